Source: an optimization exercise on an open RTL-to-GDS flow (aim: small area, a short achievable clock period and few clock cycles per item). Production flows keep margins and buffers that such runs may drop. RTL that was checked went through simulation tests only; none was proved equivalent to the original. Order is by start time. A run may have started before the one above it ended, and the first run may already hold edits. Some runs may be left out. An edit can pass the tests and still lose a function that they never use. Function not checked in runs 2 to 7, 9 to 16, 18, 19, 21 to 24, 28, 37, 45 and 48: the RTL went through the layout flow alone.

--- design.v ---
module gcd_multilane #(
    parameter int width_p = 32,
    parameter int els_p   = 4
) (
    input  logic                       clk_i,
    input  logic                       reset_i,
    input  logic [2*width_p-1:0]       data_i,
    input  logic                       v_i,
    output logic                       ready_o,
    output logic [width_p-1:0]         data_o,
    output logic                       v_o,
    input  logic                       yumi_i,
    output logic [$clog2(els_p+1)-1:0] count_o
);
    localparam int ptr_w = (els_p > 1) ? $clog2(els_p) : 1;
    localparam int cnt_w = $clog2(els_p + 1);
    localparam logic [ptr_w-1:0] last_ptr = ptr_w'(els_p - 1);
    typedef enum logic [1:0] {
        LANE_IDLE = 2'd0,
        LANE_BUSY = 2'd1,
        LANE_DONE = 2'd2
    } lane_state_e;
    logic [ptr_w-1:0]                wr_ptr;
    logic [ptr_w-1:0]                rd_ptr;
    logic [cnt_w-1:0]                count_q;
    logic [els_p-1:0]                wr_sel;
    logic [els_p-1:0]                rd_sel;
    logic [els_p-1:0]                lane_idle;
    logic [els_p-1:0]                lane_done;
    logic [els_p-1:0][width_p-1:0]   lane_result;
    logic                            accept;
    logic                            retire;
    logic [width_p-1:0]              op_a_in;
    logic [width_p-1:0]              op_b_in;
    assign op_a_in = data_i[width_p-1:0];
    assign op_b_in = data_i[2*width_p-1:width_p];
    always_comb begin
        ready_o = !reset_i && (|(lane_idle & wr_sel));
        v_o     = |(lane_done & rd_sel);
        data_o  = '0;
        for (int i = 0; i < els_p; i++) begin
            if (rd_sel[i]) begin
                data_o = lane_result[i];
            end
        end
    end
    assign accept  = v_i & ready_o;
    assign retire  = yumi_i & v_o;
    assign count_o = count_q;
    for (genvar i = 0; i < els_p; i++) begin : g_lane
        lane_state_e        state_q;
        logic [width_p-1:0] a_q;
        logic [width_p-1:0] b_q;
        logic [width_p-1:0] result_q;
        assign wr_sel[i]      = (wr_ptr == ptr_w'(i));
        assign rd_sel[i]      = (rd_ptr == ptr_w'(i));
        assign lane_idle[i]   = (state_q == LANE_IDLE);
        assign lane_done[i]   = (state_q == LANE_DONE);
        assign lane_result[i] = result_q;
        always_ff @(posedge clk_i) begin
            if (reset_i) begin
                state_q  <= LANE_IDLE;
                a_q      <= '0;
                b_q      <= '0;
                result_q <= '0;
            end else begin
                case (state_q)
                    LANE_IDLE: begin
                        if (accept && wr_sel[i]) begin
                            a_q     <= op_a_in;
                            b_q     <= op_b_in;
                            state_q <= LANE_BUSY;
                        end
                    end
                    LANE_BUSY: begin
                        if (a_q == '0) begin
                            result_q <= b_q;
                            state_q  <= LANE_DONE;
                        end else if (b_q == '0) begin
                            result_q <= a_q;
                            state_q  <= LANE_DONE;
                        end else if (a_q == b_q) begin
                            result_q <= a_q;
                            state_q  <= LANE_DONE;
                        end else if (a_q > b_q) begin
                            a_q <= a_q - b_q;
                        end else begin
                            b_q <= b_q - a_q;
                        end
                    end
                    LANE_DONE: begin
                        if (retire && rd_sel[i]) begin
                            state_q <= LANE_IDLE;
                        end
                    end
                    default: state_q <= LANE_IDLE;
                endcase
            end
        end
    end
    always_ff @(posedge clk_i) begin
        if (reset_i) begin
            wr_ptr  <= '0;
            rd_ptr  <= '0;
            count_q <= '0;
        end else begin
            if (accept) begin
                wr_ptr <= (wr_ptr == last_ptr) ? '0 : wr_ptr + 1'b1;
            end
            if (retire) begin
                rd_ptr <= (rd_ptr == last_ptr) ? '0 : rd_ptr + 1'b1;
            end
            if (accept && !retire) begin
                count_q <= count_q + 1'b1;
            end else if (!accept && retire) begin
                count_q <= count_q - 1'b1;
            end
        end
    end
endmodule
--- run.sh ---
#!/bin/bash
# synth_recipe.tcl (not shown) runs the flow's synth.tcl, then flattens the netlist and writes it again
# the make line also repeats each setting of config.mk as NAME=value (left out here)
make -C /OpenROAD-flow-scripts/flow DESIGN_CONFIG=/design/flow/config.mk WORK_HOME=/design/flow/orfs CLKGATE_MAP_FILE= SYNTH_SCRIPT=/design/flow/synth_recipe.tcl finish
--- config.mk ---
export PLATFORM = sky130hd
export DESIGN_NAME = gcd_multilane
export DESIGN_NICKNAME = gcd_multilane
export VERILOG_FILES = /design/flow/design.v
export SDC_FILE = /design/flow/constraint.sdc
export NUM_CORES = 4
export LEC_CHECK = 0
export CAP_MARGIN = 20
export CORE_MARGIN = 2
export CORE_UTILIZATION = 40
export SLEW_MARGIN = 20
--- constraint.sdc ---
create_clock -name core_clock -period 8.0 [get_ports {clk_i}]
set_input_delay 1.6000 -clock core_clock [delete_from_list [all_inputs] [get_ports {clk_i}]]
set_output_delay 1.6000 -clock core_clock [all_outputs]
set_load 0.01 [all_outputs]
==> notes.md, run 1 <==
- Status: complete, no violations
- Crit. End Element: output pin
- Final setup violation count: 0
- Vias in the first global route: ~31000
- Die Y: roughly 290 um
- Post-synth EDFFs: 0
- Worst setup SP type: register
- Crit path arrival time: between 3 and 4 ns
- Resized Gates After CTS: 0
- Fmax: 191.5 MHz
- Actual slew at the worst max-slew pin: 1.080 ns
- Die X: 290.0 um
- CTS tree: done
- Layout Utilization: 44.24%
- Ys Warns: 1
- Vias per cell: 6.114
- Core area: about 81000 um^2
- Critical Path Fanout Max: between 40 and 50
- Slew margin rel.: about 28%
- Met3 GRT Util: under 10%
- GR peak layer: met2
- # H-tree levels: 2
- CTS sink count: 399
- Synthesized area per cell: 7.101 um^2
- Row Count: 104
- Worst Reg-to-Reg Cells: 12
- Post-Synthesis Cells: between 4000 and 5000
- Gr ovfl total: 0
- Sum Neg Setup Slack: 0 ns
- Final net count: 4797
- Asr flop ratio synth: 0%
- Max_cap viols: 0
- 1st-iter DRT viols: 3513
- Worst min path class: reg2reg
- Initial Util: 40.48%
- Die ar.: 84080 um^2
- Layout filler cell count: 8424
- Register area share after synthesis: 24.42%
- FF+latch count, synth: 399
- Via count: 33984
- Placed wire-length estimate: approximately 100000 um
- WL per Instance: approximately 24 um
- IO Pins: between 100 and 150
- Initial antenna violation count: 3
- Clock Tree Buf Depth: 3
- Clk_skew: 0.03929 ns
- Final Hold Vio Count: 0
- P&R area growth vs syn: 9.288%
- Tmin final: 5.221 ns
- Antenna diodes: 0
- Largest net degree at the start of global routing: 133
- Total Wirelength: 134200 um
- Cell variety after synth: 84
- Clock Tree Root: clkbuf_16
- Met1 usage: approximately 43%
- Clock transition at the registers of the reported paths: around 0.060 ns
- Routed Antenna Nets: 0
- Mapped cell area: 32710 um^2
- Worst Path Required: 6.40 ns
- Share of cells above drive strength 1: 4.469%
- DRC: 0
- Gpl congestion: 0.9885
- Met2 Resource Use GR: between 40 and 50%
- Clock Latency Late Sink: 0.63 ns
- Worst hold stages: 2
- First-pass GRT wire length: roughly 200000 um
- CP Class: reg2out
- Hold-fix buffers, CTS: 0
- Final Cycle Share: 65.27%
- Final Max Tran Viols: 0
- Initial DRT Pass Iterations: 5
- # Post-CTS Setup Buffers: 0
- RSZ-0062 raised after global routing: false
- GRT Total Usage: between 30% and 40%
- Total CTS buffers: 48
- Top_reg_cell synth: dfxtp_1
- IO buf count: 104
-- state kept, by name (all words and copies together), names as in the netlist --
name / flops
rd_ptr: 2
g_lane.a_q: 128
count_q: 3
g_lane.b_q: 128
g_lane.result_q: 128
g_lane.state_q: 8
wr_ptr: 2
-- cells in the mapped netlist (all sizes together) (24+ instances only) --
cell | instances | area share, %
and2 | 24 | 0.46
nor3 | 62 | 0.95
xnor2 | 112 | 3.0
nand3 | 60 | 0.92
nor2b | 31 | 0.62
buf | 75 | 1.1
o21bai | 35 | 0.80
a211oi | 255 | 6.1
and3 | 26 | 0.50
inv | 316 | 3.6
clkbuf | 260 | 3.0
nand2 | 457 | 5.2
o21ai | 275 | 4.2
a21o | 108 | 2.5
xor2 | 72 | 1.9
a31oi | 73 | 1.4
ha | 261 | 10
dfxtp | 399 | 24
nor2 | 582 | 6.7
a21oi | 554 | 8.5
nor4 | 80 | 1.5
o211ai | 24 | 0.55
a311oi | 80 | 2.5
o21a | 24 | 0.55
nand4 | 69 | 1.3
-- layer usage --
| metal | up-vias | wire, um | share of wire [%] |
|---|---|---|---|
| met5 | - | 11 | 0.0082 |
| met4 | 2 | 7715 | 5.7 |
| li1 | 16150 | - | - |
| met1 | 16231 | 61020 | 45 |
| met3 | 266 | 8562 | 6.4 |
| met2 | 1335 | 56910 | 42 |
-- metrics by stage --
stage	hold WS, ns	instances	instance area, um^2	setup WS (ns)
2_1_floorplan	0.4732	4606	32710	4.593
3_3_place_gp	0.4876	5469	34120	3.302
3_5_place_dp	0.4910	5469	34120	3.312
4_1_cts	0.4991	5558	35730	2.813
5_1_grt	0.5131	5558	35750	2.637
6_report	0.4976	5558	35750	2.779
-- logic make-up after synthesis --
logic type | after synthesis | share of synthesized area, %
compound gates | 1593 | 31.41
xor+xnor | 184 | 4.927
fa+ha+maj | 270 | 10.53
buf+inv | 651 | 7.742
flops | 399 | 24.42
mux | 20 | 0.6311
simple gates | 1489 | 20.34
-- critical path: stages, from the launching register on --
cell and delay, ns:
dfxtp_1 0.35, inv_1 0.10, ha_2 0.85, buf_4 0.45, a21oi_1 0.11, o21ai_0 0.39, clkdlybuf4s50_1 0.73
-- cell usage in the layout, fill, tap and decap left out, types with 13 or more instances in the layout --
cell type	instances
a21oi_1	553
or2_2	14
mux2i_1	15
nand2_1	455
clkbuf_16	50
nor4_1	79
o21a_1	24
a21o_1	108
clkdlybuf4s50_1	103
a221oi_1	17
nand2b_1	18
nand4_1	69
or3_1	20
xor2_1	72
o211ai_1	24
a211oi_1	242
nor2_1	573
inv_1	314
clkbuf_1	14
xnor2_1	112
a41oi_1	15
nor2b_1	26
o21ai_0	271
a311oi_1	67
ha_1	258
o21bai_1	35
a31oi_1	73
nand3_1	60
dfxtp_1	399
nor3_1	62
buf_4	34
a211oi_2	13
o31ai_1	19
and2_1	21
and3_1	26
-- path summary, 6_finish.rpt --
check | slack (ns) | end | start
worst min register to register | 0.50 | g_lane[0].result_q[20] | g_lane[0].result_q[20]
worst max register to register | 3.60 | g_lane[3].a_q[22] | g_lane[3].a_q[0]
worst max-delay path | 2.78 | data_o[1] | rd_ptr[0]
worst min-delay path | 0.50 | g_lane[0].result_q[20] | g_lane[0].result_q[20]
-- area by class of cell --
type / instances / area [um^2] / share of cell area, %
multi-input cells: 3556 / 22340 / 62.49
clock buffers: 75 / 1455 / 4.071
inverters: 316 / 1186 / 3.318
repair buffers: 138 / 1301 / 3.640
flip-flops and latches: 399 / 7988 / 22.35
clock inverters: 14 / 153.9 / 0.4305
well taps: 1060 / 1326 / 3.710
Testbench counts, summed over its fixed seeds: cycles 98,194, items 1,920.
Power of run 1 is not shown: the default activity estimate is doubtful for this run.
==> run 2, diff against run 1 <==
==> design.v (replaced) <==
module gcd_multilane #(
    parameter int width_p = 32,
    parameter int els_p   = 4
) (
    input  logic                       clk_i,
    input  logic                       reset_i,
    input  logic [2*width_p-1:0]       data_i,
    input  logic                       v_i,
    output logic                       ready_o,
    output logic [width_p-1:0]         data_o,
    output logic                       v_o,
    input  logic                       yumi_i,
    output logic [$clog2(els_p+1)-1:0] count_o
);
    localparam int sh_w  = $clog2(width_p);
    localparam int max_sh = width_p - 1;
    function automatic logic [sh_w-1:0] ctz(input logic [width_p-1:0] x);
        logic [width_p-1:0] below;   
        logic [width_p-1:0] first;   
        logic [sh_w-1:0]    r;
        below = x << 1;
        for (int d = 1; d < width_p; d = d * 2) begin
            below = below | (below << d);
        end
        first = x & ~below;
        r = '0;
        for (int i = 0; i < width_p; i++) begin
            if (first[i]) r = r | sh_w'(i);
        end
        ctz = r;
    endfunction
    logic                busy_q;
    logic [width_p-1:0]  a_q, b_q;
    logic [sh_w-1:0]     k_q;
    logic                na_q, nb_q;    
    logic [width_p-1:0]  op_a_in, op_b_in;
    logic [sh_w-1:0]     tz_a_in, tz_b_in;
    logic                accept, retire, done;
    assign op_a_in = data_i[width_p-1:0];
    assign op_b_in = data_i[2*width_p-1:width_p];
    assign done    = (a_q == b_q) || (a_q == '0) || (b_q == '0);
    assign ready_o = !reset_i && !busy_q;
    assign v_o     = busy_q && done;
    assign data_o  = a_q | b_q;
    assign count_o = {{($bits(count_o)-1){1'b0}}, busy_q};
    assign accept  = v_i && ready_o;
    assign retire  = yumi_i && v_o;
    assign tz_a_in = ctz(op_a_in);
    assign tz_b_in = ctz(op_b_in);
    logic [width_p:0]    diff_ab, diff_ba;
    logic                a_ge_b;
    logic [width_p-1:0]  diff, a_step, b_step;
    logic [sh_w-1:0]     tz_x, sh;
    logic                sh_over;
    always_comb begin
        diff_ab = {1'b0, a_q} - {1'b0, b_q};
        diff_ba = {1'b0, b_q} - {1'b0, a_q};
        a_ge_b  = !diff_ab[width_p];
        diff    = a_ge_b ? diff_ab[width_p-1:0] : diff_ba[width_p-1:0];
        tz_x    = ctz(a_q ^ b_q);
        sh      = tz_x - k_q;
        sh_over = (sh > sh_w'(max_sh));
        if (sh_over) sh = sh_w'(max_sh);
        b_step  = diff >> sh;
        if (na_q)            a_step = b_q;
        else if (nb_q)       a_step = a_q;
        else if (a_ge_b)     a_step = b_q;
        else                 a_step = a_q;
    end
    always_ff @(posedge clk_i) begin
        if (reset_i) begin
            busy_q <= 1'b0;
        end else if (accept) begin
            busy_q <= 1'b1;
        end else if (retire) begin
            busy_q <= 1'b0;
        end
    end
    always_ff @(posedge clk_i) begin
        if (accept) begin
            a_q  <= op_a_in;
            b_q  <= op_b_in;
            k_q  <= (tz_a_in < tz_b_in) ? tz_a_in : tz_b_in;
            na_q <= (tz_a_in > tz_b_in);
            nb_q <= (tz_b_in > tz_a_in);
        end else if (busy_q && !done) begin
            a_q  <= a_step;
            b_q  <= b_step;
            na_q <= 1'b0;
            nb_q <= sh_over;
        end
    end
endmodule
==> run 2 against run 1 <==
Area after synthesis shrank 68%. Final cell count fell by 68%. Global-route usage rose by 0.23 points. Non-clock buffer count decreased by 22. Sequential cell count decreased by 327. Critical endpoint is now k_q[2].
==> notes.md, run 2 <==
- Status: complete, no violations
- Finished Cell Area: 12150 um^2 (-66%)
- Top_reg_cell synth: edfxtp_1
- Routed Antenna Nets: 0 (unchanged)
- CTS sink count: 72 (-82%)
- Post-synth EDFFs: 71 (+71)
- Total Wirelength: 44640 um (-67%)
- DRC: 0 (unchanged)
- Mapped cell area: 10590 um^2 (-68%)
- Largest cells by area after synthesis: edfxtp_1 (20%), ha_1 (12%), inv_1 (5.5%)
- Register area share after synthesis: 20.31% (-4.1 points)
- Total CTS buffers: 9 (-81%)
- Sequence of cells on the critical path: clkdlybuf4s50_1 -> or4_1 -> nor4b_1 -> and3_1 -> nand2_1 -> nor4_1 -> nand2b_1 -> or2_2 -> nor3_1 -> and2_1 -> nand3_1 -> o211ai_1 -> nor3_1 -> ha_1 -> nor2b_1 -> o21a_1 -> o21a_1 -> o21ai_0 -> nand2b_1 -> o21a_1 -> nor3_1 -> a21oi_1
- # Post-CTS Setup Buffers: 0 (unchanged)
- Vias per cell: 6.401 (+4.7%)
- Final Hold Vio Count: 0 (unchanged)
- P&R area growth vs syn: 14.69%
- Core area: 26060 um^2 (-68%)
- Asr flop ratio synth: 0% (unchanged)
- Gpl congestion: 1.010 (+2.1%)
- Worst min path class: reg2reg
- CP top delay family: simple AND/OR/NAND/NOR gates
- Slew margin rel.: 33.17% (+5.2 points)
- Layout filler cell count: 2681 (-68%)
- Fmax: 144.6 MHz (-24%)
- IO Pins: 105 (unchanged)
- Tmin final: 6.915 ns (+1.693 ns)
- Resized Gates After CTS: 0 (unchanged)
- Final net count: 1636 (-66%)
- CTS tree: done
- Crit path arrival time: 7.00 ns (+3.38 ns)
- Hold-fix buffers, CTS: 0 (unchanged)
- CP Class: in2reg
- Row Count: 59 (-43%)
- Largest net degree at the start of global routing: 68 (-49%)
- Count leader, synth: inv_1
- Post-synth top area share: 20.13% (-4.3 points)
- WHS: 0.5580 ns (+0.06048 ns)
- Worst setup SP type: primary input
- Critical Path Fanout Max: 10 (-76%)
- Commonest non-fill, non-tap cells in the layout: inv_1 (155), nand2_1 (144), nor2_1 (119)
- # H-tree levels: 3 (+1)
- Via count: 11522 (-66%)
- Final Cycle Share: 86.43% (+21 points)
- Clock Tree Root: clkbuf_16
- Initial antenna violation count: 0 (-3)
- Initial Util: 40.65% (+0.18 points)
- Synth area leader: edfxtp_1
- Die X: 166.7 um (-42%)
- Sum Neg Setup Slack: 0 ns (unchanged)
- Max_cap viols: 0 (unchanged)
- 1st-iter DRT viols: 1309 (-63%)
- Synth top cells by count: inv_1 (155), nand2_1 (144), nor2_1 (119)
- First-pass GRT wire length: 66040 um (-67%)
- Largest registers: a_q x32, b_q x32, k_q x5
- Initial DRT Pass Iterations: 8 (+3)
- Area after DPL: 11880 um^2 (-65%)
- Actual slew at the worst max-slew pin: 0.9933 ns (-0.08692 ns)
- Worst Path Required: 8.09 ns (+1.69 ns)
- RSZ-0062 raised after global routing: false
- GRT Total Usage: 30.97% (+0.23 points)
- Final Max Tran Viols: 0 (unchanged)
- Vias in the first global route: 10914 (-65%)
- Slowest cell delay on critical path: 0.69 ns (-0.16 ns)
- Synthesized area per cell: 7.583 um^2 (+6.8%)
- FF+latch count, synth: 72 (-82%)
- Cell variety after synth: 87 (+3.6%)
- Crit. End Element: register
- Clock Latency Late Sink: 0.35 ns (-0.28 ns)
- Gr ovfl total: 0 (unchanged)
- IO buf count: 102 (-1.9%)
- Clk_skew: 0.009915 ns (-0.02937 ns)
- Die Y: 166.7 um (-42%)
- Post-Synthesis Cells: 1397 (-70%)
- Clock transition at the registers of the reported paths: 0.07 ns (about the same)
- Ys Warns: 1 (unchanged)
- Antenna diodes: 0 (unchanged)
- Bufs and invs on worst path: 1 (-2)
- Final setup violation count: 0 (unchanged)
- Share of cells above drive strength 1: 5.324% (+0.86 points)
- Most common cell after layout, fill and taps aside: inv_1
- WL per Instance: 24.80 um (+2.7%)
- Critical-path cell with the highest stage delay: or4_1
- Placed wire-length estimate: 36660 um (-64%)
- Die ar.: 27800 um^2 (-67%)
- Clock Tree Buf Depth: 2 (-1)
[run 2: per-stage QoR]
stage,setup WS [ns],util (%),instances
after global routing,0.5661,46.63,1800
after detailed placement,0.7642,45.57,1784
after CTS,1.103,46.63,1800
after floorplan,1.949,-,1398
final,1.085,46.63,1800
after global placement,0.8506,45.57,1784
[run 2: final timing paths]
path         startpoint  endpoint  slack [ns]  cells after the start
max           data_i[3]    k_q[2]        1.09                     22
min              busy_q    busy_q        0.56                      2
max reg2reg     b_q[23]   b_q[25]        1.44                     14
min reg2reg      busy_q    busy_q        0.56                      2
[run 2: metal layers]
| layer | track usage, % | vias to the layer above | part of all wire [%] |
|---|---|---|---|
| met2 | 47.16 | 672 | 43 |
| met1 | 42.39 | 5478 | 42 |
| met4 | 17.43 | 0 | 6.3 |
| met3 | 3.992 | 131 | 8.2 |
| li1 | - | 5241 | - |
| met5 | 0 | - | 0 |
[run 2: cell families (layout without fill, tap and decap cells)]
logic type | Yosys count | count (layout) | share of synthesized area, %
AO/OA/AOI/OAI | 418 | 418 | 26.47
buffers and inverters | 224 | 291 | 8.456
adder cells (fa/ha/maj) | 108 | 108 | 12.97
XOR/XNOR | 35 | 35 | 2.894
AND/OR/NAND/NOR | 474 | 474 | 21.81
other | 1 | 2 | 0.03540
flip-flops | 72 | 72 | 20.31
multiplexers | 65 | 65 | 7.051
[run 2: final cells by class]
class	count	area [um^2]	area share (%)
Clock buffer	11	242.7	1.998
Clock inverter	5	32.53	0.2677
Inverter	159	596.8	4.912
Multi-Input combinational cell	1102	7581	62.39
Sequential cell	72	2152	17.71
Tap cell	335	419.2	3.450
Timing Repair Buffer	116	1126	9.268
[run 2: worst reg2reg max path, cell delays in order (launching register included)]
cell	delay, ns
edfxtp_1	0.58
inv_1	0.15
ha_1	0.60
or4_1	0.31
nand2b_1	0.30
a211oi_1	0.12
or4_1	0.80
nor2_4	0.73
mux2i_1	0.61
o31ai_1	0.14
a222oi_1	0.55
mux2i_1	0.31
o21ai_0	0.53
mux2i_1	0.19
o21ai_0	0.40
Power of run 2 is not shown: the default activity estimate is doubtful for this run.
==> run 3, diff against run 2 <==
==> design.v (replaced) <==
module gcd_multilane #(
    parameter int width_p = 32,
    parameter int els_p   = 4
) (
    input  logic                       clk_i,
    input  logic                       reset_i,
    input  logic [2*width_p-1:0]       data_i,
    input  logic                       v_i,
    output logic                       ready_o,
    output logic [width_p-1:0]         data_o,
    output logic                       v_o,
    input  logic                       yumi_i,
    output logic [$clog2(els_p+1)-1:0] count_o
);
    localparam int sh_w   = $clog2(width_p);
    localparam int max_sh = 7;
    function automatic logic [width_p-1:0] below_of(input logic [width_p-1:0] x);
        logic [width_p-1:0] r;
        r = x << 1;
        for (int d = 1; d < width_p; d = d * 2) begin
            r = r | (r << d);
        end
        below_of = r;
    endfunction
    function automatic logic [sh_w-1:0] enc(input logic [width_p-1:0] oh);
        logic [sh_w-1:0] r;
        r = '0;
        for (int i = 0; i < width_p; i++) begin
            if (oh[i]) r = r | sh_w'(i);
        end
        enc = r;
    endfunction
    logic                busy_q;
    logic                first_q;    
    logic                nb_q;       
    logic [width_p-1:0]  a_q, b_q;
    logic [sh_w-1:0]     k_q;
    logic                accept, retire, done;
    assign done    = (a_q == b_q) || (a_q == '0) || (b_q == '0);
    assign ready_o = !reset_i && !busy_q;
    assign v_o     = busy_q && done;
    assign data_o  = a_q | b_q;
    assign count_o = {{($bits(count_o)-1){1'b0}}, busy_q};
    assign accept  = v_i && ready_o;
    assign retire  = yumi_i && v_o;
    logic [width_p:0]    diff;
    logic                neg;
    logic [width_p-1:0]  x, bx, y, by, fy, absd, a_step, b_step;
    logic [sh_w-1:0]     k_new, k_use, sh;
    logic                na_c, nb_c, sh_over, keep_a, take_b;
    always_comb begin
        diff    = {1'b0, a_q} - {1'b0, b_q};
        neg     = diff[width_p];
        x       = a_q ^ b_q;
        bx      = below_of(x);
        absd    = diff[width_p-1:0] ^ ({width_p{neg}} & bx);
        y       = a_q | b_q;
        by      = below_of(y);
        fy      = y & ~by;
        k_new   = enc(fy);
        na_c    = !(|(a_q & fy));
        nb_c    = !(|(b_q & fy));
        k_use   = first_q ? k_new : k_q;
        sh      = enc(x & ~bx) - k_use;
        sh_over = (sh > sh_w'(max_sh));
        if (sh_over) sh = sh_w'(max_sh);
        b_step  = absd >> sh;
        keep_a  = first_q ? nb_c : nb_q;
        take_b  = first_q && na_c;
        if (take_b)          a_step = b_q;
        else if (keep_a)     a_step = a_q;
        else if (neg)        a_step = a_q;
        else                 a_step = b_q;
    end
    always_ff @(posedge clk_i) begin
        if (reset_i) begin
            busy_q <= 1'b0;
        end else if (accept) begin
            busy_q <= 1'b1;
        end else if (retire) begin
            busy_q <= 1'b0;
        end
    end
    always_ff @(posedge clk_i) begin
        if (accept) begin
            a_q     <= data_i[width_p-1:0];
            b_q     <= data_i[2*width_p-1:width_p];
            first_q <= 1'b1;
            nb_q    <= 1'b0;
        end else begin
            a_q     <= a_step;
            b_q     <= b_step;
            first_q <= 1'b0;
            nb_q    <= sh_over;
        end
        if (first_q) begin
            k_q <= k_new;
        end
    end
endmodule
==> run 3 against run 2 <==
Still clean on timing, DRC and antenna. Sequential share of layout area fell by 1.0 points. Via count fell by 12%. Register-to-register slack improved by 0.04 ns. Final cell count fell by 13%. Utilization rose by 0.47 points. Hold slack got worse by 0.072 ns. Global-route usage rose by 2.3 points. Count of clock-buffer cells in the layout fell by 1. Non-clock buffer count fell by 3. First-iteration DRC count rose by 4.1%. Synthesized cell count fell by 13%. Area after synthesis fell by 14%.
==> notes.md, run 3 <==
- Status: complete, no violations
- Antenna diodes: 0 (unchanged)
- Total CTS buffers: 9 (unchanged)
- Bufs and invs on worst path: 4 (+3)
- Synth area leader: edfxtp_1
- Register area share after synthesis: 19.39% (-0.92 points)
- Final Max Tran Viols: 0 (unchanged)
- Asr flop ratio synth: 0% (unchanged)
- Largest registers: a_q x32, b_q x32, k_q x5
- Routed Antenna Nets: 0 (unchanged)
- Hold Crit Start: k_q[2]
- Die X: 154.7 um (-7.2%)
- Initial antenna violation count: 0 (unchanged)
- # H-tree levels: 3 (unchanged)
- Total Wirelength: 40710 um (-8.8%)
- Count leader, synth: inv_1
- Reg2Reg Launch Point: a_q[1]
- Hold-fix buffers, CTS: 0 (unchanged)
- First-pass GRT wire length: 59660 um (-9.7%)
- Worst Reg-to-Reg Cells: 22 (+8)
- Multi-input logic area: 6509 um^2 (-14%)
- Die Y: 154.7 um (-7.2%)
- RSZ-0062 raised after global routing: false
- Layout filler cell count: 2270 (-15%)
- Endpoint with the worst hold slack: k_q[2]
- Placed wire-length estimate: 33120 um (-9.7%)
- IO Pins: 105 (unchanged)
- Critical Path Fanout Max: 9 (-1)
- Via count: 10183 (-12%)
- Post-Synthesis Cells: 1216 (-13%)
- WL per Instance: 25.92 um (+4.5%)
- Slew margin rel.: 36.05% (+2.9 points)
- Row Count: 55 (-6.8%)
- CP most frequent cell: inv_1
- Setup slack, reg-to-reg: 1.48 ns (+0.04 ns)
- Final Hold Vio Count: 0 (unchanged)
- DRC: 0 (unchanged)
- Sum Neg Setup Slack: 0 ns (unchanged)
- Clock transition at the registers of the reported paths: 0.07 ns (about the same)
- Worst hold stages: 2 (unchanged)
- CP top delay family: simple AND/OR/NAND/NOR gates
- Commonest non-fill, non-tap cells in the layout: inv_1 (133), nand2_1 (132), clkdlybuf4s50_1 (102)
- Final net count: 1419 (-13%)
- Synthesized area per cell: 7.470 um^2 (-1.5%)
- Mapped cell area: 9084 um^2 (-14%)
- Gpl congestion: 1.020 (+1.0%)
- Final setup violation count: 0 (unchanged)
- Synth top cells by count: inv_1 (133), nand2_1 (132), nor2_1 (94)
- Top_reg_cell synth: dfxtp_1
- Clk_skew: 0.01053 ns (+0.0006125 ns)
- Resized Gates After CTS: 0 (unchanged)
- Share of cells above drive strength 1: 6.765% (+1.4 points)
- Core area: 22430 um^2 (-14%)
- Crit path arrival time: 6.73 ns (-0.27 ns)
- Largest net degree at the start of global routing: 100 (+47%)
- R2R Path End: b_q[13]
- 1st-iter DRT viols: 1363 (+4.1%)
- Vias in the first global route: 9529 (-13%)
- # Post-CTS Setup Buffers: 0 (unchanged)
- Die ar.: 23930 um^2 (-14%)
- Fmax: 153.5 MHz (+6.1%)
- GRT Total Usage: 33.26% (+2.3 points)
- Gr ovfl total: 0 (unchanged)
- CTS tree: done
- FF+latch count, synth: 72 (unchanged)
- CP Class: reg2reg
- Max_cap viols: 0 (unchanged)
- Initial Util: 40.49% (-0.16 points)
- Worst min path class: reg2reg
- Cell variety after synth: 85 (-2.3%)
- Final Cycle Share: 81.46% (-5.0 points)
- Actual slew at the worst max-slew pin: 0.9593 ns (-0.03406 ns)
- FF+latch area: 1762 um^2 (-18%)
- P&R area growth vs syn: 16.32%
- Worst Path Required: 8.22 ns (+0.13 ns)
- Clock Latency Late Sink: 0.36 ns (about the same)
- Clock Tree Root: clkbuf_16
- CTS sink count: 72 (unchanged)
- Clock Tree Buf Depth: 2 (unchanged)
- Initial DRT Pass Iterations: 6 (-2)
- IO buf count: 102 (unchanged)
- Crit. End Element: register
- Slowest cell delay on critical path: 0.53 ns (-0.16 ns)
- Post-synth top area share: 10.58% (-9.5 points)
- Largest cells by area after synthesis: edfxtp_1 (11%), ha_1 (9.4%), dfxtp_1 (8.8%)
- Ys Warns: 1 (unchanged)
- Sequence of cells on the critical path: inv_1 -> ha_1 -> nand4_1 -> nor3_1 -> nand3_1 -> nor3_1 -> inv_1 -> nor2_1 -> nand4_1 -> o311ai_0 -> o21ai_0 -> inv_1 -> fa_1 -> inv_1 -> a21o_1 -> a21oi_1 -> xor2_2 -> xnor2_1 -> nor2b_2 -> mux2i_1 -> mux2i_1 -> a221o_1
- Post-synth EDFFs: 32 (-55%)
- Tmin final: 6.517 ns (-0.3982 ns)
- Vias per cell: 6.482 (+1.3%)
- Most common cell after layout, fill and taps aside: inv_1
- Worst setup SP type: register
- Critical-path cell with the highest stage delay: nor2b_2
run 3: layout make-up:
cell class | count | area share, %
sequential | 72 | 16.67
timing repair buffer | 113 | 10.44
clock inverter | 6 | 0.7460
clock buffer | 10 | 2.368
multi-input combinational | 950 | 61.60
inverter | 135 | 4.796
tap | 285 | 3.375
run 3: worst max-delay path by stage:
| stage | from | end | slack, ns | cells after the start |
|---|---|---|---|---|
| 4_1_cts | a_q[1] | b_q[8] | 1.65 | 23 |
| 2_1_floorplan | a_q[1] | b_q[5] | 2.50 | 20 |
| 6_report | a_q[1] | b_q[13] | 1.48 | 22 |
| 3_3_place_gp | a_q[13] | b_q[26] | 1.80 | 20 |
| 3_5_place_dp | a_q[1] | b_q[13] | 1.68 | 22 |
| 5_1_grt | a_q[1] | b_q[21] | 0.91 | 22 |
run 3: routing by layer:
metal / vias to the layer above / global-route usage (%) / wire length (um)
li1: 4616 / - / -
met1: 4859 / 44.20 / 16930
met2: 593 / 54.36 / 18430
met3: 115 / 5.660 / 3646
met4: 0 / 11.99 / 1703
met5: - / 0 / 0
run 3: kinds of logic (layout without fill, tap and decap cells):
kind of cell	after synthesis	count (layout)	share of synthesized area (%)
and+or+nand+nor	417	417	22.96
other	1	2	0.04128
DFF	72	72	19.39
AOI/OAI and AO/OA	367	367	28.15
xor gates and xnor gates	47	47	4.917
muxes	47	47	5.647
buffers and inverters	195	264	9.077
adders and majority gates	70	70	9.807
run 3: per-stage QoR:
| step | util [%] | cell area (um^2) | cells | hold slack, ns | setup WS [ns] |
|---|---|---|---|---|---|
| 5_1_grt | 47.10 | 10570 | 1571 | 0.5147 | 0.9133 |
| 4_1_cts | 47.10 | 10570 | 1571 | 0.4877 | 1.652 |
| 6_report | 47.10 | 10570 | 1571 | 0.4865 | 1.483 |
| 2_1_floorplan | - | 9087 | 1217 | 0.4407 | 2.496 |
| 3_3_place_gp | 45.63 | 10240 | 1555 | 0.4578 | 1.804 |
| 3_5_place_dp | 45.63 | 10240 | 1555 | 0.4716 | 1.678 |
run 3: tightest hold or removal path, cell delays in order (launching register included):
cell     delay, ns
dfxtp_1       0.31
o22ai_1       0.09
inv_1         0.06
Power of run 3 is left out: the tool's default activity adds up to more than one toggle a clock period on the data nets, which glitch-free logic cannot reach.
==> run 4, diff against run 3 <==
--- a/config.mk
+++ b/config.mk
@@ -5,7 +5,9 @@
 export SDC_FILE = /design/flow/constraint.sdc
 export NUM_CORES = 4
 export LEC_CHECK = 0
+export ABC_CLOCK_PERIOD_IN_PS = 3800
 export CAP_MARGIN = 20
 export CORE_MARGIN = 2
 export CORE_UTILIZATION = 40
+export SETUP_SLACK_MARGIN = 4.2
 export SLEW_MARGIN = 20
==> run 4 against run 3 <==
Register-to-register slack better by 1.5 ns. Global-route usage is 3.8 points higher. Die area unchanged. First-iteration DRC count down 5.3%. Highest routed layer unchanged.
==> notes.md, run 4 <==
- CTS tree: done
- Gpl congestion: 0.9934 (-2.6%)
- DRC: 0 (unchanged)
- Routed Antenna Nets: 0 (unchanged)
- Clock Tree Buf Depth: 2 (unchanged)
- Core area: 22430 um^2 (unchanged)
- FF+latch count, synth: 72 (unchanged)
- Register area share after synthesis: 19.39% (unchanged)
- Post-Synthesis Cells: 1216 (unchanged)
- Asr flop ratio synth: 0% (unchanged)
- Placed wire-length estimate: 33220 um (+0.31%)
- Final Cycle Share: 62.61% (-19 points)
- Final Hold Vio Count: 0 (unchanged)
- Worst Path Required: 8.19 ns (-0.03 ns)
- Status: complete, no violations
- # H-tree levels: 3 (unchanged)
- Final Max Tran Viols: 0 (unchanged)
- Antenna diodes: 0 (unchanged)
- Synth top cells by count: inv_1 (133), nand2_1 (132), nor2_1 (94)
- Initial antenna violation count: 0 (unchanged)
- Most common cell after layout, fill and taps aside: inv_1
- Gr ovfl total: 0 (unchanged)
- First-pass GRT wire length: 66960 um (+12%)
- Initial Util: 40.49% (unchanged)
- Slew margin rel.: 32.90% (-3.1 points)
- Total CTS buffers: 9 (unchanged)
- Final net count: 1576 (+11%)
- IO buf count: 102 (unchanged)
- Largest cells by area after synthesis: edfxtp_1 (11%), ha_1 (9.4%), dfxtp_1 (8.8%)
- Worst min path class: reg2reg
- Synthesized area per cell: 7.470 um^2 (unchanged)
- Actual slew at the worst max-slew pin: 1.004 ns (+0.04472 ns)
- CTS sink count: 72 (unchanged)
- Clk_skew: 0.01193 ns (+0.001407 ns)
- Die X: 154.7 um (unchanged)
- Post-synth EDFFs: 32 (unchanged)
- Top_reg_cell synth: dfxtp_1
- Hold-fix buffers, CTS: 0 (unchanged)
- Clock Latency Late Sink: 0.34 ns (-0.02 ns)
- Sum Neg Setup Slack: 0 ns (unchanged)
- Commonest non-fill, non-tap cells in the layout: inv_1 (120), nand2_1 (113), buf_4 (106)
- GRT Total Usage: 37.10% (+3.8 points)
- IO Pins: 105 (unchanged)
- Initial DRT Pass Iterations: 5 (-1)
- P&R area growth vs syn: 49.34%
- Die ar.: 23930 um^2 (unchanged)
- Share of cells above drive strength 1: 29.73% (+23 points)
- Fmax: 199.7 MHz (+30%)
- Largest registers: a_q x32, b_q x32, k_q x5
- RSZ-0062 raised after global routing: true
- Count leader, synth: inv_1
- Tmin final: 5.009 ns (-1.508 ns)
- Die Y: 154.7 um (unchanged)
- 1st-iter DRT viols: 1291 (-5.3%)
- Total Wirelength: 46460 um (+14%)
- Post-synth top area share: 10.58% (unchanged)
- Crit path arrival time: 5.20 ns (-1.53 ns)
- Critical Path Fanout Max: 11 (+2)
- Ys Warns: 1 (unchanged)
- Synth area leader: edfxtp_1
- Clock Tree Root: clkbuf_16
- Vias per cell: 6.595 (+1.7%)
- Vias in the first global route: 11035 (+16%)
- Worst setup SP type: register
- Crit. End Element: register
- Clock transition at the registers of the reported paths: 0.07 ns (about the same)
- Largest net degree at the start of global routing: 53 (-47%)
- Via count: 11396 (+12%)
- Mapped cell area: 9084 um^2 (unchanged)
- Cell variety after synth: 85 (unchanged)
- Max_cap viols: 0 (unchanged)
- Final setup violation count: 0 (unchanged)
- CP Class: reg2reg
- Row Count: 55 (unchanged)
- WL per Instance: 26.89 um (+3.8%)
run 4: critical path, stage by stage, from the launching register on:
cell	delay (ns)
dfxtp_1	0.39
inv_1	0.12
ha_2	0.62
nor4_4	0.13
and2_1	0.23
a21o_1	0.20
a32oi_1	0.28
nand4_1	0.28
ha_1	0.40
a21o_1	0.19
a21oi_2	0.20
xor2_2	0.32
buf_4	0.19
nand2_2	0.06
or2_4	0.27
mux2i_4	0.18
nor2_1	0.08
buf_6	0.19
buf_12	0.14
a221o_1	0.38
run 4: cell families after synthesis:
family                     Yosys count  synth area share (%)
and+or+nand+nor                    417                 22.96
xor gates and xnor gates            47                 4.917
adders and majority gates           70                 9.807
other                                1               0.04128
AOI/OAI and AO/OA                  367                 28.15
muxes                               47                 5.647
DFF                                 72                 19.39
buffers and inverters              195                 9.077
run 4: area by class of cell:
cell class / count / area, um^2
well taps: 285 / 356.6
repair buffers: 266 / 2630
inverters: 135 / 509.2
multi-input cells: 954 / 7969
flip-flops and latches: 72 / 1774
clock inverters: 7 / 101.3
clock buffers: 9 / 225.2
fillers: 1943 / 8869
run 4: worst paths after layout:
path                start      to  slack (ns)  cells after the start
setup / recovery  b_q[24]  b_q[5]        2.99                     19
hold / removal     k_q[1]  k_q[1]        0.53                      2
setup reg to reg  b_q[24]  b_q[5]        2.99                     19
hold reg to reg    k_q[1]  k_q[1]        0.53                      2
run 4: repair_timing:
action / in CTS / in global routing
setup endpoints to repair: 67 / 79
pin swaps: 66 / 31
resized for setup: 288 / 52
cloned: 9 / 2
setup buffers: 129 / 21
run 4: metal layers:
| metal | up-vias | track usage [%] | part of all wire (%) |
|---|---|---|---|
| met1 | 5477 | 47.27 | 39 |
| met3 | 190 | 6.276 | 9.4 |
| met4 | 0 | 22.93 | 7.4 |
| met2 | 784 | 58.63 | 44 |
| li1 | 4945 | - | - |
| met5 | - | 0 | 0 |
run 4: metrics by stage:
step           hold WS (ns)  utilization [%]  area, um^2  instances  worst slack [ns]
2_1_floorplan        0.4397                -        9275       1217             3.308
3_3_place_gp         0.4998            46.07       10340       1551             1.754
3_5_place_dp         0.5090            46.08       10340       1551             1.749
4_1_cts              0.5228            58.60       13150       1705             3.197
5_1_grt              0.5371            60.47       13570       1728             2.836
6_report             0.5262            60.47       13570       1728             2.991
Power of run 4 is left out for the same reason.
==> run 5, diff against run 4 <==
==> design.v (replaced) <==
module gcd_multilane #(
    parameter int width_p = 32,
    parameter int els_p   = 4
) (
    input  logic                       clk_i,
    input  logic                       reset_i,
    input  logic [2*width_p-1:0]       data_i,
    input  logic                       v_i,
    output logic                       ready_o,
    output logic [width_p-1:0]         data_o,
    output logic                       v_o,
    input  logic                       yumi_i,
    output logic [$clog2(els_p+1)-1:0] count_o
);
    localparam int sh_w   = $clog2(width_p);
    localparam int max_sh = 7;
    function automatic logic [sh_w-1:0] ctz(input logic [width_p-1:0] x);
        logic [width_p-1:0]           v;
        logic [width_p-1:0][sh_w-1:0] c;
        for (int i = 0; i < width_p; i++) begin
            v[i] = x[i];
            c[i] = '0;
        end
        for (int l = 0; l < sh_w; l++) begin
            for (int i = 0; i < (width_p >> (l + 1)); i++) begin
                c[i] = v[2*i] ? c[2*i] : (c[2*i+1] | sh_w'(1 << l));
                v[i] = v[2*i] | v[2*i+1];
            end
        end
        ctz = c[0];
    endfunction
    function automatic logic [sh_w-1:0] enc(input logic [width_p-1:0] oh);
        logic [sh_w-1:0] r;
        r = '0;
        for (int i = 0; i < width_p; i++) begin
            if (oh[i]) r = r | sh_w'(i);
        end
        enc = r;
    endfunction
    logic                busy_q;
    logic [width_p-1:0]  a_q, b_q;
    logic [sh_w-1:0]     k_q;
    logic                na_q;       
    logic                nb_q;       
    logic                accept, retire, done;
    assign done    = (a_q == b_q) || (a_q == '0) || (b_q == '0);
    assign ready_o = !reset_i && !busy_q;
    assign v_o     = busy_q && done;
    assign data_o  = a_q | b_q;
    assign count_o = {{($bits(count_o)-1){1'b0}}, busy_q};
    assign accept  = v_i && ready_o;
    assign retire  = yumi_i && v_o;
    logic [width_p-1:0]  op_a, op_b;
    logic [sh_w-1:0]     tz_a, tz_b;
    assign op_a = data_i[width_p-1:0];
    assign op_b = data_i[2*width_p-1:width_p];
    assign tz_a = ctz(op_a);
    assign tz_b = ctz(op_b);
    logic [width_p-1:0]  g, p, gg, pp, g2, p2;
    logic [width_p-1:0]  diff, below, absd, a_step, b_step;
    logic                neg;
    logic [sh_w-1:0]     tz_x;
    logic [2:0]          sh;
    logic                sh_over;
    always_comb begin
        g  = a_q & ~b_q;
        p  = ~(a_q ^ b_q);
        gg = g;
        pp = p;
        gg[0] = g[0] | p[0];      
        for (int l = 1; l < width_p; l = l * 2) begin
            g2 = gg;
            p2 = pp;
            for (int i = 0; i < width_p; i++) begin
                if ((i / l) % 2 == 1) begin
                    g2[i] = gg[i] | (pp[i] & gg[(i / l) * l - 1]);
                    p2[i] = pp[i] & pp[(i / l) * l - 1];
                end
            end
            gg = g2;
            pp = p2;
        end
        diff[0]  = ~p[0];
        below[0] = 1'b0;
        for (int i = 1; i < width_p; i++) begin
            diff[i]  = p[i] ^ gg[i-1];
            below[i] = ~pp[i-1];
        end
        neg  = ~gg[width_p-1];
        absd = diff ^ ({width_p{neg}} & below);
        tz_x    = enc(~p & ~below);
        sh_over = ({1'b0, tz_x} >= {1'b0, k_q} + 6'd8);
        sh      = sh_over ? 3'(max_sh) : (tz_x[2:0] - k_q[2:0]);
        b_step  = absd >> sh;
        if (na_q)            a_step = b_q;
        else if (nb_q)       a_step = a_q;
        else if (neg)        a_step = a_q;
        else                 a_step = b_q;
    end
    always_ff @(posedge clk_i) begin
        if (reset_i) begin
            busy_q <= 1'b0;
        end else if (accept) begin
            busy_q <= 1'b1;
        end else if (retire) begin
            busy_q <= 1'b0;
        end
    end
    always_ff @(posedge clk_i) begin
        if (accept) begin
            a_q  <= op_a;
            b_q  <= op_b;
            k_q  <= (tz_a < tz_b) ? tz_a : tz_b;
            na_q <= (tz_a > tz_b);
            nb_q <= (tz_b > tz_a);
        end else begin
            a_q  <= a_step;
            b_q  <= b_step;
            na_q <= 1'b0;
            nb_q <= sh_over;
        end
    end
endmodule
--- a/config.mk
+++ b/config.mk
@@ -5,9 +5,7 @@
 export SDC_FILE = /design/flow/constraint.sdc
 export NUM_CORES = 4
 export LEC_CHECK = 0
-export ABC_CLOCK_PERIOD_IN_PS = 3800
 export CAP_MARGIN = 20
 export CORE_MARGIN = 2
 export CORE_UTILIZATION = 40
-export SETUP_SLACK_MARGIN = 4.2
 export SLEW_MARGIN = 20
==> run 5 against run 4 <==
Worst setup slack worse by 1.5 ns. First-iteration DRC count down 14%. Sequential share of layout area up 5.4 points. Critical endpoint is now b_q[7].
==> notes.md, run 5 <==
- Clock Tree Buf Depth: 2 (unchanged)
- Worst min path class: reg2reg
- Synthesized area per cell: 7.500 um^2 (+0.40%)
- IO Pins: 105 (unchanged)
- Count leader, synth: inv_1
- DRC: 0 (unchanged)
- Routed Antenna Nets: 0 (unchanged)
- Ys Warns: 1 (unchanged)
- WL per Instance: 21.22 um (-21%)
- Die ar.: 21850 um^2 (-8.7%)
- Clock Tree Root: clkbuf_16
- CP Class: reg2reg
- Critical Path Fanout Max: 33 (+22)
- 1st-iter DRT viols: 1114 (-14%)
- Die Y: 147.8 um (-4.4%)
- Vias per cell: 5.941 (-9.9%)
- Via count: 8615 (-24%)
- Mapped cell area: 8273 um^2 (-8.9%)
- Worst Reg-to-Reg Cells: 21 (+2)
- Placed wire-length estimate: 25270 um (-24%)
- Synth top cells by count: inv_1 (133), nor2_1 (123), nand2_1 (110)
- Largest cells by area after synthesis: edfxtp_1 (13%), ha_1 (11%), dfxtp_1 (8.5%)
- Setup slack, reg-to-reg: 1.48 ns (-1.52 ns)
- Layout filler cell count: 2010 (+3.4%)
- Die X: 147.8 um (-4.4%)
- Total CTS buffers: 9 (unchanged)
- Row Count: 52 (-5.5%)
- Largest net degree at the start of global routing: 42 (-21%)
- Share of cells above drive strength 1: 5.847% (-24 points)
- Post-Synthesis Cells: 1103 (-9.3%)
- Register area share after synthesis: 21.90% (+2.5 points)
- Initial DRT Pass Iterations: 6 (+1)
- Post-synth EDFFs: 37 (+16%)
- Gpl congestion: 1.029 (+3.6%)
- RSZ-0062 raised after global routing: false
- Multi-input logic area: 5702 um^2 (-28%)
- Slew margin rel.: 27.78% (-5.1 points)
- Largest registers: a_q x32, b_q x32, k_q x5
- Final Max Tran Viols: 0 (unchanged)
- Worst setup SP type: register
- Asr flop ratio synth: 0% (unchanged)
- Clk_skew: 0.01295 ns (+0.001018 ns)
- Max_cap viols: 0 (unchanged)
- First-pass GRT wire length: 46600 um (-30%)
- Resized Gates After CTS: 0 (-100%)
- IO buf count: 102 (unchanged)
- Most common cell after layout, fill and taps aside: inv_1
- R2R Path End: b_q[7]
- Total Wirelength: 30780 um (-34%)
- # Post-CTS Setup Buffers: 0 (-100%)
- Clock transition at the registers of the reported paths: 0.06 ns (about the same)
- Worst Path Required: 8.21 ns (+0.02 ns)
- Initial antenna violation count: 0 (unchanged)
- Cell variety after synth: 94 (+11%)
- Final net count: 1323 (-16%)
- CTS tree: done
- Initial Util: 40.89% (+0.39 points)
- CTS sink count: 72 (unchanged)
- Vias in the first global route: 8044 (-27%)
- Synth area leader: edfxtp_1
- Reg2Reg Launch Point: a_q[2]
- Final Cycle Share: 81.56% (+19 points)
- Fmax: 153.3 MHz (-23%)
- Crit. End Element: register
- Gr ovfl total: 0 (unchanged)
- Commonest non-fill, non-tap cells in the layout: inv_1 (133), nor2_1 (122), nand2_1 (110)
- Worst setup path end: b_q[7]
- Hold-fix buffers, CTS: 0 (unchanged)
- Crit path arrival time: 6.73 ns (+1.53 ns)
- Core area: 20230 um^2 (-9.8%)
- Sum Neg Setup Slack: 0 ns (unchanged)
- Post-synth top area share: 13.43% (+2.9 points)
- Status: complete, no violations
- Clock Latency Late Sink: 0.35 ns (about the same)
- Antenna diodes: 0 (unchanged)
- Tmin final: 6.525 ns (+1.516 ns)
- Top_reg_cell synth: edfxtp_1
- Final setup violation count: 0 (unchanged)
- FF+latch area: 1812 um^2 (+2.1%)
- P&R area growth vs syn: 18.59%
- Final Hold Vio Count: 0 (unchanged)
- FF+latch count, synth: 72 (unchanged)
- Setup crit start: a_q[2]
- Actual slew at the worst max-slew pin: 1.081 ns (+0.07679 ns)
- GRT Total Usage: 27.78% (-9.3 points)
- # H-tree levels: 3 (unchanged)
run 5: cell count changes after synthesis, sizes merged, moves of 10 or more:
cell    before  now
o21ai       86   75
or3          3   19
nand2      133  112
mux2i       29   11
nand3       36   18
buf         35   19
nor2        94  125
a221o       23    8
mux2        18    3
o211ai      26   16
nand4       21    8
run 5: kinds of logic (layout without fill, tap and decap cells):
| kind of cell | Yosys count | count (layout) | synth area share (%) |
|---|---|---|---|
| XOR/XNOR | 41 | 41 | 4.341 |
| other | 1 | 2 | 0.04533 |
| AND/OR/NAND/NOR | 400 | 400 | 23.74 |
| adder cells (fa/ha/maj) | 80 | 80 | 12.64 |
| AO/OA/AOI/OAI | 309 | 309 | 26.29 |
| buffers and inverters | 186 | 262 | 9.301 |
| multiplexers | 14 | 14 | 1.739 |
| flip-flops | 72 | 72 | 21.90 |
run 5: worst max-delay path: stages (launching register included):
cell      delay, ns
edfxtp_1       0.41
inv_1          0.10
ha_1           0.39
nor4_1         0.71
nand4_1        0.47
nor2_2         0.50
nand2_1        0.13
o32ai_1        0.21
nor3_1         0.09
ha_1           0.19
inv_1          0.07
fa_1           0.20
a21o_1         0.09
a21oi_1        0.07
o21bai_1       0.13
a21oi_1        0.08
or2_2          0.32
nand2_1        0.81
nor2_1         0.29
a222oi_1       0.44
o21ai_0        0.19
a211oi_1       0.45
run 5: stage by stage:
step / cell area [um^2] / std cells / setup slack [ns] / util [%] / hold WS (ns)
floorplan: 8277 / 1104 / 3.045 / - / 0.4819
global placement: 9437 / 1433 / 1.714 / 46.64 / 0.5125
detailed placement: 9437 / 1433 / 1.767 / 46.64 / 0.5097
CTS: 9793 / 1449 / 1.714 / 48.40 / 0.5168
global route: 9811 / 1450 / 1.150 / 48.49 / 0.5356
finish: 9811 / 1450 / 1.475 / 48.49 / 0.5101
run 5: worst min path at each step:
stage / startpoint / to / slack (ns) / cells after the start
after floorplan: busy_q / busy_q / 0.48 / 2
after global placement: busy_q / busy_q / 0.51 / 2
after detailed placement: busy_q / busy_q / 0.51 / 2
after CTS: busy_q / busy_q / 0.52 / 2
after global routing: busy_q / busy_q / 0.54 / 2
final: busy_q / busy_q / 0.51 / 2
run 5: per-layer routing:
layer | share of wire (%) | GRT usage [%]
met5 | 0 | 0
met1 | 44 | 39.52
met4 | 2.8 | 8.810
met2 | 44 | 42.60
met3 | 8.9 | 5.185
run 5: final cells by class:
class,instances,share of cell area (%)
Timing Repair Buffer,111,11.17
Clock inverter,2,0.3954
Tap cell,270,3.443
Multi-Input combinational cell,846,58.12
Sequential cell,72,18.47
Clock buffer,14,3.239
Inverter,135,5.165
Power of run 5 is left out for the same reason.
==> run 6, diff against run 5 <==
--- a/config.mk
+++ b/config.mk
@@ -8,4 +8,5 @@
 export CAP_MARGIN = 20
 export CORE_MARGIN = 2
 export CORE_UTILIZATION = 40
+export SETUP_SLACK_MARGIN = 3.5
 export SLEW_MARGIN = 20
==> run 6 against run 5 <==
Largest cell class unchanged. First-iteration DRC count is 5.4% higher. Final area is 18% higher. Wire length is 10% higher. Clock skew is 0.0017 ns lower. Count of clock-buffer cells in the layout is 4 lower.
==> notes.md, run 6 <==
- Most common cell after layout, fill and taps aside: inv_1
- Slew margin rel.: 35.24% (+7.5 points)
- Simple-gate share of the synthesized area: 23.74% (unchanged)
- # H-tree levels: 3 (unchanged)
- Largest registers: a_q x32, b_q x32, k_q x5
- CTS sink count: 72 (unchanged)
- CP Class: reg2reg
- WL per Instance: 21.98 um (+3.6%)
- Worst Reg-to-Reg Cells: 22 (+4.8%)
- Die Y: 147.8 um (unchanged)
- Final Max Tran Viols: 0 (unchanged)
- Post-synthesis mux area share: 1.739% (unchanged)
- Final Cycle Share: 59.45% (-22 points)
- Vias per cell: 6.113 (+2.9%)
- Sum Neg Setup Slack: 0 ns (unchanged)
- Crit. End Element: register
- CP most frequent cell: ha_4
- Largest net degree at the start of global routing: 55 (+31%)
- Gpl congestion: 0.9620 (-6.5%)
- CTS tree: done
- Sequence of cells on the critical path: inv_2 -> ha_4 -> or4_4 -> nor4_4 -> buf_6 -> nand2_4 -> o32ai_4 -> a31oi_1 -> nand3_1 -> buf_4 -> ha_4 -> a21o_1 -> a21oi_2 -> o21bai_1 -> a21oi_1 -> or2_4 -> and2_4 -> buf_12 -> nor2_4 -> a222oi_1 -> o21ai_1 -> a221oi_2
- Crit path arrival time: 5.01 ns (-1.72 ns)
- Initial Util: 40.89% (unchanged)
- Worst Path Required: 8.26 ns (+0.05 ns)
- Share of cells above drive strength 1: 23.35% (+18 points)
- Largest cells by area after synthesis: edfxtp_1 (13%), ha_1 (11%), dfxtp_1 (8.5%)
- Fmax: 210.3 MHz (+37%)
- Mapped cell area: 8273 um^2 (unchanged)
- Post-placement setup slack: 2.092 ns (+0.3256 ns)
- IO Pins: 105 (unchanged)
- Worst setup path end: b_q[3]
- Core area: 20230 um^2 (unchanged)
- Compound-Gate Fraction of Synth Area: 26.29% (unchanged)
- Worst setup margin: 3.244 ns (+1.768 ns)
- FF+latch count, synth: 72 (unchanged)
- Finished Cell Area: 11590 um^2 (+18%)
- Register area share after synthesis: 21.90% (unchanged)
- Critical Path Fanout Max: 6 (-82%)
- RSZ-0062 raised after global routing: true
- Main combinational cell family by area after synthesis: compound AO/OA/AOI/OAI gates
- Synth top cells by count: inv_1 (133), nor2_1 (123), nand2_1 (110)
- Setup slack, reg-to-reg: 3.24 ns (+1.77 ns)
- Clock Latency Late Sink: 0.35 ns (about the same)
- Crit path depth: 22 (+4.8%)
- First-pass GRT wire length: 49740 um (+6.7%)
- Final net count: 1419 (+7.3%)
- Post-synth top area share: 13.43% (unchanged)
- Initial antenna violation count: 2 (+2)
- GRT Total Usage: 29.51% (+1.7 points)
- Placed wire-length estimate: 25230 um (-0.16%)
- Status: complete, no violations
- Slowest cell delay on critical path: 0.54 ns (-0.27 ns)
- Antenna diodes: 0 (unchanged)
- Bufs and invs on worst path: 4 (+2)
- Synthesized area per cell: 7.500 um^2 (unchanged)
- Max_cap viols: 0 (unchanged)
- 1st-iter DRT viols: 1174 (+5.4%)
- Routed Antenna Nets: 0 (unchanged)
- Layout Utilization: 57.29% (+8.8 points)
- Worst min path class: reg2reg
- Tmin final: 4.756 ns (-1.768 ns)
- Hold-fix buffers, CTS: 0 (unchanged)
- Clock Tree Buf Depth: 2 (unchanged)
- DRC: 0 (unchanged)
- Post-synthesis xor/xnor area fraction: 4.341% (unchanged)
- Gr ovfl total: 0 (unchanged)
- Vias in the first global route: 8593 (+6.8%)
- IO buf count: 102 (unchanged)
- Post-synth EDFFs: 37 (unchanged)
- CP top delay family: compound AO/OA/AOI/OAI gates
- Final Hold Vio Count: 0 (unchanged)
- Worst hold stages: 2 (unchanged)
- Adder-cell share of the synthesized area: 12.64% (unchanged)
- Row Count: 52 (unchanged)
- Area after DPL: 9498 um^2 (+0.65%)
- Via count: 9451 (+9.7%)
- Initial DRT Pass Iterations: 6 (unchanged)
- Setup crit start: a_q[2]
- Ys Warns: 1 (unchanged)
- Reg2Reg Launch Point: a_q[2]
- R2R Path End: b_q[3]
- Commonest non-fill, non-tap cells in the layout: inv_1 (128), nor2_1 (108), nand2_1 (96)
- Worst setup SP type: register
- Count leader, synth: inv_1
- Die X: 147.8 um (unchanged)
- Post-Synthesis Cells: 1103 (unchanged)
- Actual slew at the worst max-slew pin: 0.9700 ns (-0.1107 ns)
- Critical-path cell with the highest stage delay: or4_4
- P&R area growth vs syn: 40.12%
- Final setup violation count: 0 (unchanged)
- Total CTS buffers: 9 (unchanged)
- Cell variety after synth: 94 (unchanged)
- Die ar.: 21850 um^2 (unchanged)
- Clk_skew: 0.01123 ns (-0.001719 ns)
- Clock Tree Root: clkbuf_16
- Asr flop ratio synth: 0% (unchanged)
- Clock transition at the registers of the reported paths: 0.06 ns (about the same)
- Synth area leader: edfxtp_1
- Total Wirelength: 33980 um (+10%)
- Top_reg_cell synth: edfxtp_1
-- run 6: changes by cell type in the layout (fill, tap and decap cells not counted), sizes merged --
cell           previous run  this run
buf                       9       102
clkdlybuf4s50           102        87
dlymetal6s2s              0        14
clkinv                    1         3
clkinvlp                  0         2
bufinv                    1         0
clkbuf                   14        13
dlygate4sd2               0         1
inv                     135       136
-- run 6: cell families after synthesis --
logic type                 Yosys count
xor gates and xnor gates            41
muxes                               14
other                                1
buffers and inverters              186
AOI/OAI and AO/OA                  309
and+or+nand+nor                    400
adders and majority gates           80
DFF                                 72
-- run 6: area by class of cell --
class                      count  area (um^2)
multi-input combinational    846         6606
timing repair buffer         207         2049
clock inverter                 6        45.04
clock buffer                  10        229.0
tap                          270        337.8
sequential                    72         1818
inverter                     135        506.7
fill                        1796         8642
-- run 6: metal layers --
metal / part of all wire (%) / wire length (um) / GRT usage [%] / vias to the layer above
met5: 0.079 / 27 / 0 / -
met4: 4.7 / 1595 / 11.90 / 4
met3: 8.7 / 2944 / 4.228 / 105
met2: 43 / 14760 / 44.86 / 567
met1: 43 / 14660 / 42.07 / 4468
li1: - / - / - / 4307
-- run 6: worst reg2reg max path, cell delays in order (launching register included) --
cell and delay [ns]:
edfxtp_1 0.45, inv_2 0.11, ha_4 0.21, or4_4 0.54
nor4_4 0.30, buf_6 0.19, nand2_4 0.08, o32ai_4 0.26
a31oi_1 0.10, nand3_1 0.16, buf_4 0.14, ha_4 0.19
a21o_1 0.18, a21oi_2 0.14, o21bai_1 0.10, a21oi_1 0.13
or2_4 0.18, and2_4 0.20, buf_12 0.13, nor2_4 0.06
a222oi_1 0.32, o21ai_1 0.18, a221oi_2 0.32
-- run 6: how the worst min path moves through the flow --
stage | startpoint | end | slack, ns
3_5_place_dp | busy_q | busy_q | 0.52
4_1_cts | busy_q | busy_q | 0.53
6_report | busy_q | busy_q | 0.52
2_1_floorplan | busy_q | busy_q | 0.48
3_3_place_gp | busy_q | busy_q | 0.50
5_1_grt | busy_q | busy_q | 0.55
-- run 6: per-stage QoR --
step                hold WS [ns]  cells
floorplan                 0.4819   1104
CTS                       0.5255   1509
global route              0.5548   1546
detailed placement        0.5162   1434
finish                    0.5241   1546
global placement          0.5006   1434
-- run 6: repair_timing --
action / in CTS / in global routing
setup buffers: 56 / 34
gates resized for setup: 146 / 83
endpoints found under the setup margin: 39 / 38
gates cloned: 3 / 3
pin swaps: 52 / 41
Power of run 6 is left out for the same reason.
==> run 7, diff against run 6 <==
--- a/config.mk
+++ b/config.mk
@@ -5,8 +5,9 @@
 export SDC_FILE = /design/flow/constraint.sdc
 export NUM_CORES = 4
 export LEC_CHECK = 0
+export ABC_CLOCK_PERIOD_IN_PS = 4000
 export CAP_MARGIN = 20
 export CORE_MARGIN = 2
-export CORE_UTILIZATION = 40
-export SETUP_SLACK_MARGIN = 3.5
+export CORE_UTILIZATION = 60
+export SETUP_SLACK_MARGIN = 4.2
 export SLEW_MARGIN = 20
==> run 7 against run 6 <==
The flow now stops in 5_1_grt. Synthesized cell count unchanged. Area after synthesis unchanged.
==> notes.md, run 7 <==
- Status: did not finish
- Failed at: 5_1_grt
- First Err: [ERROR GRT-0232] Routing congestion too high. Check the congestion heatmap in the GUI.
- Initial Util: 61.98% (+21 points)
- Adder-cell share of the synthesized area: 12.64% (unchanged)
- Gr ovfl total: 139
- IO Pins: 105 (unchanged)
- Asr flop ratio synth: 0% (unchanged)
- GRT Total Usage: 77.67%
- Post-synth top area share: 13.43% (unchanged)
- Largest net degree at the start of global routing: between 50 and 60
- Post-synthesis xor/xnor area fraction: 4.341% (unchanged)
- Simple-gate share of the synthesized area: 23.74% (unchanged)
- Mapped cell area: 8273 um^2 (unchanged)
- Main combinational cell family by area after synthesis: compound AO/OA/AOI/OAI gates
- Synth top cells by count: inv_1 (133), nor2_1 (123), nand2_1 (110)
- Hold-fix buffers, CTS: 0 (unchanged)
- Die X: 121.4 um (-18%)
- Worst ep type: register input
- Largest cells by area after synthesis: edfxtp_1 (13%), ha_1 (11%), dfxtp_1 (8.5%)
- FF+latch count, synth: 72 (unchanged)
- Post-synth EDFFs: 37 (unchanged)
- Post-Synthesis Cells: 1103 (unchanged)
- Post-synthesis mux area share: 1.739% (unchanged)
- Placed wire-length estimate: 23060 um (-8.6%)
- Post-placement setup slack: 2.129 ns (+0.03632 ns)
- Synthesized area per cell: 7.500 um^2 (unchanged)
- Clock Tree Buf Depth: 2 (unchanged)
- Cell variety after synth: 94 (unchanged)
- Area after DPL: 9449 um^2 (-0.51%)
- Synth area leader: edfxtp_1
- Register area share after synthesis: 21.90% (unchanged)
- # H-tree levels: 3 (unchanged)
- Compound-Gate Fraction of Synth Area: 26.29% (unchanged)
- IO buf count: 102 (unchanged)
- Top_reg_cell synth: edfxtp_1
- Worst setup endpoint GRT: b_q[7]$_DFF_P_/D
- Ys Warns: 1 (unchanged)
- Die Y: 121.4 um (-18%)
- Row Count: 42 (-19%)
- Count leader, synth: inv_1
- CTS sink count: 72 (unchanged)
- Total CTS buffers: 9 (unchanged)
- Clock Tree Root: clkbuf_16
- Gpl congestion: 1.086 (+13%)
## run 7: how the worst max path moves through the flow
stage,slack (ns),startpoint,cells past startpoint,end
2_1_floorplan,3.58,a_q[0],22,b_q[4]
3_3_place_gp,2.16,b_q[10],20,b_q[3]
3_5_place_dp,2.13,a_q[6],20,b_q[3]
4_1_cts,3.59,a_q[0],20,b_q[3]
## run 7: logic make-up after synthesis
| logic type | count (synthesis) |
|---|---|
| buf+inv | 186 |
| mux | 14 |
| other cells | 1 |
| xor+xnor | 41 |
| compound gates | 309 |
| fa+ha+maj | 80 |
| flops | 72 |
| simple gates | 400 |
## run 7: repair_timing
item                       4_1_cts
gates cloned                    10
gates resized for setup        285
pin swaps                      119
setup endpoints to repair       95
setup buffers                  127
## run 7: metal layers
metal	overflow	track usage, %
met1	0	78.63
met2	68	94.63
met3	1	59.16
met4	70	80.17
met5	0	20.22
## run 7: per-stage QoR
stage                     hold slack, ns  std cells
after CTS                         0.5394       1490
after detailed placement          0.5128       1337
after global placement            0.5093       1337
after floorplan                   0.4819       1104
==> run 8, diff against run 7 <==
--- a/design.v
+++ b/design.v
@@ -47,7 +47,7 @@
     assign ready_o = !reset_i && !busy_q;
     assign v_o     = busy_q && done;
     assign data_o  = a_q | b_q;
-    assign count_o = {{($bits(count_o)-1){1'b0}}, busy_q};
+    assign count_o = {{($clog2(els_p+1)-1){1'b0}}, busy_q};
     assign accept  = v_i && ready_o;
     assign retire  = yumi_i && v_o;
     logic [width_p-1:0]  op_a, op_b;
==> config.mk (replaced) <==
export PLATFORM = sky130hd
export DESIGN_NAME = gcd_multilane
export DESIGN_NICKNAME = gcd_multilane
export VERILOG_FILES = /design/flow/design.v
export SDC_FILE = /design/flow/constraint.sdc
export NUM_CORES = 4
export LEC_CHECK = 0
export CAP_MARGIN = 20
export CORE_MARGIN = 2
export CORE_UTILIZATION = 40
export SETUP_SLACK_MARGIN = 3.5
export SLEW_MARGIN = 20
==> run 8 against run 7 <==
Now clean on timing, DRC and antenna. Area after synthesis stayed put. Synthesized cell count did not move.
==> notes.md, run 8 <==
- Fmax: 210.3 MHz
- Sequence of cells on the critical path: inv_2 -> ha_4 -> or4_4 -> nor4_4 -> buf_6 -> nand2_4 -> o32ai_4 -> a31oi_1 -> nand3_1 -> buf_4 -> ha_4 -> a21o_1 -> a21oi_2 -> o21bai_1 -> a21oi_1 -> or2_4 -> and2_4 -> buf_12 -> nor2_4 -> a222oi_1 -> o21ai_1 -> a221oi_2
- Mapped cell area: 8273 um^2 (unchanged)
- Clock Latency Late Sink: 0.35 ns
- Status: complete, no violations
- Gpl congestion: 0.9620 (-11%)
- Hold-fix buffers, CTS: 0 (unchanged)
- Synth area leader: edfxtp_1
- Layout filler cell count: 1796
- Placed wire-length estimate: 25230 um (+9.4%)
- RSZ-0062 raised after global routing: true
- Tmin final: 4.756 ns
- CP most frequent cell: ha_4
- Die X: 147.8 um (+22%)
- Final net count: 1419
- Initial DRT Pass Iterations: 6
- CTS tree: done
- Ys Warns: 1 (unchanged)
- Worst setup SP type: register
- Reg2Reg Launch Point: a_q[2]
- Setup slack, reg-to-reg: 3.24 ns
- Slew margin rel.: a little over a third
- Critical Path Fanout Max: 6
- P&R area growth vs syn: 40.12%
- Largest net degree at the start of global routing: 55
- Die Y: 147.8 um (+22%)
- Row Count: 52 (+24%)
- Post-synth EDFFs: 37 (unchanged)
- Post-Layout Cell Count: approximately 1500
- Most common cell after layout, fill and taps aside: inv_1
- Endpoint with the worst hold slack: busy_q
- Hold Crit Start: busy_q
- CP Class: reg2reg
- FF+latch count, synth: 72 (unchanged)
- CTS sink count: 72 (unchanged)
- Commonest non-fill, non-tap cells in the layout: inv_1 (128), nor2_1 (108), nand2_1 (96)
- Largest cells by area after synthesis: edfxtp_1 (13%), ha_1 (11%), dfxtp_1 (8.5%)
- Synth top cells by count: inv_1 (133), nor2_1 (123), nand2_1 (110)
- Post-Synthesis Cells: 1103 (unchanged)
- Clock Tree Buf Depth: 2 (unchanged)
- WL per Instance: approximately 22 um
- Count leader, synth: inv_1
- Final Max Tran Viols: 0
- Largest registers: a_q x32, b_q x32, k_q x5
- Antenna diodes: 0
- 1st-iter DRT viols: around 1200
- Cell variety after synth: 94 (unchanged)
- Initial antenna violation count: 2
- Die ar.: ~22000 um^2
- Sum Neg Setup Slack: 0 ns
- R2R Path End: b_q[3]
- Synthesized area per cell: 7.500 um^2 (unchanged)
- First-pass GRT wire length: 49740 um
- Worst hold stages: 2
- Critical-path cell with the highest stage delay: or4_4
- DRC: 0
- Worst min path class: reg2reg
- Initial Util: 40.89% (-21 points)
- Slowest cell delay on critical path: 0.54 ns
- Inst Count DP: 1434 (+7.3%)
- Total CTS buffers: 9 (unchanged)
- Final Hold Vio Count: 0
- Clock Tree Root: clkbuf_16
- Register area share after synthesis: 21.90% (unchanged)
- Routed Antenna Nets: 0
- Final setup violation count: 0
- Core area: 20230 um^2
- Worst Reg-to-Reg Cells: 22
- Gr ovfl total: 0
- Clock transition at the registers of the reported paths: ~0.060 ns
- Total Wirelength: 33980 um
- Worst Path Required: roughly 8.3 ns
- Clk_skew: 0.01123 ns
- Actual slew at the worst max-slew pin: 0.9700 ns
- Share of cells above drive strength 1: 23.35%
- Post-synth top area share: 13.43% (unchanged)
- CP top delay family: compound AO/OA/AOI/OAI gates
- Via count: approximately 9500
- Final Cycle Share: between 50% and 60%
- GRT Total Usage: 29.51%
- Asr flop ratio synth: 0% (unchanged)
- Crit. End Element: register
- IO buf count: 102 (unchanged)
- Vias in the first global route: 8593
- Vias per cell: roughly 6
- Max_cap viols: 0
- Layout Utilization: 57.29%
- Crit path arrival time: between 5 and 6 ns
- # H-tree levels: 3 (unchanged)
- Top_reg_cell synth: edfxtp_1
- Bufs and invs on worst path: 4
- IO Pins: 105 (unchanged)
## run 8: cell counts after synthesis
No cell type changed its count.
## run 8: cell type report
| class | instances | area, um^2 | share of cell area [%] |
|---|---|---|---|
| clock inverters | 6 | 45.04 | 0.3886 |
| flip-flops and latches | 72 | 1818 | 15.68 |
| multi-input cells | 846 | 6606 | 56.99 |
| inverters | 135 | 506.7 | 4.371 |
| well taps | 270 | 337.8 | 2.914 |
| repair buffers | 207 | 2049 | 17.68 |
| clock buffers | 10 | 229.0 | 1.975 |
## run 8: cells by family after synthesis
family | after synthesis | synth area share, %
flops | 72 | 21.90
other cells | 1 | 0.04533
mux | 14 | 1.739
fa+ha+maj | 80 | 12.64
compound gates | 309 | 26.29
buf+inv | 186 | 9.301
simple gates | 400 | 23.74
xor+xnor | 41 | 4.341
## run 8: worst max path at each step
stage | start | to | slack, ns | depth (start not counted)
after floorplan | a_q[0] | b_q[2] | 3.50 | 22
after global placement | a_q[1] | b_q[7] | 2.11 | 18
after detailed placement | a_q[14] | b_q[7] | 2.09 | 17
after CTS | a_q[2] | b_q[3] | 3.37 | 22
after global routing | a_q[0] | b_q[3] | 3.03 | 22
final | a_q[2] | b_q[3] | 3.24 | 22
## run 8: stage by stage
stage                     instance area [um^2]  setup slack, ns  hold slack [ns]
after global routing                     11590            3.030           0.5548
after detailed placement                  9498            2.092           0.5162
after CTS                                10920            3.369           0.5255
after floorplan                           8361            3.500           0.4819
after global placement                    9498            2.106           0.5006
final                                    11590            3.244           0.5241
## run 8: layer usage
metal  global-route usage (%)  share of wire [%]
met1                    42.07                 43
met2                    44.86                 43
met3                    4.228                8.7
met4                    11.90                4.7
met5                        0              0.079
## run 8: timing repair
action	in CTS	in global routing
gates cloned	3	3
pin swaps	52	41
gates resized for setup	146	83
setup buffers	56	34
setup endpoints to repair	39	38
## run 8: worst reg2reg max path: stages, from the launching register on
cell and delay, ns:
edfxtp_1 0.45, inv_2 0.11, ha_4 0.21, or4_4 0.54
nor4_4 0.30, buf_6 0.19, nand2_4 0.08, o32ai_4 0.26
a31oi_1 0.10, nand3_1 0.16, buf_4 0.14, ha_4 0.19
a21o_1 0.18, a21oi_2 0.14, o21bai_1 0.10, a21oi_1 0.13
or2_4 0.18, and2_4 0.20, buf_12 0.13, nor2_4 0.06
a222oi_1 0.32, o21ai_1 0.18, a221oi_2 0.32
Testbench counts for the RTL of run 8, summed over its fixed seeds: cycles 37,357, items 1,920.
Power of run 8 is left out for the same reason.
==> run 9, diff against run 8 <==
--- a/design.v
+++ b/design.v
@@ -29,24 +29,19 @@
         end
         ctz = c[0];
     endfunction
-    function automatic logic [sh_w-1:0] enc(input logic [width_p-1:0] oh);
-        logic [sh_w-1:0] r;
-        r = '0;
-        for (int i = 0; i < width_p; i++) begin
-            if (oh[i]) r = r | sh_w'(i);
-        end
-        enc = r;
-    endfunction
     logic                busy_q;
-    logic [width_p-1:0]  a_q, b_q;
+    logic [width_p-1:0]  a_q, d_q;
+    logic [2:0]          s_q;
     logic [sh_w-1:0]     k_q;
     logic                na_q;       
     logic                nb_q;       
-    logic                accept, retire, done;
-    assign done    = (a_q == b_q) || (a_q == '0) || (b_q == '0);
+    logic [width_p-1:0]  b;
+    logic                accept, retire, done, eq;
+    assign b       = d_q >> s_q;
+    assign done    = eq || (a_q == '0) || (d_q == '0);
     assign ready_o = !reset_i && !busy_q;
     assign v_o     = busy_q && done;
-    assign data_o  = a_q | b_q;
+    assign data_o  = a_q | b;
     assign count_o = {{($clog2(els_p+1)-1){1'b0}}, busy_q};
     assign accept  = v_i && ready_o;
     assign retire  = yumi_i && v_o;
@@ -57,14 +52,14 @@
     assign tz_a = ctz(op_a);
     assign tz_b = ctz(op_b);
     logic [width_p-1:0]  g, p, gg, pp, g2, p2;
-    logic [width_p-1:0]  diff, below, absd, a_step, b_step;
+    logic [width_p-1:0]  diff, below, absd, a_step;
     logic                neg;
     logic [sh_w-1:0]     tz_x;
     logic [2:0]          sh;
     logic                sh_over;
     always_comb begin
-        g  = a_q & ~b_q;
-        p  = ~(a_q ^ b_q);
+        g  = a_q & ~b;
+        p  = ~(a_q ^ b);
         gg = g;
         pp = p;
         gg[0] = g[0] | p[0];      
@@ -87,15 +82,15 @@
             below[i] = ~pp[i-1];
         end
         neg  = ~gg[width_p-1];
+        eq   = pp[width_p-1];
         absd = diff ^ ({width_p{neg}} & below);
-        tz_x    = enc(~p & ~below);
+        tz_x    = ctz(~p);
         sh_over = ({1'b0, tz_x} >= {1'b0, k_q} + 6'd8);
         sh      = sh_over ? 3'(max_sh) : (tz_x[2:0] - k_q[2:0]);
-        b_step  = absd >> sh;
-        if (na_q)            a_step = b_q;
+        if (na_q)            a_step = b;
         else if (nb_q)       a_step = a_q;
         else if (neg)        a_step = a_q;
-        else                 a_step = b_q;
+        else                 a_step = b;
     end
     always_ff @(posedge clk_i) begin
         if (reset_i) begin
@@ -109,13 +104,15 @@
     always_ff @(posedge clk_i) begin
         if (accept) begin
             a_q  <= op_a;
-            b_q  <= op_b;
+            d_q  <= op_b;
+            s_q  <= '0;
             k_q  <= (tz_a < tz_b) ? tz_a : tz_b;
             na_q <= (tz_a > tz_b);
             nb_q <= (tz_b > tz_a);
         end else begin
             a_q  <= a_step;
-            b_q  <= b_step;
+            d_q  <= absd;
+            s_q  <= sh;
             na_q <= 1'b0;
             nb_q <= sh_over;
         end
--- a/config.mk
+++ b/config.mk
@@ -8,5 +8,5 @@
 export CAP_MARGIN = 20
 export CORE_MARGIN = 2
 export CORE_UTILIZATION = 40
-export SETUP_SLACK_MARGIN = 3.5
+export SETUP_SLACK_MARGIN = 4.3
 export SLEW_MARGIN = 20
==> run 9 against run 8 <==
Still clean on timing, DRC and antenna. Hold slack better by 0.024 ns. Worst setup slack worse by 0.30 ns. Via count shrank 5.3%. Critical path type is now reg2out.
==> notes.md, run 9 <==
- Status: complete, no violations
- Largest net degree at the start of global routing: 53 (-3.6%)
- Slowest cell delay on critical path: 0.60 ns (+0.06 ns)
- Worst hold stages: 2 (unchanged)
- Via count: 8954 (-5.3%)
- Hold-fix buffers, CTS: 0 (unchanged)
- IO buf count: 102 (unchanged)
- Worst setup SP type: register
- WL per Instance: 22.85 um (+4.0%)
- Ys Warns: 1 (unchanged)
- FF+latch count, synth: 75 (+4.2%)
- Worst Reg-to-Reg Cells: 25 (+14%)
- Actual slew at the worst max-slew pin: 0.8704 ns (-0.09960 ns)
- Final Cycle Share: 63.21% (+3.8 points)
- Register area share after synthesis: 24.27% (+2.4 points)
- Gr ovfl total: 0 (unchanged)
- Total CTS buffers: 9 (unchanged)
- Clock Tree Root: clkbuf_16
- Critical-path cell with the highest stage delay: mux4_2
- Sequence of cells on the critical path: buf_12 -> mux4_2 -> mux2i_4 -> ha_4 -> nor4b_4 -> nand3_2 -> or2_4 -> nor3_4 -> a21oi_2 -> nor2b_2 -> buf_2
- DRC: 0 (unchanged)
- # H-tree levels: 3 (unchanged)
- P&R area growth vs syn: 66.49%
- Vias in the first global route: 7639 (-11%)
- Met3 GRT Util: 5.835% (+1.6 points)
- Asr flop ratio synth: 0% (unchanged)
- Die X: 142.8 um (-3.4%)
- Clk_skew: 0.009694 ns (-0.001539 ns)
- Setup slack, reg-to-reg: 3.08 ns (-0.16 ns)
- Routed Antenna Nets: 0 (unchanged)
- Reg2Reg Launch Point: s_q[0]
- Core area: 18830 um^2 (-6.9%)
- Finished Cell Area: 12840 um^2 (+11%)
- GRT Total Usage: 29.51% (about the same)
- CTS sink count: 75 (+4.2%)
- Total Wirelength: 34070 um (+0.26%)
- Commonest non-fill, non-tap cells in the layout: buf_4 (134), inv_1 (99), nor2_1 (95)
- Synthesized area per cell: 7.893 um^2 (+5.2%)
- Antenna diodes: 0 (unchanged)
- Synth area leader: edfxtp_1
- 1st-iter DRT viols: 921 (-22%)
- Synth top cells by count: nor2_1 (120), a21oi_1 (107), inv_1 (104)
- First-pass GRT wire length: 45260 um (-9.0%)
- Die Y: 142.8 um (-3.4%)
- Die ar.: 20400 um^2 (-6.6%)
- Worst Path Required: 6.40 ns (-1.86 ns)
- Slew margin rel.: 41.44% (+6.2 points)
- Largest cells by area after synthesis: edfxtp_1 (14%), ha_1 (12%), dfxtp_1 (9.9%)
- Initial antenna violation count: 0 (-2)
- Sum Neg Setup Slack: 0 ns (unchanged)
- Row Count: 50 (-3.8%)
- Post-synth top area share: 14.41% (+0.98 points)
- Initial DRT Pass Iterations: 6 (unchanged)
- Met1 usage: 42.37% (+0.30 points)
- Final net count: 1374 (-3.2%)
- Worst min path class: reg2reg
- Hold Crit Start: busy_q
- Placed wire-length estimate: 21560 um (-15%)
- Largest registers: a_q x32, d_q x32, k_q x5
- Endpoint with the worst hold slack: busy_q
- Clock Latency Late Sink: 0.36 ns (about the same)
- Final Max Tran Viols: 0 (unchanged)
- Met2 Resource Use GR: 45.24% (+0.38 points)
- Most common cell after layout, fill and taps aside: buf_4
- Cell variety after synth: 76 (-19%)
- CP Class: reg2out
- Area after DPL: 9193 um^2 (-3.2%)
- Share of cells above drive strength 1: 40.13% (+17 points)
- Mapped cell area: 7711 um^2 (-6.8%)
- Count leader, synth: nor2_1
- Vias per cell: 6.005 (-1.8%)
- Critical Path Fanout Max: 8 (+2)
- Top_reg_cell synth: dfxtp_1
- CTS tree: done
- Gpl congestion: 0.9507 (-1.2%)
- R2R Path End: s_q[0]
- Max_cap viols: 0 (unchanged)
- IO Pins: 105 (unchanged)
- Final Hold Vio Count: 0 (unchanged)
- Post-synth EDFFs: 37 (unchanged)
- Final setup violation count: 0 (unchanged)
- GR peak layer: met2
- RSZ-0062 raised after global routing: true
- Layout Utilization: 68.18% (+11 points)
- Clock Tree Buf Depth: 2 (unchanged)
- Initial Util: 40.95% (+0.065 points)
- Fmax: 197.7 MHz (-5.9%)
- Crit. End Element: output pin
- Clock transition at the registers of the reported paths: 0.06 ns (about the same)
- Post-Synthesis Cells: 977 (-11%)
- Crit path arrival time: 3.46 ns (-1.55 ns)
- Tmin final: 5.057 ns (+0.3007 ns)
-- run 9: changes by cell type after synthesis, moves of 8 or more --
cell,change
o21ai_1,+18
nor3_1,-20
o211ai_1,-11
a21oi_1,+51
o21ai_0,-38
a22oi_1,-8
mux2i_1,+44
inv_1,-29
nand3_1,-10
nand2_1,-37
or3_1,-14
o22ai_1,-9
-- run 9: timing repair --
item | in CTS | in global routing
setup buffers | 88 | 74
resized for setup | 229 | 321
cloned | 1 | 5
pin swaps | 52 | 101
setup endpoints to repair | 108 | 104
-- run 9: how the worst max path moves through the flow --
stage / from / slack [ns] / depth (start not counted) / to
4_1_cts: s_q[0] / 3.01 / 11 / v_o
3_3_place_gp: s_q[1] / 1.82 / 12 / v_o
3_5_place_dp: s_q[1] / 1.67 / 12 / v_o
5_1_grt: s_q[0] / 2.87 / 12 / v_o
6_report: s_q[0] / 2.94 / 11 / v_o
2_1_floorplan: s_q[0] / 3.47 / 11 / v_o
-- run 9: cell families (layout without fill, tap and decap cells) --
family                   count (synthesis)  count (layout)  share of synthesized area, %
AND/OR/NAND/NOR                        302             302                         18.51
AO/OA/AOI/OAI                          264             264                         21.60
buffers and inverters                  148             401                         7.577
adder cells (fa/ha/maj)                 80              80                         13.56
flip-flops                              75              75                         24.27
multiplexers                            66              66                         9.768
XOR/XNOR                                41              41                         4.657
other                                    1               2                       0.04863
-- run 9: cell type report --
cell class / instances / area [um^2]
Inverter: 106 / 402.9
Tap cell: 260 / 325.3
Multi-Input combinational cell: 755 / 7307
Sequential cell: 75 / 1883
Timing Repair Buffer: 279 / 2649
Fill cell: 1429 / 5992
Clock buffer: 16 / 271.5
-- run 9: routing by layer --
metal / vias to the layer above / share of wire (%)
li1: 3995 / -
met1: 4305 / 42
met2: 562 / 44
met3: 92 / 10
met4: 0 / 3.9
met5: - / 0
-- run 9: per-stage QoR --
step / hold slack (ns) / setup slack [ns] / std cells
finish: 0.5479 / 2.943 / 1491
global route: 0.6163 / 2.867 / 1491
CTS: 0.5479 / 3.014 / 1412
detailed placement: 0.5279 / 1.669 / 1307
global placement: 0.5192 / 1.824 / 1307
floorplan: 0.4941 / 3.471 / 978
-- run 9: worst max-delay path: cells and delay by family (launching register included) --
family                   cells  cell delay (ns)
adder cells (fa/ha/maj)      1             0.25
multiplexers                 2             0.85
AO/OA/AOI/OAI                1             0.12
AND/OR/NAND/NOR              5             1.09
flip-flops                   1             0.46
buffers and inverters        2             0.32
Power of run 9 is left out for the same reason.
==> run 10, diff against run 9 <==
--- a/config.mk
+++ b/config.mk
@@ -8,5 +8,5 @@
 export CAP_MARGIN = 20
 export CORE_MARGIN = 2
 export CORE_UTILIZATION = 40
-export SETUP_SLACK_MARGIN = 4.3
+export SETUP_SLACK_MARGIN = 3.5
 export SLEW_MARGIN = 20
==> run 10 against run 9 <==
Worst setup slack improved by 0.061 ns. Synthesized cell count unchanged. Utilization down 12 points. Clock skew rose by 0.0019 ns. Count of clock-buffer cells in the layout is 4 lower.
==> notes.md, run 10 <==
- 1st-iter DRT viols: 823 (-11%)
- IO Pins: 105 (unchanged)
- Final Cycle Share: 62.45% (-0.76 points)
- Via count: 7930 (-11%)
- Worst Path Required: 6.40 ns (about the same)
- Crit. End Element: output pin
- Clock transition at the registers of the reported paths: 0.06 ns (about the same)
- Routed Antenna Nets: 0 (unchanged)
- Clock Tree Buf Depth: 2 (unchanged)
- # H-tree levels: 3 (unchanged)
- Critical Path Fanout Max: 6 (-2)
- GRT Total Usage: 27.31% (-2.2 points)
- First-pass GRT wire length: 41830 um (-7.6%)
- Placed wire-length estimate: 21570 um (about the same)
- Vias in the first global route: 7452 (-2.4%)
- Cell variety after synth: 76 (unchanged)
- Gr ovfl total: 0 (unchanged)
- Core area: 18830 um^2 (unchanged)
- CTS tree: done
- Most common cell after layout, fill and taps aside: nor2_1
- Vias per cell: 5.751 (-4.2%)
- Fmax: 200.2 MHz (+1.2%)
- Worst min path class: reg2reg
- Synth area leader: edfxtp_1
- Reg2Reg Launch Point: s_q[0]
- Largest registers: a_q x32, d_q x32, k_q x5
- Total CTS buffers: 9 (unchanged)
- Tmin final: 4.996 ns (-0.06080 ns)
- Gpl congestion: 0.9517 (+0.11%)
- Largest net degree at the start of global routing: 62 (+17%)
- Ys Warns: 1 (unchanged)
- Register area share after synthesis: 24.27% (unchanged)
- Share of cells above drive strength 1: 20.29% (-20 points)
- Final Max Tran Viols: 0 (unchanged)
- Synthesized area per cell: 7.893 um^2 (unchanged)
- Final net count: 1262 (-8.2%)
- Layout filler cell count: 1725 (+21%)
- Row Count: 50 (unchanged)
- Final Hold Vio Count: 0 (unchanged)
- Die ar.: 20400 um^2 (unchanged)
- Post-synth EDFFs: 37 (unchanged)
- CTS sink count: 75 (unchanged)
- Hold-fix buffers, CTS: 0 (unchanged)
- Total Wirelength: 28820 um (-15%)
- Initial Util: 40.95% (unchanged)
- Hold Crit Start: busy_q
- Top_reg_cell synth: dfxtp_1
- Count leader, synth: nor2_1
- P&R area growth vs syn: 37.85%
- Setup crit start: s_q[0]
- Initial antenna violation count: 0 (unchanged)
- FF+latch count, synth: 75 (unchanged)
- Post-synth top area share: 14.41% (unchanged)
- Asr flop ratio synth: 0% (unchanged)
- Crit path arrival time: 3.40 ns (-0.06 ns)
- Clock Latency Late Sink: 0.35 ns (about the same)
- RSZ-0062 raised after global routing: true
- Die Y: 142.8 um (unchanged)
- Mapped cell area: 7711 um^2 (unchanged)
- Post-placement setup slack: 1.606 ns (-0.06311 ns)
- WL per Instance: 20.90 um (-8.5%)
- Die X: 142.8 um (unchanged)
- Initial DRT Pass Iterations: 7 (+1)
- Sum Neg Setup Slack: 0 ns (unchanged)
- IO buf count: 102 (unchanged)
- Slew margin rel.: 46.87% (+5.4 points)
- Actual slew at the worst max-slew pin: 0.7969 ns (-0.07347 ns)
- Clk_skew: 0.01156 ns (+0.001868 ns)
- CP Class: reg2out
- Largest cells by area after synthesis: edfxtp_1 (14%), ha_1 (12%), dfxtp_1 (9.9%)
- Synth top cells by count: nor2_1 (120), a21oi_1 (107), inv_1 (104)
- Status: complete, no violations
- WHS: 0.5377 ns (-0.01016 ns)
- Max_cap viols: 0 (unchanged)
- Final setup violation count: 0 (unchanged)
- Antenna diodes: 0 (unchanged)
- Commonest non-fill, non-tap cells in the layout: nor2_1 (113), inv_1 (103), a21oi_1 (97)
- Worst setup margin: 3.004 ns (+0.06080 ns)
- Worst setup SP type: register
- DRC: 0 (unchanged)
- Clock Tree Root: clkbuf_16
- Post-Synthesis Cells: 977 (unchanged)
[run 10: changes by cell type in the layout (fill, tap and decap cells not counted), sizes merged]
cell,previous run,this run
clkdlybuf4s15,4,0
buf,188,65
dlymetal6s2s,27,10
dlygate4sd2,20,3
clkbuf,30,12
clkinv,1,4
bufbuf,0,1
clkdlybuf4s50,26,88
bufinv,0,1
[run 10: path summary, 6_finish.rpt]
kind	depth (start not counted)	slack [ns]	endpoint
setup / recovery	12	3.00	v_o
hold reg to reg	2	0.54	busy_q
setup reg to reg	16	3.26	d_q[21]
hold / removal	2	0.54	busy_q
[run 10: area by class of cell]
type / count / area (um^2) / share of cell area [%]
inverters: 106 / 410.4 / 3.861
well taps: 260 / 325.3 / 3.060
flip-flops and latches: 75 / 1879 / 17.68
repair buffers: 167 / 1618 / 15.22
multi-input cells: 755 / 6092 / 57.31
clock inverters: 4 / 48.80 / 0.4590
clock buffers: 12 / 256.5 / 2.413
[run 10: critical path, cell delays in order, from the launching register on]
cell and delay, ns:
dfxtp_4 0.39, buf_6 0.12, buf_12 0.13, mux4_2 0.58
mux2i_4 0.22, ha_4 0.24, nor4_4 0.38, nand3_2 0.14
or2_4 0.27, nor3_4 0.19, a21oi_2 0.10, nor2b_2 0.13
buf_2 0.14
[run 10: metrics by stage]
stage / std cells / util [%] / cell area (um^2)
6_report: 1379 / 56.45 / 10630
5_1_grt: 1379 / 56.45 / 10630
4_1_cts: 1353 / 52.49 / 9883
3_5_place_dp: 1307 / 48.17 / 9071
3_3_place_gp: 1307 / 48.17 / 9071
2_1_floorplan: 978 / - / 7881
[run 10: repair_timing]
| action | 4_1_cts | 5_1_grt |
|---|---|---|
| pin swaps | 15 | 37 |
| gates cloned | 1 | 0 |
| hold endpoints to repair | 0 | 0 |
| gates resized for setup | 57 | 114 |
| setup buffers | 29 | 26 |
| endpoints found under the setup margin | 102 | 72 |
[run 10: kinds of logic after synthesis]
family / share of synthesized area, %
DFF: 24.27
muxes: 9.768
xor gates and xnor gates: 4.657
other: 0.04863
adders and majority gates: 13.56
AOI/OAI and AO/OA: 21.60
buffers and inverters: 7.577
and+or+nand+nor: 18.51
[run 10: per-layer routing]
metal | part of all wire [%] | GRT usage [%]
met2 | 48 | 47.17
met1 | 39 | 32.04
met4 | 5.4 | 13.55
met3 | 7.4 | 5.869
met5 | 0 | 0
Power of run 10 is left out for the same reason.
==> run 11, diff against run 10 <==
--- a/design.v
+++ b/design.v
@@ -35,12 +35,13 @@
     logic [sh_w-1:0]     k_q;
     logic                na_q;       
     logic                nb_q;       
+    logic                done_q;     
     logic [width_p-1:0]  b;
     logic                accept, retire, done, eq;
     assign b       = d_q >> s_q;
     assign done    = eq || (a_q == '0) || (d_q == '0);
     assign ready_o = !reset_i && !busy_q;
-    assign v_o     = busy_q && done;
+    assign v_o     = busy_q && done_q;
     assign data_o  = a_q | b;
     assign count_o = {{($clog2(els_p+1)-1){1'b0}}, busy_q};
     assign accept  = v_i && ready_o;
@@ -109,7 +110,9 @@
             k_q  <= (tz_a < tz_b) ? tz_a : tz_b;
             na_q <= (tz_a > tz_b);
             nb_q <= (tz_b > tz_a);
+            done_q <= 1'b0;
         end else begin
+            done_q <= done_q || done;
             a_q  <= a_step;
             d_q  <= absd;
             s_q  <= sh;
--- a/config.mk
+++ b/config.mk
@@ -8,5 +8,5 @@
 export CAP_MARGIN = 20
 export CORE_MARGIN = 2
 export CORE_UTILIZATION = 40
-export SETUP_SLACK_MARGIN = 3.5
+export SETUP_SLACK_MARGIN = 4.3
 export SLEW_MARGIN = 20
==> run 11 against run 10 <==
Highest routed layer unchanged. Via count increased by 9.6%. Area after synthesis about the same. Sequential cell count increased by 1.
==> notes.md, run 11 <==
- WL per Instance: 22.65 um (+8.4%)
- Total CTS buffers: 9 (unchanged)
- RSZ-0062 raised after global routing: true
- Via count: 8689 (+9.6%)
- Post-synth top area share: 14.41% (about the same)
- Max_cap viols: 0 (unchanged)
- IO Pins: 105 (unchanged)
- Critical Path Fanout Max: 8 (+2)
- Top_reg_cell synth: dfxtp_1
- Final net count: 1345 (+6.6%)
- Clock Tree Root: clkbuf_16
- Worst min path class: reg2reg
- GRT Total Usage: 29.16% (+1.9 points)
- Core area: 18830 um^2 (unchanged)
- Tmin final: 4.449 ns (-0.5469 ns)
- Total Wirelength: 33110 um (+15%)
- DRC: 0 (unchanged)
- Final Hold Vio Count: 0 (unchanged)
- Initial antenna violation count: 0 (unchanged)
- Metal2 WL: 14940 um (+8.2%)
- Post-placement setup slack: 1.956 ns (+0.3509 ns)
- Actual slew at the worst max-slew pin: 0.8905 ns (+0.09351 ns)
- Die X: 142.8 um (about the same)
- 1st-iter DRT viols: 1059 (+29%)
- Layout filler cell count: 1453 (-16%)
- FF+latch area: 1903 um^2 (+1.3%)
- Sum Neg Setup Slack: 0 ns (unchanged)
- Final Cycle Share: 55.62% (-6.8 points)
- Crit. End Element: register
- CTS sink count: 76 (+1.3%)
- Worst setup SP type: register
- First-pass GRT wire length: 44910 um (+7.4%)
- Count leader, synth: nor2_1
- Asr flop ratio synth: 0% (unchanged)
- Post-synth EDFFs: 37 (unchanged)
- Die Y: 142.8 um (about the same)
- Worst Path Required: 8.24 ns (+1.84 ns)
- Status: complete, no violations
- Row Count: 50 (unchanged)
- Register area share after synthesis: 24.54% (+0.26 points)
- Fmax: 224.8 MHz (+12%)
- Setup crit start: s_q[0]
- DR WL met3: 3152 um (+49%)
- Ys Warns: 1 (unchanged)
- Crit path arrival time: 4.69 ns (+1.29 ns)
- Worst setup margin: 3.551 ns (+0.5469 ns)
- Gpl congestion: 0.9364 (-1.6%)
- Largest registers: a_q x32, d_q x32, k_q x5
- FF+latch count, synth: 76 (+1.3%)
- Most common cell after layout, fill and taps aside: buf_4
- Antenna diodes: 0 (unchanged)
- CTS tree: done
- Synthesized area per cell: 7.891 um^2 (about the same)
- Clock transition at the registers of the reported paths: 0.07 ns (about the same)
- Gr ovfl total: 0 (unchanged)
- Slowest cell delay on critical path: 0.60 ns (+0.02 ns)
- Post-Layout Cell Count: 1462 (+6.0%)
- Commonest non-fill, non-tap cells in the layout: buf_4 (119), nor2_1 (109), inv_1 (88)
- Vias in the first global route: 7657 (+2.8%)
- Final setup violation count: 0 (unchanged)
- Multi-input logic area: 7293 um^2 (+20%)
- Clock Latency Late Sink: 0.36 ns (about the same)
- Slew margin rel.: 40.64% (-6.2 points)
- Clk_skew: 0.01032 ns (-0.001241 ns)
- Reg2Reg Launch Point: s_q[0]
- Die ar.: 20400 um^2 (about the same)
- Share of cells above drive strength 1: 42.43% (+22 points)
- Final Max Tran Viols: 0 (unchanged)
- Sequence of cells on the critical path: buf_12 -> mux4_2 -> mux2i_4 -> ha_4 -> or4_4 -> nor2_4 -> nand3_4 -> a311oi_4 -> a31oi_2 -> fa_2 -> a21o_1 -> a21o_1 -> a21oi_2 -> a21oi_1 -> o21ai_1 -> o21ai_1 -> nand2_1 -> o21ai_1
- Largest net degree at the start of global routing: 78 (+26%)
- Synth top cells by count: nor2_1 (132), a21oi_1 (106), inv_1 (100)
- Initial Util: 40.94% (about the same)
- Top Layer Used: met4
- Cell variety after synth: 75 (-1.3%)
- Vias per cell: 5.943 (+3.4%)
- Critical-path cell with the highest stage delay: mux4_2
- IO buf count: 102 (unchanged)
- Mapped cell area: 7710 um^2 (about the same)
- Clock Tree Buf Depth: 2 (unchanged)
- CP most frequent cell: o21ai_1
- CP Class: reg2reg
- Post-Synthesis Cells: 977 (unchanged)
- # H-tree levels: 3 (unchanged)
- Inst Count DP: 1299 (-0.61%)
- P&R area growth vs syn: 62.45%
- M1 WL: 13590 um (+20%)
- Placed wire-length estimate: 21450 um (-0.54%)
- Largest cells by area after synthesis: edfxtp_1 (14%), ha_1 (12%), dfxtp_1 (10%)
- Routed Antenna Nets: 0 (unchanged)
- Hold-fix buffers, CTS: 0 (unchanged)
- Synth area leader: edfxtp_1
- Hold Crit Start: busy_q
- Initial DRT Pass Iterations: 5 (-2)
run 11: metal layers:
metal	vias up	track usage, %
met5	-	0
met4	0	8.755
met3	126	4.494
met2	521	45.12
met1	4119	41.99
li1	3923	-
run 11: timing repair:
action | CTS | global route
gates resized for setup | 330 | 294
endpoints found under the setup margin | 107 | 104
endpoints found under the hold margin | 0 | 0
setup buffers | 83 | 54
pin swaps | 67 | 107
cloned | 2 | 8
run 11: logic make-up (layout without fill, tap and decap cells):
| family | Yosys count | after routing | synth area share, % |
|---|---|---|---|
| simple gates | 316 | 317 | 19.56 |
| compound gates | 248 | 249 | 19.95 |
| buf+inv | 147 | 369 | 7.692 |
| fa+ha+maj | 80 | 80 | 13.57 |
| flops | 76 | 76 | 24.54 |
| mux | 66 | 66 | 9.770 |
| xor+xnor | 43 | 43 | 4.885 |
| other cells | 1 | 2 | 0.04864 |
run 11: path summary, 6_finish.rpt:
check	endpoint	slack, ns	cells after the start
max	s_q[0]	3.55	18
min reg2reg	busy_q	0.55	2
max reg2reg	s_q[0]	3.55	18
min	busy_q	0.55	2
run 11: layout make-up:
type	count	area share, %
multi-input combinational	757	58.23
timing repair buffer	251	18.52
clock buffer	9	1.798
clock inverter	7	0.4396
sequential	76	15.19
inverter	102	3.217
tap	260	2.597
run 11: metrics by stage:
stage / hold slack [ns] / cell area (um^2) / utilization [%]
finish: 0.5495 / 12520 / 66.51
global route: 0.5950 / 12520 / 66.51
CTS: 0.5533 / 10910 / 57.94
detailed placement: 0.5318 / 9010 / 47.85
global placement: 0.5286 / 9010 / 47.85
floorplan: 0.4747 / 7909 / -
run 11: worst max-delay path: cells and delay by family, from the launching register on:
kind	cells	cell delay [ns]
and+or+nand+nor	4	1.00
muxes	2	0.87
buffers and inverters	1	0.17
adders and majority gates	2	0.63
DFF	1	0.44
AOI/OAI and AO/OA	9	1.20
Power of run 11 is left out for the same reason.
==> run 12, diff against run 11 <==
--- a/design.v
+++ b/design.v
@@ -14,7 +14,7 @@
 );
     localparam int sh_w   = $clog2(width_p);
     localparam int max_sh = 7;
-    function automatic logic [sh_w-1:0] ctz(input logic [width_p-1:0] x);
+    function automatic logic [sh_w:0] ctz(input logic [width_p-1:0] x);
         logic [width_p-1:0]           v;
         logic [width_p-1:0][sh_w-1:0] c;
         for (int i = 0; i < width_p; i++) begin
@@ -27,7 +27,7 @@
                 v[i] = v[2*i] | v[2*i+1];
             end
         end
-        ctz = c[0];
+        ctz = {!v[0], c[0]};
     endfunction
     logic                busy_q;
     logic [width_p-1:0]  a_q, d_q;
@@ -37,21 +37,21 @@
     logic                nb_q;       
     logic                done_q;     
     logic [width_p-1:0]  b;
-    logic                accept, retire, done, eq;
+    logic                accept, retire, eq;
     assign b       = d_q >> s_q;
-    assign done    = eq || (a_q == '0) || (d_q == '0);
     assign ready_o = !reset_i && !busy_q;
     assign v_o     = busy_q && done_q;
-    assign data_o  = a_q | b;
+    assign data_o  = a_q | d_q;
     assign count_o = {{($clog2(els_p+1)-1){1'b0}}, busy_q};
     assign accept  = v_i && ready_o;
     assign retire  = yumi_i && v_o;
     logic [width_p-1:0]  op_a, op_b;
     logic [sh_w-1:0]     tz_a, tz_b;
+    logic                za, zb;
     assign op_a = data_i[width_p-1:0];
     assign op_b = data_i[2*width_p-1:width_p];
-    assign tz_a = ctz(op_a);
-    assign tz_b = ctz(op_b);
+    assign {za, tz_a} = ctz(op_a);
+    assign {zb, tz_b} = ctz(op_b);
     logic [width_p-1:0]  g, p, gg, pp, g2, p2;
     logic [width_p-1:0]  diff, below, absd, a_step;
     logic                neg;
@@ -85,7 +85,7 @@
         neg  = ~gg[width_p-1];
         eq   = pp[width_p-1];
         absd = diff ^ ({width_p{neg}} & below);
-        tz_x    = ctz(~p);
+        tz_x    = sh_w'(ctz(~p));
         sh_over = ({1'b0, tz_x} >= {1'b0, k_q} + 6'd8);
         sh      = sh_over ? 3'(max_sh) : (tz_x[2:0] - k_q[2:0]);
         if (na_q)            a_step = b;
@@ -108,11 +108,11 @@
             d_q  <= op_b;
             s_q  <= '0;
             k_q  <= (tz_a < tz_b) ? tz_a : tz_b;
-            na_q <= (tz_a > tz_b);
-            nb_q <= (tz_b > tz_a);
+            na_q <= za || (!zb && (tz_a > tz_b));
+            nb_q <= !za && (zb || (tz_b > tz_a));
             done_q <= 1'b0;
         end else begin
-            done_q <= done_q || done;
+            done_q <= done_q || eq;
             a_q  <= a_step;
             d_q  <= absd;
             s_q  <= sh;
==> run 12 against run 11 <==
Sequential cell count unchanged. Non-clock buffer count increased by 31. Register-to-register slack improved by 0.09 ns.
==> notes.md, run 12 <==
- Status: complete, no violations
- Max_cap viols: 0 (unchanged)
- Mapped cell area: 7261 um^2 (-5.8%)
- Final Max Tran Viols: 0 (unchanged)
- CTS tree: done
- Worst hold stages: 2 (unchanged)
- 1st-iter DRT viols: 911 (-14%)
- Largest net degree at the start of global routing: 54 (-31%)
- Initial antenna violation count: 0 (unchanged)
- Row Count: 49 (-2.0%)
- RSZ-0062 raised after global routing: true
- Initial Util: 40.56% (-0.39 points)
- Commonest non-fill, non-tap cells in the layout: buf_4 (136), nor2_1 (112), a21oi_1 (74)
- Slew margin rel.: 50.53% (+9.9 points)
- Synth area leader: edfxtp_1
- FF+latch count, synth: 76 (unchanged)
- Via count: 8376 (-3.6%)
- Cell variety after synth: 70 (-6.7%)
- Total Wirelength: 31260 um (-5.6%)
- Setup slack, reg-to-reg: 3.64 ns (+0.09 ns)
- Antenna diodes: 0 (unchanged)
- Clock Latency Late Sink: 0.36 ns (about the same)
- Clock transition at the registers of the reported paths: 0.06 ns (about the same)
- Gpl congestion: 0.9528 (+1.8%)
- Final Cycle Share: 58.10% (+2.5 points)
- Clock Tree Root: clkbuf_16
- Largest cells by area after synthesis: edfxtp_1 (15%), dfxtp_1 (11%), mux2i_1 (9.8%)
- Most common cell after layout, fill and taps aside: buf_4
- Worst setup SP type: primary input
- Post-synth top area share: 15.30% (+0.89 points)
- Count leader, synth: nor2_1
- Clock Tree Buf Depth: 2 (unchanged)
- Crit path arrival time: 4.83 ns (+0.14 ns)
- Die X: 138.7 um (-2.9%)
- Placed wire-length estimate: 18660 um (-13%)
- Actual slew at the worst max-slew pin: 0.7421 ns (-0.1484 ns)
- Post-Synthesis Cells: 901 (-7.8%)
- Synth top cells by count: nor2_1 (130), a21oi_1 (105), mux2i_1 (71)
- Critical Path Fanout Max: 7 (-1)
- Core area: 17900 um^2 (-4.9%)
- CTS sink count: 76 (unchanged)
- IO buf count: 102 (unchanged)
- FF+latch area: 1901 um^2 (-0.13%)
- Worst Path Required: 8.18 ns (-0.06 ns)
- Fmax: 215.2 MHz (-4.3%)
- Layout filler cell count: 1335 (-8.1%)
- DRC: 0 (unchanged)
- Worst Reg-to-Reg Cells: 24 (+6)
- Final setup violation count: 0 (unchanged)
- # H-tree levels: 3 (unchanged)
- Register area share after synthesis: 26.06% (+1.5 points)
- Clk_skew: 0.008104 ns (-0.002217 ns)
- Routed Antenna Nets: 0 (unchanged)
- Sum Neg Setup Slack: 0 ns (unchanged)
- Total CTS buffers: 9 (unchanged)
- Post-synth EDFFs: 37 (unchanged)
- CP Class: in2reg
- Tmin final: 4.648 ns (+0.1986 ns)
- Initial DRT Pass Iterations: 5 (unchanged)
- Largest registers: a_q x32, d_q x32, k_q x5
- Ys Warns: 1 (unchanged)
- Synthesized area per cell: 8.059 um^2 (+2.1%)
- WL per Instance: 22.53 um (-0.51%)
- P&R area growth vs syn: 65.55%
- Top_reg_cell synth: dfxtp_1
- First-pass GRT wire length: 45470 um (+1.2%)
- Gr ovfl total: 0 (unchanged)
- Vias in the first global route: 8232 (+7.5%)
- Final Hold Vio Count: 0 (unchanged)
- Multi-input logic area: 6699 um^2 (-8.1%)
- Asr flop ratio synth: 0% (unchanged)
- IO Pins: 105 (unchanged)
- GRT Total Usage: 30.19% (+1.0 points)
- Share of cells above drive strength 1: 42.83% (+0.40 points)
- Vias per cell: 6.039 (+1.6%)
- Crit. End Element: register
- Die ar.: 19250 um^2 (-5.7%)
- Die Y: 138.7 um (-2.9%)
- Final net count: 1274 (-5.3%)
- Worst min path class: reg2reg
run 12: per-stage QoR:
step	hold slack [ns]	util, %	setup WS, ns	std cells	instance area, um^2
after floorplan	0.4292	-	3.540	902	7430
after global placement	0.4512	47.68	2.209	1196	8536
after detailed placement	0.4586	47.68	2.229	1196	8536
after CTS	0.4735	62.41	3.427	1347	11170
after global routing	0.5450	67.14	3.178	1387	12020
final	0.5175	67.14	3.352	1387	12020
run 12: timing repair:
item / 4_1_cts / 5_1_grt
setup buffers: 129 / 39
endpoints found under the hold margin: 0 / 0
cloned: 6 / 1
hold buffers: 0 / 0
resized for setup: 307 / 112
setup endpoints to repair: 75 / 74
pin swaps: 103 / 71
run 12: area by class of cell:
cell class              instances  area share, %
flip-flops and latches         76          15.81
clock inverters                 4         0.3955
multi-input cells             742          55.73
clock buffers                  12          2.051
repair buffers                282          22.23
well taps                     229          2.384
inverters                      42          1.395
run 12: routing by layer:
layer  global-route usage [%]  vias to the layer above  share of wire, %
li1                         -                     3758                 -
met1                    37.33                     3987                38
met2                    50.03                      468                48
met3                    4.627                      163               7.3
met4                    17.92                        0               6.9
met5                        0                        -                 0
run 12: path summary, 6_finish.rpt:
check,start,end
min reg2reg,done_q,done_q
max,data_i[11],k_q[3]
min,done_q,done_q
max reg2reg,s_q[0],s_q[0]
run 12: logic make-up after synthesis:
logic type	after synthesis	share of synthesized area [%]
other	1	0.05165
XOR/XNOR	45	5.428
multiplexers	79	11.03
adder cells (fa/ha/maj)	53	9.754
buffers and inverters	86	5.342
AO/OA/AOI/OAI	248	21.64
AND/OR/NAND/NOR	313	20.70
flip-flops	76	26.06
run 12: critical path, stage by stage:
cell	delay, ns
clkdlybuf4s50_1	0.56
nor4_2	0.34
and3_1	0.26
inv_1	0.07
a211oi_1	0.30
o31a_1	0.20
nor3_1	0.07
ha_1	0.23
nor2b_4	0.11
o21a_1	0.12
o21ai_1	0.07
nand2b_1	0.08
a21oi_2	0.08
a31oi_4	0.32
buf_4	0.18
mux2i_1	0.24
Power of run 12 is left out for the same reason.
==> run 13, diff against run 12 <==
--- a/design.v
+++ b/design.v
@@ -30,37 +30,27 @@
         ctz = {!v[0], c[0]};
     endfunction
     logic                busy_q;
-    logic [width_p-1:0]  a_q, d_q;
-    logic [2:0]          s_q;
-    logic [sh_w-1:0]     k_q;
-    logic                na_q;       
+    logic                first_q;    
     logic                nb_q;       
     logic                done_q;     
-    logic [width_p-1:0]  b;
+    logic [width_p-1:0]  a_q, b_q;
+    logic [sh_w-1:0]     k_q;
     logic                accept, retire, eq;
-    assign b       = d_q >> s_q;
     assign ready_o = !reset_i && !busy_q;
-    assign v_o     = busy_q && done_q;
-    assign data_o  = a_q | d_q;
+    assign v_o     = busy_q && (eq || done_q);
+    assign data_o  = a_q | b_q;
     assign count_o = {{($clog2(els_p+1)-1){1'b0}}, busy_q};
     assign accept  = v_i && ready_o;
     assign retire  = yumi_i && v_o;
-    logic [width_p-1:0]  op_a, op_b;
-    logic [sh_w-1:0]     tz_a, tz_b;
-    logic                za, zb;
-    assign op_a = data_i[width_p-1:0];
-    assign op_b = data_i[2*width_p-1:width_p];
-    assign {za, tz_a} = ctz(op_a);
-    assign {zb, tz_b} = ctz(op_b);
     logic [width_p-1:0]  g, p, gg, pp, g2, p2;
-    logic [width_p-1:0]  diff, below, absd, a_step;
+    logic [width_p-1:0]  diff, below, absd, a_step, b_step;
     logic                neg;
-    logic [sh_w-1:0]     tz_x;
+    logic [sh_w-1:0]     tz_a, tz_b, tz_x, k_new;
+    logic                za, zb, na, nb, keep_a, sh_over;
     logic [2:0]          sh;
-    logic                sh_over;
     always_comb begin
-        g  = a_q & ~b;
-        p  = ~(a_q ^ b);
+        g  = a_q & ~b_q;
+        p  = ~(a_q ^ b_q);
         gg = g;
         pp = p;
         gg[0] = g[0] | p[0];      
@@ -85,13 +75,22 @@
         neg  = ~gg[width_p-1];
         eq   = pp[width_p-1];
         absd = diff ^ ({width_p{neg}} & below);
+        {za, tz_a} = ctz(a_q);
+        {zb, tz_b} = ctz(b_q);
+        na    = za || (!zb && (tz_a > tz_b));
+        nb    = !za && (zb || (tz_b > tz_a));
+        k_new = na ? tz_b : tz_a;
         tz_x    = sh_w'(ctz(~p));
-        sh_over = ({1'b0, tz_x} >= {1'b0, k_q} + 6'd8);
-        sh      = sh_over ? 3'(max_sh) : (tz_x[2:0] - k_q[2:0]);
-        if (na_q)            a_step = b;
-        else if (nb_q)       a_step = a_q;
+        sh_over = !first_q && ({1'b0, tz_x} >= {1'b0, k_q} + 6'd8);
+        if (first_q)      sh = '0;
+        else if (sh_over) sh = 3'(max_sh);
+        else              sh = tz_x[2:0] - k_q[2:0];
+        b_step  = absd >> sh;
+        keep_a = first_q ? nb : nb_q;
+        if (first_q && na)   a_step = b_q;
+        else if (keep_a)     a_step = a_q;
         else if (neg)        a_step = a_q;
-        else                 a_step = b;
+        else                 a_step = b_q;
     end
     always_ff @(posedge clk_i) begin
         if (reset_i) begin
@@ -104,19 +103,20 @@
     end
     always_ff @(posedge clk_i) begin
         if (accept) begin
-            a_q  <= op_a;
-            d_q  <= op_b;
-            s_q  <= '0;
-            k_q  <= (tz_a < tz_b) ? tz_a : tz_b;
-            na_q <= za || (!zb && (tz_a > tz_b));
-            nb_q <= !za && (zb || (tz_b > tz_a));
-            done_q <= 1'b0;
+            a_q     <= data_i[width_p-1:0];
+            b_q     <= data_i[2*width_p-1:width_p];
+            first_q <= 1'b1;
+            done_q  <= 1'b0;
         end else begin
-            done_q <= done_q || eq;
-            a_q  <= a_step;
-            d_q  <= absd;
-            s_q  <= sh;
-            na_q <= 1'b0;
+            a_q     <= a_step;
+            b_q     <= b_step;
+            first_q <= 1'b0;
+            done_q  <= done_q || eq;
+        end
+        if (first_q) begin
+            k_q  <= k_new;
+            nb_q <= !na && !nb;
+        end else begin
             nb_q <= sh_over;
         end
     end
--- a/config.mk
+++ b/config.mk
@@ -8,5 +8,5 @@
 export CAP_MARGIN = 20
 export CORE_MARGIN = 2
 export CORE_UTILIZATION = 40
-export SETUP_SLACK_MARGIN = 4.3
+export SETUP_SLACK_MARGIN = 3.5
 export SLEW_MARGIN = 20
==> run 13 against run 12 <==
Hold slack better by 0.017 ns. Via count up 20%. Sequential share of layout area down 0.66 points. First-iteration DRC count up 29%. Clock skew up 0.0021 ns. Highest routed layer unchanged. Register-to-register slack worse by 0.38 ns. Final area up 2.1%. Critical path type is now reg2reg. Global-route usage up 0.82 points. Sequential cell count down 3. Area after synthesis up 17%.
==> notes.md, run 13 <==
- CP Class: reg2reg
- Final Hold Vio Count: 0 (unchanged)
- DRC: 0 (unchanged)
- 1st-iter DRT viols: 1171 (+29%)
- CTS tree: done
- Total CTS buffers: 9 (unchanged)
- Final setup violation count: 0 (unchanged)
- Post-synth EDFFs: 37 (unchanged)
- Status: complete, no violations
- Worst min path class: reg2reg
- Final Cycle Share: 59.24% (+1.1 points)
- Final Max Tran Viols: 0 (unchanged)
- Largest cells by area after synthesis: edfxtp_1 (13%), ha_1 (11%), dfxtp_1 (8.5%)
- Worst Path Required: 8.27 ns (+0.09 ns)
- FF+latch count, synth: 73 (-3.9%)
- Slew margin rel.: 40.19% (-10 points)
- CTS sink count: 73 (-3.9%)
- Initial DRT Pass Iterations: 5 (unchanged)
- RSZ-0062 raised after global routing: true
- # H-tree levels: 3 (unchanged)
- Metal2 WL: 15600 um (+4.9%)
- Clock Latency Late Sink: 0.36 ns (about the same)
- Die Y: 150.0 um (+8.1%)
- Clock transition at the registers of the reported paths: 0.07 ns (about the same)
- Mapped cell area: 8528 um^2 (+17%)
- Top Layer Used: met4
- Sequence of cells on the critical path: inv_2 -> ha_4 -> or4_4 -> nor2_4 -> nand3_4 -> clkinv_4 -> nand3_4 -> a21oi_2 -> a21oi_2 -> nand2_1 -> ha_2 -> inv_2 -> fa_2 -> a21o_1 -> a211oi_2 -> o21ai_2 -> and2_4 -> a211oi_2 -> a31oi_1 -> o211ai_1 -> mux2i_1 -> o22ai_1 -> a21o_1
- Row Count: 53 (+8.2%)
- Asr flop ratio synth: 0% (unchanged)
- Routed Antenna Nets: 0 (unchanged)
- Die ar.: 22500 um^2 (+17%)
- Ys Warns: 1 (unchanged)
- Crit path arrival time: 5.01 ns (+0.18 ns)
- Most common cell after layout, fill and taps aside: buf_4
- First-pass GRT wire length: 53210 um (+17%)
- Via count: 10089 (+20%)
- Fmax: 211.0 MHz (-1.9%)
- Placed wire-length estimate: 25110 um (+35%)
- WL per Instance: 23.15 um (+2.8%)
- Vias in the first global route: 9055 (+10%)
- IO Pins: 105 (unchanged)
- Count leader, synth: inv_1
- DR WL met3: 4469 um (+95%)
- Final net count: 1462 (+15%)
- Synth area leader: edfxtp_1
- Largest registers: a_q x32, b_q x32, k_q x5
- Register area share after synthesis: 21.48% (-4.6 points)
- Tmin final: 4.739 ns (+0.09105 ns)
- Gpl congestion: 1.006 (+5.5%)
- Max_cap viols: 0 (unchanged)
- Clk_skew: 0.01018 ns (+0.002071 ns)
- Sum Neg Setup Slack: 0 ns (unchanged)
- Hold-fix buffers, CTS: 0 (unchanged)
- Synthesized area per cell: 7.614 um^2 (-5.5%)
- Post-Synthesis Cells: 1120 (+24%)
- Critical Path Fanout Max: 5 (-2)
- Layout filler cell count: 1930 (+45%)
- Clock Tree Buf Depth: 2 (unchanged)
- Slowest cell delay on critical path: 0.57 ns (about the same)
- Clock Tree Root: clkbuf_16
- Worst setup SP type: register
- Core area: 20960 um^2 (+17%)
- M1 WL: 15580 um (+30%)
- GRT Total Usage: 31.01% (+0.82 points)
- Synth top cells by count: inv_1 (126), nand2_1 (100), nor2_1 (97)
- Finished Cell Area: 12270 um^2 (+2.1%)
- Die X: 150.0 um (+8.1%)
- Total Wirelength: 36930 um (+18%)
- Actual slew at the worst max-slew pin: 0.8889 ns (+0.1468 ns)
- Top_reg_cell synth: edfxtp_1
- Cell variety after synth: 97 (+39%)
- Crit. End Element: register
- P&R area growth vs syn: 43.87%
- Commonest non-fill, non-tap cells in the layout: buf_4 (106), inv_1 (103), clkdlybuf4s50_1 (101)
- Critical-path cell with the highest stage delay: or4_4
- Largest net degree at the start of global routing: 47 (-13%)
- Initial antenna violation count: 1 (+1)
- Gr ovfl total: 0 (unchanged)
- Initial Util: 40.70% (+0.14 points)
- Area after DPL: 9768 um^2 (+14%)
- Share of cells above drive strength 1: 27.45% (-15 points)
- Vias per cell: 6.325 (+4.7%)
- IO buf count: 102 (unchanged)
- Post-synth top area share: 13.03% (-2.3 points)
## run 13: what timing repair did
| item | CTS | global route |
|---|---|---|
| cloned | 7 | 5 |
| endpoints found under the setup margin | 70 | 64 |
| gates resized for setup | 144 | 108 |
| setup buffers | 62 | 53 |
| pin swaps | 40 | 54 |
## run 13: kinds of logic after synthesis
group                    count (synthesis)  synth area share [%]
other                                    1               0.04397
AO/OA/AOI/OAI                          343                 28.42
multiplexers                            27                 3.286
AND/OR/NAND/NOR                        371                 21.45
flip-flops                              73                 21.48
XOR/XNOR                                41                 4.211
buffers and inverters                  184                 8.847
adder cells (fa/ha/maj)                 80                 12.27
## run 13: stage by stage
step	utilization [%]	cells	hold WS, ns	setup slack (ns)
2_1_floorplan	-	1121	0.4814	3.454
3_3_place_gp	46.61	1451	0.5223	1.780
3_5_place_dp	46.61	1451	0.5197	1.665
4_1_cts	53.58	1536	0.5386	3.375
5_1_grt	58.54	1594	0.5990	3.105
6_report	58.55	1595	0.5341	3.261
## run 13: critical path, delay by kind of cell, from the launching register on
kind / cells / cell delay, ns
compound gates: 10 / 1.94
fa+ha+maj: 3 / 0.72
buf+inv: 3 / 0.20
flops: 1 / 0.41
mux: 1 / 0.21
simple gates: 6 / 1.15
## run 13: area by class of cell
class,count,area (um^2),area share (%)
clock inverters,6,63.81,0.5201
clock buffers,10,229.0,1.866
diodes,1,2.502,0.02040
multi-input cells,871,7054,57.50
repair buffers,231,2225,18.13
inverters,128,491.7,4.008
well taps,275,344.1,2.804
flip-flops and latches,73,1859,15.15
## run 13: metal layers
layer,GRT usage (%),vias to the layer above
li1,-,4507
met1,45.41,4774
met2,44.98,716
met3,6.646,92
met4,9.953,0
met5,0,-
## run 13: path summary, 6_finish.rpt
check | startpoint | end | slack [ns] | depth (start not counted)
worst max-delay path | a_q[8] | b_q[8] | 3.26 | 23
worst min-delay path | busy_q | busy_q | 0.53 | 1
worst max register to register | a_q[8] | b_q[8] | 3.26 | 23
worst min register to register | busy_q | busy_q | 0.53 | 1
Power of run 13 is left out for the same reason.
==> run 14, diff against run 13 <==
--- a/config.mk
+++ b/config.mk
@@ -8,5 +8,5 @@
 export CAP_MARGIN = 20
 export CORE_MARGIN = 2
 export CORE_UTILIZATION = 40
-export SETUP_SLACK_MARGIN = 3.5
+export SETUP_SLACK_MARGIN = 4.3
 export SLEW_MARGIN = 20
==> run 14 against run 13 <==
Wire length shrank 0.19%. Final area up 0.83%. Worst setup slack improved by 0.046 ns. Critical endpoint is now b_q[17]. Still clean. Critical path type unchanged. Global-route usage is 1.1 points higher. Synthesized cell count stayed put. Critical path depth increased by 1. Final cell count rose by 0.69%. Utilization rose by 0.48 points. Sequential cell count unchanged. Sequential share of layout area is essentially flat.
==> notes.md, run 14 <==
- Status: complete, no violations
- Placed wire-length estimate: 26000 um (+3.6%)
- Commonest non-fill, non-tap cells in the layout: buf_4 (107), inv_1 (101), clkdlybuf4s50_1 (99)
- # H-tree levels: 3 (unchanged)
- M1 WL: 16030 um (+2.9%)
- Clock transition at the registers of the reported paths: 0.07 ns (about the same)
- Row Count: 53 (unchanged)
- Die X: 150.0 um (unchanged)
- Largest cells by area after synthesis: edfxtp_1 (13%), ha_1 (11%), dfxtp_1 (8.5%)
- Slew margin rel.: 30.21% (-10 points)
- Total Wirelength: 36860 um (-0.19%)
- IO buf count: 102 (unchanged)
- Fmax: 213.1 MHz (+0.97%)
- RSZ-0062 raised after global routing: true
- Top Layer Used: met5
- Worst Path Required: 8.24 ns (-0.03 ns)
- Gr ovfl total: 0 (unchanged)
- Vias in the first global route: 9205 (+1.7%)
- Final net count: 1474 (+0.82%)
- Routed Antenna Nets: 0 (unchanged)
- Most common cell after layout, fill and taps aside: buf_4
- Top_reg_cell synth: edfxtp_1
- P&R area growth vs syn: 45.06%
- Initial antenna violation count: 1 (unchanged)
- DRC: 0 (unchanged)
- Initial Util: 40.70% (unchanged)
- Post-Synthesis Cells: 1120 (unchanged)
- Critical-path cell with the highest stage delay: or4_4
- Core area: 20960 um^2 (unchanged)
- Sum Neg Setup Slack: 0 ns (unchanged)
- Metal2 WL: 14980 um (-4.0%)
- Final Max Tran Viols: 0 (unchanged)
- Die ar.: 22500 um^2 (unchanged)
- Gpl congestion: 0.9902 (-1.5%)
- Largest net degree at the start of global routing: 51 (+8.5%)
- 1st-iter DRT viols: 1255 (+7.2%)
- GRT Total Usage: 32.09% (+1.1 points)
- CTS sink count: 73 (unchanged)
- Synth top cells by count: inv_1 (126), nand2_1 (100), nor2_1 (97)
- Via count: 10035 (-0.54%)
- Critical Path Fanout Max: 5 (unchanged)
- Asr flop ratio synth: 0% (unchanged)
- Mapped cell area: 8528 um^2 (unchanged)
- Tmin final: 4.693 ns (-0.04572 ns)
- Worst min path class: reg2reg
- Clock Tree Root: clkbuf_16
- Post-synth EDFFs: 37 (unchanged)
- FF+latch count, synth: 73 (unchanged)
- Hold-fix buffers, CTS: 0 (unchanged)
- Actual slew at the worst max-slew pin: 1.037 ns (+0.1484 ns)
- DR WL met3: 4528 um (+1.3%)
- Die Y: 150.0 um (unchanged)
- Clk_skew: 0.01209 ns (+0.001917 ns)
- Post-synth top area share: 13.03% (unchanged)
- Final Cycle Share: 58.66% (-0.57 points)
- Clock Latency Late Sink: 0.36 ns (about the same)
- Largest registers: a_q x32, b_q x32, k_q x5
- Slowest cell delay on critical path: 0.55 ns (-0.02 ns)
- Post-synthesis mux area share: 3.286% (unchanged)
- Main combinational cell family by area after synthesis: compound AO/OA/AOI/OAI gates
- Synth area leader: edfxtp_1
- Total CTS buffers: 9 (unchanged)
- Worst setup SP type: register
- CTS tree: done
- Synthesized area per cell: 7.614 um^2 (unchanged)
- Register area share after synthesis: 21.48% (unchanged)
- IO Pins: 105 (unchanged)
- Post-synthesis xor/xnor area fraction: 4.211% (unchanged)
- Vias per cell: 6.248 (-1.2%)
- Crit path arrival time: 4.93 ns (-0.08 ns)
- Compound-Gate Fraction of Synth Area: 28.42% (unchanged)
- Final Hold Vio Count: 0 (unchanged)
- Sequence of cells on the critical path: inv_2 -> ha_4 -> or4_4 -> nor2_4 -> nand3_4 -> clkinv_4 -> nand3_4 -> a21oi_2 -> a21oi_2 -> nand2_1 -> ha_1 -> inv_1 -> fa_2 -> a21o_1 -> a211oi_2 -> nor2_2 -> o21bai_4 -> a21o_4 -> nand2_2 -> or4_4 -> o211ai_1 -> nand2b_1 -> nand3_1 -> nor3b_1
- Crit. End Element: register
- Simple-gate share of the synthesized area: 21.45% (unchanged)
- Ys Warns: 1 (unchanged)
- WL per Instance: 22.95 um (-0.87%)
- Share of cells above drive strength 1: 29.00% (+1.6 points)
- Adder-cell share of the synthesized area: 12.27% (unchanged)
- Cell variety after synth: 97 (unchanged)
- Initial DRT Pass Iterations: 10 (+5)
- CP Class: reg2reg
- Antenna diodes: 0 (-1)
- Final setup violation count: 0 (unchanged)
- Count leader, synth: inv_1
- Clock Tree Buf Depth: 2 (unchanged)
- Max_cap viols: 0 (unchanged)
- First-pass GRT wire length: 54630 um (+2.7%)
==> run 14: cell counts after synthesis <==
Identical to the previous run, type by type.
==> run 14: worst paths after layout <==
kind | startpoint | to | slack (ns) | depth (start not counted)
worst max-delay path | a_q[10] | b_q[17] | 3.31 | 24
worst min-delay path | busy_q | busy_q | 0.55 | 1
worst max register to register | a_q[10] | b_q[17] | 3.31 | 24
worst min register to register | busy_q | busy_q | 0.55 | 1
==> run 14: cell families (layout without fill, tap and decap cells) <==
logic type,Yosys count,after routing
AND/OR/NAND/NOR,371,372
AO/OA/AOI/OAI,343,348
buffers and inverters,184,388
adder cells (fa/ha/maj),80,80
flip-flops,73,73
XOR/XNOR,41,41
multiplexers,27,27
other,1,2
==> run 14: repair_timing <==
action	in CTS	in global routing
endpoints found under the setup margin	72	94
gates cloned	9	2
setup buffers	88	37
resized for setup	177	106
pin swaps	49	57
==> run 14: critical path: cells and delay by family, from the launching register on <==
family | cells | cell delay [ns]
flip-flops | 1 | 0.41
buffers and inverters | 3 | 0.22
AO/OA/AOI/OAI | 7 | 1.20
adder cells (fa/ha/maj) | 3 | 0.68
AND/OR/NAND/NOR | 11 | 2.06
==> run 14: final cells by class <==
cell class | instances | area (um^2)
Tap cell | 275 | 344.1
Clock buffer | 10 | 229.0
Timing Repair Buffer | 244 | 2336
Multi-Input combinational cell | 870 | 6979
Inverter | 128 | 496.7
Fill cell | 1881 | 8584
Sequential cell | 73 | 1879
Clock inverter | 6 | 106.4
==> run 14: per-layer routing <==
layer / track usage (%) / vias up
li1: - / 4530
met1: 46.00 / 4672
met2: 45.89 / 716
met3: 9.909 / 115
met4: 9.387 / 2
met5: 0 / -
==> run 14: metrics by stage <==
step           setup WS [ns]  hold slack, ns  instance area (um^2)  std cells  utilization (%)
6_report               3.307          0.5513                 12370       1606            59.03
5_1_grt                3.163          0.5798                 12370       1606            59.03
4_1_cts                3.451          0.5394                 11660       1567            55.64
3_5_place_dp           2.091          0.5251                  9849       1454            47.00
3_3_place_gp           2.055          0.5212                  9849       1454            47.00
2_1_floorplan          3.455          0.4814                  8813       1121                -
Power of run 14 is left out for the same reason.
==> run 15, diff against run 14 <==
--- a/design.v
+++ b/design.v
@@ -31,22 +31,24 @@
     endfunction
     logic                busy_q;
     logic                first_q;    
-    logic                nb_q;       
-    logic                done_q;     
+    logic                fin_q;      
     logic [width_p-1:0]  a_q, b_q;
-    logic [sh_w-1:0]     k_q;
-    logic                accept, retire, eq;
+    logic [sh_w-1:0]     k_q;        
+    logic                accept, retire, eq, found, k_zero, shift_a;
+    assign eq      = (a_q == b_q);
+    assign found   = eq && (a_q[0] || (a_q == '0));
+    assign k_zero  = (k_q == '0);
+    assign shift_a = busy_q && !k_zero && (fin_q || found);
     assign ready_o = !reset_i && !busy_q;
-    assign v_o     = busy_q && (eq || done_q);
-    assign data_o  = a_q | b_q;
+    assign v_o     = busy_q && k_zero && (fin_q || found);
+    assign data_o  = a_q;
     assign count_o = {{($clog2(els_p+1)-1){1'b0}}, busy_q};
     assign accept  = v_i && ready_o;
     assign retire  = yumi_i && v_o;
     logic [width_p-1:0]  g, p, gg, pp, g2, p2;
     logic [width_p-1:0]  diff, below, absd, a_step, b_step;
-    logic                neg;
-    logic [sh_w-1:0]     tz_a, tz_b, tz_x, k_new;
-    logic                za, zb, na, nb, keep_a, sh_over;
+    logic                neg, z_ab;
+    logic [sh_w-1:0]     tz_x, k_new;
     logic [2:0]          sh;
     always_comb begin
         g  = a_q & ~b_q;
@@ -73,24 +75,15 @@
             below[i] = ~pp[i-1];
         end
         neg  = ~gg[width_p-1];
-        eq   = pp[width_p-1];
         absd = diff ^ ({width_p{neg}} & below);
-        {za, tz_a} = ctz(a_q);
-        {zb, tz_b} = ctz(b_q);
-        na    = za || (!zb && (tz_a > tz_b));
-        nb    = !za && (zb || (tz_b > tz_a));
-        k_new = na ? tz_b : tz_a;
-        tz_x    = sh_w'(ctz(~p));
-        sh_over = !first_q && ({1'b0, tz_x} >= {1'b0, k_q} + 6'd8);
-        if (first_q)      sh = '0;
-        else if (sh_over) sh = 3'(max_sh);
-        else              sh = tz_x[2:0] - k_q[2:0];
-        b_step  = absd >> sh;
-        keep_a = first_q ? nb : nb_q;
-        if (first_q && na)   a_step = b_q;
-        else if (keep_a)     a_step = a_q;
+        tz_x   = sh_w'(ctz(~p));
+        sh     = (tz_x > sh_w'(max_sh)) ? 3'(max_sh) : tz_x[2:0];
+        b_step = absd >> sh;
+        if (!a_q[0])         a_step = b_q;
+        else if (!b_q[0])    a_step = a_q;
         else if (neg)        a_step = a_q;
         else                 a_step = b_q;
+        {z_ab, k_new} = ctz(a_q | b_q);
     end
     always_ff @(posedge clk_i) begin
         if (reset_i) begin
@@ -106,18 +99,22 @@
             a_q     <= data_i[width_p-1:0];
             b_q     <= data_i[2*width_p-1:width_p];
             first_q <= 1'b1;
-            done_q  <= 1'b0;
+            fin_q   <= 1'b0;
+            k_q     <= '0;
         end else begin
-            a_q     <= a_step;
+            if (shift_a) begin
+                a_q <= a_q << 1;
+            end else if (!(fin_q || found)) begin
+                a_q <= a_step;
+            end
             b_q     <= b_step;
             first_q <= 1'b0;
-            done_q  <= done_q || eq;
-        end
-        if (first_q) begin
-            k_q  <= k_new;
-            nb_q <= !na && !nb;
-        end else begin
-            nb_q <= sh_over;
+            fin_q   <= fin_q || found;
+            if (first_q && !found) begin
+                k_q <= z_ab ? '0 : k_new;
+            end else if (shift_a) begin
+                k_q <= k_q - 1'b1;
+            end
         end
     end
 endmodule
==> run 15 against run 14 <==
Die area is 6.9% lower. Hold slack better by 0.019 ns. Register-to-register slack better by 0.62 ns. Sequential share of layout area hardly changed. Non-clock buffer count is 22 lower. Final cell count is 5.3% lower. Final area is 6.4% lower.
==> notes.md, run 15 <==
- Slowest cell delay on critical path: 0.42 ns (-0.13 ns)
- Die Y: 144.8 um (-3.5%)
- Initial DRT Pass Iterations: 6 (-4)
- Row Count: 51 (-3.8%)
- Share of cells above drive strength 1: 27.23% (-1.8 points)
- Most common cell after layout, fill and taps aside: nand2_1
- Gpl congestion: 0.9228 (-6.8%)
- Count leader, synth: nor2_1
- GR peak layer: met2
- Slew margin rel.: 26.95% (-3.3 points)
- Vias in the first global route: 8365 (-9.1%)
- P&R area growth vs syn: 46.11%
- DRC: 0 (unchanged)
- Worst Reg-to-Reg Cells: 18 (-25%)
- Max_cap viols: 0 (unchanged)
- Actual slew at the worst max-slew pin: 1.086 ns (+0.04840 ns)
- Cell variety after synth: 85 (-12%)
- CTS tree: done
- Sum Neg Setup Slack: 0 ns (unchanged)
- Largest net degree at the start of global routing: 72 (+41%)
- Vias per cell: 5.903 (-5.5%)
- Met3 GRT Util: 5.133% (-4.8 points)
- Final Cycle Share: 54.32% (-4.3 points)
- Clock Latency Late Sink: 0.36 ns (about the same)
- Post-Layout Cell Count: 1521 (-5.3%)
- Gr ovfl total: 0 (unchanged)
- First-pass GRT wire length: 46610 um (-15%)
- Final Max Tran Viols: 0 (unchanged)
- Crit. End Element: output pin
- Post-synth EDFFs: 32 (-14%)
- Final net count: 1390 (-5.7%)
- Final Hold Vio Count: 0 (unchanged)
- Register area share after synthesis: 22.23% (+0.75 points)
- Top_reg_cell synth: dfxtp_1
- 1st-iter DRT viols: 1064 (-15%)
- Die X: 144.8 um (-3.5%)
- FF+latch count, synth: 72 (-1.4%)
- Status: complete, no violations
- Total Wirelength: 32030 um (-13%)
- Tmin final: 4.345 ns (-0.3479 ns)
- Mapped cell area: 7926 um^2 (-7.1%)
- Synth area leader: edfxtp_1
- CTS sink count: 72 (-1.4%)
- Die ar.: 20960 um^2 (-6.9%)
- Synthesized area per cell: 7.380 um^2 (-3.1%)
- Worst Path Required: 6.40 ns (-1.84 ns)
- Initial Util: 40.73% (about the same)
- Layout filler cell count: 1721 (-8.5%)
- Worst min path class: reg2reg
- Clock Tree Buf Depth: 2 (unchanged)
- Ys Warns: 1 (unchanged)
- # H-tree levels: 3 (unchanged)
- Core area: 19460 um^2 (-7.1%)
- Clock Tree Root: clkbuf_16
- Largest cells by area after synthesis: edfxtp_1 (12%), ha_1 (10%), dfxtp_1 (10%)
- Met2 Resource Use GR: 48.19% (+2.3 points)
- Clk_skew: 0.009757 ns (-0.002335 ns)
- Sequence of cells on the critical path: inv_2 -> ha_4 -> nor4_4 -> and4_4 -> nand3_4 -> or3b_4 -> nor2b_4 -> nand2b_4 -> nor2_4 -> buf_6
- Placed wire-length estimate: 22090 um (-15%)
- RSZ-0062 raised after global routing: true
- Total CTS buffers: 9 (unchanged)
- Via count: 8978 (-11%)
- Initial antenna violation count: 0 (-1)
- Fmax: 230.1 MHz (+8.0%)
- Commonest non-fill, non-tap cells in the layout: nand2_1 (118), nor2_1 (106), clkdlybuf4s50_1 (100)
- CP Class: reg2out
- Worst hold stages: 2 (+1)
- Area after DPL: 9233 um^2 (-6.3%)
- WL per Instance: 21.06 um (-8.2%)
- Critical-path cell with the highest stage delay: edfxtp_1
- Final setup violation count: 0 (unchanged)
- Worst setup SP type: register
- IO buf count: 102 (unchanged)
- IO Pins: 105 (unchanged)
- Post-Synthesis Cells: 1074 (-4.1%)
- Asr flop ratio synth: 0% (unchanged)
- Antenna diodes: 0 (unchanged)
- Routed Antenna Nets: 0 (unchanged)
- Clock transition at the registers of the reported paths: 0.06 ns (about the same)
- Met1 usage: 37.62% (-8.4 points)
- Largest registers: a_q x32, b_q x32, k_q x5
- Hold-fix buffers, CTS: 0 (unchanged)
- Post-synth top area share: 12.12% (-0.91 points)
- Layout Utilization: 59.50% (+0.47 points)
- Synth top cells by count: nor2_1 (125), nand2_1 (123), inv_1 (93)
- Critical Path Fanout Max: 7 (+2)
- Finished Cell Area: 11580 um^2 (-6.4%)
- GRT Total Usage: 29.47% (-2.6 points)
- Crit path arrival time: 2.75 ns (-2.18 ns)
- Inst Count DP: 1392 (-4.3%)
-- run 15: per-layer routing --
metal / part of all wire, % / routed length [um]
met1: 41 / 13270
met2: 46 / 14750
met3: 7.3 / 2344
met4: 5.2 / 1674
met5: 0 / 0
-- run 15: final timing paths --
| kind | from | end | slack, ns |
|---|---|---|---|
| worst max-delay path | a_q[2] | v_o | 3.65 |
| worst min-delay path | busy_q | busy_q | 0.57 |
| worst min register to register | busy_q | busy_q | 0.57 |
| worst max register to register | a_q[0] | b_q[20] | 3.93 |
-- run 15: stage by stage --
| stage | setup WS (ns) | hold WS (ns) |
|---|---|---|
| after detailed placement | 2.780 | 0.5544 |
| after floorplan | 4.033 | 0.5095 |
| final | 3.655 | 0.5706 |
| after CTS | 3.671 | 0.5723 |
| after global placement | 2.873 | 0.5616 |
| after global routing | 3.585 | 0.5889 |
-- run 15: timing repair --
action / in CTS / in global routing
pin swaps: 51 / 46
setup buffers: 84 / 28
endpoints found under the setup margin: 103 / 65
gates resized for setup: 160 / 97
gates cloned: 0 / 1
-- run 15: kinds of logic (layout without fill, tap and decap cells) --
| family | after synthesis | in the layout | synth area share [%] |
|---|---|---|---|
| DFF | 72 | 72 | 22.23 |
| adders and majority gates | 71 | 71 | 11.68 |
| other | 1 | 2 | 0.04731 |
| muxes | 23 | 23 | 3.110 |
| buffers and inverters | 154 | 334 | 7.782 |
| AOI/OAI and AO/OA | 311 | 311 | 26.55 |
| and+or+nand+nor | 403 | 404 | 23.77 |
| xor gates and xnor gates | 39 | 39 | 4.830 |
-- run 15: critical path: cells and delay by family (launching register included) --
| kind | cells | cell delay [ns] |
|---|---|---|
| fa+ha+maj | 1 | 0.24 |
| buf+inv | 2 | 0.21 |
| flops | 1 | 0.42 |
| simple gates | 7 | 1.52 |
-- run 15: cell type report --
type,count,area [um^2],share of cell area (%)
Timing Repair Buffer,222,2062,17.80
Multi-Input combinational cell,850,6770,58.46
Tap cell,265,331.6,2.863
Sequential cell,72,1762,15.21
Clock inverter,3,42.54,0.3673
Inverter,96,362.8,3.133
Clock buffer,13,250.2,2.161
Power of run 15 is left out for the same reason.
==> run 16, diff against run 15 <==
--- a/design.v
+++ b/design.v
@@ -48,7 +48,8 @@
     logic [width_p-1:0]  g, p, gg, pp, g2, p2;
     logic [width_p-1:0]  diff, below, absd, a_step, b_step;
     logic                neg, z_ab;
-    logic [sh_w-1:0]     tz_x, k_new;
+    logic [sh_w-1:0]     k_new;
+    logic [max_sh:0]     x_lo;
     logic [2:0]          sh;
     always_comb begin
         g  = a_q & ~b_q;
@@ -76,8 +77,8 @@
         end
         neg  = ~gg[width_p-1];
         absd = diff ^ ({width_p{neg}} & below);
-        tz_x   = sh_w'(ctz(~p));
-        sh     = (tz_x > sh_w'(max_sh)) ? 3'(max_sh) : tz_x[2:0];
+        x_lo   = ~p[max_sh:0];
+        sh     = 3'(ctz({{(width_p-max_sh-1){1'b0}}, x_lo}));
         b_step = absd >> sh;
         if (!a_q[0])         a_step = b_q;
         else if (!b_q[0])    a_step = a_q;
==> run 16 against run 15 <==
Worst setup slack gained 0.016 ns. Still clean. Largest cell class unchanged. Register-to-register slack is essentially flat. Non-clock buffer count up 6. Fmax rose by 0.36%. Critical path depth grew 1.
==> notes.md, run 16 <==
- Max_cap viols: 0 (unchanged)
- R2R Path End: b_q[24]
- Worst setup SP type: register
- Sequence of cells on the critical path: inv_2 -> ha_4 -> nor4_4 -> buf_6 -> and3_4 -> nand3_4 -> nor3_4 -> a31oi_4 -> nand2b_4 -> nor3_4 -> buf_2
- Vias in the first global route: 7934 (-5.2%)
- Post-synth EDFFs: 32 (unchanged)
- Reg2Reg Launch Point: a_q[28]
- Commonest non-fill, non-tap cells in the layout: nand2_1 (119), buf_4 (107), nor2_1 (102)
- Slowest cell delay on critical path: 0.41 ns (about the same)
- IO buf count: 102 (unchanged)
- Clock transition at the registers of the reported paths: 0.07 ns (about the same)
- Worst min path class: reg2reg
- Initial Util: 40.92% (+0.20 points)
- Cell variety after synth: 88 (+3.5%)
- Asr flop ratio synth: 0% (unchanged)
- P&R area growth vs syn: 46.61%
- Post-Synthesis Cells: 1014 (-5.6%)
- Gpl congestion: 0.9719 (+5.3%)
- Clock Tree Root: clkbuf_16
- Via count: 8775 (-2.3%)
- Vias per cell: 5.986 (+1.4%)
- Count leader, synth: nand2_1
- Critical Path Fanout Max: 2 (-5)
- Final setup violation count: 0 (unchanged)
- CP Class: reg2out
- WL per Instance: 22.03 um (+4.6%)
- Final Cycle Share: 54.12% (-0.20 points)
- Tmin final: 4.330 ns (-0.01566 ns)
- Post-synth top area share: 12.47% (+0.35 points)
- Slew margin rel.: 45.19% (+18 points)
- 1st-iter DRT viols: 954 (-10%)
- Critical-path cell with the highest stage delay: edfxtp_1
- Worst Path Required: 6.40 ns (about the same)
- First-pass GRT wire length: 47060 um (+0.96%)
- Clock Latency Late Sink: 0.36 ns (about the same)
- Crit. End Element: output pin
- Mapped cell area: 7706 um^2 (-2.8%)
- Hold Crit Start: first_q
- DRC: 0 (unchanged)
- Ys Warns: 1 (unchanged)
- # H-tree levels: 3 (unchanged)
- Final Hold Vio Count: 0 (unchanged)
- Final net count: 1339 (-3.7%)
- Largest net degree at the start of global routing: 100 (+39%)
- Initial DRT Pass Iterations: 6 (unchanged)
- Placed wire-length estimate: 22030 um (-0.27%)
- Register area share after synthesis: 22.86% (+0.64 points)
- Sum Neg Setup Slack: 0 ns (unchanged)
- CTS sink count: 72 (unchanged)
- IO Pins: 105 (unchanged)
- Row Count: 50 (-2.0%)
- Routed Antenna Nets: 0 (unchanged)
- Total Wirelength: 32300 um (+0.83%)
- RSZ-0062 raised after global routing: true
- Final Max Tran Viols: 0 (unchanged)
- Largest registers: a_q x32, b_q x32, k_q x5
- Setup slack, reg-to-reg: 3.92 ns (about the same)
- CTS tree: done
- Die Y: 142.8 um (-1.4%)
- Endpoint with the worst hold slack: k_q[4]
- Most common cell after layout, fill and taps aside: nand2_1
- Worst hold stages: 2 (unchanged)
- Status: complete, no violations
- GRT Total Usage: 30.54% (+1.1 points)
- CP top delay family: simple AND/OR/NAND/NOR gates
- Hold-fix buffers, CTS: 0 (unchanged)
- Core area: 18830 um^2 (-3.2%)
- Synth area leader: edfxtp_1
- Share of cells above drive strength 1: 27.36% (+0.13 points)
- Actual slew at the worst max-slew pin: 0.8221 ns (-0.2636 ns)
- CP most frequent cell: nor3_4
- Gr ovfl total: 0 (unchanged)
- Worst Reg-to-Reg Cells: 16 (-2)
- Antenna diodes: 0 (unchanged)
- Fmax: 231.0 MHz (+0.36%)
- Total CTS buffers: 9 (unchanged)
- Die X: 142.8 um (-1.4%)
- FF+latch count, synth: 72 (unchanged)
- Bufs and invs on worst path: 3 (+1)
- Synth top cells by count: nand2_1 (123), nor2_1 (110), inv_1 (91)
- Synthesized area per cell: 7.600 um^2 (+3.0%)
- Top_reg_cell synth: dfxtp_1
- Largest cells by area after synthesis: edfxtp_1 (12%), ha_1 (11%), dfxtp_1 (10%)
- Clk_skew: 0.01800 ns (+0.008246 ns)
- Crit path arrival time: 2.73 ns (-0.02 ns)
- Clock Tree Buf Depth: 2 (unchanged)
- Initial antenna violation count: 0 (unchanged)
- Die ar.: 20390 um^2 (-2.7%)
==> run 16: cell types whose count changed after synthesis, moves of 5 or more <==
cell	previous run	this run
nor2_1	125	110
o21ai_0	73	59
a21oi_1	77	70
a221oi_1	1	8
nor4_1	20	13
o211ai_1	14	20
or2_2	8	2
xnor2_1	26	32
o2111ai_1	0	5
o21a_1	10	5
or4_1	1	6
==> run 16: cell type report <==
class / instances / area [um^2]
sequential: 72 / 1768
timing repair buffer: 228 / 2093
tap: 260 / 325.3
clock inverter: 7 / 77.57
inverter: 92 / 345.3
multi-input combinational: 798 / 6464
fill: 1692 / 7532
clock buffer: 9 / 225.2
==> run 16: worst min-delay path, cell delays in order (launching register included) <==
cell,delay (ns)
dfxtp_1,0.31
nand4_1,0.07
a21oi_1,0.05
==> run 16: cell families after synthesis <==
| group | count (synthesis) | share of synthesized area [%] |
|---|---|---|
| adders and majority gates | 70 | 11.85 |
| DFF | 72 | 22.86 |
| AOI/OAI and AO/OA | 301 | 27.55 |
| xor gates and xnor gates | 42 | 5.520 |
| and+or+nand+nor | 362 | 21.82 |
| muxes | 20 | 2.825 |
| buffers and inverters | 146 | 7.518 |
| other | 1 | 0.04866 |
==> run 16: how the worst max path moves through the flow <==
stage / endpoint / slack, ns / cells after the start / start
floorplan: v_o / 4.04 / 10 / a_q[0]
global placement: v_o / 2.81 / 10 / a_q[4]
detailed placement: v_o / 2.85 / 10 / a_q[4]
CTS: v_o / 3.63 / 11 / a_q[3]
global route: v_o / 3.61 / 8 / b_q[16]
finish: v_o / 3.67 / 11 / a_q[0]
==> run 16: what timing repair did <==
action | CTS | global route
gates cloned | 1 | 1
endpoints found under the setup margin | 102 | 72
setup buffers | 61 | 50
pin swaps | 17 | 65
resized for setup | 80 | 138
==> run 16: metrics by stage <==
stage	setup WS (ns)	hold slack (ns)	utilization, %	cells	cell area (um^2)
floorplan	4.044	0.4468	-	1015	7825
global placement	2.810	0.4665	48.15	1337	9066
detailed placement	2.852	0.4735	48.15	1337	9066
CTS	3.632	0.4831	54.41	1415	10240
global route	3.611	0.5154	60.00	1466	11300
finish	3.670	0.4789	60.00	1466	11300
==> run 16: metal layers <==
metal | vias to the layer above | share of wire [%] | global-route usage [%]
met5 | - | 0 | 0
met4 | 0 | 4.2 | 12.77
met3 | 91 | 7.8 | 3.555
met2 | 467 | 46 | 48.48
met1 | 4172 | 42 | 42.09
li1 | 4045 | - | -
Power of run 16 is left out for the same reason.
==> run 17, diff against run 16 <==
==> design.v: back to that of run 8 <==
--- a/config.mk
+++ b/config.mk
@@ -8,5 +8,5 @@
 export CAP_MARGIN = 20
 export CORE_MARGIN = 2
 export CORE_UTILIZATION = 40
-export SETUP_SLACK_MARGIN = 4.3
+export SETUP_SLACK_MARGIN = 3.0
 export SLEW_MARGIN = 20
==> run 17 against run 16 <==
Global-route usage is 2.2 points lower. Wire length is 2.2% lower. Synthesized cell count is 8.8% higher. Final cell count is 1.1% higher. First-iteration DRC count is 7.1% higher. Hold slack better by 0.031 ns. Worst setup slack worse by 0.59 ns. Fmax is 12% lower. Count of clock-buffer cells in the layout is 5 higher. Non-clock buffer count is 87 lower. Critical endpoint unchanged. Largest cell class unchanged.
==> notes.md, run 17 <==
- Most common cell after layout, fill and taps aside: inv_1
- P&R area growth vs syn: 26.48%
- Bufs and invs on worst path: 3 (unchanged)
- Layout Utilization: 51.71% (-8.3 points)
- CTS sink count: 72 (unchanged)
- 1st-iter DRT viols: 1022 (+7.1%)
- Critical Path Fanout Max: 8 (+6)
- Clock Tree Root: clkbuf_16
- FF+latch area: 1817 um^2 (+2.8%)
- Gr ovfl total: 0 (unchanged)
- Initial antenna violation count: 0 (unchanged)
- Mapped cell area: 8273 um^2 (+7.4%)
- Finished Cell Area: 10460 um^2 (-7.4%)
- Routed Antenna Nets: 0 (unchanged)
- Core area: 20230 um^2 (+7.5%)
- Clock transition at the registers of the reported paths: 0.05 ns (-0.02 ns)
- Status: complete, no violations
- Crit path depth: 9 (-2)
- Commonest non-fill, non-tap cells in the layout: inv_1 (126), nor2_1 (118), nand2_1 (104)
- Initial DRT Pass Iterations: 5 (-1)
- DRC: 0 (unchanged)
- # H-tree levels: 3 (unchanged)
- Die X: 147.8 um (+3.5%)
- Ys Warns: 1 (unchanged)
- Largest net degree at the start of global routing: 42 (-58%)
- Gpl congestion: 1.029 (+5.9%)
- R2R Path End: b_q[12]
- Asr flop ratio synth: 0% (unchanged)
- Vias per cell: 5.973 (-0.21%)
- Worst setup SP type: register
- Multi-input logic area: 6121 um^2 (-5.3%)
- Main combinational cell family by area after synthesis: compound AO/OA/AOI/OAI gates
- Max_cap viols: 0 (unchanged)
- Worst Path Required: 6.40 ns (about the same)
- Layout filler cell count: 1962 (+16%)
- Placed wire-length estimate: 25270 um (+15%)
- First-pass GRT wire length: 47700 um (+1.4%)
- GRT Total Usage: 28.36% (-2.2 points)
- Final Cycle Share: 61.49% (+7.4 points)
- Post-synth EDFFs: 37 (+16%)
- Vias in the first global route: 8174 (+3.0%)
- Slew margin rel.: 38.23% (-7.0 points)
- FF+latch count, synth: 72 (unchanged)
- Post-synth top area share: 13.43% (+0.96 points)
- Fmax: 203.3 MHz (-12%)
- Total Wirelength: 31580 um (-2.2%)
- Tmin final: 4.919 ns (+0.5899 ns)
- Reg2Reg Launch Point: a_q[12]
- Setup crit start: a_q[21]
- Worst min path class: reg2reg
- CTS tree: done
- Simple-gate share of the synthesized area: 23.74% (+1.9 points)
- IO Pins: 105 (unchanged)
- Final Hold Vio Count: 0 (unchanged)
- Post-Synthesis Cells: 1103 (+8.8%)
- Largest registers: a_q x32, b_q x32, k_q x5
- Clock Tree Buf Depth: 2 (unchanged)
- Total CTS buffers: 9 (unchanged)
- Top_reg_cell synth: edfxtp_1
- Via count: 8852 (+0.88%)
- Die Y: 147.8 um (+3.5%)
- Crit path arrival time: 3.32 ns (+0.59 ns)
- Worst Reg-to-Reg Cells: 20 (+4)
- Register area share after synthesis: 21.90% (-0.96 points)
- Count leader, synth: inv_1
- Compound-Gate Fraction of Synth Area: 26.29% (-1.3 points)
- Cell variety after synth: 94 (+6.8%)
- Adder-cell share of the synthesized area: 12.64% (+0.79 points)
- Initial Util: 40.89% (about the same)
- Sequence of cells on the critical path: inv_1 -> ha_2 -> or3_1 -> or3_4 -> nor2_4 -> buf_4 -> a21oi_1 -> nor2b_1 -> clkdlybuf4s50_1
- Clk_skew: 0.01156 ns (-0.006443 ns)
- Clock Latency Late Sink: 0.35 ns (about the same)
- Sum Neg Setup Slack: 0 ns (unchanged)
- Post-synthesis xor/xnor area fraction: 4.341% (-1.2 points)
- RSZ-0062 raised after global routing: false
- Slowest cell delay on critical path: 0.55 ns (+0.14 ns)
- Largest cells by area after synthesis: edfxtp_1 (13%), ha_1 (11%), dfxtp_1 (8.5%)
- Final setup violation count: 0 (unchanged)
- CP Class: reg2out
- IO buf count: 102 (unchanged)
- Final Max Tran Viols: 0 (unchanged)
- Antenna diodes: 0 (unchanged)
- Row Count: 52 (+4.0%)
- CP top delay family: simple AND/OR/NAND/NOR gates
- Die ar.: 21850 um^2 (+7.1%)
- Setup slack, reg-to-reg: 3.13 ns (-0.79 ns)
- Final net count: 1355 (+1.2%)
- Synth top cells by count: inv_1 (133), nor2_1 (123), nand2_1 (110)
- Critical-path cell with the highest stage delay: clkdlybuf4s50_1
- Worst setup path end: v_o
- Post-synthesis mux area share: 1.739% (-1.1 points)
- Area after DPL: 9437 um^2 (+4.1%)
- Crit. End Element: output pin
- Synthesized area per cell: 7.500 um^2 (-1.3%)
- WL per Instance: 21.31 um (-3.3%)
- Share of cells above drive strength 1: 13.70% (-14 points)
- Synth area leader: edfxtp_1
- Actual slew at the worst max-slew pin: 0.9181 ns (+0.09596 ns)
[run 17: cell count changes after synthesis, moves of 10 or more]
cell	before	now
inv_1	91	133
nor4_1	13	30
a21oi_1	70	56
nand2_1	123	110
nor2_1	110	123
nor3_1	26	37
or3_1	8	18
[run 17: timing repair]
item                                    CTS  global route
gates cloned                              2             0
endpoints found under the setup margin   33            36
setup buffers                            13            18
hold buffers                              0             0
resized for setup                        41            58
pin swaps                                 7            24
[run 17: worst min-delay path: cells and delay by family (launching register included)]
| kind | cells | cell delay [ns] |
|---|---|---|
| compound gates | 1 | 0.07 |
| flops | 1 | 0.33 |
| simple gates | 1 | 0.07 |
[run 17: logic make-up after synthesis]
family,count (synthesis)
mux,14
compound gates,309
flops,72
fa+ha+maj,80
simple gates,400
buf+inv,186
other cells,1
xor+xnor,41
[run 17: worst min-delay path by stage]
stage	endpoint	depth (start not counted)	startpoint	slack (ns)
3_3_place_gp	busy_q	2	busy_q	0.51
5_1_grt	busy_q	2	busy_q	0.54
4_1_cts	busy_q	2	busy_q	0.52
3_5_place_dp	busy_q	2	busy_q	0.51
6_report	busy_q	2	busy_q	0.51
2_1_floorplan	busy_q	2	busy_q	0.48
[run 17: metal layers]
| layer | global-route usage [%] | share of wire, % |
|---|---|---|
| met5 | 0 | 0 |
| met4 | 8.905 | 3.2 |
| met3 | 4.691 | 8.5 |
| met2 | 43.44 | 44 |
| met1 | 40.78 | 44 |
[run 17: stage by stage]
step	worst slack, ns	hold WS (ns)	std cells
finish	3.081	0.5102	1482
global route	3.004	0.5356	1482
CTS	3.001	0.5168	1464
detailed placement	1.767	0.5097	1433
global placement	1.714	0.5125	1433
floorplan	3.045	0.4819	1104
[run 17: cell type report]
cell class,instances,share of cell area (%)
Clock buffer,14,3.037
Clock inverter,2,0.3707
Inverter,135,4.843
Multi-Input combinational cell,848,58.50
Sequential cell,72,17.36
Tap cell,270,3.229
Timing Repair Buffer,141,12.66
Testbench counts for the RTL of run 17, summed over its fixed seeds: cycles 37,357, items 1,920.
Power of run 17 is left out for the same reason.
==> run 18, diff against run 17 <==
==> design.v (replaced) <==
module gcd_multilane #(
    parameter int width_p = 32,
    parameter int els_p   = 4
) (
    input  logic                       clk_i,
    input  logic                       reset_i,
    input  logic [2*width_p-1:0]       data_i,
    input  logic                       v_i,
    output logic                       ready_o,
    output logic [width_p-1:0]         data_o,
    output logic                       v_o,
    input  logic                       yumi_i,
    output logic [$clog2(els_p+1)-1:0] count_o
);
    localparam int sh_w   = $clog2(width_p);
    localparam int max_sh = 7;
    function automatic logic [sh_w:0] ctz(input logic [width_p-1:0] x);
        logic [width_p-1:0]           v;
        logic [width_p-1:0][sh_w-1:0] c;
        for (int i = 0; i < width_p; i++) begin
            v[i] = x[i];
            c[i] = '0;
        end
        for (int l = 0; l < sh_w; l++) begin
            for (int i = 0; i < (width_p >> (l + 1)); i++) begin
                c[i] = v[2*i] ? c[2*i] : (c[2*i+1] | sh_w'(1 << l));
                v[i] = v[2*i] | v[2*i+1];
            end
        end
        ctz = {!v[0], c[0]};
    endfunction
    logic                busy_q;
    logic                first_q;    
    logic                fin_q;      
    logic [width_p-1:0]  a_q, b_q;
    logic [sh_w-1:0]     k_q;        
    logic                accept, retire, eq, found, k_zero, shift_a;
    logic                v_fin, v_eq;
    assign eq      = (a_q == b_q);
    assign found   = eq && (a_q[0] || (a_q == '0));
    assign k_zero  = (k_q == '0);
    assign shift_a = busy_q && !k_zero && (fin_q || found);
    assign ready_o = !reset_i && !busy_q;
    assign v_fin   = busy_q && k_zero && fin_q;
    assign v_eq    = busy_q && k_zero && (a_q[0] || (a_q == '0));
    assign v_o     = v_fin || (v_eq && eq);
    assign data_o  = a_q;
    assign count_o = {{($clog2(els_p+1)-1){1'b0}}, busy_q};
    assign accept  = v_i && ready_o;
    assign retire  = yumi_i && v_o;
    logic [width_p-1:0]  g, p, gg, pp, g2, p2;
    logic [width_p-1:0]  diff, below, absd, a_step, b_step;
    logic                neg, z_ab;
    logic [sh_w-1:0]     k_new;
    logic [max_sh:0]     x_lo;
    logic [2:0]          sh;
    always_comb begin
        g  = a_q & ~b_q;
        p  = ~(a_q ^ b_q);
        gg = g;
        pp = p;
        gg[0] = g[0] | p[0];      
        for (int l = 1; l < width_p; l = l * 2) begin
            g2 = gg;
            p2 = pp;
            for (int i = 0; i < width_p; i++) begin
                if ((i / l) % 2 == 1) begin
                    g2[i] = gg[i] | (pp[i] & gg[(i / l) * l - 1]);
                    p2[i] = pp[i] & pp[(i / l) * l - 1];
                end
            end
            gg = g2;
            pp = p2;
        end
        diff[0]  = ~p[0];
        below[0] = 1'b0;
        for (int i = 1; i < width_p; i++) begin
            diff[i]  = p[i] ^ gg[i-1];
            below[i] = ~pp[i-1];
        end
        neg  = ~gg[width_p-1];
        absd = diff ^ ({width_p{neg}} & below);
        x_lo   = ~p[max_sh:0];
        sh     = 3'(ctz({{(width_p-max_sh-1){1'b0}}, x_lo}));
        b_step = absd >> sh;
        if (!a_q[0])         a_step = b_q;
        else if (!b_q[0])    a_step = a_q;
        else if (neg)        a_step = a_q;
        else                 a_step = b_q;
        {z_ab, k_new} = ctz(a_q | b_q);
    end
    always_ff @(posedge clk_i) begin
        if (reset_i) begin
            busy_q <= 1'b0;
        end else if (accept) begin
            busy_q <= 1'b1;
        end else if (retire) begin
            busy_q <= 1'b0;
        end
    end
    always_ff @(posedge clk_i) begin
        if (accept) begin
            a_q     <= data_i[width_p-1:0];
            b_q     <= data_i[2*width_p-1:width_p];
            first_q <= 1'b1;
            fin_q   <= 1'b0;
            k_q     <= '0;
        end else begin
            if (shift_a) begin
                a_q <= a_q << 1;
            end else if (!(fin_q || found)) begin
                a_q <= a_step;
            end
            b_q     <= b_step;
            first_q <= 1'b0;
            fin_q   <= fin_q || found;
            if (first_q && !found) begin
                k_q <= z_ab ? '0 : k_new;
            end else if (shift_a) begin
                k_q <= k_q - 1'b1;
            end
        end
    end
endmodule
--- a/config.mk
+++ b/config.mk
@@ -8,5 +8,5 @@
 export CAP_MARGIN = 20
 export CORE_MARGIN = 2
 export CORE_UTILIZATION = 40
-export SETUP_SLACK_MARGIN = 3.0
+export SETUP_SLACK_MARGIN = 4.3
 export SLEW_MARGIN = 20
==> run 18 against run 17 <==
First-iteration DRC count decreased by 10%. Utilization is 11 points higher. Area after synthesis fell by 6.2%. Sequential share of layout area shrank 2.6 points. Die area shrank 6.0%. Wire length grew 11%. Count of clock-buffer cells in the layout decreased by 2. Sequential cell count did not move. Final cell count grew 2.2%. Clock skew down 0.0011 ns.
==> notes.md, run 18 <==
- Crit path arrival time: 2.66 ns (-0.66 ns)
- Most common cell after layout, fill and taps aside: buf_4
- Mapped cell area: 7760 um^2 (-6.2%)
- Reg2Reg Launch Point: a_q[12]
- Largest net degree at the start of global routing: 71 (+69%)
- Clock Tree Buf Depth: 2 (unchanged)
- Tmin final: 4.260 ns (-0.6592 ns)
- CP Class: reg2out
- Synth top cells by count: nor2_1 (113), nand2_1 (112), inv_1 (88)
- Die X: 143.3 um (-3.1%)
- IO Pins: 105 (unchanged)
- Clock transition at the registers of the reported paths: 0.06 ns (about the same)
- Clock Latency Late Sink: 0.35 ns (about the same)
- Top_reg_cell synth: dfxtp_1
- FF+latch area: 1764 um^2 (-2.9%)
- Largest cells by area after synthesis: edfxtp_1 (12%), ha_1 (10%), dfxtp_1 (10%)
- Asr flop ratio synth: 0% (unchanged)
- Initial DRT Pass Iterations: 6 (+1)
- Cell variety after synth: 93 (-1.1%)
- Worst min path class: reg2reg
- 1st-iter DRT viols: 917 (-10%)
- Die ar.: 20530 um^2 (-6.0%)
- Vias in the first global route: 8709 (+6.5%)
- Adder-cell share of the synthesized area: 11.77% (-0.87 points)
- # H-tree levels: 3 (unchanged)
- Final Hold Vio Count: 0 (unchanged)
- Compound-Gate Fraction of Synth Area: 28.25% (+2.0 points)
- Layout filler cell count: 1631 (-17%)
- Clk_skew: 0.01046 ns (-0.001104 ns)
- Total CTS buffers: 9 (unchanged)
- Final Cycle Share: 53.25% (-8.2 points)
- GRT Total Usage: 33.05% (+4.7 points)
- Commonest non-fill, non-tap cells in the layout: buf_4 (125), nand2_1 (104), nor2_1 (99), clkdlybuf4s50_1 (99), inv_1 (73)
- Main combinational cell family by area after synthesis: compound AO/OA/AOI/OAI gates
- CTS sink count: 72 (unchanged)
- Crit. End Element: output pin
- Worst Path Required: 6.40 ns (about the same)
- Multi-input logic area: 6848 um^2 (+12%)
- Vias per cell: 6.081 (+1.8%)
- Worst setup path end: v_o
- Max_cap viols: 0 (unchanged)
- Register area share after synthesis: 22.70% (+0.80 points)
- Post-synth top area share: 12.38% (-1.0 points)
- Die Y: 143.3 um (-3.1%)
- Actual slew at the worst max-slew pin: 0.9032 ns (-0.01491 ns)
- Fmax: 234.7 MHz (+15%)
- Synthesized area per cell: 7.534 um^2 (+0.45%)
- Gpl congestion: 0.9235 (-10%)
- Synth area leader: edfxtp_1
- CTS tree: done
- IO buf count: 102 (unchanged)
- Clock Tree Root: clkbuf_16
- Setup slack, reg-to-reg: 4.00 ns (+0.87 ns)
- RSZ-0062 raised after global routing: true
- Row Count: 50 (-3.8%)
- Post-synthesis mux area share: 1.371% (-0.37 points)
- Final Max Tran Viols: 0 (unchanged)
- Hold-fix buffers, CTS: 0 (unchanged)
- Post-synthesis xor/xnor area fraction: 5.305% (+0.96 points)
- R2R Path End: b_q[9]
- Total Wirelength: 34900 um (+11%)
- First-pass GRT wire length: 50700 um (+6.3%)
- Final setup violation count: 0 (unchanged)
- Critical Path Fanout Max: 5 (-3)
- P&R area growth vs syn: 53.69%
- Via count: 9206 (+4.0%)
- Ys Warns: 1 (unchanged)
- DRC: 0 (unchanged)
- Placed wire-length estimate: 24010 um (-5.0%)
- Worst setup SP type: register
- Largest registers: a_q x32, b_q x32, k_q x5
- Routed Antenna Nets: 0 (unchanged)
- Slew margin rel.: 39.57% (+1.3 points)
- Status: complete, no violations
- FF+latch count, synth: 72 (unchanged)
- Gr ovfl total: 0 (unchanged)
- Post-synth EDFFs: 32 (-14%)
- Sum Neg Setup Slack: 0 ns (unchanged)
- Setup crit start: a_q[21]
- Count leader, synth: nor2_1
- Initial Util: 41.07% (+0.19 points)
- Post-Synthesis Cells: 1030 (-6.6%)
- Worst Reg-to-Reg Cells: 16 (-20%)
- Simple-gate share of the synthesized area: 22.99% (-0.75 points)
- Core area: 18890 um^2 (-6.6%)
- WL per Instance: 23.05 um (+8.2%)
- Initial antenna violation count: 1 (+1)
- Share of cells above drive strength 1: 33.52% (+20 points)
- Final net count: 1386 (+2.3%)
[run 18: cell types whose count changed in the layout (fill, tap and decap cells not counted), moves of 11 or more]
cell	previous run	this run
ha_1	54	30
nor4_1	29	9
xnor2_1	32	21
ha_4	10	21
a21oi_1	53	69
inv_1	126	73
buf_4	37	125
nor3_1	34	12
nor2_1	118	99
xnor2_2	0	13
buf_6	1	19
[run 18: worst min path at each step]
stage,startpoint,endpoint,slack (ns),depth (start not counted)
final,first_q,k_q[4],0.53,2
after global routing,first_q,k_q[4],0.57,2
after CTS,first_q,k_q[4],0.52,2
after detailed placement,first_q,k_q[4],0.52,2
after global placement,first_q,k_q[4],0.50,2
after floorplan,fin_q,fin_q,0.48,2
[run 18: cells by family after synthesis]
kind of cell	Yosys count
and+or+nand+nor	368
other	1
AOI/OAI and AO/OA	319
muxes	9
xor gates and xnor gates	47
DFF	72
buffers and inverters	144
adders and majority gates	70
[run 18: worst max-delay path, cell delays in order (launching register included)]
cell	delay, ns
edfxtp_1	0.42
inv_2	0.10
ha_4	0.22
or4_4	0.55
or2b_4	0.30
nor2_4	0.14
a31oi_4	0.11
nand2b_4	0.17
nor3_4	0.14
buf_2	0.16
[run 18: what timing repair did]
| action | CTS | global route |
|---|---|---|
| gates resized for setup | 172 | 124 |
| pin swaps | 78 | 79 |
| setup buffers | 106 | 37 |
| setup endpoints to repair | 89 | 69 |
| gates cloned | 2 | 0 |
[run 18: metal layers]
layer | wire (um) | vias to the layer above | global-route usage, %
met5 | 0 | - | 0
met4 | 2159 | 0 | 16.87
met3 | 3164 | 164 | 7.009
met2 | 16140 | 549 | 54.65
met1 | 13440 | 4352 | 40.55
li1 | - | 4141 | -
[run 18: cell type report]
type	instances	share of cell area [%]
Antenna cell	1	0.02098
Clock buffer	12	1.983
Clock inverter	4	0.1888
Inverter	91	2.906
Multi-Input combinational cell	817	57.42
Sequential cell	72	14.79
Tap cell	260	2.728
Timing Repair Buffer	257	19.96
[run 18: stage by stage]
step	cells	area (um^2)	setup slack (ns)	util, %	hold WS, ns
floorplan	1031	7873	4.168	-	0.4801
global placement	1351	9080	3.193	48.06	0.5042
detailed placement	1352	9100	3.180	48.17	0.5218
CTS	1476	11100	3.755	58.75	0.5207
global route	1514	11930	3.692	63.13	0.5661
finish	1514	11930	3.740	63.13	0.5298
Power of run 18 is left out for the same reason.
==> run 19, diff against run 18 <==
--- a/config.mk
+++ b/config.mk
@@ -8,5 +8,5 @@
 export CAP_MARGIN = 20
 export CORE_MARGIN = 2
 export CORE_UTILIZATION = 40
-export SETUP_SLACK_MARGIN = 4.3
+export SETUP_SLACK_MARGIN = 3.0
 export SLEW_MARGIN = 20
==> run 19 against run 18 <==
Still clean. Count of clock-buffer cells in the layout down 2. Critical path depth up 4. Wire length down 11%. Area after synthesis unchanged. Final cell count down 8.8%. Worst setup slack worse by 0.62 ns. Synthesized cell count unchanged. Die area unchanged. Register-to-register slack worse by 0.88 ns. Utilization down 13 points. Critical path type is now reg2reg.
==> notes.md, run 19 <==
- Most common cell after layout, fill and taps aside: nand2_1
- Worst Path Required: 8.15 ns (+1.75 ns)
- Vias in the first global route: 7600 (-13%)
- WL per Instance: 22.61 um (-1.9%)
- Clock Tree Root: clkbuf_16
- Worst Reg-to-Reg Cells: 13 (-3)
- Final Max Tran Viols: 0 (unchanged)
- IO buf count: 102 (unchanged)
- Clock Tree Buf Depth: 2 (unchanged)
- Clk_skew: 0.01056 ns (+0.0001003 ns)
- Reg2Reg Launch Point: a_q[29]
- Via count: 8246 (-10%)
- Final Hold Vio Count: 0 (unchanged)
- Gr ovfl total: 0 (unchanged)
- Endpoint with the worst hold slack: busy_q
- Crit path arrival time: 5.03 ns (+2.37 ns)
- Largest registers: a_q x32, b_q x32, k_q x5
- Row Count: 50 (unchanged)
- Asr flop ratio synth: 0% (unchanged)
- Final Cycle Share: 60.99% (+7.7 points)
- CP most frequent cell: nor3_1
- First-pass GRT wire length: 46060 um (-9.1%)
- CTS sink count: 72 (unchanged)
- R2R Path End: b_q[26]
- Tmin final: 4.879 ns (+0.6191 ns)
- Clock transition at the registers of the reported paths: 0.06 ns (about the same)
- Gpl congestion: 0.9556 (+3.5%)
- Initial DRT Pass Iterations: 5 (-1)
- IO Pins: 105 (unchanged)
- Worst hold stages: 2 (unchanged)
- Layout filler cell count: 1963 (+20%)
- Synthesized area per cell: 7.534 um^2 (unchanged)
- Total Wirelength: 31230 um (-11%)
- Final net count: 1254 (-9.5%)
- Cell variety after synth: 93 (unchanged)
- Hold-fix buffers, CTS: 0 (unchanged)
- Count leader, synth: nor2_1
- Max_cap viols: 0 (unchanged)
- Largest cells by area after synthesis: edfxtp_1 (12%), ha_1 (10%), dfxtp_1 (10%)
- Setup slack, reg-to-reg: 3.12 ns (-0.88 ns)
- Commonest non-fill, non-tap cells in the layout: nand2_1 (112), nor2_1 (111), clkdlybuf4s50_1 (101)
- Slew margin rel.: 29.62% (-10 points)
- Slowest cell delay on critical path: 0.58 ns (+0.03 ns)
- Die ar.: 20530 um^2 (unchanged)
- DRC: 0 (unchanged)
- Worst min path class: reg2reg
- GRT Total Usage: 30.21% (-2.8 points)
- Register area share after synthesis: 22.70% (unchanged)
- Mapped cell area: 7760 um^2 (unchanged)
- Final setup violation count: 0 (unchanged)
- Post-synth top area share: 12.38% (unchanged)
- CTS tree: done
- Post-synth EDFFs: 32 (unchanged)
- P&R area growth vs syn: 22.19%
- Routed Antenna Nets: 0 (unchanged)
- Hold Crit Start: busy_q
- Ys Warns: 1 (unchanged)
- RSZ-0062 raised after global routing: false
- Synth area leader: edfxtp_1
- # H-tree levels: 3 (unchanged)
- Status: complete, no violations
- Top_reg_cell synth: dfxtp_1
- FF+latch count, synth: 72 (unchanged)
- Actual slew at the worst max-slew pin: 1.047 ns (+0.1436 ns)
- 1st-iter DRT viols: 893 (-2.6%)
- Worst setup SP type: register
- Vias per cell: 5.971 (-1.8%)
- Placed wire-length estimate: 23930 um (-0.31%)
- Die X: 143.3 um (unchanged)
- Share of cells above drive strength 1: 8.921% (-25 points)
- Critical Path Fanout Max: 12 (+7)
- Largest net degree at the start of global routing: 71 (unchanged)
- Total CTS buffers: 9 (unchanged)
- CP Class: reg2reg
- Critical-path cell with the highest stage delay: nor3_1
- Die Y: 143.3 um (unchanged)
- Clock Latency Late Sink: 0.35 ns (about the same)
- Initial Util: 41.07% (unchanged)
- Antenna diodes: 0 (-1)
- Initial antenna violation count: 0 (-1)
- Core area: 18890 um^2 (unchanged)
- Sequence of cells on the critical path: inv_1 -> ha_1 -> nor3_1 -> nand2b_4 -> nor3_1 -> o31a_2 -> nor2_4 -> a221o_1 -> o311ai_0 -> xor2_1 -> nand2_1 -> a41oi_1 -> o21ai_0
- Crit. End Element: register
- Synth top cells by count: nor2_1 (113), nand2_1 (112), inv_1 (88)
- Post-Synthesis Cells: 1030 (unchanged)
- Sum Neg Setup Slack: 0 ns (unchanged)
- Fmax: 204.9 MHz (-13%)
==> run 19: cell counts after synthesis <==
Identical to the previous run, type by type.
==> run 19: metal layers <==
layer	routed length, um	GRT usage [%]
met1	13380	40.19
met5	0	0
met4	1082	11.15
met2	14570	50.21
met3	2191	3.756
==> run 19: worst max path at each step <==
stage          startpoint      end  cells past startpoint
6_report          a_q[29]  b_q[26]                     13
5_1_grt           a_q[29]  b_q[26]                     13
4_1_cts           a_q[29]  b_q[20]                     13
3_5_place_dp      a_q[11]      v_o                      9
3_3_place_gp       a_q[9]      v_o                      9
2_1_floorplan     a_q[26]      v_o                      8
==> run 19: what timing repair did <==
item	in CTS	in global routing
setup buffers	11	4
gates resized for setup	16	1
pin swaps	4	1
endpoints found under the setup margin	2	5
==> run 19: logic make-up after synthesis <==
group | share of synthesized area (%)
fa+ha+maj | 11.77
flops | 22.70
xor+xnor | 5.305
buf+inv | 7.562
simple gates | 22.99
compound gates | 28.25
mux | 1.370
other cells | 0.04833
==> run 19: worst max-delay path, delay by kind of cell (launching register included) <==
family,cells,cell delay [ns]
fa+ha+maj,1,0.42
compound gates,5,1.60
buf+inv,1,0.10
simple gates,5,1.53
xor+xnor,1,0.48
flops,1,0.51
==> run 19: final cells by class <==
type | instances | area [um^2] | area share [%]
Multi-Input combinational cell | 815 | 5529 | 58.31
Timing Repair Buffer | 127 | 1211 | 12.77
Clock buffer | 10 | 229.0 | 2.415
Tap cell | 260 | 325.3 | 3.431
Sequential cell | 72 | 1762 | 18.58
Clock inverter | 6 | 83.83 | 0.8841
Inverter | 91 | 341.6 | 3.603
==> run 19: per-stage QoR <==
step / worst slack, ns / util, % / hold WS, ns / area, um^2 / std cells
floorplan: 3.830 / - / 0.4658 / 7764 / 1031
global placement: 2.834 / 47.50 / 0.5059 / 8974 / 1350
detailed placement: 2.755 / 47.50 / 0.5101 / 8974 / 1350
CTS: 3.180 / 50.01 / 0.5181 / 9449 / 1377
global route: 3.018 / 50.19 / 0.5417 / 9482 / 1381
finish: 3.121 / 50.19 / 0.5168 / 9482 / 1381
Power of run 19 is left out for the same reason.
==> run 20, diff against run 19 <==
--- a/design.v
+++ b/design.v
@@ -49,8 +49,9 @@
     assign accept  = v_i && ready_o;
     assign retire  = yumi_i && v_o;
     logic [width_p-1:0]  g, p, gg, pp, g2, p2;
-    logic [width_p-1:0]  diff, below, absd, a_step, b_step;
-    logic                neg, z_ab;
+    logic [width_p-1:0]  diff, below, flip, a_step, b_step;
+    logic [width_p+max_sh-1:0] ext;
+    logic                neg, z_ab, over;
     logic [sh_w-1:0]     k_new;
     logic [max_sh:0]     x_lo;
     logic [2:0]          sh;
@@ -79,10 +80,15 @@
             below[i] = ~pp[i-1];
         end
         neg  = ~gg[width_p-1];
-        absd = diff ^ ({width_p{neg}} & below);
         x_lo   = ~p[max_sh:0];
         sh     = 3'(ctz({{(width_p-max_sh-1){1'b0}}, x_lo}));
-        b_step = absd >> sh;
+        over   = (x_lo == '0);
+        for (int i = 0; i < width_p; i++) begin
+            flip[i] = (i != 0) && (!over || (i + max_sh >= width_p) ||
+                                   below[(i + max_sh) % width_p]);
+        end
+        ext    = {{max_sh{neg}}, diff} >> sh;
+        b_step = ext[width_p-1:0] ^ ({width_p{neg}} & flip);
         if (!a_q[0])         a_step = b_q;
         else if (!b_q[0])    a_step = a_q;
         else if (neg)        a_step = a_q;
--- a/config.mk
+++ b/config.mk
@@ -8,5 +8,5 @@
 export CAP_MARGIN = 20
 export CORE_MARGIN = 2
 export CORE_UTILIZATION = 40
-export SETUP_SLACK_MARGIN = 3.0
+export SETUP_SLACK_MARGIN = 4.0
 export SLEW_MARGIN = 20
==> run 20 against run 19 <==
Final area grew 9.0%. Wire length shrank 4.3%. Final cell count is 5.7% higher. Register-to-register slack improved by 0.94 ns. Clock skew down 0.0028 ns. Utilization increased by 2.7 points. Synthesized cell count grew 4.0%. Count of clock-buffer cells in the layout up 1. Critical endpoint is now v_o. Critical path depth decreased by 3. Area after synthesis grew 3.0%. Worst setup slack improved by 0.46 ns.
==> notes.md, run 20 <==
- Worst hold stages: 2 (unchanged)
- FF+latch count, synth: 72 (unchanged)
- Die X: 145.4 um (+1.4%)
- FF+latch area: 1763 um^2 (about the same)
- Synth top cells by count: nand2_1 (120), nor2_1 (104), inv_1 (92)
- Commonest non-fill, non-tap cells in the layout: nand2_1 (119), nor2_1 (103), clkdlybuf4s50_1 (100)
- Vias in the first global route: 7966 (+4.8%)
- Clock Tree Buf Depth: 2 (unchanged)
- RSZ-0062 raised after global routing: true
- Sequence of cells on the critical path: inv_2 -> ha_4 -> or4_4 -> or3_4 -> nor3_4 -> nand3_2 -> nand2b_4 -> nand2_2 -> nor3_4 -> buf_2
- Largest cells by area after synthesis: edfxtp_1 (12%), ha_1 (10%), dfxtp_1 (10%)
- Clk_skew: 0.007756 ns (-0.002800 ns)
- Gpl congestion: 0.9358 (-2.1%)
- Critical Path Fanout Max: 3 (-9)
- Worst min path class: reg2reg
- Final Cycle Share: 55.22% (-5.8 points)
- Die ar.: 21130 um^2 (+2.9%)
- Via count: 8560 (+3.8%)
- DRC: 0 (unchanged)
- Worst setup SP type: register
- Routed Antenna Nets: 0 (unchanged)
- Cell variety after synth: 91 (-2.2%)
- Share of cells above drive strength 1: 14.98% (+6.1 points)
- Clock Tree Root: clkbuf_16
- Register area share after synthesis: 22.04% (-0.66 points)
- Hold-fix buffers, CTS: 0 (unchanged)
- Worst Reg-to-Reg Cells: 16 (+3)
- Row Count: 51 (+2.0%)
- Worst Path Required: 6.40 ns (-1.75 ns)
- Slowest cell delay on critical path: 0.53 ns (-0.05 ns)
- Multi-input logic area: 6048 um^2 (+9.4%)
- Actual slew at the worst max-slew pin: 0.8862 ns (-0.1606 ns)
- Final setup violation count: 0 (unchanged)
- IO Pins: 105 (unchanged)
- Post-placement setup slack: 2.748 ns (-0.007300 ns)
- # H-tree levels: 3 (unchanged)
- Fmax: 226.4 MHz (+10%)
- Die Y: 145.4 um (+1.4%)
- Max_cap viols: 0 (unchanged)
- Critical-path cell with the highest stage delay: or4_4
- Antenna diodes: 0 (unchanged)
- Total Wirelength: 29890 um (-4.3%)
- Initial Util: 40.93% (-0.14 points)
- Clock Latency Late Sink: 0.35 ns (about the same)
- GRT Total Usage: 27.89% (-2.3 points)
- Top_reg_cell synth: dfxtp_1
- Tmin final: 4.418 ns (-0.4617 ns)
- CTS tree: done
- Total CTS buffers: 9 (unchanged)
- Post-synth EDFFs: 32 (unchanged)
- Gr ovfl total: 0 (unchanged)
- Mapped cell area: 7993 um^2 (+3.0%)
- Crit path arrival time: 2.82 ns (-2.21 ns)
- Largest net degree at the start of global routing: 118 (+66%)
- Layout filler cell count: 1885 (-4.0%)
- Clock transition at the registers of the reported paths: 0.06 ns (about the same)
- Final Hold Vio Count: 0 (unchanged)
- Initial antenna violation count: 0 (unchanged)
- CTS sink count: 72 (unchanged)
- CP most frequent cell: nor3_4
- Ys Warns: 1 (unchanged)
- Crit. End Element: output pin
- Final Max Tran Viols: 0 (unchanged)
- 1st-iter DRT viols: 960 (+7.5%)
- Vias per cell: 5.863 (-1.8%)
- CP Class: reg2out
- Synthesized area per cell: 7.463 um^2 (-0.94%)
- Post-synth top area share: 12.02% (-0.36 points)
- Status: complete, no violations
- P&R area growth vs syn: 29.26%
- Most common cell after layout, fill and taps aside: nand2_1
- Synth area leader: edfxtp_1
- Sum Neg Setup Slack: 0 ns (unchanged)
- First-pass GRT wire length: 46400 um (+0.73%)
- Largest registers: a_q x32, b_q x32, k_q x5
- Slew margin rel.: 40.17% (+11 points)
- Core area: 19530 um^2 (+3.4%)
- Initial DRT Pass Iterations: 5 (unchanged)
- Count leader, synth: nand2_1
- Final net count: 1328 (+5.9%)
- WL per Instance: 20.47 um (-9.5%)
- Asr flop ratio synth: 0% (unchanged)
- Worst setup margin: 3.582 ns (+0.4616 ns)
- Post-Synthesis Cells: 1071 (+4.0%)
- Placed wire-length estimate: 21470 um (-10%)
- IO buf count: 102 (unchanged)
## run 20: cell count changes after synthesis, moves of 6 or more
cell | before | now
nor3_1 | 19 | 33
a211o_1 | 2 | 8
nor2_1 | 113 | 104
nand2_1 | 112 | 120
mux2i_1 | 5 | 19
a211oi_1 | 18 | 12
## run 20: cells by family after synthesis
| family | share of synthesized area (%) |
|---|---|
| adders and majority gates | 11.43 |
| muxes | 3.538 |
| and+or+nand+nor | 23.78 |
| other | 0.04692 |
| DFF | 22.04 |
| AOI/OAI and AO/OA | 26.50 |
| xor gates and xnor gates | 4.931 |
| buffers and inverters | 7.733 |
## run 20: worst paths after layout
kind | startpoint | endpoint | slack [ns]
worst min register to register | k_q[3] | k_q[3] | 0.58
worst min-delay path | k_q[3] | k_q[3] | 0.58
worst max-delay path | a_q[25] | v_o | 3.58
worst max register to register | a_q[0] | b_q[18] | 4.06
## run 20: layout make-up
type	count	share of cell area, %
Multi-Input combinational cell	846	58.54
Sequential cell	72	17.06
Timing Repair Buffer	166	14.82
Inverter	95	3.464
Tap cell	265	3.209
Clock buffer	11	2.350
Clock inverter	5	0.5450
## run 20: per-stage QoR
step | util, % | instances | area [um^2] | hold WS [ns]
2_1_floorplan | - | 1072 | 8094 | 0.5314
3_3_place_gp | 47.46 | 1390 | 9268 | 0.5505
3_5_place_dp | 47.46 | 1390 | 9268 | 0.5583
4_1_cts | 51.95 | 1451 | 10140 | 0.5804
5_1_grt | 52.91 | 1460 | 10330 | 0.6122
6_report | 52.91 | 1460 | 10330 | 0.5796
## run 20: critical path, delay by kind of cell (launching register included)
kind                     cells  cell delay [ns]
adder cells (fa/ha/maj)      1             0.21
flip-flops                   1             0.44
buffers and inverters        2             0.25
AND/OR/NAND/NOR              7             1.57
## run 20: layer usage
metal	part of all wire [%]	global-route usage, %	vias up
met5	0	0	-
met4	2.0	7.010	0
met3	8.1	3.762	40
met2	43	41.14	412
met1	47	42.64	4017
li1	-	-	4091
## run 20: timing repair
item / in CTS / in global routing
setup buffers: 44 / 9
endpoints found under the setup margin: 48 / 45
pin swaps: 17 / 10
gates cloned: 1 / 0
gates resized for setup: 58 / 24
endpoints found under the hold margin: 0 / 0
Testbench counts for the RTL of run 20, summed over its fixed seeds: cycles 38,972, items 1,920.
Power of run 20 is left out for the same reason.
==> run 21, diff against run 20 <==
--- a/design.v
+++ b/design.v
@@ -35,15 +35,12 @@
     logic [width_p-1:0]  a_q, b_q;
     logic [sh_w-1:0]     k_q;        
     logic                accept, retire, eq, found, k_zero, shift_a;
-    logic                v_fin, v_eq;
     assign eq      = (a_q == b_q);
     assign found   = eq && (a_q[0] || (a_q == '0));
     assign k_zero  = (k_q == '0);
     assign shift_a = busy_q && !k_zero && (fin_q || found);
     assign ready_o = !reset_i && !busy_q;
-    assign v_fin   = busy_q && k_zero && fin_q;
-    assign v_eq    = busy_q && k_zero && (a_q[0] || (a_q == '0));
-    assign v_o     = v_fin || (v_eq && eq);
+    assign v_o     = busy_q && k_zero && fin_q;
     assign data_o  = a_q;
     assign count_o = {{($clog2(els_p+1)-1){1'b0}}, busy_q};
     assign accept  = v_i && ready_o;
==> run 21 against run 20 <==
Count of clock-buffer cells in the layout down 2. Register-to-register slack better by 0.05 ns. Hold slack better by 0.012 ns. Final cell count down 1.4%. Critical path depth up 1. Utilization about the same. Still clean on timing, DRC and antenna. Die area up 0.64%. Non-clock buffer count down 9. First-iteration DRC count down 2.7%.
==> notes.md, run 21 <==
- 1st-iter DRT viols: 934 (-2.7%)
- Clock Tree Buf Depth: 2 (unchanged)
- Final Cycle Share: 48.60% (-6.6 points)
- Die X: 145.8 um (+0.32%)
- Final Hold Vio Count: 0 (unchanged)
- Status: complete, no violations
- Ys Warns: 1 (unchanged)
- Commonest non-fill, non-tap cells in the layout: nand2_1 (123), clkdlybuf4s50_1 (101), o21ai_0 (92)
- WL per Instance: 21.01 um (+2.6%)
- Worst Path Required: 8.23 ns (+1.83 ns)
- Antenna diodes: 0 (unchanged)
- Worst min path class: reg2reg
- Post-Synthesis Cells: 1061 (-0.93%)
- Clk_skew: 0.01853 ns (+0.01078 ns)
- Asr flop ratio synth: 0% (unchanged)
- Gpl congestion: 0.9100 (-2.8%)
- RSZ-0062 raised after global routing: true
- Largest registers: a_q x32, b_q x32, k_q x5
- Synth area leader: edfxtp_1
- Post-synth EDFFs: 32 (unchanged)
- IO buf count: 102 (unchanged)
- Post-synth top area share: 11.94% (-0.079 points)
- Initial Util: 41.07% (+0.13 points)
- Die ar.: 21260 um^2 (+0.64%)
- Clock transition at the registers of the reported paths: 0.06 ns (about the same)
- Synthesized area per cell: 7.583 um^2 (+1.6%)
- Inst Count DP: 1375 (-1.1%)
- Crit. End Element: register
- CTS tree: done
- Final net count: 1308 (-1.5%)
- Multi-input logic area: 6011 um^2 (-0.62%)
- GRT Total Usage: 27.55% (-0.34 points)
- Vias per cell: 5.915 (+0.89%)
- First-pass GRT wire length: 45720 um (-1.5%)
- P&R area growth vs syn: 28.80%
- # H-tree levels: 3 (unchanged)
- Hold-fix buffers, CTS: 0 (unchanged)
- Hold Crit Start: k_q[1]
- DRC: 0 (unchanged)
- Top_reg_cell synth: dfxtp_1
- Via count: 8518 (-0.49%)
- Max_cap viols: 0 (unchanged)
- Routed Antenna Nets: 0 (unchanged)
- Die Y: 145.8 um (+0.32%)
- Register area share after synthesis: 21.90% (-0.14 points)
- Largest net degree at the start of global routing: 67 (-43%)
- Reg2Reg Launch Point: a_q[12]
- Clock Latency Late Sink: 0.36 ns (about the same)
- Final Max Tran Viols: 0 (unchanged)
- Slew margin rel.: 37.90% (-2.3 points)
- Most common cell after layout, fill and taps aside: nand2_1
- Core area: 19590 um^2 (+0.33%)
- Share of cells above drive strength 1: 13.79% (-1.2 points)
- CP Class: reg2reg
- FF+latch count, synth: 72 (unchanged)
- Initial DRT Pass Iterations: 6 (+1)
- Final setup violation count: 0 (unchanged)
- Gr ovfl total: 0 (unchanged)
- Vias in the first global route: 7753 (-2.7%)
- Row Count: 51 (unchanged)
- Cell variety after synth: 83 (-8.8%)
- Worst setup SP type: register
- FF+latch area: 1763 um^2 (unchanged)
- Clock Tree Root: clkbuf_16
- Count leader, synth: nand2_1
- Total CTS buffers: 9 (unchanged)
- Largest cells by area after synthesis: edfxtp_1 (12%), ha_1 (10%), dfxtp_1 (10%)
- Post-Layout Cell Count: 1440 (-1.4%)
- Placed wire-length estimate: 21890 um (+1.9%)
- Critical Path Fanout Max: 9 (+6)
- Initial antenna violation count: 0 (unchanged)
- Crit path arrival time: 4.12 ns (+1.30 ns)
- Actual slew at the worst max-slew pin: 0.9243 ns (+0.03815 ns)
- Sum Neg Setup Slack: 0 ns (unchanged)
- IO Pins: 105 (unchanged)
- CTS sink count: 72 (unchanged)
- Tmin final: 3.888 ns (-0.5293 ns)
- Setup crit start: a_q[12]
- Synth top cells by count: nand2_1 (123), inv_1 (96), o21ai_0 (94)
- Layout filler cell count: 1923 (+2.0%)
- Fmax: 257.2 MHz (+14%)
- Mapped cell area: 8045 um^2 (+0.66%)
- Total Wirelength: 30260 um (+1.2%)
==> run 21: cell types whose count changed in the layout (fill, tap and decap cells not counted), sizes merged, moves of 8 or more <==
cell,delta
a21oi,-36
buf,-11
mux2i,+38
nor2,-29
nor4,-11
o21ai,+16
or3,-11
xnor2,-8
==> run 21: path summary, 6_finish.rpt <==
| path | endpoint | slack (ns) | cells past startpoint |
|---|---|---|---|
| worst max-delay path | b_q[22] | 4.11 | 11 |
| worst min-delay path | k_q[1] | 0.59 | 2 |
| worst max register to register | b_q[22] | 4.11 | 11 |
| worst min register to register | k_q[1] | 0.59 | 2 |
==> run 21: worst max-delay path, cell delays in order (launching register included) <==
cell      delay, ns
edfxtp_1       0.50
inv_2          0.12
ha_4           0.23
or4_4          0.58
a21oi_2        0.55
o311ai_0       0.35
and3_1         0.30
mux2_2         0.29
a211o_1        0.29
o21ai_0        0.21
mux2i_1        0.27
nor3_1         0.08
==> run 21: per-stage QoR <==
step	utilization, %	hold WS (ns)	cell area [um^2]	worst slack [ns]
6_report	52.90	0.5918	10360	4.112
2_1_floorplan	-	0.5421	8107	4.013
3_5_place_dp	47.40	0.5790	9285	2.770
5_1_grt	52.90	0.6353	10360	3.949
3_3_place_gp	47.40	0.5658	9285	2.906
4_1_cts	51.27	0.5865	10040	4.001
==> run 21: timing repair <==
item	4_1_cts	5_1_grt
pin swaps	11	10
cloned	4	0
endpoints found under the setup margin	96	95
resized for setup	29	42
endpoints found under the hold margin	0	0
setup buffers	25	20
==> run 21: kinds of logic (layout without fill, tap and decap cells) <==
group / Yosys count / after routing / share of synthesized area, %
adder cells (fa/ha/maj): 70 / 70 / 11.35
XOR/XNOR: 40 / 40 / 4.355
AO/OA/AOI/OAI: 289 / 290 / 23.97
other: 1 / 2 / 0.04661
flip-flops: 72 / 72 / 21.90
AND/OR/NAND/NOR: 363 / 364 / 22.04
buffers and inverters: 159 / 270 / 7.885
multiplexers: 67 / 67 / 8.460
==> run 21: cell type report <==
| class | count | area share, % |
|---|---|---|
| flip-flops and latches | 72 | 17.01 |
| repair buffers | 157 | 15.14 |
| well taps | 265 | 3.200 |
| multi-input cells | 833 | 58.01 |
| inverters | 97 | 3.562 |
| clock buffers | 9 | 2.173 |
| clock inverters | 7 | 0.9056 |
==> run 21: routing by layer <==
layer | routed length [um] | vias to the layer above | GRT usage, %
met5 | 0 | - | 0
met4 | 619 | 0 | 7.500
li1 | - | 4067 | -
met3 | 2651 | 38 | 4.451
met2 | 12440 | 401 | 38.87
met1 | 14540 | 4012 | 42.70
Power of run 21 is left out for the same reason.
==> run 22, diff against run 21 <==
--- a/config.mk
+++ b/config.mk
@@ -8,5 +8,5 @@
 export CAP_MARGIN = 20
 export CORE_MARGIN = 2
 export CORE_UTILIZATION = 40
-export SETUP_SLACK_MARGIN = 4.0
+export SETUP_SLACK_MARGIN = 3.5
 export SLEW_MARGIN = 20
==> run 22 against run 21 <==
Still clean on timing, DRC and antenna. Critical path depth is 5 higher. Count of clock-buffer cells in the layout stayed put. First-iteration DRC count is 0.54% higher. Hold slack better by 0.0032 ns. Final cell count is 2.5% lower. Sequential cell count stayed put. Register-to-register slack worse by 0.51 ns. Area after synthesis stayed put. Utilization is 2.9 points lower. Final area is 5.5% lower. Wire length is 3.6% lower. Clock skew is 0.0059 ns lower. Highest routed layer unchanged.
==> notes.md, run 22 <==
- R2R Path End: b_q[14]
- Worst Reg-to-Reg Cells: 16 (+5)
- Worst hold stages: 2 (unchanged)
- Largest registers: a_q x32, b_q x32, k_q x5
- Worst setup SP type: register
- Share of cells above drive strength 1: 7.638% (-6.1 points)
- Slew margin rel.: 36.83% (-1.1 points)
- Mapped cell area: 8045 um^2 (unchanged)
- Top_reg_cell synth: dfxtp_1
- Sum Neg Setup Slack: 0 ns (unchanged)
- Synthesized area per cell: 7.583 um^2 (unchanged)
- Layout filler cell count: 1969 (+2.4%)
- First-pass GRT wire length: 44440 um (-2.8%)
- Total CTS buffers: 9 (unchanged)
- Tmin final: 4.396 ns (+0.5072 ns)
- Die Y: 145.8 um (unchanged)
- Clock transition at the registers of the reported paths: 0.06 ns (about the same)
- Critical Path Fanout Max: 9 (unchanged)
- Crit path arrival time: 4.61 ns (+0.49 ns)
- DR WL met3: 2331 um (-12%)
- Setup slack, reg-to-reg: 3.60 ns (-0.51 ns)
- Post-Synthesis Cells: 1061 (unchanged)
- Ys Warns: 1 (unchanged)
- Vias per cell: 5.964 (+0.82%)
- Final Max Tran Viols: 0 (unchanged)
- Top Layer Used: met4
- Die X: 145.8 um (unchanged)
- Placed wire-length estimate: 22070 um (+0.83%)
- Post-synth top area share: 11.94% (unchanged)
- Most common cell after layout, fill and taps aside: nand2_1
- Reg2Reg Launch Point: a_q[3]
- Actual slew at the worst max-slew pin: 0.9475 ns (+0.02320 ns)
- IO buf count: 102 (unchanged)
- Final setup violation count: 0 (unchanged)
- Via count: 8373 (-1.7%)
- Routed Antenna Nets: 0 (unchanged)
- Critical-path cell with the highest stage delay: o31a_2
- Largest net degree at the start of global routing: 63 (-6.0%)
- M1 WL: 14130 um (-2.9%)
- Clock Tree Root: clkbuf_16
- WL per Instance: 20.78 um (-1.1%)
- Die ar.: 21260 um^2 (unchanged)
- # H-tree levels: 3 (unchanged)
- Asr flop ratio synth: 0% (unchanged)
- Final net count: 1272 (-2.8%)
- Max_cap viols: 0 (unchanged)
- Core area: 19590 um^2 (unchanged)
- CTS tree: done
- Gr ovfl total: 0 (unchanged)
- Metal2 WL: 12170 um (-2.2%)
- Count leader, synth: nand2_1
- Clock Latency Late Sink: 0.35 ns (about the same)
- Cell variety after synth: 83 (unchanged)
- Synth area leader: edfxtp_1
- Hold Crit Start: k_q[1]
- Status: complete, no violations
- Vias in the first global route: 7589 (-2.1%)
- Total Wirelength: 29180 um (-3.6%)
- Initial antenna violation count: 0 (unchanged)
- Post-synth EDFFs: 32 (unchanged)
- Register area share after synthesis: 21.90% (unchanged)
- Initial Util: 41.07% (unchanged)
- Clock Tree Buf Depth: 2 (unchanged)
- Sequence of cells on the critical path: inv_1 -> ha_1 -> nor3_1 -> o31a_1 -> o31a_2 -> nor3_4 -> inv_1 -> fa_1 -> xor2_1 -> nor2_1 -> a21oi_1 -> o311a_1 -> a211o_1 -> a2bb2oi_1 -> xor2_1 -> a21oi_1
- Gpl congestion: 0.9038 (-0.68%)
- P&R area growth vs syn: 21.73%
- CTS sink count: 72 (unchanged)
- Clk_skew: 0.01261 ns (-0.005918 ns)
- Synth top cells by count: nand2_1 (123), inv_1 (96), o21ai_0 (94)
- IO Pins: 105 (unchanged)
- Endpoint with the worst hold slack: k_q[1]
- CP Class: reg2reg
- 1st-iter DRT viols: 939 (+0.54%)
- Worst Path Required: 8.21 ns (-0.02 ns)
- Final Cycle Share: 54.94% (+6.3 points)
- Commonest non-fill, non-tap cells in the layout: nand2_1 (123), clkdlybuf4s50_1 (102), inv_1 (96)
- Row Count: 51 (unchanged)
- GRT Total Usage: 26.59% (-0.96 points)
- FF+latch count, synth: 72 (unchanged)
- Worst min path class: reg2reg
- Initial DRT Pass Iterations: 5 (-1)
- Final Hold Vio Count: 0 (unchanged)
- DRC: 0 (unchanged)
- Antenna diodes: 0 (unchanged)
- Hold-fix buffers, CTS: 0 (unchanged)
- RSZ-0062 raised after global routing: true
- Crit. End Element: register
- Largest cells by area after synthesis: edfxtp_1 (12%), ha_1 (10%), dfxtp_1 (10%)
- Slowest cell delay on critical path: 0.49 ns (-0.09 ns)
- Fmax: 227.5 MHz (-12%)
## run 22: cells by family (layout without fill, tap and decap cells)
| family | after synthesis | count (layout) | share of synthesized area (%) |
|---|---|---|---|
| XOR/XNOR | 40 | 40 | 4.355 |
| AND/OR/NAND/NOR | 363 | 363 | 22.04 |
| multiplexers | 67 | 67 | 8.460 |
| buffers and inverters | 159 | 235 | 7.885 |
| other | 1 | 2 | 0.04661 |
| AO/OA/AOI/OAI | 289 | 290 | 23.97 |
| adder cells (fa/ha/maj) | 70 | 70 | 11.35 |
| flip-flops | 72 | 72 | 21.90 |
## run 22: worst max-delay path by stage
| stage | start | to | cells past startpoint |
|---|---|---|---|
| 2_1_floorplan | a_q[2] | a_q[10] | 12 |
| 3_3_place_gp | a_q[0] | a_q[9] | 12 |
| 3_5_place_dp | a_q[0] | a_q[8] | 12 |
| 4_1_cts | a_q[2] | a_q[11] | 12 |
| 5_1_grt | a_q[3] | b_q[14] | 16 |
| 6_report | a_q[3] | b_q[14] | 16 |
## run 22: through the flow
stage | area (um^2) | util (%) | setup slack (ns) | hold WS, ns | std cells
CTS | 9699 | 49.51 | 3.544 | 0.5872 | 1398
floorplan | 8050 | - | 3.864 | 0.5431 | 1062
global route | 9793 | 49.99 | 3.437 | 0.6217 | 1404
detailed placement | 9240 | 47.17 | 2.808 | 0.5787 | 1376
finish | 9793 | 49.99 | 3.604 | 0.5950 | 1404
global placement | 9240 | 47.17 | 2.927 | 0.5796 | 1376
## run 22: final cells by class
type | instances | area (um^2) | share of cell area, %
Multi-Input combinational cell | 832 | 5758 | 58.80
Inverter | 97 | 365.4 | 3.731
Sequential cell | 72 | 1762 | 17.99
Clock inverter | 7 | 127.6 | 1.303
Tap cell | 265 | 331.6 | 3.386
Timing Repair Buffer | 122 | 1224 | 12.50
Clock buffer | 9 | 225.2 | 2.300
## run 22: worst max-delay path: cells and delay by family, from the launching register on
| kind | cells | cell delay [ns] |
|---|---|---|
| AO/OA/AOI/OAI | 7 | 1.67 |
| XOR/XNOR | 2 | 0.48 |
| adder cells (fa/ha/maj) | 2 | 0.88 |
| buffers and inverters | 2 | 0.23 |
| flip-flops | 1 | 0.43 |
| AND/OR/NAND/NOR | 3 | 0.57 |
## run 22: repair_timing
item                                    4_1_cts  5_1_grt
setup buffers                                 4        6
resized for setup                             6       13
gates cloned                                  2        0
endpoints found under the setup margin       73       58
pin swaps                                     3        2
## run 22: layer usage
metal | global-route usage, % | vias to the layer above
met3 | 3.166 | 25
li1 | - | 3986
met5 | 0 | -
met4 | 7.402 | 0
met1 | 41.16 | 3960
met2 | 38.35 | 402
Power of run 22 is left out for the same reason.
==> run 23, diff against run 22 <==
--- a/config.mk
+++ b/config.mk
@@ -8,5 +8,5 @@
 export CAP_MARGIN = 20
 export CORE_MARGIN = 2
 export CORE_UTILIZATION = 40
-export SETUP_SLACK_MARGIN = 3.5
+export SETUP_SLACK_MARGIN = 4.5
 export SLEW_MARGIN = 20
==> run 23 against run 22 <==
Still clean on timing, DRC and antenna. Final cell count rose by 6.1%. Worst setup slack improved by 0.46 ns. Synthesized cell count did not move. Non-clock buffer count rose by 84. Critical path depth fell by 2. Clock skew fell by 0.0057 ns. Hold slack improved by 0.0050 ns. Wire length rose by 13%. First-iteration DRC count rose by 25%. Die area did not move. Count of clock-buffer cells in the layout did not move. Sequential cell count did not move.
==> notes.md, run 23 <==
- Synth top cells by count: nand2_1 (123), inv_1 (96), o21ai_0 (94)
- Register area share after synthesis: 21.90% (unchanged)
- Actual slew at the worst max-slew pin: 1.129 ns (+0.1814 ns)
- Clock Tree Buf Depth: 2 (unchanged)
- Final setup violation count: 0 (unchanged)
- Top_reg_cell synth: dfxtp_1
- R2R Path End: a_q[7]
- Most common cell after layout, fill and taps aside: nand2_1
- Row Count: 51 (unchanged)
- Clock Tree Root: clkbuf_16
- DRC: 0 (unchanged)
- Commonest non-fill, non-tap cells in the layout: nand2_1 (120), clkdlybuf4s50_1 (99), inv_1 (86)
- Status: complete, no violations
- IO Pins: 105 (unchanged)
- Reg2Reg Launch Point: a_q[0]
- RSZ-0062 raised after global routing: true
- Clk_skew: 0.006927 ns (-0.005687 ns)
- IO buf count: 102 (unchanged)
- FF+latch count, synth: 72 (unchanged)
- Largest net degree at the start of global routing: 75 (+19%)
- CTS tree: done
- Post-synth EDFFs: 32 (unchanged)
- P&R area growth vs syn: 41.57%
- Antenna diodes: 0 (unchanged)
- Sum Neg Setup Slack: 0 ns (unchanged)
- Worst Path Required: 8.09 ns (-0.12 ns)
- GRT Total Usage: 28.98% (+2.4 points)
- Endpoint with the worst hold slack: a_q[30]
- Slew margin rel.: 24.16% (-13 points)
- Cell variety after synth: 83 (unchanged)
- Largest cells by area after synthesis: edfxtp_1 (12%), ha_1 (10%), dfxtp_1 (10%)
- Initial Util: 41.07% (unchanged)
- Die X: 145.8 um (unchanged)
- Mapped cell area: 8045 um^2 (unchanged)
- Worst min path class: reg2reg
- Vias per cell: 6.130 (+2.8%)
- Worst setup SP type: register
- Synth area leader: edfxtp_1
- Via count: 9134 (+9.1%)
- Post-synth top area share: 11.94% (unchanged)
- Layout Utilization: 58.14% (+8.1 points)
- Gr ovfl total: 0 (unchanged)
- # H-tree levels: 3 (unchanged)
- Fmax: 254.0 MHz (+12%)
- Final Cycle Share: 49.21% (-5.7 points)
- Placed wire-length estimate: 21720 um (-1.6%)
- Largest registers: a_q x32, b_q x32, k_q x5
- Final net count: 1358 (+6.8%)
- Post-Synthesis Cells: 1061 (unchanged)
- Gpl congestion: 0.8987 (-0.56%)
- Worst hold stages: 2 (unchanged)
- Vias in the first global route: 8162 (+7.6%)
- Clock Latency Late Sink: 0.35 ns (about the same)
- Initial DRT Pass Iterations: 5 (unchanged)
- Hold Crit Start: b_q[30]
- Setup slack, reg-to-reg: 4.06 ns (+0.46 ns)
- Ys Warns: 1 (unchanged)
- Finished Cell Area: 11390 um^2 (+16%)
- WL per Instance: 22.05 um (+6.1%)
- Asr flop ratio synth: 0% (unchanged)
- Final Max Tran Viols: 0 (unchanged)
- Final Hold Vio Count: 0 (unchanged)
- Worst Reg-to-Reg Cells: 14 (-2)
- Total CTS buffers: 9 (unchanged)
- Die ar.: 21260 um^2 (unchanged)
- Synthesized area per cell: 7.583 um^2 (unchanged)
- Die Y: 145.8 um (unchanged)
- Crit. End Element: register
- Area after DPL: 9336 um^2 (+1.0%)
- Critical Path Fanout Max: 17 (+8)
- Core area: 19590 um^2 (unchanged)
- First-pass GRT wire length: 48320 um (+8.7%)
- Max_cap viols: 0 (unchanged)
- Count leader, synth: nand2_1
- Share of cells above drive strength 1: 23.10% (+15 points)
- Tmin final: 3.937 ns (-0.4586 ns)
- Routed Antenna Nets: 0 (unchanged)
- Crit path arrival time: 4.03 ns (-0.58 ns)
- CP Class: reg2reg
- 1st-iter DRT viols: 1171 (+25%)
- CTS sink count: 72 (unchanged)
- Layout filler cell count: 1758 (-11%)
- Total Wirelength: 32850 um (+13%)
- Clock transition at the registers of the reported paths: 0.06 ns (about the same)
- Initial antenna violation count: 0 (unchanged)
[run 23: worst max-delay path by stage]
stage	from	end	cells past startpoint
floorplan	a_q[15]	a_q[10]	13
global placement	reset_i	a_q[27]	6
detailed placement	reset_i	a_q[30]	6
CTS	a_q[8]	a_q[13]	13
global route	a_q[1]	a_q[8]	14
finish	a_q[0]	a_q[7]	14
[run 23: stage by stage]
stage | hold slack, ns | setup WS (ns) | cells
after floorplan | 0.5421 | 4.101 | 1062
after global placement | 0.5789 | 3.282 | 1376
after detailed placement | 0.5822 | 3.297 | 1376
after CTS | 0.5905 | 4.142 | 1456
after global routing | 0.6420 | 4.003 | 1490
final | 0.6000 | 4.063 | 1490
[run 23: kinds of logic after synthesis]
| family | count (synthesis) | synth area share, % |
|---|---|---|
| buf+inv | 159 | 7.885 |
| fa+ha+maj | 70 | 11.35 |
| mux | 67 | 8.460 |
| compound gates | 289 | 23.97 |
| other cells | 1 | 0.04661 |
| simple gates | 363 | 22.04 |
| xor+xnor | 40 | 4.355 |
| flops | 72 | 21.90 |
[run 23: what timing repair did]
item                       in CTS  in global routing
gates resized for setup       119                103
setup endpoints to repair     103                101
hold buffers                    0                  0
cloned                          7                  3
pin swaps                      24                 31
setup buffers                  57                 31
[run 23: final cells by class]
cell class	instances	area (um^2)	share of cell area, %
Clock buffer	9	225.2	1.977
Inverter	97	380.4	3.340
Clock inverter	7	95.09	0.8349
Sequential cell	72	1765	15.50
Tap cell	265	331.6	2.911
Timing Repair Buffer	206	2085	18.30
Multi-Input combinational cell	834	6507	57.13
[run 23: worst max-delay path: stages, from the launching register on]
cell	delay, ns
edfxtp_1	0.43
inv_2	0.12
ha_4	0.29
or4_4	0.56
nor4_4	0.38
nand2_2	0.12
or4_4	0.44
nand3b_1	0.23
nor2b_4	0.19
nor3_4	0.21
buf_6	0.15
buf_16	0.12
buf_12	0.13
mux2i_2	0.22
o21ai_1	0.08
[run 23: per-layer routing]
metal | global-route usage (%) | share of wire [%]
met1 | 44.07 | 45
met2 | 41.16 | 42
met3 | 4.138 | 9.6
met4 | 10.29 | 3.3
met5 | 0 | 0
Power of run 23 is left out for the same reason.
==> run 24, diff against run 23 <==
==> flow/run.sh (new file) <==
#!/bin/bash
# The standard layout, with each port buffered by sky130_fd_sc_hd__buf_1
# instead of the delay-buffer cell buffer_ports picks by default.
set -euo pipefail
export BUFFER_PORTS_ARGS="-buffer_cell sky130_fd_sc_hd__buf_1"
bash standard.sh finish > flow_make.log 2>&1
==> standard.sh (new file) <==
#!/bin/bash
# synth_recipe.tcl (not shown) runs the flow's synth.tcl, then flattens the netlist and writes it again
# the make line also repeats each setting of config.mk as NAME=value (left out here)
make -C /OpenROAD-flow-scripts/flow DESIGN_CONFIG=/design/flow/config.mk WORK_HOME=/design/flow/orfs CLKGATE_MAP_FILE= SYNTH_SCRIPT=/design/flow/synth_recipe.tcl "${@:-finish}"
--- a/config.mk
+++ b/config.mk
@@ -8,5 +8,5 @@
 export CAP_MARGIN = 20
 export CORE_MARGIN = 2
 export CORE_UTILIZATION = 40
-export SETUP_SLACK_MARGIN = 4.5
+export SETUP_SLACK_MARGIN = 4.0
 export SLEW_MARGIN = 20
removed: run.sh
==> run 24 against run 23 <==
Register-to-register slack got worse by 0.07 ns. Fmax decreased by 1.8%. Hold slack improved by 0.023 ns. Critical path depth decreased by 1. First-iteration DRC count decreased by 13%. Count of clock-buffer cells in the layout unchanged. Critical endpoint is now a_q[15]. Critical path type unchanged. Sequential share of layout area increased by 2.5 points. Wire length decreased by 8.9%.
==> notes.md, run 24 <==
- IO Pins: 105 (unchanged)
- Fmax: 249.3 MHz (-1.8%)
- Final Hold Vio Count: 0 (unchanged)
- Vias per cell: 6.015 (-1.9%)
- 1st-iter DRT viols: 1021 (-13%)
- Sequence of cells on the critical path: inv_2 -> ha_2 -> or4_4 -> nor4_4 -> nand2_2 -> or4_4 -> nand3b_1 -> nor2b_4 -> nor3_4 -> buf_6 -> buf_12 -> mux2i_2 -> o21ai_0
- Worst setup SP type: register
- CP most frequent cell: or4_4
- Post-synth EDFFs: 32 (unchanged)
- Synthesized area per cell: 7.583 um^2 (unchanged)
- Clock Tree Buf Depth: 2 (unchanged)
- Layout filler cell count: 1899 (+8.0%)
- Commonest non-fill, non-tap cells in the layout: nand2_1 (123), buf_1 (102), inv_1 (90)
- Reg2Reg Launch Point: a_q[1]
- Slew margin rel.: 41.12% (+17 points)
- RSZ-0062 raised after global routing: true
- Actual slew at the worst max-slew pin: 0.8764 ns (-0.2525 ns)
- Clk_skew: 0.007715 ns (+0.0007885 ns)
- Largest cells by area after synthesis: edfxtp_1 (12%), ha_1 (10%), dfxtp_1 (10%)
- Slowest cell delay on critical path: 0.54 ns (-0.02 ns)
- Gr ovfl total: 0 (unchanged)
- Largest net degree at the start of global routing: 58 (-23%)
- Die Y: 145.8 um (unchanged)
- R2R Path End: a_q[15]
- Initial antenna violation count: 0 (unchanged)
- GRT Total Usage: 26.76% (-2.2 points)
- Most common cell after layout, fill and taps aside: nand2_1
- Worst Path Required: 8.05 ns (-0.04 ns)
- Post-placement setup slack: 2.413 ns (-0.8845 ns)
- IO buf count: 102 (unchanged)
- Row Count: 51 (unchanged)
- Top_reg_cell synth: dfxtp_1
- Antenna diodes: 0 (unchanged)
- DRC: 0 (unchanged)
- Gpl congestion: 0.9332 (+3.8%)
- Crit. End Element: register
- Count leader, synth: nand2_1
- Initial Util: 41.07% (unchanged)
- Mapped cell area: 8045 um^2 (unchanged)
- Final Max Tran Viols: 0 (unchanged)
- Tmin final: 4.011 ns (+0.07361 ns)
- Clock Latency Late Sink: 0.35 ns (about the same)
- WL per Instance: 20.70 um (-6.1%)
- Sum Neg Setup Slack: 0 ns (unchanged)
- Layout Utilization: 50.13% (-8.0 points)
- Core area: 19590 um^2 (unchanged)
- # H-tree levels: 3 (unchanged)
- Largest registers: a_q x32, b_q x32, k_q x5
- Initial DRT Pass Iterations: 5 (unchanged)
- Multi-input logic area: 6003 um^2 (-7.7%)
- Register area share after synthesis: 21.90% (unchanged)
- Worst min path class: reg2reg
- Routed Antenna Nets: 0 (unchanged)
- Clock Tree Root: clkbuf_16
- Final setup violation count: 0 (unchanged)
- CTS tree: done
- CTS sink count: 72 (unchanged)
- Endpoint with the worst hold slack: a_q[26]
- Post-synth top area share: 11.94% (unchanged)
- Critical-path cell with the highest stage delay: or4_4
- Max_cap viols: 0 (unchanged)
- Final net count: 1314 (-3.2%)
- Final Cycle Share: 50.13% (+0.92 points)
- Cell variety after synth: 83 (unchanged)
- Vias in the first global route: 7845 (-3.9%)
- Total Wirelength: 29930 um (-8.9%)
- Via count: 8698 (-4.8%)
- Worst setup margin: 3.989 ns (-0.07361 ns)
- CP Class: reg2reg
- Post-Synthesis Cells: 1061 (unchanged)
- Crit path arrival time: 4.06 ns (+0.03 ns)
- Ys Warns: 1 (unchanged)
- Share of cells above drive strength 1: 13.97% (-9.1 points)
- Critical Path Fanout Max: 7 (-10)
- Die X: 145.8 um (unchanged)
- P&R area growth vs syn: 22.07%
- Clock transition at the registers of the reported paths: 0.06 ns (about the same)
- Placed wire-length estimate: 21090 um (-2.9%)
- Synth area leader: edfxtp_1
- Hold Crit Start: b_q[26]
- Asr flop ratio synth: 0% (unchanged)
- Status: complete, no violations
- Die ar.: 21260 um^2 (unchanged)
- Synth top cells by count: nand2_1 (123), inv_1 (96), o21ai_0 (94)
- Worst Reg-to-Reg Cells: 13 (-1)
- First-pass GRT wire length: 45080 um (-6.7%)
- Worst hold stages: 2 (unchanged)
- Setup slack, reg-to-reg: 3.99 ns (-0.07 ns)
- WHS: 0.6227 ns (+0.02268 ns)
- FF+latch count, synth: 72 (unchanged)
- Total CTS buffers: 9 (unchanged)
- FF+latch area: 1764 um^2 (about the same)
[run 24: cell types whose count changed in the layout (fill, tap and decap cells not counted), sizes merged]
cell	change
a21oi	-1
buf	+56
bufbuf	+2
bufinv	+1
clkbuf	-1
clkdlybuf4s50	-99
clkinv	-1
clkinvlp	+1
dlygate4sd2	-1
inv	-1
[run 24: kinds of logic (layout without fill, tap and decap cells)]
logic type / after synthesis / in the layout / share of synthesized area (%)
adder cells (fa/ha/maj): 70 / 70 / 11.35
other: 1 / 2 / 0.04661
AND/OR/NAND/NOR: 363 / 364 / 22.04
multiplexers: 67 / 67 / 8.460
flip-flops: 72 / 72 / 21.90
buffers and inverters: 159 / 276 / 7.885
XOR/XNOR: 40 / 40 / 4.355
AO/OA/AOI/OAI: 289 / 290 / 23.97
[run 24: through the flow]
| stage | cells | instance area (um^2) |
|---|---|---|
| after floorplan | 1062 | 8107 |
| after global placement | 1375 | 8647 |
| after detailed placement | 1375 | 8647 |
| after CTS | 1423 | 9483 |
| after global routing | 1446 | 9821 |
| final | 1446 | 9821 |
[run 24: how the worst max path moves through the flow]
stage	start	endpoint	slack, ns	depth (start not counted)
floorplan	a_q[15]	a_q[10]	4.01	13
global placement	a_q[0]	a_q[8]	2.52	11
detailed placement	a_q[0]	a_q[28]	2.41	11
CTS	a_q[12]	a_q[24]	4.00	13
global route	a_q[1]	a_q[15]	3.91	13
finish	a_q[1]	a_q[15]	3.99	13
[run 24: critical path, delay by kind of cell, from the launching register on]
family	cells	cell delay, ns
compound gates	1	0.13
buf+inv	3	0.39
flops	1	0.47
fa+ha+maj	1	0.32
mux	1	0.24
simple gates	7	2.14
[run 24: area by class of cell]
class                   instances  area share, %
multi-input cells             833          61.13
flip-flops and latches         72          17.96
repair buffers                163          10.31
inverters                      97          3.720
well taps                     265          3.376
clock buffers                   9          2.293
clock inverters                 7          1.210
[run 24: what timing repair did]
item | 4_1_cts | 5_1_grt
hold buffers | 0 | 0
gates resized for setup | 33 | 37
cloned | 4 | 2
setup buffers | 28 | 21
endpoints found under the setup margin | 91 | 92
pin swaps | 11 | 12
[run 24: per-layer routing]
layer	up-vias	track usage (%)	wire length, um
met3	61	4.389	3004
met2	496	37.55	12260
met5	-	0	0
met4	0	10.05	1119
li1	4077	-	-
met1	4064	40.50	13540
Power of run 24 is left out for the same reason.
==> run 25, diff against run 24 <==
--- a/design.v
+++ b/design.v
@@ -38,7 +38,7 @@
     assign eq      = (a_q == b_q);
     assign found   = eq && (a_q[0] || (a_q == '0));
     assign k_zero  = (k_q == '0);
-    assign shift_a = busy_q && !k_zero && (fin_q || found);
+    assign shift_a = !k_zero && fin_q;
     assign ready_o = !reset_i && !busy_q;
     assign v_o     = busy_q && k_zero && fin_q;
     assign data_o  = a_q;
@@ -111,7 +111,7 @@
         end else begin
             if (shift_a) begin
                 a_q <= a_q << 1;
-            end else if (!(fin_q || found)) begin
+            end else if (!fin_q) begin
                 a_q <= a_step;
             end
             b_q     <= b_step;
--- a/config.mk
+++ b/config.mk
@@ -8,5 +8,5 @@
 export CAP_MARGIN = 20
 export CORE_MARGIN = 2
 export CORE_UTILIZATION = 40
-export SETUP_SLACK_MARGIN = 4.0
+export SETUP_SLACK_MARGIN = 4.3
 export SLEW_MARGIN = 20
==> run 25 against run 24 <==
Still clean. Count of clock-buffer cells in the layout did not move. Non-clock buffer count did not move. Clock skew rose by 0.0036 ns. Wire length fell by 0.49%. First-iteration DRC count fell by 22%. Utilization rose by 1.2 points. Final cell count rose by 1.2%. Hold slack got worse by 0.11 ns. Via count fell by 0.89%. Die area fell by 0.97%. Fmax rose by 11%. Area after synthesis fell by 1.0%.
==> notes.md, run 25 <==
- Status: complete, no violations
- Core area: 19530 um^2 (-0.33%)
- Slew margin rel.: 25.54% (-16 points)
- Crit path arrival time: 3.84 ns (-0.22 ns)
- # H-tree levels: 3 (unchanged)
- Clock Tree Root: clkbuf_16
- Cell variety after synth: 86 (+3.6%)
- Largest net degree at the start of global routing: 64 (+10%)
- Die X: 145.1 um (-0.49%)
- Initial DRT Pass Iterations: 7 (+2)
- Layout filler cell count: 1989 (+4.7%)
- CTS tree: done
- Antenna diodes: 0 (unchanged)
- Largest cells by area after synthesis: edfxtp_1 (12%), ha_1 (10%), dfxtp_1 (10%)
- Worst Path Required: 8.23 ns (+0.18 ns)
- Initial antenna violation count: 0 (unchanged)
- Post-synth top area share: 12.06% (+0.12 points)
- Worst min path class: reg2reg
- Vias in the first global route: 8011 (+2.1%)
- Register area share after synthesis: 22.12% (+0.22 points)
- Initial Util: 40.79% (-0.28 points)
- Synth top cells by count: nand2_1 (121), nor2_1 (102), inv_1 (94)
- Crit. End Element: register
- Total CTS buffers: 9 (unchanged)
- Fmax: 277.1 MHz (+11%)
- Row Count: 51 (unchanged)
- Post-Synthesis Cells: 1081 (+1.9%)
- Sum Neg Setup Slack: 0 ns (unchanged)
- Final Cycle Share: 45.11% (-5.0 points)
- Die ar.: 21060 um^2 (-0.97%)
- Count leader, synth: nand2_1
- Worst setup SP type: register
- Die Y: 145.1 um (-0.49%)
- Clock Tree Buf Depth: 2 (unchanged)
- Largest registers: a_q x32, b_q x32, k_q x5
- Actual slew at the worst max-slew pin: 1.108 ns (+0.2320 ns)
- Gpl congestion: 0.9895 (+6.0%)
- Final Max Tran Viols: 0 (unchanged)
- Final net count: 1332 (+1.4%)
- Total Wirelength: 29780 um (-0.49%)
- Via count: 8621 (-0.89%)
- Most common cell after layout, fill and taps aside: nand2_1
- IO Pins: 105 (unchanged)
- Hold-fix buffers, CTS: 0 (unchanged)
- Asr flop ratio synth: 0% (unchanged)
- IO buf count: 102 (unchanged)
- 1st-iter DRT viols: 798 (-22%)
- RSZ-0062 raised after global routing: true
- Tmin final: 3.609 ns (-0.4017 ns)
- WL per Instance: 20.34 um (-1.7%)
- Setup slack, reg-to-reg: 4.39 ns (+0.40 ns)
- Clock Latency Late Sink: 0.36 ns (about the same)
- Share of cells above drive strength 1: 17.43% (+3.5 points)
- Max_cap viols: 0 (unchanged)
- Final Hold Vio Count: 0 (unchanged)
- CTS sink count: 72 (unchanged)
- Top_reg_cell synth: dfxtp_1
- Clock transition at the registers of the reported paths: 0.07 ns (about the same)
- Mapped cell area: 7965 um^2 (-1.0%)
- Critical Path Fanout Max: 7 (unchanged)
- GRT Total Usage: 26.72% (-0.033 points)
- Post-synth EDFFs: 32 (unchanged)
- Commonest non-fill, non-tap cells in the layout: nand2_1 (119), buf_1 (102), nor2_1 (97)
- Layout Utilization: 51.31% (+1.2 points)
- Synth area leader: edfxtp_1
- Ys Warns: 1 (unchanged)
- Gr ovfl total: 0 (unchanged)
- FF+latch count, synth: 72 (unchanged)
- P&R area growth vs syn: 25.79%
- Synthesized area per cell: 7.368 um^2 (-2.8%)
- Placed wire-length estimate: 21140 um (+0.28%)
- Vias per cell: 5.889 (-2.1%)
- DRC: 0 (unchanged)
- Clk_skew: 0.01127 ns (+0.003560 ns)
- First-pass GRT wire length: 44770 um (-0.69%)
- Routed Antenna Nets: 0 (unchanged)
- Final setup violation count: 0 (unchanged)
- CP Class: reg2reg
[run 25: path summary, 6_finish.rpt]
check / startpoint / to / cells after the start
setup / recovery: a_q[9] / b_q[19] / 13
hold / removal: busy_q / busy_q / 2
setup reg to reg: a_q[9] / b_q[19] / 13
hold reg to reg: busy_q / busy_q / 2
[run 25: final cells by class]
| cell class | count | area, um^2 | share of cell area [%] |
|---|---|---|---|
| multi-input cells | 853 | 6315 | 63.02 |
| flip-flops and latches | 72 | 1762 | 17.58 |
| repair buffers | 163 | 920.9 | 9.191 |
| inverters | 95 | 361.6 | 3.609 |
| well taps | 265 | 331.6 | 3.309 |
| clock buffers | 9 | 225.2 | 2.248 |
| clock inverters | 7 | 103.9 | 1.036 |
[run 25: logic make-up (layout without fill, tap and decap cells)]
kind of cell | count (synthesis) | in the layout | share of synthesized area [%]
simple gates | 401 | 403 | 24.35
compound gates | 310 | 310 | 26.19
flops | 72 | 72 | 22.12
other cells | 1 | 2 | 0.04708
xor+xnor | 39 | 39 | 4.288
buf+inv | 159 | 274 | 7.807
mux | 29 | 29 | 3.739
fa+ha+maj | 70 | 70 | 11.47
[run 25: critical path, cell delays in order (launching register included)]
cell      delay (ns)
edfxtp_1        0.43
inv_1           0.11
ha_2            0.34
nor3b_2         0.33
o311ai_4        0.15
a31oi_4         0.36
nor2_4          0.10
buf_4           0.16
o311ai_1        0.31
xnor2_1         0.20
a221o_1         0.45
o22a_1          0.26
xnor2_1         0.19
a21oi_1         0.08
[run 25: stage by stage]
| stage | hold slack [ns] | worst slack (ns) | cells | cell area [um^2] |
|---|---|---|---|---|
| finish | 0.5100 | 4.391 | 1464 | 10020 |
| global route | 0.5291 | 4.245 | 1464 | 10020 |
| CTS | 0.5117 | 4.264 | 1430 | 9255 |
| detailed placement | 0.5018 | 3.879 | 1396 | 8534 |
| global placement | 0.5028 | 3.929 | 1396 | 8534 |
| floorplan | 0.4610 | 4.412 | 1082 | 7981 |
[run 25: timing repair]
item,in CTS,in global routing
cloned,1,3
pin swaps,5,45
setup buffers,17,31
resized for setup,41,102
endpoints found under the setup margin,65,83
[run 25: metal layers]
metal | up-vias | global-route usage, % | wire length, um
li1 | 4123 | - | -
met1 | 4063 | 36.47 | 13320
met2 | 375 | 44.55 | 13750
met3 | 60 | 2.956 | 1851
met4 | 0 | 7.990 | 856
met5 | - | 0 | 0
Testbench counts for the RTL of run 25, summed over its fixed seeds: cycles 40,892, items 1,920.
Power of run 25 is left out for the same reason.
==> run 26, diff against run 25 <==
--- a/config.mk
+++ b/config.mk
@@ -8,5 +8,5 @@
 export CAP_MARGIN = 20
 export CORE_MARGIN = 2
 export CORE_UTILIZATION = 40
-export SETUP_SLACK_MARGIN = 4.3
+export SETUP_SLACK_MARGIN = 4.0
 export SLEW_MARGIN = 20
==> run 26 against run 25 <==
Count of clock-buffer cells in the layout grew 2. Still clean on timing, DRC and antenna. Die area did not move. Global-route usage down 1.8 points. Synthesized cell count unchanged. Area after synthesis unchanged.
==> notes.md, run 26 <==
- Actual slew at the worst max-slew pin: 1.182 ns (+0.07315 ns)
- Post-Synthesis Cells: 1081 (unchanged)
- GRT Total Usage: 24.93% (-1.8 points)
- Commonest non-fill, non-tap cells in the layout: nand2_1 (120), buf_1 (102), nor2_1 (100)
- DRC: 0 (unchanged)
- Gr ovfl total: 0 (unchanged)
- Count leader, synth: nand2_1
- Die ar.: 21060 um^2 (unchanged)
- Clock Tree Root: clkbuf_16
- Critical Path Fanout Max: 5 (-2)
- Fmax: 255.2 MHz (-7.9%)
- Post-synth top area share: 12.06% (unchanged)
- IO Pins: 105 (unchanged)
- Register area share after synthesis: 22.12% (unchanged)
- WL per Instance: 19.27 um (-5.3%)
- Cell variety after synth: 86 (unchanged)
- Top_reg_cell synth: dfxtp_1
- Initial antenna violation count: 0 (unchanged)
- 1st-iter DRT viols: 719 (-9.9%)
- Main combinational cell family by area after synthesis: compound AO/OA/AOI/OAI gates
- IO buf count: 102 (unchanged)
- Synth area leader: edfxtp_1
- Asr flop ratio synth: 0% (unchanged)
- Vias in the first global route: 7603 (-5.1%)
- P&R area growth vs syn: 15.33%
- Clock Latency Late Sink: 0.35 ns (about the same)
- Via count: 8283 (-3.9%)
- Final Max Tran Viols: 0 (unchanged)
- Core area: 19530 um^2 (unchanged)
- Simple-gate share of the synthesized area: 24.35% (unchanged)
- Slew margin rel.: 20.62% (-4.9 points)
- Met1 usage: 33.80% (-2.7 points)
- Compound-Gate Fraction of Synth Area: 26.19% (unchanged)
- Ys Warns: 1 (unchanged)
- Clk_skew: 0.007806 ns (-0.003468 ns)
- Most common cell after layout, fill and taps aside: nand2_1
- # H-tree levels: 3 (unchanged)
- Gpl congestion: 0.9349 (-5.5%)
- Tmin final: 3.918 ns (+0.3093 ns)
- Final net count: 1301 (-2.3%)
- Worst setup SP type: register
- Clock Tree Buf Depth: 2 (unchanged)
- Share of cells above drive strength 1: 9.589% (-7.8 points)
- Vias per cell: 5.780 (-1.8%)
- Row Count: 51 (unchanged)
- Synthesized area per cell: 7.368 um^2 (unchanged)
- Crit. End Element: register
- Status: complete, no violations
- Layout filler cell count: 2052 (+3.2%)
- Crit path arrival time: 4.13 ns (+0.29 ns)
- CTS sink count: 72 (unchanged)
- Die X: 145.1 um (unchanged)
- Mapped cell area: 7965 um^2 (unchanged)
- First-pass GRT wire length: 41860 um (-6.5%)
- Initial Util: 40.79% (unchanged)
- Total Wirelength: 27610 um (-7.3%)
- Die Y: 145.1 um (unchanged)
- Final Hold Vio Count: 0 (unchanged)
- Final setup violation count: 0 (unchanged)
- Sum Neg Setup Slack: 0 ns (unchanged)
- Final Cycle Share: 48.98% (+3.9 points)
- Met3 GRT Util: 4.528% (+1.6 points)
- Max_cap viols: 0 (unchanged)
- Adder-cell share of the synthesized area: 11.47% (unchanged)
- Worst Path Required: 8.22 ns (about the same)
- CP Class: reg2reg
- Post-synthesis xor/xnor area fraction: 4.288% (unchanged)
- Met2 Resource Use GR: 39.74% (-4.8 points)
- Antenna diodes: 0 (unchanged)
- FF+latch count, synth: 72 (unchanged)
- Largest cells by area after synthesis: edfxtp_1 (12%), ha_1 (10%), dfxtp_1 (10%)
- CTS tree: done
- Post-synth EDFFs: 32 (unchanged)
- Worst min path class: reg2reg
- Post-synthesis mux area share: 3.739% (unchanged)
- Largest net degree at the start of global routing: 71 (+11%)
- Synth top cells by count: nand2_1 (121), nor2_1 (102), inv_1 (94)
- RSZ-0062 raised after global routing: true
- Routed Antenna Nets: 0 (unchanged)
- Largest registers: a_q x32, b_q x32, k_q x5
- Total CTS buffers: 9 (unchanged)
- Initial DRT Pass Iterations: 7 (unchanged)
- Clock transition at the registers of the reported paths: 0.07 ns (about the same)
- GR peak layer: met2
- Placed wire-length estimate: 20370 um (-3.7%)
==> run 26: cell counts after synthesis <==
No cell type changed its count.
==> run 26: metal layers <==
metal | part of all wire (%) | vias to the layer above
met3 | 7.4 | 58
met1 | 45 | 3823
li1 | - | 4056
met4 | 3.4 | 0
met2 | 44 | 346
met5 | 0 | -
==> run 26: what timing repair did <==
| action | in CTS | in global routing |
|---|---|---|
| setup buffers | 0 | 19 |
| pin swaps | 0 | 9 |
| resized for setup | 7 | 30 |
| hold buffers | 0 | 0 |
| gates cloned | 0 | 1 |
| endpoints found under the setup margin | 35 | 59 |
==> run 26: final timing paths <==
check | from | endpoint | slack [ns] | cells past startpoint
setup / recovery | a_q[0] | b_q[17] | 4.08 | 16
hold / removal | busy_q | busy_q | 0.52 | 2
setup reg to reg | a_q[0] | b_q[17] | 4.08 | 16
hold reg to reg | busy_q | busy_q | 0.52 | 2
==> run 26: kinds of logic (layout without fill, tap and decap cells) <==
logic type	Yosys count	in the layout
adders and majority gates	70	70
xor gates and xnor gates	39	39
buffers and inverters	159	244
other	1	2
muxes	29	29
and+or+nand+nor	401	402
DFF	72	72
AOI/OAI and AO/OA	310	310
==> run 26: area by class of cell <==
| type | count | area [um^2] | share of cell area, % |
|---|---|---|---|
| tap | 265 | 331.6 | 3.609 |
| multi-input combinational | 852 | 5798 | 63.12 |
| sequential | 72 | 1762 | 19.18 |
| clock buffer | 11 | 275.3 | 2.996 |
| clock inverter | 5 | 33.78 | 0.3677 |
| inverter | 95 | 357.8 | 3.895 |
| timing repair buffer | 133 | 628.1 | 6.837 |
==> run 26: worst max-delay path, stage by stage, from the launching register on <==
cell and delay (ns):
edfxtp_1 0.42, inv_2 0.11, ha_1 0.17, fa_2 0.22
nor3_2 0.06, o31a_1 0.38, o41a_4 0.54, nor2_4 0.18
inv_2 0.10, fa_1 0.42, xnor2_2 0.23, nand2_1 0.09
nor4bb_4 0.18, a211oi_1 0.26, o21bai_1 0.18, xnor2_1 0.14
a21oi_1 0.09
==> run 26: through the flow <==
stage | utilization, % | instances | instance area (um^2) | hold slack [ns] | setup slack (ns)
2_1_floorplan | - | 1082 | 7974 | 0.4610 | 4.270
3_3_place_gp | 43.71 | 1397 | 8534 | 0.4880 | 3.816
3_5_place_dp | 43.71 | 1397 | 8534 | 0.5130 | 3.714
4_1_cts | 45.51 | 1413 | 8886 | 0.5219 | 4.008
5_1_grt | 47.05 | 1433 | 9186 | 0.5370 | 3.871
6_report | 47.05 | 1433 | 9186 | 0.5177 | 4.082
Power of run 26 is left out for the same reason.
==> run 27, diff against run 26 <==
--- a/config.mk
+++ b/config.mk
@@ -8,5 +8,6 @@
 export CAP_MARGIN = 20
 export CORE_MARGIN = 2
 export CORE_UTILIZATION = 40
+export CTS_BUF_LIST = sky130_fd_sc_hd__clkbuf_4 sky130_fd_sc_hd__clkbuf_8
 export SETUP_SLACK_MARGIN = 4.0
 export SLEW_MARGIN = 20
==> run 27 against run 26 <==
Still clean. Register-to-register slack hardly changed. Sequential share of layout area is 0.20 points higher. Final area is 1.0% lower. Final cell count is 0.21% lower. Fmax is 0.38% higher. Via count is 0.29% lower. Count of clock-buffer cells in the layout is 2 lower. Critical path depth stayed put. Largest cell class unchanged.
==> notes.md, run 27 <==
- CTS tree: done
- Post-synth top area share: 12.06% (unchanged)
- WL per Instance: 19.24 um (-0.14%)
- GRT Total Usage: 25.03% (+0.093 points)
- Placed wire-length estimate: 20370 um (unchanged)
- Bufs and invs on worst path: 2 (unchanged)
- Actual slew at the worst max-slew pin: 1.191 ns (+0.009217 ns)
- Sum Neg Setup Slack: 0 ns (unchanged)
- Final net count: 1298 (-0.23%)
- Initial DRT Pass Iterations: 6 (-1)
- Ys Warns: 1 (unchanged)
- Critical Path Fanout Max: 5 (unchanged)
- Hold-fix buffers, CTS: 0 (unchanged)
- Final Hold Vio Count: 0 (unchanged)
- 1st-iter DRT viols: 763 (+6.1%)
- Core area: 19530 um^2 (unchanged)
- Post-Layout Cell Count: 1430 (-0.21%)
- Gpl congestion: 0.9349 (unchanged)
- Worst setup margin: 4.097 ns (+0.01491 ns)
- Layout filler cell count: 2052 (unchanged)
- CP most frequent cell: inv_2
- Worst Path Required: 8.25 ns (+0.03 ns)
- Final Cycle Share: 48.79% (-0.19 points)
- Mapped cell area: 7965 um^2 (unchanged)
- P&R area growth vs syn: 14.15%
- Die X: 145.1 um (unchanged)
- DRC: 0 (unchanged)
- Max_cap viols: 0 (unchanged)
- Largest net degree at the start of global routing: 71 (unchanged)
- Largest cells by area after synthesis: edfxtp_1 (12%), ha_1 (10%), dfxtp_1 (10%)
- CP top delay family: compound AO/OA/AOI/OAI gates
- Worst min path class: reg2reg
- Row Count: 51 (unchanged)
- Largest registers: a_q x32, b_q x32, k_q x5
- RSZ-0062 raised after global routing: true
- # H-tree levels: 3 (unchanged)
- Final Max Tran Viols: 0 (unchanged)
- Synth top cells by count: nand2_1 (121), nor2_1 (102), inv_1 (94)
- Status: complete, no violations
- Worst setup SP type: register
- Total CTS buffers: 9 (unchanged)
- Critical-path cell with the highest stage delay: o41a_4
- Routed Antenna Nets: 0 (unchanged)
- Clock transition at the registers of the reported paths: 0.09 ns (+0.02 ns)
- IO buf count: 102 (unchanged)
- Post-placement setup slack: 3.714 ns (unchanged)
- Cell variety after synth: 86 (unchanged)
- Antenna diodes: 0 (unchanged)
- Crit. End Element: register
- Post-Synthesis Cells: 1081 (unchanged)
- Inst Count DP: 1397 (unchanged)
- CTS sink count: 72 (unchanged)
- FF+latch count, synth: 72 (unchanged)
- Vias per cell: 5.776 (about the same)
- Die Y: 145.1 um (unchanged)
- First-pass GRT wire length: 42010 um (+0.35%)
- Die ar.: 21060 um^2 (unchanged)
- Count leader, synth: nand2_1
- Synthesized area per cell: 7.368 um^2 (unchanged)
- Initial Util: 40.79% (unchanged)
- Clock Latency Late Sink: 0.39 ns (+0.04 ns)
- IO Pins: 105 (unchanged)
- Tmin final: 3.903 ns (-0.01491 ns)
- Share of cells above drive strength 1: 9.614% (+0.025 points)
- Synth area leader: edfxtp_1
- Via count: 8259 (-0.29%)
- Gr ovfl total: 0 (unchanged)
- Asr flop ratio synth: 0% (unchanged)
- Sequence of cells on the critical path: inv_2 -> ha_1 -> fa_2 -> nor3_2 -> o31a_1 -> o41a_4 -> nor2_4 -> inv_2 -> fa_1 -> xnor2_2 -> nand2_1 -> nor4bb_4 -> a21oi_1 -> mux2i_1 -> xnor2_1 -> o21ai_0
- Final setup violation count: 0 (unchanged)
- Commonest non-fill, non-tap cells in the layout: nand2_1 (120), buf_1 (102), nor2_1 (100)
- Total Wirelength: 27520 um (-0.35%)
- Clock Tree Buf Depth: 2 (unchanged)
- Clock Tree Root: clkbuf_8
- Vias in the first global route: 7630 (+0.36%)
- Most common cell after layout, fill and taps aside: nand2_1
- Top_reg_cell synth: dfxtp_1
- CP Class: reg2reg
- Initial antenna violation count: 0 (unchanged)
- Fmax: 256.2 MHz (+0.38%)
- Slowest cell delay on critical path: 0.54 ns (about the same)
- Crit path arrival time: 4.15 ns (+0.02 ns)
- Clk_skew: 0.01027 ns (+0.002460 ns)
- Post-synth EDFFs: 32 (unchanged)
- Register area share after synthesis: 22.12% (unchanged)
- Slew margin rel.: 20.00% (-0.62 points)
-- run 27: cell counts after synthesis --
No cell type changed its count.
-- run 27: kinds of logic (layout without fill, tap and decap cells) --
kind of cell | Yosys count | after routing | synth area share [%]
and+or+nand+nor | 401 | 402 | 24.35
buffers and inverters | 159 | 241 | 7.807
muxes | 29 | 29 | 3.739
other | 1 | 2 | 0.04708
adders and majority gates | 70 | 70 | 11.47
xor gates and xnor gates | 39 | 39 | 4.288
AOI/OAI and AO/OA | 310 | 310 | 26.19
DFF | 72 | 72 | 22.12
-- run 27: timing repair --
item                                    CTS  global route
endpoints found under the setup margin   35            59
gates resized for setup                   7            31
cloned                                    0             1
setup buffers                             0            16
pin swaps                                 0            10
-- run 27: path summary, 6_finish.rpt --
path	start	end	slack, ns	cells after the start
worst min-delay path	busy_q	busy_q	0.52	2
worst min register to register	busy_q	busy_q	0.52	2
worst max register to register	a_q[0]	b_q[13]	4.10	16
worst max-delay path	a_q[0]	b_q[13]	4.10	16
-- run 27: area by class of cell --
type	instances	area [um^2]	area share, %
inverter	95	357.8	3.936
clock inverter	7	93.84	1.032
sequential	72	1762	19.38
tap	265	331.6	3.647
timing repair buffer	130	605.6	6.660
multi-input combinational	852	5818	63.99
clock buffer	9	123.9	1.362
-- run 27: worst register-to-register path, stage by stage (launching register included) --
cell      delay [ns]
edfxtp_1        0.43
inv_2           0.13
ha_1            0.18
fa_2            0.22
nor3_2          0.06
o31a_1          0.34
o41a_4          0.54
nor2_4          0.18
inv_2           0.10
fa_1            0.42
xnor2_2         0.26
nand2_1         0.10
nor4bb_4        0.19
a21oi_1         0.17
mux2i_1         0.11
xnor2_1         0.23
o21ai_0         0.11
-- run 27: layer usage --
metal	vias to the layer above	global-route usage, %	wire length (um)
met5	-	0	0
met4	0	8.775	890
met3	45	4.403	1772
met2	330	39.79	12300
met1	3832	34.19	12550
li1	4052	-	-
-- run 27: metrics by stage --
stage / hold slack [ns] / cell area [um^2] / util (%)
after global placement: 0.4880 / 8534 / 43.71
after CTS: 0.5258 / 8795 / 45.04
after global routing: 0.5413 / 9092 / 46.57
final: 0.5186 / 9092 / 46.57
after detailed placement: 0.5130 / 8534 / 43.71
after floorplan: 0.4610 / 7974 / -
Power of run 27 is left out for the same reason.
==> run 28, diff against run 27 <==
--- a/design.v
+++ b/design.v
@@ -40,7 +40,7 @@
     assign k_zero  = (k_q == '0);
     assign shift_a = !k_zero && fin_q;
     assign ready_o = !reset_i && !busy_q;
-    assign v_o     = busy_q && k_zero && fin_q;
+    assign v_o     = busy_q && k_zero && (fin_q || found);
     assign data_o  = a_q;
     assign count_o = {{($clog2(els_p+1)-1){1'b0}}, busy_q};
     assign accept  = v_i && ready_o;
==> run 28 against run 27 <==
Die area is 4.9% higher. Largest cell class unchanged. Register-to-register slack hardly changed. Final cell count is 6.4% higher. Fmax is 12% lower. Worst setup slack worse by 0.52 ns. Still clean on timing, DRC and antenna.
==> notes.md, run 28 <==
- Die ar.: 22100 um^2 (+4.9%)
- Post-synth top area share: 11.48% (-0.58 points)
- Total CTS buffers: 9 (unchanged)
- CP top delay family: simple AND/OR/NAND/NOR gates
- Ys Warns: 1 (unchanged)
- Slowest cell delay on critical path: 0.58 ns (+0.04 ns)
- Mapped cell area: 8369 um^2 (+5.1%)
- Core area: 20360 um^2 (+4.3%)
- Adder-cell share of the synthesized area: 10.91% (-0.55 points)
- Most common cell after layout, fill and taps aside: nand2_1
- First-pass GRT wire length: 47750 um (+14%)
- Final setup violation count: 0 (unchanged)
- Commonest non-fill, non-tap cells in the layout: nand2_1 (126), nor2_1 (109), buf_1 (101)
- Initial DRT Pass Iterations: 6 (unchanged)
- Synth top cells by count: nand2_1 (127), nor2_1 (115), inv_1 (96)
- Largest net degree at the start of global routing: 69 (-2.8%)
- Routed Antenna Nets: 0 (unchanged)
- Sequence of cells on the critical path: inv_2 -> ha_4 -> or4_4 -> nor4_4 -> nand3_2 -> nor2_4 -> nand4_1 -> buf_4 -> nor2b_4 -> nor2_4 -> buf_6
- Register area share after synthesis: 21.05% (-1.1 points)
- Bufs and invs on worst path: 3 (+1)
- P&R area growth vs syn: 20.03%
- Post-synthesis mux area share: 1.973% (-1.8 points)
- DRC: 0 (unchanged)
- Post-Synthesis Cells: 1151 (+6.5%)
- Largest registers: a_q x32, b_q x32, k_q x5
- Setup slack, reg-to-reg: 4.09 ns (about the same)
- Post-synth EDFFs: 32 (unchanged)
- Clock Tree Root: clkbuf_8
- Row Count: 52 (+2.0%)
- Simple-gate share of the synthesized area: 24.62% (+0.27 points)
- Actual slew at the worst max-slew pin: 0.9387 ns (-0.2521 ns)
- Critical-path cell with the highest stage delay: or4_4
- RSZ-0062 raised after global routing: true
- Asr flop ratio synth: 0% (unchanged)
- Antenna diodes: 0 (unchanged)
- Top_reg_cell synth: dfxtp_1
- Clock transition at the registers of the reported paths: 0.10 ns (about the same)
- Initial Util: 41.10% (+0.31 points)
- 1st-iter DRT viols: 1024 (+34%)
- GRT Total Usage: 28.23% (+3.2 points)
- Cell variety after synth: 97 (+13%)
- Clock Latency Late Sink: 0.37 ns (-0.02 ns)
- IO Pins: 105 (unchanged)
- Gr ovfl total: 0 (unchanged)
- Max_cap viols: 0 (unchanged)
- CP most frequent cell: nor2_4
- IO buf count: 102 (unchanged)
- Vias per cell: 6.087 (+5.4%)
- Crit path arrival time: 2.82 ns (-1.33 ns)
- Compound-Gate Fraction of Synth Area: 29.93% (+3.7 points)
- Fmax: 226.2 MHz (-12%)
- Final net count: 1385 (+6.7%)
- Sum Neg Setup Slack: 0 ns (unchanged)
- Gpl congestion: 0.9646 (+3.2%)
- CP Class: reg2out
- Count leader, synth: nand2_1
- Final Hold Vio Count: 0 (unchanged)
- Clock Tree Buf Depth: 2 (unchanged)
- Tmin final: 4.420 ns (+0.5168 ns)
- Die Y: 148.7 um (+2.4%)
- WL per Instance: 21.22 um (+10%)
- Initial antenna violation count: 0 (unchanged)
- Synthesized area per cell: 7.271 um^2 (-1.3%)
- Placed wire-length estimate: 24300 um (+19%)
- Vias in the first global route: 8048 (+5.5%)
- Share of cells above drive strength 1: 16.05% (+6.4 points)
- Largest cells by area after synthesis: edfxtp_1 (11%), ha_1 (9.7%), dfxtp_1 (9.6%)
- Synth area leader: edfxtp_1
- Post-synthesis xor/xnor area fraction: 3.558% (-0.73 points)
- Layout filler cell count: 2033 (-0.93%)
- Multi-input logic area: 6540 um^2 (+12%)
- Slew margin rel.: 36.63% (+17 points)
- FF+latch area: 1763 um^2 (about the same)
- # H-tree levels: 3 (unchanged)
- Status: complete, no violations
- Final Cycle Share: 55.25% (+6.5 points)
- Crit. End Element: output pin
- Worst Path Required: 6.40 ns (-1.85 ns)
- CTS tree: done
- Final Max Tran Viols: 0 (unchanged)
- Via count: 9265 (+12%)
- Worst min path class: reg2reg
- Worst setup SP type: register
- Critical Path Fanout Max: 3 (-2)
- FF+latch count, synth: 72 (unchanged)
- Main combinational cell family by area after synthesis: compound AO/OA/AOI/OAI gates
- CTS sink count: 72 (unchanged)
- Die X: 148.7 um (+2.4%)
- Clk_skew: 0.01459 ns (+0.004324 ns)
- Total Wirelength: 32290 um (+17%)
[run 28: changes by cell type after synthesis, sizes merged, moves of 5 or more]
cell / previous run / this run
o22ai: 5 / 10
mux2i: 23 / 12
nor2: 103 / 117
o21ai: 85 / 95
or3: 8 / 15
nand2: 121 / 127
a21oi: 88 / 93
a31oi: 11 / 21
nand3: 27 / 36
buf: 18 / 23
nor4: 25 / 19
[run 28: cell families after synthesis]
family / count (synthesis)
buf+inv: 168
simple gates: 429
other cells: 1
mux: 16
compound gates: 361
flops: 72
fa+ha+maj: 70
xor+xnor: 34
[run 28: per-stage QoR]
step	utilization [%]	cell area [um^2]	hold slack, ns	cells	worst slack (ns)
finish	49.33	10050	0.4701	1522	3.580
global route	49.33	10050	0.4932	1522	3.489
CTS	47.09	9590	0.4732	1501	3.564
detailed placement	44.11	8984	0.4604	1465	3.279
global placement	44.11	8984	0.4652	1465	3.382
floorplan	-	8443	0.4482	1152	3.931
[run 28: worst register-to-register path, cell delays in order, from the launching register on]
cell and delay, ns:
edfxtp_1 0.42, inv_2 0.13, buf_6 0.12, ha_4 0.13, fa_2 0.24, nor3_2 0.07
o31a_1 0.34, o31a_4 0.40, nor3_4 0.15, inv_2 0.09, fa_2 0.41, xnor2_4 0.18
a21oi_1 0.16, nor2_1 0.05, a31oi_1 0.24, o311ai_2 0.19, a21oi_2 0.22, xnor2_2 0.16
o21ai_0 0.09
[run 28: layout make-up]
class / count / area share (%)
Multi-Input combinational cell: 912 / 65.10
Sequential cell: 72 / 17.55
Tap cell: 270 / 3.363
Inverter: 98 / 3.674
Clock buffer: 11 / 1.507
Clock inverter: 5 / 0.6227
Timing Repair Buffer: 154 / 8.183
[run 28: final timing paths]
path,startpoint,end,depth (start not counted)
min,k_q[4],k_q[4],2
min reg2reg,k_q[4],k_q[4],2
max,a_q[8],v_o,11
max reg2reg,a_q[0],b_q[11],18
[run 28: routing by layer]
metal | vias to the layer above | wire [um] | GRT usage (%)
met4 | 0 | 692 | 7.095
met2 | 489 | 13700 | 40.58
met3 | 44 | 2908 | 4.724
met5 | - | 0 | 0
met1 | 4363 | 15000 | 43.40
li1 | 4369 | - | -
[run 28: timing repair]
action	4_1_cts	5_1_grt
gates resized for setup	48	61
hold buffers	0	0
endpoints found under the hold margin	0	0
cloned	1	0
pin swaps	12	16
setup buffers	19	21
endpoints found under the setup margin	60	47
Power of run 28 is left out for the same reason.
==> run 29, diff against run 28 <==
--- a/design.v
+++ b/design.v
@@ -40,7 +40,7 @@
     assign k_zero  = (k_q == '0);
     assign shift_a = !k_zero && fin_q;
     assign ready_o = !reset_i && !busy_q;
-    assign v_o     = busy_q && k_zero && (fin_q || found);
+    assign v_o     = busy_q && k_zero && fin_q;
     assign data_o  = a_q;
     assign count_o = {{($clog2(els_p+1)-1){1'b0}}, busy_q};
     assign accept  = v_i && ready_o;
--- a/config.mk
+++ b/config.mk
@@ -7,7 +7,7 @@
 export LEC_CHECK = 0
 export CAP_MARGIN = 20
 export CORE_MARGIN = 2
-export CORE_UTILIZATION = 40
+export CORE_UTILIZATION = 50
 export CTS_BUF_LIST = sky130_fd_sc_hd__clkbuf_4 sky130_fd_sc_hd__clkbuf_8
 export SETUP_SLACK_MARGIN = 4.0
 export SLEW_MARGIN = 20
==> run 29 against run 28 <==
Area after synthesis shrank 4.8%. Highest routed layer unchanged. Hold slack improved by 0.034 ns. First-iteration DRC count decreased by 9.0%. Utilization up 7.5 points. Worst setup slack better by 0.51 ns. Largest cell class unchanged. Synthesized cell count decreased by 6.1%. Final area shrank 11%. Fmax up 13%. Still clean on timing, DRC and antenna.
==> notes.md, run 29 <==
- Top_reg_cell synth: dfxtp_1
- Sum Neg Setup Slack: 0 ns (unchanged)
- DRC: 0 (unchanged)
- IO buf count: 102 (unchanged)
- Mapped cell area: 7965 um^2 (-4.8%)
- Max_cap viols: 0 (unchanged)
- Largest net degree at the start of global routing: 71 (+2.9%)
- Share of cells above drive strength 1: 8.752% (-7.3 points)
- # H-tree levels: 3 (unchanged)
- 1st-iter DRT viols: 932 (-9.0%)
- Fmax: 255.5 MHz (+13%)
- First-pass GRT wire length: 41820 um (-12%)
- Initial Util: 50.69% (+9.6 points)
- Clock transition at the registers of the reported paths: 0.08 ns (-0.02 ns)
- Routed Antenna Nets: 0 (unchanged)
- Count leader, synth: nand2_1
- Final setup violation count: 0 (unchanged)
- Ys Warns: 1 (unchanged)
- Total Wirelength: 27950 um (-13%)
- Worst Path Required: 8.25 ns (+1.85 ns)
- Hold-fix buffers, CTS: 0 (unchanged)
- Clock Tree Buf Depth: 2 (unchanged)
- Die Y: 130.2 um (-12%)
- Antenna diodes: 0 (unchanged)
- Synth top cells by count: nand2_1 (121), nor2_1 (102), inv_1 (94)
- Final net count: 1287 (-7.1%)
- Final Cycle Share: 48.92% (-6.3 points)
- Post-synth EDFFs: 32 (unchanged)
- Critical-path cell with the highest stage delay: o41ai_4
- Post-Synthesis Cells: 1081 (-6.1%)
- Commonest non-fill, non-tap cells in the layout: nand2_1 (121), buf_1 (102), nor2_1 (99)
- Final Max Tran Viols: 0 (unchanged)
- Cell variety after synth: 86 (-11%)
- CTS tree: done
- Gr ovfl total: 0 (unchanged)
- CP Class: reg2reg
- Vias in the first global route: 7371 (-8.4%)
- Clk_skew: 0.01459 ns (+0.0000003000 ns)
- Worst setup SP type: register
- Status: complete, no violations
- Final Hold Vio Count: 0 (unchanged)
- Gpl congestion: 0.9711 (+0.67%)
- GRT Total Usage: 32.54% (+4.3 points)
- Synth area leader: edfxtp_1
- Die X: 130.2 um (-12%)
- WL per Instance: 20.40 um (-3.8%)
- Total CTS buffers: 9 (unchanged)
- Crit. End Element: register
- Initial antenna violation count: 0 (unchanged)
- Crit path arrival time: 4.17 ns (+1.35 ns)
- Core area: 15710 um^2 (-23%)
- Via count: 8334 (-10%)
- FF+latch count, synth: 72 (unchanged)
- Most common cell after layout, fill and taps aside: nand2_1
- P&R area growth vs syn: 12.16%
- Slew margin rel.: 37.29% (+0.67 points)
- Register area share after synthesis: 22.12% (+1.1 points)
- Clock Latency Late Sink: 0.39 ns (+0.02 ns)
- Critical Path Fanout Max: 6 (+3)
- CTS sink count: 72 (unchanged)
- Placed wire-length estimate: 21100 um (-13%)
- Actual slew at the worst max-slew pin: 0.9334 ns (-0.005245 ns)
- RSZ-0062 raised after global routing: true
- Worst min path class: reg2reg
- Post-synth top area share: 12.06% (+0.58 points)
- Slowest cell delay on critical path: 0.61 ns (+0.03 ns)
- Tmin final: 3.914 ns (-0.5061 ns)
- Clock Tree Root: clkbuf_8
- Initial DRT Pass Iterations: 6 (unchanged)
- Synthesized area per cell: 7.368 um^2 (+1.3%)
- IO Pins: 105 (unchanged)
- Largest registers: a_q x32, b_q x32, k_q x5
- Vias per cell: 6.083 (about the same)
- Sequence of cells on the critical path: inv_2 -> ha_1 -> fa_1 -> nor3_2 -> o31a_1 -> o41ai_4 -> a21oi_1 -> or3_1 -> a31oi_1 -> a221o_1 -> o22a_1 -> xnor2_1 -> a21oi_1
- Largest cells by area after synthesis: edfxtp_1 (12%), ha_1 (10%), dfxtp_1 (10%)
- Asr flop ratio synth: 0% (unchanged)
- Row Count: 46 (-12%)
- Die ar.: 16960 um^2 (-23%)
- CP most frequent cell: a21oi_1
==> run 29: repair_timing <==
item | CTS | global route
setup endpoints to repair | 38 | 61
pin swaps | 0 | 8
setup buffers | 0 | 5
resized for setup | 9 | 32
cloned | 0 | 1
==> run 29: through the flow <==
stage | cells | area [um^2] | setup slack (ns) | util [%] | hold WS [ns]
after detailed placement | 1348 | 8473 | 3.672 | 53.93 | 0.4913
after floorplan | 1082 | 7974 | 4.270 | - | 0.4610
after CTS | 1364 | 8738 | 3.996 | 55.61 | 0.5081
final | 1370 | 8934 | 4.086 | 56.86 | 0.5039
after global routing | 1370 | 8934 | 3.943 | 56.86 | 0.5398
after global placement | 1348 | 8473 | 3.801 | 53.93 | 0.4914
==> run 29: kinds of logic after synthesis <==
| kind of cell | share of synthesized area [%] |
|---|---|
| DFF | 22.12 |
| and+or+nand+nor | 24.35 |
| xor gates and xnor gates | 4.288 |
| buffers and inverters | 7.807 |
| AOI/OAI and AO/OA | 26.19 |
| muxes | 3.739 |
| adders and majority gates | 11.47 |
| other | 0.04708 |
==> run 29: layout make-up <==
type	count	area [um^2]
Fill cell	1592	6779
Multi-Input combinational cell	852	5827
Sequential cell	72	1762
Timing Repair Buffer	119	514.2
Inverter	95	357.8
Tap cell	216	270.3
Clock buffer	9	123.9
Clock inverter	7	78.83
==> run 29: routing by layer <==
metal	vias up	routed length (um)	global-route usage [%]
met5	-	0	0
met4	0	952	10.94
met3	74	1978	4.551
met2	422	12780	52.85
met1	3802	12250	44.51
li1	4036	-	-
==> run 29: final timing paths <==
path	start	to	slack, ns	depth (start not counted)
setup / recovery	a_q[0]	b_q[19]	4.09	13
hold / removal	busy_q	busy_q	0.50	2
setup reg to reg	a_q[0]	b_q[19]	4.09	13
hold reg to reg	busy_q	busy_q	0.50	2
==> run 29: critical path, delay by kind of cell, from the launching register on <==
kind / cells / cell delay [ns]
xor+xnor: 1 / 0.18
buf+inv: 1 / 0.13
compound gates: 7 / 2.15
flops: 1 / 0.44
simple gates: 2 / 0.47
fa+ha+maj: 2 / 0.40
Testbench counts for the RTL of run 29, summed over its fixed seeds: cycles 40,892, items 1,920.
Power of run 29 is left out for the same reason.
==> run 30, diff against run 29 <==
--- a/config.mk
+++ b/config.mk
@@ -7,7 +7,7 @@
 export LEC_CHECK = 0
 export CAP_MARGIN = 20
 export CORE_MARGIN = 2
-export CORE_UTILIZATION = 50
+export CORE_UTILIZATION = 55
 export CTS_BUF_LIST = sky130_fd_sc_hd__clkbuf_4 sky130_fd_sc_hd__clkbuf_8
 export SETUP_SLACK_MARGIN = 4.0
 export SLEW_MARGIN = 20
==> run 30 against run 29 <==
Final cell count is 2.8% lower. Non-clock buffer count shrank 2. Critical path depth down 2. Global-route usage increased by 2.0 points. Die area down 8.8%. Register-to-register slack barely moved. Final area fell by 1.0%. Sequential cell count stayed put. Clock skew is 0.010 ns higher. Utilization is 6.4 points higher. Sequential share of layout area rose by 0.20 points.
==> notes.md, run 30 <==
- Status: complete, no violations
- Largest cells by area after synthesis: edfxtp_1 (12%), ha_1 (10%), dfxtp_1 (10%)
- Synthesized area per cell: 7.368 um^2 (unchanged)
- Max_cap viols: 0 (unchanged)
- Final setup violation count: 0 (unchanged)
- Actual slew at the worst max-slew pin: 0.9651 ns (+0.03170 ns)
- Final Hold Vio Count: 0 (unchanged)
- Worst setup margin: 4.098 ns (+0.01200 ns)
- IO buf count: 102 (unchanged)
- Slowest cell delay on critical path: 0.50 ns (-0.11 ns)
- CP Class: reg2reg
- Clock Latency Late Sink: 0.40 ns (about the same)
- First-pass GRT wire length: 42760 um (+2.2%)
- Hold-fix buffers, CTS: 0 (unchanged)
- Total CTS buffers: 9 (unchanged)
- Worst Path Required: 8.24 ns (about the same)
- Routed Antenna Nets: 0 (unchanged)
- Row Count: 43 (-6.5%)
- Die Y: 124.3 um (-4.5%)
- Post-synth top area share: 12.06% (unchanged)
- Worst Reg-to-Reg Cells: 11 (-2)
- Antenna diodes: 0 (unchanged)
- Sequence of cells on the critical path: inv_1 -> ha_1 -> nor3b_1 -> o31a_1 -> o21ai_0 -> nand2_1 -> a2111oi_4 -> o21ba_2 -> o21ai_0 -> xnor2_1 -> o21ai_0
- Placed wire-length estimate: 20480 um (-2.9%)
- Die ar.: 15460 um^2 (-8.8%)
- Worst setup SP type: register
- Final Cycle Share: 48.77% (-0.15 points)
- CTS tree: done
- RSZ-0062 raised after global routing: true
- Post-placement setup slack: 3.746 ns (+0.07391 ns)
- Largest registers: a_q x32, b_q x32, k_q x5
- Crit path arrival time: 4.14 ns (-0.03 ns)
- Ys Warns: 1 (unchanged)
- Commonest non-fill, non-tap cells in the layout: nand2_1 (121), buf_1 (102), nor2_1 (99)
- Core area: 13990 um^2 (-11%)
- CP most frequent cell: o21ai_0
- Via count: 8509 (+2.1%)
- Total Wirelength: 27730 um (-0.79%)
- Register area share after synthesis: 22.12% (unchanged)
- Clk_skew: 0.02484 ns (+0.01025 ns)
- Critical Path Fanout Max: 14 (+8)
- Initial Util: 56.94% (+6.2 points)
- Gpl congestion: 0.9610 (-1.0%)
- Setup slack, reg-to-reg: 4.10 ns (about the same)
- # H-tree levels: 3 (unchanged)
- Sum Neg Setup Slack: 0 ns (unchanged)
- DRC: 0 (unchanged)
- Final net count: 1285 (-0.16%)
- 1st-iter DRT viols: 904 (-3.0%)
- FF+latch count, synth: 72 (unchanged)
- Cell variety after synth: 86 (unchanged)
- Synth top cells by count: nand2_1 (121), nor2_1 (102), inv_1 (94)
- Clock transition at the registers of the reported paths: 0.09 ns (about the same)
- Worst hold stages: 2 (unchanged)
- Final Max Tran Viols: 0 (unchanged)
- Die X: 124.3 um (-4.5%)
- Post-Synthesis Cells: 1081 (unchanged)
- Bufs and invs on worst path: 1 (unchanged)
- Initial DRT Pass Iterations: 6 (unchanged)
- P&R area growth vs syn: 11.01%
- Layout filler cell count: 1353 (-15%)
- Mapped cell area: 7965 um^2 (unchanged)
- CP top delay family: compound AO/OA/AOI/OAI gates
- Initial antenna violation count: 0 (unchanged)
- Crit. End Element: register
- CTS sink count: 72 (unchanged)
- IO Pins: 105 (unchanged)
- Synth area leader: edfxtp_1
- GRT Total Usage: 34.58% (+2.0 points)
- Count leader, synth: nand2_1
- Clock Tree Buf Depth: 2 (unchanged)
- Vias per cell: 6.388 (+5.0%)
- Crit path depth: 11 (-2)
- Critical-path cell with the highest stage delay: a2111oi_4
- Post-synth EDFFs: 32 (unchanged)
- Tmin final: 3.902 ns (-0.01200 ns)
- Worst min path class: reg2reg
- Area after DPL: 8421 um^2 (-0.62%)
- Most common cell after layout, fill and taps aside: nand2_1
- WL per Instance: 20.82 um (+2.0%)
- Gr ovfl total: 0 (unchanged)
- Vias in the first global route: 7797 (+5.8%)
- Top_reg_cell synth: dfxtp_1
- Clock Tree Root: clkbuf_8
- Slew margin rel.: 35.66% (-1.6 points)
- Asr flop ratio synth: 0% (unchanged)
- Largest net degree at the start of global routing: 106 (+49%)
- Share of cells above drive strength 1: 8.333% (-0.42 points)
- Finished Cell Area: 8842 um^2 (-1.0%)
- Fmax: 256.3 MHz (+0.31%)
## run 30: changes by cell type in the layout (fill, tap and decap cells not counted), sizes merged
| cell | change |
|---|---|
| buf | -2 |
## run 30: per-layer routing
layer / GRT usage [%] / share of wire [%] / wire length (um)
met5: 0 / 0 / 0
met1: 46.24 / 42 / 11740
met2: 55.80 / 45 / 12510
met3: 5.670 / 8.3 / 2304
met4: 13.55 / 4.3 / 1179
## run 30: path summary, 6_finish.rpt
kind | end | start
worst min register to register | busy_q | busy_q
worst max-delay path | b_q[10] | a_q[17]
worst min-delay path | busy_q | busy_q
worst max register to register | b_q[10] | a_q[17]
## run 30: cells by family after synthesis
| group | after synthesis | share of synthesized area (%) |
|---|---|---|
| AND/OR/NAND/NOR | 401 | 24.35 |
| other | 1 | 0.04708 |
| adder cells (fa/ha/maj) | 70 | 11.47 |
| AO/OA/AOI/OAI | 310 | 26.19 |
| flip-flops | 72 | 22.12 |
| multiplexers | 29 | 3.739 |
| buffers and inverters | 159 | 7.807 |
| XOR/XNOR | 39 | 4.288 |
## run 30: final cells by class
type                    count  area [um^2]  area share (%)
multi-input cells         852         5801           65.60
flip-flops and latches     72         1762           19.92
repair buffers            117        495.5           5.604
inverters                  95        357.8           4.047
well taps                 180        225.2           2.547
clock buffers               9        123.9           1.401
clock inverters             7        77.57          0.8773
## run 30: per-stage QoR
| step | hold WS (ns) | util, % | instances |
|---|---|---|---|
| 6_report | 0.5093 | 63.21 | 1332 |
| 3_5_place_dp | 0.4997 | 60.20 | 1311 |
| 5_1_grt | 0.5701 | 63.21 | 1332 |
| 3_3_place_gp | 0.4989 | 60.20 | 1311 |
| 2_1_floorplan | 0.4610 | - | 1082 |
| 4_1_cts | 0.5123 | 61.88 | 1327 |
## run 30: worst min-delay path: cells and delay by family, from the launching register on
family | cells | cell delay [ns]
simple gates | 2 | 0.13
flops | 1 | 0.34
## run 30: what timing repair did
item / 4_1_cts / 5_1_grt
endpoints found under the setup margin: 33 / 63
hold endpoints to repair: 0 / 0
setup buffers: 0 / 4
resized for setup: 4 / 33
pin swaps: 0 / 5
cloned: 0 / 1
Power of run 30 is left out for the same reason.
==> run 31, diff against run 30 <==
--- a/config.mk
+++ b/config.mk
@@ -7,7 +7,8 @@
 export LEC_CHECK = 0
 export CAP_MARGIN = 20
 export CORE_MARGIN = 2
-export CORE_UTILIZATION = 55
+export CORE_UTILIZATION = 60
 export CTS_BUF_LIST = sky130_fd_sc_hd__clkbuf_4 sky130_fd_sc_hd__clkbuf_8
 export SETUP_SLACK_MARGIN = 4.0
 export SLEW_MARGIN = 20
+export TNS_END_PERCENT = 5
==> run 31 against run 30 <==
Final cell count shrank 0.30%. Fmax down 1.2%. Critical endpoint is now b_q[17]. Clock skew is 0.0067 ns lower. Critical path depth rose by 4. Hold slack better by 0.0049 ns. Die area decreased by 8.1%. Count of clock-buffer cells in the layout is 3 higher. Sequential cell count did not move. Sequential share of layout area is essentially flat.
==> notes.md, run 31 <==
- Status: complete, no violations
- Sum Neg Setup Slack: 0 ns (unchanged)
- Metal2 WL: 11890 um (-5.0%)
- Worst min path class: reg2reg
- Mapped cell area: 7965 um^2 (unchanged)
- Sequence of cells on the critical path: inv_1 -> ha_1 -> nor3_2 -> o31a_1 -> o41a_4 -> nor2_4 -> inv_2 -> fa_1 -> xnor2_2 -> nand2_1 -> nor4bb_4 -> a211oi_2 -> o21bai_1 -> xnor2_1 -> a21oi_1
- Post-synth EDFFs: 32 (unchanged)
- Asr flop ratio synth: 0% (unchanged)
- Gpl congestion: 1.006 (+4.7%)
- Slew margin rel.: 33.95% (-1.7 points)
- Max_cap viols: 0 (unchanged)
- Ys Warns: 1 (unchanged)
- Clock transition at the registers of the reported paths: 0.09 ns (about the same)
- IO Pins: 105 (unchanged)
- Register area share after synthesis: 22.12% (unchanged)
- M1 WL: 10980 um (-6.5%)
- IO buf count: 102 (unchanged)
- Synth top cells by count: nand2_1 (121), nor2_1 (102), inv_1 (94)
- Top_reg_cell synth: dfxtp_1
- Actual slew at the worst max-slew pin: 0.9831 ns (+0.01798 ns)
- Critical-path cell with the highest stage delay: o41a_4
- Worst setup SP type: register
- Initial DRT Pass Iterations: 6 (unchanged)
- Total CTS buffers: 9 (unchanged)
- Initial antenna violation count: 0 (unchanged)
- Synthesized area per cell: 7.368 um^2 (unchanged)
- DR WL met3: 2290 um (-0.61%)
- Gr ovfl total: 0 (unchanged)
- Clock Tree Buf Depth: 2 (unchanged)
- Most common cell after layout, fill and taps aside: nand2_1
- Vias in the first global route: 7547 (-3.2%)
- Cell variety after synth: 86 (unchanged)
- Crit path arrival time: 4.19 ns (+0.05 ns)
- WL per Instance: 19.76 um (-5.1%)
- Die X: 119.2 um (-4.1%)
- Clock Tree Root: clkbuf_8
- Post-synth top area share: 12.06% (unchanged)
- RSZ-0062 raised after global routing: true
- # H-tree levels: 3 (unchanged)
- Die Y: 119.2 um (-4.1%)
- First-pass GRT wire length: 39850 um (-6.8%)
- Post-Synthesis Cells: 1081 (unchanged)
- Worst Path Required: 8.24 ns (about the same)
- Placed wire-length estimate: 19090 um (-6.8%)
- Largest cells by area after synthesis: edfxtp_1 (12%), ha_1 (10%), dfxtp_1 (10%)
- Antenna diodes: 0 (unchanged)
- Setup slack, reg-to-reg: 4.05 ns (-0.05 ns)
- Final Max Tran Viols: 0 (unchanged)
- Fmax: 253.2 MHz (-1.2%)
- Clock Latency Late Sink: 0.39 ns (about the same)
- Final net count: 1285 (unchanged)
- P&R area growth vs syn: 10.81%
- Routed Antenna Nets: 0 (unchanged)
- Final Hold Vio Count: 0 (unchanged)
- Crit. End Element: register
- Row Count: 42 (-2.3%)
- Slowest cell delay on critical path: 0.53 ns (+0.03 ns)
- Largest registers: a_q x32, b_q x32, k_q x5
- CTS sink count: 72 (unchanged)
- Total Wirelength: 26240 um (-5.4%)
- CP Class: reg2reg
- Core area: 13090 um^2 (-6.5%)
- Largest net degree at the start of global routing: 71 (-33%)
- GRT Total Usage: 35.62% (+1.0 points)
- Clk_skew: 0.01809 ns (-0.006747 ns)
- Synth area leader: edfxtp_1
- Final setup violation count: 0 (unchanged)
- Final Cycle Share: 49.37% (+0.60 points)
- Critical Path Fanout Max: 8 (-6)
- DRC: 0 (unchanged)
- Initial Util: 60.87% (+3.9 points)
- CTS tree: done
- FF+latch count, synth: 72 (unchanged)
- Share of cells above drive strength 1: 7.986% (-0.35 points)
- Via count: 8392 (-1.4%)
- Top Layer Used: met4
- 1st-iter DRT viols: 957 (+5.9%)
- Vias per cell: 6.319 (-1.1%)
- Count leader, synth: nand2_1
- Commonest non-fill, non-tap cells in the layout: nand2_1 (120), buf_1 (102), nor2_1 (101)
- Die ar.: 14210 um^2 (-8.1%)
- Tmin final: 3.950 ns (+0.04776 ns)
run 31: cell counts after synthesis:
Identical to the previous run, type by type.
run 31: final cells by class:
| class | count | area, um^2 |
|---|---|---|
| Clock buffer | 12 | 152.6 |
| Clock inverter | 4 | 52.55 |
| Inverter | 95 | 357.8 |
| Sequential cell | 72 | 1762 |
| Fill cell | 1221 | 4259 |
| Timing Repair Buffer | 117 | 495.5 |
| Tap cell | 176 | 220.2 |
| Multi-Input combinational cell | 852 | 5786 |
run 31: per-layer routing:
metal,vias to the layer above,GRT usage (%)
li1,4036,-
met1,3824,47.66
met2,436,56.54
met3,96,7.184
met4,0,13.84
met5,-,0
run 31: metrics by stage:
step           hold WS (ns)  setup slack [ns]  cells  util (%)  cell area, um^2
6_report             0.5142             4.050   1328     67.45             8826
4_1_cts              0.5095             3.875   1324     66.00             8636
2_1_floorplan        0.4610             4.270   1082         -             7974
5_1_grt              0.5432             3.910   1328     67.45             8826
3_5_place_dp         0.4979             3.819   1308     64.37             8423
3_3_place_gp         0.4925             3.880   1308     64.37             8423
run 31: critical path, delay by kind of cell (launching register included):
kind                     cells  cell delay [ns]
flip-flops                   1             0.47
XOR/XNOR                     2             0.49
AO/OA/AOI/OAI                5             1.28
adder cells (fa/ha/maj)      2             0.76
AND/OR/NAND/NOR              4             0.57
buffers and inverters        2             0.22
run 31: final timing paths:
path               start  endpoint  cells after the start
setup / recovery  a_q[2]   b_q[17]                     15
hold reg to reg   busy_q    busy_q                      2
setup reg to reg  a_q[2]   b_q[17]                     15
hold / removal    busy_q    busy_q                      2
run 31: logic make-up (layout without fill, tap and decap cells):
kind of cell	count (synthesis)	in the layout	synth area share (%)
DFF	72	72	22.12
buffers and inverters	159	228	7.807
AOI/OAI and AO/OA	310	310	26.19
other	1	2	0.04708
xor gates and xnor gates	39	39	4.288
adders and majority gates	70	70	11.47
and+or+nand+nor	401	402	24.35
muxes	29	29	3.739
run 31: repair_timing:
action | CTS | global route
pin swaps | 0 | 5
gates cloned | 0 | 1
hold buffers | 0 | 0
setup buffers | 0 | 3
endpoints found under the setup margin | 32 | 60
gates resized for setup | 1 | 27
Power of run 31 is left out for the same reason.
==> run 32, diff against run 31 <==
--- a/config.mk
+++ b/config.mk
@@ -5,10 +5,9 @@
 export SDC_FILE = /design/flow/constraint.sdc
 export NUM_CORES = 4
 export LEC_CHECK = 0
-export CAP_MARGIN = 20
+export CAP_MARGIN = 5
 export CORE_MARGIN = 2
 export CORE_UTILIZATION = 60
 export CTS_BUF_LIST = sky130_fd_sc_hd__clkbuf_4 sky130_fd_sc_hd__clkbuf_8
 export SETUP_SLACK_MARGIN = 4.0
-export SLEW_MARGIN = 20
-export TNS_END_PERCENT = 5
+export SLEW_MARGIN = 5
==> run 32 against run 31 <==
Sequential share of layout area down 0.19 points. Register-to-register slack about the same. Fmax increased by 0.36%. Final cell count grew 0.38%. Synthesized cell count unchanged. Clock skew increased by 0.0014 ns. Count of clock-buffer cells in the layout did not move. Sequential cell count unchanged. Wire length grew 0.35%.
==> notes.md, run 32 <==
- Status: complete, no violations
- RSZ-0062 raised after global routing: false
- Bufs and invs on worst path: 2 (unchanged)
- Most common cell after layout, fill and taps aside: nand2_1
- Worst min path class: reg2reg
- Hold-fix buffers, CTS: 0 (unchanged)
- Die ar.: 14210 um^2 (unchanged)
- Initial DRT Pass Iterations: 8 (+2)
- Register area share after synthesis: 22.12% (unchanged)
- Share of cells above drive strength 1: 8.816% (+0.83 points)
- CTS sink count: 72 (unchanged)
- Slowest cell delay on critical path: 0.57 ns (+0.04 ns)
- Post-synth top area share: 12.06% (unchanged)
- Core area: 13090 um^2 (unchanged)
- Initial Util: 60.87% (unchanged)
- Total Wirelength: 26330 um (+0.35%)
- Post-Synthesis Cells: 1081 (unchanged)
- R2R Path End: b_q[17]
- Cell variety after synth: 86 (unchanged)
- Gr ovfl total: 0 (unchanged)
- Worst Reg-to-Reg Cells: 16 (+1)
- Post-placement setup slack: 3.819 ns (unchanged)
- IO Pins: 105 (unchanged)
- Clock Tree Root: clkbuf_8
- Clock Tree Buf Depth: 2 (unchanged)
- Largest cells by area after synthesis: edfxtp_1 (12%), ha_1 (10%), dfxtp_1 (10%)
- Clk_skew: 0.01951 ns (+0.001423 ns)
- Max_cap viols: 0 (unchanged)
- Final Hold Vio Count: 0 (unchanged)
- Final Max Tran Viols: 0 (unchanged)
- Count leader, synth: nand2_1
- Synth area leader: edfxtp_1
- P&R area growth vs syn: 11.89%
- CP most frequent cell: inv_2
- CP top delay family: compound AO/OA/AOI/OAI gates
- FF+latch area: 1762 um^2 (unchanged)
- Synth top cells by count: nand2_1 (121), nor2_1 (102), inv_1 (94)
- CP Class: reg2reg
- Tmin final: 3.935 ns (-0.01426 ns)
- Die Y: 119.2 um (unchanged)
- IO buf count: 102 (unchanged)
- Die X: 119.2 um (unchanged)
- Routed Antenna Nets: 0 (unchanged)
- Clock transition at the registers of the reported paths: 0.09 ns (about the same)
- Crit path arrival time: 4.17 ns (-0.02 ns)
- Antenna diodes: 0 (unchanged)
- Critical Path Fanout Max: 8 (unchanged)
- First-pass GRT wire length: 39900 um (+0.10%)
- Final net count: 1290 (+0.39%)
- Largest registers: a_q x32, b_q x32, k_q x5
- Commonest non-fill, non-tap cells in the layout: nand2_1 (120), buf_1 (102), nor2_1 (101)
- Vias per cell: 6.344 (+0.40%)
- CTS tree: done
- Vias in the first global route: 7548 (+0.013%)
- Mapped cell area: 7965 um^2 (unchanged)
- Via count: 8457 (+0.77%)
- Fmax: 254.1 MHz (+0.36%)
- 1st-iter DRT viols: 909 (-5.0%)
- Sum Neg Setup Slack: 0 ns (unchanged)
- Gpl congestion: 1.006 (unchanged)
- Initial antenna violation count: 0 (unchanged)
- Hold Crit Start: busy_q
- Worst setup SP type: register
- Worst setup margin: 4.065 ns (+0.01426 ns)
- Sequence of cells on the critical path: inv_2 -> ha_1 -> fa_2 -> nor3_2 -> o31a_1 -> o41a_4 -> nor2_4 -> inv_2 -> fa_1 -> xnor2_2 -> nand2_1 -> nor4bb_4 -> a211oi_2 -> o21bai_1 -> xnor2_1 -> a21oi_1
- Final Cycle Share: 49.19% (-0.18 points)
- Ys Warns: 1 (unchanged)
- Layout filler cell count: 1208 (-1.1%)
- Placed wire-length estimate: 19090 um (unchanged)
- Synthesized area per cell: 7.368 um^2 (unchanged)
- WL per Instance: 19.76 um (about the same)
- Multi-input logic area: 5822 um^2 (+0.63%)
- Worst Path Required: 8.24 ns (about the same)
- Crit. End Element: register
- Actual slew at the worst max-slew pin: 0.9477 ns (-0.03542 ns)
- Largest net degree at the start of global routing: 71 (unchanged)
- Clock Latency Late Sink: 0.39 ns (about the same)
- Asr flop ratio synth: 0% (unchanged)
- Critical-path cell with the highest stage delay: o41a_4
- Final setup violation count: 0 (unchanged)
- Top_reg_cell synth: dfxtp_1
- Post-synth EDFFs: 32 (unchanged)
- WHS: 0.5171 ns (+0.002900 ns)
- Slew margin rel.: 36.33% (+2.4 points)
- Setup slack, reg-to-reg: 4.06 ns (about the same)
- DRC: 0 (unchanged)
- # H-tree levels: 3 (unchanged)
- Reg2Reg Launch Point: a_q[0]
- GRT Total Usage: 35.66% (+0.041 points)
- Row Count: 42 (unchanged)
- Total CTS buffers: 9 (unchanged)
- FF+latch count, synth: 72 (unchanged)
- Worst hold stages: 2 (unchanged)
- Endpoint with the worst hold slack: busy_q
[run 32: tightest hold or removal path, stage by stage, from the launching register on]
cell      delay [ns]
dfxtp_1         0.35
nand3b_1        0.09
nand2_1         0.05
[run 32: layout make-up]
type / instances / area share [%]
multi-input combinational: 852 / 65.32
clock buffer: 12 / 1.713
clock inverter: 4 / 0.5896
sequential: 72 / 19.77
inverter: 95 / 4.015
tap: 176 / 2.471
timing repair buffer: 122 / 6.121
[run 32: stage by stage]
stage,cell area (um^2),utilization (%),std cells
3_3_place_gp,8423,64.37,1308
5_1_grt,8912,68.11,1333
3_5_place_dp,8423,64.37,1308
2_1_floorplan,7974,-,1082
6_report,8912,68.11,1333
4_1_cts,8643,66.05,1324
[run 32: worst max-delay path by stage]
stage | slack [ns] | end | cells past startpoint | startpoint
global placement | 3.88 | a_q[19] | 11 | a_q[0]
CTS | 4.00 | b_q[17] | 16 | a_q[0]
finish | 4.06 | b_q[17] | 16 | a_q[0]
global route | 3.91 | b_q[11] | 13 | a_q[8]
floorplan | 4.27 | a_q[10] | 12 | a_q[0]
detailed placement | 3.82 | a_q[19] | 11 | a_q[0]
[run 32: what timing repair did]
| item | CTS | global route |
|---|---|---|
| pin swaps | 0 | 7 |
| endpoints found under the setup margin | 32 | 60 |
| resized for setup | 2 | 33 |
| endpoints found under the hold margin | 0 | 0 |
| cloned | 0 | 1 |
| setup buffers | 0 | 8 |
[run 32: layer usage]
layer | global-route usage (%) | share of wire [%]
met5 | 0 | 0
met4 | 14.21 | 4.6
met3 | 7.375 | 8.9
met2 | 56.47 | 45
met1 | 47.57 | 42
[run 32: cell families after synthesis]
| group | Yosys count | share of synthesized area, % |
|---|---|---|
| DFF | 72 | 22.12 |
| adders and majority gates | 70 | 11.47 |
| AOI/OAI and AO/OA | 310 | 26.19 |
| muxes | 29 | 3.739 |
| xor gates and xnor gates | 39 | 4.288 |
| other | 1 | 0.04708 |
| and+or+nand+nor | 401 | 24.35 |
| buffers and inverters | 159 | 7.807 |
Power of run 32 is left out for the same reason.
==> run 33, diff against run 32 <==
--- a/config.mk
+++ b/config.mk
@@ -5,9 +5,9 @@
 export SDC_FILE = /design/flow/constraint.sdc
 export NUM_CORES = 4
 export LEC_CHECK = 0
-export CAP_MARGIN = 5
+export CAP_MARGIN = 20
 export CORE_MARGIN = 2
-export CORE_UTILIZATION = 60
+export CORE_UTILIZATION = 62
 export CTS_BUF_LIST = sky130_fd_sc_hd__clkbuf_4 sky130_fd_sc_hd__clkbuf_8
 export SETUP_SLACK_MARGIN = 4.0
-export SLEW_MARGIN = 5
+export SLEW_MARGIN = 20
==> run 33 against run 32 <==
Highest routed layer unchanged. Fmax hardly changed. Still clean on timing, DRC and antenna. Largest cell class unchanged. Utilization is 1.9 points higher. Count of clock-buffer cells in the layout is 3 lower.
==> notes.md, run 33 <==
- Mapped cell area: 7965 um^2 (unchanged)
- DRC: 0 (unchanged)
- P&R area growth vs syn: 10.46%
- Post-synthesis mux area share: 3.739% (unchanged)
- Top_reg_cell synth: dfxtp_1
- Worst min path class: reg2reg
- Die X: 117.3 um (-1.6%)
- M1 WL: 10740 um (-2.4%)
- Asr flop ratio synth: 0% (unchanged)
- Register area share after synthesis: 22.12% (unchanged)
- Layout filler cell count: 1127 (-6.7%)
- Core area: 12570 um^2 (-3.9%)
- Die Y: 117.3 um (-1.6%)
- Worst Path Required: 8.25 ns (about the same)
- GRT Total Usage: 35.75% (+0.093 points)
- First-pass GRT wire length: 39330 um (-1.4%)
- Final Hold Vio Count: 0 (unchanged)
- Gpl congestion: 1.054 (+4.8%)
- RSZ-0062 raised after global routing: true
- Bufs and invs on worst path: 3 (+1)
- Hold Crit Start: busy_q
- Post-synth EDFFs: 32 (unchanged)
- Synth top cells by count: nand2_1 (121), nor2_1 (102), inv_1 (94)
- Clock Tree Root: clkbuf_8
- IO Pins: 105 (unchanged)
- Commonest non-fill, non-tap cells in the layout: nand2_1 (120), buf_1 (102), nor2_1 (101)
- Worst setup SP type: register
- Routed Antenna Nets: 0 (unchanged)
- Placed wire-length estimate: 18710 um (-1.9%)
- # H-tree levels: 3 (unchanged)
- Slowest cell delay on critical path: 0.50 ns (-0.07 ns)
- Initial Util: 63.37% (+2.5 points)
- WL per Instance: 19.10 um (-3.3%)
- Clock Latency Late Sink: 0.39 ns (about the same)
- R2R Path End: b_q[17]
- Initial antenna violation count: 0 (unchanged)
- Synthesized area per cell: 7.368 um^2 (unchanged)
- Compound-Gate Fraction of Synth Area: 26.19% (unchanged)
- Clock Tree Buf Depth: 2 (unchanged)
- Antenna diodes: 0 (unchanged)
- Main combinational cell family by area after synthesis: compound AO/OA/AOI/OAI gates
- Clock transition at the registers of the reported paths: 0.09 ns (about the same)
- Vias in the first global route: 7625 (+1.0%)
- CTS sink count: 72 (unchanged)
- Post-synth top area share: 12.06% (unchanged)
- Final setup violation count: 0 (unchanged)
- Total CTS buffers: 9 (unchanged)
- Initial DRT Pass Iterations: 5 (-3)
- Endpoint with the worst hold slack: busy_q
- Largest registers: a_q x32, b_q x32, k_q x5
- Tmin final: 3.939 ns (+0.003660 ns)
- FF+latch count, synth: 72 (unchanged)
- Final net count: 1287 (-0.23%)
- CP top delay family: compound AO/OA/AOI/OAI gates
- Post-synthesis xor/xnor area fraction: 4.288% (unchanged)
- Clk_skew: 0.009077 ns (-0.01044 ns)
- Critical Path Fanout Max: 8 (unchanged)
- Final Cycle Share: 49.24% (about the same)
- Count leader, synth: nand2_1
- Crit path arrival time: 4.19 ns (+0.02 ns)
- Most common cell after layout, fill and taps aside: nand2_1
- Actual slew at the worst max-slew pin: 0.9648 ns (+0.01708 ns)
- CP Class: reg2reg
- Die ar.: 13770 um^2 (-3.1%)
- Share of cells above drive strength 1: 8.579% (-0.24 points)
- Via count: 8359 (-1.2%)
- Gr ovfl total: 0 (unchanged)
- Simple-gate share of the synthesized area: 24.35% (unchanged)
- Sum Neg Setup Slack: 0 ns (unchanged)
- Largest cells by area after synthesis: edfxtp_1 (12%), ha_1 (10%), dfxtp_1 (10%)
- Fmax: 253.9 MHz (about the same)
- Cell variety after synth: 86 (unchanged)
- Largest net degree at the start of global routing: 101 (+42%)
- Vias per cell: 6.304 (-0.64%)
- Worst hold stages: 2 (unchanged)
- Slew margin rel.: 35.19% (-1.1 points)
- CTS tree: done
- Ys Warns: 1 (unchanged)
- Max_cap viols: 0 (unchanged)
- Row Count: 41 (-2.4%)
- Total Wirelength: 25320 um (-3.9%)
- Metal2 WL: 11270 um (-4.2%)
- Status: complete, no violations
- Post-Synthesis Cells: 1081 (unchanged)
- 1st-iter DRT viols: 1041 (+15%)
- Top Layer Used: met4
- Worst Reg-to-Reg Cells: 16 (unchanged)
- IO buf count: 102 (unchanged)
- Reg2Reg Launch Point: a_q[3]
- Final Max Tran Viols: 0 (unchanged)
- Adder-cell share of the synthesized area: 11.47% (unchanged)
- DR WL met3: 2151 um (-8.0%)
- Sequence of cells on the critical path: inv_1 -> ha_2 -> nor2b_1 -> o31a_1 -> buf_4 -> o41a_4 -> nor2_4 -> inv_2 -> fa_1 -> xnor2_2 -> nand2_1 -> nor4bb_4 -> a211oi_2 -> o21bai_1 -> xnor2_1 -> a21oi_1
- Setup slack, reg-to-reg: 4.06 ns (about the same)
- Synth area leader: edfxtp_1
- Crit. End Element: register
- Critical-path cell with the highest stage delay: o41a_4
-- run 33: area by class of cell --
class | instances | area [um^2] | area share, %
Inverter | 95 | 357.8 | 4.067
Tap cell | 172 | 215.2 | 2.446
Timing Repair Buffer | 119 | 510.5 | 5.802
Sequential cell | 72 | 1762 | 20.02
Clock buffer | 9 | 123.9 | 1.408
Clock inverter | 7 | 46.29 | 0.5262
Multi-Input combinational cell | 852 | 5783 | 65.73
-- run 33: cell families after synthesis --
family	count (synthesis)
and+or+nand+nor	401
AOI/OAI and AO/OA	310
buffers and inverters	159
DFF	72
adders and majority gates	70
xor gates and xnor gates	39
muxes	29
other	1
-- run 33: how the worst max path moves through the flow --
| stage | end | cells after the start | slack, ns | start |
|---|---|---|---|---|
| after CTS | b_q[4] | 13 | 4.01 | a_q[5] |
| after global placement | a_q[17] | 11 | 3.90 | a_q[0] |
| final | b_q[17] | 16 | 4.06 | a_q[3] |
| after detailed placement | a_q[20] | 11 | 3.79 | a_q[0] |
| after floorplan | a_q[10] | 12 | 4.27 | a_q[0] |
| after global routing | b_q[4] | 13 | 3.87 | a_q[17] |
-- run 33: layer usage --
metal  vias up  track usage (%)
li1       4034                -
met3        77            5.253
met1      3819            48.13
met4         0            16.34
met2       429            56.80
met5         -                0
-- run 33: timing repair --
item / 4_1_cts / 5_1_grt
setup buffers: 0 / 5
setup endpoints to repair: 32 / 59
cloned: 0 / 1
pin swaps: 0 / 6
resized for setup: 2 / 31
hold buffers: 0 / 0
hold endpoints to repair: 0 / 0
-- run 33: stage by stage --
stage | utilization (%) | worst slack (ns) | area, um^2 | hold slack (ns) | std cells
6_report | 70.01 | 4.061 | 8798 | 0.5066 | 1326
5_1_grt | 70.01 | 3.866 | 8798 | 0.5465 | 1326
4_1_cts | 68.45 | 4.012 | 8603 | 0.5121 | 1320
3_5_place_dp | 66.98 | 3.790 | 8418 | 0.4989 | 1304
3_3_place_gp | 66.98 | 3.899 | 8418 | 0.4874 | 1304
2_1_floorplan | - | 4.270 | 7974 | 0.4610 | 1082
-- run 33: tightest hold or removal path: cells and delay by family (launching register included) --
kind / cells / cell delay [ns]
simple gates: 2 / 0.14
flops: 1 / 0.34
Power of run 33 is left out for the same reason.
==> run 34, diff against run 33 <==
--- a/config.mk
+++ b/config.mk
@@ -5,9 +5,10 @@
 export SDC_FILE = /design/flow/constraint.sdc
 export NUM_CORES = 4
 export LEC_CHECK = 0
+export ABC_CLOCK_PERIOD_IN_PS = 4000
 export CAP_MARGIN = 20
 export CORE_MARGIN = 2
-export CORE_UTILIZATION = 62
+export CORE_UTILIZATION = 60
 export CTS_BUF_LIST = sky130_fd_sc_hd__clkbuf_4 sky130_fd_sc_hd__clkbuf_8
 export SETUP_SLACK_MARGIN = 4.0
 export SLEW_MARGIN = 20
==> run 34 against run 33 <==
Still clean. Count of clock-buffer cells in the layout increased by 3. Clock skew increased by 0.010 ns. Global-route usage decreased by 0.093 points. Sequential cell count unchanged. Hold slack improved by 0.011 ns. Worst setup slack improved by 0.0037 ns. Fmax about the same. Sequential share of layout area decreased by 0.26 points. Die area increased by 3.2%. Utilization decreased by 1.9 points. Critical endpoint unchanged.
==> notes.md, run 34 <==
- Placed wire-length estimate: 19090 um (+2.0%)
- Status: complete, no violations
- Total CTS buffers: 9 (unchanged)
- Final Hold Vio Count: 0 (unchanged)
- Clock Tree Buf Depth: 2 (unchanged)
- Inst Count DP: 1308 (+0.31%)
- RSZ-0062 raised after global routing: false
- First-pass GRT wire length: 39900 um (+1.4%)
- Routed Antenna Nets: 0 (unchanged)
- Vias per cell: 6.344 (+0.64%)
- Commonest non-fill, non-tap cells in the layout: nand2_1 (120), buf_1 (102), nor2_1 (101)
- Final Max Tran Viols: 0 (unchanged)
- Synth area leader: edfxtp_1
- Post-Layout Cell Count: 1333 (+0.53%)
- Crit path arrival time: 4.17 ns (-0.02 ns)
- Critical Path Fanout Max: 8 (unchanged)
- Asr flop ratio synth: 0% (unchanged)
- WL per Instance: 19.76 um (+3.5%)
- Core area: 13090 um^2 (+4.1%)
- Via count: 8457 (+1.2%)
- WHS: 0.5171 ns (+0.01055 ns)
- Synth top cells by count: nand2_1 (121), nor2_1 (102), inv_1 (94)
- IO buf count: 102 (unchanged)
- Actual slew at the worst max-slew pin: 0.9477 ns (-0.01708 ns)
- Clock Latency Late Sink: 0.39 ns (about the same)
- GRT Total Usage: 35.66% (-0.093 points)
- # H-tree levels: 3 (unchanged)
- Initial DRT Pass Iterations: 8 (+3)
- Most common cell after layout, fill and taps aside: nand2_1
- Top_reg_cell synth: dfxtp_1
- Final net count: 1290 (+0.23%)
- FF+latch count, synth: 72 (unchanged)
- Register area share after synthesis: 22.12% (unchanged)
- Ys Warns: 1 (unchanged)
- Vias in the first global route: 7548 (-1.0%)
- Initial Util: 60.87% (-2.5 points)
- CTS tree: done
- Post-Synthesis Cells: 1081 (unchanged)
- Synthesized area per cell: 7.368 um^2 (unchanged)
- Worst hold stages: 2 (unchanged)
- 1st-iter DRT viols: 909 (-13%)
- IO Pins: 105 (unchanged)
- Max_cap viols: 0 (unchanged)
- Worst Reg-to-Reg Cells: 16 (unchanged)
- Worst min path class: reg2reg
- Slew margin rel.: 36.33% (+1.1 points)
- Layout Utilization: 68.11% (-1.9 points)
- Post-synth EDFFs: 32 (unchanged)
- Clock Tree Root: clkbuf_8
- Layout filler cell count: 1208 (+7.2%)
- Clk_skew: 0.01951 ns (+0.01044 ns)
- Fmax: 254.1 MHz (about the same)
- Cell variety after synth: 86 (unchanged)
- Worst setup SP type: register
- Die X: 119.2 um (+1.6%)
- Antenna diodes: 0 (unchanged)
- Largest registers: a_q x32, b_q x32, k_q x5
- Gr ovfl total: 0 (unchanged)
- Initial antenna violation count: 0 (unchanged)
- Crit. End Element: register
- CTS sink count: 72 (unchanged)
- Count leader, synth: nand2_1
- P&R area growth vs syn: 11.89%
- Tmin final: 3.935 ns (-0.003660 ns)
- Share of cells above drive strength 1: 8.816% (+0.24 points)
- Gpl congestion: 1.006 (-4.6%)
- Post-synth top area share: 12.06% (unchanged)
- Mapped cell area: 7965 um^2 (unchanged)
- CP Class: reg2reg
- DRC: 0 (unchanged)
- Clock transition at the registers of the reported paths: 0.09 ns (about the same)
- Hold-fix buffers, CTS: 0 (unchanged)
- Largest net degree at the start of global routing: 71 (-30%)
- Row Count: 42 (+2.4%)
- Largest cells by area after synthesis: edfxtp_1 (12%), ha_1 (10%), dfxtp_1 (10%)
- Sum Neg Setup Slack: 0 ns (unchanged)
- Final setup violation count: 0 (unchanged)
- Worst Path Required: 8.24 ns (about the same)
- Final Cycle Share: 49.19% (about the same)
- Total Wirelength: 26330 um (+4.0%)
- Die ar.: 14210 um^2 (+3.2%)
- Die Y: 119.2 um (+1.6%)
-- run 34: repair_timing --
item                       CTS  global route
pin swaps                    0             7
setup endpoints to repair   32            60
setup buffers                0             8
resized for setup            2            33
gates cloned                 0             1
-- run 34: worst max-delay path, cell delays in order (launching register included) --
cell and delay, ns:
edfxtp_1 0.43, inv_2 0.12, ha_1 0.18, fa_2 0.23, nor3_2 0.06, o31a_1 0.33
o41a_4 0.57, nor2_4 0.17, inv_2 0.09, fa_1 0.41, xnor2_2 0.25, nand2_1 0.09
nor4bb_4 0.18, a211oi_2 0.19, o21bai_1 0.16, xnor2_1 0.21, a21oi_1 0.12
-- run 34: final timing paths --
check,start,endpoint,slack (ns)
max reg2reg,a_q[0],b_q[17],4.06
min reg2reg,busy_q,busy_q,0.52
min,busy_q,busy_q,0.52
max,a_q[0],b_q[17],4.06
-- run 34: logic make-up (layout without fill, tap and decap cells) --
family / count (synthesis) / in the layout / share of synthesized area, %
and+or+nand+nor: 401 / 402 / 24.35
AOI/OAI and AO/OA: 310 / 310 / 26.19
buffers and inverters: 159 / 233 / 7.807
DFF: 72 / 72 / 22.12
adders and majority gates: 70 / 70 / 11.47
xor gates and xnor gates: 39 / 39 / 4.288
muxes: 29 / 29 / 3.739
other: 1 / 2 / 0.04708
-- run 34: layout make-up --
cell class	count	area, um^2	share of cell area, %
Clock buffer	12	152.6	1.713
Clock inverter	4	52.55	0.5896
Inverter	95	357.8	4.015
Multi-Input combinational cell	852	5822	65.32
Sequential cell	72	1762	19.77
Tap cell	176	220.2	2.471
Timing Repair Buffer	122	545.5	6.121
-- run 34: through the flow --
| stage | cell area [um^2] | setup WS [ns] |
|---|---|---|
| 5_1_grt | 8912 | 3.910 |
| 3_5_place_dp | 8423 | 3.819 |
| 3_3_place_gp | 8423 | 3.880 |
| 6_report | 8912 | 4.065 |
| 4_1_cts | 8643 | 4.005 |
| 2_1_floorplan | 7974 | 4.270 |
-- run 34: routing by layer --
layer,part of all wire (%),vias to the layer above,GRT usage (%)
li1,-,4050,-
met1,42,3847,47.57
met2,45,456,56.47
met3,8.9,104,7.375
met4,4.6,0,14.21
met5,0,-,0
Power of run 34 is left out for the same reason.
==> run 35, diff against run 34 <==
--- a/config.mk
+++ b/config.mk
@@ -5,10 +5,9 @@
 export SDC_FILE = /design/flow/constraint.sdc
 export NUM_CORES = 4
 export LEC_CHECK = 0
-export ABC_CLOCK_PERIOD_IN_PS = 4000
 export CAP_MARGIN = 20
 export CORE_MARGIN = 2
 export CORE_UTILIZATION = 60
 export CTS_BUF_LIST = sky130_fd_sc_hd__clkbuf_4 sky130_fd_sc_hd__clkbuf_8
-export SETUP_SLACK_MARGIN = 4.0
+export SETUP_SLACK_MARGIN = 4.3
 export SLEW_MARGIN = 20
==> run 35 against run 34 <==
Worst setup slack improved by 0.25 ns. Count of clock-buffer cells in the layout rose by 1. Final area rose by 6.8%. Largest cell class unchanged.
==> notes.md, run 35 <==
- Via count: 8654 (+2.3%)
- Post-Synthesis Cells: 1081 (unchanged)
- Worst setup SP type: register
- Crit. End Element: register
- Synth area leader: edfxtp_1
- CTS tree: done
- Worst Path Required: 8.25 ns (about the same)
- Largest net degree at the start of global routing: 72 (+1.4%)
- Clock transition at the registers of the reported paths: 0.08 ns (about the same)
- Cell variety after synth: 86 (unchanged)
- Die ar.: 14210 um^2 (unchanged)
- Status: complete, no violations
- FF+latch count, synth: 72 (unchanged)
- Top_reg_cell synth: dfxtp_1
- Crit path arrival time: 3.94 ns (-0.23 ns)
- Initial antenna violation count: 0 (unchanged)
- Max_cap viols: 0 (unchanged)
- Layout filler cell count: 1132 (-6.3%)
- Post-synth top area share: 12.06% (unchanged)
- Gpl congestion: 0.9442 (-6.2%)
- Total CTS buffers: 9 (unchanged)
- Final Hold Vio Count: 0 (unchanged)
- Post-synth EDFFs: 32 (unchanged)
- Fmax: 271.3 MHz (+6.8%)
- DRC: 0 (unchanged)
- Clock Latency Late Sink: 0.40 ns (about the same)
- Count leader, synth: nand2_1
- RSZ-0062 raised after global routing: true
- WL per Instance: 19.52 um (-1.2%)
- Routed Antenna Nets: 0 (unchanged)
- Initial DRT Pass Iterations: 7 (-1)
- Gr ovfl total: 0 (unchanged)
- Tmin final: 3.686 ns (-0.2497 ns)
- Critical-path cell with the highest stage delay: edfxtp_1
- Slew margin rel.: 23.05% (-13 points)
- Worst min path class: reg2reg
- Final Cycle Share: 46.07% (-3.1 points)
- # H-tree levels: 3 (unchanged)
- Row Count: 42 (unchanged)
- Largest registers: a_q x32, b_q x32, k_q x5
- IO Pins: 105 (unchanged)
- Most common cell after layout, fill and taps aside: nand2_1
- Setup crit start: a_q[13]
- Sum Neg Setup Slack: 0 ns (unchanged)
- CP top delay family: compound AO/OA/AOI/OAI gates
- Total Wirelength: 26570 um (+0.89%)
- Actual slew at the worst max-slew pin: 1.152 ns (+0.2038 ns)
- Commonest non-fill, non-tap cells in the layout: nand2_1 (119), buf_1 (102), nor2_1 (98)
- Initial Util: 60.87% (unchanged)
- Share of cells above drive strength 1: 15.70% (+6.9 points)
- Final net count: 1318 (+2.2%)
- Slowest cell delay on critical path: 0.46 ns (-0.11 ns)
- Layout Utilization: 72.75% (+4.6 points)
- Clock Tree Buf Depth: 2 (unchanged)
- Antenna diodes: 0 (unchanged)
- Bufs and invs on worst path: 2 (unchanged)
- Vias in the first global route: 7727 (+2.4%)
- Largest cells by area after synthesis: edfxtp_1 (12%), ha_1 (10%), dfxtp_1 (10%)
- Final setup violation count: 0 (unchanged)
- P&R area growth vs syn: 19.51%
- IO buf count: 102 (unchanged)
- CP most frequent cell: o32ai_1
- GRT Total Usage: 36.33% (+0.67 points)
- Mapped cell area: 7965 um^2 (unchanged)
- Reg2Reg Launch Point: a_q[13]
- Vias per cell: 6.359 (+0.22%)
- Critical Path Fanout Max: 7 (-1)
- Hold Crit Start: busy_q
- WHS: 0.5182 ns (+0.001025 ns)
- 1st-iter DRT viols: 1028 (+13%)
- Die Y: 119.2 um (unchanged)
- Asr flop ratio synth: 0% (unchanged)
- Register area share after synthesis: 22.12% (unchanged)
- Synthesized area per cell: 7.368 um^2 (unchanged)
- Synth top cells by count: nand2_1 (121), nor2_1 (102), inv_1 (94)
- CTS sink count: 72 (unchanged)
- Sequence of cells on the critical path: inv_1 -> ha_2 -> nor3_4 -> nand2_1 -> a31oi_4 -> buf_4 -> o21ai_4 -> a2111oi_4 -> nor4_1 -> o21bai_2 -> o32ai_1 -> o32ai_1 -> a31oi_1
- Ys Warns: 1 (unchanged)
- CP Class: reg2reg
- Die X: 119.2 um (unchanged)
- Final Max Tran Viols: 0 (unchanged)
- Clk_skew: 0.02313 ns (+0.003621 ns)
- First-pass GRT wire length: 40660 um (+1.9%)
- Core area: 13090 um^2 (unchanged)
- Hold-fix buffers, CTS: 0 (unchanged)
- Clock Tree Root: clkbuf_8
- Placed wire-length estimate: 19010 um (-0.40%)
## run 35: cells by family (layout without fill, tap and decap cells)
group,after synthesis,count (layout),share of synthesized area [%]
compound gates,310,310,26.19
xor+xnor,39,39,4.288
fa+ha+maj,70,70,11.47
buf+inv,159,261,7.807
flops,72,72,22.12
mux,29,29,3.739
other cells,1,2,0.04708
simple gates,401,402,24.35
## run 35: worst paths after layout
kind	endpoint	slack [ns]	cells after the start
worst max-delay path	b_q[27]	4.31	13
worst min-delay path	busy_q	0.52	2
worst max register to register	b_q[27]	4.31	13
worst min register to register	busy_q	0.52	2
## run 35: area by class of cell
cell class,instances,area (um^2),share of cell area (%)
tap,176,220.2,2.313
timing repair buffer,150,769.5,8.084
sequential,72,1762,18.51
clock buffer,13,166.4,1.748
inverter,95,361.6,3.799
multi-input combinational,852,6197,65.10
clock inverter,3,42.54,0.4469
## run 35: timing repair
item,4_1_cts,5_1_grt
pin swaps,8,31
gates resized for setup,42,74
endpoints found under the hold margin,0,0
setup buffers,16,20
setup endpoints to repair,59,64
cloned,1,1
## run 35: tightest hold or removal path, cell delays in order, from the launching register on
cell	delay [ns]
dfxtp_1	0.34
nand3b_1	0.09
nand2_1	0.05
## run 35: through the flow
stage	cell area (um^2)	std cells	worst slack (ns)
floorplan	7981	1082	4.412
detailed placement	8423	1307	3.739
finish	9519	1361	4.314
CTS	9014	1340	4.257
global placement	8423	1307	3.730
global route	9519	1361	4.182
## run 35: routing by layer
metal	up-vias	routed length [um]	track usage, %
met2	432	12040	58.94
met4	0	1180	14.06
met1	4009	11240	48.88
met3	98	2115	5.172
li1	4115	-	-
met5	-	0	0
Power of run 35 is left out for the same reason.
==> run 36, diff against run 35 <==
--- a/config.mk
+++ b/config.mk
@@ -7,7 +7,8 @@
 export LEC_CHECK = 0
 export CAP_MARGIN = 20
 export CORE_MARGIN = 2
-export CORE_UTILIZATION = 60
+export CORE_UTILIZATION = 62
 export CTS_BUF_LIST = sky130_fd_sc_hd__clkbuf_4 sky130_fd_sc_hd__clkbuf_8
-export SETUP_SLACK_MARGIN = 4.3
+export PLACE_DENSITY = 0.8
+export SETUP_SLACK_MARGIN = 4.0
 export SLEW_MARGIN = 20
==> run 36 against run 35 <==
Still clean on timing, DRC and antenna. Non-clock buffer count fell by 22. Register-to-register slack got worse by 0.28 ns. Wire length fell by 1.3%. Synthesized cell count did not move. Area after synthesis did not move. First-iteration DRC count rose by 5.0%. Global-route usage rose by 0.39 points. Sequential share of layout area rose by 1.2 points. Critical path type unchanged. Die area fell by 3.1%. Clock skew fell by 0.0055 ns. Fmax fell by 6.9%. Hold slack improved by 0.0088 ns.
==> notes.md, run 36 <==
- Status: complete, no violations
- Met2 Resource Use GR: 57.79% (-1.2 points)
- CP Class: reg2reg
- Die X: 117.3 um (-1.6%)
- Synth area leader: edfxtp_1
- Antenna diodes: 0 (unchanged)
- Row Count: 41 (-2.4%)
- Post-placement setup slack: 3.688 ns (-0.05063 ns)
- Setup crit start: a_q[17]
- GRT Total Usage: 36.71% (+0.39 points)
- Asr flop ratio synth: 0% (unchanged)
- Worst Path Required: 8.28 ns (+0.03 ns)
- P&R area growth vs syn: 12.49%
- Clock Latency Late Sink: 0.41 ns (about the same)
- Multi-input logic area: 5828 um^2 (-6.0%)
- RSZ-0062 raised after global routing: true
- Crit path arrival time: 4.24 ns (+0.30 ns)
- Clk_skew: 0.01759 ns (-0.005539 ns)
- R2R Path End: b_q[23]
- Initial Util: 63.37% (+2.5 points)
- Final net count: 1296 (-1.7%)
- Met1 usage: 49.33% (+0.46 points)
- Max_cap viols: 0 (unchanged)
- Critical Path Fanout Max: 7 (unchanged)
- Inst Count DP: 1304 (-0.23%)
- Reg2Reg Launch Point: a_q[17]
- Worst min path class: reg2reg
- CTS tree: done
- Clock Tree Buf Depth: 2 (unchanged)
- Mapped cell area: 7965 um^2 (unchanged)
- Setup slack, reg-to-reg: 4.04 ns (-0.28 ns)
- Vias in the first global route: 7797 (+0.91%)
- Actual slew at the worst max-slew pin: 1.105 ns (-0.04686 ns)
- Post-synthesis mux area share: 3.739% (unchanged)
- Fmax: 252.5 MHz (-6.9%)
- Hold Crit Start: busy_q
- Post-synthesis xor/xnor area fraction: 4.288% (unchanged)
- Die Y: 117.3 um (-1.6%)
- Commonest non-fill, non-tap cells in the layout: nand2_1 (120), buf_1 (102), nor2_1 (99)
- Share of cells above drive strength 1: 9.458% (-6.2 points)
- Synth top cells by count: nand2_1 (121), nor2_1 (102), inv_1 (94)
- Endpoint with the worst hold slack: busy_q
- Gpl congestion: 0.9906 (+4.9%)
- Sum Neg Setup Slack: 0 ns (unchanged)
- Clock Tree Root: clkbuf_8
- Synthesized area per cell: 7.368 um^2 (unchanged)
- Worst hold stages: 2 (unchanged)
- Routed Antenna Nets: 0 (unchanged)
- IO Pins: 105 (unchanged)
- Hold-fix buffers, CTS: 0 (unchanged)
- Main combinational cell family by area after synthesis: compound AO/OA/AOI/OAI gates
- Worst Reg-to-Reg Cells: 11 (-2)
- Simple-gate share of the synthesized area: 24.35% (unchanged)
- First-pass GRT wire length: 40700 um (+0.10%)
- 1st-iter DRT viols: 1079 (+5.0%)
- Initial DRT Pass Iterations: 8 (+1)
- Tmin final: 3.961 ns (+0.2753 ns)
- Post-synth EDFFs: 32 (unchanged)
- Ys Warns: 1 (unchanged)
- Cell variety after synth: 86 (unchanged)
- FF+latch count, synth: 72 (unchanged)
- Worst setup margin: 4.039 ns (-0.2753 ns)
- Total Wirelength: 26220 um (-1.3%)
- FF+latch area: 1762 um^2 (unchanged)
- Largest cells by area after synthesis: edfxtp_1 (12%), ha_1 (10%), dfxtp_1 (10%)
- Post-synth top area share: 12.06% (unchanged)
- Final Hold Vio Count: 0 (unchanged)
- Placed wire-length estimate: 18880 um (-0.68%)
- Crit. End Element: register
- Gr ovfl total: 0 (unchanged)
- Top_reg_cell synth: dfxtp_1
- Via count: 8680 (+0.30%)
- Register area share after synthesis: 22.12% (unchanged)
- Total CTS buffers: 9 (unchanged)
- Post-Synthesis Cells: 1081 (unchanged)
- Layout filler cell count: 1094 (-3.4%)
- # H-tree levels: 3 (unchanged)
- Largest net degree at the start of global routing: 71 (-1.4%)
- Most common cell after layout, fill and taps aside: nand2_1
- Final Cycle Share: 49.51% (+3.4 points)
- Initial antenna violation count: 0 (unchanged)
- Count leader, synth: nand2_1
- WL per Instance: 19.64 um (+0.62%)
- Clock transition at the registers of the reported paths: 0.09 ns (about the same)
- Worst setup SP type: register
- Compound-Gate Fraction of Synth Area: 26.19% (unchanged)
- Slew margin rel.: 25.79% (+2.7 points)
- Vias per cell: 6.502 (+2.3%)
- IO buf count: 102 (unchanged)
- Core area: 12570 um^2 (-3.9%)
- GR peak layer: met2
- Final setup violation count: 0 (unchanged)
- DRC: 0 (unchanged)
- Die ar.: 13770 um^2 (-3.1%)
- CTS sink count: 72 (unchanged)
- Adder-cell share of the synthesized area: 11.47% (unchanged)
- Largest registers: a_q x32, b_q x32, k_q x5
- Final Max Tran Viols: 0 (unchanged)
- Met3 GRT Util: 5.982% (+0.81 points)
- Post-Layout Cell Count: 1335 (-1.9%)
## run 36: layout make-up
class	instances	share of cell area [%]
clock inverters	7	1.061
inverters	95	3.994
multi-input cells	852	65.05
clock buffers	9	1.382
well taps	172	2.402
repair buffers	128	6.452
flip-flops and latches	72	19.66
## run 36: timing repair
action,in CTS,in global routing
resized for setup,3,35
setup buffers,0,14
pin swaps,0,5
gates cloned,0,1
endpoints found under the setup margin,32,64
## run 36: worst max-delay path by stage
stage	endpoint	slack, ns	depth (start not counted)
after global routing	b_q[23]	3.89	12
final	b_q[23]	4.04	11
after detailed placement	a_q[19]	3.69	11
after floorplan	a_q[10]	4.27	12
after CTS	a_q[19]	3.98	10
after global placement	a_q[18]	3.76	10
## run 36: through the flow
step	util, %	cell area, um^2	hold slack (ns)
2_1_floorplan	-	7974	0.4610
3_3_place_gp	66.98	8418	0.4926
3_5_place_dp	66.98	8418	0.5107
4_1_cts	68.87	8656	0.5230
5_1_grt	71.29	8960	0.5614
6_report	71.29	8960	0.5270
## run 36: worst max-delay path, cell delays in order, from the launching register on
cell	delay [ns]
edfxtp_1	0.43
inv_1	0.09
ha_1	0.43
or4_1	0.77
nor2_4	0.26
o21ai_1	0.22
a2111oi_2	0.44
nor4_1	0.10
o21bai_2	0.26
mux2_2	0.31
nor4b_1	0.16
nor4_2	0.37
## run 36: per-layer routing
layer / wire length, um / vias up
li1: - / 4051
met1: 10660 / 4011
met2: 11720 / 534
met3: 2657 / 84
met4: 1185 / 0
met5: 0 / -
## run 36: kinds of logic (layout without fill, tap and decap cells)
family	Yosys count	after routing
buf+inv	159	239
simple gates	401	402
mux	29	29
compound gates	310	310
other cells	1	2
xor+xnor	39	39
fa+ha+maj	70	70
flops	72	72
Power of run 36 is left out for the same reason.
==> run 37, diff against run 36 <==
--- a/design.v
+++ b/design.v
@@ -35,8 +35,7 @@
     logic [width_p-1:0]  a_q, b_q;
     logic [sh_w-1:0]     k_q;        
     logic                accept, retire, eq, found, k_zero, shift_a;
-    assign eq      = (a_q == b_q);
-    assign found   = eq && (a_q[0] || (a_q == '0));
+    assign found   = eq && (a_q[0] || (first_q && z_ab));
     assign k_zero  = (k_q == '0);
     assign shift_a = !k_zero && fin_q;
     assign ready_o = !reset_i && !busy_q;
@@ -77,6 +76,7 @@
             below[i] = ~pp[i-1];
         end
         neg  = ~gg[width_p-1];
+        eq   = pp[width_p-1];
         x_lo   = ~p[max_sh:0];
         sh     = 3'(ctz({{(width_p-max_sh-1){1'b0}}, x_lo}));
         over   = (x_lo == '0);
--- a/config.mk
+++ b/config.mk
@@ -9,6 +9,5 @@
 export CORE_MARGIN = 2
 export CORE_UTILIZATION = 62
 export CTS_BUF_LIST = sky130_fd_sc_hd__clkbuf_4 sky130_fd_sc_hd__clkbuf_8
-export PLACE_DENSITY = 0.8
 export SETUP_SLACK_MARGIN = 4.0
 export SLEW_MARGIN = 20
==> run 37 against run 36 <==
Critical path type unchanged. Via count fell by 1.3%. Synthesized cell count rose by 0.37%. Utilization fell by 0.90 points. Worst setup slack improved by 0.081 ns. Wire length rose by 3.5%. Register-to-register slack improved by 0.08 ns. Non-clock buffer count fell by 12. Critical path depth rose by 4. Still clean. Hold slack got worse by 0.020 ns. Clock skew rose by 0.0017 ns.
==> notes.md, run 37 <==
- Synth area leader: edfxtp_1
- Met3 GRT Util: 7.025% (+1.0 points)
- Clk_skew: 0.01930 ns (+0.001701 ns)
- Sum Neg Setup Slack: 0 ns (unchanged)
- WL per Instance: 20.38 um (+3.8%)
- Final setup violation count: 0 (unchanged)
- Register area share after synthesis: 21.93% (-0.19 points)
- Initial Util: 63.66% (+0.29 points)
- Worst Path Required: 8.27 ns (about the same)
- Asr flop ratio synth: 0% (unchanged)
- Slew margin rel.: 42.98% (+17 points)
- Worst Reg-to-Reg Cells: 15 (+4)
- Post-synth top area share: 11.96% (-0.10 points)
- Final Max Tran Viols: 0 (unchanged)
- Routed Antenna Nets: 0 (unchanged)
- Initial antenna violation count: 0 (unchanged)
- Largest cells by area after synthesis: edfxtp_1 (12%), ha_1 (10%), dfxtp_1 (10%)
- Slowest cell delay on critical path: 0.68 ns (-0.09 ns)
- Crit. End Element: register
- IO buf count: 102 (unchanged)
- Total CTS buffers: 9 (unchanged)
- Inst Count DP: 1310 (+0.46%)
- Worst setup SP type: register
- Critical Path Fanout Max: 8 (+1)
- CP Class: reg2reg
- Simple-gate share of the synthesized area: 24.39% (+0.041 points)
- DRC: 0 (unchanged)
- IO Pins: 105 (unchanged)
- Actual slew at the worst max-slew pin: 0.8541 ns (-0.2506 ns)
- Count leader, synth: nor2_1
- Die X: 117.8 um (+0.42%)
- Max_cap viols: 0 (unchanged)
- Final net count: 1293 (-0.23%)
- Status: complete, no violations
- Via count: 8564 (-1.3%)
- Adder-cell share of the synthesized area: 11.37% (-0.098 points)
- Main combinational cell family by area after synthesis: compound AO/OA/AOI/OAI gates
- Vias in the first global route: 7730 (-0.86%)
- Worst min path class: reg2reg
- Initial DRT Pass Iterations: 6 (-2)
- CTS tree: done
- Bufs and invs on worst path: 2 (+1)
- Clock Tree Buf Depth: 2 (unchanged)
- # H-tree levels: 3 (unchanged)
- Post-Synthesis Cells: 1085 (+0.37%)
- Clock Tree Root: clkbuf_8
- Antenna diodes: 0 (unchanged)
- Largest net degree at the start of global routing: 69 (-2.8%)
- Synthesized area per cell: 7.405 um^2 (+0.49%)
- Most common cell after layout, fill and taps aside: nand2_1
- P&R area growth vs syn: 10.56%
- Post-synthesis mux area share: 2.819% (-0.92 points)
- Ys Warns: 1 (unchanged)
- GR peak layer: met2
- Top_reg_cell synth: dfxtp_1
- Met1 usage: 45.13% (-4.2 points)
- 1st-iter DRT viols: 867 (-20%)
- Cell variety after synth: 96 (+12%)
- Die ar.: 13890 um^2 (+0.84%)
- Share of cells above drive strength 1: 8.448% (-1.0 points)
- Met2 Resource Use GR: 63.84% (+6.1 points)
- Synth top cells by count: nor2_1 (119), nand2_1 (118), inv_1 (96)
- Final Hold Vio Count: 0 (unchanged)
- Crit path depth: 15 (+4)
- CP top delay family: simple AND/OR/NAND/NOR gates
- Post-Layout Cell Count: 1332 (-0.22%)
- Post-synth EDFFs: 32 (unchanged)
- Core area: 12620 um^2 (+0.41%)
- Compound-Gate Fraction of Synth Area: 28.08% (+1.9 points)
- Critical-path cell with the highest stage delay: or4_1
- Post-synthesis xor/xnor area fraction: 3.707% (-0.58 points)
- Sequence of cells on the critical path: inv_1 -> ha_1 -> or4_1 -> nor2_2 -> o31ai_4 -> nand3_1 -> fa_1 -> inv_1 -> o21ai_0 -> a211oi_2 -> nor2_1 -> a211oi_1 -> a21oi_1 -> xor2_1 -> a21oi_1
- Placed wire-length estimate: 20540 um (+8.8%)
- Total Wirelength: 27150 um (+3.5%)
- Vias per cell: 6.429 (-1.1%)
- Die Y: 117.8 um (+0.42%)
- Crit path arrival time: 4.15 ns (-0.09 ns)
- Worst hold stages: 2 (unchanged)
- Gpl congestion: 1.033 (+4.3%)
- Clock Latency Late Sink: 0.39 ns (-0.02 ns)
- WHS: 0.5066 ns (-0.02039 ns)
- Largest registers: a_q x32, b_q x32, k_q x5
- Mapped cell area: 8034 um^2 (+0.86%)
- Tmin final: 3.880 ns (-0.08132 ns)
- Row Count: 41 (unchanged)
- RSZ-0062 raised after global routing: true
- GRT Total Usage: 37.83% (+1.1 points)
- CTS sink count: 72 (unchanged)
- Final Cycle Share: 48.50% (-1.0 points)
- FF+latch count, synth: 72 (unchanged)
- Hold-fix buffers, CTS: 0 (unchanged)
- Clock transition at the registers of the reported paths: 0.10 ns (about the same)
- Fmax: 257.8 MHz (+2.1%)
- First-pass GRT wire length: 41120 um (+1.0%)
- Commonest non-fill, non-tap cells in the layout: nand2_1 (118), nor2_1 (115), buf_1 (102)
- Gr ovfl total: 0 (unchanged)
-- run 37: worst register-to-register path: cells and delay by family, from the launching register on --
kind / cells / cell delay (ns)
simple gates: 4 / 1.15
compound gates: 6 / 0.98
fa+ha+maj: 2 / 0.87
flops: 1 / 0.42
xor+xnor: 1 / 0.18
buf+inv: 2 / 0.17
-- run 37: repair_timing --
item / CTS / global route
hold endpoints to repair: 0 / 0
endpoints found under the setup margin: 51 / 61
gates cloned: 0 / 1
setup buffers: 0 / 5
pin swaps: 0 / 7
gates resized for setup: 4 / 28
-- run 37: logic make-up after synthesis --
kind of cell	count (synthesis)
compound gates	331
xor+xnor	34
fa+ha+maj	70
buf+inv	155
flops	72
mux	22
other cells	1
simple gates	400
-- run 37: through the flow --
stage	cell area [um^2]	utilization (%)	setup slack, ns
after floorplan	8043	-	4.102
after global placement	8474	67.15	3.827
after detailed placement	8474	67.15	3.773
after CTS	8675	68.74	4.012
after global routing	8882	70.38	3.959
final	8882	70.38	4.120
-- run 37: area by class of cell --
class	instances	area [um^2]
repair buffers	116	504.2
clock inverters	6	42.54
multi-input cells	860	5867
flip-flops and latches	72	1762
clock buffers	10	131.4
inverters	96	360.3
well taps	172	215.2
fillers	1145	3737
-- run 37: path summary, 6_finish.rpt --
| kind | startpoint | end | slack [ns] |
|---|---|---|---|
| hold reg to reg | busy_q | busy_q | 0.51 |
| setup reg to reg | a_q[10] | b_q[9] | 4.12 |
| hold / removal | busy_q | busy_q | 0.51 |
| setup / recovery | a_q[10] | b_q[9] | 4.12 |
-- run 37: routing by layer --
metal / up-vias / wire (um) / share of wire [%]
li1: 4024 / - / -
met1: 3936 / 10340 / 38
met2: 488 / 12840 / 47
met3: 116 / 2310 / 8.5
met4: 0 / 1659 / 6.1
met5: - / 0 / 0
Power of run 37 is left out for the same reason.
==> run 38, diff against run 37 <==
--- a/design.v
+++ b/design.v
@@ -35,7 +35,8 @@
     logic [width_p-1:0]  a_q, b_q;
     logic [sh_w-1:0]     k_q;        
     logic                accept, retire, eq, found, k_zero, shift_a;
-    assign found   = eq && (a_q[0] || (first_q && z_ab));
+    assign eq      = (a_q == b_q);
+    assign found   = eq && (a_q[0] || (a_q == '0));
     assign k_zero  = (k_q == '0);
     assign shift_a = !k_zero && fin_q;
     assign ready_o = !reset_i && !busy_q;
@@ -76,7 +77,6 @@
             below[i] = ~pp[i-1];
         end
         neg  = ~gg[width_p-1];
-        eq   = pp[width_p-1];
         x_lo   = ~p[max_sh:0];
         sh     = 3'(ctz({{(width_p-max_sh-1){1'b0}}, x_lo}));
         over   = (x_lo == '0);
--- a/config.mk
+++ b/config.mk
@@ -9,5 +9,5 @@
 export CORE_MARGIN = 2
 export CORE_UTILIZATION = 62
 export CTS_BUF_LIST = sky130_fd_sc_hd__clkbuf_4 sky130_fd_sc_hd__clkbuf_8
-export SETUP_SLACK_MARGIN = 4.0
+export SETUP_SLACK_MARGIN = 3.8
 export SLEW_MARGIN = 20
==> run 38 against run 37 <==
Still clean on timing, DRC and antenna. First-iteration DRC count shrank 6.5%. Final cell count shrank 0.60%. Synthesized cell count shrank 0.37%. Via count shrank 2.0%. Critical path type unchanged.
==> notes.md, run 38 <==
- Clock Tree Buf Depth: 2 (unchanged)
- Max_cap viols: 0 (unchanged)
- Routed Antenna Nets: 0 (unchanged)
- Clock Latency Late Sink: 0.38 ns (about the same)
- IO Pins: 105 (unchanged)
- Synth top cells by count: nand2_1 (121), nor2_1 (102), inv_1 (94)
- Worst min path class: reg2reg
- Top_reg_cell synth: dfxtp_1
- Status: complete, no violations
- Post-Synthesis Cells: 1081 (-0.37%)
- Ys Warns: 1 (unchanged)
- Vias per cell: 6.337 (-1.4%)
- Gr ovfl total: 0 (unchanged)
- GRT Total Usage: 36.04% (-1.8 points)
- Synthesized area per cell: 7.368 um^2 (-0.49%)
- Clock Tree Root: clkbuf_8
- CP most frequent cell: nor4_2
- Multi-input logic area: 5736 um^2 (-2.2%)
- Die Y: 117.3 um (-0.42%)
- Sequence of cells on the critical path: inv_1 -> ha_1 -> nor4_2 -> o31a_1 -> o41ai_4 -> buf_4 -> a21oi_1 -> o2111ai_1 -> nand3_1 -> o21bai_1 -> mux2_2 -> nor4b_1 -> nor4_2
- GR peak layer: met2
- Final net count: 1285 (-0.62%)
- Actual slew at the worst max-slew pin: 1.113 ns (+0.2588 ns)
- CTS sink count: 72 (unchanged)
- Count leader, synth: nand2_1
- Tmin final: 4.025 ns (+0.1451 ns)
- Met3 GRT Util: 7.393% (+0.37 points)
- Core area: 12570 um^2 (-0.41%)
- Die ar.: 13770 um^2 (-0.83%)
- Share of cells above drive strength 1: 7.813% (-0.64 points)
- Final Max Tran Viols: 0 (unchanged)
- Final setup violation count: 0 (unchanged)
- Gpl congestion: 0.9841 (-4.7%)
- Initial DRT Pass Iterations: 6 (unchanged)
- Antenna diodes: 0 (unchanged)
- Worst Path Required: 8.26 ns (about the same)
- Mapped cell area: 7965 um^2 (-0.86%)
- Largest cells by area after synthesis: edfxtp_1 (12%), ha_1 (10%), dfxtp_1 (10%)
- Total CTS buffers: 9 (unchanged)
- Commonest non-fill, non-tap cells in the layout: nand2_1 (120), buf_1 (102), nor2_1 (99)
- WL per Instance: 19.03 um (-6.6%)
- Initial Util: 63.37% (-0.29 points)
- Initial antenna violation count: 0 (unchanged)
- Most common cell after layout, fill and taps aside: nand2_1
- Worst setup SP type: register
- P&R area growth vs syn: 10.07%
- Final Cycle Share: 50.31% (+1.8 points)
- Post-synth top area share: 12.06% (+0.10 points)
- Critical-path cell with the highest stage delay: nor4_2
- RSZ-0062 raised after global routing: false
- CTS tree: done
- Total Wirelength: 25200 um (-7.2%)
- Cell variety after synth: 86 (-10%)
- Hold-fix buffers, CTS: 0 (unchanged)
- Crit path arrival time: 4.29 ns (+0.14 ns)
- # H-tree levels: 3 (unchanged)
- FF+latch area: 1762 um^2 (unchanged)
- Sum Neg Setup Slack: 0 ns (unchanged)
- CP top delay family: simple AND/OR/NAND/NOR gates
- Final Hold Vio Count: 0 (unchanged)
- Slew margin rel.: 25.24% (-18 points)
- 1st-iter DRT viols: 811 (-6.5%)
- Placed wire-length estimate: 18610 um (-9.4%)
- Met2 Resource Use GR: 56.10% (-7.7 points)
- Fmax: 248.5 MHz (-3.6%)
- Crit. End Element: register
- IO buf count: 102 (unchanged)
- Slowest cell delay on critical path: 0.46 ns (-0.22 ns)
- Asr flop ratio synth: 0% (unchanged)
- Clk_skew: 0.009264 ns (-0.01003 ns)
- Critical Path Fanout Max: 6 (-2)
- Largest registers: a_q x32, b_q x32, k_q x5
- CP Class: reg2reg
- Die X: 117.3 um (-0.42%)
- Synth area leader: edfxtp_1
- Largest net degree at the start of global routing: 106 (+54%)
- Post-synth EDFFs: 32 (unchanged)
- Layout filler cell count: 1131 (-1.2%)
- Via count: 8390 (-2.0%)
- Vias in the first global route: 7855 (+1.6%)
- FF+latch count, synth: 72 (unchanged)
- Clock transition at the registers of the reported paths: 0.09 ns (about the same)
- DRC: 0 (unchanged)
- Met1 usage: 47.28% (+2.1 points)
- Bufs and invs on worst path: 2 (unchanged)
- First-pass GRT wire length: 39960 um (-2.8%)
- Row Count: 41 (unchanged)
- Register area share after synthesis: 22.12% (+0.19 points)
run 38: cell count changes after synthesis, sizes merged, moves of 6 or more:
| cell | before | now |
|---|---|---|
| a221o | 8 | 2 |
| clkbuf | 40 | 46 |
| nand3 | 21 | 27 |
| nor2 | 120 | 103 |
| nor2b | 17 | 11 |
| nor3 | 33 | 40 |
| nor4 | 10 | 25 |
| o21ai | 91 | 85 |
| xnor2 | 20 | 26 |
run 38: cells by family after synthesis:
kind of cell / Yosys count / share of synthesized area (%)
AO/OA/AOI/OAI: 310 / 26.19
XOR/XNOR: 39 / 4.288
adder cells (fa/ha/maj): 70 / 11.47
buffers and inverters: 159 / 7.807
flip-flops: 72 / 22.12
multiplexers: 29 / 3.739
other: 1 / 0.04708
AND/OR/NAND/NOR: 401 / 24.35
run 38: cell type report:
class                           instances  share of cell area, %
Multi-Input combinational cell        851                  65.42
Sequential cell                        72                  20.09
Timing Repair Buffer                  118                  5.737
Inverter                               95                  4.082
Tap cell                              172                  2.455
Clock buffer                            9                  1.413
Clock inverter                          7                 0.7992
run 38: worst register-to-register path, cell delays in order (launching register included):
cell and delay (ns):
edfxtp_1 0.43, inv_1 0.08, ha_1 0.41, nor4_2 0.46
o31a_1 0.36, o41ai_4 0.12, buf_4 0.19, a21oi_1 0.35
o2111ai_1 0.22, nand3_1 0.22, o21bai_1 0.16, mux2_2 0.36
nor4b_1 0.16, nor4_2 0.39
run 38: metrics by stage:
step                area [um^2]  setup slack [ns]  hold slack, ns  cells  utilization (%)
floorplan                  7969             3.932          0.4610   1082                -
global placement           8406             3.936          0.4938   1303            66.88
detailed placement         8406             3.801          0.5020   1303            66.88
CTS                        8603             3.828          0.5138   1319            68.45
global route               8767             3.758          0.5548   1324            69.76
finish                     8767             3.975          0.5085   1324            69.76
run 38: final timing paths:
check	from	endpoint	slack (ns)	depth (start not counted)
setup / recovery	a_q[7]	b_q[23]	3.98	13
setup reg to reg	a_q[7]	b_q[23]	3.98	13
hold / removal	busy_q	busy_q	0.51	2
hold reg to reg	busy_q	busy_q	0.51	2
run 38: layer usage:
metal | part of all wire, % | vias to the layer above | routed length [um]
met3 | 9.3 | 76 | 2334
li1 | - | 4019 | -
met4 | 4.6 | 0 | 1162
met5 | 0 | - | 0
met2 | 44 | 411 | 11030
met1 | 42 | 3884 | 10670
run 38: what timing repair did:
action	CTS	global route
pin swaps	0	3
setup buffers	0	5
setup endpoints to repair	31	55
resized for setup	1	21
Testbench counts for the RTL of run 38, summed over its fixed seeds: cycles 40,892, items 1,920.
Power of run 38 is left out for the same reason.
==> run 39, diff against run 38 <==
--- a/config.mk
+++ b/config.mk
@@ -9,5 +9,5 @@
 export CORE_MARGIN = 2
 export CORE_UTILIZATION = 62
 export CTS_BUF_LIST = sky130_fd_sc_hd__clkbuf_4 sky130_fd_sc_hd__clkbuf_8
-export SETUP_SLACK_MARGIN = 3.8
+export SETUP_SLACK_MARGIN = 4.15
 export SLEW_MARGIN = 20
==> run 39 against run 38 <==
Critical path depth down 2. Worst setup slack improved by 0.15 ns. Count of clock-buffer cells in the layout unchanged. Area after synthesis unchanged. Global-route usage decreased by 0.13 points. Critical path type unchanged. Fmax up 3.8%.
==> notes.md, run 39 <==
- Final Cycle Share: 48.45% (-1.9 points)
- Worst Path Required: 8.31 ns (+0.05 ns)
- Die Y: 117.3 um (unchanged)
- Gr ovfl total: 0 (unchanged)
- WL per Instance: 19.27 um (+1.2%)
- Initial DRT Pass Iterations: 6 (unchanged)
- Post-synth EDFFs: 32 (unchanged)
- IO buf count: 102 (unchanged)
- Gpl congestion: 1.054 (+7.1%)
- Tmin final: 3.876 ns (-0.1490 ns)
- Slowest cell delay on critical path: 0.54 ns (+0.08 ns)
- Simple-gate share of the synthesized area: 24.35% (unchanged)
- Die X: 117.3 um (unchanged)
- Synthesized area per cell: 7.368 um^2 (unchanged)
- Critical Path Fanout Max: 8 (+2)
- # H-tree levels: 3 (unchanged)
- First-pass GRT wire length: 39500 um (-1.2%)
- DRC: 0 (unchanged)
- 1st-iter DRT viols: 1050 (+29%)
- Post-Layout Cell Count: 1338 (+1.1%)
- Vias per cell: 6.413 (+1.2%)
- Clock transition at the registers of the reported paths: 0.08 ns (about the same)
- FF+latch count, synth: 72 (unchanged)
- Max_cap viols: 0 (unchanged)
- Post-Synthesis Cells: 1081 (unchanged)
- Post-synth top area share: 12.06% (unchanged)
- Compound-Gate Fraction of Synth Area: 26.19% (unchanged)
- Share of cells above drive strength 1: 11.06% (+3.3 points)
- Placed wire-length estimate: 18710 um (+0.57%)
- Ys Warns: 1 (unchanged)
- Clock Tree Buf Depth: 2 (unchanged)
- Worst hold stages: 2 (unchanged)
- Final net count: 1299 (+1.1%)
- Final Max Tran Viols: 0 (unchanged)
- Initial antenna violation count: 0 (unchanged)
- Routed Antenna Nets: 0 (unchanged)
- Crit. End Element: register
- Largest net degree at the start of global routing: 101 (-4.7%)
- Worst min path class: reg2reg
- CTS tree: done
- P&R area growth vs syn: 14.72%
- Worst setup SP type: register
- IO Pins: 105 (unchanged)
- R2R Path End: k_q[0]
- Via count: 8581 (+2.3%)
- Hold-fix buffers, CTS: 0 (unchanged)
- Vias in the first global route: 7659 (-2.5%)
- Mapped cell area: 7965 um^2 (unchanged)
- Adder-cell share of the synthesized area: 11.47% (unchanged)
- Antenna diodes: 0 (unchanged)
- Synth top cells by count: nand2_1 (121), nor2_1 (102), inv_1 (94)
- Fmax: 258.0 MHz (+3.8%)
- Row Count: 41 (unchanged)
- Inst Count DP: 1304 (+0.077%)
- GRT Total Usage: 35.92% (-0.13 points)
- Endpoint with the worst hold slack: busy_q
- Hold Crit Start: busy_q
- Crit path arrival time: 4.19 ns (-0.10 ns)
- Reg2Reg Launch Point: a_q[8]
- Core area: 12570 um^2 (unchanged)
- Setup slack, reg-to-reg: 4.12 ns (+0.15 ns)
- Most common cell after layout, fill and taps aside: nand2_1
- RSZ-0062 raised after global routing: true
- Final Hold Vio Count: 0 (unchanged)
- Largest cells by area after synthesis: edfxtp_1 (12%), ha_1 (10%), dfxtp_1 (10%)
- Synth area leader: edfxtp_1
- Actual slew at the worst max-slew pin: 0.9963 ns (-0.1165 ns)
- CTS sink count: 72 (unchanged)
- Slew margin rel.: 33.07% (+7.8 points)
- Final setup violation count: 0 (unchanged)
- CP Class: reg2reg
- Clk_skew: 0.008490 ns (-0.0007740 ns)
- Asr flop ratio synth: 0% (unchanged)
- Cell variety after synth: 86 (unchanged)
- Critical-path cell with the highest stage delay: nor2_1
- Main combinational cell family by area after synthesis: compound AO/OA/AOI/OAI gates
- Status: complete, no violations
- Top_reg_cell synth: dfxtp_1
- CP most frequent cell: nor2_1
- Bufs and invs on worst path: 1 (-1)
- Total Wirelength: 25780 um (+2.3%)
- Die ar.: 13770 um^2 (unchanged)
- Sum Neg Setup Slack: 0 ns (unchanged)
- Clock Latency Late Sink: 0.39 ns (about the same)
- CP top delay family: simple AND/OR/NAND/NOR gates
- Clock Tree Root: clkbuf_8
- Count leader, synth: nand2_1
- Post-synthesis xor/xnor area fraction: 4.288% (unchanged)
- Register area share after synthesis: 22.12% (unchanged)
- Initial Util: 63.37% (unchanged)
- Largest registers: a_q x32, b_q x32, k_q x5
- Post-synthesis mux area share: 3.739% (unchanged)
- Total CTS buffers: 9 (unchanged)
- Sequence of cells on the critical path: inv_1 -> ha_1 -> or3_1 -> nand2b_1 -> nor2_1 -> nand2_1 -> nor2_1 -> nand4b_1 -> nand2_1 -> nor2_1 -> a211oi_1
- Worst Reg-to-Reg Cells: 11 (-2)
- Commonest non-fill, non-tap cells in the layout: nand2_1 (119), buf_1 (102), nor2_1 (101)
## run 39: cell types whose count changed in the layout (fill, tap and decap cells not counted), sizes merged
cell / change
clkinvlp: -1
clkinv: +2
buf: +13
bufinv: -1
nand3: +1
## run 39: how the worst max path moves through the flow
stage	from	to	slack (ns)	depth (start not counted)
after CTS	a_q[9]	a_q[21]	4.10	10
after detailed placement	a_q[0]	a_q[20]	3.79	11
after floorplan	a_q[0]	a_q[10]	4.27	12
final	a_q[8]	k_q[0]	4.12	11
after global placement	a_q[0]	a_q[17]	3.90	11
after global routing	a_q[8]	b_q[23]	4.06	12
## run 39: cells by family after synthesis
kind of cell	Yosys count
flops	72
mux	29
buf+inv	159
other cells	1
compound gates	310
xor+xnor	39
fa+ha+maj	70
simple gates	401
## run 39: final cells by class
type | count | area [um^2]
Clock buffer | 9 | 123.9
Clock inverter | 7 | 46.29
Fill cell | 1072 | 3431
Inverter | 95 | 357.8
Multi-Input combinational cell | 852 | 5995
Sequential cell | 72 | 1762
Tap cell | 172 | 215.2
Timing Repair Buffer | 131 | 638.1
## run 39: per-stage QoR
stage               area (um^2)  hold slack, ns  setup slack, ns  util [%]
CTS                        8663          0.5121            4.105     68.93
global placement           8418          0.4874            3.899     66.98
detailed placement         8418          0.4989            3.790     66.98
global route               9138          0.5465            4.059     72.70
floorplan                  7974          0.4610            4.270         -
finish                     9138          0.5069            4.124     72.70
## run 39: timing repair
| action | CTS | global route |
|---|---|---|
| setup buffers | 1 | 16 |
| gates cloned | 0 | 1 |
| gates resized for setup | 11 | 62 |
| setup endpoints to repair | 37 | 57 |
| pin swaps | 1 | 21 |
| endpoints found under the hold margin | 0 | 0 |
## run 39: per-layer routing
layer	part of all wire (%)	GRT usage, %	vias to the layer above
met3	9.4	5.399	89
met5	0	0	-
li1	-	-	4065
met4	4.8	17.55	0
met2	45	56.80	476
met1	41	48.04	3951
## run 39: tightest hold or removal path, stage by stage (launching register included)
cell      delay, ns
dfxtp_1        0.34
nand3b_1       0.09
nand2_1        0.05
Power of run 39 is left out for the same reason.
==> run 40, diff against run 39 <==
--- a/config.mk
+++ b/config.mk
@@ -9,5 +9,6 @@
 export CORE_MARGIN = 2
 export CORE_UTILIZATION = 62
 export CTS_BUF_LIST = sky130_fd_sc_hd__clkbuf_4 sky130_fd_sc_hd__clkbuf_8
-export SETUP_SLACK_MARGIN = 4.15
+export GPL_ROUTABILITY_DRIVEN = 0
+export SETUP_SLACK_MARGIN = 4.0
 export SLEW_MARGIN = 20
==> run 40 against run 39 <==
Worst setup slack worse by 0.011 ns. Synthesized cell count unchanged. Sequential cell count is the same. Fmax shrank 0.29%. Register-to-register slack hardly changed. Global-route usage about the same. Utilization decreased by 1.9 points. Sequential share of layout area is 0.52 points higher. Die area stayed put. Via count is 0.97% lower. Hold slack barely moved.
==> notes.md, run 40 <==
- Routed Antenna Nets: 0 (unchanged)
- Clock Latency Late Sink: 0.40 ns (about the same)
- CP Class: reg2reg
- Sum Neg Setup Slack: 0 ns (unchanged)
- Initial antenna violation count: 0 (unchanged)
- Worst min path class: reg2reg
- Main combinational cell family by area after synthesis: compound AO/OA/AOI/OAI gates
- Total CTS buffers: 9 (unchanged)
- Final Cycle Share: 48.59% (+0.14 points)
- Register area share after synthesis: 22.12% (unchanged)
- Ys Warns: 1 (unchanged)
- First-pass GRT wire length: 39890 um (+0.98%)
- Slew margin rel.: 46.28% (+13 points)
- Simple-gate share of the synthesized area: 24.35% (unchanged)
- Critical-path cell with the highest stage delay: a221oi_1
- Mapped cell area: 7965 um^2 (unchanged)
- P&R area growth vs syn: 11.70%
- Final Max Tran Viols: 0 (unchanged)
- Sequence of cells on the critical path: inv_2 -> ha_1 -> fa_1 -> nor3_2 -> o31a_1 -> o41ai_4 -> buf_4 -> buf_4 -> nor3_4 -> o32ai_1 -> a221oi_1 -> mux2i_1 -> a22oi_1 -> xnor2_1 -> o21ai_1
- Critical Path Fanout Max: 6 (-2)
- Compound-Gate Fraction of Synth Area: 26.19% (unchanged)
- Worst Path Required: 8.26 ns (-0.05 ns)
- Clock transition at the registers of the reported paths: 0.09 ns (about the same)
- Cell variety after synth: 86 (unchanged)
- Worst hold stages: 2 (unchanged)
- Vias in the first global route: 7788 (+1.7%)
- Gr ovfl total: 0 (unchanged)
- Max_cap viols: 0 (unchanged)
- Asr flop ratio synth: 0% (unchanged)
- IO buf count: 102 (unchanged)
- Placed wire-length estimate: 18700 um (about the same)
- IO Pins: 105 (unchanged)
- Post-synthesis xor/xnor area fraction: 4.288% (unchanged)
- CTS tree: done
- Worst setup SP type: register
- Final Hold Vio Count: 0 (unchanged)
- CP most frequent cell: buf_4
- WL per Instance: 19.26 um (about the same)
- Clock Tree Buf Depth: 2 (unchanged)
- Die ar.: 13770 um^2 (unchanged)
- Largest cells by area after synthesis: edfxtp_1 (12%), ha_1 (10%), dfxtp_1 (10%)
- Clk_skew: 0.01067 ns (+0.002183 ns)
- GRT Total Usage: 35.93% (about the same)
- Crit path arrival time: 4.15 ns (-0.04 ns)
- Die Y: 117.3 um (unchanged)
- Adder-cell share of the synthesized area: 11.47% (unchanged)
- 1st-iter DRT viols: 1030 (-1.9%)
- Final setup violation count: 0 (unchanged)
- Largest net degree at the start of global routing: 91 (-9.9%)
- DRC: 0 (unchanged)
- Crit. End Element: register
- Reg2Reg Launch Point: a_q[0]
- R2R Path End: b_q[21]
- Largest registers: a_q x32, b_q x32, k_q x5
- Top_reg_cell synth: dfxtp_1
- Core area: 12570 um^2 (unchanged)
- Setup slack, reg-to-reg: 4.11 ns (about the same)
- Die X: 117.3 um (unchanged)
- Clock Tree Root: clkbuf_8
- Actual slew at the worst max-slew pin: 0.8058 ns (-0.1906 ns)
- Final net count: 1291 (-0.62%)
- Most common cell after layout, fill and taps aside: nand2_1
- Status: complete, no violations
- Initial DRT Pass Iterations: 6 (unchanged)
- Slowest cell delay on critical path: 0.44 ns (-0.10 ns)
- Worst Reg-to-Reg Cells: 15 (+4)
- Total Wirelength: 25620 um (-0.61%)
- Hold-fix buffers, CTS: 0 (unchanged)
- Post-synth EDFFs: 32 (unchanged)
- Synthesized area per cell: 7.368 um^2 (unchanged)
- Vias per cell: 6.389 (-0.37%)
- Worst setup path end: b_q[21]
- Fmax: 257.3 MHz (-0.29%)
- FF+latch count, synth: 72 (unchanged)
- RSZ-0062 raised after global routing: true
- Post-synthesis mux area share: 3.739% (unchanged)
- Tmin final: 3.887 ns (+0.01134 ns)
- Row Count: 41 (unchanged)
- CTS sink count: 72 (unchanged)
- Antenna diodes: 0 (unchanged)
- Synth area leader: edfxtp_1
- Setup crit start: a_q[0]
- Via count: 8498 (-0.97%)
- Share of cells above drive strength 1: 8.808% (-2.3 points)
- Initial Util: 63.37% (unchanged)
- Post-Synthesis Cells: 1081 (unchanged)
- Commonest non-fill, non-tap cells in the layout: nand2_1 (121), buf_1 (102), nor2_1 (101)
- Post-synth top area share: 12.06% (unchanged)
- # H-tree levels: 3 (unchanged)
- Count leader, synth: nand2_1
- Synth top cells by count: nand2_1 (121), nor2_1 (102), inv_1 (94)
run 40: cell counts after synthesis:
No cell type changed its count.
run 40: logic make-up (layout without fill, tap and decap cells):
logic type | count (synthesis) | count (layout)
compound gates | 310 | 310
other cells | 1 | 2
buf+inv | 159 | 234
mux | 29 | 29
simple gates | 401 | 402
fa+ha+maj | 70 | 70
flops | 72 | 72
xor+xnor | 39 | 39
run 40: repair_timing:
action | 4_1_cts | 5_1_grt
setup endpoints to repair | 31 | 62
setup buffers | 0 | 8
cloned | 0 | 1
resized for setup | 1 | 32
pin swaps | 0 | 12
run 40: routing by layer:
layer,part of all wire (%),GRT usage (%)
met5,0,0
met4,4.5,17.77
met2,44,55.67
met1,42,46.45
met3,10,9.290
run 40: how the worst min path moves through the flow:
stage,startpoint,end,slack [ns]
floorplan,k_q[4],k_q[4],0.46
global placement,busy_q,busy_q,0.49
detailed placement,busy_q,busy_q,0.49
CTS,busy_q,busy_q,0.50
global route,k_q[4],k_q[4],0.55
finish,busy_q,busy_q,0.51
run 40: cell type report:
class                      count  area, um^2
clock buffer                   9       123.9
clock inverter                 7       102.6
fill                        1093        3671
inverter                      95       357.8
multi-input combinational    852        5796
sequential                    72        1762
tap                          172       215.2
timing repair buffer         123       540.5
run 40: critical path: cells and delay by family (launching register included):
family	cells	cell delay (ns)
buffers and inverters	3	0.40
AND/OR/NAND/NOR	2	0.49
flip-flops	1	0.39
AO/OA/AOI/OAI	6	1.38
XOR/XNOR	1	0.19
adder cells (fa/ha/maj)	2	0.62
multiplexers	1	0.26
run 40: through the flow:
stage / utilization, % / instances / hold slack, ns / area (um^2) / setup slack (ns)
floorplan: - / 1082 / 0.4610 / 7974 / 4.270
global placement: 67.04 / 1305 / 0.4880 / 8426 / 3.826
detailed placement: 67.04 / 1305 / 0.4924 / 8426 / 3.799
CTS: 68.90 / 1321 / 0.5048 / 8660 / 4.044
global route: 70.79 / 1330 / 0.5502 / 8897 / 3.945
finish: 70.79 / 1330 / 0.5067 / 8897 / 4.113
Power of run 40 is left out for the same reason.
==> run 41, diff against run 40 <==
--- a/config.mk
+++ b/config.mk
@@ -9,6 +9,6 @@
 export CORE_MARGIN = 2
 export CORE_UTILIZATION = 62
 export CTS_BUF_LIST = sky130_fd_sc_hd__clkbuf_4 sky130_fd_sc_hd__clkbuf_8
-export GPL_ROUTABILITY_DRIVEN = 0
+export GPL_TIMING_DRIVEN = 0
 export SETUP_SLACK_MARGIN = 4.0
 export SLEW_MARGIN = 20
==> run 41 against run 40 <==
Utilization grew 2.2 points. Critical endpoint unchanged. Non-clock buffer count grew 63. Die area is the same.
==> notes.md, run 41 <==
- Crit. End Element: register
- First-pass GRT wire length: 47180 um (+18%)
- Vias in the first global route: 8434 (+8.3%)
- DRC: 0 (unchanged)
- Hold Crit Start: fin_q
- RSZ-0062 raised after global routing: true
- Clock transition at the registers of the reported paths: 0.08 ns (about the same)
- Endpoint with the worst hold slack: fin_q
- Final setup violation count: 0 (unchanged)
- Clock Latency Late Sink: 0.40 ns (about the same)
- Status: complete, no violations
- Synthesized area per cell: 7.368 um^2 (unchanged)
- Total CTS buffers: 9 (unchanged)
- Vias per cell: 6.741 (+5.5%)
- Synth area leader: edfxtp_1
- Worst setup SP type: register
- Die ar.: 13770 um^2 (unchanged)
- Initial Util: 63.37% (unchanged)
- Largest registers: a_q x32, b_q x32, k_q x5
- Fmax: 244.1 MHz (-5.1%)
- Die X: 117.3 um (unchanged)
- WL per Instance: 22.82 um (+18%)
- Sequence of cells on the critical path: inv_2 -> ha_1 -> fa_2 -> nor3_2 -> o31a_1 -> o41ai_4 -> buf_4 -> buf_4 -> nor3_2 -> o32ai_1 -> a221oi_1 -> mux2i_1 -> a22oi_1 -> xnor2_1 -> o21ai_1
- Post-synth top area share: 12.06% (unchanged)
- Most common cell after layout, fill and taps aside: nand2_1
- # H-tree levels: 3 (unchanged)
- GRT Total Usage: 44.21% (+8.3 points)
- Slowest cell delay on critical path: 0.47 ns (+0.03 ns)
- Mapped cell area: 7965 um^2 (unchanged)
- Layout filler cell count: 1052 (-3.8%)
- Count leader, synth: nand2_1
- Post-synth EDFFs: 32 (unchanged)
- Bufs and invs on worst path: 3 (unchanged)
- 1st-iter DRT viols: 1229 (+19%)
- Setup slack, reg-to-reg: 3.90 ns (-0.21 ns)
- FF+latch area: 1762 um^2 (unchanged)
- Routed Antenna Nets: 0 (unchanged)
- Top_reg_cell synth: dfxtp_1
- Clk_skew: 0.02028 ns (+0.009608 ns)
- Gpl congestion: 1.008
- Placed wire-length estimate: 23040 um (+23%)
- Gr ovfl total: 0 (unchanged)
- Via count: 9390 (+10%)
- Worst Path Required: 8.25 ns (about the same)
- IO buf count: 102 (unchanged)
- WHS: 0.5262 ns (+0.01956 ns)
- FF+latch count, synth: 72 (unchanged)
- Critical Path Fanout Max: 6 (unchanged)
- Synth top cells by count: nand2_1 (121), nor2_1 (102), inv_1 (94)
- Multi-input logic area: 5799 um^2 (about the same)
- Actual slew at the worst max-slew pin: 1.088 ns (+0.2819 ns)
- Asr flop ratio synth: 0% (unchanged)
- Clock Tree Buf Depth: 2 (unchanged)
- Final Max Tran Viols: 0 (unchanged)
- Core area: 12570 um^2 (unchanged)
- Sum Neg Setup Slack: 0 ns (unchanged)
- Antenna diodes: 0 (unchanged)
- Commonest non-fill, non-tap cells in the layout: nand2_1 (120), buf_1 (106), nor2_1 (98)
- R2R Path End: b_q[21]
- Total Wirelength: 31790 um (+24%)
- Final Hold Vio Count: 0 (unchanged)
- Clock Tree Root: clkbuf_8
- IO Pins: 105 (unchanged)
- Worst hold stages: 2 (unchanged)
- Crit path arrival time: 4.35 ns (+0.20 ns)
- Largest net degree at the start of global routing: 17 (-81%)
- Initial antenna violation count: 0 (unchanged)
- Row Count: 41 (unchanged)
- Cell variety after synth: 86 (unchanged)
- Register area share after synthesis: 22.12% (unchanged)
- Ys Warns: 1 (unchanged)
- Worst min path class: reg2reg
- CP Class: reg2reg
- CTS tree: done
- CP top delay family: compound AO/OA/AOI/OAI gates
- Post-Synthesis Cells: 1081 (unchanged)
- Critical-path cell with the highest stage delay: a221oi_1
- P&R area growth vs syn: 15.14%
- Layout Utilization: 72.97% (+2.2 points)
- Initial DRT Pass Iterations: 10 (+4)
- Largest cells by area after synthesis: edfxtp_1 (12%), ha_1 (10%), dfxtp_1 (10%)
- Die Y: 117.3 um (unchanged)
- Final net count: 1354 (+4.9%)
- Tmin final: 4.096 ns (+0.2090 ns)
- CTS sink count: 72 (unchanged)
- Reg2Reg Launch Point: a_q[0]
- Share of cells above drive strength 1: 10.16% (+1.3 points)
- Final Cycle Share: 51.20% (+2.6 points)
- Slew margin rel.: 27.49% (-19 points)
- Worst Reg-to-Reg Cells: 15 (unchanged)
- Max_cap viols: 0 (unchanged)
==> run 41: cell counts after synthesis <==
No cell type changed its count.
==> run 41: logic make-up after synthesis <==
logic type	count (synthesis)	synth area share, %
simple gates	401	24.35
xor+xnor	39	4.288
compound gates	310	26.19
fa+ha+maj	70	11.47
other cells	1	0.04708
buf+inv	159	7.807
mux	29	3.739
flops	72	22.12
==> run 41: timing repair <==
action,in CTS,in global routing
setup buffers,5,15
setup endpoints to repair,55,62
cloned,1,0
resized for setup,22,34
pin swaps,3,9
hold buffers,0,0
==> run 41: per-layer routing <==
layer	wire length, um	global-route usage, %	vias to the layer above
met2	13700	68.02	748
li1	-	-	4182
met1	11990	56.74	4294
met4	2025	25.60	0
met5	0	0	-
met3	4075	10.31	166
==> run 41: worst reg2reg max path, cell delays in order, from the launching register on <==
cell      delay (ns)
edfxtp_1        0.40
inv_2           0.08
ha_1            0.22
fa_2            0.38
nor3_2          0.28
o31a_1          0.37
o41ai_4         0.12
buf_4           0.18
buf_4           0.16
nor3_2          0.35
o32ai_1         0.16
a221oi_1        0.47
mux2i_1         0.23
a22oi_1         0.29
xnor2_1         0.19
o21ai_1         0.09
==> run 41: worst max path at each step <==
stage                     startpoint  endpoint  depth (start not counted)
after floorplan               a_q[0]   a_q[10]                         12
after global placement       a_q[24]   a_q[16]                         13
after detailed placement      a_q[0]   a_q[16]                         12
after CTS                     a_q[0]   b_q[17]                         16
after global routing          a_q[0]   b_q[16]                         15
final                         a_q[0]   b_q[21]                         15
==> run 41: final cells by class <==
| type | count | share of cell area (%) |
|---|---|---|
| Inverter | 95 | 3.888 |
| Sequential cell | 72 | 19.21 |
| Multi-Input combinational cell | 852 | 63.23 |
| Clock buffer | 12 | 1.733 |
| Timing Repair Buffer | 122 | 6.221 |
| Tap cell | 172 | 2.347 |
| Clock inverter | 4 | 0.3138 |
| Buffer | 64 | 3.056 |
==> run 41: per-stage QoR <==
stage,instances,instance area (um^2),setup slack (ns)
final,1393,9171,3.904
after global routing,1393,9171,3.804
after CTS,1378,8915,4.021
after detailed placement,1356,8572,3.294
after global placement,1356,8572,3.326
after floorplan,1082,7974,4.270
Power of run 41 is left out for the same reason.
==> run 42, diff against run 41 <==
--- a/config.mk
+++ b/config.mk
@@ -7,8 +7,7 @@
 export LEC_CHECK = 0
 export CAP_MARGIN = 20
 export CORE_MARGIN = 2
-export CORE_UTILIZATION = 62
+export CORE_UTILIZATION = 70
 export CTS_BUF_LIST = sky130_fd_sc_hd__clkbuf_4 sky130_fd_sc_hd__clkbuf_8
-export GPL_TIMING_DRIVEN = 0
 export SETUP_SLACK_MARGIN = 4.0
 export SLEW_MARGIN = 20
==> run 42 against run 41 <==
Sequential cell count did not move. Wire length fell by 19%. Critical path type unchanged. Final area fell by 4.1%. First-iteration DRC count fell by 5.9%. Non-clock buffer count fell by 66.
==> notes.md, run 42 <==
- Routed Antenna Nets: 0 (unchanged)
- Total Wirelength: 25590 um (-19%)
- Layout filler cell count: 799 (-24%)
- CTS tree: done
- Worst hold stages: 2 (unchanged)
- Final Max Tran Viols: 0 (unchanged)
- Max_cap viols: 0 (unchanged)
- Simple-gate share of the synthesized area: 24.35% (unchanged)
- Sum Neg Setup Slack: 0 ns (unchanged)
- Count leader, synth: nand2_1
- Reg2Reg Launch Point: a_q[0]
- Crit path arrival time: 4.19 ns (-0.16 ns)
- Slew margin rel.: 37.82% (+10 points)
- Die X: 110.7 um (-5.7%)
- Asr flop ratio synth: 0% (unchanged)
- Clock Tree Root: clkbuf_8
- Adder-cell share of the synthesized area: 11.47% (unchanged)
- Row Count: 38 (-7.3%)
- Actual slew at the worst max-slew pin: 0.9327 ns (-0.1550 ns)
- Clock Latency Late Sink: 0.41 ns (about the same)
- Status: complete, no violations
- Initial Util: 72.52% (+9.1 points)
- Final Cycle Share: 49.11% (-2.1 points)
- CP Class: reg2reg
- Largest registers: a_q x32, b_q x32, k_q x5
- WL per Instance: 19.75 um (-13%)
- Cell variety after synth: 86 (unchanged)
- Synth top cells by count: nand2_1 (121), nor2_1 (102), inv_1 (94)
- Critical Path Fanout Max: 4 (-2)
- Fmax: 254.6 MHz (+4.3%)
- Final Hold Vio Count: 0 (unchanged)
- Largest cells by area after synthesis: edfxtp_1 (12%), ha_1 (10%), dfxtp_1 (10%)
- Commonest non-fill, non-tap cells in the layout: nand2_1 (120), buf_1 (102), nor2_1 (99)
- DRC: 0 (unchanged)
- First-pass GRT wire length: 39860 um (-16%)
- Largest net degree at the start of global routing: 106 (+89)
- IO buf count: 102 (unchanged)
- Placed wire-length estimate: 18600 um (-19%)
- Worst Path Required: 8.26 ns (about the same)
- Total CTS buffers: 9 (unchanged)
- Vias in the first global route: 7961 (-5.6%)
- Most common cell after layout, fill and taps aside: nand2_1
- Register area share after synthesis: 22.12% (unchanged)
- RSZ-0062 raised after global routing: true
- Final net count: 1288 (-4.9%)
- Share of cells above drive strength 1: 8.485% (-1.7 points)
- CTS sink count: 72 (unchanged)
- Initial DRT Pass Iterations: 6 (-4)
- Core area: 10980 um^2 (-13%)
- Worst setup SP type: register
- Setup crit start: a_q[0]
- Via count: 8748 (-6.8%)
- Gpl congestion: 1.005 (-0.34%)
- Hold Crit Start: busy_q
- FF+latch count, synth: 72 (unchanged)
- Die ar.: 12250 um^2 (-11%)
- Post-Synthesis Cells: 1081 (unchanged)
- Mapped cell area: 7965 um^2 (unchanged)
- Synthesized area per cell: 7.368 um^2 (unchanged)
- Initial antenna violation count: 0 (unchanged)
- Gr ovfl total: 0 (unchanged)
- Post-synthesis mux area share: 3.739% (unchanged)
- Post-synth top area share: 12.06% (unchanged)
- Clock Tree Buf Depth: 2 (unchanged)
- Hold-fix buffers, CTS: 0 (unchanged)
- Top_reg_cell synth: dfxtp_1
- IO Pins: 105 (unchanged)
- Finished Cell Area: 8800 um^2 (-4.1%)
- Final setup violation count: 0 (unchanged)
- P&R area growth vs syn: 10.48%
- Vias per cell: 6.750 (+0.14%)
- Post-synth EDFFs: 32 (unchanged)
- Compound-Gate Fraction of Synth Area: 26.19% (unchanged)
- Tmin final: 3.928 ns (-0.1676 ns)
- Clk_skew: 0.02070 ns (+0.0004190 ns)
- Ys Warns: 1 (unchanged)
- GRT Total Usage: 40.09% (-4.1 points)
- Setup slack, reg-to-reg: 4.07 ns (+0.17 ns)
- Clock transition at the registers of the reported paths: 0.08 ns (about the same)
- 1st-iter DRT viols: 1157 (-5.9%)
- Crit. End Element: register
- Post-synthesis xor/xnor area fraction: 4.288% (unchanged)
- Die Y: 110.7 um (-5.7%)
- # H-tree levels: 3 (unchanged)
- Main combinational cell family by area after synthesis: compound AO/OA/AOI/OAI gates
- Area after DPL: 8393 um^2 (-2.1%)
- Synth area leader: edfxtp_1
- Worst min path class: reg2reg
- Worst Reg-to-Reg Cells: 16 (+1)
## run 42: cell count changes in the layout (fill, tap and decap cells not counted), sizes merged
cell and delta:
buf -18, diode +1, clkinv +1, clkbuf -50
bufinv +1
## run 42: cell type report
class / count / area (um^2) / share of cell area [%]
Antenna cell: 1 / 2.502 / 0.02844
Clock buffer: 10 / 137.6 / 1.564
Clock inverter: 6 / 67.56 / 0.7678
Inverter: 95 / 357.8 / 4.067
Multi-Input combinational cell: 852 / 5779 / 65.68
Sequential cell: 72 / 1762 / 20.02
Tap cell: 140 / 175.2 / 1.991
Timing Repair Buffer: 120 / 518.0 / 5.887
## run 42: metal layers
layer  vias to the layer above  part of all wire, %  global-route usage [%]  wire length, um
met3                       132                   11                   8.420             2821
met2                       608                   44                   62.86            11360
met4                         0                  5.4                   19.83             1373
li1                       4030                    -                       -                -
met5                         -                    0                       0                0
met1                      3978                   39                   52.55            10040
## run 42: cells by family after synthesis
group	after synthesis
xor+xnor	39
buf+inv	159
other cells	1
fa+ha+maj	70
simple gates	401
compound gates	310
mux	29
flops	72
## run 42: timing repair
action | 4_1_cts | 5_1_grt
pin swaps | 0 | 6
setup buffers | 0 | 4
gates resized for setup | 1 | 29
endpoints found under the setup margin | 31 | 64
gates cloned | 0 | 1
## run 42: through the flow
stage	std cells	hold slack (ns)	worst slack, ns	utilization (%)
floorplan	1082	0.4610	4.270	-
CTS	1290	0.5104	4.015	78.35
finish	1296	0.5082	4.072	80.12
global route	1295	0.5548	3.928	80.10
detailed placement	1274	0.4997	3.742	76.42
global placement	1274	0.4934	3.824	76.42
## run 42: final timing paths
path,endpoint
hold reg to reg,busy_q
setup / recovery,b_q[17]
setup reg to reg,b_q[17]
hold / removal,busy_q
## run 42: critical path, stage by stage, from the launching register on
cell and delay, ns:
edfxtp_1 0.45, inv_2 0.11, ha_1 0.17, fa_1 0.22, nor3_2 0.07, o31a_1 0.34
o41a_4 0.53, nor2_4 0.17, inv_2 0.11, fa_1 0.42, xnor2_2 0.25, nand2_1 0.08
nor4bb_2 0.19, a211oi_1 0.26, o21bai_1 0.17, xnor2_1 0.17, a21oi_1 0.10
Power of run 42 is left out for the same reason.
==> run 43, diff against run 42 <==
--- a/design.v
+++ b/design.v
@@ -30,13 +30,12 @@
         ctz = {!v[0], c[0]};
     endfunction
     logic                busy_q;
-    logic                first_q;    
     logic                fin_q;      
     logic [width_p-1:0]  a_q, b_q;
     logic [sh_w-1:0]     k_q;        
     logic                accept, retire, eq, found, k_zero, shift_a;
     assign eq      = (a_q == b_q);
-    assign found   = eq && (a_q[0] || (a_q == '0));
+    assign found   = eq && a_q[0];
     assign k_zero  = (k_q == '0);
     assign shift_a = !k_zero && fin_q;
     assign ready_o = !reset_i && !busy_q;
@@ -48,8 +47,10 @@
     logic [width_p-1:0]  g, p, gg, pp, g2, p2;
     logic [width_p-1:0]  diff, below, flip, a_step, b_step;
     logic [width_p+max_sh-1:0] ext;
-    logic                neg, z_ab, over;
+    logic                neg, over;
     logic [sh_w-1:0]     k_new;
+    logic                z_ab;
+    assign {z_ab, k_new} = ctz(data_i[width_p-1:0] | data_i[2*width_p-1:width_p]);
     logic [max_sh:0]     x_lo;
     logic [2:0]          sh;
     always_comb begin
@@ -90,7 +91,6 @@
         else if (!b_q[0])    a_step = a_q;
         else if (neg)        a_step = a_q;
         else                 a_step = b_q;
-        {z_ab, k_new} = ctz(a_q | b_q);
     end
     always_ff @(posedge clk_i) begin
         if (reset_i) begin
@@ -105,9 +105,8 @@
         if (accept) begin
             a_q     <= data_i[width_p-1:0];
             b_q     <= data_i[2*width_p-1:width_p];
-            first_q <= 1'b1;
-            fin_q   <= 1'b0;
-            k_q     <= '0;
+            fin_q   <= z_ab;
+            k_q     <= z_ab ? '0 : k_new;
         end else begin
             if (shift_a) begin
                 a_q <= a_q << 1;
@@ -115,11 +114,8 @@
                 a_q <= a_step;
             end
             b_q     <= b_step;
-            first_q <= 1'b0;
             fin_q   <= fin_q || found;
-            if (first_q && !found) begin
-                k_q <= z_ab ? '0 : k_new;
-            end else if (shift_a) begin
+            if (shift_a) begin
                 k_q <= k_q - 1'b1;
             end
         end
--- a/config.mk
+++ b/config.mk
@@ -7,7 +7,7 @@
 export LEC_CHECK = 0
 export CAP_MARGIN = 20
 export CORE_MARGIN = 2
-export CORE_UTILIZATION = 70
+export CORE_UTILIZATION = 50
 export CTS_BUF_LIST = sky130_fd_sc_hd__clkbuf_4 sky130_fd_sc_hd__clkbuf_8
 export SETUP_SLACK_MARGIN = 4.0
 export SLEW_MARGIN = 20
==> run 43 against run 42 <==
Worst setup slack lost 0.041 ns. Hold slack gained 0.038 ns. Sequential share of layout area grew 1.6 points. Clock skew shrank 0.0098 ns. Fmax shrank 1.0%.
==> notes.md, run 43 <==
- Clk_skew: 0.01086 ns (-0.009841 ns)
- Post-synth EDFFs: 37 (+16%)
- Sum Neg Setup Slack: 0 ns (unchanged)
- Row Count: 44 (+16%)
- Area after DPL: 7858 um^2 (-6.4%)
- Post-Synthesis Cells: 973 (-10%)
- Largest cells by area after synthesis: edfxtp_1 (15%), dfxtp_1 (9.0%), nand2_1 (6.3%)
- Routed Antenna Nets: 0 (unchanged)
- Hold-fix buffers, CTS: 0 (unchanged)
- Worst setup path end: k_q[1]
- 1st-iter DRT viols: 785 (-32%)
- Final net count: 1157 (-10%)
- Synth top cells by count: nand2_1 (126), nor2_1 (97), o21ai_0 (82)
- Initial antenna violation count: 0 (unchanged)
- Post-Layout Cell Count: 1238 (-4.5%)
- # H-tree levels: 3 (unchanged)
- Vias in the first global route: 7277 (-8.6%)
- Most common cell after layout, fill and taps aside: nand2_1
- Gr ovfl total: 0 (unchanged)
- Crit path arrival time: 4.09 ns (-0.10 ns)
- P&R area growth vs syn: 9.797%
- Die ar.: 16070 um^2 (+31%)
- Final Max Tran Viols: 0 (unchanged)
- Ys Warns: 1 (unchanged)
- RSZ-0062 raised after global routing: true
- WL per Instance: 19.93 um (+0.93%)
- Critical Path Fanout Max: 3 (-1)
- Share of cells above drive strength 1: 8.159% (-0.33 points)
- Count leader, synth: nand2_1
- Clock Latency Late Sink: 0.39 ns (-0.02 ns)
- Total CTS buffers: 9 (unchanged)
- Actual slew at the worst max-slew pin: 1.100 ns (+0.1668 ns)
- Placed wire-length estimate: 18200 um (-2.1%)
- Largest registers: a_q x32, b_q x32, k_q x5
- Setup crit start: data_i[17]
- Largest net degree at the start of global routing: 91 (-14%)
- Bufs and invs on worst path: 1 (-1)
- Worst Reg-to-Reg Cells: 10 (-6)
- Worst setup margin: 4.031 ns (-0.04058 ns)
- Hold Crit Start: busy_q
- Via count: 7735 (-12%)
- DRC: 0 (unchanged)
- Worst Path Required: 8.12 ns (-0.14 ns)
- GRT Total Usage: 30.79% (-9.3 points)
- Worst setup SP type: primary input
- Clock transition at the registers of the reported paths: 0.08 ns (about the same)
- Initial DRT Pass Iterations: 5 (-1)
- CP most frequent cell: a21oi_1
- Post-synth top area share: 14.75% (+2.7 points)
- Top_reg_cell synth: edfxtp_1
- Crit path depth: 9 (-7)
- IO Pins: 105 (unchanged)
- Tmin final: 3.969 ns (+0.04058 ns)
- Clock Tree Buf Depth: 2 (unchanged)
- FF+latch count, synth: 71 (-1.4%)
- Critical-path cell with the highest stage delay: nor4_1
- Clock Tree Root: clkbuf_8
- Asr flop ratio synth: 0% (unchanged)
- Cell variety after synth: 90 (+4.7%)
- Synth area leader: edfxtp_1
- CP top delay family: simple AND/OR/NAND/NOR gates
- Register area share after synthesis: 23.78% (+1.7 points)
- Setup slack, reg-to-reg: 4.15 ns (+0.08 ns)
- CTS sink count: 71 (-1.4%)
- Final Hold Vio Count: 0 (unchanged)
- Slew margin rel.: 26.02% (-12 points)
- CTS tree: done
- R2R Path End: a_q[20]
- Max_cap viols: 0 (unchanged)
- Synthesized area per cell: 7.744 um^2 (+5.1%)
- Vias per cell: 6.248 (-7.4%)
- Sequence of cells on the critical path: buf_1 -> nor4_1 -> nand4_1 -> nor2_1 -> nor2_2 -> nand2_1 -> a21oi_1 -> a311oi_1 -> a21oi_1
- Die X: 126.8 um (+15%)
- Fmax: 252.0 MHz (-1.0%)
- Final Cycle Share: 49.61% (+0.51 points)
- Status: complete, no violations
- Inst Count DP: 1214 (-4.7%)
- Antenna diodes: 0 (-1)
- Core area: 14640 um^2 (+33%)
- Gpl congestion: 0.9319 (-7.3%)
- Post-placement setup slack: 3.332 ns (-0.4095 ns)
- CP Class: in2reg
- Mapped cell area: 7535 um^2 (-5.4%)
- Initial Util: 51.45% (-21 points)
- Total Wirelength: 24680 um (-3.6%)
- Crit. End Element: register
- Worst min path class: reg2reg
- Final setup violation count: 0 (unchanged)
- Finished Cell Area: 8273 um^2 (-6.0%)
- Slowest cell delay on critical path: 0.92 ns (+0.39 ns)
- Die Y: 126.8 um (+15%)
- IO buf count: 102 (unchanged)
- First-pass GRT wire length: 39070 um (-2.0%)
- Commonest non-fill, non-tap cells in the layout: nand2_1 (126), buf_1 (102), nor2_1 (96)
- Reg2Reg Launch Point: a_q[21]
run 43: layer usage:
layer  part of all wire (%)  global-route usage [%]
met4                    2.5                   11.05
met2                     46                   50.24
met5                      0                       0
met1                     47                   42.73
met3                    5.2                   2.868
run 43: repair_timing:
action                     in CTS  in global routing
cloned                          1                  0
pin swaps                       1                  2
setup endpoints to repair      46                 58
setup buffers                   1                  6
resized for setup              10                 18
run 43: cell families after synthesis:
group,after synthesis,share of synthesized area (%)
AOI/OAI and AO/OA,303,26.82
xor gates and xnor gates,42,4.882
adders and majority gates,40,7.141
buffers and inverters,105,7.705
DFF,71,23.78
muxes,54,7.589
other,1,0.04977
and+or+nand+nor,357,22.04
run 43: worst min-delay path, delay by kind of cell, from the launching register on:
family | cells | cell delay [ns]
flops | 1 | 0.34
simple gates | 1 | 0.11
compound gates | 1 | 0.05
run 43: worst min-delay path by stage:
stage	to	cells past startpoint	slack, ns
after global routing	busy_q	2	0.61
after CTS	busy_q	2	0.55
after global placement	busy_q	2	0.52
after floorplan	busy_q	2	0.50
after detailed placement	busy_q	2	0.54
final	busy_q	2	0.55
run 43: area by class of cell:
type	instances	area, um^2
inverter	48	180.2
fill	1480	6371
tap	184	230.2
multi-input combinational	799	5323
clock inverter	6	61.31
timing repair buffer	120	555.5
clock buffer	10	131.4
sequential	71	1792
run 43: metrics by stage:
stage               util [%]  hold WS [ns]
finish                 56.49        0.5466
global route           56.49        0.6065
CTS                    55.38        0.5516
detailed placement     53.66        0.5385
global placement       53.66        0.5212
floorplan                  -        0.4989
Testbench counts for the RTL of run 43, summed over its fixed seeds: cycles 40,891, items 1,920.
Power of run 43 is left out for the same reason.
==> run 44, diff against run 43 <==
--- a/config.mk
+++ b/config.mk
@@ -7,7 +7,7 @@
 export LEC_CHECK = 0
 export CAP_MARGIN = 20
 export CORE_MARGIN = 2
-export CORE_UTILIZATION = 50
+export CORE_UTILIZATION = 62
 export CTS_BUF_LIST = sky130_fd_sc_hd__clkbuf_4 sky130_fd_sc_hd__clkbuf_8
 export SETUP_SLACK_MARGIN = 4.0
 export SLEW_MARGIN = 20
==> run 44 against run 43 <==
Final cell count is 3.4% lower. Clock skew hardly changed. Sequential share of layout area is 0.27 points higher. Critical path depth is 1 higher. Non-clock buffer count is 5 lower. First-iteration DRC count is 0.76% higher. Die area is 19% lower. Utilization is 12 points higher. Global-route usage is 4.8 points higher. Wire length is 5.0% lower. Worst setup slack better by 0.054 ns.
==> notes.md, run 44 <==
- DRC: 0 (unchanged)
- RSZ-0062 raised after global routing: true
- Top_reg_cell synth: edfxtp_1
- Synth area leader: edfxtp_1
- Multi-input logic area: 5289 um^2 (-0.63%)
- Initial Util: 62.99% (+12 points)
- Commonest non-fill, non-tap cells in the layout: nand2_1 (126), buf_1 (102), nor2_1 (97)
- Final net count: 1152 (-0.43%)
- GR peak layer: met2
- Critical Path Fanout Max: 25 (+22)
- Core area: 11960 um^2 (-18%)
- IO buf count: 102 (unchanged)
- Cell variety after synth: 90 (unchanged)
- CP Class: reg2reg
- Routed Antenna Nets: 0 (unchanged)
- Clock Tree Root: clkbuf_8
- Met1 usage: 48.33% (+5.6 points)
- # H-tree levels: 3 (unchanged)
- Area after DPL: 7789 um^2 (-0.88%)
- Crit path arrival time: 4.05 ns (-0.04 ns)
- WL per Instance: 19.61 um (-1.6%)
- Final Cycle Share: 48.94% (-0.67 points)
- Worst setup SP type: register
- Synthesized area per cell: 7.744 um^2 (unchanged)
- Share of cells above drive strength 1: 7.340% (-0.82 points)
- Met2 Resource Use GR: 56.23% (+6.0 points)
- Final Hold Vio Count: 0 (unchanged)
- Worst Path Required: 8.14 ns (+0.02 ns)
- Clock transition at the registers of the reported paths: 0.08 ns (about the same)
- Synth top cells by count: nand2_1 (126), nor2_1 (97), o21ai_0 (82)
- Mapped cell area: 7535 um^2 (unchanged)
- Slew margin rel.: 28.70% (+2.7 points)
- Via count: 7864 (+1.7%)
- P&R area growth vs syn: 8.452%
- Total Wirelength: 23450 um (-5.0%)
- Ys Warns: 1 (unchanged)
- Placed wire-length estimate: 17010 um (-6.6%)
- Fmax: 255.4 MHz (+1.4%)
- Met3 GRT Util: 6.035% (+3.2 points)
- Antenna diodes: 0 (unchanged)
- Die Y: 114.2 um (-9.9%)
- Max_cap viols: 0 (unchanged)
- Gpl congestion: 1.008 (+8.2%)
- Finished Cell Area: 8172 um^2 (-1.2%)
- Sequence of cells on the critical path: ha_1 -> a21oi_1 -> o21ai_4 -> a221o_1 -> a22o_4 -> a2111o_1 -> a21o_4 -> o21ai_2 -> nand3_4 -> buf_12
- Row Count: 40 (-9.1%)
- Clock Latency Late Sink: 0.38 ns (about the same)
- Final setup violation count: 0 (unchanged)
- Slowest cell delay on critical path: 0.50 ns (-0.42 ns)
- Post-synth EDFFs: 37 (unchanged)
- Initial antenna violation count: 0 (unchanged)
- GRT Total Usage: 35.63% (+4.8 points)
- CTS sink count: 71 (unchanged)
- Initial DRT Pass Iterations: 6 (+1)
- Count leader, synth: nand2_1
- Vias per cell: 6.575 (+5.2%)
- Die ar.: 13050 um^2 (-19%)
- CP top delay family: compound AO/OA/AOI/OAI gates
- Critical-path cell with the highest stage delay: a2111o_1
- FF+latch area: 1792 um^2 (unchanged)
- First-pass GRT wire length: 36110 um (-7.6%)
- Sum Neg Setup Slack: 0 ns (unchanged)
- Largest cells by area after synthesis: edfxtp_1 (15%), dfxtp_1 (9.0%), nand2_1 (6.3%)
- Status: complete, no violations
- Clk_skew: 0.01122 ns (+0.0003587 ns)
- Final Max Tran Viols: 0 (unchanged)
- 1st-iter DRT viols: 791 (+0.76%)
- Crit. End Element: register
- CTS tree: done
- Tmin final: 3.916 ns (-0.05351 ns)
- Layout filler cell count: 1100 (-26%)
- Most common cell after layout, fill and taps aside: nand2_1
- Asr flop ratio synth: 0% (unchanged)
- Gr ovfl total: 0 (unchanged)
- Bufs and invs on worst path: 1 (unchanged)
- FF+latch count, synth: 71 (unchanged)
- Largest net degree at the start of global routing: 91 (unchanged)
- Die X: 114.2 um (-9.9%)
- Post-Synthesis Cells: 973 (unchanged)
- Worst min path class: reg2reg
- Post-synth top area share: 14.75% (unchanged)
- Register area share after synthesis: 23.78% (unchanged)
- Total CTS buffers: 9 (unchanged)
- Vias in the first global route: 6932 (-4.7%)
- Actual slew at the worst max-slew pin: 1.066 ns (-0.03302 ns)
- Clock Tree Buf Depth: 2 (unchanged)
- Largest registers: a_q x32, b_q x32, k_q x5
- IO Pins: 105 (unchanged)
[run 44: changes by cell type in the layout (fill, tap and decap cells not counted), moves of 2 or more]
cell	change
clkbuf_8	+2
buf_4	-5
o21ai_0	+2
a21oi_1	+2
clkinv_2	-2
[run 44: per-layer routing]
metal  vias up  share of wire (%)
met5         -                  0
li1       3765                  -
met3        68                8.7
met1      3601                 43
met2       430                 45
met4         0                3.3
[run 44: cell type report]
type                            instances  share of cell area [%]
Tap cell                              147                   2.251
Sequential cell                        71                   21.93
Multi-Input combinational cell        799                   64.72
Inverter                               48                   2.205
Clock inverter                          3                  0.5206
Clock buffer                           13                   2.036
Timing Repair Buffer                  115                   6.339
[run 44: repair_timing]
item	CTS	global route
gates cloned	1	0
setup endpoints to repair	46	48
setup buffers	1	4
pin swaps	1	2
hold endpoints to repair	0	0
gates resized for setup	8	11
hold buffers	0	0
[run 44: cells by family (layout without fill, tap and decap cells)]
| group | Yosys count | count (layout) | share of synthesized area, % |
|---|---|---|---|
| AO/OA/AOI/OAI | 303 | 303 | 26.82 |
| XOR/XNOR | 42 | 42 | 4.882 |
| adder cells (fa/ha/maj) | 40 | 40 | 7.141 |
| buffers and inverters | 105 | 179 | 7.705 |
| flip-flops | 71 | 71 | 23.78 |
| multiplexers | 54 | 54 | 7.589 |
| other | 1 | 2 | 0.04977 |
| AND/OR/NAND/NOR | 357 | 358 | 22.04 |
[run 44: final timing paths]
path                start       to  slack, ns  depth (start not counted)
hold / removal     busy_q   busy_q       0.57                          2
setup reg to reg  a_q[17]  a_q[20]       4.08                         10
setup / recovery  a_q[17]  a_q[20]       4.08                         10
hold reg to reg    busy_q   busy_q       0.57                          2
[run 44: worst register-to-register path, stage by stage, from the launching register on]
cell and delay (ns):
edfxtp_1 0.41, ha_1 0.44, a21oi_1 0.32, o21ai_4 0.15, a221o_1 0.44, a22o_4 0.33, a2111o_1 0.50, a21o_4 0.39
o21ai_2 0.36, nand3_4 0.12, buf_12 0.20
[run 44: per-stage QoR]
step                      util (%)  hold slack [ns]  setup slack, ns  std cells
after global routing         68.32           0.6055            3.886       1196
after global placement       65.12           0.5139            3.559       1174
after detailed placement     65.12           0.5712            3.404       1174
after CTS                    67.27           0.5833            3.859       1192
after floorplan                  -           0.4989            4.065        974
final                        68.32           0.5694            4.084       1196
Power of run 44 is left out for the same reason.
==> run 45, diff against run 44 <==
--- a/design.v
+++ b/design.v
@@ -34,7 +34,6 @@
     logic [width_p-1:0]  a_q, b_q;
     logic [sh_w-1:0]     k_q;        
     logic                accept, retire, eq, found, k_zero, shift_a;
-    assign eq      = (a_q == b_q);
     assign found   = eq && a_q[0];
     assign k_zero  = (k_q == '0);
     assign shift_a = !k_zero && fin_q;
@@ -78,6 +77,7 @@
             below[i] = ~pp[i-1];
         end
         neg  = ~gg[width_p-1];
+        eq   = pp[width_p-1];
         x_lo   = ~p[max_sh:0];
         sh     = 3'(ctz({{(width_p-max_sh-1){1'b0}}, x_lo}));
         over   = (x_lo == '0);
==> run 45 against run 44 <==
Sequential share of layout area rose by 0.47 points. Final area fell by 2.1%. Sequential cell count did not move. Worst setup slack got worse by 0.068 ns. Largest cell class unchanged. Final cell count fell by 0.75%.
==> notes.md, run 45 <==
- Status: complete, no violations
- Sequence of cells on the critical path: buf_1 -> nor2_1 -> nor3_1 -> nor3_1 -> o31ai_1 -> a2111oi_1 -> o41ai_1 -> a2111oi_0 -> a311oi_1 -> a21oi_1
- Initial Util: 63.99% (+1.0 points)
- Area after DPL: 7722 um^2 (-0.85%)
- Reg2Reg Launch Point: a_q[0]
- Hold-fix buffers, CTS: 0 (unchanged)
- Die ar.: 12770 um^2 (-2.1%)
- Die X: 113.0 um (-1.1%)
- Top_reg_cell synth: edfxtp_1
- Die Y: 113.0 um (-1.1%)
- Final setup violation count: 0 (unchanged)
- GRT Total Usage: 35.13% (-0.49 points)
- Synth top cells by count: nand2_1 (111), nor2_1 (89), o21ai_0 (84)
- Via count: 7677 (-2.4%)
- Clock Tree Root: clkbuf_8
- Hold Crit Start: busy_q
- R2R Path End: b_q[23]
- Tmin final: 3.983 ns (+0.06769 ns)
- Worst setup SP type: primary input
- Setup slack, reg-to-reg: 4.13 ns (+0.05 ns)
- Asr flop ratio synth: 0% (unchanged)
- Post-Layout Cell Count: 1187 (-0.75%)
- Routed Antenna Nets: 0 (unchanged)
- CP most frequent cell: nor3_1
- DRC: 0 (unchanged)
- Synth area leader: edfxtp_1
- Row Count: 39 (-2.5%)
- FF+latch count, synth: 71 (unchanged)
- Largest cells by area after synthesis: edfxtp_1 (15%), dfxtp_1 (9.2%), mux2i_1 (6.2%)
- Ys Warns: 1 (unchanged)
- Post-Synthesis Cells: 978 (+0.51%)
- Post-synth EDFFs: 37 (unchanged)
- Gpl congestion: 1.002 (-0.65%)
- Final Cycle Share: 49.79% (+0.85 points)
- IO Pins: 105 (unchanged)
- Worst Path Required: 8.24 ns (+0.10 ns)
- IO buf count: 102 (unchanged)
- Commonest non-fill, non-tap cells in the layout: nand2_1 (110), buf_1 (102), nor2_1 (86)
- Worst Reg-to-Reg Cells: 13 (+3)
- Gr ovfl total: 0 (unchanged)
- CP top delay family: compound AO/OA/AOI/OAI gates
- Synthesized area per cell: 7.535 um^2 (-2.7%)
- Slew margin rel.: 40.40% (+12 points)
- Total CTS buffers: 9 (unchanged)
- Vias per cell: 6.468 (-1.6%)
- Most common cell after layout, fill and taps aside: nand2_1
- Crit. End Element: register
- Bufs and invs on worst path: 1 (unchanged)
- Finished Cell Area: 8000 um^2 (-2.1%)
- Worst min path class: reg2reg
- Clk_skew: 0.01484 ns (+0.003620 ns)
- Mapped cell area: 7370 um^2 (-2.2%)
- Endpoint with the worst hold slack: busy_q
- Final Max Tran Viols: 0 (unchanged)
- Clock transition at the registers of the reported paths: 0.09 ns (about the same)
- Vias in the first global route: 7037 (+1.5%)
- Total Wirelength: 22220 um (-5.3%)
- CP Class: in2reg
- Crit path arrival time: 4.23 ns (+0.18 ns)
- CTS tree: done
- Clock Latency Late Sink: 0.39 ns (about the same)
- Largest registers: a_q x32, b_q x32, k_q x5
- Final Hold Vio Count: 0 (unchanged)
- Largest net degree at the start of global routing: 100 (+9.9%)
- Post-synth top area share: 15.08% (+0.33 points)
- Count leader, synth: nand2_1
- Share of cells above drive strength 1: 6.705% (-0.64 points)
- Core area: 11520 um^2 (-3.7%)
- # H-tree levels: 3 (unchanged)
- Max_cap viols: 0 (unchanged)
- Fmax: 251.1 MHz (-1.7%)
- CTS sink count: 71 (unchanged)
- First-pass GRT wire length: 35890 um (-0.59%)
- Antenna diodes: 0 (unchanged)
- Actual slew at the worst max-slew pin: 0.8940 ns (-0.1725 ns)
- Critical-path cell with the highest stage delay: a2111oi_1
- Cell variety after synth: 84 (-6.7%)
- Layout Utilization: 69.47% (+1.2 points)
- Worst hold stages: 2 (unchanged)
- Slowest cell delay on critical path: 0.74 ns (+0.24 ns)
- Sum Neg Setup Slack: 0 ns (unchanged)
- Placed wire-length estimate: 16570 um (-2.6%)
- WL per Instance: 18.72 um (-4.5%)
- P&R area growth vs syn: 8.557% (about the same)
- Critical Path Fanout Max: 2 (-92%)
- Register area share after synthesis: 24.31% (+0.53 points)
- 1st-iter DRT viols: 747 (-5.6%)
- RSZ-0062 raised after global routing: true
- Clock Tree Buf Depth: 2 (unchanged)
- Final net count: 1147 (-0.43%)
- Inst Count DP: 1169 (-0.43%)
- Initial DRT Pass Iterations: 24 (+18)
- Initial antenna violation count: 0 (unchanged)
[run 45: cell types whose count changed after synthesis, moves of 8 or more]
cell,previous run,this run
nand3_1,21,34
clkbuf_1,28,40
or3_1,3,13
clkbuf_8,14,0
nor4_1,22,14
nor2_1,97,89
a31oi_1,11,20
xnor2_1,31,19
nand2_1,126,111
[run 45: cell type report]
class	instances	area, um^2
Inverter	53	198.9
Clock buffer	12	146.4
Multi-Input combinational cell	790	5159
Timing Repair Buffer	114	476.7
Fill cell	1035	3516
Tap cell	143	178.9
Clock inverter	4	48.80
Sequential cell	71	1792
[run 45: through the flow]
stage	setup slack, ns	hold slack (ns)
finish	4.017	0.5444
global route	3.984	0.6120
CTS	4.022	0.5533
detailed placement	3.345	0.5441
global placement	3.521	0.5186
floorplan	4.112	0.4944
[run 45: logic make-up (layout without fill, tap and decap cells)]
logic type	after synthesis	in the layout	synth area share, %
xor gates and xnor gates	36	36	4.533
DFF	71	71	24.31
buffers and inverters	118	183	6.859
and+or+nand+nor	360	360	23.18
AOI/OAI and AO/OA	305	305	27.37
muxes	47	47	6.401
adders and majority gates	40	40	7.301
other	1	2	0.05088
[run 45: worst max-delay path by stage]
stage	startpoint	endpoint	slack [ns]	cells past startpoint
final	data_i[14]	k_q[0]	4.02	10
after global routing	a_q[0]	b_q[10]	3.98	15
after CTS	a_q[0]	a_q[16]	4.02	12
after detailed placement	a_q[13]	a_q[16]	3.35	10
after global placement	a_q[9]	a_q[16]	3.52	10
after floorplan	a_q[0]	a_q[10]	4.11	13
[run 45: routing by layer]
| metal | vias up | share of wire (%) | track usage (%) |
|---|---|---|---|
| met5 | - | 0 | 0 |
| met4 | 0 | 1.9 | 10.41 |
| met3 | 33 | 8.5 | 5.731 |
| met2 | 359 | 46 | 56.69 |
| met1 | 3562 | 43 | 48.69 |
| li1 | 3723 | - | - |
[run 45: worst register-to-register path, stage by stage, from the launching register on]
cell and delay (ns):
edfxtp_1 0.39, inv_1 0.11, ha_1 0.23, fa_1 0.38, nand3b_1 0.25, a21oi_4 0.33, o21ai_4 0.16, a21oi_2 0.33
nor2_1 0.12, a221oi_1 0.56, a31oi_2 0.24, a22oi_1 0.25, xor2_1 0.29, a21oi_1 0.11
[run 45: timing repair]
item / 4_1_cts / 5_1_grt
setup buffers: 0 / 2
pin swaps: 0 / 1
gates resized for setup: 5 / 10
setup endpoints to repair: 32 / 24
Power of run 45 is left out for the same reason.
==> run 46, diff against run 45 <==
--- a/design.v
+++ b/design.v
@@ -34,6 +34,7 @@
     logic [width_p-1:0]  a_q, b_q;
     logic [sh_w-1:0]     k_q;        
     logic                accept, retire, eq, found, k_zero, shift_a;
+    assign eq      = (a_q == b_q);
     assign found   = eq && a_q[0];
     assign k_zero  = (k_q == '0);
     assign shift_a = !k_zero && fin_q;
@@ -77,7 +78,6 @@
             below[i] = ~pp[i-1];
         end
         neg  = ~gg[width_p-1];
-        eq   = pp[width_p-1];
         x_lo   = ~p[max_sh:0];
         sh     = 3'(ctz({{(width_p-max_sh-1){1'b0}}, x_lo}));
         over   = (x_lo == '0);
--- a/config.mk
+++ b/config.mk
@@ -7,7 +7,7 @@
 export LEC_CHECK = 0
 export CAP_MARGIN = 20
 export CORE_MARGIN = 2
-export CORE_UTILIZATION = 62
+export CORE_UTILIZATION = 70
 export CTS_BUF_LIST = sky130_fd_sc_hd__clkbuf_4 sky130_fd_sc_hd__clkbuf_8
 export SETUP_SLACK_MARGIN = 4.0
 export SLEW_MARGIN = 20
==> run 46 against run 45 <==
Wire length up 3.7%. Still clean on timing, DRC and antenna. Area after synthesis up 2.2%. Synthesized cell count down 0.51%. Count of clock-buffer cells in the layout down 2. Global-route usage up 4.8 points. Fmax up 0.82%. Register-to-register slack worse by 0.08 ns. Sequential share of layout area down 0.29 points. Clock skew down 0.0017 ns. Worst setup slack better by 0.032 ns. Sequential cell count unchanged. First-iteration DRC count up 18%.
==> notes.md, run 46 <==
- Die X: 107.8 um (-4.7%)
- Slew margin rel.: 29.81% (-11 points)
- Critical Path Fanout Max: 7 (+5)
- Gpl congestion: 1.029 (+2.7%)
- Worst Path Required: 8.25 ns (about the same)
- Bufs and invs on worst path: 1 (unchanged)
- Slowest cell delay on critical path: 0.49 ns (-0.25 ns)
- Inst Count DP: 1165 (-0.34%)
- Post-synth top area share: 14.75% (-0.33 points)
- Tmin final: 3.951 ns (-0.03233 ns)
- Post-synth EDFFs: 37 (unchanged)
- Multi-input logic area: 5276 um^2 (+2.3%)
- Die ar.: 11610 um^2 (-9.1%)
- Final setup violation count: 0 (unchanged)
- CP most frequent cell: xnor2_1
- Synth area leader: edfxtp_1
- Clk_skew: 0.01317 ns (-0.001664 ns)
- Total Wirelength: 23040 um (+3.7%)
- Fmax: 253.1 MHz (+0.82%)
- Top_reg_cell synth: edfxtp_1
- Routed Antenna Nets: 0 (unchanged)
- Register area share after synthesis: 23.78% (-0.53 points)
- Most common cell after layout, fill and taps aside: nand2_1
- Final Max Tran Viols: 0 (unchanged)
- Final Cycle Share: 49.39% (-0.40 points)
- Count leader, synth: nand2_1
- Clock Tree Root: clkbuf_8
- RSZ-0062 raised after global routing: true
- FF+latch area: 1792 um^2 (unchanged)
- Asr flop ratio synth: 0% (unchanged)
- Commonest non-fill, non-tap cells in the layout: nand2_1 (126), buf_1 (102), nor2_1 (97)
- Final Hold Vio Count: 0 (unchanged)
- CP top delay family: compound AO/OA/AOI/OAI gates
- Sequence of cells on the critical path: ha_1 -> a211oi_1 -> o21bai_1 -> o21ai_2 -> nand2_1 -> fa_1 -> xnor2_1 -> inv_1 -> mux4_2 -> mux2i_1 -> xnor2_1 -> a21oi_1
- CTS tree: done
- Clock Latency Late Sink: 0.39 ns (about the same)
- IO Pins: 105 (unchanged)
- Layout Utilization: 78.16% (+8.7 points)
- Layout filler cell count: 812 (-22%)
- Crit. End Element: register
- Via count: 8027 (+4.6%)
- Sum Neg Setup Slack: 0 ns (unchanged)
- P&R area growth vs syn: 7.572%
- Row Count: 37 (-5.1%)
- First-pass GRT wire length: 36130 um (+0.65%)
- Clock transition at the registers of the reported paths: 0.08 ns (about the same)
- CP Class: reg2reg
- Worst min path class: reg2reg
- Initial DRT Pass Iterations: 7 (-71%)
- WHS: 0.5328 ns (-0.01167 ns)
- FF+latch count, synth: 71 (unchanged)
- Total CTS buffers: 9 (unchanged)
- Placed wire-length estimate: 16660 um (+0.53%)
- Critical-path cell with the highest stage delay: mux4_2
- Max_cap viols: 0 (unchanged)
- Vias in the first global route: 7165 (+1.8%)
- Post-Synthesis Cells: 973 (-0.51%)
- Largest net degree at the start of global routing: 91 (-9.0%)
- Initial Util: 72.66% (+8.7 points)
- Initial antenna violation count: 0 (unchanged)
- Antenna diodes: 0 (unchanged)
- WL per Instance: 19.43 um (+3.8%)
- Synthesized area per cell: 7.744 um^2 (+2.8%)
- Crit path arrival time: 4.20 ns (-0.03 ns)
- Synth top cells by count: nand2_1 (126), nor2_1 (97), o21ai_0 (82)
- Largest registers: a_q x32, b_q x32, k_q x5
- 1st-iter DRT viols: 884 (+18%)
- Clock Tree Buf Depth: 2 (unchanged)
- Final net count: 1153 (+0.52%)
- Gr ovfl total: 0 (unchanged)
- Vias per cell: 6.768 (+4.6%)
- GRT Total Usage: 39.96% (+4.8 points)
- # H-tree levels: 3 (unchanged)
- Largest cells by area after synthesis: edfxtp_1 (15%), dfxtp_1 (9.0%), nand2_1 (6.3%)
- Ys Warns: 1 (unchanged)
- Die Y: 107.8 um (-4.7%)
- Status: complete, no violations
- DRC: 0 (unchanged)
- Worst setup SP type: register
- Actual slew at the worst max-slew pin: 1.050 ns (+0.1558 ns)
- Cell variety after synth: 90 (+7.1%)
- IO buf count: 102 (unchanged)
- CTS sink count: 71 (unchanged)
- Core area: 10370 um^2 (-10%)
- Post-Layout Cell Count: 1186 (-0.084%)
- Share of cells above drive strength 1: 7.238% (+0.53 points)
- Mapped cell area: 7535 um^2 (+2.2%)
## run 46: changes by cell type after synthesis, sizes merged, moves of 7 or more
cell / previous run / this run
nand2: 111 / 127
nand3: 34 / 21
buf: 25 / 14
xnor2: 20 / 31
or3: 13 / 3
nor4: 14 / 23
a21boi: 9 / 1
nor2: 90 / 98
a31oi: 20 / 13
and2: 14 / 7
## run 46: worst reg2reg max path, cell delays in order (launching register included)
cell	delay (ns)
edfxtp_1	0.42
ha_1	0.41
a211oi_1	0.38
o21bai_1	0.26
o21ai_2	0.30
nand2_1	0.14
fa_1	0.40
xnor2_1	0.39
inv_1	0.08
mux4_2	0.49
mux2i_1	0.24
xnor2_1	0.22
a21oi_1	0.10
## run 46: cells by family (layout without fill, tap and decap cells)
group	Yosys count	count (layout)	synth area share [%]
buffers and inverters	105	180	7.705
and+or+nand+nor	357	358	22.04
xor gates and xnor gates	42	42	4.882
AOI/OAI and AO/OA	303	303	26.82
DFF	71	71	23.78
other	1	2	0.04977
adders and majority gates	40	40	7.141
muxes	54	54	7.589
## run 46: through the flow
stage,setup WS (ns),instance area (um^2)
after detailed placement,3.433,7790
after global placement,3.544,7790
after global routing,3.916,8105
after CTS,4.043,8024
after floorplan,4.065,7543
final,4.049,8105
## run 46: routing by layer
metal	routed length (um)	vias up	share of wire (%)	global-route usage (%)
met1	9204	3666	40	52.90
met3	2492	98	11	6.780
met4	1124	0	4.9	19.78
met5	0	-	0	0
li1	-	3743	-	-
met2	10220	520	44	62.89
## run 46: worst paths after layout
path             end  startpoint  slack [ns]  cells past startpoint
max          b_q[12]      a_q[5]        4.05                     12
max reg2reg  b_q[12]      a_q[5]        4.05                     12
min reg2reg   busy_q      busy_q        0.53                      2
min           busy_q      busy_q        0.53                      2
## run 46: timing repair
item / CTS / global route
endpoints found under the setup margin: 43 / 46
endpoints found under the hold margin: 0 / 0
cloned: 1 / 0
resized for setup: 10 / 7
hold buffers: 0 / 0
pin swaps: 1 / 1
setup buffers: 1 / 3
## run 46: area by class of cell
type                            instances  area share [%]
Multi-Input combinational cell        799           65.10
Clock inverter                          6          0.4477
Timing Repair Buffer                  116           6.329
Tap cell                              136           2.099
Inverter                               48           2.223
Sequential cell                        71           22.11
Clock buffer                           10           1.698
Testbench counts for the RTL of run 46, summed over its fixed seeds: cycles 40,891, items 1,920.
Power of run 46 is left out for the same reason.
==> run 47, diff against run 46 <==
--- a/config.mk
+++ b/config.mk
@@ -7,7 +7,7 @@
 export LEC_CHECK = 0
 export CAP_MARGIN = 20
 export CORE_MARGIN = 2
-export CORE_UTILIZATION = 70
+export CORE_UTILIZATION = 62
 export CTS_BUF_LIST = sky130_fd_sc_hd__clkbuf_4 sky130_fd_sc_hd__clkbuf_8
-export SETUP_SLACK_MARGIN = 4.0
+export SETUP_SLACK_MARGIN = 4.1
 export SLEW_MARGIN = 20
==> run 47 against run 46 <==
Clock skew shrank 0.0018 ns. Final cell count grew 1.3%. Still clean. Non-clock buffer count grew 4. Highest routed layer unchanged. Critical path type unchanged.
==> notes.md, run 47 <==
- Status: complete, no violations
- Actual slew at the worst max-slew pin: 0.9119 ns (-0.1380 ns)
- 1st-iter DRT viols: 972 (+10%)
- Post-synthesis mux area share: 7.589% (unchanged)
- CTS sink count: 71 (unchanged)
- Clock transition at the registers of the reported paths: 0.08 ns (about the same)
- Row Count: 40 (+8.1%)
- Die Y: 114.2 um (+6.0%)
- Synth area leader: edfxtp_1
- Post-Synthesis Cells: 973 (unchanged)
- Tmin final: 3.836 ns (-0.1145 ns)
- IO Pins: 105 (unchanged)
- Top_reg_cell synth: edfxtp_1
- Slew margin rel.: 39.21% (+9.4 points)
- Largest cells by area after synthesis: edfxtp_1 (15%), dfxtp_1 (9.0%), nand2_1 (6.3%)
- Synth top cells by count: nand2_1 (126), nor2_1 (97), o21ai_0 (82)
- IO buf count: 102 (unchanged)
- First-pass GRT wire length: 36260 um (+0.36%)
- Total CTS buffers: 9 (unchanged)
- Synthesized area per cell: 7.744 um^2 (unchanged)
- Register area share after synthesis: 23.78% (unchanged)
- Antenna diodes: 0 (unchanged)
- Worst Path Required: 8.14 ns (-0.11 ns)
- Ys Warns: 1 (unchanged)
- Final Hold Vio Count: 0 (unchanged)
- FF+latch area: 1792 um^2 (unchanged)
- Die ar.: 13050 um^2 (+12%)
- Worst setup SP type: register
- Routed Antenna Nets: 0 (unchanged)
- Max_cap viols: 0 (unchanged)
- Clock Latency Late Sink: 0.38 ns (about the same)
- Layout filler cell count: 1036 (+28%)
- Compound-Gate Fraction of Synth Area: 26.82% (unchanged)
- Mapped cell area: 7535 um^2 (unchanged)
- Asr flop ratio synth: 0% (unchanged)
- Placed wire-length estimate: 17120 um (+2.8%)
- Clock Tree Buf Depth: 2 (unchanged)
- CP Class: reg2reg
- Final Max Tran Viols: 0 (unchanged)
- Critical Path Fanout Max: 13 (+6)
- DRC: 0 (unchanged)
- Vias per cell: 6.576 (-2.8%)
- Crit path arrival time: 3.97 ns (-0.23 ns)
- Core area: 11960 um^2 (+15%)
- # H-tree levels: 3 (unchanged)
- Setup slack, reg-to-reg: 4.16 ns (+0.11 ns)
- GRT Total Usage: 35.71% (-4.2 points)
- Simple-gate share of the synthesized area: 22.04% (unchanged)
- Worst min path class: reg2reg
- Post-synth top area share: 14.75% (unchanged)
- Largest registers: a_q x32, b_q x32, k_q x5
- Count leader, synth: nand2_1
- Largest net degree at the start of global routing: 91 (unchanged)
- Share of cells above drive strength 1: 8.341% (+1.1 points)
- Post-synth EDFFs: 37 (unchanged)
- Crit. End Element: register
- CTS tree: done
- Sum Neg Setup Slack: 0 ns (unchanged)
- Multi-input logic area: 5346 um^2 (+1.3%)
- FF+latch count, synth: 71 (unchanged)
- Vias in the first global route: 6874 (-4.1%)
- Adder-cell share of the synthesized area: 7.140% (unchanged)
- Post-synthesis xor/xnor area fraction: 4.882% (unchanged)
- Clock Tree Root: clkbuf_8
- Main combinational cell family by area after synthesis: compound AO/OA/AOI/OAI gates
- Final setup violation count: 0 (unchanged)
- Fmax: 260.7 MHz (+3.0%)
- P&R area growth vs syn: 9.498%
- Final net count: 1158 (+0.43%)
- Initial antenna violation count: 0 (unchanged)
- RSZ-0062 raised after global routing: true
- WL per Instance: 19.68 um (+1.3%)
- Via count: 7904 (-1.5%)
- Initial Util: 62.99% (-9.7 points)
- Commonest non-fill, non-tap cells in the layout: nand2_1 (126), buf_1 (102), nor2_1 (96)
- Die X: 114.2 um (+6.0%)
- Gr ovfl total: 0 (unchanged)
- Initial DRT Pass Iterations: 7 (unchanged)
- Cell variety after synth: 90 (unchanged)
- Clk_skew: 0.01136 ns (-0.001816 ns)
- Gpl congestion: 0.9914 (-3.7%)
- Final Cycle Share: 47.96% (-1.4 points)
- Most common cell after layout, fill and taps aside: nand2_1
- Total Wirelength: 23660 um (+2.7%)
run 47: cell count changes in the layout (fill, tap and decap cells not counted), sizes merged:
cell | previous run | this run
buf | 116 | 120
a21o | 7 | 8
bufinv | 0 | 1
clkinv | 5 | 4
run 47: area by class of cell:
| cell class | instances | share of cell area (%) |
|---|---|---|
| well taps | 147 | 2.229 |
| inverters | 48 | 2.184 |
| flip-flops and latches | 71 | 21.72 |
| clock inverters | 6 | 0.7431 |
| multi-input cells | 800 | 64.80 |
| repair buffers | 120 | 6.733 |
| clock buffers | 10 | 1.592 |
run 47: cells by family (layout without fill, tap and decap cells):
logic type	Yosys count	count (layout)
buf+inv	105	184
xor+xnor	42	42
compound gates	303	304
simple gates	357	358
fa+ha+maj	40	40
flops	71	71
other cells	1	2
mux	54	54
run 47: path summary, 6_finish.rpt:
| path | startpoint | to | depth (start not counted) |
|---|---|---|---|
| max | a_q[21] | a_q[23] | 10 |
| min | busy_q | busy_q | 2 |
| max reg2reg | a_q[21] | a_q[23] | 10 |
| min reg2reg | busy_q | busy_q | 2 |
run 47: timing repair:
item	CTS	global route
gates cloned	1	1
hold buffers	0	0
setup endpoints to repair	45	56
setup buffers	5	4
resized for setup	10	17
pin swaps	2	2
run 47: through the flow:
stage,setup WS (ns),cells,area (um^2),hold WS (ns),utilization (%)
2_1_floorplan,4.208,974,7551,0.4989,-
3_3_place_gp,3.753,1175,7804,0.5158,65.24
3_5_place_dp,3.665,1175,7804,0.5491,65.24
4_1_cts,4.111,1197,8122,0.5602,67.90
5_1_grt,4.047,1202,8250,0.6022,68.97
6_report,4.164,1202,8250,0.5504,68.97
run 47: per-layer routing:
layer  vias up  share of wire, %  global-route usage [%]
met1      3642                43                   49.05
met3        67               8.9                   5.294
li1       3764                 -                       -
met2       431                45                   56.35
met4         0               3.4                   14.88
met5         -                 0                       0
run 47: worst max-delay path: stages, from the launching register on:
cell and delay (ns):
edfxtp_1 0.44, ha_1 0.42, and3_4 0.23, and2_4 0.20, a221o_2 0.47, a22o_4 0.33, a2111o_1 0.55, a21o_4 0.35
o21ai_4 0.27, nand3_4 0.14, buf_12 0.20
Power of run 47 is left out for the same reason.
==> run 48, diff against run 47 <==
--- a/design.v
+++ b/design.v
@@ -47,7 +47,8 @@
     logic [width_p-1:0]  g, p, gg, pp, g2, p2;
     logic [width_p-1:0]  diff, below, flip, a_step, b_step;
     logic [width_p+max_sh-1:0] ext;
-    logic                neg, over;
+    logic                neg, over, a_short;
+    logic [width_p-1:0]  a_top;
     logic [sh_w-1:0]     k_new;
     logic                z_ab;
     assign {z_ab, k_new} = ctz(data_i[width_p-1:0] | data_i[2*width_p-1:width_p]);
@@ -87,9 +88,14 @@
         end
         ext    = {{max_sh{neg}}, diff} >> sh;
         b_step = ext[width_p-1:0] ^ ({width_p{neg}} & flip);
+        a_top = a_q;
+        for (int d = 1; d < width_p; d = d * 2) begin
+            a_top = a_top | (a_top >> d);
+        end
+        a_short = |(b_q & ~a_top);
         if (!a_q[0])         a_step = b_q;
         else if (!b_q[0])    a_step = a_q;
-        else if (neg)        a_step = a_q;
+        else if (a_short)    a_step = a_q;
         else                 a_step = b_q;
     end
     always_ff @(posedge clk_i) begin
--- a/config.mk
+++ b/config.mk
@@ -9,5 +9,5 @@
 export CORE_MARGIN = 2
 export CORE_UTILIZATION = 62
 export CTS_BUF_LIST = sky130_fd_sc_hd__clkbuf_4 sky130_fd_sc_hd__clkbuf_8
-export SETUP_SLACK_MARGIN = 4.1
+export SETUP_SLACK_MARGIN = 4.0
 export SLEW_MARGIN = 20
==> run 48 against run 47 <==
Final area increased by 0.11%. First-iteration DRC count increased by 9.0%. Global-route usage increased by 1.7 points. Count of clock-buffer cells in the layout decreased by 1. Fmax decreased by 0.84%. Via count increased by 5.1%. Critical path depth increased by 4. Largest cell class unchanged.
==> notes.md, run 48 <==
- Critical Path Fanout Max: 5 (-8)
- Fmax: 258.5 MHz (-0.84%)
- Clk_skew: 0.01484 ns (+0.003483 ns)
- Die ar.: 13180 um^2 (+0.96%)
- Final Hold Vio Count: 0 (unchanged)
- IO Pins: 105 (unchanged)
- Asr flop ratio synth: 0% (unchanged)
- Initial DRT Pass Iterations: 6 (-1)
- Max_cap viols: 0 (unchanged)
- Worst Reg-to-Reg Cells: 14 (+4)
- Critical-path cell with the highest stage delay: edfxtp_1
- Hold-fix buffers, CTS: 0 (unchanged)
- Crit. End Element: register
- Via count: 8304 (+5.1%)
- Row Count: 40 (unchanged)
- CTS sink count: 71 (unchanged)
- Vias in the first global route: 6979 (+1.5%)
- Tmin final: 3.869 ns (+0.03237 ns)
- Most common cell after layout, fill and taps aside: nor2_1
- Share of cells above drive strength 1: 6.722% (-1.6 points)
- Bufs and invs on worst path: 1 (unchanged)
- Slowest cell delay on critical path: 0.45 ns (-0.10 ns)
- Sequence of cells on the critical path: inv_1 -> ha_1 -> fa_1 -> nand3b_1 -> a21oi_2 -> nor2_1 -> fa_1 -> xor2_1 -> mux2i_1 -> mux2i_1 -> mux2i_1 -> a221oi_1 -> xor2_1 -> a21oi_1
- Final setup violation count: 0 (unchanged)
- Synth top cells by count: nor2_1 (126), nand2_1 (108), a21oi_1 (85)
- Synth area leader: edfxtp_1
- Total Wirelength: 25430 um (+7.5%)
- Count leader, synth: nor2_1
- Worst min path class: reg2reg
- CP top delay family: adder cells
- Worst hold stages: 2 (unchanged)
- Clock Tree Buf Depth: 2 (unchanged)
- Largest cells by area after synthesis: edfxtp_1 (15%), dfxtp_1 (8.9%), mux2i_1 (6.4%)
- Worst setup SP type: register
- Gr ovfl total: 0 (unchanged)
- Reg2Reg Launch Point: a_q[0]
- Ys Warns: 1 (unchanged)
- CP most frequent cell: mux2i_1
- Final Cycle Share: 48.36% (+0.40 points)
- Final Max Tran Viols: 0 (unchanged)
- Sum Neg Setup Slack: 0 ns (unchanged)
- IO buf count: 102 (unchanged)
- Cell variety after synth: 91 (+1.1%)
- Post-synth EDFFs: 37 (unchanged)
- # H-tree levels: 3 (unchanged)
- Initial Util: 63.35% (+0.36 points)
- Die X: 114.8 um (+0.48%)
- Initial antenna violation count: 0 (unchanged)
- Crit path arrival time: 4.08 ns (+0.11 ns)
- Post-Synthesis Cells: 1015 (+4.3%)
- RSZ-0062 raised after global routing: true
- WL per Instance: 20.62 um (+4.8%)
- 1st-iter DRT viols: 1059 (+9.0%)
- Top_reg_cell synth: edfxtp_1
- Routed Antenna Nets: 0 (unchanged)
- Layout filler cell count: 1090 (+5.2%)
- Synthesized area per cell: 7.497 um^2 (-3.2%)
- Register area share after synthesis: 23.54% (-0.23 points)
- Vias per cell: 6.735 (+2.4%)
- FF+latch count, synth: 71 (unchanged)
- Clock transition at the registers of the reported paths: 0.08 ns (about the same)
- Die Y: 114.8 um (+0.48%)
- Gpl congestion: 1.011 (+2.0%)
- Setup crit start: a_q[0]
- Hold Crit Start: busy_q
- Largest registers: a_q x32, b_q x32, k_q x5
- First-pass GRT wire length: 38020 um (+4.9%)
- DRC: 0 (unchanged)
- Antenna diodes: 0 (unchanged)
- Largest net degree at the start of global routing: 97 (+6.6%)
- Commonest non-fill, non-tap cells in the layout: nor2_1 (125), nand2_1 (108), buf_1 (102)
- Mapped cell area: 7610 um^2 (+1.0%)
- Clock Latency Late Sink: 0.35 ns (-0.03 ns)
- Worst Path Required: 8.21 ns (+0.07 ns)
- Placed wire-length estimate: 19590 um (+14%)
- Crit path depth: 14 (+4)
- Slew margin rel.: 44.00% (+4.8 points)
- Core area: 12010 um^2 (+0.42%)
- Status: complete, no violations
- Total CTS buffers: 9 (unchanged)
- WHS: 0.5403 ns (-0.01012 ns)
- Clock Tree Root: clkbuf_8
- Actual slew at the worst max-slew pin: 0.8400 ns (-0.07193 ns)
- Post-synth top area share: 14.60% (-0.15 points)
- CP Class: reg2reg
- GRT Total Usage: 37.37% (+1.7 points)
- P&R area growth vs syn: 8.533%
- CTS tree: done
- Final net count: 1190 (+2.8%)
## run 48: changes by cell type after synthesis, moves of 12 or more
cell      previous run  this run
nand2_1            126       108
xor2_1              11        24
clkbuf_1            28        40
clkbuf_8            14         0
xnor2_1             31        18
nor2_1              97       126
## run 48: through the flow
stage / utilization, % / std cells / instance area, um^2 / setup WS [ns]
6_report: 68.76 / 1233 / 8259 / 4.131
4_1_cts: 68.26 / 1231 / 8199 / 4.061
3_3_place_gp: 66.71 / 1215 / 8013 / 3.903
5_1_grt: 68.76 / 1233 / 8259 / 3.922
2_1_floorplan: - / 1016 / 7614 / 4.250
3_5_place_dp: 66.71 / 1215 / 8013 / 3.765
## run 48: worst paths after layout
path                            slack (ns)      to
worst max-delay path                  4.13  b_q[2]
worst min-delay path                  0.54  busy_q
worst max register to register        4.13  b_q[2]
worst min register to register        0.54  busy_q
## run 48: timing repair
| action | in CTS | in global routing |
|---|---|---|
| setup buffers | 0 | 2 |
| resized for setup | 2 | 11 |
| pin swaps | 0 | 2 |
| endpoints found under the setup margin | 10 | 27 |
## run 48: cells by family after synthesis
logic type                 after synthesis  share of synthesized area [%]
and+or+nand+nor                        367                          22.41
AOI/OAI and AO/OA                      323                          28.35
buffers and inverters                  117                          6.248
DFF                                     71                          23.54
muxes                                   53                          7.333
xor gates and xnor gates                42                          4.834
adders and majority gates               41                          7.234
other                                    1                        0.04928
## run 48: cell type report
cell class / instances / area [um^2] / share of cell area [%]
Clock inverter: 7 / 48.80 / 0.5908
Tap cell: 147 / 183.9 / 2.227
Clock buffer: 9 / 123.9 / 1.500
Timing Repair Buffer: 113 / 465.4 / 5.636
Inverter: 58 / 217.7 / 2.636
Sequential cell: 71 / 1792 / 21.69
Multi-Input combinational cell: 828 / 5428 / 65.72
## run 48: layer usage
metal	vias up	track usage, %	routed length [um]
met4	0	10.04	456
met2	593	48.28	9953
met1	3781	59.66	11570
met3	38	10.60	3448
met5	-	0	0
li1	3892	-	-
## run 48: worst reg2reg max path, cell delays in order, from the launching register on
cell	delay (ns)
edfxtp_1	0.45
inv_1	0.12
ha_1	0.23
fa_1	0.39
nand3b_1	0.28
a21oi_2	0.30
nor2_1	0.09
fa_1	0.40
xor2_1	0.18
mux2i_1	0.15
mux2i_1	0.26
mux2i_1	0.12
a221oi_1	0.33
xor2_1	0.32
a21oi_1	0.11
Power of run 48 is left out for the same reason.

-- static timing again, ports no longer ideal --
In the flow no input, the clock included, has a driving cell. The finished layouts below were timed again as built, in two steps. Step 1 assumes that a clkbuf_16 drives the clock port and a buf_2 every other input. Step 2 moves the port delays by t, midway between the first and last clock arrival at a register: inputs arrive t later, outputs are due t later. That takes back most of the time a late clock gives input paths. Three values: ideal, step 1, step 2; two values: the first two.
run | t, ns | setup slack, ns | worst setup path after step 2 | clock arrival spread, ns | slew at the worst register clock pin (ns)
run 1 | 0.678 | 2.779 / 2.710 / 3.240 | input to register | 0.041 / 0.040 | 0.07 / 0.07
run 2 | 0.384 | 1.085 / 1.101 / 0.717 | input to register | 0.010 / 0.010 | 0.07 / 0.07
run 3 | 0.394 | 1.483 / 1.483 / 1.483 | register to register | 0.011 / 0.010 | 0.07 / 0.07
run 4 | 0.378 | 2.991 / 2.991 / 2.991 | register to register | 0.012 / 0.012 | 0.07 / 0.07
run 5 | 0.389 | 1.475 / 1.475 / 1.475 | register to register | 0.013 / 0.014 | 0.07 / 0.07
run 6 | 0.392 | 3.244 / 3.244 / 3.244 | register to register | 0.011 / 0.011 | 0.06 / 0.06
run 8 | 0.392 | 3.244 / 3.244 / 3.244 | register to register | 0.011 / 0.011 | 0.06 / 0.06
run 9 | 0.395 | 2.943 / 2.899 / 3.075 | register to register | 0.010 / 0.010 | 0.07 / 0.07
run 10 | 0.393 | 3.004 / 2.960 / 3.247 | input to register | 0.012 / 0.011 | 0.07 / 0.07
run 11 | 0.405 | 3.551 / 3.551 / 3.551 | register to register | 0.010 / 0.011 | 0.08 / 0.08
run 12 | 0.397 | 3.352 / 3.372 / 2.975 | input to register | 0.008 / 0.008 | 0.07 / 0.07
run 13 | 0.399 | 3.261 / 3.261 / 3.261 | register to register | 0.010 / 0.010 | 0.07 / 0.07
run 14 | 0.405 | 3.307 / 3.307 / 3.307 | register to register | 0.012 / 0.012 | 0.07 / 0.07
run 15 | 0.401 | 3.655 / 3.608 / 3.865 | input to register | 0.010 / 0.010 | 0.07 / 0.07
run 16 | 0.400 | 3.670 / 3.624 / 3.918 | register to register | 0.018 / 0.018 | 0.08 / 0.08
run 17 | 0.386 | 3.081 / 3.038 / 2.981 | input to register | 0.012 / 0.012 | 0.06 / 0.06
run 18 | 0.390 | 3.740 / 3.695 / 3.998 | register to register | 0.010 / 0.011 | 0.06 / 0.06
run 19 | 0.395 | 3.121 / 3.121 / 3.121 | register to register | 0.011 / 0.010 | 0.07 / 0.07
run 20 | 0.387 | 3.582 / 3.539 / 3.926 | register to output | 0.008 / 0.008 | 0.07 / 0.07
run 21 | 0.391 | 4.112 / 4.091 / 3.912 | input to register | 0.019 / 0.018 | 0.08 / 0.08
run 22 | 0.386 | 3.604 / 3.604 / 3.452 | input to register | 0.012 / 0.013 | 0.07 / 0.07
run 23 | 0.386 | 4.063 / 4.063 / 4.063 | register to register | 0.007 / 0.007 | 0.06 / 0.06
run 24 | 0.387 | 3.989 / 3.989 / 3.989 | register to register | 0.008 / 0.008 | 0.07 / 0.07
run 25 | 0.402 | 4.391 / 4.391 / 4.243 | input to register | 0.011 / 0.011 | 0.07 / 0.07
run 26 | 0.398 | 4.082 / 4.082 / 3.893 | input to register | 0.008 / 0.007 | 0.07 / 0.07
run 27 | 0.424 | 4.097 / 4.097 / 3.894 | input to register | 0.010 / 0.010 | 0.09 / 0.09
run 28 | 0.400 | 3.580 / 3.545 / 3.916 | input to register | 0.014 / 0.015 | 0.10 / 0.10
run 29 | 0.428 | 4.086 / 4.086 / 3.855 | input to register | 0.015 / 0.015 | 0.10 / 0.10
run 30 | 0.427 | 4.098 / 4.098 / 4.098 | register to register | 0.025 / 0.025 | 0.10 / 0.10
run 31 | 0.422 | 4.050 / 4.050 / 3.975 | input to register | 0.018 / 0.018 | 0.09 / 0.09
run 32 | 0.424 | 4.065 / 4.065 / 3.999 | input to register | 0.020 / 0.020 | 0.09 / 0.09
run 33 | 0.428 | 4.061 / 4.061 / 4.061 | register to register | 0.009 / 0.009 | 0.09 / 0.09
run 34 | 0.424 | 4.065 / 4.065 / 3.999 | input to register | 0.020 / 0.020 | 0.09 / 0.09
run 35 | 0.430 | 4.314 / 4.314 / 4.106 | input to register | 0.024 / 0.023 | 0.10 / 0.10
run 36 | 0.440 | 4.039 / 4.039 / 3.926 | input to register | 0.018 / 0.018 | 0.10 / 0.10
run 37 | 0.418 | 4.120 / 4.120 / 4.007 | input to register | 0.020 / 0.020 | 0.10 / 0.10
run 38 | 0.415 | 3.975 / 3.975 / 3.975 | register to register | 0.009 / 0.009 | 0.09 / 0.09
run 39 | 0.428 | 4.124 / 4.124 / 4.124 | register to register | 0.009 / 0.008 | 0.09 / 0.09
run 40 | 0.428 | 4.113 / 4.113 / 4.113 | register to register | 0.011 / 0.011 | 0.09 / 0.09
run 41 | 0.427 | 3.904 / 3.904 / 3.904 | register to register | 0.020 / 0.020 | 0.10 / 0.10
run 42 | 0.432 | 4.072 / 4.072 / 4.072 | register to register | 0.020 / 0.021 | 0.10 / 0.10
run 43 | 0.420 | 4.031 / 4.045 / 3.625 | input to register | 0.011 / 0.011 | 0.08 / 0.08
run 44 | 0.413 | 4.084 / 4.084 / 3.783 | input to register | 0.012 / 0.011 | 0.08 / 0.08
run 45 | 0.414 | 4.017 / 4.031 / 3.616 | input to register | 0.015 / 0.015 | 0.09 / 0.09
run 46 | 0.413 | 4.049 / 4.049 / 3.897 | input to register | 0.013 / 0.013 | 0.09 / 0.09
run 47 | 0.407 | 4.164 / 4.164 / 3.967 | input to register | 0.011 / 0.011 | 0.08 / 0.08
run 48 | 0.373 | 4.131 / 4.131 / 4.131 | register to register | 0.015 / 0.015 | 0.09 / 0.09
After both steps setup and hold are still met in every run listed. The setup slack of run 43, which loses most, moves by +0.014 ns with the drivers and by -0.406 ns with both steps.
